Source: an optimization exercise on an open RTL-to-GDS flow (aim: a short achievable clock period and few clock cycles). Production flows keep margins and buffers that such runs may drop. RTL that was checked went through simulation tests only; none was proved equivalent to the original. The runs stand in the order in which they began. Some may have run side by side, so a run need not build on the results above it, and the first need not be the original design. The series may have gaps, and a smaller design here may also do less where the tests do not look. The RTL of runs 2 to 5, 7 to 10, 12 to 14, 18 and 21 was laid out without a check of its function. Power is estimated from default activity; no workload was simulated.

==> flow/design.v <==
package cpu_pkg;
    localparam int WORD_W    = 16;
    localparam int REG_COUNT = 16;
    localparam int REG_IDX_W = $clog2(REG_COUNT);
    localparam int IADDR_W   = 11;   
    localparam int DADDR_W   = 11;   
    localparam int IMM_W     = 5;
    typedef logic signed [WORD_W-1:0] word_t;
    typedef logic [REG_IDX_W-1:0]     reg_idx_t;
    typedef logic [IADDR_W-1:0]       iaddr_t;
    typedef logic [DADDR_W-1:0]       daddr_t;
    localparam int OP_MSB   = 15;
    localparam int OP_LSB   = 13;
    localparam int RS_MSB   = 12;
    localparam int RS_LSB   = 9;
    localparam int RT_MSB   = 8;
    localparam int RT_LSB   = 5;
    localparam int RD_MSB   = 4;
    localparam int RD_LSB   = 1;
    localparam int IMM_MSB  = 4;
    localparam int IMM_LSB  = 0;
    localparam int JT_MSB   = 11;
    localparam int JT_LSB   = 1;
    localparam int FUNC_BIT = 0;     
    typedef enum logic [2:0] {
        OP_ADDSUB = 3'b000,
        OP_SLTMUL = 3'b001,
        OP_LW     = 3'b010,
        OP_SW     = 3'b011,
        OP_BEQ    = 3'b100,
        OP_J      = 3'b101
    } opcode_e;
    typedef enum logic [1:0] {
        ALU_ADD,
        ALU_SUB,
        ALU_SLT,
        ALU_MUL
    } alu_op_e;
    typedef enum logic [2:0] {
        S_FETCH,
        S_IWAIT,
        S_DECODE,
        S_EXECUTE,
        S_MUL_WAIT,
        S_MEM,
        S_MWAIT,
        S_WRITEBACK
    } cpu_state_e;
endpackage
module cpu_control (
    input  logic                clk,
    input  logic                rst_n,
    input  cpu_pkg::opcode_e    i_opcode,
    input  logic                i_func_bit,
    input  logic                i_rs_eq_rt,
    output cpu_pkg::cpu_state_e o_state,
    output cpu_pkg::alu_op_e    o_alu_op,
    output logic                o_wb_load,
    output logic                o_reg_we,
    output logic                o_dmem_we,
    output logic                o_branch_taken,
    output logic                o_jump,
    output logic                o_io_stall
);
    cpu_pkg::cpu_state_e state_q;
    cpu_pkg::cpu_state_e state_d;
    logic       is_rtype;
    logic       is_mem;
    logic       is_load;
    logic       retire;
    logic       stall_q;
    assign is_rtype = (i_opcode == cpu_pkg::OP_ADDSUB) || (i_opcode == cpu_pkg::OP_SLTMUL);
    assign is_mem   = (i_opcode == cpu_pkg::OP_LW) || (i_opcode == cpu_pkg::OP_SW);
    assign is_load  = (i_opcode == cpu_pkg::OP_LW);
    always_comb begin
        state_d = state_q;
        case (state_q)
            cpu_pkg::S_FETCH:    state_d = cpu_pkg::S_IWAIT;
            cpu_pkg::S_IWAIT:    state_d = cpu_pkg::S_DECODE;
            cpu_pkg::S_DECODE:   state_d = cpu_pkg::S_EXECUTE;
            cpu_pkg::S_EXECUTE: begin
                if (is_mem) begin
                    state_d = cpu_pkg::S_MEM;
                end else if (i_opcode == cpu_pkg::OP_SLTMUL && i_func_bit) begin
                    state_d = cpu_pkg::S_MUL_WAIT;      
                end else if (is_rtype) begin
                    state_d = cpu_pkg::S_WRITEBACK;
                end else begin
                    state_d = cpu_pkg::S_FETCH;         
                end
            end
            cpu_pkg::S_MUL_WAIT: state_d = cpu_pkg::S_WRITEBACK;
            cpu_pkg::S_MEM:      state_d = is_load ? cpu_pkg::S_MWAIT : cpu_pkg::S_WRITEBACK;
            cpu_pkg::S_MWAIT:    state_d = cpu_pkg::S_WRITEBACK;
            default:    state_d = cpu_pkg::S_FETCH;     
        endcase
    end
    always_ff @(posedge clk or negedge rst_n) begin
        if (!rst_n) begin
            state_q <= cpu_pkg::S_FETCH;
        end else begin
            state_q <= state_d;
        end
    end
    always_comb begin
        case (i_opcode)
            cpu_pkg::OP_ADDSUB: o_alu_op = i_func_bit ? cpu_pkg::ALU_SUB : cpu_pkg::ALU_ADD;
            cpu_pkg::OP_SLTMUL: o_alu_op = i_func_bit ? cpu_pkg::ALU_MUL : cpu_pkg::ALU_SLT;
            default:   o_alu_op = cpu_pkg::ALU_ADD;
        endcase
    end
    assign o_reg_we       = (state_q == cpu_pkg::S_WRITEBACK) && (is_rtype || is_load);
    assign o_dmem_we      = (state_q == cpu_pkg::S_MEM) && (i_opcode == cpu_pkg::OP_SW);
    assign o_branch_taken = (state_q == cpu_pkg::S_EXECUTE) && (i_opcode == cpu_pkg::OP_BEQ) && i_rs_eq_rt;
    assign o_jump         = (state_q == cpu_pkg::S_EXECUTE) && (i_opcode == cpu_pkg::OP_J);
    assign retire = (state_q == cpu_pkg::S_WRITEBACK) ||
                    ((state_q == cpu_pkg::S_EXECUTE) && !is_rtype && !is_mem);
    always_ff @(posedge clk or negedge rst_n) begin
        if (!rst_n) begin
            stall_q <= 1'b1;
        end else begin
            stall_q <= !retire;
        end
    end
    assign o_state    = state_q;
    assign o_wb_load  = is_load;
    assign o_io_stall = stall_q;
endmodule
module fetch_unit (
    input  logic                clk,
    input  logic                rst_n,
    input  cpu_pkg::cpu_state_e i_state,
    input  cpu_pkg::word_t      i_imem_data,
    input  logic                i_branch_taken,
    input  logic                i_jump,
    output cpu_pkg::iaddr_t     o_imem_addr,
    output cpu_pkg::word_t      o_instr
);
    cpu_pkg::iaddr_t           pc_q;
    cpu_pkg::word_t            instr_q;
    logic [cpu_pkg::IMM_W-1:0] imm;
    cpu_pkg::iaddr_t           imm_ext;
    assign imm     = instr_q[cpu_pkg::IMM_MSB:cpu_pkg::IMM_LSB];
    assign imm_ext = {{(cpu_pkg::IADDR_W-cpu_pkg::IMM_W){imm[cpu_pkg::IMM_W-1]}}, imm};
    always_ff @(posedge clk or negedge rst_n) begin
        if (!rst_n) begin
            pc_q <= '0;
        end else if (i_state == cpu_pkg::S_DECODE) begin
            pc_q <= pc_q + 1'b1;
        end else if (i_branch_taken) begin
            pc_q <= pc_q + imm_ext;      
        end else if (i_jump) begin
            pc_q <= instr_q[cpu_pkg::JT_MSB:cpu_pkg::JT_LSB];
        end
    end
    always_ff @(posedge clk or negedge rst_n) begin
        if (!rst_n) begin
            instr_q <= '0;
        end else if (i_state == cpu_pkg::S_DECODE) begin
            instr_q <= i_imem_data;
        end
    end
    assign o_imem_addr = pc_q;
    assign o_instr = (i_state == cpu_pkg::S_DECODE) ? i_imem_data : instr_q;
endmodule
module register_file (
    input  logic              clk,
    input  logic              rst_n,
    input  cpu_pkg::reg_idx_t i_rs_idx,
    input  cpu_pkg::reg_idx_t i_rt_idx,
    input  cpu_pkg::reg_idx_t i_rd_idx,
    input  logic              i_we,
    input  cpu_pkg::word_t    i_wdata,
    input  logic              i_read_en,
    output cpu_pkg::word_t    o_rs_data,
    output cpu_pkg::word_t    o_rt_data
);
    cpu_pkg::word_t regs [cpu_pkg::REG_COUNT];
    cpu_pkg::word_t rs_q;
    cpu_pkg::word_t rt_q;
    always_ff @(posedge clk or negedge rst_n) begin
        if (!rst_n) begin
            for (int i = 0; i < cpu_pkg::REG_COUNT; i++) begin
                regs[i] <= '0;
            end
        end else if (i_we) begin
            regs[i_rd_idx] <= i_wdata;
        end
    end
    always_ff @(posedge clk or negedge rst_n) begin
        if (!rst_n) begin
            rs_q <= '0;
            rt_q <= '0;
        end else if (i_read_en) begin
            rs_q <= regs[i_rs_idx];
            rt_q <= regs[i_rt_idx];
        end
    end
    assign o_rs_data = rs_q;
    assign o_rt_data = rt_q;
endmodule
module execute_unit (
    input  logic                      clk,
    input  logic                      rst_n,
    input  cpu_pkg::alu_op_e          i_alu_op,
    input  cpu_pkg::word_t            i_rs,
    input  cpu_pkg::word_t            i_rt,
    input  logic [cpu_pkg::IMM_W-1:0] i_imm,
    input  cpu_pkg::word_t            i_load_data,
    input  logic                      i_wb_load,
    output cpu_pkg::word_t            o_result,
    output cpu_pkg::daddr_t           o_dmem_addr,
    output logic                      o_rs_eq_rt
);
    logic [cpu_pkg::WORD_W-1:0]   pp_lo_q;        
    logic [cpu_pkg::WORD_W/2-1:0] pp_hi_q;        
    logic [cpu_pkg::WORD_W-1:0]   mul_lo;
    logic [cpu_pkg::WORD_W-1:0]   addr_sum;
    cpu_pkg::word_t               alu_val;
    cpu_pkg::word_t               result_q;
    always_ff @(posedge clk) begin
        pp_lo_q <= $unsigned(i_rs) * {{(cpu_pkg::WORD_W/2){1'b0}}, i_rt[cpu_pkg::WORD_W/2-1:0]};
        pp_hi_q <= i_rs[cpu_pkg::WORD_W/2-1:0] * i_rt[cpu_pkg::WORD_W-1:cpu_pkg::WORD_W/2];
    end
    assign mul_lo = pp_lo_q + {pp_hi_q, {(cpu_pkg::WORD_W/2){1'b0}}};
    always_comb begin
        case (i_alu_op)
            cpu_pkg::ALU_ADD: alu_val = i_rs + i_rt;
            cpu_pkg::ALU_SUB: alu_val = i_rs - i_rt;
            cpu_pkg::ALU_SLT: alu_val = {{(cpu_pkg::WORD_W-1){1'b0}}, (i_rs < i_rt)};    
            default: alu_val = mul_lo;
        endcase
    end
    always_ff @(posedge clk or negedge rst_n) begin
        if (!rst_n) begin
            result_q <= '0;
        end else begin
            result_q <= i_wb_load ? i_load_data : alu_val;
        end
    end
    assign addr_sum    = i_rs + {{(cpu_pkg::WORD_W-cpu_pkg::IMM_W){i_imm[cpu_pkg::IMM_W-1]}}, i_imm};
    assign o_dmem_addr = addr_sum[cpu_pkg::DADDR_W-1:0];
    assign o_rs_eq_rt = (i_rs == i_rt);
    assign o_result   = result_q;
endmodule
module cpu_top (
    input  logic            clk,
    input  logic            rst_n,
    input  cpu_pkg::word_t  i_imem_data,
    input  cpu_pkg::word_t  i_dmem_rdata,
    output cpu_pkg::iaddr_t o_imem_addr,
    output cpu_pkg::daddr_t o_dmem_addr,
    output logic            o_dmem_we,
    output cpu_pkg::word_t  o_dmem_wdata,
    output logic            o_io_stall
);
    cpu_pkg::cpu_state_e           state;
    cpu_pkg::alu_op_e              alu_op;
    cpu_pkg::opcode_e              opcode;
    cpu_pkg::word_t                instr;
    cpu_pkg::word_t                rs_data;
    cpu_pkg::word_t                rt_data;
    cpu_pkg::word_t                result;
    cpu_pkg::reg_idx_t             rs_idx;
    cpu_pkg::reg_idx_t             rt_idx;
    cpu_pkg::reg_idx_t             rd_idx;
    cpu_pkg::reg_idx_t             wr_idx;
    logic [cpu_pkg::IMM_W-1:0]     imm;
    logic                 wb_load;
    logic                 reg_we;
    logic                 branch_taken;
    logic                 jump;
    logic                 rs_eq_rt;
    logic                 read_en;
    assign opcode  = cpu_pkg::opcode_e'(instr[cpu_pkg::OP_MSB:cpu_pkg::OP_LSB]);
    assign rs_idx  = instr[cpu_pkg::RS_MSB:cpu_pkg::RS_LSB];
    assign rt_idx  = instr[cpu_pkg::RT_MSB:cpu_pkg::RT_LSB];
    assign rd_idx  = instr[cpu_pkg::RD_MSB:cpu_pkg::RD_LSB];
    assign imm     = instr[cpu_pkg::IMM_MSB:cpu_pkg::IMM_LSB];
    assign wr_idx  = wb_load ? rt_idx : rd_idx;     
    assign read_en = (state == cpu_pkg::S_DECODE);
    assign o_dmem_wdata = rt_data;
    cpu_control u_control (
        .clk            (clk),
        .rst_n          (rst_n),
        .i_opcode       (opcode),
        .i_func_bit     (instr[cpu_pkg::FUNC_BIT]),
        .i_rs_eq_rt     (rs_eq_rt),
        .o_state        (state),
        .o_alu_op       (alu_op),
        .o_wb_load      (wb_load),
        .o_reg_we       (reg_we),
        .o_dmem_we      (o_dmem_we),
        .o_branch_taken (branch_taken),
        .o_jump         (jump),
        .o_io_stall     (o_io_stall)
    );
    fetch_unit u_fetch (
        .clk            (clk),
        .rst_n          (rst_n),
        .i_state        (state),
        .i_imem_data    (i_imem_data),
        .i_branch_taken (branch_taken),
        .i_jump         (jump),
        .o_imem_addr    (o_imem_addr),
        .o_instr        (instr)
    );
    register_file u_regfile (
        .clk       (clk),
        .rst_n     (rst_n),
        .i_rs_idx  (rs_idx),
        .i_rt_idx  (rt_idx),
        .i_rd_idx  (wr_idx),
        .i_we      (reg_we),
        .i_wdata   (result),
        .i_read_en (read_en),
        .o_rs_data (rs_data),
        .o_rt_data (rt_data)
    );
    execute_unit u_execute (
        .clk         (clk),
        .rst_n       (rst_n),
        .i_alu_op    (alu_op),
        .i_rs        (rs_data),
        .i_rt        (rt_data),
        .i_imm       (imm),
        .i_load_data (i_dmem_rdata),
        .i_wb_load   (wb_load),
        .o_result    (result),
        .o_dmem_addr (o_dmem_addr),
        .o_rs_eq_rt  (rs_eq_rt)
    );
endmodule
==> flow/run.sh <==
#!/bin/bash
# synth_recipe.tcl (not shown) runs the flow's synth.tcl, then flattens the netlist and writes it again
# the make line also repeats each setting of config.mk as NAME=value (left out here)
make -C /OpenROAD-flow-scripts/flow DESIGN_CONFIG=/design/flow/config.mk WORK_HOME=/design/flow/orfs CLKGATE_MAP_FILE= SYNTH_SCRIPT=/design/flow/synth_recipe.tcl finish
==> flow/config.mk <==
export PLATFORM = sky130hd
export DESIGN_NAME = cpu_top
export DESIGN_NICKNAME = cpu_top
export VERILOG_FILES = /design/flow/design.v
export SDC_FILE = /design/flow/constraint.sdc
export NUM_CORES = 4
export LEC_CHECK = 0
export CAP_MARGIN = 20
export CORE_MARGIN = 2
export CORE_UTILIZATION = 40
export SLEW_MARGIN = 20
==> flow/constraint.sdc <==
create_clock -name core_clock -period 5.5 [get_ports {clk}]
set_input_delay 1.1000 -clock core_clock [delete_from_list [all_inputs] [get_ports {clk}]]
set_output_delay 1.1000 -clock core_clock [all_outputs]
set_load 0.01 [all_outputs]
==> results of run 1 <==
routing by layer:
metal / track usage, % / share of wire (%)
met1: 41.9 / 39
met5: 0 / 0.020
met4: 17.3 / 6.0
met3: 8.17 / 10
met2: 50.8 / 45
flip-flops by register name (all words and copies together) (netlist names):
register            count
u_regfile.regs        256
u_execute.pp_lo_q      16
u_execute.result_q     16
u_fetch.instr_q        16
u_regfile.rs_q         16
u_regfile.rt_q         16
u_fetch.pc_q           11
u_execute.pp_hi_q       8
u_control.state_q       3
u_control.stall_q       1
kinds of logic after synthesis:
kind of cell | after synthesis | share of synthesized area (%)
simple gates | 678 | 13.8
compound gates | 565 | 15.8
flops | 359 | 36.0
mux | 326 | 15.4
buf+inv | 305 | 5.03
fa+ha+maj | 176 | 11.3
xor+xnor | 74 | 2.63
final cells by class:
class	count	area share [%]
clock inverters	17	0.604
diodes	2	0.0178
inverters	153	2.04
repair buffers	187	5.87
well taps	782	3.48
flip-flops and latches	359	31.5
clock buffers	62	4.54
multi-input cells	1819	52.0
worst max-delay path, stage by stage, from the launching register on:
cell	delay (ps)
dfrtp_2	480
nor3b_4	330
buf_4	180
nor2_1	40
a21oi_2	140
inv_1	80
ha_1	290
a21o_1	150
a21oi_1	210
o21ai_0	110
a21oi_1	160
buf_4	180
o21ai_0	140
or4_1	440
nand4_1	120
clkdlybuf4s50_1	540
per-stage QoR:
| stage | instance area [µm²] | utilization (%) | total power [mW] |
|---|---|---|---|
| after CTS | 28100 | 46.4 | 20.2 |
| after global routing | 28100 | 46.5 | 21.5 |
| after global placement | 26700 | 44.0 | 17.0 |
| after detailed placement | 26700 | 44.0 | 17.1 |
| after floorplan | 24600 | - | 11.8 |
| final | 28200 | 46.5 | 20.6 |
worst min path at each step:
stage / endpoint / cells past startpoint / startpoint / slack (ps)
after global placement: u_regfile.regs[3][0] / 1 / u_regfile.regs[3][0] / 490
after CTS: u_execute.result_q[2] / 2 / u_execute.pp_lo_q[2] / 520
after floorplan: u_execute.result_q[2] / 2 / u_execute.pp_lo_q[2] / 430
final: u_regfile.regs[8][1] / 1 / rst_n / 520
after global routing: u_regfile.regs[0][15] / 1 / u_regfile.regs[0][15] / 540
after detailed placement: u_execute.result_q[2] / 2 / u_execute.pp_lo_q[2] / 500
what timing repair did:
action / 4_1_cts / 5_1_grt
setup buffers: 0 / 2
setup endpoints to repair: 0 / 3
gates resized for setup: 0 / 7
report_power, final:
group / leakage, nW / switching (mW) / total (mW) / internal [mW]
clock network: 0.714 / 1.25 / 2.97 / 1.72
registers: 4.67 / 1.42 / 5.02 / 3.60
logic: 7.14 / 8.12 / 12.6 / 4.48
cells in the final DEF, fill, tap and decap left out, types with 12 or more instances in the layout:
cell             Yosys  layout
a21oi_1             86      85
ha_1                99      99
nor3_1              58      55
mux2i_1             41      36
and3_1              16      16
nor4_1              21      21
mux2_4              30      30
nand2_1            203     203
nor2_1             152     146
a21o_1              14      14
fa_1                77      77
or3_1               25      25
nand3_1             59      59
nor2b_1             14      14
clkdlybuf4s50_1      0      71
o21ai_0            115     114
a22oi_1             80      80
dfxtp_1             24      24
and2_1              65      65
a2111oi_0           12      12
o32ai_1             13      13
mux2_2             238     238
dfrtp_1            334     332
o211ai_1            16      16
a22o_1              19      19
xnor2_1             56      56
a221oi_1            25      25
a32oi_1             26      26
clkbuf_16            0      44
a31oi_1             22      22
buf_4                6     108
o221ai_1            13      13
nand4_1             21      21
xor2_1              18      18
o22ai_1             35      35
o21a_1              13      13
inv_1              148     148
==> results.txt, run 1 <==
Remaining DRCs=0; vias=22,005; EDFF count, synth=0; Worst EP required=4400 ps; multi-input logic area=14,600 µm²; number of fill cells=5,763; layout cell share with drive strength beyond 1=19.8%; fin crit share=96.1%; height of the die=252 µm; Critical Path Source=u_control.state_q[2]; Final ANT Viol Nets=0; DP HPWL=72,900 µm; DR iter-0 viols=2,956; clk root buf=clkbuf_16; post-synthesis area per instance=9.91 µm²; Final nets=2,774; Synth Warn #=5; Slew Limit Fails=0; final-report hold violation count=0; dpl ws=268 ps; P per Cell Area=731 nW/µm²; post-synthesis cell count=2,483; Placed Cells=3,298; share of flip-flops with an asynchronous set or reset=93.3%; drt first pass iters=6; PortBufs=73; number of global-route vias before repair=22,025; Least-Margin Pin Slew=1270 ps; antenna violations before repair=5; core area=60,600 µm²; syn nets=2,693; ys flop type=dfrtp_1; outcome=timing/DRC/antenna clean; R2R Path End=u_execute.pp_lo_q[14]; FP Rows=90; clk latency of the worst-skew pair=590 ps; storage element area=8870 µm²; Post-synth top cells=dfrtp_1, mux2_2, nand2_1; die area=63,500 µm²; routed wire length=104,000 µm; R2R depth=19; Initial Utilization=40.6%; min Tclk post-route=5290 ps; clk_skew=31.1 ps; final setup TNS=0 ps; global route total overflow=0; worst setup path category=reg -> out; GRT Util Overall=32.7%; clk sinks=359; post-synthesis register bit count=359; num ports=74; worst-path fanout max=10; htree depth=2; top-area cell type share of the netlist area=34.0%; Syn Std Cell Area=24,600 µm²; slew margin rel.=15.1%; largest net degree at the start of global routing=107; synth top area cells=dfrtp_1, mux2_2, fa_1; wire per inst=30.8 µm; Max IR drop VDD=318 µV; Vias/cell=6.51; hold_ws=521 ps; Peak Freq=0.189 GHz; reg2reg setup slack=930 ps; routability congestion estimate=1.03; leakage power=12.5 nW; PnR worst setup slack=213 ps; CP arrival=4190 ps; post-synthesis sequential area ratio=36.0%; layout overhead on the synthesized area=14.5%; final setup vio count=0; first-pass GRT wire length=152,000 µm; Max-Cap Viols=0; most frequent cell after synthesis=dfrtp_1; DIE WIDTH=252 µm; clock-pin slew on the worst setup and hold paths=70 ps; end of the critical path=o_dmem_addr[9]; Startpoint Class=register; CTS buffer count=44; CTS tree=done; largest area contributor in the netlist=dfrtp_1; Clock Path Buffers=3; crit end category=output port; Layout Cells excl Fill=3,381; Hold Buf Count CTS=0; Hold WC Path Type=in -> async; Netlist cell types=86; worst flop-to-flop path startpoint=u_regfile.rt_q[2]
Testbench counts, summed over its fixed seeds: cycles 142,483.
==> run 2: changes to the inputs <==
==> flow/design.v (replaced) <==
package cpu_pkg;
    localparam int WORD_W    = 16;
    localparam int REG_COUNT = 16;
    localparam int IADDR_W   = 11;
    localparam int DADDR_W   = 11;
    localparam logic [2:0] OP_ADDSUB = 3'b000;
    localparam logic [2:0] OP_SLTMUL = 3'b001;
    localparam logic [2:0] OP_LW     = 3'b010;
    localparam logic [2:0] OP_SW     = 3'b011;
    localparam logic [2:0] OP_BEQ    = 3'b100;
    localparam logic [2:0] OP_J      = 3'b101;
endpackage
module cpu_control (
    input  logic [15:0] i_instr,
    output logic        o_uses_rs,
    output logic        o_uses_rt,
    output logic        o_writes,
    output logic [3:0]  o_wr_idx,
    output logic        o_load,
    output logic        o_store,
    output logic        o_mul,
    output logic        o_slt,
    output logic        o_sub,
    output logic        o_cbr,
    output logic        o_uncond
);
    logic [2:0] op;
    logic       same;
    assign op   = i_instr[15:13];
    assign same = (i_instr[12:9] == i_instr[8:5]);
    assign o_load    = (op == cpu_pkg::OP_LW);
    assign o_store   = (op == cpu_pkg::OP_SW);
    assign o_mul     = (op == cpu_pkg::OP_SLTMUL) &&  i_instr[0];
    assign o_slt     = (op == cpu_pkg::OP_SLTMUL) && !i_instr[0];
    assign o_sub     = ((op == cpu_pkg::OP_ADDSUB) && i_instr[0]) || o_slt;
    assign o_cbr     = (op == cpu_pkg::OP_BEQ) && !same;
    assign o_uncond  = (op == cpu_pkg::OP_J) || ((op == cpu_pkg::OP_BEQ) && same);
    assign o_uses_rs = (op == cpu_pkg::OP_ADDSUB) || (op == cpu_pkg::OP_SLTMUL) ||
                       o_load || o_store || o_cbr;
    assign o_uses_rt = (op == cpu_pkg::OP_ADDSUB) || (op == cpu_pkg::OP_SLTMUL) ||
                       o_store || o_cbr;
    assign o_writes  = (op == cpu_pkg::OP_ADDSUB) || (op == cpu_pkg::OP_SLTMUL) || o_load;
    assign o_wr_idx  = o_load ? i_instr[8:5] : i_instr[4:1];
endmodule
module fetch_unit #(
    parameter int N = 4
) (
    input  logic        clk,
    input  logic        rst_n,
    input  logic [10:0] i_pc,
    input  logic        i_ins,
    input  logic [10:0] i_ins_pc,
    input  logic [10:0] i_ins_tgt,
    output logic        o_hit,
    output logic [10:0] o_tgt
);
    logic [N-1:0]  valid_q;
    logic [10:0]   tag_q [N];
    logic [10:0]   tgt_q [N];
    logic [$clog2(N)-1:0] ptr_q;
    always_comb begin
        o_hit = 1'b0;
        o_tgt = '0;
        for (int i = 0; i < N; i++) begin
            if (valid_q[i] && (tag_q[i] == i_pc)) begin
                o_hit = 1'b1;
                o_tgt = o_tgt | tgt_q[i];
            end
        end
    end
    always_ff @(posedge clk or negedge rst_n) begin
        if (!rst_n) begin
            valid_q <= '0;
            ptr_q   <= '0;
        end else if (i_ins) begin
            valid_q[ptr_q] <= 1'b1;
            ptr_q          <= ptr_q + 1'b1;
        end
    end
    always_ff @(posedge clk) begin
        if (i_ins) begin
            tag_q[ptr_q] <= i_ins_pc;
            tgt_q[ptr_q] <= i_ins_tgt;
        end
    end
endmodule
module register_file (
    input  logic        clk,
    input  logic        rst_n,
    input  logic [3:0]  i_rs_idx,
    input  logic [3:0]  i_rt_idx,
    input  logic [3:0]  i_rd_idx,
    input  logic        i_we,
    input  logic [15:0] i_wdata,
    output logic [15:0] o_rs_data,
    output logic [15:0] o_rt_data
);
    logic [15:0] regs [16];
    always_ff @(posedge clk or negedge rst_n) begin
        if (!rst_n) begin
            for (int i = 0; i < 16; i++) begin
                regs[i] <= '0;
            end
        end else if (i_we) begin
            regs[i_rd_idx] <= i_wdata;
        end
    end
    assign o_rs_data = (i_we && (i_rd_idx == i_rs_idx)) ? i_wdata : regs[i_rs_idx];
    assign o_rt_data = (i_we && (i_rd_idx == i_rt_idx)) ? i_wdata : regs[i_rt_idx];
endmodule
module execute_unit (
    input  logic        i_sub,
    input  logic        i_slt,
    input  logic [15:0] i_a,
    input  logic [15:0] i_b,
    input  logic [4:0]  i_imm,
    output logic [15:0] o_alu,
    output logic        o_eq,
    output logic [10:0] o_addr,
    output logic [15:0] o_r0,
    output logic [15:0] o_r1,
    output logic [15:0] o_r2,
    output logic [15:0] o_r3
);
    logic [15:0] sum;
    logic        lt;
    logic [15:0] addr_sum;
    assign sum = i_sub ? (i_a - i_b) : (i_a + i_b);
    assign lt  = (i_a[15] != i_b[15]) ? i_a[15] : sum[15];
    assign o_alu = i_slt ? {15'd0, lt} : sum;
    assign o_eq  = (i_a == i_b);
    assign addr_sum = i_a + {{11{i_imm[4]}}, i_imm};
    assign o_addr   = addr_sum[10:0];
    logic [15:0] pp [16];
    logic [15:0] l1 [11];
    logic [15:0] l2 [8];
    logic [15:0] l3 [6];
    always_comb begin
        for (int i = 0; i < 16; i++) begin
            pp[i] = i_b[i] ? (i_a << i) : 16'd0;
        end
        for (int g = 0; g < 5; g++) begin
            l1[2*g]   = pp[3*g] ^ pp[3*g+1] ^ pp[3*g+2];
            l1[2*g+1] = ((pp[3*g] & pp[3*g+1]) | (pp[3*g] & pp[3*g+2]) | (pp[3*g+1] & pp[3*g+2])) << 1;
        end
        l1[10] = pp[15];
        for (int g = 0; g < 3; g++) begin
            l2[2*g]   = l1[3*g] ^ l1[3*g+1] ^ l1[3*g+2];
            l2[2*g+1] = ((l1[3*g] & l1[3*g+1]) | (l1[3*g] & l1[3*g+2]) | (l1[3*g+1] & l1[3*g+2])) << 1;
        end
        l2[6] = l1[9];
        l2[7] = l1[10];
        for (int g = 0; g < 2; g++) begin
            l3[2*g]   = l2[3*g] ^ l2[3*g+1] ^ l2[3*g+2];
            l3[2*g+1] = ((l2[3*g] & l2[3*g+1]) | (l2[3*g] & l2[3*g+2]) | (l2[3*g+1] & l2[3*g+2])) << 1;
        end
        l3[4] = l2[6];
        l3[5] = l2[7];
        o_r0 = l3[0] ^ l3[1] ^ l3[2];
        o_r1 = ((l3[0] & l3[1]) | (l3[0] & l3[2]) | (l3[1] & l3[2])) << 1;
        o_r2 = l3[3] ^ l3[4] ^ l3[5];
        o_r3 = ((l3[3] & l3[4]) | (l3[3] & l3[5]) | (l3[4] & l3[5])) << 1;
    end
endmodule
module cpu_top (
    input  logic        clk,
    input  logic        rst_n,
    input  logic [15:0] i_imem_data,
    input  logic [15:0] i_dmem_rdata,
    output logic [10:0] o_imem_addr,
    output logic [10:0] o_dmem_addr,
    output logic        o_dmem_we,
    output logic [15:0] o_dmem_wdata,
    output logic        o_io_stall
);
    logic [10:0] pc_q;
    logic        fv;             
    logic [10:0] pc_d;
    logic        btb_hit;
    logic [10:0] btb_tgt;
    logic        p_q;
    logic [10:0] pnpc_q;         
    logic        ppred_q;        
    logic        i_uncond;
    logic        i_redirect;
    logic [10:0] i_tgt;
    logic        s0_v, s1_v;
    logic [15:0] s0_i, s1_i;
    logic [10:0] s0_npc, s1_npc;
    logic        d_v;
    logic [15:0] d_i;
    logic [10:0] d_npc;
    logic        stall;
    logic        d_take;
    logic        d_uses_rs, d_uses_rt, d_writes, d_load, d_store, d_mul, d_slt, d_sub, d_cbr, d_uncond;
    logic [3:0]  d_wr;
    logic [3:0]  d_rs, d_rt;
    logic [15:0] rf_rs, rf_rt;
    logic        e_v, e_writes, e_load, e_store, e_mul, e_slt, e_sub, e_cbr;
    logic [3:0]  e_wr;
    logic [15:0] e_a_q, e_b_q;
    logic        e_fm_a, e_fw_a, e_fm_b, e_fw_b;
    logic [4:0]  e_imm;
    logic [10:0] e_tgt;
    logic [15:0] e_a, e_b;
    logic [15:0] e_alu;
    logic        e_eq;
    logic [10:0] e_addr;
    logic [15:0] e_r0, e_r1, e_r2, e_r3;
    logic        flush;
    logic        m_v, m_writes, m_load, m_mul, m_we;
    logic [3:0]  m_wr;
    logic [15:0] m_res, m_wdata;
    logic [10:0] m_addr;
    logic [15:0] m_r0, m_r1, m_r2, m_r3;
    logic [15:0] m_prod;
    logic        w_writes, w_load;
    logic [3:0]  w_wr;
    logic [15:0] w_res;
    logic [15:0] w_val;
    assign o_imem_addr = pc_q;
    assign fv = !(s0_v && (s1_v || p_q));
    fetch_unit #(.N(4)) u_btb (
        .clk       (clk),
        .rst_n     (rst_n),
        .i_pc      (pc_q),
        .i_ins     (p_q && i_uncond && !ppred_q),
        .i_ins_pc  (pnpc_q - 11'd1),
        .i_ins_tgt (i_tgt),
        .o_hit     (btb_hit),
        .o_tgt     (btb_tgt)
    );
    always_comb begin
        if (flush)           pc_d = e_tgt;
        else if (i_redirect) pc_d = i_tgt;
        else if (!fv)        pc_d = pc_q;
        else if (btb_hit)    pc_d = btb_tgt;
        else                 pc_d = pc_q + 11'd1;
    end
    always_ff @(posedge clk or negedge rst_n) begin
        if (!rst_n) begin
            pc_q    <= '0;
            p_q     <= 1'b0;
            pnpc_q  <= '0;
            ppred_q <= 1'b0;
        end else begin
            pc_q    <= pc_d;
            p_q     <= fv && !flush && !i_redirect;
            pnpc_q  <= pc_q + 11'd1;
            ppred_q <= btb_hit;
        end
    end
    assign i_uncond   = (i_imem_data[15:13] == cpu_pkg::OP_J) ||
                        ((i_imem_data[15:13] == cpu_pkg::OP_BEQ) && (i_imem_data[12:9] == i_imem_data[8:5]));
    assign i_tgt      = (i_imem_data[15:13] == cpu_pkg::OP_J) ? i_imem_data[11:1] :
                        pnpc_q + {{6{i_imem_data[4]}}, i_imem_data[4:0]};
    assign i_redirect = p_q && i_uncond && !ppred_q && !flush;
    assign d_take = !stall;
    always_ff @(posedge clk or negedge rst_n) begin
        if (!rst_n) begin
            s0_v <= 1'b0;
            s1_v <= 1'b0;
            d_v  <= 1'b0;
        end else if (flush) begin
            s0_v <= 1'b0;
            s1_v <= 1'b0;
            d_v  <= 1'b0;
        end else if (d_take) begin
            if (s0_v) begin
                d_v  <= 1'b1;
                s0_v <= s1_v || p_q;
                s1_v <= s1_v && p_q;
            end else begin
                d_v  <= p_q;
            end
        end else begin
            if (!s0_v)      s0_v <= p_q;
            else if (!s1_v) s1_v <= p_q;
        end
    end
    always_ff @(posedge clk) begin
        if (d_take) begin
            if (s0_v) begin
                d_i    <= s0_i;
                d_npc  <= s0_npc;
                if (s1_v) begin
                    s0_i   <= s1_i;
                    s0_npc <= s1_npc;
                    s1_i   <= i_imem_data;
                    s1_npc <= pnpc_q;
                end else begin
                    s0_i   <= i_imem_data;
                    s0_npc <= pnpc_q;
                end
            end else begin
                d_i   <= i_imem_data;
                d_npc <= pnpc_q;
            end
        end else begin
            if (!s0_v) begin
                s0_i   <= i_imem_data;
                s0_npc <= pnpc_q;
            end else if (!s1_v) begin
                s1_i   <= i_imem_data;
                s1_npc <= pnpc_q;
            end
        end
    end
    assign d_rs = d_i[12:9];
    assign d_rt = d_i[8:5];
    cpu_control u_dec (
        .i_instr   (d_i),
        .o_uses_rs (d_uses_rs),
        .o_uses_rt (d_uses_rt),
        .o_writes  (d_writes),
        .o_wr_idx  (d_wr),
        .o_load    (d_load),
        .o_store   (d_store),
        .o_mul     (d_mul),
        .o_slt     (d_slt),
        .o_sub     (d_sub),
        .o_cbr     (d_cbr),
        .o_uncond  (d_uncond)
    );
    register_file u_regfile (
        .clk       (clk),
        .rst_n     (rst_n),
        .i_rs_idx  (d_rs),
        .i_rt_idx  (d_rt),
        .i_rd_idx  (w_wr),
        .i_we      (w_writes),
        .i_wdata   (w_val),
        .o_rs_data (rf_rs),
        .o_rt_data (rf_rt)
    );
    logic hz_rs, hz_rt;
    assign hz_rs = d_uses_rs && ((e_writes && (e_load || e_mul) && (e_wr == d_rs)) ||
                                 (m_writes && m_load && (m_wr == d_rs)));
    assign hz_rt = d_uses_rt && ((e_writes && (e_load || e_mul) && (e_wr == d_rt)) ||
                                 (m_writes && m_load && (m_wr == d_rt)));
    assign stall = d_v && (hz_rs || hz_rt);
    always_ff @(posedge clk or negedge rst_n) begin
        if (!rst_n) begin
            e_v      <= 1'b0;
            e_writes <= 1'b0;
            e_load   <= 1'b0;
            e_store  <= 1'b0;
            e_mul    <= 1'b0;
            e_cbr    <= 1'b0;
        end else begin
            e_v      <= d_v && !stall && !flush;
            e_writes <= d_v && !stall && !flush && d_writes;
            e_load   <= d_load;
            e_store  <= d_v && !stall && !flush && d_store;
            e_mul    <= d_mul;
            e_cbr    <= d_v && !stall && !flush && d_cbr;
        end
    end
    always_ff @(posedge clk) begin
        e_slt  <= d_slt;
        e_sub  <= d_sub;
        e_wr   <= d_wr;
        e_imm  <= d_i[4:0];
        e_tgt  <= d_npc + {{6{d_i[4]}}, d_i[4:0]};
        e_a_q  <= rf_rs;
        e_b_q  <= rf_rt;
        e_fm_a <= e_writes && (e_wr == d_rs);
        e_fw_a <= m_writes && (m_wr == d_rs);
        e_fm_b <= e_writes && (e_wr == d_rt);
        e_fw_b <= m_writes && (m_wr == d_rt);
    end
    assign e_a = e_fm_a ? m_res : (e_fw_a ? w_res : e_a_q);
    assign e_b = e_fm_b ? m_res : (e_fw_b ? w_res : e_b_q);
    execute_unit u_execute (
        .i_sub  (e_sub),
        .i_slt  (e_slt),
        .i_a    (e_a),
        .i_b    (e_b),
        .i_imm  (e_imm),
        .o_alu  (e_alu),
        .o_eq   (e_eq),
        .o_addr (e_addr),
        .o_r0   (e_r0),
        .o_r1   (e_r1),
        .o_r2   (e_r2),
        .o_r3   (e_r3)
    );
    assign flush = e_cbr && e_eq;
    always_ff @(posedge clk or negedge rst_n) begin
        if (!rst_n) begin
            m_v      <= 1'b0;
            m_writes <= 1'b0;
            m_we     <= 1'b0;
        end else begin
            m_v      <= e_v;
            m_writes <= e_writes;
            m_we     <= e_store;
        end
    end
    always_ff @(posedge clk) begin
        m_load  <= e_load;
        m_mul   <= e_mul;
        m_wr    <= e_wr;
        m_res   <= e_alu;
        m_addr  <= e_addr;
        m_wdata <= e_b;
        m_r0    <= e_r0;
        m_r1    <= e_r1;
        m_r2    <= e_r2;
        m_r3    <= e_r3;
    end
    assign o_dmem_addr  = m_addr;
    assign o_dmem_we    = m_we;
    assign o_dmem_wdata = m_wdata;
    assign o_io_stall   = !m_v;
    logic [15:0] m_s, m_c, m_s2, m_c2;
    always_comb begin
        m_s    = m_r0 ^ m_r1 ^ m_r2;
        m_c    = ((m_r0 & m_r1) | (m_r0 & m_r2) | (m_r1 & m_r2)) << 1;
        m_s2   = m_s ^ m_c ^ m_r3;
        m_c2   = ((m_s & m_c) | (m_s & m_r3) | (m_c & m_r3)) << 1;
        m_prod = m_s2 + m_c2;
    end
    always_ff @(posedge clk or negedge rst_n) begin
        if (!rst_n) begin
            w_writes <= 1'b0;
        end else begin
            w_writes <= m_writes;
        end
    end
    always_ff @(posedge clk) begin
        w_load <= m_load;
        w_wr   <= m_wr;
        w_res  <= m_mul ? m_prod : m_res;
    end
    assign w_val = w_load ? i_dmem_rdata : w_res;
endmodule
==> run 2 against run 1 <==
Against the previous run:
- clock power rose by about 70%
- via count rose by 14%
- register-to-register slack got worse by 40 ps
- sequential share of layout area rose by 11 points
- core utilization fell by 0.69 points
- critical path type is now reg -> reg
- largest power group unchanged
- highest routed layer is now met4
==> results.txt, run 2 <==
share of flip-flops with an asynchronous set or reset=47.5%; CTS tree=done; post-synthesis register bit count=630; drt first pass iters=7; clk_skew=16.8 ps; crit end category=register; outcome=timing/DRC/antenna clean; height of the die=291 µm; worst setup path category=reg -> reg; XOR/XNOR share of the synthesized area=4.37%; antenna violations before repair=0; final setup TNS=0 ps; largest family of logic cells by synthesized area=compound AO/OA/AOI/OAI gates; num ports=74; clock-pin slew on the worst setup and hold paths=60 ps; DIE WIDTH=291 µm; fin crit share=83.9%; Startpoint Class=register; Adder-Cell Fraction of Synth Area=9.53%; Synth Warn #=9; Peak Freq=0.217 GHz; number of fill cells=7,675; largest area contributor in the netlist=dfrtp_1; Remaining DRCs=0; die area=84,500 µm²; GRT Util Overall=24.7%; Least-Margin Pin Slew=1190 ps; Max-Cap Viols=0; PostCTS Resize Cnt=0; ys flop type=dfrtp_1; clk root buf=clkbuf_16; storage element area=15,800 µm²; postcts setup bufs=0; final setup vio count=0; slew margin rel.=20.1%; final-report hold violation count=0; Biggest register=u_regfile.regs; top-area cell type share of the netlist area=22.8%; post-synthesis sequential area ratio=48.1%; Initial Utilization=40.2%; global route total overflow=0; Hold Buf Count CTS=0; wire per inst=24.2 µm; P per Cell Area=764 nW/µm²; DP Area=34,900 µm²; first-pass GRT wire length=159,000 µm; simple-gate area share of the yosys netlist=11.7%; Worst EP required=6030 ps; vias=25,073; mux cell area share after synthesis=6.17%; max reg flops=256; post-synthesis cell count=3,153; Slew Limit Fails=0; htree depth=3; layout overhead on the synthesized area=13.8%; synth top area cells=dfrtp_1, edfxtp_1, dfxtp_1; min Tclk post-route=4610 ps; most frequent cell after synthesis=nor2_1; post-synthesis area per instance=10.4 µm²; Max IR drop VDD=550 µV; most frequent cells in the layout=dfrtp_1, nor2_1, nand2_1; number of global-route vias before repair=24,778; PortBufs=73; routability congestion estimate=0.929; DR iter-0 viols=2,785; largest net degree at the start of global routing=112; Final ANT Viol Nets=0; Compound-Gate Fraction of Synth Area=16.0%; CP arrival=5140 ps; Top Registers=u_regfile.regs: 256 flops, u_btb.tag_q: 44 flops, u_btb.tgt_q: 44 flops; Post-synth top cells=nor2_1, dfrtp_1, nand2_1; worst-path fanout max=11; leakage power=14.7 nW; Vias/cell=5.77; Syn Std Cell Area=32,900 µm²; Hold WC Path Type=reg -> reg; Netlist cell types=86; most common cell after layout, fill and taps aside=dfrtp_1; multi-input logic area=15,800 µm²; clk sinks=630; Clock Path Buffers=3; core area=81,700 µm²; syn nets=3,384; Final Cell Area=37,400 µm²; Final nets=3,443; layout cell share with drive strength beyond 1=10.4%; clk latency of the worst-skew pair=620 ps; CTS buffer count=74; DP HPWL=69,000 µm; RSZ-0062 raised after global routing=false; EDFF count, synth=169; FP Rows=105; routed wire length=105,000 µm
run 2: worst max-delay path, cell delays in order (launching register included):
cell,delay [ps]
dfxtp_1,630
buf_4,290
mux2i_1,110
o21ai_2,490
ha_1,340
inv_1,100
fa_1,480
fa_1,520
fa_1,450
xnor2_1,180
xnor2_1,160
xnor2_1,160
xnor2_1,150
xnor2_1,160
xnor2_1,160
xnor2_1,140
run 2: through the flow:
stage          total power [mW]  hold WS (ps)  instances  setup WS (ps)  utilization (%)
6_report                   28.6           351       4343            888             45.8
5_1_grt                    31.2           361       4342            610             45.8
4_1_cts                    28.7           358       4342            920             45.8
3_5_place_dp               23.6           335       4206            967             42.7
3_3_place_gp               23.3           333       4206           1080             42.7
2_1_floorplan              18.7           331       3153           1650                -
run 2: worst paths after layout:
kind                       slack, ps  startpoint  depth (start not counted)                    to
max                              890      e_fw_a                         15              m_r0[15]
min reg2reg                      350         e_v                          0                   m_v
min in group asynchronous        560       rst_n                          1  u_regfile.regs[7][0]
max in group asynchronous       3720       rst_n                          2      u_btb.valid_q[1]
min                              350         e_v                          0                   m_v
max reg2reg                      890      e_fw_a                         15              m_r0[15]
run 2: final cells by class:
| class | count | area share [%] |
|---|---|---|
| timing repair buffer | 166 | 3.87 |
| inverter | 137 | 1.37 |
| antenna | 1 | 0.00669 |
| multi-input combinational | 2203 | 42.2 |
| clock buffer | 104 | 5.83 |
| tap | 1070 | 3.58 |
| clock inverter | 32 | 0.916 |
| sequential | 630 | 42.2 |
run 2: cells by family (layout without fill, tap and decap cells):
group | Yosys count | in the layout
and+or+nand+nor | 834 | 834
AOI/OAI and AO/OA | 819 | 819
DFF | 630 | 630
buffers and inverters | 320 | 439
adders and majority gates | 197 | 197
muxes | 189 | 189
xor gates and xnor gates | 164 | 164
other | 0 | 1
run 2: power by group:
group	internal [mW]	switching (mW)	total, mW
sequential	7.03	1.80	8.82
clock	2.98	2.05	5.04
combinational	6.17	8.56	14.7
total	16.2	12.4	28.6
run 2: routing by layer:
layer / track usage (%) / wire length [µm] / part of all wire [%] / vias to the layer above
met3: 5.01 / 8730 / 8.3 / 307
met1: 34.7 / 46500 / 44 / 12229
met5: 0 / 0 / 0 / -
li1: - / - / - / 11377
met4: 9.62 / 3970 / 3.8 / 0
met2: 37.4 / 46100 / 44 / 1160
==> run 3: changes to the inputs <==
--- a/flow/config.mk
+++ b/flow/config.mk
@@ -7,2 +7,3 @@
 export LEC_CHECK = 0
+export ABC_CLOCK_PERIOD_IN_PS = 2000
 export CAP_MARGIN = 20
@@ -10,2 +11,4 @@
 export CORE_UTILIZATION = 40
+export SETUP_SLACK_MARGIN = 3.4
 export SLEW_MARGIN = 20
+export TNS_END_PERCENT = 100
==> run 3 against run 2 <==
Against the previous run:
- clock-buffer cell count fell by 10
- hold slack improved by 12 ps
- worst setup slack improved by 880 ps
- combinational power rose by 42%
- critical path type unchanged
- still clean
- wire length rose by 20%
==> results.txt, run 3 <==
hold depth=0; fin crit share=67.9%; post-synthesis cell count=3,153; htree depth=3; num ports=74; most frequent cell after synthesis=nor2_1; drt first pass iters=9; synth top area cells=dfrtp_1, edfxtp_1, dfxtp_1; EDFF count, synth=169; met3 Resource Use GR=6.34%; first-pass GRT wire length=178,000 µm; top-area cell type share of the netlist area=22.8%; number of global-route vias before repair=27,498; ys flop type=dfrtp_1; Clock power frac=14.1%; crit end category=register; hold_ws=363 ps; layout cell share with drive strength beyond 1=37.4%; routed wire length=126,000 µm; CTS tree=done; share of flip-flops with an asynchronous set or reset=47.5%; reg2reg setup slack=1770 ps; largest net degree at the start of global routing=107; PortBufs=73; Biggest register=u_regfile.regs; final setup vio count=0; leakage power=18.1 nW; Least-Margin Pin Slew=1030 ps; worst-path fanout max=6; final-report hold violation count=0; routability congestion estimate=0.913; FP Rows=105; final setup TNS=0 ps; Netlist cell types=86; CTS buffer count=72; antenna violations before repair=1; Remaining DRCs=0; DP Area=35,500 µm²; post-synthesis area per instance=10.4 µm²; wire per inst=26.4 µm; Psw=15.1 mW; Initial Utilization=40.2%; syn nets=3,384; min Tclk post-route=3730 ps; most frequent cell on the critical path=xnor2_1; global route total overflow=0; post-synthesis register bit count=630; clk_skew=32.3 ps; die area=84,500 µm²; clk root buf=clkbuf_16; GRT Util Overall=27.9%; core area=81,700 µm²; Slew Limit Fails=0; Synth Warn #=9; Hold Buf Count CTS=0; CP arrival=4270 ps; post-synthesis sequential area ratio=48.1%; height of the die=291 µm; most common cell after layout, fill and taps aside=dfrtp_1; Top Registers=u_regfile.regs: 256 flops, u_btb.tag_q: 44 flops, u_btb.tgt_q: 44 flops; busiest grt layer=met2; max reg flops=256; DIE WIDTH=291 µm; Clock Path Buffers=3; Reg power frac=25.7%; Vias/cell=5.99; largest area contributor in the netlist=dfrtp_1; Worst EP required=6040 ps; layout overhead on the synthesized area=39.3%; Syn Std Cell Area=32,900 µm²; clk latency of the worst-skew pair=630 ps; most frequent cells in the layout=dfrtp_1, buf_4, nor2_1; clock-pin slew on the worst setup and hold paths=60 ps; slew margin rel.=31.3%; Startpoint Class=register; Peak Freq=0.268 GHz; P per Cell Area=759 nW/µm²; Logic pwr share=60.2%; Max-Cap Viols=0; worst setup path category=reg -> reg; grt met2 use=42.0%; DP HPWL=68,700 µm; Final Cell Area=45,800 µm²; CP max-delay cell=fa_1; CP peak stage delay=560 ps; Final ANT Viol Nets=0; R2R depth=15; RSZ-0062 raised after global routing=true; Post-synth top cells=nor2_1, dfrtp_1, nand2_1; clk sinks=630; worst path cell trace=buf_4 > mux2i_1 > o21a_2 > nor2_1 > fa_1 > fa_1 > inv_2 > fa_2 > xnor2_2 > xnor2_1 > xnor2_1 > xnor2_1 > xnor2_1 > xnor2_1 > xnor2_1; vias=28,623; GRT met1 Usage=38.4%; Net Sw Frac=43.4%; Hold WC Path Type=reg -> reg; Max IR drop VDD=591 µV; Final nets=3,878; DR iter-0 viols=3,680; outcome=timing/DRC/antenna clean; Cell Int Power=19.7 mW
run 3: logic make-up after synthesis:
kind of cell             after synthesis  synth area share, %
XOR/XNOR                             164                 4.37
AND/OR/NAND/NOR                      834                 11.7
AO/OA/AOI/OAI                        819                 16.0
buffers and inverters                320                 4.16
multiplexers                         189                 6.17
adder cells (fa/ha/maj)              197                 9.53
flip-flops                           630                 48.1
run 3: final cells by class:
cell class	count	area [µm²]
Tap cell	1070	1340
Clock inverter	39	384
Fill cell	6679	35900
Inverter	137	579
Timing Repair inverter	1	16.3
Multi-Input combinational cell	2214	19200
Antenna cell	1	2.50
Timing Repair Buffer	591	6340
Sequential cell	630	15900
Clock buffer	94	2010
run 3: worst paths after layout:
| check | end | start |
|---|---|---|
| worst max-delay path | m_r0[15] | e_fw_b |
| worst min-delay path | m_v | e_v |
| worst max register to register | m_r0[15] | e_fw_b |
| worst min register to register | m_v | e_v |
| max in group asynchronous | pc_q[0] | rst_n |
| min in group asynchronous | u_regfile.regs[6][1] | rst_n |
run 3: worst max-delay path, delay by kind of cell (launching register included):
family                   cells  cell delay, ps
adder cells (fa/ha/maj)      3            1380
XOR/XNOR                     7            1060
flip-flops                   1             410
AO/OA/AOI/OAI                1             290
buffers and inverters        2             200
multiplexers                 1             200
AND/OR/NAND/NOR              1             100
run 3: repair_timing:
action / CTS / global route
cloned: 28 / 15
resized for setup: 791 / 392
endpoints found under the setup margin: 462 / 450
pin swaps: 213 / 210
setup buffers: 296 / 111
run 3: through the flow:
stage	util, %	total power [mW]	setup slack [ps]	cells
final	56.0	34.7	1770	4777
after global placement	43.4	23.9	982	4193
after detailed placement	43.4	24.2	920	4193
after global routing	56.0	37.3	1570	4776
after CTS	52.7	32.4	1790	4650
after floorplan	-	19.5	1820	3153
run 3: power by group through the flow:
| stage | Combinational, mW | Sequential (mW) | Clock, mW |
|---|---|---|---|
| global placement | 15.1 | 8.82 | 0 |
| detailed placement | 15.4 | 8.81 | 0 |
| CTS | 18.7 | 8.71 | 4.94 |
| floorplan | 11.4 | 8.05 | 0 |
| finish | 20.9 | 8.91 | 4.90 |
| global route | 23.1 | 9.05 | 5.14 |
run 3: layer usage:
metal	up-vias	part of all wire, %
li1	12287	-
met1	14137	40
met4	0	5.0
met5	-	0
met3	444	11
met2	1755	44
==> run 4: changes to the inputs <==
--- a/flow/design.v
+++ b/flow/design.v
@@ -113,4 +113,9 @@
     input  logic        i_slt,
-    input  logic [15:0] i_a,
+    input  logic [15:0] i_a,       
     input  logic [15:0] i_b,
+    input  logic [15:0] i_ca,      
+    input  logic [15:0] i_cb,
+    input  logic [15:0] i_ga,      
+    input  logic [15:0] i_ma,      
+    input  logic [15:0] i_mb,
     input  logic [4:0]  i_imm,
@@ -119,6 +124,3 @@
     output logic [10:0] o_addr,
-    output logic [15:0] o_r0,
-    output logic [15:0] o_r1,
-    output logic [15:0] o_r2,
-    output logic [15:0] o_r3
+    output logic [7:0][15:0] o_rows
 );
@@ -127,7 +129,37 @@
     logic [15:0] addr_sum;
-    assign sum = i_sub ? (i_a - i_b) : (i_a + i_b);
+    logic [15:0] bx;
+    logic [15:0] g0, p0, gc;
+    logic [15:0] g1, p1, g2, p2, g3, p3, g4;
+    logic [15:0] cy;
+    assign bx = i_b ^ {16{i_sub}};
+    assign g0 = i_a & bx;
+    assign p0 = i_a ^ bx;
+    always_comb begin
+        gc = g0;
+        gc[0] = g0[0] | (p0[0] & i_sub);
+        for (int i = 0; i < 16; i++) begin
+            g1[i] = (i >= 1) ? (gc[i] | (p0[i] & gc[i-1])) : gc[i];
+            p1[i] = (i >= 1) ? (p0[i] & p0[i-1]) : 1'b0;
+        end
+        for (int i = 0; i < 16; i++) begin
+            g2[i] = (i >= 2) ? (g1[i] | (p1[i] & g1[i-2])) : g1[i];
+            p2[i] = (i >= 2) ? (p1[i] & p1[i-2]) : 1'b0;
+        end
+        for (int i = 0; i < 16; i++) begin
+            g3[i] = (i >= 4) ? (g2[i] | (p2[i] & g2[i-4])) : g2[i];
+            p3[i] = (i >= 4) ? (p2[i] & p2[i-4]) : 1'b0;
+        end
+        for (int i = 0; i < 16; i++) begin
+            g4[i] = (i >= 8) ? (g3[i] | (p3[i] & g3[i-8])) : g3[i];
+        end
+        cy[0] = i_sub;
+        for (int i = 1; i < 16; i++) begin
+            cy[i] = g4[i-1];
+        end
+    end
+    assign sum = p0 ^ cy;
     assign lt  = (i_a[15] != i_b[15]) ? i_a[15] : sum[15];
     assign o_alu = i_slt ? {15'd0, lt} : sum;
-    assign o_eq  = (i_a == i_b);
-    assign addr_sum = i_a + {{11{i_imm[4]}}, i_imm};
+    assign o_eq  = (i_ca == i_cb);
+    assign addr_sum = i_ga + {{11{i_imm[4]}}, i_imm};
     assign o_addr   = addr_sum[10:0];
@@ -135,7 +167,5 @@
     logic [15:0] l1 [11];
-    logic [15:0] l2 [8];
-    logic [15:0] l3 [6];
     always_comb begin
         for (int i = 0; i < 16; i++) begin
-            pp[i] = i_b[i] ? (i_a << i) : 16'd0;
+            pp[i] = i_mb[i] ? (i_ma << i) : 16'd0;
         end
@@ -147,17 +177,7 @@
         for (int g = 0; g < 3; g++) begin
-            l2[2*g]   = l1[3*g] ^ l1[3*g+1] ^ l1[3*g+2];
-            l2[2*g+1] = ((l1[3*g] & l1[3*g+1]) | (l1[3*g] & l1[3*g+2]) | (l1[3*g+1] & l1[3*g+2])) << 1;
+            o_rows[2*g]   = l1[3*g] ^ l1[3*g+1] ^ l1[3*g+2];
+            o_rows[2*g+1] = ((l1[3*g] & l1[3*g+1]) | (l1[3*g] & l1[3*g+2]) | (l1[3*g+1] & l1[3*g+2])) << 1;
         end
-        l2[6] = l1[9];
-        l2[7] = l1[10];
-        for (int g = 0; g < 2; g++) begin
-            l3[2*g]   = l2[3*g] ^ l2[3*g+1] ^ l2[3*g+2];
-            l3[2*g+1] = ((l2[3*g] & l2[3*g+1]) | (l2[3*g] & l2[3*g+2]) | (l2[3*g+1] & l2[3*g+2])) << 1;
-        end
-        l3[4] = l2[6];
-        l3[5] = l2[7];
-        o_r0 = l3[0] ^ l3[1] ^ l3[2];
-        o_r1 = ((l3[0] & l3[1]) | (l3[0] & l3[2]) | (l3[1] & l3[2])) << 1;
-        o_r2 = l3[3] ^ l3[4] ^ l3[5];
-        o_r3 = ((l3[3] & l3[4]) | (l3[3] & l3[5]) | (l3[4] & l3[5])) << 1;
+        o_rows[6] = l1[9];
+        o_rows[7] = l1[10];
     end
@@ -202,2 +222,6 @@
     logic        e_fm_a, e_fw_a, e_fm_b, e_fw_b;
+    logic        e_fm_ca, e_fw_ca, e_fm_cb, e_fw_cb;
+    logic        e_fm_ga, e_fw_ga, e_fm_sb, e_fw_sb;
+    logic        e_fm_ma, e_fw_ma, e_fm_mb, e_fw_mb;
+    logic [15:0] e_ca, e_cb, e_ga, e_sb, e_ma, e_mb;
     logic [4:0]  e_imm;
@@ -208,3 +232,3 @@
     logic [10:0] e_addr;
-    logic [15:0] e_r0, e_r1, e_r2, e_r3;
+    logic [7:0][15:0] e_rows;
     logic        flush;
@@ -214,4 +238,4 @@
     logic [10:0] m_addr;
-    logic [15:0] m_r0, m_r1, m_r2, m_r3;
-    logic [15:0] m_prod;
+    logic [7:0][15:0] m_rows;
+    logic [2:0][15:0] m_r;
     logic        w_writes, w_load;
@@ -220,2 +244,5 @@
     logic [15:0] w_val;
+    logic        w_mul;
+    logic [2:0][15:0] w_r;
+    logic [15:0] w_prod;
     assign o_imem_addr = pc_q;
@@ -337,5 +364,5 @@
     assign hz_rs = d_uses_rs && ((e_writes && (e_load || e_mul) && (e_wr == d_rs)) ||
-                                 (m_writes && m_load && (m_wr == d_rs)));
+                                 (m_writes && (m_load || m_mul) && (m_wr == d_rs)));
     assign hz_rt = d_uses_rt && ((e_writes && (e_load || e_mul) && (e_wr == d_rt)) ||
-                                 (m_writes && m_load && (m_wr == d_rt)));
+                                 (m_writes && (m_load || m_mul) && (m_wr == d_rt)));
     assign stall = d_v && (hz_rs || hz_rt);
@@ -370,2 +397,14 @@
         e_fw_b <= m_writes && (m_wr == d_rt);
+        e_fm_ca <= e_writes && (e_wr == d_rs) && d_cbr;
+        e_fw_ca <= m_writes && (m_wr == d_rs) && d_cbr;
+        e_fm_cb <= e_writes && (e_wr == d_rt) && d_cbr;
+        e_fw_cb <= m_writes && (m_wr == d_rt) && d_cbr;
+        e_fm_ga <= e_writes && (e_wr == d_rs) && (d_load || d_store);
+        e_fw_ga <= m_writes && (m_wr == d_rs) && (d_load || d_store);
+        e_fm_sb <= e_writes && (e_wr == d_rt) && d_store;
+        e_fw_sb <= m_writes && (m_wr == d_rt) && d_store;
+        e_fm_ma <= e_writes && (e_wr == d_rs) && d_mul;
+        e_fw_ma <= m_writes && (m_wr == d_rs) && d_mul;
+        e_fm_mb <= e_writes && (e_wr == d_rt) && d_mul;
+        e_fw_mb <= m_writes && (m_wr == d_rt) && d_mul;
     end
@@ -373,2 +412,8 @@
     assign e_b = e_fm_b ? m_res : (e_fw_b ? w_res : e_b_q);
+    assign e_ca = e_fm_ca ? m_res : (e_fw_ca ? w_res : e_a_q);
+    assign e_cb = e_fm_cb ? m_res : (e_fw_cb ? w_res : e_b_q);
+    assign e_ga = e_fm_ga ? m_res : (e_fw_ga ? w_res : e_a_q);
+    assign e_sb = e_fm_sb ? m_res : (e_fw_sb ? w_res : e_b_q);
+    assign e_ma = e_fm_ma ? m_res : (e_fw_ma ? w_res : e_a_q);
+    assign e_mb = e_fm_mb ? m_res : (e_fw_mb ? w_res : e_b_q);
     execute_unit u_execute (
@@ -378,2 +423,7 @@
         .i_b    (e_b),
+        .i_ca   (e_ca),
+        .i_cb   (e_cb),
+        .i_ga   (e_ga),
+        .i_ma   (e_ma),
+        .i_mb   (e_mb),
         .i_imm  (e_imm),
@@ -382,6 +432,3 @@
         .o_addr (e_addr),
-        .o_r0   (e_r0),
-        .o_r1   (e_r1),
-        .o_r2   (e_r2),
-        .o_r3   (e_r3)
+        .o_rows (e_rows)
     );
@@ -405,7 +452,4 @@
         m_addr  <= e_addr;
-        m_wdata <= e_b;
-        m_r0    <= e_r0;
-        m_r1    <= e_r1;
-        m_r2    <= e_r2;
-        m_r3    <= e_r3;
+        m_wdata <= e_sb;
+        m_rows  <= e_rows;
     end
@@ -415,9 +459,19 @@
     assign o_io_stall   = !m_v;
-    logic [15:0] m_s, m_c, m_s2, m_c2;
+    logic [15:0] l3 [6];
+    logic [15:0] l4 [4];
     always_comb begin
-        m_s    = m_r0 ^ m_r1 ^ m_r2;
-        m_c    = ((m_r0 & m_r1) | (m_r0 & m_r2) | (m_r1 & m_r2)) << 1;
-        m_s2   = m_s ^ m_c ^ m_r3;
-        m_c2   = ((m_s & m_c) | (m_s & m_r3) | (m_c & m_r3)) << 1;
-        m_prod = m_s2 + m_c2;
+        for (int g = 0; g < 2; g++) begin
+            l3[2*g]   = m_rows[3*g] ^ m_rows[3*g+1] ^ m_rows[3*g+2];
+            l3[2*g+1] = ((m_rows[3*g] & m_rows[3*g+1]) | (m_rows[3*g] & m_rows[3*g+2]) |
+                         (m_rows[3*g+1] & m_rows[3*g+2])) << 1;
+        end
+        l3[4] = m_rows[6];
+        l3[5] = m_rows[7];
+        for (int g = 0; g < 2; g++) begin
+            l4[2*g]   = l3[3*g] ^ l3[3*g+1] ^ l3[3*g+2];
+            l4[2*g+1] = ((l3[3*g] & l3[3*g+1]) | (l3[3*g] & l3[3*g+2]) | (l3[3*g+1] & l3[3*g+2])) << 1;
+        end
+        m_r[0] = l4[0] ^ l4[1] ^ l4[2];
+        m_r[1] = ((l4[0] & l4[1]) | (l4[0] & l4[2]) | (l4[1] & l4[2])) << 1;
+        m_r[2] = l4[3];
     end
@@ -433,5 +487,11 @@
         w_wr   <= m_wr;
-        w_res  <= m_mul ? m_prod : m_res;
-    end
-    assign w_val = w_load ? i_dmem_rdata : w_res;
+        w_mul  <= m_mul;
+        w_res  <= m_res;
+        w_r    <= m_r;
+    end
+    logic [15:0] w_s, w_c;
+    assign w_s    = w_r[0] ^ w_r[1] ^ w_r[2];
+    assign w_c    = ((w_r[0] & w_r[1]) | (w_r[0] & w_r[2]) | (w_r[1] & w_r[2])) << 1;
+    assign w_prod = w_s + w_c;
+    assign w_val  = w_load ? i_dmem_rdata : (w_mul ? w_prod : w_res);
 endmodule
==> run 4 against run 3 <==
Against the previous run:
- sequential power grew 18%
- non-clock buffer count grew 11
- clock-buffer cell count grew 16
- cell count grew 8.2%
- global-route usage grew 0.20 points
- wire length grew 7.8%
- clock power grew 11%
- worst setup slack gained 580 ps
==> results.txt, run 4 <==
Placed Cells=4,544; Netlist cell types=77; P per Cell Area=684 nW/µm²; CP peak stage delay=400 ps; outcome=timing/DRC/antenna clean; Max-Cap Viols=0; Syn Std Cell Area=35,400 µm²; CP arrival=3690 ps; Clock Path Buffers=3; Vias/cell=5.94; Remaining DRCs=0; Startpoint Class=register; crit end category=register; syn nets=3,692; post-synthesis register bit count=699; most common cell after layout, fill and taps aside=nand2_1; clock-pin slew on the worst setup and hold paths=60 ps; Least-Margin Pin Slew=898 ps; worst path cell trace=buf_8 > mux2i_1 > o21ai_1 > xor2_1 > ha_1 > nor2b_4 > o21ai_1 > nand2b_1 > a21o_1 > a21o_1 > a21oi_4 > o311ai_4 > o31ai_2 > mux2_2; CTS tree=done; clk latency of the worst-skew pair=660 ps; ys flop type=dfrtp_1; htree depth=3; DP HPWL=72,200 µm; reg2reg setup slack=2350 ps; number of global-route vias before repair=29,833; most frequent cells in the layout=nand2_1, dfrtp_1, buf_4; max reg flops=256; post-synthesis sequential area ratio=48.5%; top-area cell type share of the netlist area=21.1%; final setup TNS=0 ps; Critical Path Source=e_fw_b; GRT Util Overall=28.1%; global route total overflow=0; routed wire length=136,000 µm; min Tclk post-route=3150 ps; first-pass GRT wire length=190,000 µm; final-report hold violation count=0; CTS buffer count=76; Final ANT Viol Nets=0; end of the critical path=m_res[14]; largest area contributor in the netlist=dfrtp_1; R2R Path End=m_res[14]; num ports=74; post-synthesis cell count=3,478; wire per inst=26.3 µm; core area=88,100 µm²; most frequent cell after synthesis=nand2_1; FP Rows=109; Slew Limit Fails=0; die area=90,900 µm²; CP max-delay cell=dfxtp_4; share of flip-flops with an asynchronous set or reset=42.8%; clk root buf=clkbuf_16; number of fill cells=7,308; R2R depth=14; EDFF count, synth=169; layout overhead on the synthesized area=37.6%; worst flop-to-flop path startpoint=e_fw_b; Worst EP required=6040 ps; Max IR drop VDD=430 µV; post-synthesis area per instance=10.2 µm²; final setup vio count=0; clk sinks=699; Biggest register=u_regfile.regs; Peak Freq=0.318 GHz; synth top area cells=dfrtp_1, edfxtp_1, dfxtp_1; routability congestion estimate=0.896; height of the die=302 µm; clk_skew=19.0 ps; drt first pass iters=6; fin crit share=57.2%; vias=30,693; DIE WIDTH=302 µm; RSZ-0062 raised after global routing=true; antenna violations before repair=4; largest net degree at the start of global routing=99; PortBufs=73; Layout Cells excl Fill=5,169; worst setup path category=reg -> reg; Initial Utilization=40.2%; slew margin rel.=40.1%; Hold WC Path Type=reg -> reg; worst-path fanout max=6; Post-synth top cells=nand2_1, o21ai_0, dfrtp_1; leakage power=19.8 nW; Top Registers=u_regfile.regs: 256 flops, m_rows: 63 flops; Final nets=4,152; Synth Warn #=9; layout cell share with drive strength beyond 1=35.1%; DR iter-0 viols=3,776
[run 4: cell count changes after synthesis, moves of 49 or more]
cell,delta
mux2i_1,+88
nor2_1,-72
o21ai_0,+253
a21oi_1,-138
clkbuf_1,+49
nand2_1,+177
dfxtp_1,+69
[run 4: logic make-up (layout without fill, tap and decap cells)]
group,after synthesis,after routing,synth area share (%)
compound gates,894,897,15.6
xor+xnor,197,197,4.89
fa+ha+maj,180,180,8.23
buf+inv,338,841,3.92
flops,699,699,48.5
mux,264,264,7.76
other cells,0,3,0
simple gates,906,923,11.1
[run 4: timing repair]
action	in CTS	in global routing
cloned	45	15
hold buffers	0	0
setup buffers	309	112
setup endpoints to repair	612	621
pin swaps	166	171
gates resized for setup	758	400
[run 4: cell type report]
class	instances	area [µm²]	share of cell area, %
clock buffer	110	2280	4.68
tap	1165	1460	2.99
timing repair buffer	602	6800	14.0
inverter	98	384	0.788
multi-input combinational	2461	20100	41.2
sequential	699	17300	35.6
antenna	3	7.51	0.0154
clock inverter	31	375	0.770
[run 4: critical path: cells and delay by family, from the launching register on]
family / cells / cell delay (ps)
AOI/OAI and AO/OA: 7 / 1160
muxes: 2 / 540
DFF: 1 / 400
adders and majority gates: 1 / 380
and+or+nand+nor: 2 / 260
buffers and inverters: 1 / 150
xor gates and xnor gates: 1 / 150
[run 4: report_power, final]
group / switching (mW) / internal, mW / total (mW)
combinational: 9.24 / 8.13 / 17.4
sequential: 2.59 / 7.90 / 10.5
clock: 2.25 / 3.19 / 5.44
[run 4: worst min path at each step]
stage	from	endpoint	depth (start not counted)
final	m_rows[0]	w_r[0]	0
after global routing	m_rows[0]	w_r[0]	0
after CTS	m_rows[0]	w_r[0]	0
after detailed placement	m_rows[2]	w_r[2]	0
after global placement	m_rows[2]	w_r[2]	0
after floorplan	m_rows[0]	w_r[0]	0
[run 4: stage by stage]
| stage | hold slack (ps) | power [mW] | area, µm² | setup WS (ps) | utilization (%) |
|---|---|---|---|---|---|
| floorplan | 310 | 18.1 | 36500 | 2440 | - |
| global placement | 315 | 22.2 | 37900 | 1590 | 43.1 |
| detailed placement | 322 | 22.4 | 37900 | 1560 | 43.1 |
| CTS | 330 | 31.0 | 46100 | 2400 | 52.3 |
| global route | 336 | 35.1 | 48700 | 2210 | 55.3 |
| finish | 329 | 33.3 | 48700 | 2350 | 55.3 |
[run 4: per-layer routing]
| metal | up-vias | global-route usage (%) | share of wire, % |
|---|---|---|---|
| li1 | 13301 | - | - |
| met1 | 14925 | 36.5 | 39 |
| met2 | 1934 | 43.1 | 44 |
| met3 | 531 | 7.67 | 11 |
| met4 | 2 | 14.0 | 5.7 |
| met5 | - | 0.635 | 0.060 |
==> run 5: changes to the inputs <==
--- a/flow/design.v
+++ b/flow/design.v
@@ -70,2 +70,16 @@
     end
+    logic        ins_q;
+    logic [10:0] ins_pc_q;
+    logic [10:0] ins_tgt_q;
+    always_ff @(posedge clk or negedge rst_n) begin
+        if (!rst_n) begin
+            ins_q <= 1'b0;
+        end else begin
+            ins_q <= i_ins;
+        end
+    end
+    always_ff @(posedge clk) begin
+        ins_pc_q  <= i_ins_pc;
+        ins_tgt_q <= i_ins_tgt;
+    end
     always_ff @(posedge clk or negedge rst_n) begin
@@ -74,3 +88,3 @@
             ptr_q   <= '0;
-        end else if (i_ins) begin
+        end else if (ins_q) begin
             valid_q[ptr_q] <= 1'b1;
@@ -80,5 +94,5 @@
     always_ff @(posedge clk) begin
-        if (i_ins) begin
-            tag_q[ptr_q] <= i_ins_pc;
-            tgt_q[ptr_q] <= i_ins_tgt;
+        if (ins_q) begin
+            tag_q[ptr_q] <= ins_pc_q;
+            tgt_q[ptr_q] <= ins_tgt_q;
         end
@@ -107,20 +121,23 @@
     end
-    assign o_rs_data = (i_we && (i_rd_idx == i_rs_idx)) ? i_wdata : regs[i_rs_idx];
-    assign o_rt_data = (i_we && (i_rd_idx == i_rt_idx)) ? i_wdata : regs[i_rt_idx];
+    assign o_rs_data = regs[i_rs_idx];
+    assign o_rt_data = regs[i_rt_idx];
 endmodule
 module execute_unit (
-    input  logic        i_sub,
-    input  logic        i_slt,
-    input  logic [15:0] i_a,       
-    input  logic [15:0] i_b,
-    input  logic [15:0] i_ca,      
-    input  logic [15:0] i_cb,
-    input  logic [15:0] i_ga,      
-    input  logic [15:0] i_ma,      
-    input  logic [15:0] i_mb,
-    input  logic [4:0]  i_imm,
-    output logic [15:0] o_alu,
-    output logic        o_eq,
-    output logic [10:0] o_addr,
-    output logic [7:0][15:0] o_rows
+    input  logic               i_sub,
+    input  logic               i_slt,
+    input  logic [15:0]        i_a,       
+    input  logic [15:0]        i_b,
+    input  logic [15:0]        i_ca,      
+    input  logic [15:0]        i_cb,
+    input  logic [15:0]        i_ga,      
+    input  logic [15:0]        i_ma,      
+    input  logic [15:0]        i_mb,
+    input  logic [4:0]         i_imm,
+    output logic [15:0]        o_alu,
+    output logic [15:0]        o_add,     
+    output logic [15:0]        o_sub,     
+    output logic               o_lt,      
+    output logic               o_eq,
+    output logic [10:0]        o_addr,
+    output logic [5:0][15:0]   o_rows
 );
@@ -129,14 +146,9 @@
     logic [15:0] addr_sum;
-    logic [15:0] bx;
-    logic [15:0] g0, p0, gc;
-    logic [15:0] g1, p1, g2, p2, g3, p3, g4;
-    logic [15:0] cy;
-    assign bx = i_b ^ {16{i_sub}};
-    assign g0 = i_a & bx;
-    assign p0 = i_a ^ bx;
-    always_comb begin
-        gc = g0;
-        gc[0] = g0[0] | (p0[0] & i_sub);
+    function automatic logic [15:0] ks_add(input logic [15:0] x, input logic [15:0] y, input logic cin);
+        logic [15:0] g0, p0, g1, p1, g2, p2, g3, p3, g4, cy;
+        g0 = x & y;
+        p0 = x ^ y;
+        g0[0] = g0[0] | (p0[0] & cin);
         for (int i = 0; i < 16; i++) begin
-            g1[i] = (i >= 1) ? (gc[i] | (p0[i] & gc[i-1])) : gc[i];
+            g1[i] = (i >= 1) ? (g0[i] | (p0[i] & g0[i-1])) : g0[i];
             p1[i] = (i >= 1) ? (p0[i] & p0[i-1]) : 1'b0;
@@ -154,3 +166,3 @@
         end
-        cy[0] = i_sub;
+        cy[0] = cin;
         for (int i = 1; i < 16; i++) begin
@@ -158,6 +170,13 @@
         end
-    end
-    assign sum = p0 ^ cy;
-    assign lt  = (i_a[15] != i_b[15]) ? i_a[15] : sum[15];
+        ks_add = p0 ^ cy;
+    endfunction
+    logic [15:0] add_r, sub_r;
+    assign add_r = ks_add(i_a, i_b, 1'b0);
+    assign sub_r = ks_add(i_a, ~i_b, 1'b1);
+    assign sum   = i_sub ? sub_r : add_r;
+    assign lt    = (i_a[15] != i_b[15]) ? i_a[15] : sub_r[15];
     assign o_alu = i_slt ? {15'd0, lt} : sum;
+    assign o_add = add_r;
+    assign o_sub = sub_r;
+    assign o_lt  = lt;
     assign o_eq  = (i_ca == i_cb);
@@ -167,2 +186,3 @@
     logic [15:0] l1 [11];
+    logic [15:0] l2 [8];
     always_comb begin
@@ -177,7 +197,13 @@
         for (int g = 0; g < 3; g++) begin
-            o_rows[2*g]   = l1[3*g] ^ l1[3*g+1] ^ l1[3*g+2];
-            o_rows[2*g+1] = ((l1[3*g] & l1[3*g+1]) | (l1[3*g] & l1[3*g+2]) | (l1[3*g+1] & l1[3*g+2])) << 1;
+            l2[2*g]   = l1[3*g] ^ l1[3*g+1] ^ l1[3*g+2];
+            l2[2*g+1] = ((l1[3*g] & l1[3*g+1]) | (l1[3*g] & l1[3*g+2]) | (l1[3*g+1] & l1[3*g+2])) << 1;
+        end
+        l2[6] = l1[9];
+        l2[7] = l1[10];
+        for (int g = 0; g < 2; g++) begin
+            o_rows[2*g]   = l2[3*g] ^ l2[3*g+1] ^ l2[3*g+2];
+            o_rows[2*g+1] = ((l2[3*g] & l2[3*g+1]) | (l2[3*g] & l2[3*g+2]) | (l2[3*g+1] & l2[3*g+2])) << 1;
         end
-        o_rows[6] = l1[9];
-        o_rows[7] = l1[10];
+        o_rows[4] = l2[6];
+        o_rows[5] = l2[7];
     end
@@ -196,2 +222,3 @@
     logic [10:0] pc_q;
+    logic [10:0] pc_inc;
     logic        fv;             
@@ -203,2 +230,5 @@
     logic        ppred_q;        
+    logic [5:0]  phi_p1_q;       
+    logic [5:0]  phi_m1_q;       
+    logic [5:0]  i_lo;
     logic        i_uncond;
@@ -212,3 +242,3 @@
     logic [10:0] d_npc;
-    logic        stall;
+    logic        stall_q;
     logic        d_take;
@@ -218,17 +248,19 @@
     logic [15:0] rf_rs, rf_rt;
+    logic [15:0] op_a, op_b;
+    logic        n_v;
+    logic [15:0] n_i;
+    logic        n_uses_rs, n_uses_rt;
+    logic        n_writes, n_load, n_store, n_mul, n_slt, n_sub, n_cbr, n_uncond;
+    logic [3:0]  n_wr;
     logic        e_v, e_writes, e_load, e_store, e_mul, e_slt, e_sub, e_cbr;
     logic [3:0]  e_wr;
-    logic [15:0] e_a_q, e_b_q;
-    logic        e_fm_a, e_fw_a, e_fm_b, e_fw_b;
-    logic        e_fm_ca, e_fw_ca, e_fm_cb, e_fw_cb;
-    logic        e_fm_ga, e_fw_ga, e_fm_sb, e_fw_sb;
-    logic        e_fm_ma, e_fw_ma, e_fm_mb, e_fw_mb;
-    logic [15:0] e_ca, e_cb, e_ga, e_sb, e_ma, e_mb;
+    logic [15:0] e_a_q, e_b_q, e_ca_q, e_cb_q, e_ga_q, e_sb_q, e_ma_q, e_mb_q;
     logic [4:0]  e_imm;
     logic [10:0] e_tgt;
-    logic [15:0] e_a, e_b;
     logic [15:0] e_alu;
+    logic [15:0] e_add, e_subr;
+    logic        e_lt;
     logic        e_eq;
     logic [10:0] e_addr;
-    logic [7:0][15:0] e_rows;
+    logic [5:0][15:0] e_rows;
     logic        flush;
@@ -238,12 +270,14 @@
     logic [10:0] m_addr;
-    logic [7:0][15:0] m_rows;
-    logic [2:0][15:0] m_r;
-    logic        w_writes, w_load;
+    logic [5:0][15:0] m_rows;
+    logic [15:0] m_s, m_c;
+    logic        w_writes, w_load, w_mul;
     logic [3:0]  w_wr;
-    logic [15:0] w_res;
-    logic [15:0] w_val;
-    logic        w_mul;
-    logic [2:0][15:0] w_r;
+    logic [15:0] w_res, w_s, w_c;
     logic [15:0] w_prod;
+    logic [15:0] w_val;
+    logic        x_writes;
+    logic [3:0]  x_wr;
+    logic [15:0] x_val;
     assign o_imem_addr = pc_q;
+    assign pc_inc      = pc_q + 11'd1;
     assign fv = !(s0_v && (s1_v || p_q));
@@ -264,3 +298,3 @@
         else if (btb_hit)    pc_d = btb_tgt;
-        else                 pc_d = pc_q + 11'd1;
+        else                 pc_d = pc_inc;
     end
@@ -268,11 +302,15 @@
         if (!rst_n) begin
-            pc_q    <= '0;
-            p_q     <= 1'b0;
-            pnpc_q  <= '0;
-            ppred_q <= 1'b0;
+            pc_q     <= '0;
+            p_q      <= 1'b0;
+            pnpc_q   <= '0;
+            ppred_q  <= 1'b0;
+            phi_p1_q <= 6'd1;
+            phi_m1_q <= 6'h3f;
         end else begin
-            pc_q    <= pc_d;
-            p_q     <= fv && !flush && !i_redirect;
-            pnpc_q  <= pc_q + 11'd1;
-            ppred_q <= btb_hit;
+            pc_q     <= pc_d;
+            p_q      <= fv && !flush && !i_redirect;
+            pnpc_q   <= pc_inc;
+            ppred_q  <= btb_hit;
+            phi_p1_q <= pc_inc[10:5] + 6'd1;
+            phi_m1_q <= pc_inc[10:5] - 6'd1;
         end
@@ -281,6 +319,8 @@
                         ((i_imem_data[15:13] == cpu_pkg::OP_BEQ) && (i_imem_data[12:9] == i_imem_data[8:5]));
+    assign i_lo       = {1'b0, pnpc_q[4:0]} + {1'b0, i_imem_data[4:0]};
     assign i_tgt      = (i_imem_data[15:13] == cpu_pkg::OP_J) ? i_imem_data[11:1] :
-                        pnpc_q + {{6{i_imem_data[4]}}, i_imem_data[4:0]};
+                        {(i_imem_data[4] == i_lo[5]) ? pnpc_q[10:5] :
+                         (i_lo[5] ? phi_p1_q : phi_m1_q), i_lo[4:0]};
     assign i_redirect = p_q && i_uncond && !ppred_q && !flush;
-    assign d_take = !stall;
+    assign d_take = !stall_q;
     always_ff @(posedge clk or negedge rst_n) begin
@@ -335,2 +375,33 @@
     end
+    assign n_v = s0_v || p_q;
+    assign n_i = s0_v ? s0_i : i_imem_data;
+    cpu_control u_ndec (
+        .i_instr   (n_i),
+        .o_uses_rs (n_uses_rs),
+        .o_uses_rt (n_uses_rt),
+        .o_writes  (n_writes),
+        .o_wr_idx  (n_wr),
+        .o_load    (n_load),
+        .o_store   (n_store),
+        .o_mul     (n_mul),
+        .o_slt     (n_slt),
+        .o_sub     (n_sub),
+        .o_cbr     (n_cbr),
+        .o_uncond  (n_uncond)
+    );
+    logic d_lm, e_lm;
+    logic hz_take, hz_hold;
+    assign d_lm = d_v && d_writes && (d_load || d_mul);
+    assign e_lm = e_writes && (e_load || e_mul);
+    assign hz_take = n_v && ((n_uses_rs && ((d_lm && (d_wr == n_i[12:9])) || (e_lm && (e_wr == n_i[12:9])))) ||
+                             (n_uses_rt && ((d_lm && (d_wr == n_i[8:5]))  || (e_lm && (e_wr == n_i[8:5])))));
+    assign hz_hold = d_v && ((d_uses_rs && e_lm && (e_wr == d_rs)) ||
+                             (d_uses_rt && e_lm && (e_wr == d_rt)));
+    always_ff @(posedge clk or negedge rst_n) begin
+        if (!rst_n) begin
+            stall_q <= 1'b0;
+        end else begin
+            stall_q <= !flush && (d_take ? hz_take : hz_hold);
+        end
+    end
     assign d_rs = d_i[12:9];
@@ -356,5 +427,5 @@
         .i_rt_idx  (d_rt),
-        .i_rd_idx  (w_wr),
-        .i_we      (w_writes),
-        .i_wdata   (w_val),
+        .i_rd_idx  (x_wr),
+        .i_we      (x_writes),
+        .i_wdata   (x_val),
         .o_rs_data (rf_rs),
@@ -362,8 +433,36 @@
     );
-    logic hz_rs, hz_rt;
-    assign hz_rs = d_uses_rs && ((e_writes && (e_load || e_mul) && (e_wr == d_rs)) ||
-                                 (m_writes && (m_load || m_mul) && (m_wr == d_rs)));
-    assign hz_rt = d_uses_rt && ((e_writes && (e_load || e_mul) && (e_wr == d_rt)) ||
-                                 (m_writes && (m_load || m_mul) && (m_wr == d_rt)));
-    assign stall = d_v && (hz_rs || hz_rt);
+    logic ha_e, ha_m, ha_w, ha_x, hb_e, hb_m, hb_w, hb_x;
+    logic sa_e, sa_m, sa_w, sa_x, sa_r, sb_e, sb_m, sb_w, sb_x, sb_r;
+    assign ha_e = e_writes && (e_wr == d_rs);
+    assign ha_m = m_writes && (m_wr == d_rs);
+    assign ha_w = w_writes && (w_wr == d_rs);
+    assign ha_x = x_writes && (x_wr == d_rs);
+    assign hb_e = e_writes && (e_wr == d_rt);
+    assign hb_m = m_writes && (m_wr == d_rt);
+    assign hb_w = w_writes && (w_wr == d_rt);
+    assign hb_x = x_writes && (x_wr == d_rt);
+    assign sa_e = ha_e;
+    assign sa_m = !ha_e && ha_m;
+    assign sa_w = !ha_e && !ha_m && ha_w;
+    assign sa_x = !ha_e && !ha_m && !ha_w && ha_x;
+    assign sa_r = !ha_e && !ha_m && !ha_w && !ha_x;
+    assign sb_e = hb_e;
+    assign sb_m = !hb_e && hb_m;
+    assign sb_w = !hb_e && !hb_m && hb_w;
+    assign sb_x = !hb_e && !hb_m && !hb_w && hb_x;
+    assign sb_r = !hb_e && !hb_m && !hb_w && !hb_x;
+    logic e_kadd, e_ksub, e_kslt;
+    assign e_kadd = !e_slt && !e_sub;
+    assign e_ksub = !e_slt && e_sub;
+    assign e_kslt = e_slt;
+    assign op_a = ({16{sa_e && e_kadd}} & e_add) | ({16{sa_e && e_ksub}} & e_subr) |
+                  {15'd0, sa_e && e_kslt && e_lt} |
+                  ({16{sa_m}} & m_res) | ({16{sa_w}} & w_val) |
+                  ({16{sa_x}} & x_val) | ({16{sa_r}} & rf_rs);
+    assign op_b = ({16{sb_e && e_kadd}} & e_add) | ({16{sb_e && e_ksub}} & e_subr) |
+                  {15'd0, sb_e && e_kslt && e_lt} |
+                  ({16{sb_m}} & m_res) | ({16{sb_w}} & w_val) |
+                  ({16{sb_x}} & x_val) | ({16{sb_r}} & rf_rt);
+    logic d_issue;
+    assign d_issue = d_v && !stall_q && !flush;
     always_ff @(posedge clk or negedge rst_n) begin
@@ -372,13 +471,9 @@
             e_writes <= 1'b0;
-            e_load   <= 1'b0;
             e_store  <= 1'b0;
-            e_mul    <= 1'b0;
             e_cbr    <= 1'b0;
         end else begin
-            e_v      <= d_v && !stall && !flush;
-            e_writes <= d_v && !stall && !flush && d_writes;
-            e_load   <= d_load;
-            e_store  <= d_v && !stall && !flush && d_store;
-            e_mul    <= d_mul;
-            e_cbr    <= d_v && !stall && !flush && d_cbr;
+            e_v      <= d_issue;
+            e_writes <= d_issue && d_writes;
+            e_store  <= d_issue && d_store;
+            e_cbr    <= d_issue && d_cbr;
         end
@@ -386,2 +481,4 @@
     always_ff @(posedge clk) begin
+        e_load <= d_load;
+        e_mul  <= d_mul;
         e_slt  <= d_slt;
@@ -391,29 +488,11 @@
         e_tgt  <= d_npc + {{6{d_i[4]}}, d_i[4:0]};
-        e_a_q  <= rf_rs;
-        e_b_q  <= rf_rt;
-        e_fm_a <= e_writes && (e_wr == d_rs);
-        e_fw_a <= m_writes && (m_wr == d_rs);
-        e_fm_b <= e_writes && (e_wr == d_rt);
-        e_fw_b <= m_writes && (m_wr == d_rt);
-        e_fm_ca <= e_writes && (e_wr == d_rs) && d_cbr;
-        e_fw_ca <= m_writes && (m_wr == d_rs) && d_cbr;
-        e_fm_cb <= e_writes && (e_wr == d_rt) && d_cbr;
-        e_fw_cb <= m_writes && (m_wr == d_rt) && d_cbr;
-        e_fm_ga <= e_writes && (e_wr == d_rs) && (d_load || d_store);
-        e_fw_ga <= m_writes && (m_wr == d_rs) && (d_load || d_store);
-        e_fm_sb <= e_writes && (e_wr == d_rt) && d_store;
-        e_fw_sb <= m_writes && (m_wr == d_rt) && d_store;
-        e_fm_ma <= e_writes && (e_wr == d_rs) && d_mul;
-        e_fw_ma <= m_writes && (m_wr == d_rs) && d_mul;
-        e_fm_mb <= e_writes && (e_wr == d_rt) && d_mul;
-        e_fw_mb <= m_writes && (m_wr == d_rt) && d_mul;
-    end
-    assign e_a = e_fm_a ? m_res : (e_fw_a ? w_res : e_a_q);
-    assign e_b = e_fm_b ? m_res : (e_fw_b ? w_res : e_b_q);
-    assign e_ca = e_fm_ca ? m_res : (e_fw_ca ? w_res : e_a_q);
-    assign e_cb = e_fm_cb ? m_res : (e_fw_cb ? w_res : e_b_q);
-    assign e_ga = e_fm_ga ? m_res : (e_fw_ga ? w_res : e_a_q);
-    assign e_sb = e_fm_sb ? m_res : (e_fw_sb ? w_res : e_b_q);
-    assign e_ma = e_fm_ma ? m_res : (e_fw_ma ? w_res : e_a_q);
-    assign e_mb = e_fm_mb ? m_res : (e_fw_mb ? w_res : e_b_q);
+        e_a_q  <= op_a;
+        e_b_q  <= op_b;
+        e_ca_q <= d_cbr ? op_a : 16'd0;
+        e_cb_q <= d_cbr ? op_b : 16'd0;
+        e_ga_q <= (d_load || d_store) ? op_a : 16'd0;
+        e_sb_q <= d_store ? op_b : 16'd0;
+        e_ma_q <= d_mul ? op_a : 16'd0;
+        e_mb_q <= d_mul ? op_b : 16'd0;
+    end
     execute_unit u_execute (
@@ -421,11 +500,14 @@
         .i_slt  (e_slt),
-        .i_a    (e_a),
-        .i_b    (e_b),
-        .i_ca   (e_ca),
-        .i_cb   (e_cb),
-        .i_ga   (e_ga),
-        .i_ma   (e_ma),
-        .i_mb   (e_mb),
+        .i_a    (e_a_q),
+        .i_b    (e_b_q),
+        .i_ca   (e_ca_q),
+        .i_cb   (e_cb_q),
+        .i_ga   (e_ga_q),
+        .i_ma   (e_ma_q),
+        .i_mb   (e_mb_q),
         .i_imm  (e_imm),
         .o_alu  (e_alu),
+        .o_add  (e_add),
+        .o_sub  (e_subr),
+        .o_lt   (e_lt),
         .o_eq   (e_eq),
@@ -452,3 +534,3 @@
         m_addr  <= e_addr;
-        m_wdata <= e_sb;
+        m_wdata <= e_sb_q;
         m_rows  <= e_rows;
@@ -459,4 +541,4 @@
     assign o_io_stall   = !m_v;
-    logic [15:0] l3 [6];
-    logic [15:0] l4 [4];
+    logic [15:0] l3 [4];
+    logic [15:0] l4 [3];
     always_comb begin
@@ -467,11 +549,7 @@
         end
-        l3[4] = m_rows[6];
-        l3[5] = m_rows[7];
-        for (int g = 0; g < 2; g++) begin
-            l4[2*g]   = l3[3*g] ^ l3[3*g+1] ^ l3[3*g+2];
-            l4[2*g+1] = ((l3[3*g] & l3[3*g+1]) | (l3[3*g] & l3[3*g+2]) | (l3[3*g+1] & l3[3*g+2])) << 1;
-        end
-        m_r[0] = l4[0] ^ l4[1] ^ l4[2];
-        m_r[1] = ((l4[0] & l4[1]) | (l4[0] & l4[2]) | (l4[1] & l4[2])) << 1;
-        m_r[2] = l4[3];
+        l4[0] = l3[0] ^ l3[1] ^ l3[2];
+        l4[1] = ((l3[0] & l3[1]) | (l3[0] & l3[2]) | (l3[1] & l3[2])) << 1;
+        l4[2] = l3[3];
+        m_s   = l4[0] ^ l4[1] ^ l4[2];
+        m_c   = ((l4[0] & l4[1]) | (l4[0] & l4[2]) | (l4[1] & l4[2])) << 1;
     end
@@ -486,12 +564,21 @@
         w_load <= m_load;
-        w_wr   <= m_wr;
         w_mul  <= m_mul;
+        w_wr   <= m_wr;
         w_res  <= m_res;
-        w_r    <= m_r;
+        w_s    <= m_s;
+        w_c    <= m_c;
     end
-    logic [15:0] w_s, w_c;
-    assign w_s    = w_r[0] ^ w_r[1] ^ w_r[2];
-    assign w_c    = ((w_r[0] & w_r[1]) | (w_r[0] & w_r[2]) | (w_r[1] & w_r[2])) << 1;
     assign w_prod = w_s + w_c;
     assign w_val  = w_load ? i_dmem_rdata : (w_mul ? w_prod : w_res);
+    always_ff @(posedge clk or negedge rst_n) begin
+        if (!rst_n) begin
+            x_writes <= 1'b0;
+        end else begin
+            x_writes <= w_writes;
+        end
+    end
+    always_ff @(posedge clk) begin
+        x_wr  <= w_wr;
+        x_val <= w_val;
+    end
 endmodule
==> run 5 against run 4 <==
Against the previous run:
- still clean
- core utilization shrank 2.0 points
- non-clock buffer count shrank 24
- synthesized area grew 15%
- clock power grew 15%
- power shrank 0.47%
- synthesized cell count grew 5.3%
- sequential power is essentially flat
- design area grew 11%
- register-to-register slack lost 20 ps
- global-route usage shrank 0.68 points
- sequential share of layout area grew 0.78 points
- sequential cell count grew 112
- critical endpoint is now e_sb_q[15]
==> results.txt, run 5 <==
Clock Path Buffers=3; core area=101,000 µm²; worst-path fanout max=4; CP arrival=3690 ps; post-synthesis cell count=3,664; Power, Total=33.1 mW; Slew Limit Fails=0; largest net degree at the start of global routing=116; ys flop type=dfxtp_1; Startpoint Class=register; DP HPWL=91,200 µm; clk sinks=811; Final nets=4,338; Final ANT Viol Nets=0; synth top area cells=dfrtp_1, dfxtp_1, edfxtp_1; most frequent cells in the layout=mux2_2, buf_4, dfrtp_1; Syn Std Cell Area=40,800 µm²; top-area cell type share of the netlist area=18.7%; global route total overflow=0; R2R depth=18; Remaining DRCs=0; Final Cell Area=54,100 µm²; clk latency of the worst-skew pair=690 ps; Max-Cap Viols=0; worst flop-to-flop path startpoint=e_b_q[8]; Netlist cell types=104; slew margin rel.=19.3%; GRT Util Overall=27.4%; htree depth=3; RSZ-0062 raised after global routing=true; EDFF count, synth=169; antenna violations before repair=1; Initial Utilization=40.2%; CTS buffer count=88; clk root buf=clkbuf_16; min Tclk post-route=3170 ps; Least-Margin Pin Slew=1210 ps; share of flip-flops with an asynchronous set or reset=38.3%; die area=105,000 µm²; final setup TNS=0 ps; DIE WIDTH=323 µm; leakage power=22.7 nW; Worst EP required=6020 ps; DP Area=43,300 µm²; Biggest register=u_regfile.regs; Synth Warn #=10; Top Registers=u_regfile.regs: 256 flops, m_rows: 46 flops; Hold WC Path Type=reg -> reg; worst setup path category=reg -> reg; reg2reg setup slack=2330 ps; fin crit share=57.5%; layout overhead on the synthesized area=32.6%; post-synthesis area per instance=11.1 µm²; Worst Min Path Start=m_mul; number of global-route vias before repair=31,788; crit end category=register; clock-pin slew on the worst setup and hold paths=60 ps; P per Cell Area=613 nW/µm²; layout cell share with drive strength beyond 1=41.3%; max reg flops=256; Core Util, Final=53.3%; most frequent cell after synthesis=mux2_2; Post-synth top cells=mux2_2, dfxtp_1, dfrtp_1; post-synthesis sequential area ratio=47.8%; hold depth=0; CTS tree=done; vias=32,690; most common cell after layout, fill and taps aside=mux2_2; Layout Cells excl Fill=5,555; syn nets=3,895; routed wire length=147,000 µm; FP Rows=117; clk_skew=53.9 ps; first-pass GRT wire length=213,000 µm; final-report hold violation count=0; DR iter-0 viols=3,998; num ports=74; drt first pass iters=8; Max IR drop VDD=344 µV; wire per inst=26.4 µm; largest area contributor in the netlist=dfrtp_1; routability congestion estimate=0.998; Peak Freq=0.316 GHz; post-synthesis register bit count=811; PortBufs=73; outcome=timing/DRC/antenna clean; R2R Path End=e_sb_q[15]; height of the die=323 µm; Vias/cell=5.88; final setup vio count=0; WHS Endpoint=w_mul; Placed Cells=4,946
==> run 5: cell types whose count changed after synthesis, moves of 45 or more <==
cell,delta
nor2b_1,+45
dfxtp_1,+100
mux2_2,+270
and2_1,+112
nand2_1,-254
inv_1,+89
mux2i_1,-109
a22oi_1,-112
clkbuf_1,-54
o21ai_0,-254
==> run 5: area by class of cell <==
type	instances	area [µm²]
Fill cell	8535	47400
Timing Repair Buffer	578	6280
Clock buffer	122	2570
Multi-Input combinational cell	2437	22600
Sequential cell	811	19700
Inverter	191	756
Antenna cell	5	12.5
Tap cell	1368	1710
Clock inverter	43	522
==> run 5: power by group <==
group,internal [mW],switching (mW)
registers,8.37,2.44
logic,7.53,8.53
clock network,3.63,2.64
==> run 5: how the worst max path moves through the flow <==
stage | slack, ps | startpoint | cells after the start | endpoint
2_1_floorplan | 2650 | e_b_q[8] | 17 | e_ca_q[15]
6_report | 2330 | e_b_q[8] | 18 | e_sb_q[15]
5_1_grt | 2180 | e_b_q[8] | 17 | e_ma_q[15]
3_5_place_dp | 1720 | i_imem_data[4] | 9 | pc_q[8]
3_3_place_gp | 1760 | i_imem_data[4] | 9 | pc_q[9]
4_1_cts | 2330 | e_b_q[7] | 17 | e_ma_q[15]
==> run 5: logic make-up after synthesis <==
kind of cell	synth area share, %
AO/OA/AOI/OAI	12.7
XOR/XNOR	4.77
adder cells (fa/ha/maj)	7.70
buffers and inverters	4.58
flip-flops	47.8
multiplexers	11.7
AND/OR/NAND/NOR	10.8
==> run 5: critical path, cell delays in order, from the launching register on <==
cell and delay [ps]:
dfxtp_2 340, inv_2 50, ha_4 280, and4_4 220, and4_1 190, o21ai_2 90
nand2_1 70, nand2_1 50, nand2_1 80, a21oi_2 50, o21ba_2 210, fa_2 570
nor2_2 50, buf_4 150, nand2_4 60, o221ai_4 90, a221oi_4 250, buf_12 170
nor2_4 30
==> run 5: what timing repair did <==
item                                    in CTS  in global routing
endpoints found under the setup margin     474                261
pin swaps                                  217                198
hold buffers                                 0                  0
resized for setup                          898                329
gates cloned                                20                  5
setup buffers                              304                110
==> run 5: stage by stage <==
step / setup WS [ps] / hold slack, ps
CTS: 2330 / 332
global placement: 1760 / 312
finish: 2330 / 323
detailed placement: 1720 / 312
global route: 2180 / 335
floorplan: 2650 / 310
==> run 5: routing by layer <==
| layer | global-route usage (%) | routed length (µm) |
|---|---|---|
| met3 | 6.86 | 14700 |
| met5 | 0 | 0 |
| met1 | 37.2 | 60300 |
| met4 | 12.5 | 7690 |
| met2 | 41.2 | 63900 |
==> run 6: changes to the inputs <==
--- a/flow/design.v
+++ b/flow/design.v
@@ -70,16 +70,2 @@
     end
-    logic        ins_q;
-    logic [10:0] ins_pc_q;
-    logic [10:0] ins_tgt_q;
-    always_ff @(posedge clk or negedge rst_n) begin
-        if (!rst_n) begin
-            ins_q <= 1'b0;
-        end else begin
-            ins_q <= i_ins;
-        end
-    end
-    always_ff @(posedge clk) begin
-        ins_pc_q  <= i_ins_pc;
-        ins_tgt_q <= i_ins_tgt;
-    end
     always_ff @(posedge clk or negedge rst_n) begin
@@ -88,3 +74,3 @@
             ptr_q   <= '0;
-        end else if (ins_q) begin
+        end else if (i_ins) begin
             valid_q[ptr_q] <= 1'b1;
@@ -94,5 +80,5 @@
     always_ff @(posedge clk) begin
-        if (ins_q) begin
-            tag_q[ptr_q] <= ins_pc_q;
-            tgt_q[ptr_q] <= ins_tgt_q;
+        if (i_ins) begin
+            tag_q[ptr_q] <= i_ins_pc;
+            tgt_q[ptr_q] <= i_ins_tgt;
         end
@@ -136,5 +122,2 @@
     output logic [15:0]        o_alu,
-    output logic [15:0]        o_add,     
-    output logic [15:0]        o_sub,     
-    output logic               o_lt,      
     output logic               o_eq,
@@ -146,9 +129,14 @@
     logic [15:0] addr_sum;
-    function automatic logic [15:0] ks_add(input logic [15:0] x, input logic [15:0] y, input logic cin);
-        logic [15:0] g0, p0, g1, p1, g2, p2, g3, p3, g4, cy;
-        g0 = x & y;
-        p0 = x ^ y;
-        g0[0] = g0[0] | (p0[0] & cin);
+    logic [15:0] bx;
+    logic [15:0] g0, p0, gc;
+    logic [15:0] g1, p1, g2, p2, g3, p3, g4;
+    logic [15:0] cy;
+    assign bx = i_b ^ {16{i_sub}};
+    assign g0 = i_a & bx;
+    assign p0 = i_a ^ bx;
+    always_comb begin
+        gc = g0;
+        gc[0] = g0[0] | (p0[0] & i_sub);
         for (int i = 0; i < 16; i++) begin
-            g1[i] = (i >= 1) ? (g0[i] | (p0[i] & g0[i-1])) : g0[i];
+            g1[i] = (i >= 1) ? (gc[i] | (p0[i] & gc[i-1])) : gc[i];
             p1[i] = (i >= 1) ? (p0[i] & p0[i-1]) : 1'b0;
@@ -166,3 +154,3 @@
         end
-        cy[0] = cin;
+        cy[0] = i_sub;
         for (int i = 1; i < 16; i++) begin
@@ -170,13 +158,6 @@
         end
-        ks_add = p0 ^ cy;
-    endfunction
-    logic [15:0] add_r, sub_r;
-    assign add_r = ks_add(i_a, i_b, 1'b0);
-    assign sub_r = ks_add(i_a, ~i_b, 1'b1);
-    assign sum   = i_sub ? sub_r : add_r;
-    assign lt    = (i_a[15] != i_b[15]) ? i_a[15] : sub_r[15];
+    end
+    assign sum = p0 ^ cy;
+    assign lt  = (i_a[15] != i_b[15]) ? i_a[15] : sum[15];
     assign o_alu = i_slt ? {15'd0, lt} : sum;
-    assign o_add = add_r;
-    assign o_sub = sub_r;
-    assign o_lt  = lt;
     assign o_eq  = (i_ca == i_cb);
@@ -260,4 +241,2 @@
     logic [15:0] e_alu;
-    logic [15:0] e_add, e_subr;
-    logic        e_lt;
     logic        e_eq;
@@ -453,13 +432,5 @@
     assign sb_r = !hb_e && !hb_m && !hb_w && !hb_x;
-    logic e_kadd, e_ksub, e_kslt;
-    assign e_kadd = !e_slt && !e_sub;
-    assign e_ksub = !e_slt && e_sub;
-    assign e_kslt = e_slt;
-    assign op_a = ({16{sa_e && e_kadd}} & e_add) | ({16{sa_e && e_ksub}} & e_subr) |
-                  {15'd0, sa_e && e_kslt && e_lt} |
-                  ({16{sa_m}} & m_res) | ({16{sa_w}} & w_val) |
+    assign op_a = ({16{sa_e}} & e_alu) | ({16{sa_m}} & m_res) | ({16{sa_w}} & w_val) |
                   ({16{sa_x}} & x_val) | ({16{sa_r}} & rf_rs);
-    assign op_b = ({16{sb_e && e_kadd}} & e_add) | ({16{sb_e && e_ksub}} & e_subr) |
-                  {15'd0, sb_e && e_kslt && e_lt} |
-                  ({16{sb_m}} & m_res) | ({16{sb_w}} & w_val) |
+    assign op_b = ({16{sb_e}} & e_alu) | ({16{sb_m}} & m_res) | ({16{sb_w}} & w_val) |
                   ({16{sb_x}} & x_val) | ({16{sb_r}} & rf_rt);
@@ -509,5 +480,2 @@
         .o_alu  (e_alu),
-        .o_add  (e_add),
-        .o_sub  (e_subr),
-        .o_lt   (e_lt),
         .o_eq   (e_eq),
==> run 6 against run 5 <==
Against the previous run:
- still clean on timing, DRC and antenna
- combinational power decreased by 9%
- core utilization about the same
- design area decreased by 3.2%
- synthesized cell count decreased by 3.5%
- critical endpoint is now e_ca_q[14]
- largest power group unchanged
==> results.txt, run 6 <==
outcome=timing/DRC/antenna clean; height of the die=318 µm; post-synthesis sequential area ratio=48.2%; clk sinks=788; routability congestion estimate=0.979; Post-synth top cells=mux2_2, dfxtp_1, dfrtp_1; Clock Path Buffers=3; max reg flops=256; PortBufs=73; min Tclk post-route=2970 ps; layout overhead on the synthesized area=32.5%; Biggest register=u_regfile.regs; die area=101,000 µm²; Max IR drop VDD=320 µV; post-synthesis area per instance=11.2 µm²; number of global-route vias before repair=31,407; CP Depth=10; worst-path fanout max=14; slew margin rel.=32.3%; num ports=74; most common cell after layout, fill and taps aside=mux2_2; CP peak stage delay=460 ps; Peak Freq=0.337 GHz; hold depth=0; EDFF count, synth=169; clk root buf=clkbuf_16; Top Registers=u_regfile.regs: 256 flops, m_rows: 46 flops; number of fill cells=8,208; DP HPWL=87,800 µm; crit end category=register; Buf/Inv on CP=3; Power, Total=31.2 mW; share of flip-flops with an asynchronous set or reset=39.3%; Least-Margin Pin Slew=1000 ps; antenna violations before repair=5; drt first pass iters=8; final setup vio count=0; Hold WC Path Type=reg -> reg; post-synthesis register bit count=788; clk latency of the worst-skew pair=680 ps; worst path cell trace=buf_6 > buf_12 > nor2b_1 > buf_6 > a32o_1 > a221o_1 > a211o_1 > a221o_1 > a221oi_4 > nor2_1; top-area cell type share of the netlist area=19.3%; Netlist cell types=99; post-synthesis cell count=3,536; CP arrival=3520 ps; CP delay by family, top=compound AO/OA/AOI/OAI gates; clock-pin slew on the worst setup and hold paths=60 ps; ys flop type=dfxtp_1; leakage power=21.7 nW; Vias/cell=6.03; Slew Limit Fails=0; GRT Util Overall=27.5%; CTS tree=done; Final ANT Viol Nets=0; most frequent cells in the layout=mux2_2, dfrtp_1, buf_4; DR iter-0 viols=4,435; Worst EP required=6040 ps; P per Cell Area=596 nW/µm²; most frequent cell after synthesis=mux2_2; fin crit share=54.0%; global route total overflow=0; layout cell share with drive strength beyond 1=39.6%; largest net degree at the start of global routing=93; Remaining DRCs=0; reg2reg setup slack=2530 ps; synth top area cells=dfrtp_1, dfxtp_1, edfxtp_1; worst setup path category=reg -> reg; CTS buffer count=89; Synth Warn #=10; FP Rows=115; largest area contributor in the netlist=dfrtp_1; CP max-delay cell=edfxtp_1; Initial Utilization=40.3%; clk_skew=27.7 ps; first-pass GRT wire length=209,000 µm; Final nets=4,153; vias=31,994; final setup TNS=0 ps; multi-input logic area=22,200 µm²; routed wire length=145,000 µm; RSZ-0062 raised after global routing=true; final-report hold violation count=0; Syn Std Cell Area=39,500 µm²; Startpoint Class=register; core area=98,100 µm²; storage element area=19,200 µm²; wire per inst=27.2 µm; R2R depth=10; htree depth=3; syn nets=3,747; Max-Cap Viols=0; DIE WIDTH=318 µm
==> run 6: cell families after synthesis <==
| family | Yosys count | synth area share (%) |
|---|---|---|
| xor gates and xnor gates | 221 | 4.90 |
| adders and majority gates | 177 | 7.28 |
| buffers and inverters | 407 | 4.32 |
| and+or+nand+nor | 875 | 11.7 |
| muxes | 396 | 11.2 |
| AOI/OAI and AO/OA | 672 | 12.5 |
| DFF | 788 | 48.2 |
==> run 6: final cells by class <==
| cell class | count | area share (%) |
|---|---|---|
| antenna | 2 | 0.00956 |
| inverter | 184 | 1.37 |
| tap | 1287 | 3.08 |
| clock buffer | 134 | 5.19 |
| clock inverter | 32 | 0.794 |
| sequential | 788 | 36.6 |
| multi-input combinational | 2353 | 42.4 |
| timing repair buffer | 526 | 10.6 |
==> run 6: stage by stage <==
stage          cells  hold slack (ps)  worst slack (ps)  utilization, %  area, µm²
2_1_floorplan   3536              310              2790               -      40400
3_3_place_gp    4748              313              1610            43.1      42200
3_5_place_dp    4748              314              1500            43.1      42300
4_1_cts         5212              327              2600            51.5      50500
5_1_grt         5304              341              2480            53.3      52300
6_report        5306              324              2530            53.3      52300
==> run 6: timing repair <==
item,4_1_cts,5_1_grt
setup buffers,277,87
pin swaps,195,151
gates resized for setup,825,255
hold buffers,0,0
gates cloned,21,5
endpoints found under the hold margin,0,0
endpoints found under the setup margin,663,405
==> run 6: final timing paths <==
| kind | startpoint | to |
|---|---|---|
| min in group asynchronous | rst_n | u_regfile.regs[0][2] |
| hold reg to reg | e_sb_q[6] | m_wdata[6] |
| hold / removal | e_sb_q[6] | m_wdata[6] |
| max in group asynchronous | rst_n | u_regfile.regs[11][12] |
| setup reg to reg | d_i[12] | e_ca_q[14] |
| setup / recovery | d_i[12] | e_ca_q[14] |
==> run 6: power by group <==
part | switching [mW] | internal, mW | total (mW)
clock network | 2.55 | 3.77 | 6.32
logic | 8.10 | 6.58 | 14.7
registers | 2.14 | 8.06 | 10.2
total | 12.8 | 18.4 | 31.2
==> run 6: metal layers <==
metal  vias to the layer above  global-route usage, %  part of all wire, %
li1                      13559                      -                    -
met1                     15846                   36.0                   39
met2                      1994                   41.8                   44
met3                       593                   7.50                   11
met4                         2                   13.9                  6.0
met5                         -                      0                0.011
Testbench counts for the RTL of run 6, summed over its fixed seeds: cycles 29,510.
==> run 7: changes to the inputs <==
--- a/flow/design.v
+++ b/flow/design.v
@@ -70,2 +70,16 @@
     end
+    logic        ins_q;
+    logic [10:0] ins_pc_q;
+    logic [10:0] ins_tgt_q;
+    always_ff @(posedge clk or negedge rst_n) begin
+        if (!rst_n) begin
+            ins_q <= 1'b0;
+        end else begin
+            ins_q <= i_ins;
+        end
+    end
+    always_ff @(posedge clk) begin
+        ins_pc_q  <= i_ins_pc;
+        ins_tgt_q <= i_ins_tgt;
+    end
     always_ff @(posedge clk or negedge rst_n) begin
@@ -74,3 +88,3 @@
             ptr_q   <= '0;
-        end else if (i_ins) begin
+        end else if (ins_q) begin
             valid_q[ptr_q] <= 1'b1;
@@ -80,5 +94,5 @@
     always_ff @(posedge clk) begin
-        if (i_ins) begin
-            tag_q[ptr_q] <= i_ins_pc;
-            tgt_q[ptr_q] <= i_ins_tgt;
+        if (ins_q) begin
+            tag_q[ptr_q] <= ins_pc_q;
+            tgt_q[ptr_q] <= ins_tgt_q;
         end
@@ -89,4 +103,4 @@
     input  logic        rst_n,
-    input  logic [3:0]  i_rs_idx,
-    input  logic [3:0]  i_rt_idx,
+    input  logic [15:0] i_rs_sel,    
+    input  logic [15:0] i_rt_sel,
     input  logic [3:0]  i_rd_idx,
@@ -107,4 +121,10 @@
     end
-    assign o_rs_data = regs[i_rs_idx];
-    assign o_rt_data = regs[i_rt_idx];
+    always_comb begin
+        o_rs_data = '0;
+        o_rt_data = '0;
+        for (int i = 0; i < 16; i++) begin
+            o_rs_data = o_rs_data | ({16{i_rs_sel[i]}} & regs[i]);
+            o_rt_data = o_rt_data | ({16{i_rt_sel[i]}} & regs[i]);
+        end
+    end
 endmodule
@@ -122,2 +142,5 @@
     output logic [15:0]        o_alu,
+    output logic [15:0]        o_add,     
+    output logic [15:0]        o_sub,     
+    output logic               o_lt,      
     output logic               o_eq,
@@ -129,14 +152,9 @@
     logic [15:0] addr_sum;
-    logic [15:0] bx;
-    logic [15:0] g0, p0, gc;
-    logic [15:0] g1, p1, g2, p2, g3, p3, g4;
-    logic [15:0] cy;
-    assign bx = i_b ^ {16{i_sub}};
-    assign g0 = i_a & bx;
-    assign p0 = i_a ^ bx;
-    always_comb begin
-        gc = g0;
-        gc[0] = g0[0] | (p0[0] & i_sub);
+    function automatic logic [15:0] ks_add(input logic [15:0] x, input logic [15:0] y, input logic cin);
+        logic [15:0] g0, p0, g1, p1, g2, p2, g3, p3, g4, cy;
+        g0 = x & y;
+        p0 = x ^ y;
+        g0[0] = g0[0] | (p0[0] & cin);
         for (int i = 0; i < 16; i++) begin
-            g1[i] = (i >= 1) ? (gc[i] | (p0[i] & gc[i-1])) : gc[i];
+            g1[i] = (i >= 1) ? (g0[i] | (p0[i] & g0[i-1])) : g0[i];
             p1[i] = (i >= 1) ? (p0[i] & p0[i-1]) : 1'b0;
@@ -154,3 +172,3 @@
         end
-        cy[0] = i_sub;
+        cy[0] = cin;
         for (int i = 1; i < 16; i++) begin
@@ -158,6 +176,13 @@
         end
-    end
-    assign sum = p0 ^ cy;
-    assign lt  = (i_a[15] != i_b[15]) ? i_a[15] : sum[15];
+        ks_add = p0 ^ cy;
+    endfunction
+    logic [15:0] add_r, sub_r;
+    assign add_r = ks_add(i_a, i_b, 1'b0);
+    assign sub_r = ks_add(i_a, ~i_b, 1'b1);
+    assign sum   = i_sub ? sub_r : add_r;
+    assign lt    = (i_a[15] != i_b[15]) ? i_a[15] : sub_r[15];
     assign o_alu = i_slt ? {15'd0, lt} : sum;
+    assign o_add = add_r;
+    assign o_sub = sub_r;
+    assign o_lt  = lt;
     assign o_eq  = (i_ca == i_cb);
@@ -222,2 +247,3 @@
     logic [15:0] d_i;
+    logic [15:0] d_rs_oh, d_rt_oh;    
     logic [10:0] d_npc;
@@ -241,2 +267,4 @@
     logic [15:0] e_alu;
+    logic [15:0] e_add, e_subr;
+    logic        e_lt;
     logic        e_eq;
@@ -328,2 +356,8 @@
         if (d_take) begin
+            d_rs_oh <= 16'd1 << n_i[12:9];
+            d_rt_oh <= 16'd1 << n_i[8:5];
+        end
+    end
+    always_ff @(posedge clk) begin
+        if (d_take) begin
             if (s0_v) begin
@@ -404,4 +438,4 @@
         .rst_n     (rst_n),
-        .i_rs_idx  (d_rs),
-        .i_rt_idx  (d_rt),
+        .i_rs_sel  (d_rs_oh),
+        .i_rt_sel  (d_rt_oh),
         .i_rd_idx  (x_wr),
@@ -432,5 +466,13 @@
     assign sb_r = !hb_e && !hb_m && !hb_w && !hb_x;
-    assign op_a = ({16{sa_e}} & e_alu) | ({16{sa_m}} & m_res) | ({16{sa_w}} & w_val) |
+    logic e_kadd, e_ksub, e_kslt;
+    assign e_kadd = !e_slt && !e_sub;
+    assign e_ksub = !e_slt && e_sub;
+    assign e_kslt = e_slt;
+    assign op_a = ({16{sa_e && e_kadd}} & e_add) | ({16{sa_e && e_ksub}} & e_subr) |
+                  {15'd0, sa_e && e_kslt && e_lt} |
+                  ({16{sa_m}} & m_res) | ({16{sa_w}} & w_val) |
                   ({16{sa_x}} & x_val) | ({16{sa_r}} & rf_rs);
-    assign op_b = ({16{sb_e}} & e_alu) | ({16{sb_m}} & m_res) | ({16{sb_w}} & w_val) |
+    assign op_b = ({16{sb_e && e_kadd}} & e_add) | ({16{sb_e && e_ksub}} & e_subr) |
+                  {15'd0, sb_e && e_kslt && e_lt} |
+                  ({16{sb_m}} & m_res) | ({16{sb_w}} & w_val) |
                   ({16{sb_x}} & x_val) | ({16{sb_r}} & rf_rt);
@@ -480,2 +522,5 @@
         .o_alu  (e_alu),
+        .o_add  (e_add),
+        .o_sub  (e_subr),
+        .o_lt   (e_lt),
         .o_eq   (e_eq),
==> run 7 against run 6 <==
Against the previous run:
- critical path depth rose by 4
- core utilization decreased by 1.5 points
- clock power up 3%
- register-to-register slack worse by 20 ps
- sequential cell count rose by 55
- power shrank 13%
- worst setup slack got worse by 18 ps
- die area rose by 1.7%
- critical path type unchanged
- critical endpoint is now e_ma_q[15]
==> results.txt, run 7 <==
outcome=timing/DRC/antenna clean; Syn Std Cell Area=40,200 µm²; routability congestion estimate=0.925; P per Cell Area=526 nW/µm²; CTS tree=done; min Tclk post-route=2990 ps; dpl ws=1790 ps; largest area contributor in the netlist=dfrtp_1; wire per inst=25.5 µm; die area=103,000 µm²; height of the die=321 µm; clk sinks=843; Netlist cell types=102; Synth Warn #=10; end of the critical path=e_ma_q[15]; EDFF count, synth=201; DP HPWL=81,600 µm; RSZ-0062 raised after global routing=true; worst flop-to-flop path startpoint=e_b_q[1]; htree depth=3; Biggest register=u_regfile.regs; R2R depth=14; CTS buffer count=92; clk latency of the worst-skew pair=680 ps; Buf/Inv on CP=1; hold depth=0; CP delay by family, top=compound AO/OA/AOI/OAI gates; Max-Cap Viols=0; Final nets=4,088; antenna violations before repair=4; most frequent cell after synthesis=dfxtp_1; post-synthesis area per instance=11.4 µm²; share of flip-flops with an asynchronous set or reset=36.9%; vias=30,715; CP max-delay cell=fa_2; final setup vio count=0; PortBufs=73; fin crit share=54.4%; post-synthesis cell count=3,516; most frequent cells in the layout=dfrtp_1, mux2_2, dfxtp_1; num ports=74; Hold Buf Count CTS=0; Final ANT Viol Nets=0; ANT cells=0; global route total overflow=0; most frequent cell on the critical path=nor2_1; PnR worst setup slack=2510 ps; most common cell after layout, fill and taps aside=dfrtp_1; leakage power=21.7 nW; Worst EP required=6040 ps; routed wire length=133,000 µm; drt first pass iters=7; Initial Utilization=40.3%; clk root buf=clkbuf_16; Remaining DRCs=0; clk_skew=29.6 ps; Vias/cell=5.87; Slew Limit Fails=0; Hold WC Path Type=reg -> reg; worst path cell trace=inv_4 > ha_4 > nand2b_4 > a2111oi_4 > nor3_2 > o21ai_2 > a21oi_1 > nor2_1 > nor2_1 > fa_2 > o32ai_2 > a211o_1 > a221oi_4 > nor2_1; worst-path fanout max=3; synth top area cells=dfrtp_1, dfxtp_1, edfxtp_1; layout cell share with drive strength beyond 1=37.0%; R2R Path End=e_ma_q[15]; ys flop type=dfxtp_1; post-synthesis register bit count=843; post-synthesis sequential area ratio=50.9%; FP Rows=116; Least-Margin Pin Slew=1050 ps; Top Registers=u_regfile.regs: 256 flops, m_rows: 46 flops; clock-pin slew on the worst setup and hold paths=60 ps; Post-synth top cells=dfxtp_1, dfrtp_1, mux2_2; top-area cell type share of the netlist area=19.0%; reg2reg setup slack=2510 ps; number of global-route vias before repair=29,945; Peak Freq=0.334 GHz; final-report hold violation count=0; DR iter-0 viols=3,457; GRT Util Overall=25.1%; max reg flops=256; final setup TNS=0 ps; CP peak stage delay=560 ps; crit end category=register; syn nets=3,747; slew margin rel.=29.3%; Critical Path Source=e_b_q[1]; Clock Path Buffers=3; layout overhead on the synthesized area=28.7%; CP Depth=14; DIE WIDTH=321 µm; CP arrival=3530 ps; Startpoint Class=register; worst setup path category=reg -> reg; core area=99,900 µm²; first-pass GRT wire length=194,000 µm; Max IR drop VDD=367 µV; largest net degree at the start of global routing=116
## run 7: cell count changes after synthesis, sizes merged, moves of 40 or more
| cell | before | now |
|---|---|---|
| a22oi | 85 | 148 |
| a221oi | 26 | 87 |
| a22o | 33 | 79 |
| a211oi | 62 | 21 |
| mux2 | 323 | 283 |
| buf | 93 | 49 |
## run 7: logic make-up (layout without fill, tap and decap cells)
family / Yosys count / count (layout) / share of synthesized area, %
and+or+nand+nor: 822 / 823 / 10.1
adders and majority gates: 197 / 197 / 7.81
AOI/OAI and AO/OA: 698 / 698 / 13.1
buffers and inverters: 397 / 814 / 3.93
DFF: 843 / 843 / 50.9
muxes: 347 / 347 / 9.52
xor gates and xnor gates: 212 / 212 / 4.71
## run 7: through the flow
| stage | hold WS [ps] | instances | cell area, µm² | power (mW) | util, % |
|---|---|---|---|---|---|
| after floorplan | 310 | 3516 | 40900 | 14.5 | - |
| after global placement | 311 | 4747 | 42800 | 17.5 | 42.9 |
| after detailed placement | 312 | 4748 | 42800 | 17.6 | 42.9 |
| after CTS | 327 | 5128 | 49600 | 25.9 | 49.7 |
| after global routing | 331 | 5232 | 51700 | 28.2 | 51.8 |
| final | 326 | 5232 | 51700 | 27.2 | 51.8 |
## run 7: what timing repair did
| item | in CTS | in global routing |
|---|---|---|
| resized for setup | 700 | 279 |
| pin swaps | 172 | 151 |
| setup buffers | 208 | 102 |
| endpoints found under the setup margin | 431 | 341 |
| gates cloned | 1 | 2 |
## run 7: final cells by class
| type | instances | area, µm² |
|---|---|---|
| well taps | 1298 | 1620 |
| fillers | 8440 | 48100 |
| repair buffers | 454 | 4410 |
| flip-flops and latches | 843 | 20600 |
| inverters | 189 | 737 |
| clock inverters | 57 | 673 |
| multi-input cells | 2277 | 21200 |
| clock buffers | 114 | 2510 |
## run 7: worst reg2reg max path, delay by kind of cell (launching register included)
family                     cells  cell delay (ps)
AOI/OAI and AO/OA              6             1210
adders and majority gates      2              830
buffers and inverters          1               40
DFF                            1              350
and+or+nand+nor                5              430
## run 7: layer usage
metal  up-vias  track usage, %  wire (µm)
met4         6            9.94       5660
li1      13323               -          -
met3       372            6.20      12500
met5         -               0         36
met1     15430            34.6      56200
met2      1584            37.9      58800
## run 7: worst min path at each step
stage                             end  startpoint  slack, ps
after global placement         w_s[0]   m_rows[0]        310
after global routing            w_mul       m_mul        330
after detailed placement  m_wdata[14]  e_sb_q[14]        310
final                      m_wdata[9]   e_sb_q[9]        330
after CTS                       w_mul       m_mul        330
after floorplan            m_wdata[0]   e_sb_q[0]        310
## run 7: report_power, final
part / switching [mW] / internal, mW
clock: 2.69 / 3.83
sequential: 1.82 / 8.29
combinational: 5.84 / 4.75
==> run 8: changes to the inputs <==
--- a/flow/design.v
+++ b/flow/design.v
@@ -132,3 +132,2 @@
     input  logic               i_sub,
-    input  logic               i_slt,
     input  logic [15:0]        i_a,       
@@ -141,6 +140,5 @@
     input  logic [4:0]         i_imm,
-    output logic [15:0]        o_alu,
+    output logic [15:0]        o_alu,     
     output logic [15:0]        o_add,     
     output logic [15:0]        o_sub,     
-    output logic               o_lt,      
     output logic               o_eq,
@@ -150,3 +148,2 @@
     logic [15:0] sum;
-    logic        lt;
     logic [15:0] addr_sum;
@@ -182,7 +179,5 @@
     assign sum   = i_sub ? sub_r : add_r;
-    assign lt    = (i_a[15] != i_b[15]) ? i_a[15] : sub_r[15];
-    assign o_alu = i_slt ? {15'd0, lt} : sum;
+    assign o_alu = sum;
     assign o_add = add_r;
     assign o_sub = sub_r;
-    assign o_lt  = lt;
     assign o_eq  = (i_ca == i_cb);
@@ -268,3 +263,2 @@
     logic [15:0] e_add, e_subr;
-    logic        e_lt;
     logic        e_eq;
@@ -276,2 +270,4 @@
     logic [15:0] m_res, m_wdata;
+    logic        m_slt, m_a15, m_b15, m_d15, m_lt;
+    logic [15:0] m_val;
     logic [10:0] m_addr;
@@ -406,3 +402,3 @@
     logic hz_take, hz_hold;
-    assign d_lm = d_v && d_writes && (d_load || d_mul);
+    assign d_lm = d_v && d_writes && (d_load || d_mul || d_slt);
     assign e_lm = e_writes && (e_load || e_mul);
@@ -466,13 +462,10 @@
     assign sb_r = !hb_e && !hb_m && !hb_w && !hb_x;
-    logic e_kadd, e_ksub, e_kslt;
-    assign e_kadd = !e_slt && !e_sub;
-    assign e_ksub = !e_slt && e_sub;
-    assign e_kslt = e_slt;
+    logic e_kadd, e_ksub;
+    assign e_kadd = !e_sub;
+    assign e_ksub = e_sub;
     assign op_a = ({16{sa_e && e_kadd}} & e_add) | ({16{sa_e && e_ksub}} & e_subr) |
-                  {15'd0, sa_e && e_kslt && e_lt} |
-                  ({16{sa_m}} & m_res) | ({16{sa_w}} & w_val) |
+                  ({16{sa_m}} & m_val) | ({16{sa_w}} & w_val) |
                   ({16{sa_x}} & x_val) | ({16{sa_r}} & rf_rs);
     assign op_b = ({16{sb_e && e_kadd}} & e_add) | ({16{sb_e && e_ksub}} & e_subr) |
-                  {15'd0, sb_e && e_kslt && e_lt} |
-                  ({16{sb_m}} & m_res) | ({16{sb_w}} & w_val) |
+                  ({16{sb_m}} & m_val) | ({16{sb_w}} & w_val) |
                   ({16{sb_x}} & x_val) | ({16{sb_r}} & rf_rt);
@@ -512,3 +505,2 @@
         .i_sub  (e_sub),
-        .i_slt  (e_slt),
         .i_a    (e_a_q),
@@ -524,3 +516,2 @@
         .o_sub  (e_subr),
-        .o_lt   (e_lt),
         .o_eq   (e_eq),
@@ -546,2 +537,6 @@
         m_res   <= e_alu;
+        m_slt   <= e_slt;
+        m_a15   <= e_a_q[15];
+        m_b15   <= e_b_q[15];
+        m_d15   <= e_subr[15];
         m_addr  <= e_addr;
@@ -554,2 +549,4 @@
     assign o_io_stall   = !m_v;
+    assign m_lt  = (m_a15 != m_b15) ? m_a15 : m_d15;
+    assign m_val = m_slt ? {15'd0, m_lt} : m_res;
     logic [15:0] l3 [4];
@@ -579,3 +576,3 @@
         w_wr   <= m_wr;
-        w_res  <= m_res;
+        w_res  <= m_val;
         w_s    <= m_s;
==> run 8 against run 7 <==
Against the previous run:
- still clean
- sequential power about the same
- hold slack got worse by 5.3 ps
- sequential cell count increased by 4
- design area decreased by 1.3%
- clock-buffer cell count increased by 18
- wire length decreased by 3.7%
- worst setup slack improved by 43 ps
- die area decreased by 2.1%
- first-iteration DRC count decreased by 7.8%
- combinational power increased by 6%
- critical path type unchanged
- critical endpoint is now e_sb_q[12]
==> results.txt, run 8 <==
outcome=timing/DRC/antenna clean; most common cell after layout, fill and taps aside=mux2_2; largest family of logic cells by synthesized area=compound AO/OA/AOI/OAI gates; routed wire length=128,000 µm; storage element area=20,700 µm²; Vias/cell=5.74; Startpoint Class=register; clk latency of the worst-skew pair=670 ps; min Tclk post-route=2950 ps; simple-gate area share of the yosys netlist=8.99%; post-synthesis register bit count=847; XOR/XNOR share of the synthesized area=4.81%; post-synthesis cell count=3,378; Peak Freq=0.339 GHz; CTS tree=done; final setup vio count=0; worst flop-to-flop path startpoint=e_b_q[0]; Clock power frac=23.8%; die area=101,000 µm²; Core Util, Final=52.1%; largest area contributor in the netlist=dfrtp_1; synth top area cells=dfrtp_1, dfxtp_1, edfxtp_1; DR iter-0 viols=3,186; CP peak stage delay=460 ps; CP arrival=3470 ps; vias=29,237; Critical Path Source=e_b_q[0]; dpl ws=1540 ps; Worst Min Path Start=m_rows[0]; share of flip-flops with an asynchronous set or reset=36.7%; layout cell share with drive strength beyond 1=38.6%; Cell Int Power=17.4 mW; leakage power=21.4 nW; Biggest register=u_regfile.regs; Psw=10.6 mW; Max-Cap Viols=0; wire per inst=25.2 µm; post-synthesis area per instance=11.6 µm²; GRT Util Overall=24.5%; clk root buf=clkbuf_16; drt first pass iters=9; worst-path fanout max=4; Logic pwr share=39.8%; Remaining DRCs=0; clk sinks=847; top-area cell type share of the netlist area=19.4%; final setup TNS=0 ps; Top Registers=u_regfile.regs: 256 flops, m_rows: 46 flops; multi-input logic area=20,200 µm²; Adder-Cell Fraction of Synth Area=7.96%; max reg flops=256; routability congestion estimate=0.875; FP Rows=115; Initial Utilization=40.1%; P per Cell Area=549 nW/µm²; slew margin rel.=8.25%; Final Cell Area=51,100 µm²; syn nets=3,608; RSZ-0062 raised after global routing=true; Slew Limit Fails=0; worst setup path category=reg -> reg; Final ANT Viol Nets=0; Hold Buf Count CTS=0; DP HPWL=75,000 µm; htree depth=3; global route total overflow=0; DIE WIDTH=318 µm; Clock Path Buffers=3; mux cell area share after synthesis=10.1%; height of the die=318 µm; post-synthesis sequential area ratio=52.2%; antenna violations before repair=0; ys flop type=dfxtp_1; final-report hold violation count=0; crit end category=register; core area=98,000 µm²; Synth Warn #=10; Post-synth top cells=dfxtp_1, dfrtp_1, mux2_2; Least-Margin Pin Slew=1360 ps; Final nets=3,956; first-pass GRT wire length=188,000 µm; most frequent cells in the layout=mux2_2, dfrtp_1, dfxtp_1; Compound-Gate Fraction of Synth Area=11.9%; Netlist cell types=79; worst path cell trace=ha_4 > inv_2 > fa_2 > o21bai_4 > o211ai_1 > a2111oi_4 > o21ai_1 > a22o_1 > or3_4 > a31oi_4 > nor2_1; Worst EP required=6020 ps; number of fill cells=8,247; num ports=74; DP Area=42,000 µm²; Hold WC Path Type=reg -> reg; fin crit share=53.6%; Max IR drop VDD=348 µV; Net Sw Frac=37.9%; clock-pin slew on the worst setup and hold paths=60 ps; ANT cells=0; largest net degree at the start of global routing=101; most frequent cell after synthesis=dfxtp_1; layout overhead on the synthesized area=29.8%; PortBufs=73; Syn Std Cell Area=39,300 µm²; reg2reg setup slack=2550 ps; CTS buffer count=92; Reg power frac=36.5%; clk_skew=31.0 ps; number of global-route vias before repair=29,200; PnR worst setup slack=2550 ps; EDFF count, synth=201; CP max-delay cell=a2111oi_4
run 8: kinds of logic (layout without fill, tap and decap cells):
| logic type | count (synthesis) | in the layout |
|---|---|---|
| DFF | 847 | 847 |
| and+or+nand+nor | 716 | 723 |
| AOI/OAI and AO/OA | 632 | 632 |
| buffers and inverters | 411 | 831 |
| muxes | 359 | 359 |
| xor gates and xnor gates | 216 | 216 |
| adders and majority gates | 197 | 197 |
run 8: final cells by class:
cell class | count | share of cell area, %
clock buffer | 132 | 5.42
clock inverter | 41 | 1.06
inverter | 200 | 1.52
multi-input combinational | 2127 | 39.6
sequential | 847 | 40.5
tap | 1287 | 3.15
timing repair buffer | 457 | 8.75
timing repair inverter | 1 | 0.0147
run 8: timing repair:
item	in CTS	in global routing
endpoints found under the setup margin	489	271
pin swaps	163	148
gates cloned	8	2
setup buffers	215	101
resized for setup	707	253
hold endpoints to repair	0	0
run 8: worst max-delay path: cells and delay by family, from the launching register on:
family,cells,cell delay (ps)
compound gates,6,1420
fa+ha+maj,2,490
buf+inv,1,30
flops,1,370
simple gates,2,480
run 8: worst paths after layout:
| check | cells past startpoint | endpoint |
|---|---|---|
| max reg2reg | 11 | e_sb_q[12] |
| max | 11 | e_sb_q[12] |
| min reg2reg | 0 | w_s[0] |
| max in group asynchronous | 2 | s1_v |
| min in group asynchronous | 1 | u_regfile.regs[6][13] |
| min | 0 | w_s[0] |
run 8: metrics by stage:
| step | total power, mW | cells | hold WS [ps] |
|---|---|---|---|
| 2_1_floorplan | 14.8 | 3378 | 310 |
| 4_1_cts | 26.6 | 4989 | 320 |
| 6_report | 28.1 | 5092 | 320 |
| 5_1_grt | 29.1 | 5092 | 331 |
| 3_3_place_gp | 17.7 | 4593 | 314 |
| 3_5_place_dp | 17.8 | 4593 | 312 |
run 8: power groups by stage:
| stage | Combinational, mW | Sequential [mW] | Clock [mW] |
|---|---|---|---|
| after floorplan | 5.37 | 9.38 | 0 |
| after global placement | 7.33 | 10.4 | 0 |
| after detailed placement | 7.41 | 10.4 | 0 |
| after CTS | 9.73 | 10.1 | 6.77 |
| after global routing | 11.7 | 10.4 | 7.02 |
| final | 11.2 | 10.2 | 6.67 |
run 8: metal layers:
layer  GRT usage (%)  part of all wire [%]
met4            10.4                   4.5
met1            32.6                    41
met2            38.3                    46
met5               0                     0
met3            6.01                   8.7
==> run 9: changes to the inputs <==
--- a/flow/design.v
+++ b/flow/design.v
@@ -132,6 +132,6 @@
     input  logic               i_sub,
-    input  logic [15:0]        i_a,       
-    input  logic [15:0]        i_b,
-    input  logic [15:0]        i_ca,      
-    input  logic [15:0]        i_cb,
+    input  logic [7:0]         i_a,       
+    input  logic [7:0]         i_b,
+    input  logic [7:0]         i_ca,      
+    input  logic [7:0]         i_cb,
     input  logic [15:0]        i_ga,      
@@ -140,6 +140,6 @@
     input  logic [4:0]         i_imm,
-    output logic [15:0]        o_alu,     
-    output logic [15:0]        o_add,     
-    output logic [15:0]        o_sub,     
-    output logic               o_eq,
+    output logic [7:0]         o_add,     
+    output logic [7:0]         o_sub,     
+    output logic               o_c8,      
+    output logic               o_eq,      
     output logic [10:0]        o_addr,
@@ -147,37 +147,9 @@
 );
-    logic [15:0] sum;
     logic [15:0] addr_sum;
-    function automatic logic [15:0] ks_add(input logic [15:0] x, input logic [15:0] y, input logic cin);
-        logic [15:0] g0, p0, g1, p1, g2, p2, g3, p3, g4, cy;
-        g0 = x & y;
-        p0 = x ^ y;
-        g0[0] = g0[0] | (p0[0] & cin);
-        for (int i = 0; i < 16; i++) begin
-            g1[i] = (i >= 1) ? (g0[i] | (p0[i] & g0[i-1])) : g0[i];
-            p1[i] = (i >= 1) ? (p0[i] & p0[i-1]) : 1'b0;
-        end
-        for (int i = 0; i < 16; i++) begin
-            g2[i] = (i >= 2) ? (g1[i] | (p1[i] & g1[i-2])) : g1[i];
-            p2[i] = (i >= 2) ? (p1[i] & p1[i-2]) : 1'b0;
-        end
-        for (int i = 0; i < 16; i++) begin
-            g3[i] = (i >= 4) ? (g2[i] | (p2[i] & g2[i-4])) : g2[i];
-            p3[i] = (i >= 4) ? (p2[i] & p2[i-4]) : 1'b0;
-        end
-        for (int i = 0; i < 16; i++) begin
-            g4[i] = (i >= 8) ? (g3[i] | (p3[i] & g3[i-8])) : g3[i];
-        end
-        cy[0] = cin;
-        for (int i = 1; i < 16; i++) begin
-            cy[i] = g4[i-1];
-        end
-        ks_add = p0 ^ cy;
-    endfunction
-    logic [15:0] add_r, sub_r;
-    assign add_r = ks_add(i_a, i_b, 1'b0);
-    assign sub_r = ks_add(i_a, ~i_b, 1'b1);
-    assign sum   = i_sub ? sub_r : add_r;
-    assign o_alu = sum;
-    assign o_add = add_r;
-    assign o_sub = sub_r;
+    logic [8:0]  add_r, sub_r;
+    adder8 u_add (.i_x(i_a), .i_y(i_b),  .i_cin(1'b0), .o_sum(add_r));
+    adder8 u_sub (.i_x(i_a), .i_y(~i_b), .i_cin(1'b1), .o_sum(sub_r));
+    assign o_add = add_r[7:0];
+    assign o_sub = sub_r[7:0];
+    assign o_c8  = i_sub ? sub_r[8] : add_r[8];
     assign o_eq  = (i_ca == i_cb);
@@ -211,2 +183,31 @@
 endmodule
+module adder8 (
+    input  logic [7:0] i_x,
+    input  logic [7:0] i_y,
+    input  logic       i_cin,
+    output logic [8:0] o_sum
+);
+    logic [7:0] g0, p0, g1, p1, g2, p2, g3, cy;
+    always_comb begin
+        g0 = i_x & i_y;
+        p0 = i_x ^ i_y;
+        g0[0] = g0[0] | (p0[0] & i_cin);
+        for (int i = 0; i < 8; i++) begin
+            g1[i] = (i >= 1) ? (g0[i] | (p0[i] & g0[i-1])) : g0[i];
+            p1[i] = (i >= 1) ? (p0[i] & p0[i-1]) : p0[i];
+        end
+        for (int i = 0; i < 8; i++) begin
+            g2[i] = (i >= 2) ? (g1[i] | (p1[i] & g1[i-2])) : g1[i];
+            p2[i] = (i >= 2) ? (p1[i] & p1[i-2]) : p1[i];
+        end
+        for (int i = 0; i < 8; i++) begin
+            g3[i] = (i >= 4) ? (g2[i] | (p2[i] & g2[i-4])) : g2[i];
+        end
+        cy[0] = i_cin;
+        for (int i = 1; i < 8; i++) begin
+            cy[i] = g3[i-1];
+        end
+        o_sum = {g3[7], p0 ^ cy};
+    end
+endmodule
 module cpu_top (
@@ -237,5 +238,2 @@
     logic [10:0] i_tgt;
-    logic        s0_v, s1_v;
-    logic [15:0] s0_i, s1_i;
-    logic [10:0] s0_npc, s1_npc;
     logic        d_v;
@@ -261,5 +259,2 @@
     logic [10:0] e_tgt;
-    logic [15:0] e_alu;
-    logic [15:0] e_add, e_subr;
-    logic        e_eq;
     logic [10:0] e_addr;
@@ -269,5 +264,3 @@
     logic [3:0]  m_wr;
-    logic [15:0] m_res, m_wdata;
-    logic        m_slt, m_a15, m_b15, m_d15, m_lt;
-    logic [15:0] m_val;
+    logic [15:0] m_wdata;
     logic [10:0] m_addr;
@@ -283,5 +276,6 @@
     logic [15:0] x_val;
-    assign o_imem_addr = pc_q;
+    logic [10:0] pco_n_q;
+    assign o_imem_addr = ~pco_n_q;
     assign pc_inc      = pc_q + 11'd1;
-    assign fv = !(s0_v && (s1_v || p_q));
+    assign fv = !((q_cnt == 2'd2) || ((q_cnt == 2'd1) && p_q));
     fetch_unit #(.N(4)) u_btb (
@@ -297,3 +291,3 @@
     always_comb begin
-        if (flush)           pc_d = e_tgt;
+        if (flush)           pc_d = f_tgt;
         else if (i_redirect) pc_d = i_tgt;
@@ -306,2 +300,3 @@
             pc_q     <= '0;
+            pco_n_q  <= '1;
             p_q      <= 1'b0;
@@ -313,2 +308,3 @@
             pc_q     <= pc_d;
+            pco_n_q  <= ~pc_d;
             p_q      <= fv && !flush && !i_redirect;
@@ -327,23 +323,30 @@
     assign i_redirect = p_q && i_uncond && !ppred_q && !flush;
+    logic [1:0]  q_cnt;
+    logic        q_wp, q_rp;
+    logic [15:0] q_i [2];
+    logic [10:0] q_npc [2];
+    logic        h_v;
+    logic [15:0] h_i;
+    logic [10:0] h_npc;
+    logic        q_pop;
     assign d_take = !stall_q;
+    assign h_v    = (q_cnt != 2'd0) || p_q;
+    assign h_i    = (q_cnt != 2'd0) ? q_i[q_rp] : i_imem_data;
+    assign h_npc  = (q_cnt != 2'd0) ? q_npc[q_rp] : pnpc_q;
+    assign q_pop  = d_take && h_v;
     always_ff @(posedge clk or negedge rst_n) begin
         if (!rst_n) begin
-            s0_v <= 1'b0;
-            s1_v <= 1'b0;
-            d_v  <= 1'b0;
+            q_cnt <= 2'd0;
+            q_wp  <= 1'b0;
+            q_rp  <= 1'b0;
+            d_v   <= 1'b0;
         end else if (flush) begin
-            s0_v <= 1'b0;
-            s1_v <= 1'b0;
-            d_v  <= 1'b0;
-        end else if (d_take) begin
-            if (s0_v) begin
-                d_v  <= 1'b1;
-                s0_v <= s1_v || p_q;
-                s1_v <= s1_v && p_q;
-            end else begin
-                d_v  <= p_q;
-            end
+            q_cnt <= 2'd0;
+            q_rp  <= q_wp;
+            d_v   <= 1'b0;
         end else begin
-            if (!s0_v)      s0_v <= p_q;
-            else if (!s1_v) s1_v <= p_q;
+            q_cnt <= q_cnt + {1'b0, p_q} - {1'b0, q_pop};
+            q_wp  <= q_wp ^ p_q;
+            q_rp  <= q_rp ^ q_pop;
+            if (d_take) d_v <= h_v;
         end
@@ -351,5 +354,5 @@
     always_ff @(posedge clk) begin
-        if (d_take) begin
-            d_rs_oh <= 16'd1 << n_i[12:9];
-            d_rt_oh <= 16'd1 << n_i[8:5];
+        if (p_q) begin
+            q_i[q_wp]   <= i_imem_data;
+            q_npc[q_wp] <= pnpc_q;
         end
@@ -358,30 +361,10 @@
         if (d_take) begin
-            if (s0_v) begin
-                d_i    <= s0_i;
-                d_npc  <= s0_npc;
-                if (s1_v) begin
-                    s0_i   <= s1_i;
-                    s0_npc <= s1_npc;
-                    s1_i   <= i_imem_data;
-                    s1_npc <= pnpc_q;
-                end else begin
-                    s0_i   <= i_imem_data;
-                    s0_npc <= pnpc_q;
-                end
-            end else begin
-                d_i   <= i_imem_data;
-                d_npc <= pnpc_q;
-            end
-        end else begin
-            if (!s0_v) begin
-                s0_i   <= i_imem_data;
-                s0_npc <= pnpc_q;
-            end else if (!s1_v) begin
-                s1_i   <= i_imem_data;
-                s1_npc <= pnpc_q;
-            end
+            d_i     <= h_i;
+            d_npc   <= h_npc;
+            d_rs_oh <= 16'd1 << h_i[12:9];
+            d_rt_oh <= 16'd1 << h_i[8:5];
         end
     end
-    assign n_v = s0_v || p_q;
-    assign n_i = s0_v ? s0_i : i_imem_data;
+    assign n_v = h_v;
+    assign n_i = h_i;
     cpu_control u_ndec (
@@ -400,8 +383,14 @@
     );
-    logic d_lm, e_lm;
+    logic d_late, d_sum, e_lm;
+    logic n_full_rs, n_full_rt;
     logic hz_take, hz_hold;
-    assign d_lm = d_v && d_writes && (d_load || d_mul || d_slt);
-    assign e_lm = e_writes && (e_load || e_mul);
-    assign hz_take = n_v && ((n_uses_rs && ((d_lm && (d_wr == n_i[12:9])) || (e_lm && (e_wr == n_i[12:9])))) ||
-                             (n_uses_rt && ((d_lm && (d_wr == n_i[8:5]))  || (e_lm && (e_wr == n_i[8:5])))));
+    assign d_late    = d_v && d_writes && (d_load || d_mul || d_slt);
+    assign d_sum     = d_v && d_writes && !(d_load || d_mul || d_slt);
+    assign e_lm      = e_writes && (e_load || e_mul);
+    assign n_full_rs = n_load || n_store || n_mul;
+    assign n_full_rt = n_mul;
+    assign hz_take = n_v && ((n_uses_rs && (((d_late || (d_sum && n_full_rs)) && (d_wr == n_i[12:9])) ||
+                                            (e_lm && (e_wr == n_i[12:9])))) ||
+                             (n_uses_rt && (((d_late || (d_sum && n_full_rt)) && (d_wr == n_i[8:5])) ||
+                                            (e_lm && (e_wr == n_i[8:5])))));
     assign hz_hold = d_v && ((d_uses_rs && e_lm && (e_wr == d_rs)) ||
@@ -462,11 +451,15 @@
     assign sb_r = !hb_e && !hb_m && !hb_w && !hb_x;
-    logic e_kadd, e_ksub;
-    assign e_kadd = !e_sub;
-    assign e_ksub = e_sub;
-    assign op_a = ({16{sa_e && e_kadd}} & e_add) | ({16{sa_e && e_ksub}} & e_subr) |
-                  ({16{sa_m}} & m_val) | ({16{sa_w}} & w_val) |
-                  ({16{sa_x}} & x_val) | ({16{sa_r}} & rf_rs);
-    assign op_b = ({16{sb_e && e_kadd}} & e_add) | ({16{sb_e && e_ksub}} & e_subr) |
-                  ({16{sb_m}} & m_val) | ({16{sb_w}} & w_val) |
-                  ({16{sb_x}} & x_val) | ({16{sb_r}} & rf_rt);
+    logic [7:0]  e_add_lo, e_sub_lo;
+    logic        e_c8;
+    logic [15:0] f_out;
+    assign op_a[7:0]  = ({8{sa_e && !e_sub}} & e_add_lo) | ({8{sa_e && e_sub}} & e_sub_lo) |
+                        ({8{sa_m}} & f_out[7:0]) | ({8{sa_w}} & w_val[7:0]) |
+                        ({8{sa_x}} & x_val[7:0]) | ({8{sa_r}} & rf_rs[7:0]);
+    assign op_b[7:0]  = ({8{sb_e && !e_sub}} & e_add_lo) | ({8{sb_e && e_sub}} & e_sub_lo) |
+                        ({8{sb_m}} & f_out[7:0]) | ({8{sb_w}} & w_val[7:0]) |
+                        ({8{sb_x}} & x_val[7:0]) | ({8{sb_r}} & rf_rt[7:0]);
+    assign op_a[15:8] = ({8{sa_m}} & f_out[15:8]) | ({8{sa_w}} & w_val[15:8]) |
+                        ({8{sa_x}} & x_val[15:8]) | ({8{sa_r}} & rf_rs[15:8]);
+    assign op_b[15:8] = ({8{sb_m}} & f_out[15:8]) | ({8{sb_w}} & w_val[15:8]) |
+                        ({8{sb_x}} & x_val[15:8]) | ({8{sb_r}} & rf_rt[15:8]);
     logic d_issue;
@@ -486,2 +479,3 @@
     end
+    logic e_pa, e_pb, e_psb;
     always_ff @(posedge clk) begin
@@ -496,2 +490,5 @@
         e_b_q  <= op_b;
+        e_pa   <= sa_e;
+        e_pb   <= sb_e;
+        e_psb  <= sb_e && d_store;
         e_ca_q <= d_cbr ? op_a : 16'd0;
@@ -503,8 +500,9 @@
     end
+    logic e_eq_lo;
     execute_unit u_execute (
         .i_sub  (e_sub),
-        .i_a    (e_a_q),
-        .i_b    (e_b_q),
-        .i_ca   (e_ca_q),
-        .i_cb   (e_cb_q),
+        .i_a    (e_a_q[7:0]),
+        .i_b    (e_b_q[7:0]),
+        .i_ca   (e_ca_q[7:0]),
+        .i_cb   (e_cb_q[7:0]),
         .i_ga   (e_ga_q),
@@ -513,6 +511,6 @@
         .i_imm  (e_imm),
-        .o_alu  (e_alu),
-        .o_add  (e_add),
-        .o_sub  (e_subr),
-        .o_eq   (e_eq),
+        .o_add  (e_add_lo),
+        .o_sub  (e_sub_lo),
+        .o_c8   (e_c8),
+        .o_eq   (e_eq_lo),
         .o_addr (e_addr),
@@ -520,3 +518,33 @@
     );
-    assign flush = e_cbr && e_eq;
+    logic        f_sub, f_slt, f_cbr, f_c8, f_eq_lo;
+    logic [7:0]  f_lo, f_a_hi, f_b_hi;
+    logic [10:0] f_tgt;
+    logic [8:0]  f_add_r, f_sub_r;
+    logic [7:0]  f_hi;
+    logic        f_lt, f_eq_hi;
+    adder8 u_hadd (.i_x(f_a_hi), .i_y(f_b_hi),  .i_cin(f_c8), .o_sum(f_add_r));
+    adder8 u_hsub (.i_x(f_a_hi), .i_y(~f_b_hi), .i_cin(f_c8), .o_sum(f_sub_r));
+    assign f_hi    = f_sub ? f_sub_r[7:0] : f_add_r[7:0];
+    assign f_lt    = (f_a_hi[7] != f_b_hi[7]) ? f_a_hi[7] :
+                     ((f_a_hi[6:0] < f_b_hi[6:0]) || ((f_a_hi[6:0] == f_b_hi[6:0]) && !f_c8));
+    assign f_out   = f_slt ? {15'd0, f_lt} : {f_hi, f_lo};
+    assign f_eq_hi = (f_a_hi == f_b_hi);
+    assign flush   = f_cbr && f_eq_lo && f_eq_hi;
+    always_ff @(posedge clk or negedge rst_n) begin
+        if (!rst_n) begin
+            f_cbr <= 1'b0;
+        end else begin
+            f_cbr <= e_cbr && !flush;
+        end
+    end
+    always_ff @(posedge clk) begin
+        f_sub   <= e_sub;
+        f_slt   <= e_slt;
+        f_c8    <= e_c8;
+        f_eq_lo <= e_eq_lo;
+        f_lo    <= e_sub ? e_sub_lo : e_add_lo;
+        f_a_hi  <= e_pa ? f_hi : e_a_q[15:8];
+        f_b_hi  <= e_pb ? f_hi : e_b_q[15:8];
+        f_tgt   <= e_tgt;
+    end
     always_ff @(posedge clk or negedge rst_n) begin
@@ -527,5 +555,5 @@
         end else begin
-            m_v      <= e_v;
-            m_writes <= e_writes;
-            m_we     <= e_store;
+            m_v      <= e_v && !flush;
+            m_writes <= e_writes && !flush;
+            m_we     <= e_store && !flush;
         end
@@ -536,9 +564,4 @@
         m_wr    <= e_wr;
-        m_res   <= e_alu;
-        m_slt   <= e_slt;
-        m_a15   <= e_a_q[15];
-        m_b15   <= e_b_q[15];
-        m_d15   <= e_subr[15];
         m_addr  <= e_addr;
-        m_wdata <= e_sb_q;
+        m_wdata <= {e_psb ? f_hi : e_sb_q[15:8], e_sb_q[7:0]};
         m_rows  <= e_rows;
@@ -549,4 +572,2 @@
     assign o_io_stall   = !m_v;
-    assign m_lt  = (m_a15 != m_b15) ? m_a15 : m_d15;
-    assign m_val = m_slt ? {15'd0, m_lt} : m_res;
     logic [15:0] l3 [4];
@@ -576,3 +597,3 @@
         w_wr   <= m_wr;
-        w_res  <= m_val;
+        w_res  <= f_out;
         w_s    <= m_s;
==> run 9 against run 8 <==
Against the previous run:
- register-to-register slack gained 200 ps
- global-route usage grew 0.11 points
- design area is essentially flat
- synthesized area grew 0.93%
- sequential cell count grew 20
- power grew 11%
- still clean on timing, DRC and antenna
- combinational power grew 21%
- core utilization shrank 0.25 points
- critical path type unchanged
- worst setup slack gained 200 ps
- critical path depth shrank 1
==> results.txt, run 9 <==
outcome=timing/DRC/antenna clean; most common cell after layout, fill and taps aside=dfrtp_1; CP max-delay cell=fa_2; htree depth=3; largest area contributor in the netlist=dfrtp_1; Vias/cell=5.68; Least-Margin Pin Slew=950 ps; Initial Utilization=40.3%; crit end category=register; WHS Endpoint=w_s[2]; worst setup path category=reg -> reg; Buf/Inv on CP=1; DP Area=42,400 µm²; min Tclk post-route=2740 ps; GRT Util Overall=24.7%; slew margin rel.=36.6%; Clock Path Buffers=3; layout cell share with drive strength beyond 1=38.1%; Hold Buf Count CTS=0; DR iter-0 viols=3,078; R2R Path End=e_ma_q[12]; max reg flops=256; EDFF count, synth=201; Remaining DRCs=0; wire per inst=25.4 µm; Peak Freq=0.365 GHz; Syn Std Cell Area=39,700 µm²; Worst EP required=6080 ps; DIE WIDTH=319 µm; CTS tree=done; final-report hold violation count=0; ys flop type=dfxtp_1; Top Registers=u_regfile.regs: 256 flops, m_rows: 46 flops; core area=98,400 µm²; PortBufs=73; syn nets=3,622; Slew Limit Fails=0; CP arrival=3320 ps; fin crit share=49.9%; clk sinks=867; Synth Warn #=11; number of fill cells=8,448; Final ANT Viol Nets=0; CTS buffer count=93; final setup vio count=0; Post-synth top cells=dfxtp_1, dfrtp_1, mux2_2; FP Rows=115; num ports=74; post-synthesis sequential area ratio=52.9%; clk_skew=49.3 ps; clk root buf=clkbuf_16; CP delay by family, top=adder cells; hold depth=0; P per Cell Area=611 nW/µm²; post-synthesis cell count=3,385; Netlist cell types=84; RSZ-0062 raised after global routing=true; die area=102,000 µm²; global route total overflow=0; layout overhead on the synthesized area=28.6%; DP HPWL=78,400 µm; number of global-route vias before repair=28,699; vias=28,976; most frequent cell after synthesis=dfxtp_1; largest net degree at the start of global routing=113; Max-Cap Viols=0; R2R depth=10; leakage power=21.7 nW; Core Util, Final=51.9%; Startpoint Class=register; antenna violations before repair=4; post-synthesis register bit count=867; multi-input logic area=19,700 µm²; worst flop-to-flop path startpoint=f_a_hi[0]; post-synthesis area per instance=11.7 µm²; most frequent cells in the layout=dfrtp_1, dfxtp_1, mux2_2; first-pass GRT wire length=188,000 µm; worst-path fanout max=3; Worst Min Path Start=m_rows[2]; worst path cell trace=inv_4 > fa_2 > fa_2 > o21ba_4 > o21bai_4 > mux2i_2 > xor2_2 > and2_4 > a221o_1 > and2_4; Final Cell Area=51,000 µm²; Final nets=3,978; ANT cells=0; Max IR drop VDD=288 µV; routed wire length=130,000 µm; synth top area cells=dfrtp_1, dfxtp_1, edfxtp_1; top-area cell type share of the netlist area=19.4%; storage element area=21,200 µm²; drt first pass iters=7; routability congestion estimate=0.859; hold_ws=319 ps; clock-pin slew on the worst setup and hold paths=70 ps; height of the die=319 µm; clk latency of the worst-skew pair=690 ps; Biggest register=u_regfile.regs; reg2reg setup slack=2760 ps; CP peak stage delay=420 ps; final setup TNS=0 ps; share of flip-flops with an asynchronous set or reset=37.5%; Hold WC Path Type=reg -> reg
## run 9: cell count changes in the layout (fill, tap and decap cells not counted), sizes merged, moves of 11 or more
cell / change
inv: +21
nand3: +15
a22oi: -13
a21oi: +17
dfstp: +11
a31oi: -14
o21ai: -11
nand2: -21
xnor2: -17
nor3: +21
o22ai: +13
mux2: -17
nor2: -21
## run 9: worst max path at each step
stage,from,endpoint,cells past startpoint
floorplan,i_imem_data[2],pc_q[5],9
global placement,i_imem_data[4],pc_q[5],8
detailed placement,i_imem_data[4],pc_q[5],8
CTS,f_b_hi[0],e_ma_q[12],10
global route,f_a_hi[0],e_mb_q[12],10
finish,f_a_hi[0],e_ma_q[12],10
## run 9: through the flow
stage	power [mW]	setup WS (ps)	cells
floorplan	16.8	2520	3385
global placement	20.6	1560	4593
detailed placement	20.7	1540	4593
CTS	29.8	2800	5002
global route	32.4	2710	5105
finish	31.2	2760	5105
## run 9: layout make-up
cell class              count  share of cell area (%)
multi-input cells        2092                    38.6
clock inverters            37                   0.963
repair inverters            1                  0.0147
flip-flops and latches    867                    41.5
well taps                1287                    3.15
inverters                 224                    1.77
repair buffers            462                    8.62
clock buffers             135                    5.38
## run 9: repair_timing
item,in CTS,in global routing
hold endpoints to repair,0,0
cloned,6,1
setup buffers,231,102
gates resized for setup,657,248
endpoints found under the setup margin,290,337
pin swaps,168,145
## run 9: layer usage
layer  up-vias  part of all wire, %  track usage [%]
met5         -                0.010                0
met4         2                  4.6             10.7
met3       369                  8.0             4.75
met2      1321                   46             38.9
met1     14562                   41             33.1
li1      12722                    -                -
## run 9: logic make-up after synthesis
| logic type | after synthesis | synth area share (%) |
|---|---|---|
| buffers and inverters | 428 | 4.24 |
| adder cells (fa/ha/maj) | 203 | 8.16 |
| AND/OR/NAND/NOR | 721 | 9.09 |
| flip-flops | 867 | 52.9 |
| AO/OA/AOI/OAI | 615 | 11.4 |
| multiplexers | 348 | 9.68 |
| XOR/XNOR | 203 | 4.48 |
## run 9: report_power, final
group          switching [mW]  internal [mW]
clock network            2.72           3.87
logic                    7.63           5.90
registers                2.12           8.92
## run 9: worst register-to-register path, cell delays in order (launching register included)
cell and delay, ps:
dfxtp_2 340, inv_4 50, fa_2 420, fa_2 420, o21ba_4 210, o21bai_4 140, mux2i_2 110, xor2_2 260
and2_4 190, a221o_1 350, and2_4 160
==> run 10: changes to the inputs <==
--- a/flow/design.v
+++ b/flow/design.v
@@ -276,4 +276,5 @@
     logic [15:0] x_val;
-    logic [10:0] pco_n_q;
-    assign o_imem_addr = ~pco_n_q;
+    logic [10:0] pco_q;
+    logic [10:0] pco_d;
+    assign o_imem_addr = pco_q;
     assign pc_inc      = pc_q + 11'd1;
@@ -297,2 +298,9 @@
     end
+    always_comb begin
+        if (flush)           pco_d = f_tgt;
+        else if (i_redirect) pco_d = i_tgt;
+        else if (!fv)        pco_d = pco_q;
+        else if (btb_hit)    pco_d = btb_tgt;
+        else                 pco_d = pc_inc;
+    end
     always_ff @(posedge clk or negedge rst_n) begin
@@ -300,3 +308,3 @@
             pc_q     <= '0;
-            pco_n_q  <= '1;
+            pco_q    <= '0;
             p_q      <= 1'b0;
@@ -308,3 +316,3 @@
             pc_q     <= pc_d;
-            pco_n_q  <= ~pc_d;
+            pco_q    <= pco_d;
             p_q      <= fv && !flush && !i_redirect;
@@ -331,2 +339,3 @@
     logic        q_pop;
+    logic take_q;
     assign d_take = !stall_q;
@@ -360,3 +369,3 @@
     always_ff @(posedge clk) begin
-        if (d_take) begin
+        if (take_q) begin
             d_i     <= h_i;
@@ -400,4 +409,6 @@
             stall_q <= 1'b0;
+            take_q  <= 1'b1;
         end else begin
             stall_q <= !flush && (d_take ? hz_take : hz_hold);
+            take_q  <= flush || !(d_take ? hz_take : hz_hold);
         end
@@ -455,10 +466,14 @@
     assign op_a[7:0]  = ({8{sa_e && !e_sub}} & e_add_lo) | ({8{sa_e && e_sub}} & e_sub_lo) |
-                        ({8{sa_m}} & f_out[7:0]) | ({8{sa_w}} & w_val[7:0]) |
+                        ({8{sa_m && !f_slt}} & f_lo) | {7'd0, sa_m && f_slt && f_lt} |
+                        ({8{sa_w}} & w_val[7:0]) |
                         ({8{sa_x}} & x_val[7:0]) | ({8{sa_r}} & rf_rs[7:0]);
     assign op_b[7:0]  = ({8{sb_e && !e_sub}} & e_add_lo) | ({8{sb_e && e_sub}} & e_sub_lo) |
-                        ({8{sb_m}} & f_out[7:0]) | ({8{sb_w}} & w_val[7:0]) |
+                        ({8{sb_m && !f_slt}} & f_lo) | {7'd0, sb_m && f_slt && f_lt} |
+                        ({8{sb_w}} & w_val[7:0]) |
                         ({8{sb_x}} & x_val[7:0]) | ({8{sb_r}} & rf_rt[7:0]);
-    assign op_a[15:8] = ({8{sa_m}} & f_out[15:8]) | ({8{sa_w}} & w_val[15:8]) |
+    assign op_a[15:8] = ({8{sa_m && f_kadd}} & f_add_hi) | ({8{sa_m && f_ksub}} & f_sub_hi) |
+                        ({8{sa_w}} & w_val[15:8]) |
                         ({8{sa_x}} & x_val[15:8]) | ({8{sa_r}} & rf_rs[15:8]);
-    assign op_b[15:8] = ({8{sb_m}} & f_out[15:8]) | ({8{sb_w}} & w_val[15:8]) |
+    assign op_b[15:8] = ({8{sb_m && f_kadd}} & f_add_hi) | ({8{sb_m && f_ksub}} & f_sub_hi) |
+                        ({8{sb_w}} & w_val[15:8]) |
                         ({8{sb_x}} & x_val[15:8]) | ({8{sb_r}} & rf_rt[15:8]);
@@ -521,8 +536,17 @@
     logic [10:0] f_tgt;
-    logic [8:0]  f_add_r, f_sub_r;
     logic [7:0]  f_hi;
     logic        f_lt, f_eq_hi;
-    adder8 u_hadd (.i_x(f_a_hi), .i_y(f_b_hi),  .i_cin(f_c8), .o_sum(f_add_r));
-    adder8 u_hsub (.i_x(f_a_hi), .i_y(~f_b_hi), .i_cin(f_c8), .o_sum(f_sub_r));
-    assign f_hi    = f_sub ? f_sub_r[7:0] : f_add_r[7:0];
+    logic [8:0]  f_add0, f_add1, f_sub0, f_sub1;
+    logic [7:0]  f_add_hi, f_sub_hi;
+    logic        f_kadd, f_ksub, f_kslt;
+    adder8 u_hadd0 (.i_x(f_a_hi), .i_y(f_b_hi),  .i_cin(1'b0), .o_sum(f_add0));
+    adder8 u_hadd1 (.i_x(f_a_hi), .i_y(f_b_hi),  .i_cin(1'b1), .o_sum(f_add1));
+    adder8 u_hsub0 (.i_x(f_a_hi), .i_y(~f_b_hi), .i_cin(1'b0), .o_sum(f_sub0));
+    adder8 u_hsub1 (.i_x(f_a_hi), .i_y(~f_b_hi), .i_cin(1'b1), .o_sum(f_sub1));
+    assign f_add_hi = f_c8 ? f_add1[7:0] : f_add0[7:0];
+    assign f_sub_hi = f_c8 ? f_sub1[7:0] : f_sub0[7:0];
+    assign f_hi     = f_sub ? f_sub_hi : f_add_hi;
+    assign f_kadd   = !f_slt && !f_sub;
+    assign f_ksub   = !f_slt && f_sub;
+    assign f_kslt   = f_slt;
     assign f_lt    = (f_a_hi[7] != f_b_hi[7]) ? f_a_hi[7] :
@@ -545,4 +569,6 @@
         f_lo    <= e_sub ? e_sub_lo : e_add_lo;
-        f_a_hi  <= e_pa ? f_hi : e_a_q[15:8];
-        f_b_hi  <= e_pb ? f_hi : e_b_q[15:8];
+        f_a_hi  <= ({8{e_pa && !f_sub}} & f_add_hi) | ({8{e_pa && f_sub}} & f_sub_hi) |
+                   ({8{!e_pa}} & e_a_q[15:8]);
+        f_b_hi  <= ({8{e_pb && !f_sub}} & f_add_hi) | ({8{e_pb && f_sub}} & f_sub_hi) |
+                   ({8{!e_pb}} & e_b_q[15:8]);
         f_tgt   <= e_tgt;
@@ -565,3 +591,4 @@
         m_addr  <= e_addr;
-        m_wdata <= {e_psb ? f_hi : e_sb_q[15:8], e_sb_q[7:0]};
+        m_wdata <= {({8{e_psb && !f_sub}} & f_add_hi) | ({8{e_psb && f_sub}} & f_sub_hi) |
+                    ({8{!e_psb}} & e_sb_q[15:8]), e_sb_q[7:0]};
         m_rows  <= e_rows;
==> run 10 against run 9 <==
Against the previous run:
- still clean on timing, DRC and antenna
- clock skew fell by 25 ps
- register-to-register slack better by 30 ps
- global-route usage fell by 0.63 points
- die area shrank 0.92%
- sequential power barely moved
- core utilization hardly changed
- synthesized cell count shrank 1.1%
- hold slack improved by 0.61 ps
- design area down 0.46%
- synthesized area is 0.94% lower
- critical path depth down 1
- critical path type unchanged
- critical endpoint is now e_ma_q[15]
==> results.txt, run 10 <==
storage element area=20,900 µm²; PortBufs=73; clock-pin slew on the worst setup and hold paths=60 ps; Power, Total=29.7 mW; busiest grt layer=met2; max reg flops=256; DIE WIDTH=318 µm; largest area contributor in the netlist=dfrtp_1; Final ANT Viol Nets=0; Remaining DRCs=0; largest net degree at the start of global routing=101; Syn Std Cell Area=39,300 µm²; outcome=timing/DRC/antenna clean; worst setup path category=reg -> reg; leakage power=21.4 nW; reg2reg setup slack=2790 ps; Clock Path Buffers=3; final setup vio count=0; RSZ-0062 raised after global routing=true; grt met2 use=37.5%; Initial Utilization=40.1%; share of flip-flops with an asynchronous set or reset=36.8%; post-synthesis sequential area ratio=52.8%; ANT cells=0; post-synthesis register bit count=857; wire per inst=24.5 µm; Max IR drop VDD=345 µV; global route total overflow=0; first-pass GRT wire length=184,000 µm; Vias/cell=5.70; syn nets=3,584; CP arrival=3280 ps; post-synthesis cell count=3,348; htree depth=3; Peak Freq=0.369 GHz; dpl ws=1640 ps; Final nets=3,959; drt first pass iters=6; top-area cell type share of the netlist area=19.6%; Hold WC Path Type=reg -> reg; FP Rows=115; routability congestion estimate=0.891; Slew Limit Fails=0; core area=98,000 µm²; number of fill cells=8,262; number of global-route vias before repair=28,913; clk root buf=clkbuf_16; Worst EP required=6070 ps; DP HPWL=74,400 µm; R2R Path End=e_ma_q[15]; most common cell after layout, fill and taps aside=dfrtp_1; ys flop type=dfxtp_1; Hold Buf Count CTS=0; layout overhead on the synthesized area=29.2%; Least-Margin Pin Slew=902 ps; Worst Min Path Start=e_tgt[0]; Layout Cells excl Fill=5,088; min Tclk post-route=2710 ps; Top Registers=u_regfile.regs: 256 flops, m_rows: 46 flops; clk sinks=857; GRT met1 Usage=32.3%; routed wire length=125,000 µm; vias=29,023; P per Cell Area=584 nW/µm²; Biggest register=u_regfile.regs; multi-input logic area=19,700 µm²; slew margin rel.=39.8%; layout cell share with drive strength beyond 1=37.4%; WHS Endpoint=f_tgt[0]; worst-path fanout max=3; met3 Resource Use GR=5.94%; num ports=74; synth top area cells=dfrtp_1, dfxtp_1, edfxtp_1; die area=101,000 µm²; clk_skew=24.6 ps; Startpoint Class=register; EDFF count, synth=201; Max-Cap Viols=0; most frequent cells in the layout=dfrtp_1, dfxtp_1, mux2_2; worst flop-to-flop path startpoint=w_c[7]; hold depth=0; Netlist cell types=82; final setup TNS=0 ps; R2R depth=9; GRT Util Overall=24.0%; most frequent cell after synthesis=dfxtp_1; CTS buffer count=94; crit end category=register; Placed Cells=4,574; Synth Warn #=11; final-report hold violation count=0; antenna violations before repair=1; CTS tree=done; fin crit share=49.3%; DR iter-0 viols=3,007; post-synthesis area per instance=11.7 µm²; Post-synth top cells=dfxtp_1, dfrtp_1, mux2_2; height of the die=318 µm; PnR worst setup slack=2790 ps; clk latency of the worst-skew pair=680 ps
run 10: metal layers:
layer,up-vias,routed length [µm]
met5,-,0
met4,0,5040
met3,345,11000
met2,1408,56800
met1,14566,52000
li1,12704,-
run 10: through the flow:
step / hold WS [ps] / util, % / cell area [µm²]
2_1_floorplan: 310 / - / 40200
5_1_grt: 328 / 51.9 / 50800
3_5_place_dp: 312 / 42.9 / 42100
3_3_place_gp: 310 / 42.9 / 42100
6_report: 319 / 51.9 / 50800
4_1_cts: 316 / 50.0 / 49000
run 10: cells by family after synthesis:
family          after synthesis  share of synthesized area (%)
xor+xnor                    202                           4.50
mux                         334                           9.42
fa+ha+maj                   202                           8.13
compound gates              578                           11.2
buf+inv                     394                           3.96
flops                       857                           52.8
simple gates                781                           10.1
run 10: worst max-delay path: stages, from the launching register on:
cell and delay (ps):
dfxtp_2 330, ha_4 160, fa_2 350, a211o_1 300, a211oi_2 260, o31ai_2 100
mux2i_1 140, a221o_2 380, a221o_1 420, and2_1 160
run 10: timing repair:
action / CTS / global route
setup endpoints to repair: 364 / 299
cloned: 5 / 2
pin swaps: 169 / 147
gates resized for setup: 654 / 248
setup buffers: 240 / 91
run 10: area by class of cell:
type                    instances  share of cell area [%]
multi-input cells            2100                    38.8
clock inverters                38                   0.842
repair buffers                474                    9.13
clock buffers                 136                    5.38
inverters                     196                    1.48
well taps                    1287                    3.17
flip-flops and latches        857                    41.2
run 10: worst max-delay path by stage:
stage	startpoint	to	slack, ps	cells past startpoint
floorplan	i_imem_data[5]	take_q	2840	7
global placement	i_imem_data[4]	pco_q[10]	1640	8
detailed placement	i_imem_data[4]	pco_q[10]	1640	8
CTS	w_c[7]	e_ma_q[15]	2790	9
global route	w_c[7]	e_sb_q[15]	2690	9
finish	w_c[7]	e_ma_q[15]	2790	9
run 10: where the power goes:
group,total [mW],internal (mW),switching (mW),leakage [nW]
Combinational,12.5,5.83,6.68,10.9
Clock,6.44,3.76,2.68,1.56
Sequential,10.7,8.75,1.99,8.94
Total,29.7,18.3,11.4,21.4
==> run 11: changes to the inputs <==
--- a/flow/design.v
+++ b/flow/design.v
@@ -132,6 +132,6 @@
     input  logic               i_sub,
-    input  logic [7:0]         i_a,       
-    input  logic [7:0]         i_b,
-    input  logic [7:0]         i_ca,      
-    input  logic [7:0]         i_cb,
+    input  logic [15:0]        i_a,       
+    input  logic [15:0]        i_b,
+    input  logic [15:0]        i_ca,      
+    input  logic [15:0]        i_cb,
     input  logic [15:0]        i_ga,      
@@ -140,6 +140,6 @@
     input  logic [4:0]         i_imm,
-    output logic [7:0]         o_add,     
-    output logic [7:0]         o_sub,     
-    output logic               o_c8,      
-    output logic               o_eq,      
+    output logic [15:0]        o_alu,     
+    output logic [15:0]        o_add,     
+    output logic [15:0]        o_sub,     
+    output logic               o_eq,
     output logic [10:0]        o_addr,
@@ -147,9 +147,37 @@
 );
+    logic [15:0] sum;
     logic [15:0] addr_sum;
-    logic [8:0]  add_r, sub_r;
-    adder8 u_add (.i_x(i_a), .i_y(i_b),  .i_cin(1'b0), .o_sum(add_r));
-    adder8 u_sub (.i_x(i_a), .i_y(~i_b), .i_cin(1'b1), .o_sum(sub_r));
-    assign o_add = add_r[7:0];
-    assign o_sub = sub_r[7:0];
-    assign o_c8  = i_sub ? sub_r[8] : add_r[8];
+    function automatic logic [15:0] ks_add(input logic [15:0] x, input logic [15:0] y, input logic cin);
+        logic [15:0] g0, p0, g1, p1, g2, p2, g3, p3, g4, cy;
+        g0 = x & y;
+        p0 = x ^ y;
+        g0[0] = g0[0] | (p0[0] & cin);
+        for (int i = 0; i < 16; i++) begin
+            g1[i] = (i >= 1) ? (g0[i] | (p0[i] & g0[i-1])) : g0[i];
+            p1[i] = (i >= 1) ? (p0[i] & p0[i-1]) : 1'b0;
+        end
+        for (int i = 0; i < 16; i++) begin
+            g2[i] = (i >= 2) ? (g1[i] | (p1[i] & g1[i-2])) : g1[i];
+            p2[i] = (i >= 2) ? (p1[i] & p1[i-2]) : 1'b0;
+        end
+        for (int i = 0; i < 16; i++) begin
+            g3[i] = (i >= 4) ? (g2[i] | (p2[i] & g2[i-4])) : g2[i];
+            p3[i] = (i >= 4) ? (p2[i] & p2[i-4]) : 1'b0;
+        end
+        for (int i = 0; i < 16; i++) begin
+            g4[i] = (i >= 8) ? (g3[i] | (p3[i] & g3[i-8])) : g3[i];
+        end
+        cy[0] = cin;
+        for (int i = 1; i < 16; i++) begin
+            cy[i] = g4[i-1];
+        end
+        ks_add = p0 ^ cy;
+    endfunction
+    logic [15:0] add_r, sub_r;
+    assign add_r = ks_add(i_a, i_b, 1'b0);
+    assign sub_r = ks_add(i_a, ~i_b, 1'b1);
+    assign sum   = i_sub ? sub_r : add_r;
+    assign o_alu = sum;
+    assign o_add = add_r;
+    assign o_sub = sub_r;
     assign o_eq  = (i_ca == i_cb);
@@ -183,31 +211,2 @@
 endmodule
-module adder8 (
-    input  logic [7:0] i_x,
-    input  logic [7:0] i_y,
-    input  logic       i_cin,
-    output logic [8:0] o_sum
-);
-    logic [7:0] g0, p0, g1, p1, g2, p2, g3, cy;
-    always_comb begin
-        g0 = i_x & i_y;
-        p0 = i_x ^ i_y;
-        g0[0] = g0[0] | (p0[0] & i_cin);
-        for (int i = 0; i < 8; i++) begin
-            g1[i] = (i >= 1) ? (g0[i] | (p0[i] & g0[i-1])) : g0[i];
-            p1[i] = (i >= 1) ? (p0[i] & p0[i-1]) : p0[i];
-        end
-        for (int i = 0; i < 8; i++) begin
-            g2[i] = (i >= 2) ? (g1[i] | (p1[i] & g1[i-2])) : g1[i];
-            p2[i] = (i >= 2) ? (p1[i] & p1[i-2]) : p1[i];
-        end
-        for (int i = 0; i < 8; i++) begin
-            g3[i] = (i >= 4) ? (g2[i] | (p2[i] & g2[i-4])) : g2[i];
-        end
-        cy[0] = i_cin;
-        for (int i = 1; i < 8; i++) begin
-            cy[i] = g3[i-1];
-        end
-        o_sum = {g3[7], p0 ^ cy};
-    end
-endmodule
 module cpu_top (
@@ -259,2 +258,5 @@
     logic [10:0] e_tgt;
+    logic [15:0] e_alu;
+    logic [15:0] e_add, e_subr;
+    logic        e_eq;
     logic [10:0] e_addr;
@@ -264,3 +266,5 @@
     logic [3:0]  m_wr;
-    logic [15:0] m_wdata;
+    logic [15:0] m_res, m_wdata;
+    logic        m_slt, m_a15, m_b15, m_d15, m_lt;
+    logic [15:0] m_val;
     logic [10:0] m_addr;
@@ -276,5 +280,4 @@
     logic [15:0] x_val;
-    logic [10:0] pco_q;
-    logic [10:0] pco_d;
-    assign o_imem_addr = pco_q;
+    logic [10:0] pco_n_q;
+    assign o_imem_addr = ~pco_n_q;
     assign pc_inc      = pc_q + 11'd1;
@@ -292,3 +295,3 @@
     always_comb begin
-        if (flush)           pc_d = f_tgt;
+        if (flush)           pc_d = e_tgt;
         else if (i_redirect) pc_d = i_tgt;
@@ -298,9 +301,2 @@
     end
-    always_comb begin
-        if (flush)           pco_d = f_tgt;
-        else if (i_redirect) pco_d = i_tgt;
-        else if (!fv)        pco_d = pco_q;
-        else if (btb_hit)    pco_d = btb_tgt;
-        else                 pco_d = pc_inc;
-    end
     always_ff @(posedge clk or negedge rst_n) begin
@@ -308,3 +304,3 @@
             pc_q     <= '0;
-            pco_q    <= '0;
+            pco_n_q  <= '1;
             p_q      <= 1'b0;
@@ -316,3 +312,3 @@
             pc_q     <= pc_d;
-            pco_q    <= pco_d;
+            pco_n_q  <= ~pc_d;
             p_q      <= fv && !flush && !i_redirect;
@@ -339,3 +335,2 @@
     logic        q_pop;
-    logic take_q;
     assign d_take = !stall_q;
@@ -369,3 +364,3 @@
     always_ff @(posedge clk) begin
-        if (take_q) begin
+        if (d_take) begin
             d_i     <= h_i;
@@ -392,14 +387,8 @@
     );
-    logic d_late, d_sum, e_lm;
-    logic n_full_rs, n_full_rt;
+    logic d_lm, e_lm;
     logic hz_take, hz_hold;
-    assign d_late    = d_v && d_writes && (d_load || d_mul || d_slt);
-    assign d_sum     = d_v && d_writes && !(d_load || d_mul || d_slt);
-    assign e_lm      = e_writes && (e_load || e_mul);
-    assign n_full_rs = n_load || n_store || n_mul;
-    assign n_full_rt = n_mul;
-    assign hz_take = n_v && ((n_uses_rs && (((d_late || (d_sum && n_full_rs)) && (d_wr == n_i[12:9])) ||
-                                            (e_lm && (e_wr == n_i[12:9])))) ||
-                             (n_uses_rt && (((d_late || (d_sum && n_full_rt)) && (d_wr == n_i[8:5])) ||
-                                            (e_lm && (e_wr == n_i[8:5])))));
+    assign d_lm = d_v && d_writes && (d_load || d_mul || d_slt);
+    assign e_lm = e_writes && (e_load || e_mul);
+    assign hz_take = n_v && ((n_uses_rs && ((d_lm && (d_wr == n_i[12:9])) || (e_lm && (e_wr == n_i[12:9])))) ||
+                             (n_uses_rt && ((d_lm && (d_wr == n_i[8:5]))  || (e_lm && (e_wr == n_i[8:5])))));
     assign hz_hold = d_v && ((d_uses_rs && e_lm && (e_wr == d_rs)) ||
@@ -409,6 +398,4 @@
             stall_q <= 1'b0;
-            take_q  <= 1'b1;
         end else begin
             stall_q <= !flush && (d_take ? hz_take : hz_hold);
-            take_q  <= flush || !(d_take ? hz_take : hz_hold);
         end
@@ -462,19 +449,11 @@
     assign sb_r = !hb_e && !hb_m && !hb_w && !hb_x;
-    logic [7:0]  e_add_lo, e_sub_lo;
-    logic        e_c8;
-    logic [15:0] f_out;
-    assign op_a[7:0]  = ({8{sa_e && !e_sub}} & e_add_lo) | ({8{sa_e && e_sub}} & e_sub_lo) |
-                        ({8{sa_m && !f_slt}} & f_lo) | {7'd0, sa_m && f_slt && f_lt} |
-                        ({8{sa_w}} & w_val[7:0]) |
-                        ({8{sa_x}} & x_val[7:0]) | ({8{sa_r}} & rf_rs[7:0]);
-    assign op_b[7:0]  = ({8{sb_e && !e_sub}} & e_add_lo) | ({8{sb_e && e_sub}} & e_sub_lo) |
-                        ({8{sb_m && !f_slt}} & f_lo) | {7'd0, sb_m && f_slt && f_lt} |
-                        ({8{sb_w}} & w_val[7:0]) |
-                        ({8{sb_x}} & x_val[7:0]) | ({8{sb_r}} & rf_rt[7:0]);
-    assign op_a[15:8] = ({8{sa_m && f_kadd}} & f_add_hi) | ({8{sa_m && f_ksub}} & f_sub_hi) |
-                        ({8{sa_w}} & w_val[15:8]) |
-                        ({8{sa_x}} & x_val[15:8]) | ({8{sa_r}} & rf_rs[15:8]);
-    assign op_b[15:8] = ({8{sb_m && f_kadd}} & f_add_hi) | ({8{sb_m && f_ksub}} & f_sub_hi) |
-                        ({8{sb_w}} & w_val[15:8]) |
-                        ({8{sb_x}} & x_val[15:8]) | ({8{sb_r}} & rf_rt[15:8]);
+    logic e_kadd, e_ksub;
+    assign e_kadd = !e_sub;
+    assign e_ksub = e_sub;
+    assign op_a = ({16{sa_e && e_kadd}} & e_add) | ({16{sa_e && e_ksub}} & e_subr) |
+                  ({16{sa_m}} & m_val) | ({16{sa_w}} & w_val) |
+                  ({16{sa_x}} & x_val) | ({16{sa_r}} & rf_rs);
+    assign op_b = ({16{sb_e && e_kadd}} & e_add) | ({16{sb_e && e_ksub}} & e_subr) |
+                  ({16{sb_m}} & m_val) | ({16{sb_w}} & w_val) |
+                  ({16{sb_x}} & x_val) | ({16{sb_r}} & rf_rt);
     logic d_issue;
@@ -494,3 +473,2 @@
     end
-    logic e_pa, e_pb, e_psb;
     always_ff @(posedge clk) begin
@@ -505,5 +483,2 @@
         e_b_q  <= op_b;
-        e_pa   <= sa_e;
-        e_pb   <= sb_e;
-        e_psb  <= sb_e && d_store;
         e_ca_q <= d_cbr ? op_a : 16'd0;
@@ -515,9 +490,8 @@
     end
-    logic e_eq_lo;
     execute_unit u_execute (
         .i_sub  (e_sub),
-        .i_a    (e_a_q[7:0]),
-        .i_b    (e_b_q[7:0]),
-        .i_ca   (e_ca_q[7:0]),
-        .i_cb   (e_cb_q[7:0]),
+        .i_a    (e_a_q),
+        .i_b    (e_b_q),
+        .i_ca   (e_ca_q),
+        .i_cb   (e_cb_q),
         .i_ga   (e_ga_q),
@@ -526,6 +500,6 @@
         .i_imm  (e_imm),
-        .o_add  (e_add_lo),
-        .o_sub  (e_sub_lo),
-        .o_c8   (e_c8),
-        .o_eq   (e_eq_lo),
+        .o_alu  (e_alu),
+        .o_add  (e_add),
+        .o_sub  (e_subr),
+        .o_eq   (e_eq),
         .o_addr (e_addr),
@@ -533,44 +507,3 @@
     );
-    logic        f_sub, f_slt, f_cbr, f_c8, f_eq_lo;
-    logic [7:0]  f_lo, f_a_hi, f_b_hi;
-    logic [10:0] f_tgt;
-    logic [7:0]  f_hi;
-    logic        f_lt, f_eq_hi;
-    logic [8:0]  f_add0, f_add1, f_sub0, f_sub1;
-    logic [7:0]  f_add_hi, f_sub_hi;
-    logic        f_kadd, f_ksub, f_kslt;
-    adder8 u_hadd0 (.i_x(f_a_hi), .i_y(f_b_hi),  .i_cin(1'b0), .o_sum(f_add0));
-    adder8 u_hadd1 (.i_x(f_a_hi), .i_y(f_b_hi),  .i_cin(1'b1), .o_sum(f_add1));
-    adder8 u_hsub0 (.i_x(f_a_hi), .i_y(~f_b_hi), .i_cin(1'b0), .o_sum(f_sub0));
-    adder8 u_hsub1 (.i_x(f_a_hi), .i_y(~f_b_hi), .i_cin(1'b1), .o_sum(f_sub1));
-    assign f_add_hi = f_c8 ? f_add1[7:0] : f_add0[7:0];
-    assign f_sub_hi = f_c8 ? f_sub1[7:0] : f_sub0[7:0];
-    assign f_hi     = f_sub ? f_sub_hi : f_add_hi;
-    assign f_kadd   = !f_slt && !f_sub;
-    assign f_ksub   = !f_slt && f_sub;
-    assign f_kslt   = f_slt;
-    assign f_lt    = (f_a_hi[7] != f_b_hi[7]) ? f_a_hi[7] :
-                     ((f_a_hi[6:0] < f_b_hi[6:0]) || ((f_a_hi[6:0] == f_b_hi[6:0]) && !f_c8));
-    assign f_out   = f_slt ? {15'd0, f_lt} : {f_hi, f_lo};
-    assign f_eq_hi = (f_a_hi == f_b_hi);
-    assign flush   = f_cbr && f_eq_lo && f_eq_hi;
-    always_ff @(posedge clk or negedge rst_n) begin
-        if (!rst_n) begin
-            f_cbr <= 1'b0;
-        end else begin
-            f_cbr <= e_cbr && !flush;
-        end
-    end
-    always_ff @(posedge clk) begin
-        f_sub   <= e_sub;
-        f_slt   <= e_slt;
-        f_c8    <= e_c8;
-        f_eq_lo <= e_eq_lo;
-        f_lo    <= e_sub ? e_sub_lo : e_add_lo;
-        f_a_hi  <= ({8{e_pa && !f_sub}} & f_add_hi) | ({8{e_pa && f_sub}} & f_sub_hi) |
-                   ({8{!e_pa}} & e_a_q[15:8]);
-        f_b_hi  <= ({8{e_pb && !f_sub}} & f_add_hi) | ({8{e_pb && f_sub}} & f_sub_hi) |
-                   ({8{!e_pb}} & e_b_q[15:8]);
-        f_tgt   <= e_tgt;
-    end
+    assign flush = e_cbr && e_eq;
     always_ff @(posedge clk or negedge rst_n) begin
@@ -581,5 +514,5 @@
         end else begin
-            m_v      <= e_v && !flush;
-            m_writes <= e_writes && !flush;
-            m_we     <= e_store && !flush;
+            m_v      <= e_v;
+            m_writes <= e_writes;
+            m_we     <= e_store;
         end
@@ -590,5 +523,9 @@
         m_wr    <= e_wr;
+        m_res   <= e_alu;
+        m_slt   <= e_slt;
+        m_a15   <= e_a_q[15];
+        m_b15   <= e_b_q[15];
+        m_d15   <= e_subr[15];
         m_addr  <= e_addr;
-        m_wdata <= {({8{e_psb && !f_sub}} & f_add_hi) | ({8{e_psb && f_sub}} & f_sub_hi) |
-                    ({8{!e_psb}} & e_sb_q[15:8]), e_sb_q[7:0]};
+        m_wdata <= e_sb_q;
         m_rows  <= e_rows;
@@ -599,2 +536,4 @@
     assign o_io_stall   = !m_v;
+    assign m_lt  = (m_a15 != m_b15) ? m_a15 : m_d15;
+    assign m_val = m_slt ? {15'd0, m_lt} : m_res;
     logic [15:0] l3 [4];
@@ -624,3 +563,3 @@
         w_wr   <= m_wr;
-        w_res  <= f_out;
+        w_res  <= m_val;
         w_s    <= m_s;
==> run 11 against run 10 <==
Against the previous run:
- highest routed layer is now met5
- global-route usage rose by 0.84 points
- design area rose by 2.0%
- still clean on timing, DRC and antenna
- largest cell class unchanged
- worst setup slack improved by 33 ps
- combinational power rose by 6%
- wire length rose by 4.3%
==> results.txt, run 11 <==
post-synthesis register bit count=860; clk root buf=clkbuf_16; Worst Min Path Start=m_rows[1]; most frequent cells in the layout=dfrtp_1, dfxtp_1, mux2_2; share of flip-flops with an asynchronous set or reset=37.7%; CP max-delay cell=or4_4; Clock power frac=21.6%; Placed Cells=4,731; worst setup path category=reg -> reg; first-pass GRT wire length=192,000 µm; post-synthesis sequential area ratio=52.0%; number of global-route vias before repair=30,047; Startpoint Class=register; Post-synth top cells=dfxtp_1, dfrtp_1, mux2_2; EDFF count, synth=201; core area=99,700 µm²; post-synthesis cell count=3,495; post-synthesis area per instance=11.5 µm²; routability congestion estimate=0.901; PnR worst setup slack=2820 ps; height of the die=321 µm; fin crit share=48.7%; multi-input logic area=20,900 µm²; DP Area=42,700 µm²; synth top area cells=dfrtp_1, dfxtp_1, edfxtp_1; P per Cell Area=590 nW/µm²; clk sinks=860; Initial Utilization=40.3%; top-area cell type share of the netlist area=19.1%; clock-pin slew on the worst setup and hold paths=60 ps; Vias/cell=5.74; Top Registers=u_regfile.regs: 256 flops, m_rows: 46 flops; Buf/Inv on CP=2; worst-path fanout max=6; clk_skew=25.4 ps; max reg flops=256; ys flop type=dfxtp_1; Net Sw Frac=40.5%; global route total overflow=0; largest area contributor in the netlist=dfrtp_1; min Tclk post-route=2680 ps; die area=103,000 µm²; CP arrival=3290 ps; worst path cell trace=ha_1 > or3b_4 > a31oi_4 > a2111oi_4 > buf_4 > or4_4 > a21boi_4 > nor4b_4 > buf_6 > a21oi_4; Final nets=4,065; dpl ws=1380 ps; Slew Limit Fails=0; hold_ws=327 ps; DR iter-0 viols=3,279; slew margin rel.=36.1%; drt first pass iters=8; most frequent cell after synthesis=dfxtp_1; CP peak stage delay=520 ps; Worst EP required=6110 ps; Least-Margin Pin Slew=948 ps; RSZ-0062 raised after global routing=true; Max-Cap Viols=0; Hold WC Path Type=reg -> reg; routed wire length=130,000 µm; Final ANT Viol Nets=0; layout overhead on the synthesized area=29.2%; Layout Cells excl Fill=5,212; antenna violations before repair=2; CP delay by family, top=simple AND/OR/NAND/NOR gates; Synth Warn #=10; wire per inst=25.0 µm; Reg power frac=35.0%; PortBufs=73; Netlist cell types=95; leakage power=21.8 nW; DP HPWL=78,600 µm; outcome=timing/DRC/antenna clean; Cell Int Power=18.2 mW; storage element area=21,000 µm²; Logic pwr share=43.5%; worst flop-to-flop path startpoint=e_a_q[6]; Max IR drop VDD=355 µV; Peak Freq=0.373 GHz; GRT Util Overall=24.9%; final-report hold violation count=0; DIE WIDTH=321 µm; num ports=74; Biggest register=u_regfile.regs; FP Rows=116; Clock Path Buffers=3; final setup TNS=0 ps; ANT cells=0; Final Cell Area=51,800 µm²; CTS tree=done; number of fill cells=8,396; Psw=12.4 mW; Syn Std Cell Area=40,100 µm²; most common cell after layout, fill and taps aside=dfrtp_1; layout cell share with drive strength beyond 1=37.7%; clk latency of the worst-skew pair=690 ps; vias=29,892; Critical Path Source=e_a_q[6]; Remaining DRCs=0; crit end category=register; syn nets=3,729; htree depth=3; CTS buffer count=95; final setup vio count=0; largest net degree at the start of global routing=103
[run 11: cell types whose count changed after synthesis, moves of 14 or more]
cell and delta:
inv_1 +39, mux2_2 -14, a21oi_1 +42, nand2_1 +25
[run 11: cell type report]
type / instances / area share, %
Tap cell: 1298 / 3.13
Timing Repair inverter: 1 / 0.00965
Inverter: 233 / 1.73
Sequential cell: 860 / 40.5
Clock inverter: 37 / 0.840
Clock buffer: 143 / 5.46
Timing Repair Buffer: 438 / 8.03
Multi-Input combinational cell: 2202 / 40.3
[run 11: final timing paths]
check | slack [ps] | cells after the start | to
setup reg to reg | 2820 | 10 | e_sb_q[10]
setup / recovery | 2820 | 10 | e_sb_q[10]
min in group asynchronous | 440 | 1 | u_regfile.regs[11][11]
max in group asynchronous | 3910 | 2 | u_regfile.regs[6][15]
hold reg to reg | 330 | 0 | w_s[1]
hold / removal | 330 | 0 | w_s[1]
[run 11: what timing repair did]
action,4_1_cts,5_1_grt
hold buffers,0,0
gates resized for setup,768,273
setup endpoints to repair,362,253
gates cloned,5,0
setup buffers,224,72
pin swaps,197,169
[run 11: kinds of logic (layout without fill, tap and decap cells)]
family | Yosys count | in the layout | synth area share (%)
and+or+nand+nor | 797 | 800 | 9.98
AOI/OAI and AO/OA | 669 | 669 | 12.2
xor gates and xnor gates | 214 | 214 | 4.69
buffers and inverters | 436 | 852 | 4.40
adders and majority gates | 201 | 201 | 7.92
DFF | 860 | 860 | 52.0
muxes | 318 | 318 | 8.77
[run 11: power groups by stage]
stage                     clock [mW]  sequential, mW  combinational [mW]
after global routing            6.98            10.9                13.9
final                           6.60            10.7                13.3
after CTS                       6.69            10.6                12.0
after global placement             0            10.8                9.25
after floorplan                    0            9.68                6.56
after detailed placement           0            10.8                9.35
[run 11: routing by layer]
| layer | vias to the layer above | routed length, µm | GRT usage, % |
|---|---|---|---|
| met5 | - | 13 | 0.284 |
| met4 | 2 | 6010 | 10.0 |
| met3 | 366 | 10500 | 5.04 |
| met2 | 1363 | 59900 | 39.5 |
| met1 | 15049 | 53700 | 33.2 |
| li1 | 13112 | - | - |
[run 11: through the flow]
step / power (mW) / utilization [%]
global route: 31.8 / 52.0
CTS: 29.3 / 50.2
floorplan: 16.2 / -
detailed placement: 20.2 / 42.9
global placement: 20.1 / 42.9
finish: 30.6 / 52.0
Testbench counts for the RTL of run 11, summed over its fixed seeds: cycles 29,713.
==> run 12: changes to the inputs <==
--- a/flow/design.v
+++ b/flow/design.v
@@ -132,6 +132,6 @@
     input  logic               i_sub,
-    input  logic [15:0]        i_a,       
-    input  logic [15:0]        i_b,
-    input  logic [15:0]        i_ca,      
-    input  logic [15:0]        i_cb,
+    input  logic [7:0]         i_a,       
+    input  logic [7:0]         i_b,
+    input  logic [7:0]         i_ca,      
+    input  logic [7:0]         i_cb,
     input  logic [15:0]        i_ga,      
@@ -140,6 +140,6 @@
     input  logic [4:0]         i_imm,
-    output logic [15:0]        o_alu,     
-    output logic [15:0]        o_add,     
-    output logic [15:0]        o_sub,     
-    output logic               o_eq,
+    output logic [7:0]         o_add,     
+    output logic [7:0]         o_sub,     
+    output logic               o_c8,      
+    output logic               o_eq,      
     output logic [10:0]        o_addr,
@@ -147,37 +147,9 @@
 );
-    logic [15:0] sum;
     logic [15:0] addr_sum;
-    function automatic logic [15:0] ks_add(input logic [15:0] x, input logic [15:0] y, input logic cin);
-        logic [15:0] g0, p0, g1, p1, g2, p2, g3, p3, g4, cy;
-        g0 = x & y;
-        p0 = x ^ y;
-        g0[0] = g0[0] | (p0[0] & cin);
-        for (int i = 0; i < 16; i++) begin
-            g1[i] = (i >= 1) ? (g0[i] | (p0[i] & g0[i-1])) : g0[i];
-            p1[i] = (i >= 1) ? (p0[i] & p0[i-1]) : 1'b0;
-        end
-        for (int i = 0; i < 16; i++) begin
-            g2[i] = (i >= 2) ? (g1[i] | (p1[i] & g1[i-2])) : g1[i];
-            p2[i] = (i >= 2) ? (p1[i] & p1[i-2]) : 1'b0;
-        end
-        for (int i = 0; i < 16; i++) begin
-            g3[i] = (i >= 4) ? (g2[i] | (p2[i] & g2[i-4])) : g2[i];
-            p3[i] = (i >= 4) ? (p2[i] & p2[i-4]) : 1'b0;
-        end
-        for (int i = 0; i < 16; i++) begin
-            g4[i] = (i >= 8) ? (g3[i] | (p3[i] & g3[i-8])) : g3[i];
-        end
-        cy[0] = cin;
-        for (int i = 1; i < 16; i++) begin
-            cy[i] = g4[i-1];
-        end
-        ks_add = p0 ^ cy;
-    endfunction
-    logic [15:0] add_r, sub_r;
-    assign add_r = ks_add(i_a, i_b, 1'b0);
-    assign sub_r = ks_add(i_a, ~i_b, 1'b1);
-    assign sum   = i_sub ? sub_r : add_r;
-    assign o_alu = sum;
-    assign o_add = add_r;
-    assign o_sub = sub_r;
+    logic [8:0]  add_r, sub_r;
+    adder8 u_add (.i_x(i_a), .i_y(i_b),  .i_cin(1'b0), .o_sum(add_r));
+    adder8 u_sub (.i_x(i_a), .i_y(~i_b), .i_cin(1'b1), .o_sum(sub_r));
+    assign o_add = add_r[7:0];
+    assign o_sub = sub_r[7:0];
+    assign o_c8  = i_sub ? sub_r[8] : add_r[8];
     assign o_eq  = (i_ca == i_cb);
@@ -211,2 +183,31 @@
 endmodule
+module adder8 (
+    input  logic [7:0] i_x,
+    input  logic [7:0] i_y,
+    input  logic       i_cin,
+    output logic [8:0] o_sum
+);
+    logic [7:0] g0, p0, g1, p1, g2, p2, g3, cy;
+    always_comb begin
+        g0 = i_x & i_y;
+        p0 = i_x ^ i_y;
+        g0[0] = g0[0] | (p0[0] & i_cin);
+        for (int i = 0; i < 8; i++) begin
+            g1[i] = (i >= 1) ? (g0[i] | (p0[i] & g0[i-1])) : g0[i];
+            p1[i] = (i >= 1) ? (p0[i] & p0[i-1]) : p0[i];
+        end
+        for (int i = 0; i < 8; i++) begin
+            g2[i] = (i >= 2) ? (g1[i] | (p1[i] & g1[i-2])) : g1[i];
+            p2[i] = (i >= 2) ? (p1[i] & p1[i-2]) : p1[i];
+        end
+        for (int i = 0; i < 8; i++) begin
+            g3[i] = (i >= 4) ? (g2[i] | (p2[i] & g2[i-4])) : g2[i];
+        end
+        cy[0] = i_cin;
+        for (int i = 1; i < 8; i++) begin
+            cy[i] = g3[i-1];
+        end
+        o_sum = {g3[7], p0 ^ cy};
+    end
+endmodule
 module cpu_top (
@@ -258,5 +259,2 @@
     logic [10:0] e_tgt;
-    logic [15:0] e_alu;
-    logic [15:0] e_add, e_subr;
-    logic        e_eq;
     logic [10:0] e_addr;
@@ -266,5 +264,3 @@
     logic [3:0]  m_wr;
-    logic [15:0] m_res, m_wdata;
-    logic        m_slt, m_a15, m_b15, m_d15, m_lt;
-    logic [15:0] m_val;
+    logic [15:0] m_wdata;
     logic [10:0] m_addr;
@@ -274,5 +270,8 @@
     logic [3:0]  w_wr;
-    logic [15:0] w_res, w_s, w_c;
+    logic [15:0] w_res;
+    logic [15:0] w_s, w_c;
+    logic [7:0]  w_plo;
     logic [15:0] w_prod;
     logic [15:0] w_val;
+    logic        w_alu;
     logic        x_writes;
@@ -280,4 +279,5 @@
     logic [15:0] x_val;
-    logic [10:0] pco_n_q;
-    assign o_imem_addr = ~pco_n_q;
+    logic [10:0] pco_q;
+    logic [10:0] pco_d;
+    assign o_imem_addr = pco_q;
     assign pc_inc      = pc_q + 11'd1;
@@ -295,3 +295,3 @@
     always_comb begin
-        if (flush)           pc_d = e_tgt;
+        if (flush)           pc_d = f_tgt;
         else if (i_redirect) pc_d = i_tgt;
@@ -301,2 +301,9 @@
     end
+    always_comb begin
+        if (flush)           pco_d = f_tgt;
+        else if (i_redirect) pco_d = i_tgt;
+        else if (!fv)        pco_d = pco_q;
+        else if (btb_hit)    pco_d = btb_tgt;
+        else                 pco_d = pc_inc;
+    end
     always_ff @(posedge clk or negedge rst_n) begin
@@ -304,3 +311,3 @@
             pc_q     <= '0;
-            pco_n_q  <= '1;
+            pco_q    <= '0;
             p_q      <= 1'b0;
@@ -312,3 +319,3 @@
             pc_q     <= pc_d;
-            pco_n_q  <= ~pc_d;
+            pco_q    <= pco_d;
             p_q      <= fv && !flush && !i_redirect;
@@ -335,2 +342,3 @@
     logic        q_pop;
+    logic take_q;
     assign d_take = !stall_q;
@@ -364,3 +372,3 @@
     always_ff @(posedge clk) begin
-        if (d_take) begin
+        if (take_q) begin
             d_i     <= h_i;
@@ -387,8 +395,14 @@
     );
-    logic d_lm, e_lm;
+    logic d_late, d_sum, e_lm;
+    logic n_full_rs, n_full_rt;
     logic hz_take, hz_hold;
-    assign d_lm = d_v && d_writes && (d_load || d_mul || d_slt);
-    assign e_lm = e_writes && (e_load || e_mul);
-    assign hz_take = n_v && ((n_uses_rs && ((d_lm && (d_wr == n_i[12:9])) || (e_lm && (e_wr == n_i[12:9])))) ||
-                             (n_uses_rt && ((d_lm && (d_wr == n_i[8:5]))  || (e_lm && (e_wr == n_i[8:5])))));
+    assign d_late    = d_v && d_writes && (d_load || d_mul || d_slt);
+    assign d_sum     = d_v && d_writes && !(d_load || d_mul || d_slt);
+    assign e_lm      = e_writes && (e_load || e_mul);
+    assign n_full_rs = n_load || n_store || n_mul;
+    assign n_full_rt = n_mul;
+    assign hz_take = n_v && ((n_uses_rs && (((d_late || (d_sum && n_full_rs)) && (d_wr == n_i[12:9])) ||
+                                            (e_lm && (e_wr == n_i[12:9])))) ||
+                             (n_uses_rt && (((d_late || (d_sum && n_full_rt)) && (d_wr == n_i[8:5])) ||
+                                            (e_lm && (e_wr == n_i[8:5])))));
     assign hz_hold = d_v && ((d_uses_rs && e_lm && (e_wr == d_rs)) ||
@@ -398,4 +412,6 @@
             stall_q <= 1'b0;
+            take_q  <= 1'b1;
         end else begin
             stall_q <= !flush && (d_take ? hz_take : hz_hold);
+            take_q  <= flush || !(d_take ? hz_take : hz_hold);
         end
@@ -449,11 +465,23 @@
     assign sb_r = !hb_e && !hb_m && !hb_w && !hb_x;
-    logic e_kadd, e_ksub;
-    assign e_kadd = !e_sub;
-    assign e_ksub = e_sub;
-    assign op_a = ({16{sa_e && e_kadd}} & e_add) | ({16{sa_e && e_ksub}} & e_subr) |
-                  ({16{sa_m}} & m_val) | ({16{sa_w}} & w_val) |
-                  ({16{sa_x}} & x_val) | ({16{sa_r}} & rf_rs);
-    assign op_b = ({16{sb_e && e_kadd}} & e_add) | ({16{sb_e && e_ksub}} & e_subr) |
-                  ({16{sb_m}} & m_val) | ({16{sb_w}} & w_val) |
-                  ({16{sb_x}} & x_val) | ({16{sb_r}} & rf_rt);
+    logic [7:0]  e_add_lo, e_sub_lo;
+    logic        e_c8;
+    logic [15:0] f_out;
+    assign op_a[7:0]  = ({8{sa_e && !e_sub}} & e_add_lo) | ({8{sa_e && e_sub}} & e_sub_lo) |
+                        ({8{sa_m && !f_slt}} & f_lo) | {7'd0, sa_m && f_slt && f_lt} |
+                        ({8{sa_w && w_load}} & i_dmem_rdata[7:0]) | ({8{sa_w && w_mul}} & w_plo) |
+                        ({8{sa_w && w_alu}} & w_res[7:0]) |
+                        ({8{sa_x}} & x_val[7:0]) | ({8{sa_r}} & rf_rs[7:0]);
+    assign op_b[7:0]  = ({8{sb_e && !e_sub}} & e_add_lo) | ({8{sb_e && e_sub}} & e_sub_lo) |
+                        ({8{sb_m && !f_slt}} & f_lo) | {7'd0, sb_m && f_slt && f_lt} |
+                        ({8{sb_w && w_load}} & i_dmem_rdata[7:0]) | ({8{sb_w && w_mul}} & w_plo) |
+                        ({8{sb_w && w_alu}} & w_res[7:0]) |
+                        ({8{sb_x}} & x_val[7:0]) | ({8{sb_r}} & rf_rt[7:0]);
+    assign op_a[15:8] = ({8{sa_m && f_kadd}} & f_add_hi) | ({8{sa_m && f_ksub}} & f_sub_hi) |
+                        ({8{sa_w && w_load}} & i_dmem_rdata[15:8]) | ({8{sa_w && w_mul}} & w_prod[15:8]) |
+                        ({8{sa_w && w_alu}} & w_res[15:8]) |
+                        ({8{sa_x}} & x_val[15:8]) | ({8{sa_r}} & rf_rs[15:8]);
+    assign op_b[15:8] = ({8{sb_m && f_kadd}} & f_add_hi) | ({8{sb_m && f_ksub}} & f_sub_hi) |
+                        ({8{sb_w && w_load}} & i_dmem_rdata[15:8]) | ({8{sb_w && w_mul}} & w_prod[15:8]) |
+                        ({8{sb_w && w_alu}} & w_res[15:8]) |
+                        ({8{sb_x}} & x_val[15:8]) | ({8{sb_r}} & rf_rt[15:8]);
     logic d_issue;
@@ -473,2 +501,3 @@
     end
+    logic e_pa, e_pb, e_psb;
     always_ff @(posedge clk) begin
@@ -483,2 +512,5 @@
         e_b_q  <= op_b;
+        e_pa   <= sa_e;
+        e_pb   <= sb_e;
+        e_psb  <= sb_e && d_store;
         e_ca_q <= d_cbr ? op_a : 16'd0;
@@ -490,8 +522,9 @@
     end
+    logic e_eq_lo;
     execute_unit u_execute (
         .i_sub  (e_sub),
-        .i_a    (e_a_q),
-        .i_b    (e_b_q),
-        .i_ca   (e_ca_q),
-        .i_cb   (e_cb_q),
+        .i_a    (e_a_q[7:0]),
+        .i_b    (e_b_q[7:0]),
+        .i_ca   (e_ca_q[7:0]),
+        .i_cb   (e_cb_q[7:0]),
         .i_ga   (e_ga_q),
@@ -500,6 +533,6 @@
         .i_imm  (e_imm),
-        .o_alu  (e_alu),
-        .o_add  (e_add),
-        .o_sub  (e_subr),
-        .o_eq   (e_eq),
+        .o_add  (e_add_lo),
+        .o_sub  (e_sub_lo),
+        .o_c8   (e_c8),
+        .o_eq   (e_eq_lo),
         .o_addr (e_addr),
@@ -507,3 +540,44 @@
     );
-    assign flush = e_cbr && e_eq;
+    logic        f_sub, f_slt, f_cbr, f_c8, f_eq_lo;
+    logic [7:0]  f_lo, f_a_hi, f_b_hi;
+    logic [10:0] f_tgt;
+    logic [7:0]  f_hi;
+    logic        f_lt, f_eq_hi;
+    logic [8:0]  f_add0, f_add1, f_sub0, f_sub1;
+    logic [7:0]  f_add_hi, f_sub_hi;
+    logic        f_kadd, f_ksub, f_kslt;
+    adder8 u_hadd0 (.i_x(f_a_hi), .i_y(f_b_hi),  .i_cin(1'b0), .o_sum(f_add0));
+    adder8 u_hadd1 (.i_x(f_a_hi), .i_y(f_b_hi),  .i_cin(1'b1), .o_sum(f_add1));
+    adder8 u_hsub0 (.i_x(f_a_hi), .i_y(~f_b_hi), .i_cin(1'b0), .o_sum(f_sub0));
+    adder8 u_hsub1 (.i_x(f_a_hi), .i_y(~f_b_hi), .i_cin(1'b1), .o_sum(f_sub1));
+    assign f_add_hi = f_c8 ? f_add1[7:0] : f_add0[7:0];
+    assign f_sub_hi = f_c8 ? f_sub1[7:0] : f_sub0[7:0];
+    assign f_hi     = f_sub ? f_sub_hi : f_add_hi;
+    assign f_kadd   = !f_slt && !f_sub;
+    assign f_ksub   = !f_slt && f_sub;
+    assign f_kslt   = f_slt;
+    assign f_lt    = (f_a_hi[7] != f_b_hi[7]) ? f_a_hi[7] :
+                     ((f_a_hi[6:0] < f_b_hi[6:0]) || ((f_a_hi[6:0] == f_b_hi[6:0]) && !f_c8));
+    assign f_out   = f_slt ? {15'd0, f_lt} : {f_hi, f_lo};
+    assign f_eq_hi = (f_a_hi == f_b_hi);
+    assign flush   = f_cbr && f_eq_lo && f_eq_hi;
+    always_ff @(posedge clk or negedge rst_n) begin
+        if (!rst_n) begin
+            f_cbr <= 1'b0;
+        end else begin
+            f_cbr <= e_cbr && !flush;
+        end
+    end
+    always_ff @(posedge clk) begin
+        f_sub   <= e_sub;
+        f_slt   <= e_slt;
+        f_c8    <= e_c8;
+        f_eq_lo <= e_eq_lo;
+        f_lo    <= e_sub ? e_sub_lo : e_add_lo;
+        f_a_hi  <= ({8{e_pa && !f_sub}} & f_add_hi) | ({8{e_pa && f_sub}} & f_sub_hi) |
+                   ({8{!e_pa}} & e_a_q[15:8]);
+        f_b_hi  <= ({8{e_pb && !f_sub}} & f_add_hi) | ({8{e_pb && f_sub}} & f_sub_hi) |
+                   ({8{!e_pb}} & e_b_q[15:8]);
+        f_tgt   <= e_tgt;
+    end
     always_ff @(posedge clk or negedge rst_n) begin
@@ -514,5 +588,5 @@
         end else begin
-            m_v      <= e_v;
-            m_writes <= e_writes;
-            m_we     <= e_store;
+            m_v      <= e_v && !flush;
+            m_writes <= e_writes && !flush;
+            m_we     <= e_store && !flush;
         end
@@ -523,9 +597,5 @@
         m_wr    <= e_wr;
-        m_res   <= e_alu;
-        m_slt   <= e_slt;
-        m_a15   <= e_a_q[15];
-        m_b15   <= e_b_q[15];
-        m_d15   <= e_subr[15];
         m_addr  <= e_addr;
-        m_wdata <= e_sb_q;
+        m_wdata <= {({8{e_psb && !f_sub}} & f_add_hi) | ({8{e_psb && f_sub}} & f_sub_hi) |
+                    ({8{!e_psb}} & e_sb_q[15:8]), e_sb_q[7:0]};
         m_rows  <= e_rows;
@@ -536,4 +606,2 @@
     assign o_io_stall   = !m_v;
-    assign m_lt  = (m_a15 != m_b15) ? m_a15 : m_d15;
-    assign m_val = m_slt ? {15'd0, m_lt} : m_res;
     logic [15:0] l3 [4];
@@ -563,3 +631,3 @@
         w_wr   <= m_wr;
-        w_res  <= m_val;
+        w_res  <= f_out;
         w_s    <= m_s;
@@ -567,4 +635,10 @@
     end
-    assign w_prod = w_s + w_c;
+    logic [8:0] w_plo9, w_phi0, w_phi1;
+    adder8 u_plo  (.i_x(w_s[7:0]),  .i_y(w_c[7:0]),  .i_cin(1'b0), .o_sum(w_plo9));
+    adder8 u_phi0 (.i_x(w_s[15:8]), .i_y(w_c[15:8]), .i_cin(1'b0), .o_sum(w_phi0));
+    adder8 u_phi1 (.i_x(w_s[15:8]), .i_y(w_c[15:8]), .i_cin(1'b1), .o_sum(w_phi1));
+    assign w_plo  = w_plo9[7:0];
+    assign w_prod = {w_plo9[8] ? w_phi1[7:0] : w_phi0[7:0], w_plo};
     assign w_val  = w_load ? i_dmem_rdata : (w_mul ? w_prod : w_res);
+    assign w_alu  = !w_load && !w_mul;
     always_ff @(posedge clk or negedge rst_n) begin
==> run 12 against run 11 <==
Against the previous run:
- still clean on timing, DRC and antenna
- core utilization rose by 1.5 points
- critical path depth increased by 1
- sequential share of layout area decreased by 0.64 points
- worst setup slack lost 41 ps
- global-route usage increased by 0.39 points
- sequential cell count down 3
- hold slack got worse by 1.4 ps
- via count rose by 0.54%
- maximum frequency decreased by 1.5%
- die area shrank 1.7%
- synthesized cell count down 2.9%
- first-iteration DRC count fell by 7.0%
==> results.txt, run 12 <==
outcome=timing/DRC/antenna clean; layout overhead on the synthesized area=33.0%; Clock Path Buffers=3; Logic pwr share=42.1%; height of the die=318 µm; CTS buffer count=94; slew margin rel.=41.9%; largest net degree at the start of global routing=114; most frequent cell after synthesis=dfxtp_1; Vias/cell=5.80; Max-Cap Viols=0; max reg flops=256; post-synthesis cell count=3,393; first-pass GRT wire length=193,000 µm; drt first pass iters=6; Least-Margin Pin Slew=865 ps; antenna violations before repair=0; Core Util, Final=53.5%; Placed Cells=4,614; largest area contributor in the netlist=dfrtp_1; fin crit share=49.5%; layout cell share with drive strength beyond 1=39.9%; post-synthesis sequential area ratio=52.6%; Clock power frac=22.1%; FP Rows=115; top-area cell type share of the netlist area=19.5%; die area=101,000 µm²; routability congestion estimate=0.900; Max IR drop VDD=338 µV; post-synthesis register bit count=857; clk_skew=28.6 ps; final setup TNS=0 ps; PortBufs=73; DP HPWL=76,100 µm; ANT cells=0; most common cell after layout, fill and taps aside=dfrtp_1; most frequent cells in the layout=dfrtp_1, dfxtp_1, mux2_2; Startpoint Class=register; clk root buf=clkbuf_16; Top Registers=u_regfile.regs: 256 flops, m_rows: 46 flops; crit end category=register; worst-path fanout max=4; Final nets=4,051; core area=98,000 µm²; worst setup path category=reg -> reg; Reg power frac=35.7%; CTS tree=done; vias=30,052; Net Sw Frac=38.4%; DR iter-0 viols=3,051; number of global-route vias before repair=29,906; Biggest register=u_regfile.regs; wire per inst=25.6 µm; CP arrival=3250 ps; share of flip-flops with an asynchronous set or reset=36.8%; ys flop type=dfxtp_1; Hold WC Path Type=reg -> reg; RSZ-0062 raised after global routing=true; Netlist cell types=90; Initial Utilization=40.2%; Cell Int Power=18.3 mW; EDFF count, synth=201; Slew Limit Fails=0; Peak Freq=0.367 GHz; clk sinks=857; post-synthesis area per instance=11.6 µm²; Synth Warn #=11; clock-pin slew on the worst setup and hold paths=60 ps; Hold Buf Count CTS=0; GRT Util Overall=25.3%; Post-synth top cells=dfxtp_1, dfrtp_1, mux2_2; Layout Cells excl Fill=5,181; DIE WIDTH=318 µm; synth top area cells=dfrtp_1, dfxtp_1, edfxtp_1; routed wire length=133,000 µm; clk latency of the worst-skew pair=690 ps; Syn Std Cell Area=39,400 µm²; min Tclk post-route=2720 ps; Worst EP required=6030 ps; P per Cell Area=566 nW/µm²; Remaining DRCs=0; syn nets=3,629; leakage power=21.9 nW; final-report hold violation count=0; num ports=74; Psw=11.4 mW; Final ANT Viol Nets=0; final setup vio count=0; htree depth=3; global route total overflow=0
==> run 12: area by class of cell <==
type | instances | area, µm²
inverter | 197 | 779
clock inverter | 37 | 542
tap | 1287 | 1610
sequential | 857 | 20900
fill | 8035 | 45500
clock buffer | 138 | 2690
multi-input combinational | 2147 | 20500
timing repair buffer | 518 | 5350
==> run 12: kinds of logic (layout without fill, tap and decap cells) <==
family | Yosys count | in the layout | synth area share (%)
adders and majority gates | 202 | 202 | 8.08
DFF | 857 | 857 | 52.6
AOI/OAI and AO/OA | 654 | 655 | 12.2
xor gates and xnor gates | 211 | 211 | 4.69
and+or+nand+nor | 754 | 758 | 9.51
buffers and inverters | 394 | 890 | 3.87
muxes | 321 | 321 | 9.05
==> run 12: final timing paths <==
kind                            from                     to  slack [ps]  depth (start not counted)
max                        f_b_hi[4]             e_ma_q[14]        2780                         11
min                         e_tgt[2]               f_tgt[2]         330                          0
max reg2reg                f_b_hi[4]             e_ma_q[14]        2780                         11
min reg2reg                 e_tgt[2]               f_tgt[2]         330                          0
max in group asynchronous      rst_n               pco_q[0]        3760                          2
min in group asynchronous      rst_n  u_regfile.regs[3][13]         490                          1
==> run 12: through the flow <==
stage | worst slack, ps | hold slack [ps] | instance area, µm² | total power, mW
2_1_floorplan | 2710 | 310 | 40100 | 15.5
3_3_place_gp | 1770 | 310 | 42000 | 18.4
3_5_place_dp | 1740 | 312 | 42000 | 18.6
4_1_cts | 2900 | 323 | 50300 | 28.1
5_1_grt | 2790 | 329 | 52400 | 30.8
6_report | 2780 | 326 | 52400 | 29.7
==> run 12: per-layer routing <==
layer  GRT usage [%]  vias up  share of wire (%)
met1            33.9    15094                 40
met3            5.78      358                9.6
met2            39.2     1635                 46
met5               0        -                  0
li1                -    12965                  -
met4            10.7        0                4.3
==> run 12: worst max-delay path, stage by stage, from the launching register on <==
cell	delay, ps
dfxtp_2	340
inv_2	40
ha_4	230
buf_6	110
buf_6	120
a21o_1	200
a221o_1	390
mux2i_2	180
a311oi_4	280
buf_6	170
nor2_2	50
o41a_1	460
==> run 12: what timing repair did <==
item                       4_1_cts  5_1_grt
pin swaps                      203      173
cloned                           6        0
resized for setup              800      354
setup buffers                  296       90
setup endpoints to repair      325      316
==> run 12: power groups by stage <==
stage / clock [mW] / sequential (mW) / combinational, mW
3_5_place_dp: 0 / 10.8 / 7.80
4_1_cts: 6.66 / 10.5 / 11.0
3_3_place_gp: 0 / 10.7 / 7.70
2_1_floorplan: 0 / 9.68 / 5.86
5_1_grt: 6.91 / 10.8 / 13.1
6_report: 6.56 / 10.6 / 12.5
==> run 13: changes to the inputs <==
--- a/flow/design.v
+++ b/flow/design.v
@@ -132,6 +132,6 @@
     input  logic               i_sub,
-    input  logic [7:0]         i_a,       
-    input  logic [7:0]         i_b,
-    input  logic [7:0]         i_ca,      
-    input  logic [7:0]         i_cb,
+    input  logic [15:0]        i_a,       
+    input  logic [15:0]        i_b,
+    input  logic [15:0]        i_ca,      
+    input  logic [15:0]        i_cb,
     input  logic [15:0]        i_ga,      
@@ -140,6 +140,6 @@
     input  logic [4:0]         i_imm,
-    output logic [7:0]         o_add,     
-    output logic [7:0]         o_sub,     
-    output logic               o_c8,      
-    output logic               o_eq,      
+    output logic [15:0]        o_alu,     
+    output logic [15:0]        o_add,     
+    output logic [15:0]        o_sub,     
+    output logic               o_eq,
     output logic [10:0]        o_addr,
@@ -147,9 +147,37 @@
 );
+    logic [15:0] sum;
     logic [15:0] addr_sum;
-    logic [8:0]  add_r, sub_r;
-    adder8 u_add (.i_x(i_a), .i_y(i_b),  .i_cin(1'b0), .o_sum(add_r));
-    adder8 u_sub (.i_x(i_a), .i_y(~i_b), .i_cin(1'b1), .o_sum(sub_r));
-    assign o_add = add_r[7:0];
-    assign o_sub = sub_r[7:0];
-    assign o_c8  = i_sub ? sub_r[8] : add_r[8];
+    function automatic logic [15:0] ks_add(input logic [15:0] x, input logic [15:0] y, input logic cin);
+        logic [15:0] g0, p0, g1, p1, g2, p2, g3, p3, g4, cy;
+        g0 = x & y;
+        p0 = x ^ y;
+        g0[0] = g0[0] | (p0[0] & cin);
+        for (int i = 0; i < 16; i++) begin
+            g1[i] = (i >= 1) ? (g0[i] | (p0[i] & g0[i-1])) : g0[i];
+            p1[i] = (i >= 1) ? (p0[i] & p0[i-1]) : 1'b0;
+        end
+        for (int i = 0; i < 16; i++) begin
+            g2[i] = (i >= 2) ? (g1[i] | (p1[i] & g1[i-2])) : g1[i];
+            p2[i] = (i >= 2) ? (p1[i] & p1[i-2]) : 1'b0;
+        end
+        for (int i = 0; i < 16; i++) begin
+            g3[i] = (i >= 4) ? (g2[i] | (p2[i] & g2[i-4])) : g2[i];
+            p3[i] = (i >= 4) ? (p2[i] & p2[i-4]) : 1'b0;
+        end
+        for (int i = 0; i < 16; i++) begin
+            g4[i] = (i >= 8) ? (g3[i] | (p3[i] & g3[i-8])) : g3[i];
+        end
+        cy[0] = cin;
+        for (int i = 1; i < 16; i++) begin
+            cy[i] = g4[i-1];
+        end
+        ks_add = p0 ^ cy;
+    endfunction
+    logic [15:0] add_r, sub_r;
+    assign add_r = ks_add(i_a, i_b, 1'b0);
+    assign sub_r = ks_add(i_a, ~i_b, 1'b1);
+    assign sum   = i_sub ? sub_r : add_r;
+    assign o_alu = sum;
+    assign o_add = add_r;
+    assign o_sub = sub_r;
     assign o_eq  = (i_ca == i_cb);
@@ -183,31 +211,2 @@
 endmodule
-module adder8 (
-    input  logic [7:0] i_x,
-    input  logic [7:0] i_y,
-    input  logic       i_cin,
-    output logic [8:0] o_sum
-);
-    logic [7:0] g0, p0, g1, p1, g2, p2, g3, cy;
-    always_comb begin
-        g0 = i_x & i_y;
-        p0 = i_x ^ i_y;
-        g0[0] = g0[0] | (p0[0] & i_cin);
-        for (int i = 0; i < 8; i++) begin
-            g1[i] = (i >= 1) ? (g0[i] | (p0[i] & g0[i-1])) : g0[i];
-            p1[i] = (i >= 1) ? (p0[i] & p0[i-1]) : p0[i];
-        end
-        for (int i = 0; i < 8; i++) begin
-            g2[i] = (i >= 2) ? (g1[i] | (p1[i] & g1[i-2])) : g1[i];
-            p2[i] = (i >= 2) ? (p1[i] & p1[i-2]) : p1[i];
-        end
-        for (int i = 0; i < 8; i++) begin
-            g3[i] = (i >= 4) ? (g2[i] | (p2[i] & g2[i-4])) : g2[i];
-        end
-        cy[0] = i_cin;
-        for (int i = 1; i < 8; i++) begin
-            cy[i] = g3[i-1];
-        end
-        o_sum = {g3[7], p0 ^ cy};
-    end
-endmodule
 module cpu_top (
@@ -259,2 +258,5 @@
     logic [10:0] e_tgt;
+    logic [15:0] e_alu;
+    logic [15:0] e_add, e_subr;
+    logic        e_eq;
     logic [10:0] e_addr;
@@ -264,3 +266,5 @@
     logic [3:0]  m_wr;
-    logic [15:0] m_wdata;
+    logic [15:0] m_res, m_wdata;
+    logic        m_slt, m_a15, m_b15, m_d15, m_lt;
+    logic [15:0] m_val;
     logic [10:0] m_addr;
@@ -270,8 +274,5 @@
     logic [3:0]  w_wr;
-    logic [15:0] w_res;
-    logic [15:0] w_s, w_c;
-    logic [7:0]  w_plo;
+    logic [15:0] w_res, w_s, w_c;
     logic [15:0] w_prod;
     logic [15:0] w_val;
-    logic        w_alu;
     logic        x_writes;
@@ -282,2 +283,12 @@
     assign o_imem_addr = pco_q;
+    always_comb begin
+        if (flush)           pco_d = e_tgt;
+        else if (i_redirect) pco_d = i_tgt;
+        else if (!fv)        pco_d = pco_q;
+        else if (btb_hit)    pco_d = btb_tgt;
+        else                 pco_d = pc_inc;
+    end
+    always_ff @(posedge clk) begin
+        pco_q <= rst_n ? pco_d : 11'd0;
+    end
     assign pc_inc      = pc_q + 11'd1;
@@ -295,3 +306,3 @@
     always_comb begin
-        if (flush)           pc_d = f_tgt;
+        if (flush)           pc_d = e_tgt;
         else if (i_redirect) pc_d = i_tgt;
@@ -301,9 +312,2 @@
     end
-    always_comb begin
-        if (flush)           pco_d = f_tgt;
-        else if (i_redirect) pco_d = i_tgt;
-        else if (!fv)        pco_d = pco_q;
-        else if (btb_hit)    pco_d = btb_tgt;
-        else                 pco_d = pc_inc;
-    end
     always_ff @(posedge clk or negedge rst_n) begin
@@ -311,3 +315,2 @@
             pc_q     <= '0;
-            pco_q    <= '0;
             p_q      <= 1'b0;
@@ -319,3 +322,2 @@
             pc_q     <= pc_d;
-            pco_q    <= pco_d;
             p_q      <= fv && !flush && !i_redirect;
@@ -395,14 +397,8 @@
     );
-    logic d_late, d_sum, e_lm;
-    logic n_full_rs, n_full_rt;
+    logic d_lm, e_lm;
     logic hz_take, hz_hold;
-    assign d_late    = d_v && d_writes && (d_load || d_mul || d_slt);
-    assign d_sum     = d_v && d_writes && !(d_load || d_mul || d_slt);
-    assign e_lm      = e_writes && (e_load || e_mul);
-    assign n_full_rs = n_load || n_store || n_mul;
-    assign n_full_rt = n_mul;
-    assign hz_take = n_v && ((n_uses_rs && (((d_late || (d_sum && n_full_rs)) && (d_wr == n_i[12:9])) ||
-                                            (e_lm && (e_wr == n_i[12:9])))) ||
-                             (n_uses_rt && (((d_late || (d_sum && n_full_rt)) && (d_wr == n_i[8:5])) ||
-                                            (e_lm && (e_wr == n_i[8:5])))));
+    assign d_lm = d_v && d_writes && (d_load || d_mul || d_slt);
+    assign e_lm = e_writes && (e_load || e_mul);
+    assign hz_take = n_v && ((n_uses_rs && ((d_lm && (d_wr == n_i[12:9])) || (e_lm && (e_wr == n_i[12:9])))) ||
+                             (n_uses_rt && ((d_lm && (d_wr == n_i[8:5]))  || (e_lm && (e_wr == n_i[8:5])))));
     assign hz_hold = d_v && ((d_uses_rs && e_lm && (e_wr == d_rs)) ||
@@ -465,23 +461,16 @@
     assign sb_r = !hb_e && !hb_m && !hb_w && !hb_x;
-    logic [7:0]  e_add_lo, e_sub_lo;
-    logic        e_c8;
-    logic [15:0] f_out;
-    assign op_a[7:0]  = ({8{sa_e && !e_sub}} & e_add_lo) | ({8{sa_e && e_sub}} & e_sub_lo) |
-                        ({8{sa_m && !f_slt}} & f_lo) | {7'd0, sa_m && f_slt && f_lt} |
-                        ({8{sa_w && w_load}} & i_dmem_rdata[7:0]) | ({8{sa_w && w_mul}} & w_plo) |
-                        ({8{sa_w && w_alu}} & w_res[7:0]) |
-                        ({8{sa_x}} & x_val[7:0]) | ({8{sa_r}} & rf_rs[7:0]);
-    assign op_b[7:0]  = ({8{sb_e && !e_sub}} & e_add_lo) | ({8{sb_e && e_sub}} & e_sub_lo) |
-                        ({8{sb_m && !f_slt}} & f_lo) | {7'd0, sb_m && f_slt && f_lt} |
-                        ({8{sb_w && w_load}} & i_dmem_rdata[7:0]) | ({8{sb_w && w_mul}} & w_plo) |
-                        ({8{sb_w && w_alu}} & w_res[7:0]) |
-                        ({8{sb_x}} & x_val[7:0]) | ({8{sb_r}} & rf_rt[7:0]);
-    assign op_a[15:8] = ({8{sa_m && f_kadd}} & f_add_hi) | ({8{sa_m && f_ksub}} & f_sub_hi) |
-                        ({8{sa_w && w_load}} & i_dmem_rdata[15:8]) | ({8{sa_w && w_mul}} & w_prod[15:8]) |
-                        ({8{sa_w && w_alu}} & w_res[15:8]) |
-                        ({8{sa_x}} & x_val[15:8]) | ({8{sa_r}} & rf_rs[15:8]);
-    assign op_b[15:8] = ({8{sb_m && f_kadd}} & f_add_hi) | ({8{sb_m && f_ksub}} & f_sub_hi) |
-                        ({8{sb_w && w_load}} & i_dmem_rdata[15:8]) | ({8{sb_w && w_mul}} & w_prod[15:8]) |
-                        ({8{sb_w && w_alu}} & w_res[15:8]) |
-                        ({8{sb_x}} & x_val[15:8]) | ({8{sb_r}} & rf_rt[15:8]);
+    logic e_kadd, e_ksub;
+    assign e_kadd = !e_sub;
+    assign e_ksub = e_sub;
+    function automatic logic [15:0] fwd(input logic q, input logic se, input logic sm, input logic sw,
+                                        input logic sx, input logic sr, input logic kadd,
+                                        input logic [15:0] add_v, input logic [15:0] sub_v,
+                                        input logic [15:0] m_v2, input logic [15:0] w_v,
+                                        input logic [15:0] x_v, input logic [15:0] r_v);
+        fwd = ({16{q && se && kadd}} & add_v) | ({16{q && se && !kadd}} & sub_v) |
+              ({16{q && sm}} & m_v2) | ({16{q && sw}} & w_v) |
+              ({16{q && sx}} & x_v) | ({16{q && sr}} & r_v);
+    endfunction
+    assign op_a = fwd(1'b1, sa_e, sa_m, sa_w, sa_x, sa_r, e_kadd, e_add, e_subr, m_val, w_val, x_val, rf_rs);
+    assign op_b = fwd(1'b1, sb_e, sb_m, sb_w, sb_x, sb_r, e_kadd, e_add, e_subr, m_val, w_val, x_val, rf_rt);
     logic d_issue;
@@ -501,3 +490,2 @@
     end
-    logic e_pa, e_pb, e_psb;
     always_ff @(posedge clk) begin
@@ -512,19 +500,15 @@
         e_b_q  <= op_b;
-        e_pa   <= sa_e;
-        e_pb   <= sb_e;
-        e_psb  <= sb_e && d_store;
-        e_ca_q <= d_cbr ? op_a : 16'd0;
-        e_cb_q <= d_cbr ? op_b : 16'd0;
-        e_ga_q <= (d_load || d_store) ? op_a : 16'd0;
-        e_sb_q <= d_store ? op_b : 16'd0;
-        e_ma_q <= d_mul ? op_a : 16'd0;
-        e_mb_q <= d_mul ? op_b : 16'd0;
+        e_ca_q <= fwd(d_cbr, sa_e, sa_m, sa_w, sa_x, sa_r, e_kadd, e_add, e_subr, m_val, w_val, x_val, rf_rs);
+        e_cb_q <= fwd(d_cbr, sb_e, sb_m, sb_w, sb_x, sb_r, e_kadd, e_add, e_subr, m_val, w_val, x_val, rf_rt);
+        e_ga_q <= fwd(d_load || d_store, sa_e, sa_m, sa_w, sa_x, sa_r, e_kadd, e_add, e_subr, m_val, w_val, x_val, rf_rs);
+        e_sb_q <= fwd(d_store, sb_e, sb_m, sb_w, sb_x, sb_r, e_kadd, e_add, e_subr, m_val, w_val, x_val, rf_rt);
+        e_ma_q <= fwd(d_mul, sa_e, sa_m, sa_w, sa_x, sa_r, e_kadd, e_add, e_subr, m_val, w_val, x_val, rf_rs);
+        e_mb_q <= fwd(d_mul, sb_e, sb_m, sb_w, sb_x, sb_r, e_kadd, e_add, e_subr, m_val, w_val, x_val, rf_rt);
     end
-    logic e_eq_lo;
     execute_unit u_execute (
         .i_sub  (e_sub),
-        .i_a    (e_a_q[7:0]),
-        .i_b    (e_b_q[7:0]),
-        .i_ca   (e_ca_q[7:0]),
-        .i_cb   (e_cb_q[7:0]),
+        .i_a    (e_a_q),
+        .i_b    (e_b_q),
+        .i_ca   (e_ca_q),
+        .i_cb   (e_cb_q),
         .i_ga   (e_ga_q),
@@ -533,6 +517,6 @@
         .i_imm  (e_imm),
-        .o_add  (e_add_lo),
-        .o_sub  (e_sub_lo),
-        .o_c8   (e_c8),
-        .o_eq   (e_eq_lo),
+        .o_alu  (e_alu),
+        .o_add  (e_add),
+        .o_sub  (e_subr),
+        .o_eq   (e_eq),
         .o_addr (e_addr),
@@ -540,44 +524,3 @@
     );
-    logic        f_sub, f_slt, f_cbr, f_c8, f_eq_lo;
-    logic [7:0]  f_lo, f_a_hi, f_b_hi;
-    logic [10:0] f_tgt;
-    logic [7:0]  f_hi;
-    logic        f_lt, f_eq_hi;
-    logic [8:0]  f_add0, f_add1, f_sub0, f_sub1;
-    logic [7:0]  f_add_hi, f_sub_hi;
-    logic        f_kadd, f_ksub, f_kslt;
-    adder8 u_hadd0 (.i_x(f_a_hi), .i_y(f_b_hi),  .i_cin(1'b0), .o_sum(f_add0));
-    adder8 u_hadd1 (.i_x(f_a_hi), .i_y(f_b_hi),  .i_cin(1'b1), .o_sum(f_add1));
-    adder8 u_hsub0 (.i_x(f_a_hi), .i_y(~f_b_hi), .i_cin(1'b0), .o_sum(f_sub0));
-    adder8 u_hsub1 (.i_x(f_a_hi), .i_y(~f_b_hi), .i_cin(1'b1), .o_sum(f_sub1));
-    assign f_add_hi = f_c8 ? f_add1[7:0] : f_add0[7:0];
-    assign f_sub_hi = f_c8 ? f_sub1[7:0] : f_sub0[7:0];
-    assign f_hi     = f_sub ? f_sub_hi : f_add_hi;
-    assign f_kadd   = !f_slt && !f_sub;
-    assign f_ksub   = !f_slt && f_sub;
-    assign f_kslt   = f_slt;
-    assign f_lt    = (f_a_hi[7] != f_b_hi[7]) ? f_a_hi[7] :
-                     ((f_a_hi[6:0] < f_b_hi[6:0]) || ((f_a_hi[6:0] == f_b_hi[6:0]) && !f_c8));
-    assign f_out   = f_slt ? {15'd0, f_lt} : {f_hi, f_lo};
-    assign f_eq_hi = (f_a_hi == f_b_hi);
-    assign flush   = f_cbr && f_eq_lo && f_eq_hi;
-    always_ff @(posedge clk or negedge rst_n) begin
-        if (!rst_n) begin
-            f_cbr <= 1'b0;
-        end else begin
-            f_cbr <= e_cbr && !flush;
-        end
-    end
-    always_ff @(posedge clk) begin
-        f_sub   <= e_sub;
-        f_slt   <= e_slt;
-        f_c8    <= e_c8;
-        f_eq_lo <= e_eq_lo;
-        f_lo    <= e_sub ? e_sub_lo : e_add_lo;
-        f_a_hi  <= ({8{e_pa && !f_sub}} & f_add_hi) | ({8{e_pa && f_sub}} & f_sub_hi) |
-                   ({8{!e_pa}} & e_a_q[15:8]);
-        f_b_hi  <= ({8{e_pb && !f_sub}} & f_add_hi) | ({8{e_pb && f_sub}} & f_sub_hi) |
-                   ({8{!e_pb}} & e_b_q[15:8]);
-        f_tgt   <= e_tgt;
-    end
+    assign flush = e_cbr && e_eq;
     always_ff @(posedge clk or negedge rst_n) begin
@@ -588,5 +531,5 @@
         end else begin
-            m_v      <= e_v && !flush;
-            m_writes <= e_writes && !flush;
-            m_we     <= e_store && !flush;
+            m_v      <= e_v;
+            m_writes <= e_writes;
+            m_we     <= e_store;
         end
@@ -597,5 +540,9 @@
         m_wr    <= e_wr;
+        m_res   <= e_alu;
+        m_slt   <= e_slt;
+        m_a15   <= e_a_q[15];
+        m_b15   <= e_b_q[15];
+        m_d15   <= e_subr[15];
         m_addr  <= e_addr;
-        m_wdata <= {({8{e_psb && !f_sub}} & f_add_hi) | ({8{e_psb && f_sub}} & f_sub_hi) |
-                    ({8{!e_psb}} & e_sb_q[15:8]), e_sb_q[7:0]};
+        m_wdata <= e_sb_q;
         m_rows  <= e_rows;
@@ -606,2 +553,4 @@
     assign o_io_stall   = !m_v;
+    assign m_lt  = (m_a15 != m_b15) ? m_a15 : m_d15;
+    assign m_val = m_slt ? {15'd0, m_lt} : m_res;
     logic [15:0] l3 [4];
@@ -631,3 +580,3 @@
         w_wr   <= m_wr;
-        w_res  <= f_out;
+        w_res  <= m_val;
         w_s    <= m_s;
@@ -635,10 +584,4 @@
     end
-    logic [8:0] w_plo9, w_phi0, w_phi1;
-    adder8 u_plo  (.i_x(w_s[7:0]),  .i_y(w_c[7:0]),  .i_cin(1'b0), .o_sum(w_plo9));
-    adder8 u_phi0 (.i_x(w_s[15:8]), .i_y(w_c[15:8]), .i_cin(1'b0), .o_sum(w_phi0));
-    adder8 u_phi1 (.i_x(w_s[15:8]), .i_y(w_c[15:8]), .i_cin(1'b1), .o_sum(w_phi1));
-    assign w_plo  = w_plo9[7:0];
-    assign w_prod = {w_plo9[8] ? w_phi1[7:0] : w_phi0[7:0], w_plo};
+    assign w_prod = w_s + w_c;
     assign w_val  = w_load ? i_dmem_rdata : (w_mul ? w_prod : w_res);
-    assign w_alu  = !w_load && !w_mul;
     always_ff @(posedge clk or negedge rst_n) begin
==> run 13 against run 12 <==
Against the previous run:
- still clean
- global-route usage down 0.72 points
- sequential share of layout area grew 1.2 points
- design area is 2.5% lower
- maximum frequency is 2.3% lower
- core utilization decreased by 1.6 points
- synthesized area rose by 0.81%
- register-to-register slack got worse by 60 ps
- hold slack worse by 7.9 ps
- first-iteration DRC count rose by 5.5%
- power up 4.2%
- clock-buffer cell count is 11 lower
- largest power group unchanged
==> results.txt, run 13 <==
outcome=timing/DRC/antenna clean; met3 Resource Use GR=4.78%; Max IR drop VDD=317 µV; layout overhead on the synthesized area=28.6%; Final nets=3,971; worst setup path category=reg -> reg; most frequent cell after synthesis=dfxtp_1; DR iter-0 viols=3,219; PortBufs=73; crit end category=register; Layout Cells excl Fill=5,106; num ports=74; synth top area cells=dfrtp_1, dfxtp_1, edfxtp_1; Placed Cells=4,616; fin crit share=50.6%; CP peak stage delay=440 ps; Power, Total=30.9 mW; wire per inst=25.2 µm; share of flip-flops with an asynchronous set or reset=36.5%; largest net degree at the start of global routing=91; Final Cell Area=51,100 µm²; CP max-delay cell=or4_4; Core Util, Final=51.9%; CP arrival=3310 ps; Slew Limit Fails=0; Biggest register=u_regfile.regs; clk root buf=clkbuf_16; Worst Min Path Start=e_sb_q[4]; Final ANT Viol Nets=0; Initial Utilization=40.4%; WHS Endpoint=m_wdata[4]; global route total overflow=0; post-synthesis sequential area ratio=52.4%; final-report hold violation count=0; EDFF count, synth=201; clk latency of the worst-skew pair=700 ps; largest area contributor in the netlist=dfrtp_1; most frequent cells in the layout=dfrtp_1, dfxtp_1, mux2_2; routability congestion estimate=0.910; clk_skew=54.0 ps; Top Registers=u_regfile.regs: 256 flops, m_rows: 46 flops; post-synthesis cell count=3,411; R2R Path End=e_mb_q[10]; drt first pass iters=6; clock-pin slew on the worst setup and hold paths=60 ps; vias=29,326; number of global-route vias before repair=29,137; grt met2 use=38.0%; Peak Freq=0.359 GHz; Worst EP required=6030 ps; post-synthesis area per instance=11.7 µm²; most common cell after layout, fill and taps aside=dfrtp_1; busiest grt layer=met2; Max-Cap Viols=0; final setup TNS=0 ps; max reg flops=256; Clock Path Buffers=3; Vias/cell=5.74; GRT Util Overall=24.5%; syn nets=3,645; Netlist cell types=91; routed wire length=129,000 µm; post-synthesis register bit count=861; Post-synth top cells=dfxtp_1, dfrtp_1, mux2_2; worst path cell trace=ha_4 > inv_2 > fa_2 > o21ba_4 > or4_4 > nand4_1 > a32oi_2 > xnor2_2 > a2111oi_4 > buf_4 > nor2_1; DP HPWL=77,500 µm; RSZ-0062 raised after global routing=true; slew margin rel.=41.0%; reg2reg setup slack=2720 ps; Remaining DRCs=0; Least-Margin Pin Slew=884 ps; min Tclk post-route=2780 ps; antenna violations before repair=1; core area=98,400 µm²; height of the die=319 µm; CTS buffer count=93; first-pass GRT wire length=188,000 µm; Synth Warn #=10; number of fill cells=8,447; CTS tree=done; layout cell share with drive strength beyond 1=36.1%; worst flop-to-flop path startpoint=e_a_q[0]; DIE WIDTH=319 µm; worst-path fanout max=4; Hold WC Path Type=reg -> reg; GRT met1 Usage=33.9%; clk sinks=861; ys flop type=dfxtp_1; Syn Std Cell Area=39,800 µm²; Startpoint Class=register; P per Cell Area=605 nW/µm²; top-area cell type share of the netlist area=19.3%; R2R depth=11; die area=102,000 µm²; FP Rows=115; htree depth=3; DP Area=42,300 µm²; Hold Buf Count CTS=0; final setup vio count=0; leakage power=21.6 nW; hold depth=0
[run 13: changes by cell type in the layout (fill, tap and decap cells not counted), moves of 12 or more]
cell / previous run / this run
a22o_1: 92 / 59
a22oi_1: 118 / 177
a21oi_2: 40 / 20
buf_12: 62 / 47
clkbuf_1: 30 / 16
buf_6: 156 / 98
nand2_1: 150 / 119
xor2_1: 35 / 47
nor2_1: 147 / 189
nand2b_1: 11 / 27
nor2_4: 30 / 17
inv_1: 152 / 168
a221oi_2: 23 / 6
[run 13: area by class of cell]
type / instances / area [µm²] / area share [%]
timing repair buffer: 431 / 4320 / 8.45
antenna: 1 / 2.50 / 0.00489
clock buffer: 127 / 2650 / 5.18
inverter: 206 / 781 / 1.53
sequential: 861 / 21000 / 41.1
multi-input combinational: 2144 / 20000 / 39.1
tap: 1287 / 1610 / 3.15
clock inverter: 49 / 748 / 1.46
[run 13: repair_timing]
item                                    4_1_cts  5_1_grt
endpoints found under the setup margin      363      315
pin swaps                                   149      139
setup buffers                               213       91
cloned                                        8        1
resized for setup                           636      219
[run 13: through the flow]
stage | hold WS [ps] | worst slack, ps
2_1_floorplan | 310 | 2610
3_3_place_gp | 310 | 1450
3_5_place_dp | 312 | 1420
4_1_cts | 321 | 2710
5_1_grt | 328 | 2620
6_report | 318 | 2720
[run 13: metal layers]
metal,part of all wire (%),vias up
met5,0,-
met4,4.4,0
met3,7.7,358
met2,45,1341
met1,43,14801
li1,-,12826
[run 13: where the power goes]
part	leakage, nW	switching, mW	internal, mW
combinational	10.9	7.66	5.79
sequential	8.97	1.90	8.72
clock	1.66	2.77	4.08
total	21.6	12.3	18.6
[run 13: worst max-delay path, delay by kind of cell, from the launching register on]
kind                     cells  cell delay [ps]
XOR/XNOR                     1              240
AO/OA/AOI/OAI                3              650
AND/OR/NAND/NOR              3              640
adder cells (fa/ha/maj)      2              490
flip-flops                   1              360
buffers and inverters        2              250
[run 13: cells by family after synthesis]
logic type,Yosys count,share of synthesized area (%)
AOI/OAI and AO/OA,649,12.4
buffers and inverters,413,4.08
DFF,861,52.4
adders and majority gates,201,8.00
xor gates and xnor gates,210,4.65
and+or+nand+nor,760,9.61
muxes,317,8.92
[run 13: worst max-delay path by stage]
stage | cells after the start | end | slack [ps] | startpoint
2_1_floorplan | 8 | pco_q[9] | 2610 | i_imem_data[4]
3_3_place_gp | 9 | pco_q[9] | 1450 | i_imem_data[4]
3_5_place_dp | 9 | pco_q[9] | 1420 | i_imem_data[4]
4_1_cts | 11 | e_mb_q[10] | 2710 | e_a_q[0]
5_1_grt | 11 | e_ca_q[10] | 2620 | e_a_q[0]
6_report | 11 | e_mb_q[10] | 2720 | e_a_q[0]
==> run 14: changes to the inputs <==
--- a/flow/config.mk
+++ b/flow/config.mk
@@ -10,3 +10,4 @@
 export CORE_MARGIN = 2
-export CORE_UTILIZATION = 40
+export CORE_UTILIZATION = 60
+export PLACE_DENSITY = 0.72
 export SETUP_SLACK_MARGIN = 3.4
==> run 14 against run 13 <==
Against the previous run:
- critical path depth is 1 higher
- core utilization is 23 points higher
- non-clock buffer count is 60 lower
- first-iteration DRC count is 3.4% higher
- synthesized cell count stayed put
- critical endpoint is now e_cb_q[10]
- die area is 33% lower
- sequential power hardly changed
- cell count is 9.7% lower
==> results.txt, run 14 <==
most frequent cells in the layout=dfrtp_1, dfxtp_1, mux2_2; leakage power=20.9 nW; CP peak stage delay=380 ps; Hold WC Path Type=reg -> reg; Netlist cell types=91; die area=68,300 µm²; min Tclk post-route=2930 ps; post-synthesis sequential area ratio=52.4%; Peak Freq=0.342 GHz; top-area cell type share of the netlist area=19.3%; synth top area cells=dfrtp_1, dfxtp_1, edfxtp_1; most common cell after layout, fill and taps aside=dfrtp_1; reg2reg setup slack=2570 ps; R2R Path End=e_cb_q[10]; final setup vio count=0; ys flop type=dfxtp_1; outcome=timing/DRC/antenna clean; busiest grt layer=met2; GRT Util Overall=35.9%; syn nets=3,645; GRT met1 Usage=48.1%; vias=30,057; post-synthesis register bit count=861; CP delay by family, top=compound AO/OA/AOI/OAI gates; worst setup path category=reg -> reg; PortBufs=73; clock-pin slew on the worst setup and hold paths=60 ps; largest net degree at the start of global routing=150; routability congestion estimate=0.943; CP arrival=3430 ps; first-pass GRT wire length=183,000 µm; core area=65,600 µm²; Biggest register=u_regfile.regs; wire per inst=27.4 µm; height of the die=261 µm; Buf/Inv on CP=3; worst flop-to-flop path startpoint=e_a_q[0]; grt met2 use=53.9%; crit end category=register; EDFF count, synth=201; worst-path fanout max=4; fin crit share=53.2%; Startpoint Class=register; share of flip-flops with an asynchronous set or reset=36.5%; Clock Path Buffers=3; num ports=74; Max IR drop VDD=454 µV; clk latency of the worst-skew pair=660 ps; clk root buf=clkbuf_16; P per Cell Area=606 nW/µm²; CP Depth=12; Worst EP required=6010 ps; CP max-delay cell=a221o_1; Hold Buf Count CTS=0; clk_skew=30.9 ps; CTS tree=done; Layout Cells excl Fill=4,610; CTS buffer count=88; ANT cells=0; htree depth=3; Final nets=3,906; global route total overflow=0; slew margin rel.=41.7%; Post-synth top cells=dfxtp_1, dfrtp_1, mux2_2; layout cell share with drive strength beyond 1=34.1%; Top Registers=u_regfile.regs: 256 flops, m_rows: 46 flops; max reg flops=256; worst path cell trace=inv_2 > ha_4 > inv_1 > fa_2 > a21o_1 > a221o_1 > o2111ai_2 > a32oi_2 > xnor2_4 > a2111oi_4 > buf_6 > nor2_1; met3 Resource Use GR=11.2%; final setup TNS=0 ps; end of the critical path=e_cb_q[10]; layout overhead on the synthesized area=24.1%; antenna violations before repair=2; Initial Utilization=60.6%; R2R depth=12; Syn Std Cell Area=39,800 µm²; largest area contributor in the netlist=dfrtp_1; FP Rows=94; RSZ-0062 raised after global routing=true; Synth Warn #=10; DR iter-0 viols=3,330; post-synthesis cell count=3,411; DIE WIDTH=261 µm; Max-Cap Viols=0; clk sinks=861; Final ANT Viol Nets=0; most frequent cell after synthesis=dfxtp_1; final-report hold violation count=0; Placed Cells=4,204; post-synthesis area per instance=11.7 µm²; Vias/cell=6.52; Least-Margin Pin Slew=873 ps; drt first pass iters=6; Slew Limit Fails=0; Critical Path Source=e_a_q[0]; DP HPWL=77,100 µm; routed wire length=126,000 µm; hold depth=0; number of global-route vias before repair=30,257; Remaining DRCs=0
==> run 14: repair_timing <==
item                       in CTS  in global routing
resized for setup             635                221
setup buffers                 177                 56
pin swaps                     135                107
setup endpoints to repair     343                274
gates cloned                    7                  2
==> run 14: kinds of logic after synthesis <==
| family | after synthesis | share of synthesized area (%) |
|---|---|---|
| buffers and inverters | 413 | 4.08 |
| flip-flops | 861 | 52.4 |
| AND/OR/NAND/NOR | 760 | 9.61 |
| XOR/XNOR | 210 | 4.65 |
| AO/OA/AOI/OAI | 649 | 12.4 |
| multiplexers | 317 | 8.92 |
| adder cells (fa/ha/maj) | 201 | 8.00 |
==> run 14: final cells by class <==
type | count | area (µm²)
Timing Repair Buffer | 371 | 3450
Sequential cell | 861 | 21000
Clock inverter | 39 | 432
Multi-Input combinational cell | 2144 | 20000
Fill cell | 4182 | 16300
Clock buffer | 125 | 2560
Tap cell | 864 | 1080
Inverter | 206 | 788
==> run 14: per-stage QoR <==
stage	utilization [%]	hold WS, ps	power [mW]	worst slack, ps	instance area (µm²)
final	75.2	318	29.9	2570	49300
after global routing	75.2	329	30.9	2540	49300
after CTS	72.9	327	28.2	2650	47900
after detailed placement	63.7	313	19.9	1420	41800
after global placement	63.7	313	19.6	1510	41800
after floorplan	-	310	16.3	2610	40600
==> run 14: worst min-delay path by stage <==
stage,from,to,slack [ps]
global route,e_sb_q[6],m_wdata[6],330
detailed placement,e_slt,m_slt,310
finish,m_rows[3],w_s[3],320
CTS,e_slt,m_slt,330
floorplan,e_slt,m_slt,310
global placement,e_slt,m_slt,310
==> run 14: routing by layer <==
layer / vias up / wire length, µm
li1: 12701 / -
met1: 14989 / 48600
met2: 1902 / 56400
met3: 459 / 15200
met4: 6 / 6080
met5: - / 48
==> run 14: where the power goes <==
group | switching (mW) | internal (mW) | total, mW | leakage (nW)
Clock | 2.57 | 3.59 | 6.16 | 1.47
Combinational | 7.67 | 5.35 | 13.0 | 10.5
Sequential | 2.01 | 8.71 | 10.7 | 8.97
==> run 15: changes to the inputs <==
==> flow/design.v: back to that of run 11 <==
--- a/flow/config.mk
+++ b/flow/config.mk
@@ -7,8 +7,6 @@
 export LEC_CHECK = 0
-export ABC_CLOCK_PERIOD_IN_PS = 2000
 export CAP_MARGIN = 20
 export CORE_MARGIN = 2
-export CORE_UTILIZATION = 60
-export PLACE_DENSITY = 0.72
-export SETUP_SLACK_MARGIN = 3.4
+export CORE_UTILIZATION = 40
+export SETUP_SLACK_MARGIN = 2.9
 export SLEW_MARGIN = 20
==> run 15 against run 14 <==
Against the previous run:
- still clean on timing, DRC and antenna
- critical path depth is 1 lower
- global-route usage is 13 points lower
- non-clock buffer count is 122 lower
- clock power is 11% higher
- die area is 51% higher
- register-to-register slack better by 200 ps
- combinational power is 18% lower
- clock-buffer cell count is 11 higher
- worst setup slack better by 200 ps
- cell count is 8.9% higher
- sequential cell count is 1 lower
- synthesized cell count is 2.5% higher
- critical path type unchanged
- highest routed layer unchanged
==> results.txt, run 15 <==
leakage power=20.4 nW; largest net degree at the start of global routing=109; top-area cell type share of the netlist area=19.1%; layout overhead on the synthesized area=19.0%; Peak Freq=0.367 GHz; R2R depth=11; post-synthesis area per instance=11.5 µm²; hold depth=0; clk sinks=860; vias=28,670; core area=99,700 µm²; Synth Warn #=10; clock-pin slew on the worst setup and hold paths=60 ps; min Tclk post-route=2720 ps; Remaining DRCs=0; DR iter-0 viols=3,092; post-synthesis register bit count=860; GRT Util Overall=23.2%; share of flip-flops with an asynchronous set or reset=37.7%; die area=103,000 µm²; post-synthesis cell count=3,495; Hold Buf Count CTS=0; first-pass GRT wire length=180,000 µm; Post-synth top cells=dfxtp_1, dfrtp_1, mux2_2; DIE WIDTH=321 µm; wire per inst=24.2 µm; worst setup path category=reg -> reg; worst flop-to-flop path startpoint=e_a_q[0]; crit end category=register; Initial Utilization=40.3%; Placed Cells=4,727; Final Cell Area=47,800 µm²; WHS Endpoint=m_wdata[5]; routed wire length=122,000 µm; fin crit share=49.5%; max reg flops=256; clk_skew=34.6 ps; ANT cells=0; slew margin rel.=28.4%; height of the die=321 µm; Layout Cells excl Fill=5,022; Final ANT Viol Nets=0; CTS buffer count=95; clk latency of the worst-skew pair=690 ps; RSZ-0062 raised after global routing=true; Startpoint Class=register; Vias/cell=5.71; outcome=timing/DRC/antenna clean; Netlist cell types=95; Hold WC Path Type=reg -> reg; Slew Limit Fails=0; Buf/Inv on CP=2; global route total overflow=0; Top Registers=u_regfile.regs: 256 flops, m_rows: 46 flops; final setup TNS=0 ps; most frequent cell after synthesis=dfxtp_1; CTS tree=done; EDFF count, synth=201; CP arrival=3260 ps; Worst Min Path Start=e_sb_q[5]; Clock Path Buffers=3; synth top area cells=dfrtp_1, dfxtp_1, edfxtp_1; CP delay by family, top=simple AND/OR/NAND/NOR gates; PortBufs=73; FP Rows=116; worst path cell trace=ha_4 > inv_2 > fa_2 > o21bai_4 > a311oi_4 > buf_6 > a2111oi_4 > nor3_2 > or4_4 > nand3_4 > a21oi_2; htree depth=3; syn nets=3,729; P per Cell Area=590 nW/µm²; post-synthesis sequential area ratio=52.0%; reg2reg setup slack=2780 ps; Syn Std Cell Area=40,100 µm²; antenna violations before repair=2; Least-Margin Pin Slew=1070 ps; drt first pass iters=7; layout cell share with drive strength beyond 1=23.4%; DP Area=42,300 µm²; final-report hold violation count=0; Final nets=3,876; hold_ws=326 ps; Max IR drop VDD=383 µV; most common cell after layout, fill and taps aside=dfxtp_1; most frequent cells in the layout=dfxtp_1, dfrtp_1, mux2_2; CP max-delay cell=or4_4; final setup vio count=0; Worst EP required=6040 ps; Max-Cap Viols=0; clk root buf=clkbuf_16; worst-path fanout max=3; num ports=74; number of global-route vias before repair=28,470; CP peak stage delay=540 ps; largest area contributor in the netlist=dfrtp_1; routability congestion estimate=0.925; Biggest register=u_regfile.regs; R2R Path End=e_ma_q[14]; DP HPWL=77,300 µm; ys flop type=dfxtp_1
run 15: what timing repair did:
item,4_1_cts,5_1_grt
gates cloned,2,3
pin swaps,49,61
setup buffers,59,50
gates resized for setup,246,120
endpoints found under the setup margin,192,145
run 15: cells by family after synthesis:
family	share of synthesized area, %
DFF	52.0
and+or+nand+nor	9.98
AOI/OAI and AO/OA	12.2
buffers and inverters	4.40
muxes	8.77
xor gates and xnor gates	4.69
adders and majority gates	7.92
run 15: per-layer routing:
metal,up-vias,GRT usage (%),share of wire [%]
li1,12720,-,-
met1,14393,31.0,42
met2,1231,37.0,46
met3,324,4.95,7.9
met4,2,8.96,4.1
met5,-,0,0.011
run 15: through the flow:
stage,power (mW),util (%),worst slack [ps]
CTS,27.6,47.0,2850
global placement,19.8,42.4,1470
floorplan,16.1,-,2750
global route,29.4,47.9,2710
finish,28.2,47.9,2780
detailed placement,19.9,42.4,1530
run 15: worst max-delay path by stage:
stage	start	endpoint	slack, ps	depth (start not counted)
after global routing	e_a_q[0]	e_mb_q[8]	2710	13
final	e_a_q[0]	e_ma_q[14]	2780	11
after floorplan	i_imem_data[1]	pc_q[9]	2750	8
after CTS	e_b_q[0]	e_ma_q[14]	2850	12
after global placement	i_imem_data[10]	pc_q[9]	1470	10
after detailed placement	i_imem_data[10]	pc_q[9]	1530	10
run 15: power breakdown:
part	switching [mW]	internal [mW]	total [mW]	leakage (nW)
clock	2.71	4.10	6.81	1.66
combinational	6.48	4.17	10.6	9.74
sequential	2.01	8.72	10.7	8.98
run 15: area by class of cell:
| class | instances | area (µm²) |
|---|---|---|
| clock buffers | 136 | 2820 |
| fillers | 8863 | 52000 |
| repair buffers | 249 | 2180 |
| well taps | 1298 | 1620 |
| clock inverters | 43 | 574 |
| inverters | 233 | 878 |
| multi-input cells | 2203 | 18800 |
| flip-flops and latches | 860 | 20900 |
Testbench counts for the RTL of run 15, summed over its fixed seeds: cycles 29,713.
==> run 16: changes to the inputs <==
--- a/flow/config.mk
+++ b/flow/config.mk
@@ -9,4 +9,4 @@
 export CORE_MARGIN = 2
-export CORE_UTILIZATION = 40
-export SETUP_SLACK_MARGIN = 2.9
+export CORE_UTILIZATION = 30
+export SETUP_SLACK_MARGIN = 3.4
 export SLEW_MARGIN = 20
==> run 16 against run 15 <==
Against the previous run:
- still clean on timing, DRC and antenna
- worst setup slack gained 30 ps
- sequential cell count did not move
- combinational power increased by 25%
- register-to-register slack improved by 30 ps
- die area increased by 33%
- hold slack lost 34 ps
==> results.txt, run 16 <==
outcome=timing/DRC/antenna clean; post-synthesis cell count=3,495; Final nets=4,056; clk root buf=clkbuf_16; RSZ-0062 raised after global routing=true; layout cell share with drive strength beyond 1=37.0%; first-pass GRT wire length=197,000 µm; Synth Warn #=10; Slew Limit Fails=0; most frequent cells in the layout=dfrtp_1, dfxtp_1, mux2_2; routability congestion estimate=0.896; DIE WIDTH=370 µm; clk_skew=72.6 ps; Biggest register=u_regfile.regs; DP HPWL=82,500 µm; Startpoint Class=register; PnR worst setup slack=2810 ps; Clock Path Buffers=3; core area=133,000 µm²; num ports=74; Netlist cell types=95; syn nets=3,729; CP arrival=3270 ps; PortBufs=73; multi-input logic area=20,700 µm²; P per Cell Area=584 nW/µm²; most frequent cell after synthesis=dfxtp_1; max reg flops=256; Final ANT Viol Nets=0; clk sinks=860; FP Rows=134; post-synthesis sequential area ratio=52.0%; Initial Utilization=30.1%; drt first pass iters=6; Peak Freq=0.371 GHz; share of flip-flops with an asynchronous set or reset=37.7%; die area=137,000 µm²; synth top area cells=dfrtp_1, dfxtp_1, edfxtp_1; vias=30,123; metal3 WL=12,100 µm; CP delay by family, top=compound AO/OA/AOI/OAI gates; Least-Margin Pin Slew=926 ps; storage element area=21,000 µm²; CTS tree=done; wire per inst=23.8 µm; fin crit share=48.9%; Max-Cap Viols=0; wire length on met2=60,700 µm; final setup TNS=0 ps; clock-pin slew on the worst setup and hold paths=60 ps; height of the die=370 µm; layout overhead on the synthesized area=30.2%; top-area cell type share of the netlist area=19.1%; final setup vio count=0; routed wire length=135,000 µm; largest area contributor in the netlist=dfrtp_1; global route total overflow=0; Worst EP required=6080 ps; slew margin rel.=37.6%; dpl ws=1490 ps; Hold WC Path Type=reg -> reg; most common cell after layout, fill and taps aside=dfrtp_1; ys flop type=dfxtp_1; final-report hold violation count=0; htree depth=3; leakage power=21.7 nW; reg2reg setup slack=2810 ps; Post-synth top cells=dfxtp_1, dfrtp_1, mux2_2; Vias/cell=5.31; Syn Std Cell Area=40,100 µm²; Remaining DRCs=0; Final Cell Area=52,300 µm²; post-synthesis area per instance=11.5 µm²; Highest Signal Layer=met4; crit end category=register; CP peak stage delay=510 ps; largest net degree at the start of global routing=136; Buf/Inv on CP=2; CP max-delay cell=a2111oi_4; worst-path fanout max=4; GRT Util Overall=19.2%; DP Area=43,300 µm²; antenna violations before repair=4; met1 wire length=55,100 µm; EDFF count, synth=201; clk latency of the worst-skew pair=750 ps; CTS buffer count=94; worst path cell trace=ha_4 > inv_2 > fa_2 > o21bai_4 > a311oi_4 > a2111oi_4 > or4_4 > a21boi_4 > nor4b_4 > buf_6 > a21oi_2; Max IR drop VDD=362 µV; number of global-route vias before repair=29,908; worst setup path category=reg -> reg; DR iter-0 viols=3,196; post-synthesis register bit count=860; min Tclk post-route=2690 ps; Top Registers=u_regfile.regs: 256 flops, m_rows: 46 flops; number of fill cells=12,581
## run 16: cell counts after synthesis
No cell type changed its count.
## run 16: what timing repair did
| action | in CTS | in global routing |
|---|---|---|
| gates resized for setup | 745 | 279 |
| gates cloned | 7 | 0 |
| hold buffers | 0 | 0 |
| setup buffers | 209 | 81 |
| setup endpoints to repair | 308 | 310 |
| pin swaps | 191 | 166 |
## run 16: layout make-up
cell class,instances,share of cell area (%)
Timing Repair inverter,1,0.0144
Timing Repair Buffer,428,7.82
Clock buffer,132,5.14
Inverter,233,1.72
Antenna cell,1,0.00479
Clock inverter,46,1.15
Tap cell,1768,4.23
Multi-Input combinational cell,2204,39.7
Sequential cell,860,40.3
## run 16: per-layer routing
layer	up-vias	GRT usage [%]
met5	-	0
met4	0	9.69
met3	383	4.38
met2	1580	29.2
met1	15054	25.5
li1	13106	-
## run 16: final timing paths
path | start | endpoint | cells past startpoint
worst min register to register | m_mul | w_mul | 0
min in group asynchronous | rst_n | u_regfile.regs[9][13] | 1
worst max register to register | e_a_q[0] | e_mb_q[10] | 11
worst max-delay path | e_a_q[0] | e_mb_q[10] | 11
max in group asynchronous | rst_n | pc_q[5] | 2
worst min-delay path | m_mul | w_mul | 0
## run 16: cell families (layout without fill, tap and decap cells)
group	count (synthesis)	count (layout)	synth area share [%]
AO/OA/AOI/OAI	669	669	12.2
XOR/XNOR	214	214	4.69
adder cells (fa/ha/maj)	201	201	7.92
buffers and inverters	436	840	4.40
flip-flops	860	860	52.0
multiplexers	318	318	8.77
other	0	1	0
AND/OR/NAND/NOR	797	802	9.98
## run 16: where the power goes
part           internal (mW)  switching, mW  leakage, nW
combinational           5.50           7.67         11.1
sequential              8.75           2.02         9.00
clock                   3.80           2.82         1.57
## run 16: metrics by stage
| step | util, % | cells | power (mW) | hold slack [ps] |
|---|---|---|---|---|
| global placement | 32.5 | 5197 | 20.1 | 313 |
| floorplan | - | 3495 | 16.2 | 310 |
| global route | 39.3 | 5673 | 31.7 | 300 |
| finish | 39.3 | 5673 | 30.5 | 292 |
| CTS | 37.9 | 5591 | 29.2 | 287 |
| detailed placement | 32.5 | 5197 | 20.2 | 312 |
==> run 17: changes to the inputs <==
--- a/flow/design.v
+++ b/flow/design.v
@@ -143,2 +143,3 @@
     output logic [15:0]        o_sub,     
+    output logic               o_lt,      
     output logic               o_eq,
@@ -182,2 +183,3 @@
     assign o_sub = sub_r;
+    assign o_lt  = (i_a[15] != i_b[15]) ? i_a[15] : (i_a[14:0] < i_b[14:0]);
     assign o_eq  = (i_ca == i_cb);
@@ -268,2 +270,3 @@
     logic        m_slt, m_a15, m_b15, m_d15, m_lt;
+    logic        e_lt;
     logic [15:0] m_val;
@@ -389,3 +392,3 @@
     logic hz_take, hz_hold;
-    assign d_lm = d_v && d_writes && (d_load || d_mul || d_slt);
+    assign d_lm = d_v && d_writes && (d_load || d_mul);
     assign e_lm = e_writes && (e_load || e_mul);
@@ -451,4 +454,5 @@
     assign e_kadd = !e_sub;
-    assign e_ksub = e_sub;
+    assign e_ksub = e_sub && !e_slt;
     assign op_a = ({16{sa_e && e_kadd}} & e_add) | ({16{sa_e && e_ksub}} & e_subr) |
+                  {15'd0, sa_e && e_slt && e_lt} |
                   ({16{sa_m}} & m_val) | ({16{sa_w}} & w_val) |
@@ -456,2 +460,3 @@
     assign op_b = ({16{sb_e && e_kadd}} & e_add) | ({16{sb_e && e_ksub}} & e_subr) |
+                  {15'd0, sb_e && e_slt && e_lt} |
                   ({16{sb_m}} & m_val) | ({16{sb_w}} & w_val) |
@@ -503,2 +508,3 @@
         .o_sub  (e_subr),
+        .o_lt   (e_lt),
         .o_eq   (e_eq),
--- a/flow/config.mk
+++ b/flow/config.mk
@@ -7,5 +7,6 @@
 export LEC_CHECK = 0
+export ABC_CLOCK_PERIOD_IN_PS = 2000
 export CAP_MARGIN = 20
 export CORE_MARGIN = 2
-export CORE_UTILIZATION = 30
+export CORE_UTILIZATION = 40
 export SETUP_SLACK_MARGIN = 3.4
==> run 17 against run 16 <==
Against the previous run:
- maximum frequency is 2.8% higher
- synthesized area is 1.1% higher
- power is 4.5% higher
- hold slack better by 33 ps
- first-iteration DRC count is 8.6% higher
- critical path depth is 1 higher
- cell count is 5.9% lower
- sequential power hardly changed
- highest routed layer is now met5
==> results.txt, run 17 <==
outcome=timing/DRC/antenna clean; ys flop type=dfxtp_1; GRT Util Overall=25.4%; largest net degree at the start of global routing=108; Least-Margin Pin Slew=1100 ps; DP HPWL=82,900 µm; Psw=12.9 mW; Final nets=4,132; clk_skew=45.6 ps; Synth Warn #=10; vias=30,953; clk sinks=860; Power, Total=31.9 mW; crit end category=register; clk root buf=clkbuf_16; reg2reg setup slack=2880 ps; Cell Int Power=19.0 mW; Vias/cell=5.80; final-report hold violation count=0; Hold WC Path Type=reg -> reg; Compound-Gate Fraction of Synth Area=13.0%; final setup vio count=0; most common cell after layout, fill and taps aside=dfrtp_1; Syn Std Cell Area=40,600 µm²; Net Sw Frac=40.5%; routed wire length=135,000 µm; htree depth=3; drt first pass iters=9; clk latency of the worst-skew pair=700 ps; CP arrival=3160 ps; layout overhead on the synthesized area=30.1%; share of flip-flops with an asynchronous set or reset=37.7%; syn nets=3,771; R2R Path End=e_mb_q[10]; min Tclk post-route=2620 ps; hold depth=0; largest area contributor in the netlist=dfrtp_1; global route total overflow=0; Logic pwr share=45.1%; worst setup path category=reg -> reg; WHS Endpoint=m_wdata[10]; Clock Path Buffers=3; die area=104,000 µm²; DIE WIDTH=323 µm; most frequent cell after synthesis=dfxtp_1; core area=100,000 µm²; Startpoint Class=register; DR iter-0 viols=3,471; Post-synth top cells=dfxtp_1, dfrtp_1, mux2_2; most frequent cells in the layout=dfrtp_1, dfxtp_1, mux2_2; Reg power frac=34.0%; worst-path fanout max=5; Remaining DRCs=0; wire per inst=25.2 µm; clock-pin slew on the worst setup and hold paths=70 ps; layout cell share with drive strength beyond 1=37.8%; EDFF count, synth=201; RSZ-0062 raised after global routing=true; fin crit share=47.6%; P per Cell Area=604 nW/µm²; CTS tree=done; post-synthesis register bit count=860; Peak Freq=0.382 GHz; Adder-Cell Fraction of Synth Area=7.83%; final setup TNS=0 ps; first-pass GRT wire length=197,000 µm; post-synthesis sequential area ratio=51.4%; PortBufs=73; post-synthesis cell count=3,537; antenna violations before repair=1; worst flop-to-flop path startpoint=e_a_q[0]; number of global-route vias before repair=30,550; height of the die=323 µm; Clock power frac=20.8%; R2R depth=12; largest family of logic cells by synthesized area=compound AO/OA/AOI/OAI gates; post-synthesis area per instance=11.5 µm²; top-area cell type share of the netlist area=18.9%; simple-gate area share of the yosys netlist=9.98%; Max-Cap Viols=0; CTS buffer count=94; FP Rows=116; synth top area cells=dfrtp_1, dfxtp_1, edfxtp_1; Biggest register=u_regfile.regs; mux cell area share after synthesis=9.13%; Initial Utilization=40.5%; max reg flops=256; num ports=74; Max IR drop VDD=378 µV; slew margin rel.=25.8%; Top Registers=u_regfile.regs: 256 flops, m_rows: 46 flops; Netlist cell types=88; Slew Limit Fails=0; Worst EP required=6040 ps; Final ANT Viol Nets=0; routability congestion estimate=0.928; Worst Min Path Start=e_sb_q[10]; XOR/XNOR share of the synthesized area=4.68%; leakage power=22.4 nW
[run 17: cell type report]
class | instances | area, µm²
Fill cell | 8560 | 47500
Sequential cell | 860 | 21000
Timing Repair Buffer | 467 | 4600
Tap cell | 1357 | 1700
Clock inverter | 42 | 408
Inverter | 205 | 783
Clock buffer | 135 | 2900
Antenna cell | 1 | 2.50
Multi-Input combinational cell | 2270 | 21400
[run 17: repair_timing]
action,in CTS,in global routing
gates cloned,9,0
endpoints found under the setup margin,325,345
pin swaps,192,125
hold buffers,0,0
resized for setup,750,231
setup buffers,258,73
[run 17: cell families (layout without fill, tap and decap cells)]
family	after synthesis	in the layout
flip-flops	860	860
AND/OR/NAND/NOR	806	812
AO/OA/AOI/OAI	704	705
buffers and inverters	414	849
multiplexers	335	335
XOR/XNOR	217	217
adder cells (fa/ha/maj)	201	201
other	0	1
[run 17: routing by layer]
metal	wire length (µm)	track usage (%)	vias to the layer above
li1	-	-	13406
met1	55800	34.6	15633
met2	60000	39.0	1540
met3	12800	5.91	372
met4	5950	10.4	2
met5	113	0	-
[run 17: worst max path at each step]
stage                         startpoint    endpoint  slack [ps]  cells past startpoint
after global placement    i_imem_data[4]     pc_q[5]        1640                      8
after global routing            e_b_q[0]  e_ca_q[12]        2830                     11
after detailed placement  i_imem_data[4]     pc_q[5]        1570                      9
after CTS                       e_a_q[0]  e_cb_q[14]        2890                     11
final                           e_a_q[0]  e_mb_q[10]        2880                     12
after floorplan           i_imem_data[2]     pc_q[5]        2790                      8
[run 17: metrics by stage]
step | std cells | setup WS [ps] | cell area [µm²] | util [%] | hold WS [ps]
2_1_floorplan | 3537 | 2790 | 41600 | - | 310
3_3_place_gp | 4819 | 1640 | 43500 | 43.3 | 310
3_5_place_dp | 4819 | 1570 | 43500 | 43.3 | 313
4_1_cts | 5263 | 2890 | 51200 | 51.1 | 318
5_1_grt | 5337 | 2830 | 52800 | 52.7 | 329
6_report | 5337 | 2880 | 52800 | 52.7 | 325
[run 17: critical path, cell delays in order, from the launching register on]
cell and delay [ps]:
dfxtp_2 340, inv_2 60, ha_4 120, inv_2 30
fa_2 370, a211oi_4 270, o21a_1 210, o21a_4 190
nor2_4 50, a221o_1 350, a211oi_4 260, buf_12 160
nor2_1 50
[run 17: power groups by stage]
stage / Clock [mW] / Combinational [mW] / Sequential [mW]
final: 6.65 / 14.4 / 10.9
after global placement: 0 / 9.97 / 10.9
after floorplan: 0 / 7.15 / 9.80
after CTS: 6.73 / 13.1 / 10.8
after global routing: 7.00 / 15.0 / 11.1
after detailed placement: 0 / 10.1 / 10.9
Testbench counts for the RTL of run 17, summed over its fixed seeds: cycles 29,510.
==> run 18: changes to the inputs <==
--- a/flow/design.v
+++ b/flow/design.v
@@ -283,4 +283,15 @@
     logic [15:0] x_val;
-    logic [10:0] pco_n_q;
-    assign o_imem_addr = ~pco_n_q;
+    logic [10:0] pco_q;
+    logic [10:0] pco_d;
+    assign o_imem_addr = pco_q;
+    always_comb begin
+        if (flush)           pco_d = e_tgt;
+        else if (i_redirect) pco_d = i_tgt;
+        else if (!fv)        pco_d = pco_q;
+        else if (btb_hit)    pco_d = btb_tgt;
+        else                 pco_d = pc_inc;
+    end
+    always_ff @(posedge clk) begin
+        pco_q <= rst_n ? pco_d : 11'd0;
+    end
     assign pc_inc      = pc_q + 11'd1;
@@ -307,3 +318,2 @@
             pc_q     <= '0;
-            pco_n_q  <= '1;
             p_q      <= 1'b0;
@@ -315,3 +325,2 @@
             pc_q     <= pc_d;
-            pco_n_q  <= ~pc_d;
             p_q      <= fv && !flush && !i_redirect;
@@ -455,10 +464,13 @@
     assign e_ksub = e_sub && !e_slt;
-    assign op_a = ({16{sa_e && e_kadd}} & e_add) | ({16{sa_e && e_ksub}} & e_subr) |
-                  {15'd0, sa_e && e_slt && e_lt} |
-                  ({16{sa_m}} & m_val) | ({16{sa_w}} & w_val) |
-                  ({16{sa_x}} & x_val) | ({16{sa_r}} & rf_rs);
-    assign op_b = ({16{sb_e && e_kadd}} & e_add) | ({16{sb_e && e_ksub}} & e_subr) |
-                  {15'd0, sb_e && e_slt && e_lt} |
-                  ({16{sb_m}} & m_val) | ({16{sb_w}} & w_val) |
-                  ({16{sb_x}} & x_val) | ({16{sb_r}} & rf_rt);
+    function automatic logic [15:0] fwd(input logic q, input logic se, input logic sm, input logic sw,
+                                        input logic sx, input logic sr, input logic lt,
+                                        input logic [15:0] m_v2, input logic [15:0] w_v,
+                                        input logic [15:0] x_v, input logic [15:0] r_v);
+        fwd = ({16{q && se && e_kadd}} & e_add) | ({16{q && se && e_ksub}} & e_subr) |
+              {15'd0, q && se && e_slt && lt} |
+              ({16{q && sm}} & m_v2) | ({16{q && sw}} & w_v) |
+              ({16{q && sx}} & x_v) | ({16{q && sr}} & r_v);
+    endfunction
+    assign op_a = fwd(1'b1, sa_e, sa_m, sa_w, sa_x, sa_r, e_lt, m_val, w_val, x_val, rf_rs);
+    assign op_b = fwd(1'b1, sb_e, sb_m, sb_w, sb_x, sb_r, e_lt, m_val, w_val, x_val, rf_rt);
     logic d_issue;
@@ -488,8 +500,8 @@
         e_b_q  <= op_b;
-        e_ca_q <= d_cbr ? op_a : 16'd0;
-        e_cb_q <= d_cbr ? op_b : 16'd0;
-        e_ga_q <= (d_load || d_store) ? op_a : 16'd0;
-        e_sb_q <= d_store ? op_b : 16'd0;
-        e_ma_q <= d_mul ? op_a : 16'd0;
-        e_mb_q <= d_mul ? op_b : 16'd0;
+        e_ca_q <= fwd(d_cbr, sa_e, sa_m, sa_w, sa_x, sa_r, e_lt, m_val, w_val, x_val, rf_rs);
+        e_cb_q <= fwd(d_cbr, sb_e, sb_m, sb_w, sb_x, sb_r, e_lt, m_val, w_val, x_val, rf_rt);
+        e_ga_q <= fwd(d_load || d_store, sa_e, sa_m, sa_w, sa_x, sa_r, e_lt, m_val, w_val, x_val, rf_rs);
+        e_sb_q <= fwd(d_store, sb_e, sb_m, sb_w, sb_x, sb_r, e_lt, m_val, w_val, x_val, rf_rt);
+        e_ma_q <= fwd(d_mul, sa_e, sa_m, sa_w, sa_x, sa_r, e_lt, m_val, w_val, x_val, rf_rs);
+        e_mb_q <= fwd(d_mul, sb_e, sb_m, sb_w, sb_x, sb_r, e_lt, m_val, w_val, x_val, rf_rt);
     end
==> run 18 against run 17 <==
Against the previous run:
- synthesized area is essentially flat
- clock power shrank 3%
- power grew 1.3%
- non-clock buffer count grew 12
- sequential power is essentially flat
- clock-buffer cell count shrank 6
- sequential cell count is the same
- critical path type unchanged
- global-route usage grew 0.14 points
- sequential share of layout area shrank 0.13 points
- clock skew shrank 4.3 ps
- register-to-register slack lost 140 ps
==> results.txt, run 18 <==
simple-gate area share of the yosys netlist=10.9%; Adder-Cell Fraction of Synth Area=7.84%; WHS Endpoint=m_wdata[13]; fin crit share=50.2%; mux cell area share after synthesis=8.56%; CP arrival=3290 ps; post-synthesis sequential area ratio=51.3%; Peak Freq=0.362 GHz; post-synthesis register bit count=860; clk root buf=clkbuf_16; synth top area cells=dfrtp_1, dfxtp_1, edfxtp_1; Core Util, Final=52.8%; EDFF count, synth=201; Final Cell Area=52,900 µm²; worst-path fanout max=4; GRT Util Overall=25.5%; clk sinks=860; leakage power=22.2 nW; P per Cell Area=610 nW/µm²; Layout Cells excl Fill=5,394; vias=31,619; first-pass GRT wire length=199,000 µm; Critical Path Source=e_b_q[4]; Compound-Gate Fraction of Synth Area=12.7%; Vias/cell=5.86; die area=104,000 µm²; Post-synth top cells=dfxtp_1, dfrtp_1, mux2_2; dpl ws=1470 ps; clk_skew=41.3 ps; hold_ws=309 ps; PnR worst setup slack=2740 ps; worst setup path category=reg -> reg; busiest grt layer=met2; largest family of logic cells by synthesized area=compound AO/OA/AOI/OAI gates; DP Area=43,500 µm²; Clock Path Buffers=3; R2R depth=10; layout overhead on the synthesized area=30.5%; Biggest register=u_regfile.regs; number of fill cells=8,493; reg2reg setup slack=2740 ps; most frequent cells in the layout=dfrtp_1, dfxtp_1, buf_4; DR iter-0 viols=3,605; routed wire length=136,000 µm; Hold Buf Count CTS=0; clk latency of the worst-skew pair=690 ps; FP Rows=116; XOR/XNOR share of the synthesized area=4.68%; Hold WC Path Type=reg -> reg; most frequent cell after synthesis=dfxtp_1; crit end category=register; Remaining DRCs=0; height of the die=323 µm; Final nets=4,189; R2R Path End=e_ma_q[10]; num ports=74; max reg flops=256; wire per inst=25.3 µm; routability congestion estimate=0.896; drt first pass iters=6; Max-Cap Viols=0; Max IR drop VDD=354 µV; CTS buffer count=95; layout cell share with drive strength beyond 1=38.4%; final-report hold violation count=0; htree depth=3; Netlist cell types=90; DP HPWL=84,000 µm; most common cell after layout, fill and taps aside=dfrtp_1; CTS tree=done; largest area contributor in the netlist=dfrtp_1; final setup vio count=0; post-synthesis cell count=3,583; min Tclk post-route=2760 ps; core area=100,000 µm²; Placed Cells=4,869; Startpoint Class=register; worst flop-to-flop path startpoint=e_b_q[4]; post-synthesis area per instance=11.3 µm²; Power, Total=32.3 mW; DIE WIDTH=323 µm; met3 Resource Use GR=5.91%; Final ANT Viol Nets=0; Synth Warn #=10; top-area cell type share of the netlist area=18.9%; global route total overflow=0; RSZ-0062 raised after global routing=true; Worst EP required=6030 ps; grt met2 use=39.2%; slew margin rel.=31.3%; Initial Utilization=40.5%; outcome=timing/DRC/antenna clean; share of flip-flops with an asynchronous set or reset=36.4%; largest net degree at the start of global routing=105; storage element area=21,000 µm²; ys flop type=dfxtp_1; number of global-route vias before repair=31,268; syn nets=3,817; hold depth=0; Syn Std Cell Area=40,600 µm²; Slew Limit Fails=0; clock-pin slew on the worst setup and hold paths=60 ps; PortBufs=73; antenna violations before repair=1; multi-input logic area=21,600 µm²; Worst Min Path Start=e_sb_q[13]; final setup TNS=0 ps; Top Registers=u_regfile.regs: 256 flops, m_rows: 46 flops; GRT met1 Usage=34.1%; Least-Margin Pin Slew=1020 ps
==> run 18: how the worst max path moves through the flow <==
stage	to	slack, ps	cells past startpoint
detailed placement	pco_q[10]	1470	9
global placement	pco_q[10]	1500	9
global route	e_cb_q[15]	2690	11
floorplan	pco_q[10]	2630	8
CTS	e_mb_q[12]	2840	11
finish	e_ma_q[10]	2740	10
==> run 18: critical path, cell delays in order (launching register included) <==
cell,delay [ps]
dfxtp_2,330
inv_2,40
ha_4,220
a2111o_1,510
o21bai_4,230
a31o_4,280
a211oi_4,350
nor3_1,140
nor4b_4,250
buf_4,200
nor2_1,50
==> run 18: cell type report <==
cell class	count	share of cell area, %
clock buffers	129	5.07
well taps	1357	3.21
multi-input cells	2305	40.8
clock inverters	49	0.985
flip-flops and latches	860	39.6
repair buffers	479	8.75
diodes	1	0.00473
inverters	214	1.54
==> run 18: cells by family after synthesis <==
logic type | after synthesis
multiplexers | 314
flip-flops | 860
XOR/XNOR | 217
adder cells (fa/ha/maj) | 201
AND/OR/NAND/NOR | 873
AO/OA/AOI/OAI | 697
buffers and inverters | 421
==> run 18: per-layer routing <==
layer  share of wire [%]  wire length (µm)  up-vias
met5                   0                 0        -
met4                 5.4              7360        0
met3                 9.0             12300      453
met2                  45             60800     1683
met1                  41             56000    15843
li1                    -                 -    13640
==> run 18: repair_timing <==
item,CTS,global route
cloned,3,3
setup buffers,258,82
pin swaps,236,170
resized for setup,797,280
setup endpoints to repair,321,330
==> run 18: power breakdown <==
group | leakage, nW | switching, mW | internal (mW) | total (mW)
Clock | 1.56 | 2.74 | 3.74 | 6.47
Sequential | 8.91 | 2.12 | 8.84 | 11.0
Combinational | 11.7 | 8.22 | 6.67 | 14.9
Total | 22.2 | 13.1 | 19.2 | 32.3
==> run 19: changes to the inputs <==
==> flow/design.v: back to that of run 17 <==
--- a/flow/config.mk
+++ b/flow/config.mk
@@ -11,2 +11,3 @@
 export CORE_UTILIZATION = 40
+export PLACE_DENSITY = 0.8
 export SETUP_SLACK_MARGIN = 3.4
==> run 19 against run 18 <==
Against the previous run:
- design area increased by 0.11%
- die area about the same
- register-to-register slack got worse by 97 ps
- critical path depth unchanged
- sequential cell count unchanged
- maximum frequency decreased by 3.4%
- non-clock buffer count increased by 9
- clock skew increased by 6.5 ps
- sequential share of layout area about the same
- power increased by 1.9%
- sequential power about the same
- still clean
==> results.txt, run 19 <==
Core Util, Final=52.9%; num ports=74; largest area contributor in the netlist=dfrtp_1; layout cell share with drive strength beyond 1=39.5%; slew margin rel.=17.9%; CP Depth=10; top-area cell type share of the netlist area=18.9%; post-synthesis register bit count=860; CP peak stage delay=520 ps; Syn Std Cell Area=40,600 µm²; final-report hold violation count=0; Final ANT Viol Nets=0; worst setup path category=reg -> reg; max reg flops=256; Worst EP required=6030 ps; Max-Cap Viols=0; end of the critical path=e_ma_q[1]; Vias/cell=6.16; worst path cell trace=xor2_2 > nor4_4 > buf_6 > a211oi_4 > buf_6 > a222oi_1 > nand2_1 > a211oi_4 > buf_12 > nor2_1; Hold WC Path Type=reg -> reg; htree depth=3; Critical Path Source=d_i[9]; routed wire length=142,000 µm; GRT Util Overall=25.3%; post-synthesis area per instance=11.5 µm²; CTS buffer count=86; first-pass GRT wire length=199,000 µm; P per Cell Area=621 nW/µm²; CP max-delay cell=edfxtp_1; CTS tree=done; clk latency of the worst-skew pair=700 ps; post-synthesis cell count=3,537; DIE WIDTH=323 µm; Synth Warn #=10; Remaining DRCs=0; Post-synth top cells=dfxtp_1, dfrtp_1, mux2_2; hold_ws=322 ps; Startpoint Class=register; DR iter-0 viols=4,727; vias=32,878; post-synthesis sequential area ratio=51.4%; worst flop-to-flop path startpoint=d_i[9]; wire per inst=26.6 µm; clk_skew=47.8 ps; ANT cells=0; Max IR drop VDD=402 µV; Peak Freq=0.350 GHz; share of flip-flops with an asynchronous set or reset=37.7%; ys flop type=dfxtp_1; Hold Buf Count CTS=0; core area=100,000 µm²; clock-pin slew on the worst setup and hold paths=80 ps; CP arrival=3390 ps; R2R Path End=e_ma_q[1]; layout overhead on the synthesized area=30.6%; Clock Path Buffers=3; clk root buf=clkbuf_16; fin crit share=52.0%; Biggest register=u_regfile.regs; PortBufs=73; outcome=timing/DRC/antenna clean; final setup TNS=0 ps; Final nets=4,146; number of global-route vias before repair=32,150; final setup vio count=0; DP HPWL=79,700 µm; Slew Limit Fails=0; crit end category=register; antenna violations before repair=2; leakage power=22.3 nW; synth top area cells=dfrtp_1, dfxtp_1, edfxtp_1; Top Registers=u_regfile.regs: 256 flops, m_rows: 46 flops; Initial Utilization=40.5%; reg2reg setup slack=2640 ps; height of the die=323 µm; FP Rows=116; most frequent cells in the layout=dfrtp_1, buf_4, dfxtp_1; RSZ-0062 raised after global routing=true; most frequent cell after synthesis=dfxtp_1; Buf/Inv on CP=3; syn nets=3,771; routability congestion estimate=0.945; worst-path fanout max=5; R2R depth=10; EDFF count, synth=201; Worst Min Path Start=m_rows[1]; die area=104,000 µm²; global route total overflow=0; largest net degree at the start of global routing=126; CP delay by family, top=compound AO/OA/AOI/OAI gates; Least-Margin Pin Slew=1220 ps; Netlist cell types=88; clk sinks=860; min Tclk post-route=2860 ps; most common cell after layout, fill and taps aside=dfrtp_1; drt first pass iters=9
[run 19: changes by cell type after synthesis, moves of 13 or more]
cell | before | now
a21oi_1 | 76 | 98
a22o_1 | 69 | 87
a22oi_1 | 155 | 118
a31oi_1 | 20 | 35
and3_1 | 14 | 30
mux2i_1 | 48 | 63
nand2_1 | 187 | 174
nand4_1 | 77 | 33
nor3_1 | 57 | 33
nor4_1 | 34 | 18
xnor2_1 | 146 | 130
xor2_1 | 71 | 87
[run 19: cells by family (layout without fill, tap and decap cells)]
| kind of cell | Yosys count | after routing | share of synthesized area, % |
|---|---|---|---|
| multiplexers | 335 | 335 | 9.13 |
| adder cells (fa/ha/maj) | 201 | 201 | 7.83 |
| buffers and inverters | 414 | 853 | 4.01 |
| AND/OR/NAND/NOR | 806 | 814 | 9.98 |
| AO/OA/AOI/OAI | 704 | 704 | 13.0 |
| flip-flops | 860 | 860 | 51.4 |
| XOR/XNOR | 217 | 217 | 4.68 |
[run 19: stage by stage]
| stage | instances | setup WS, ps | power (mW) | cell area (µm²) |
|---|---|---|---|---|
| 2_1_floorplan | 3537 | 2790 | 16.9 | 41600 |
| 3_5_place_dp | 4819 | 1670 | 20.9 | 43400 |
| 3_3_place_gp | 4819 | 1740 | 20.5 | 43400 |
| 4_1_cts | 5224 | 2870 | 30.0 | 50600 |
| 5_1_grt | 5341 | 2640 | 33.7 | 53000 |
| 6_report | 5341 | 2640 | 32.9 | 53000 |
[run 19: per-layer routing]
layer  GRT usage [%]  vias up  part of all wire (%)
met3            7.29      795                    12
met2            39.4     2529                    44
met5               0        -                0.0098
met4            13.9        2                   7.9
met1            31.5    16100                    36
li1                -    13452                     -
[run 19: final cells by class]
class	instances	area, µm²
fill	7724	47300
multi-input combinational	2271	21800
clock buffer	105	2340
clock inverter	55	726
sequential	860	21000
inverter	205	793
tap	1357	1700
timing repair buffer	488	4660
[run 19: where the power goes]
group / leakage, nW / internal [mW] / total (mW) / switching [mW]
logic: 11.9 / 6.54 / 15.4 / 8.89
clock network: 1.50 / 3.65 / 6.45 / 2.80
registers: 9.00 / 8.81 / 11.1 / 2.24
total: 22.3 / 19.0 / 32.9 / 13.9
[run 19: what timing repair did]
action,4_1_cts,5_1_grt
setup endpoints to repair,315,291
pin swaps,172,176
resized for setup,773,328
setup buffers,237,115
gates cloned,8,1
[run 19: worst min-delay path by stage]
stage	endpoint	slack, ps	cells past startpoint
3_5_place_dp	m_wdata[10]	310	0
4_1_cts	m_wdata[7]	330	0
2_1_floorplan	m_wdata[0]	310	0
6_report	w_s[1]	320	0
3_3_place_gp	w_load	310	0
5_1_grt	w_s[1]	320	0
Testbench counts for the RTL of run 19, summed over its fixed seeds: cycles 29,510.
==> run 20: changes to the inputs <==
--- a/flow/config.mk
+++ b/flow/config.mk
@@ -11,3 +11,3 @@
 export CORE_UTILIZATION = 40
-export PLACE_DENSITY = 0.8
+export GPL_ROUTABILITY_DRIVEN = 0
 export SETUP_SLACK_MARGIN = 3.4
==> run 20 against run 19 <==
Against the previous run:
- sequential share of layout area about the same
- synthesized cell count is the same
- maximum frequency grew 8.2%
- design area unchanged
- still clean
- critical endpoint is now e_ma_q[10]
- highest routed layer is now met4
- core utilization did not move
==> results.txt, run 20 <==
share of flip-flops with an asynchronous set or reset=37.7%; largest family of logic cells by synthesized area=compound AO/OA/AOI/OAI gates; Least-Margin Pin Slew=1130 ps; most frequent cells in the layout=buf_4, dfrtp_1, dfxtp_1; XOR/XNOR share of the synthesized area=4.68%; Max-Cap Viols=0; Power, Total=31.9 mW; Clock Path Buffers=3; hold_ws=326 ps; final setup TNS=0 ps; ys flop type=dfxtp_1; FP Rows=116; slew margin rel.=24.4%; mux cell area share after synthesis=9.13%; htree depth=3; outcome=timing/DRC/antenna clean; die area=104,000 µm²; clk sinks=860; most frequent cell after synthesis=dfxtp_1; Netlist cell types=88; Biggest register=u_regfile.regs; clk latency of the worst-skew pair=720 ps; synth top area cells=dfrtp_1, dfxtp_1, edfxtp_1; PortBufs=73; routed wire length=138,000 µm; post-synthesis cell count=3,537; EDFF count, synth=201; Slew Limit Fails=0; DIE WIDTH=323 µm; CTS buffer count=93; Adder-Cell Fraction of Synth Area=7.83%; Synth Warn #=10; fin crit share=48.0%; post-synthesis register bit count=860; syn nets=3,771; num ports=74; worst setup path category=reg -> reg; DP HPWL=83,800 µm; GRT Util Overall=25.7%; post-synthesis area per instance=11.5 µm²; worst-path fanout max=4; clk root buf=clkbuf_16; post-synthesis sequential area ratio=51.4%; Worst EP required=6020 ps; multi-input logic area=21,600 µm²; crit end category=register; largest net degree at the start of global routing=95; max reg flops=256; layout overhead on the synthesized area=30.6%; RSZ-0062 raised after global routing=true; Peak Freq=0.379 GHz; Max IR drop VDD=305 µV; clock-pin slew on the worst setup and hold paths=60 ps; number of fill cells=8,477; vias=31,371; Hold Buf Count CTS=0; PnR worst setup slack=2860 ps; Remaining DRCs=0; min Tclk post-route=2640 ps; Syn Std Cell Area=40,600 µm²; layout cell share with drive strength beyond 1=39.0%; height of the die=323 µm; final setup vio count=0; Top Registers=u_regfile.regs: 256 flops, m_rows: 46 flops; largest area contributor in the netlist=dfrtp_1; Startpoint Class=register; Initial Utilization=40.5%; most common cell after layout, fill and taps aside=buf_4; Compound-Gate Fraction of Synth Area=13.0%; first-pass GRT wire length=199,000 µm; antenna violations before repair=1; P per Cell Area=603 nW/µm²; storage element area=21,000 µm²; DR iter-0 viols=3,812; wire per inst=25.7 µm; clk_skew=48.8 ps; CTS tree=done; Final nets=4,165; simple-gate area share of the yosys netlist=9.98%; Hold WC Path Type=reg -> reg; final-report hold violation count=0; dpl ws=1640 ps; Final ANT Viol Nets=0; core area=100,000 µm²; CP arrival=3160 ps; number of global-route vias before repair=30,794; top-area cell type share of the netlist area=18.9%; leakage power=22.4 nW; global route total overflow=0; drt first pass iters=6; Post-synth top cells=dfxtp_1, dfrtp_1, mux2_2; Vias/cell=5.85
## run 20: final cells by class
| type | instances | area share [%] |
|---|---|---|
| tap | 1357 | 3.20 |
| clock buffer | 135 | 5.19 |
| antenna | 1 | 0.00472 |
| timing repair buffer | 497 | 8.89 |
| sequential | 860 | 39.7 |
| multi-input combinational | 2274 | 40.8 |
| inverter | 205 | 1.48 |
| clock inverter | 33 | 0.732 |
## run 20: path summary, 6_finish.rpt
check | start | to | slack, ps | depth (start not counted)
hold / removal | m_rows[0] | w_s[0] | 330 | 0
setup reg to reg | e_a_q[0] | e_ma_q[10] | 2860 | 12
setup / recovery | e_a_q[0] | e_ma_q[10] | 2860 | 12
max in group asynchronous | rst_n | u_regfile.regs[2][9] | 3860 | 2
hold reg to reg | m_rows[0] | w_s[0] | 330 | 0
min in group asynchronous | rst_n | u_regfile.regs[0][1] | 480 | 1
## run 20: cell families (layout without fill, tap and decap cells)
logic type	count (synthesis)	in the layout
fa+ha+maj	201	201
buf+inv	414	870
xor+xnor	217	217
flops	860	860
simple gates	806	815
other cells	0	1
mux	335	335
compound gates	704	706
## run 20: routing by layer
metal / vias to the layer above / global-route usage [%] / routed length, µm
li1: 13483 / - / -
met1: 15807 / 34.5 / 56400
met2: 1678 / 39.2 / 61400
met3: 403 / 6.54 / 13200
met4: 0 / 11.6 / 7020
met5: - / 0 / 0
## run 20: stage by stage
step / std cells / cell area [µm²] / util, %
2_1_floorplan: 3537 / 41600 / -
3_3_place_gp: 4820 / 43500 / 43.3
3_5_place_dp: 4820 / 43500 / 43.3
4_1_cts: 5261 / 51000 / 50.9
5_1_grt: 5362 / 53000 / 52.9
6_report: 5362 / 53000 / 52.9
## run 20: power breakdown
part,switching [mW],internal (mW),total (mW)
clock network,2.73,3.61,6.34
logic,8.33,6.35,14.7
registers,2.11,8.81,10.9
## run 20: repair_timing
item	4_1_cts	5_1_grt
cloned	12	1
endpoints found under the setup margin	392	338
setup buffers	261	99
gates resized for setup	757	291
pin swaps	194	175
## run 20: critical path, cell delays in order, from the launching register on
cell      delay [ps]
dfxtp_2          340
inv_2             70
ha_4             130
inv_2             30
fa_2             340
a211oi_2         240
o21a_1           240
o21a_4           170
nor2_4            50
a221o_1          340
a211oi_4         280
buf_12           180
nor2_1            50
==> run 21: changes to the inputs <==
--- a/flow/design.v
+++ b/flow/design.v
@@ -136,2 +136,4 @@
     input  logic [15:0]        i_cb,
+    input  logic [15:0]        i_la,      
+    input  logic [15:0]        i_lb,
     input  logic [15:0]        i_ga,      
@@ -183,3 +185,3 @@
     assign o_sub = sub_r;
-    assign o_lt  = (i_a[15] != i_b[15]) ? i_a[15] : (i_a[14:0] < i_b[14:0]);
+    assign o_lt  = (i_la[15] != i_lb[15]) ? i_la[15] : (i_la[14:0] < i_lb[14:0]);
     assign o_eq  = (i_ca == i_cb);
@@ -271,2 +273,3 @@
     logic        e_lt;
+    logic [15:0] e_la_q, e_lb_q;
     logic [15:0] m_val;
@@ -491,2 +494,4 @@
         e_ga_q <= (d_load || d_store) ? op_a : 16'd0;
+        e_la_q <= d_slt ? op_a : 16'd0;
+        e_lb_q <= d_slt ? op_b : 16'd0;
         e_sb_q <= d_store ? op_b : 16'd0;
@@ -501,2 +506,4 @@
         .i_cb   (e_cb_q),
+        .i_la   (e_la_q),
+        .i_lb   (e_lb_q),
         .i_ga   (e_ga_q),
@@ -531,4 +538,4 @@
         m_slt   <= e_slt;
-        m_a15   <= e_a_q[15];
-        m_b15   <= e_b_q[15];
+        m_a15   <= e_la_q[15];
+        m_b15   <= e_lb_q[15];
         m_d15   <= e_subr[15];
--- a/flow/config.mk
+++ b/flow/config.mk
@@ -11,3 +11,2 @@
 export CORE_UTILIZATION = 40
-export GPL_ROUTABILITY_DRIVEN = 0
 export SETUP_SLACK_MARGIN = 3.4
==> run 21 against run 20 <==
Against the previous run:
- die area grew 2.3%
- synthesized cell count grew 3.4%
- sequential cell count grew 32
- first-iteration DRC count shrank 8.0%
- register-to-register slack lost 90 ps
- global-route usage shrank 0.54 points
- power grew 1.1%
- via count grew 0.78%
- sequential share of layout area grew 0.25 points
==> results.txt, run 21 <==
worst-path fanout max=4; Hold Buf Count CTS=0; vias=31,617; die area=106,000 µm²; ys flop type=dfxtp_1; DR iter-0 viols=3,508; layout cell share with drive strength beyond 1=37.4%; Biggest register=u_regfile.regs; simple-gate area share of the yosys netlist=10.5%; drt first pass iters=7; storage element area=21,700 µm²; Netlist cell types=91; outcome=timing/DRC/antenna clean; largest net degree at the start of global routing=138; PortBufs=73; Core Util, Final=52.5%; most frequent cells in the layout=dfxtp_1, dfrtp_1, buf_4; routability congestion estimate=0.927; layout overhead on the synthesized area=30.7%; Max IR drop VDD=346 µV; CTS buffer count=97; crit end category=register; Syn Std Cell Area=41,600 µm²; Startpoint Class=register; XOR/XNOR share of the synthesized area=4.64%; RSZ-0062 raised after global routing=true; core area=103,000 µm²; CP max-delay cell=fa_2; DIE WIDTH=326 µm; most common cell after layout, fill and taps aside=dfxtp_1; slew margin rel.=17.4%; post-synthesis register bit count=892; most frequent cell after synthesis=dfxtp_1; most frequent cell on the critical path=buf_4; height of the die=326 µm; Remaining DRCs=0; Final nets=4,276; Final Cell Area=54,300 µm²; Compound-Gate Fraction of Synth Area=12.8%; synth top area cells=dfrtp_1, dfxtp_1, edfxtp_1; htree depth=3; clk_skew=47.1 ps; Post-synth top cells=dfxtp_1, dfrtp_1, nor2_1; Placed Cells=4,967; wire per inst=25.3 µm; GRT Util Overall=25.2%; max reg flops=256; global route total overflow=0; CP delay by family, top=compound AO/OA/AOI/OAI gates; leakage power=22.7 nW; hold_ws=325 ps; share of flip-flops with an asynchronous set or reset=36.3%; clock-pin slew on the worst setup and hold paths=60 ps; Initial Utilization=40.2%; Vias/cell=5.76; Top Registers=u_regfile.regs: 256 flops, m_rows: 46 flops; Buf/Inv on CP=4; ANT cells=0; Peak Freq=0.366 GHz; Final ANT Viol Nets=0; worst path cell trace=inv_2 > ha_4 > inv_4 > fa_2 > a211oi_4 > buf_4 > o21a_4 > o32ai_4 > nor2_2 > xnor2_2 > buf_4 > o2111ai_4 > and2_4; post-synthesis sequential area ratio=51.8%; number of fill cells=8,768; Max-Cap Viols=0; final setup TNS=0 ps; CTS tree=done; Hold WC Path Type=reg -> reg; num ports=74; antenna violations before repair=0; worst setup path category=reg -> reg; P per Cell Area=594 nW/µm²; top-area cell type share of the netlist area=18.5%; Power, Total=32.3 mW; EDFF count, synth=201; Least-Margin Pin Slew=1230 ps; Synth Warn #=10; DP HPWL=85,700 µm; Slew Limit Fails=0; multi-input logic area=21,800 µm²; first-pass GRT wire length=201,000 µm; Adder-Cell Fraction of Synth Area=8.08%; fin crit share=49.7%; clk sinks=892; final setup vio count=0; reg2reg setup slack=2770 ps; post-synthesis cell count=3,656; Worst EP required=6090 ps; mux cell area share after synthesis=8.19%; routed wire length=139,000 µm; dpl ws=1630 ps; largest area contributor in the netlist=dfrtp_1; DP Area=44,600 µm²; FP Rows=118; Layout Cells excl Fill=5,489; CP arrival=3330 ps; number of global-route vias before repair=31,206; clk latency of the worst-skew pair=710 ps; final-report hold violation count=0; post-synthesis area per instance=11.4 µm²; PnR worst setup slack=2770 ps; syn nets=3,904; largest family of logic cells by synthesized area=compound AO/OA/AOI/OAI gates; min Tclk post-route=2730 ps; CP peak stage delay=410 ps; Clock Path Buffers=3; clk root buf=clkbuf_16
[run 21: cell count changes in the layout (fill, tap and decap cells not counted), sizes merged, moves of 22 or more]
cell,change
nor2,+41
nand4,+28
mux2,-25
and3,-22
xnor2,+35
xor2,-32
dfxtp,+32
[run 21: cells by family after synthesis]
family / count (synthesis)
compound gates: 704
xor+xnor: 220
fa+ha+maj: 215
buf+inv: 435
flops: 892
mux: 309
simple gates: 881
[run 21: path summary, 6_finish.rpt]
check | startpoint | to | cells after the start
setup / recovery | e_a_q[0] | e_ma_q[12] | 13
hold / removal | e_sb_q[2] | m_wdata[2] | 0
setup reg to reg | e_a_q[0] | e_ma_q[12] | 13
hold reg to reg | e_sb_q[2] | m_wdata[2] | 0
max in group asynchronous | rst_n | u_regfile.regs[4][12] | 2
min in group asynchronous | rst_n | u_regfile.regs[7][1] | 1
[run 21: timing repair]
action / CTS / global route
setup buffers: 272 / 63
gates cloned: 5 / 2
pin swaps: 212 / 132
resized for setup: 815 / 254
endpoints found under the setup margin: 463 / 297
[run 21: area by class of cell]
cell class | instances | share of cell area, %
clock buffer | 135 | 5.13
clock inverter | 45 | 0.981
inverter | 226 | 1.61
multi-input combinational | 2334 | 40.2
sequential | 892 | 39.9
tap | 1380 | 3.18
timing repair buffer | 477 | 8.97
[run 21: report_power, final]
| part | leakage, nW | switching (mW) | internal (mW) |
|---|---|---|---|
| Clock | 1.64 | 2.81 | 3.94 |
| Sequential | 9.27 | 2.03 | 9.00 |
| Combinational | 11.8 | 8.25 | 6.27 |
[run 21: per-layer routing]
metal  wire (µm)  up-vias  track usage (%)
met5           0        -                0
met4        5570        0             10.1
met3       12900      357             5.42
li1            -    13811                -
met2       61900     1594             38.7
met1       58300    15855             34.7
[run 21: worst reg2reg max path, stage by stage (launching register included)]
cell       delay [ps]
dfxtp_2           340
inv_2              60
ha_4              170
inv_4              40
fa_2              410
a211oi_4          270
buf_4             160
o21a_4            170
o32ai_4           110
nor2_2            160
xnor2_2           160
buf_4             170
o2111ai_4         180
and2_4            240

## re-timing with driven ports
In the flow no input, the clock included, has a driving cell. The finished layouts below were timed again as built, in two steps.
Step 1 sets driving cells, clkbuf_16 on the clock port and buf_2 on the other inputs (assumed; they add their load-dependent delay and slew).
Step 2 times the ports against the registers' clock, not the clock port: input delays grow and output delays shrink by t, the midpoint of the rising clock arrivals with the driver on.
Three values: ideal ports, drivers, drivers and shift; two values: the first two.
run	t, ns	setup WS [ns]	hold slack, ns	latest minus earliest clock arrival (ns)	slew at the worst register clock pin (ns)
run 1	0.645	0.213 / 0.147 / 0.253	0.521 / 0.504 / 0.523	0.038 / 0.038	0.07 / 0.07
run 2	0.678	0.888 / 0.888 / 0.888	0.351 / 0.351 / 0.351	0.020 / 0.020	0.07 / 0.07
run 3	0.689	1.767 / 1.767 / 1.767	0.363 / 0.363 / 0.363	0.033 / 0.033	0.07 / 0.07
run 4	0.718	2.351 / 2.351 / 2.115	0.329 / 0.329 / 0.329	0.027 / 0.027	0.07 / 0.07
run 5	0.736	2.335 / 2.335 / 2.335	0.323 / 0.323 / 0.323	0.064 / 0.064	0.07 / 0.07
run 6	0.744	2.529 / 2.529 / 2.367	0.324 / 0.324 / 0.324	0.031 / 0.032	0.06 / 0.06
run 7	0.739	2.510 / 2.510 / 2.402	0.326 / 0.326 / 0.326	0.034 / 0.034	0.07 / 0.07
run 8	0.728	2.554 / 2.554 / 2.243	0.320 / 0.320 / 0.320	0.031 / 0.031	0.07 / 0.07
run 9	0.728	2.758 / 2.758 / 2.398	0.319 / 0.319 / 0.319	0.050 / 0.050	0.07 / 0.07
run 10	0.740	2.787 / 2.787 / 2.368	0.319 / 0.319 / 0.319	0.025 / 0.025	0.07 / 0.07
run 11	0.738	2.819 / 2.819 / 2.376	0.327 / 0.327 / 0.327	0.031 / 0.031	0.07 / 0.07
run 12	0.748	2.778 / 2.778 / 2.379	0.326 / 0.326 / 0.326	0.030 / 0.029	0.07 / 0.07
run 13	0.742	2.715 / 2.715 / 2.336	0.318 / 0.318 / 0.318	0.055 / 0.055	0.07 / 0.07
run 14	0.716	2.575 / 2.575 / 2.267	0.318 / 0.318 / 0.318	0.033 / 0.033	0.07 / 0.07
run 15	0.737	2.778 / 2.778 / 2.280	0.326 / 0.326 / 0.326	0.035 / 0.036	0.07 / 0.07
run 16	0.786	2.808 / 2.793 / 2.315	0.292 / 0.292 / 0.292	0.074 / 0.075	0.07 / 0.07
run 17	0.745	2.881 / 2.881 / 2.341	0.325 / 0.325 / 0.325	0.049 / 0.050	0.07 / 0.07
run 18	0.741	2.739 / 2.739 / 2.295	0.309 / 0.309 / 0.309	0.042 / 0.042	0.07 / 0.07
run 19	0.750	2.643 / 2.643 / 2.286	0.322 / 0.322 / 0.322	0.049 / 0.049	0.08 / 0.08
run 20	0.764	2.860 / 2.854 / 2.302	0.326 / 0.326 / 0.326	0.050 / 0.049	0.07 / 0.07
run 21	0.752	2.766 / 2.766 / 2.412	0.325 / 0.325 / 0.325	0.051 / 0.051	0.07 / 0.07
After both steps every run listed still meets setup and hold. For run 20, which loses most, drivers alone change the setup slack by -0.006 ns; drivers and shift together by -0.558 ns.
